This is an optimization exercise on Yosys and OpenROAD, whose aim is small area and a short achievable clock period, not a production implementation. The RTL was checked by simulation tests, not by an equivalence proof against the original design. Runs are listed by start time; runs that overlapped did not see each other's results, and the first one shown may already differ from the original design. Some runs may be left out. An edit can pass the tests and still lose a function that they never use. Power and IR drop assume default switching activity.

[design/flow/config.mk]
export PLATFORM = sky130hd
export DESIGN_NAME = two_class_tx_queue
export DESIGN_NICKNAME = two_class_tx_queue
export VERILOG_FILES = /design/flow/design.v
export SDC_FILE = /design/flow/constraint.sdc
export NUM_CORES = 4
export LEC_CHECK = 0
export CAP_MARGIN = 20
export CORE_MARGIN = 2
export CORE_UTILIZATION = 40
export SLEW_MARGIN = 20
[design/flow/constraint.sdc]
create_clock -name core_clock -period 4.0 [get_ports {clk}]
set_input_delay 0.8000 -clock core_clock [delete_from_list [all_inputs] [get_ports {clk}]]
set_output_delay 0.8000 -clock core_clock [all_outputs]
set_load 0.01 [all_outputs]
[design/flow/design.v]
`default_nettype none
package tcq_pkg;
  localparam int RING_DEPTH = 64;
  localparam int RING_AW    = $clog2(RING_DEPTH);
  localparam int RING_CW    = $clog2(RING_DEPTH + 1);
  localparam int SLOT_COUNT = 16;
  localparam int SLOT_AW    = $clog2(SLOT_COUNT);
  localparam int PCNT_W     = $clog2(SLOT_COUNT + 1);
  localparam int TAG_W      = 16;
  localparam int MSG_W      = 4;
  localparam int DEPTH_W    = 7;
  localparam int ENTRY_W    = MSG_W + TAG_W;
  typedef logic [RING_AW-1:0] ring_ptr_t;
  typedef logic [RING_CW-1:0] ring_cnt_t;
  typedef logic [SLOT_AW-1:0] slot_idx_t;
  typedef logic [PCNT_W-1:0]  pcnt_t;
  typedef logic [DEPTH_W-1:0] depth_t;
  typedef logic [TAG_W-1:0]   tag_t;
  typedef logic [MSG_W-1:0]   msg_t;
  typedef logic [ENTRY_W-1:0] entry_t;
  typedef enum logic [1:0] {
    CMD_ENQ = 2'd0,
    CMD_DEQ = 2'd1,
    CMD_REQ = 2'd2
  } cmd_t;
  typedef enum logic [2:0] {
    ST_ENQUEUED  = 3'd0,
    ST_COALESCED = 3'd1,
    ST_DROPPED   = 3'd2,
    ST_DEQUEUED  = 3'd3,
    ST_EMPTY     = 3'd4,
    ST_REJECTED  = 3'd5
  } status_t;
  typedef struct packed {
    cmd_t cmd;
    logic keep_newest;
    msg_t msg_slot;
    tag_t packet_tag;
  } item_t;
  typedef struct packed {
    status_t status;
    tag_t    tag;
    msg_t    slot;
    logic    keep_newest;
    depth_t  depth;
    logic    from_ring;    
  } result_t;
  typedef struct packed {
    logic      wr_en;
    ring_ptr_t wr_addr;
    entry_t    wr_data;
    logic      rd_en;
    ring_ptr_t rd_addr;
  } ring_req_t;
endpackage
`default_nettype wire
`default_nettype none
module tcq_ring_mem (
  input  wire logic               clk,
  input  wire tcq_pkg::ring_req_t req,
  output tcq_pkg::entry_t         rd_data
);
  tcq_pkg::entry_t mem [tcq_pkg::RING_DEPTH];
  tcq_pkg::entry_t rd_data_r;
  always_ff @(posedge clk) begin
    if (req.wr_en) begin
      mem[req.wr_addr] <= req.wr_data;
    end
    if (req.rd_en) begin
      rd_data_r <= mem[req.rd_addr];
    end
  end
  assign rd_data = rd_data_r;
endmodule
`default_nettype wire
`default_nettype none
module tcq_ctrl (
  input  wire logic               clk,
  input  wire logic               rst_n,
  input  wire logic               fire,
  input  wire tcq_pkg::item_t     item,
  output tcq_pkg::ring_req_t      ring_req,
  output tcq_pkg::result_t        result
);
  tcq_pkg::ring_ptr_t head_r, head_nxt;
  tcq_pkg::ring_cnt_t cnt_r, cnt_nxt;
  logic [tcq_pkg::SLOT_COUNT-1:0] pend_r, pend_nxt;
  tcq_pkg::pcnt_t     pcnt_r, pcnt_nxt;
  tcq_pkg::tag_t      slot_tag_r [tcq_pkg::SLOT_COUNT];
  tcq_pkg::slot_idx_t idx;
  tcq_pkg::slot_idx_t pick;
  logic [tcq_pkg::SLOT_COUNT-1:0] lowbit;
  logic               full;
  logic               slot_we;
  tcq_pkg::ring_req_t req;
  tcq_pkg::result_t   res;
  assign idx  = tcq_pkg::slot_idx_t'(item.msg_slot);
  assign full = (cnt_r == tcq_pkg::ring_cnt_t'(tcq_pkg::RING_DEPTH));
  assign lowbit = pend_r & (~pend_r + 1'b1);
  always_comb begin
    pick = '0;
    for (int i = 0; i < tcq_pkg::SLOT_COUNT; i++) begin
      if (lowbit[i]) begin
        pick = pick | tcq_pkg::slot_idx_t'(i);
      end
    end
  end
  always_comb begin
    head_nxt        = head_r;
    cnt_nxt         = cnt_r;
    pend_nxt        = pend_r;
    pcnt_nxt        = pcnt_r;
    slot_we         = 1'b0;
    req             = '0;
    res             = '0;
    res.status      = tcq_pkg::ST_EMPTY;
    unique case (item.cmd)
      tcq_pkg::CMD_ENQ: begin
        if (item.keep_newest) begin
          res.status    = pend_r[idx] ? tcq_pkg::ST_COALESCED : tcq_pkg::ST_ENQUEUED;
          slot_we       = 1'b1;
          pend_nxt[idx] = 1'b1;
          if (!pend_r[idx]) begin
            pcnt_nxt = pcnt_r + 1'b1;
          end
        end else if (full) begin
          res.status = tcq_pkg::ST_DROPPED;
        end else begin
          req.wr_en   = 1'b1;
          req.wr_addr = tcq_pkg::ring_ptr_t'(head_r + tcq_pkg::ring_ptr_t'(cnt_r));
          req.wr_data = {item.msg_slot, item.packet_tag};
          cnt_nxt     = cnt_r + 1'b1;
          res.status  = tcq_pkg::ST_ENQUEUED;
        end
      end
      tcq_pkg::CMD_DEQ: begin
        if (cnt_r != '0) begin
          req.rd_en     = 1'b1;
          req.rd_addr   = head_r;
          head_nxt      = head_r + 1'b1;
          cnt_nxt       = cnt_r - 1'b1;
          res.from_ring = 1'b1;
          res.status    = tcq_pkg::ST_DEQUEUED;
        end else if (pend_r != '0) begin
          pend_nxt[pick]  = 1'b0;
          pcnt_nxt        = pcnt_r - 1'b1;
          res.tag         = slot_tag_r[pick];
          res.slot        = tcq_pkg::msg_t'(pick);
          res.keep_newest = 1'b1;
          res.status      = tcq_pkg::ST_DEQUEUED;
        end
      end
      tcq_pkg::CMD_REQ: begin
        if (full) begin
          res.status = tcq_pkg::ST_REJECTED;
        end else begin
          head_nxt    = head_r - 1'b1;
          req.wr_en   = 1'b1;
          req.wr_addr = head_nxt;
          req.wr_data = {item.msg_slot, item.packet_tag};
          cnt_nxt     = cnt_r + 1'b1;
          res.status  = tcq_pkg::ST_ENQUEUED;
        end
      end
      default: begin
      end
    endcase
    res.depth = tcq_pkg::depth_t'(cnt_nxt) + tcq_pkg::depth_t'(pcnt_nxt);
  end
  always_ff @(posedge clk) begin
    if (!rst_n) begin
      head_r <= '0;
      cnt_r  <= '0;
      pend_r <= '0;
      pcnt_r <= '0;
    end else if (fire) begin
      head_r <= head_nxt;
      cnt_r  <= cnt_nxt;
      pend_r <= pend_nxt;
      pcnt_r <= pcnt_nxt;
    end
  end
  always_ff @(posedge clk) begin
    if (fire && slot_we) begin
      slot_tag_r[idx] <= item.packet_tag;
    end
  end
  always_comb begin
    ring_req       = req;
    ring_req.wr_en = req.wr_en & fire;
    ring_req.rd_en = req.rd_en & fire;
  end
  assign result = res;
endmodule
`default_nettype wire
`default_nettype none
module two_class_tx_queue (
  input  wire logic        clk,
  input  wire logic        rst_n,
  input  wire logic        in_tvalid,
  output logic             in_tready,
  input  wire logic [23:0] in_tdata,    
  input  wire logic [2:0]  in_tuser,    
  output logic             out_tvalid,
  input  wire logic        out_tready,
  output logic [31:0]      out_tdata,   
  output logic [3:0]       out_tuser    
);
  logic               s1_valid_r;
  tcq_pkg::item_t     s1_item_r;
  tcq_pkg::item_t     in_item;
  logic               out_valid_r;
  tcq_pkg::result_t   res_r;
  tcq_pkg::result_t   res;
  tcq_pkg::ring_req_t ring_req;
  tcq_pkg::entry_t    rd_data;
  logic               advance;
  tcq_pkg::tag_t      tag;
  tcq_pkg::msg_t      slot;
  assign in_item.cmd         = tcq_pkg::cmd_t'(in_tuser[1:0]);
  assign in_item.keep_newest = in_tuser[2];
  assign in_item.msg_slot    = in_tdata[3:0];
  assign in_item.packet_tag  = in_tdata[19:4];
  assign advance   = s1_valid_r && (!out_valid_r || out_tready);
  assign in_tready = !s1_valid_r || advance;
  always_ff @(posedge clk) begin
    if (!rst_n) begin
      s1_valid_r  <= 1'b0;
      out_valid_r <= 1'b0;
    end else begin
      if (in_tready) begin
        s1_valid_r <= in_tvalid;
      end
      if (advance) begin
        out_valid_r <= 1'b1;
      end else if (out_tready) begin
        out_valid_r <= 1'b0;
      end
    end
  end
  always_ff @(posedge clk) begin
    if (in_tvalid && in_tready) begin
      s1_item_r <= in_item;
    end
    if (advance) begin
      res_r <= res;
    end
  end
  tcq_ctrl u_ctrl (
    .clk      (clk),
    .rst_n    (rst_n),
    .fire     (advance),
    .item     (s1_item_r),
    .ring_req (ring_req),
    .result   (res)
  );
  tcq_ring_mem u_ring (
    .clk     (clk),
    .req     (ring_req),
    .rd_data (rd_data)
  );
  assign tag  = res_r.from_ring ? rd_data[tcq_pkg::TAG_W-1:0] : res_r.tag;
  assign slot = res_r.from_ring ? rd_data[tcq_pkg::ENTRY_W-1:tcq_pkg::TAG_W] : res_r.slot;
  assign out_tvalid = out_valid_r;
  assign out_tdata  = {5'b0, res_r.depth, slot, tag};
  assign out_tuser  = {res_r.keep_newest, res_r.status};
endmodule
`default_nettype wire
[design/flow/run.sh]
#!/bin/bash
# synth_recipe.tcl (not shown) runs the flow's synth.tcl, then flattens the netlist and writes it again
# the make line also repeats each setting of config.mk as NAME=value (left out here)
make -C /OpenROAD-flow-scripts/flow DESIGN_CONFIG=/design/flow/config.mk WORK_HOME=/design/flow/orfs CLKGATE_MAP_FILE= SYNTH_SCRIPT=/design/flow/synth_recipe.tcl finish
==> results.ini, run 1 <==
[job]
maxCapViolations = 0

[route]
drt_drc_violations_left = 0
routed_via_density = 5.81
avgRoutedWirePerCell_um = 26.6
drt-pass1-iter-count = 5
starting_drt_drc_count = 4892
routed-via-count = 40352
post_drt_antenna_nets = 0
totalWireLength_um = 185000

[cells_and_area]
area_growth_pct = 16.5
layout.cell_area.non_filler_um2 = 78300
ff_latch_area_um2 = 49100
multiInputGateArea_um2 = 17200
fillers = 14306
finalNetCount = 4659
post_route_cells_drive_above_1_share = 0.172
layoutNonFillerInstCount = 6940

[global_route]
grt_antenna_before_repair = 3
maximum_number_of_pins_on_one_net_before_global_route_repair = 147
grt_use_met3 = 0.0313
global_route.usage.total = 0.210
busiest_layer = met2
gr-usage-met1 = 0.288
first_global_vias = 38965
grt_pass1_wl_um = 269000
grt_overflow = 0
met2_usage = 0.341

[pwr]
power_per_cell_area_nw_per_um2 = 469
peakVddDrop_mv = 0.433
p_leak_nw = 26.4

[yosys]
syn_avg_cell_area_um2 = 15.4
mappedNetlistArea_um2 = 67300
ys_warns = 3
synth.cells.most_frequent = edfxtp_1 (1,611), nor2_1 (334), mux2i_1 (303), nand2_1 (264), clkbuf_1 (161)
yosys.area.top_type_share = 0.719
ys_dominant_reg_cell = edfxtp_1
ys_seq_elements = 1647
postSynthCellCount = 4380
ys_types = 83
synth_top_area_cell = edfxtp_1
ys_seq_area_frac = 0.730
synthTopCellsByArea = edfxtp_1 (72%), mux2i_1 (4.5%), nor2_1 (1.9%), o221ai_1 (1.8%), mux2_2 (1.7%)
synth.most_common_cell = edfxtp_1
count_of_flip_flops_with_a_built_in_enable_after_synthesis = 1611
asyncSetResetFlopFracSynth = 0

[timing]
setup_viol_count_final = 0
max_freq_mhz = 261
final-max-slew-violation-count = 0
hold_violations = 0
final_hold_slack_ns = 0.486
rsz0062_at_grt = no
relSlewSlack = 0.294
finalClockSkew_ns = 0.0674
layout_worst_path_cycle_share = 0.957
finalWorstPathRequiredPeriod_ns = 3.83
worst_slew_pin_slew_ns = 1.06

[cts]
htree_levels = 4
bufs_on_longest_clock_path = 3
clk_pin_slew_worst_paths_ns = 0.07
tritoncts_num_sinks = 1647
cts_buf_count = 170
clock_tree_root = clkbuf_16
cts.repair_timing.setup_buffer_count = 0
clock_latency_ns = 0.83
cts_tree = built

[worst_setup_path]
worstSetupEndpointType = flip-flop
cpMostUsedCell = buf_4
data_arrival_at_the_endpoint_of_the_critical_path_ns = 4.32
worstSetupPathType = flip-flop to flip-flop
regToRegEndpoint = u_ring.rd_data_r[0]$_DFFE_PP_
path_depth = 12
reg2reg_slack_ns = 0.17
r2r_cells = 12
crit-reg2reg-launch = u_ctrl.cnt_r[1]$_SDFFE_PN0P_
critPathBufInv = 4
cpMaxStageDelayCell = or3b_1
critPathCapture = u_ring.rd_data_r[0]$_DFFE_PP_
path_cells = inv_1 > ha_1 > or3b_1 > buf_4 > o311ai_4 > buf_12 > mux2_2 > a21oi_1 > o221ai_1 > nand4_1 > buf_4 > nand3_1
timing.critical_path.fanout_max = 37
slowest_delay_ns = 0.44
worstSetupStartpointType = flip-flop
timing.critical_path.required_ns = 4.49
worst_setup_path_startpoint = u_ctrl.cnt_r[1]$_SDFFE_PN0P_
path_delay_family = simple AND/OR/NAND/NOR gates

[placed_design]
portBuffers = 59
place_hpwl_um = 112000
dp_cells = 6628
place_area_um2 = 72800
gpl_wtd_cong = 0.894

[floorplan]
fp-row-count = 150
die_height_um = 414
die_w_um = 414
ioPinCount = 69
design.die.area_um2 = 171000
initial_core_util = 0.403
placeableCoreArea_um2 = 167000

[hold_path]
hp-start = u_ctrl.pcnt_r[4]$_SDFFE_PN0P_
hold_class = flip-flop to flip-flop

[run_status]
status = timing/DRC/antenna clean

-- worst min-delay path by stage --
stage,endpoint,cells after the start
6_report,u_ctrl.pcnt_r[4]$_SDFFE_PN0P_,2
5_1_grt,s1_item_r[20]$_DFFE_PP_,1
4_1_cts,s1_item_r[21]$_DFFE_PP_,1
3_5_place_dp,u_ctrl.pcnt_r[4]$_SDFFE_PN0P_,2
3_3_place_gp,u_ctrl.pcnt_r[4]$_SDFFE_PN0P_,2
2_1_floorplan,u_ctrl.pcnt_r[4]$_SDFFE_PN0P_,2
-- power breakdown --
group          internal (mW)  switching, mW  total [mW]
Sequential              19.1         0.0572        19.1
Combinational          0.658           1.43        2.09
Clock                   8.75           6.79        15.5
-- through the flow --
| stage | TNS [ns] | power, mW | util | setup slack (ns) |
|---|---|---|---|---|
| after floorplan | -86.09 | 20.6 | - | -0.208 |
| after global placement | 0 | 21.5 | 0.436 | 0.262 |
| after detailed placement | 0 | 21.6 | 0.436 | 0.286 |
| after CTS | 0 | 37.0 | 0.469 | 0.228 |
| after global routing | 0 | 37.8 | 0.469 | 0.00753 |
| final | 0 | 36.7 | 0.469 | 0.173 |
-- worst reg2reg max path, stage by stage (launching register included) --
cell,delay (ns)
dfxtp_1,0.36
inv_1,0.09
ha_1,0.23
or3b_1,0.44
buf_4,0.20
o311ai_4,0.34
buf_12,0.26
mux2_2,0.46
a21oi_1,0.20
o221ai_1,0.31
nand4_1,0.21
buf_4,0.17
nand3_1,0.22
-- flip-flops by register name, indices dropped and copies added, names as in the netlist --
signal,flops
s1_item_r,23
s1_valid_r,1
res_r,32
u_ctrl.cnt_r,7
u_ctrl.pend_r,16
u_ring.mem,1280
u_ctrl.pcnt_r,5
u_ctrl.head_r,6
out_valid_r,1
u_ctrl.slot_tag_r,256
u_ring.rd_data_r,20
-- metal layers --
| metal | wire (um) | part of all wire |
|---|---|---|
| met5 | 17 | 0.000092 |
| met1 | 77900 | 0.42 |
| met2 | 88500 | 0.48 |
| met3 | 12200 | 0.066 |
| met4 | 6240 | 0.034 |
-- final cells by class --
type / count / area share
Inverter: 35 / 0.00177
Sequential cell: 1647 / 0.627
Clock buffer: 209 / 0.0562
Clock inverter: 101 / 0.0138
Antenna cell: 2 / 0.0000639
Timing Repair Buffer: 362 / 0.0467
Tap cell: 2204 / 0.0352
Multi-Input combinational cell: 2380 / 0.219
-- logic make-up after synthesis --
kind of cell,synth area share
AND/OR/NAND/NOR,0.0622
other,0.0000558
flip-flops,0.730
multiplexers,0.0699
adder cells (fa/ha/maj),0.00618
XOR/XNOR,0.00195
buffers and inverters,0.0235
AO/OA/AOI/OAI,0.106
-- what timing repair did --
| action | in CTS | in global routing |
|---|---|---|
| gates resized for setup | 0 | 5 |
| hold buffers | 0 | 0 |
| setup endpoints to repair | 0 | 12 |
| endpoints found under the hold margin | 0 | 0 |
-- placed cells by master, fill, tap and decap left out, drive strengths merged, types with 59 or more instances in the layout --
master,synthesis,layout
edfxtp,1611,1611
nor2,336,336
mux2i,303,303
buf,161,303
nand2,266,266
clkbuf,161,209
o21ai,163,163
a21oi,158,158
o221ai,139,139
o22ai,100,100
mux2,100,100
nand3,97,97
o22a,77,77
clkinv,2,76
clkdlybuf4s50,0,59
nor3,59,59
==> run 2, diff against run 1 <==
==> design/flow/design.v (replaced) <==
`default_nettype none
package tcq_pkg;
  localparam int RING_DEPTH = 64;
  localparam int SLOT_COUNT = 16;
  localparam logic [2:0] ST_ENQUEUED  = 3'd0;
  localparam logic [2:0] ST_COALESCED = 3'd1;
  localparam logic [2:0] ST_DROPPED   = 3'd2;
  localparam logic [2:0] ST_DEQUEUED  = 3'd3;
  localparam logic [2:0] ST_EMPTY     = 3'd4;
  localparam logic [2:0] ST_REJECTED  = 3'd5;
endpackage
`default_nettype wire
`default_nettype none
module tcq_ring_mem (
  input  wire logic        clk,
  input  wire logic [63:0] we,        
  input  wire logic [19:0] wr_data,
  input  wire logic [63:0] rd_sel,    
  output logic      [19:0] rd_data
);
  logic [19:0] mem [64];
  for (genvar i = 0; i < 64; i++) begin : g_row
    always_ff @(posedge clk) begin
      if (we[i]) mem[i] <= wr_data;
    end
  end
  always_comb begin
    rd_data = '0;
    for (int i = 0; i < 64; i++) begin
      rd_data = rd_data | (mem[i] & {20{rd_sel[i]}});
    end
  end
endmodule
`default_nettype wire
`default_nettype none
module two_class_tx_queue (
  input  wire logic        clk,
  input  wire logic        rst_n,
  input  wire logic        in_tvalid,
  output logic             in_tready,
  input  wire logic [23:0] in_tdata,    
  input  wire logic [2:0]  in_tuser,    
  output logic             out_tvalid,
  input  wire logic        out_tready,
  output logic [31:0]      out_tdata,   
  output logic [3:0]       out_tuser    
);
  logic        s1_valid_r;
  logic [1:0]  s1_cmd;
  logic        s1_kn;
  logic [3:0]  s1_slot;
  logic [15:0] s1_tag;
  logic        out_valid_r;
  logic        hold;
  logic        fire;
  assign hold      = out_valid_r & ~out_tready;
  assign fire      = s1_valid_r & ~hold;
  assign in_tready = ~s1_valid_r | ~hold;
  always_ff @(posedge clk) begin
    if (!rst_n) begin
      s1_valid_r  <= 1'b0;
      out_valid_r <= 1'b0;
    end else begin
      if (in_tready) s1_valid_r <= in_tvalid;
      if (!hold)     out_valid_r <= s1_valid_r;
    end
  end
  always_ff @(posedge clk) begin
    if (in_tready) begin
      s1_cmd  <= in_tuser[1:0];
      s1_kn   <= in_tuser[2];
      s1_slot <= in_tdata[3:0];
      s1_tag  <= in_tdata[19:4];
    end
  end
  logic [5:0]  head_r, tail_r;
  logic [6:0]  cnt_r;
  logic [6:0]  depth_r;
  logic [15:0] pend_r;
  logic full, ring_empty, pend_any;
  assign full       = cnt_r[6];
  assign ring_empty = (cnt_r == 7'd0);
  assign pend_any   = |pend_r;
  logic is_enq, is_deq, is_req;
  assign is_enq = (s1_cmd == 2'd0);
  assign is_deq = (s1_cmd == 2'd1);
  assign is_req = (s1_cmd == 2'd2);
  logic [15:0] idx_oh;
  always_comb begin
    idx_oh = '0;
    idx_oh[s1_slot] = 1'b1;
  end
  logic idx_pend;
  assign idx_pend = |(pend_r & idx_oh);
  logic [15:0] low_oh;
  assign low_oh = pend_r & (~pend_r + 16'd1);
  logic [3:0] pick;
  always_comb begin
    pick = '0;
    for (int i = 0; i < 16; i++) begin
      if (low_oh[i]) pick = pick | 4'(i);
    end
  end
  logic [63:0] head_oh, tail_oh, headm1_oh;
  always_comb begin
    head_oh = '0;
    head_oh[head_r] = 1'b1;
    tail_oh = '0;
    tail_oh[tail_r] = 1'b1;
  end
  assign headm1_oh = {head_oh[0], head_oh[63:1]};
  logic [63:0] ring_we;
  assign ring_we = full ? 64'd0 : (is_req ? headm1_oh : tail_oh);
  logic [19:0] ring_rd;
  tcq_ring_mem u_ring (
    .clk     (clk),
    .we      (ring_we),
    .wr_data ({s1_slot, s1_tag}),
    .rd_sel  (head_oh),
    .rd_data (ring_rd)
  );
  logic [15:0] slot_tag_r [16];
  logic        slot_wr;
  assign slot_wr = s1_valid_r & is_enq & s1_kn;
  for (genvar i = 0; i < 16; i++) begin : g_slot
    always_ff @(posedge clk) begin
      if (slot_wr && idx_oh[i]) slot_tag_r[i] <= s1_tag;
    end
  end
  logic [15:0] slot_rd;
  always_comb begin
    slot_rd = '0;
    for (int i = 0; i < 16; i++) begin
      slot_rd = slot_rd | (slot_tag_r[i] & {16{low_oh[i]}});
    end
  end
  logic ring_enq, ring_req, ring_deq, slot_enq, slot_deq;
  assign ring_enq = is_enq & ~s1_kn & ~full;
  assign ring_req = is_req & ~full;
  assign ring_deq = is_deq & ~ring_empty;
  assign slot_enq = is_enq & s1_kn;
  assign slot_deq = is_deq & ring_empty & pend_any;
  logic inc, dec;
  assign inc = ring_enq | ring_req | (slot_enq & ~idx_pend);
  assign dec = ring_deq | slot_deq;
  logic [2:0] status;
  always_comb begin
    status = tcq_pkg::ST_EMPTY;
    case (s1_cmd)
      2'd0: status = s1_kn ? (idx_pend ? tcq_pkg::ST_COALESCED : tcq_pkg::ST_ENQUEUED)
                           : (full ? tcq_pkg::ST_DROPPED : tcq_pkg::ST_ENQUEUED);
      2'd1: status = (ring_deq | slot_deq) ? tcq_pkg::ST_DEQUEUED : tcq_pkg::ST_EMPTY;
      2'd2: status = full ? tcq_pkg::ST_REJECTED : tcq_pkg::ST_ENQUEUED;
      default: status = tcq_pkg::ST_EMPTY;
    endcase
  end
  always_ff @(posedge clk) begin
    if (!rst_n) begin
      head_r  <= '0;
      tail_r  <= '0;
      cnt_r   <= '0;
      depth_r <= '0;
      pend_r  <= '0;
    end else if (fire) begin
      if (ring_deq) head_r <= head_r + 6'd1;
      else if (ring_req) head_r <= head_r - 6'd1;
      if (ring_enq) tail_r <= tail_r + 6'd1;
      if (ring_enq | ring_req) cnt_r <= cnt_r + 7'd1;
      else if (ring_deq) cnt_r <= cnt_r - 7'd1;
      if (inc) depth_r <= depth_r + 7'd1;
      else if (dec) depth_r <= depth_r - 7'd1;
      pend_r <= (pend_r | (slot_enq ? idx_oh : 16'd0)) & ~(slot_deq ? low_oh : 16'd0);
    end
  end
  logic [2:0]  res_status;
  logic        res_kn;
  logic [15:0] res_tag;
  logic [3:0]  res_slot;
  always_ff @(posedge clk) begin
    if (!hold) begin
      res_status <= status;
      res_kn     <= slot_deq;
      res_tag    <= ring_deq ? ring_rd[15:0] : (slot_deq ? slot_rd : 16'd0);
      res_slot   <= ring_deq ? ring_rd[19:16] : (slot_deq ? pick : 4'd0);
    end
  end
  assign out_tvalid = out_valid_r;
  assign out_tdata  = {5'b0, depth_r, res_slot, res_tag};
  assign out_tuser  = {res_kn, res_status};
endmodule
`default_nettype wire
==> run 2 against run 1 <==
Now fails the layout checks on negative setup slack. Total power is 6.6% higher. Clock skew is 0.029 ns lower. Synthesized cell count decreased by 6.7%. Largest power group unchanged. Critical path type unchanged. Via count is 16% higher. Area after synthesis is 3.1% lower. Wire length increased by 46%. Combinational power grew 150%. Utilization increased by 3.2 points. Sequential power about the same. Cell count rose by 2.3%. Register-to-register slack worse by 0.28 ns.
==> results.ini, run 2 <==
[pwr]
power_per_cell_area_nw_per_um2 = 481  ; +2.6%
p_leak_nw = 26.5  ; +0.62%
peakVddDrop_mv = 0.398  ; -8.0%

[placed_design]
portBuffers = 59  ; unchanged
place_hpwl_um = 177000  ; +58%
dp_cells = 6763  ; +2.0%
place_area_um2 = 75400  ; +3.5%
gpl_wtd_cong = 0.975  ; +9.1%

[timing]
setup_viol_count_final = 6  ; +6
max_freq_mhz = 244  ; -6.7%
finalWorstSetupSlack_ns = -0.104  ; -0.276 ns
relSlewSlack = 0.200  ; -0.0943
finalClockSkew_ns = 0.0384  ; -0.0291 ns
worst_slew_pin_slew_ns = 1.20  ; +0.143 ns
rsz0062_at_grt = yes
hold_violations = 0  ; unchanged
setup_total_negative_slack_ns = -0.275  ; -0.275 ns
final-max-slew-violation-count = 0  ; unchanged
layout_worst_path_cycle_share = 1.03  ; +0.0691
finalWorstPathRequiredPeriod_ns = 4.10  ; +0.276 ns

[yosys]
asyncSetResetFlopFracSynth = 0  ; unchanged
synth.cells.most_frequent = edfxtp_1 (1,583), a22oi_1 (321), nand2_1 (194), clkbuf_1 (155), nor2_1 (138)
ys_warns = 4  ; +1
synth.most_common_cell = edfxtp_1
count_of_flip_flops_with_a_built_in_enable_after_synthesis = 1583  ; -1.7%
synth_top_area_cell = edfxtp_1
postSynthCellCount = 4088  ; -6.7%
ys_seq_area_frac = 0.743  ; +0.0127
ys_seq_elements = 1627  ; -1.2%
ys_dominant_reg_cell = edfxtp_1
ys_types = 111  ; +34%
synthTopCellsByArea = edfxtp_1 (73%), a22oi_1 (3.7%), a22o_1 (1.7%), dfxtp_1 (1.4%), nand2_1 (1.1%)
yosys.area.top_type_share = 0.729  ; +0.00988
mappedNetlistArea_um2 = 65200  ; -3.1%
syn_avg_cell_area_um2 = 15.9  ; +3.9%

[floorplan]
die_w_um = 408  ; -1.5%
die_height_um = 408  ; -1.5%
design.die.area_um2 = 166000  ; -3.0%
fp-row-count = 148  ; -1.3%
placeableCoreArea_um2 = 162000  ; -2.8%
initial_core_util = 0.401  ; -0.00122
ioPinCount = 69  ; unchanged

[cells_and_area]
fillers = 13480  ; -5.8%
mostFrequentLayoutCell = edfxtp_1
regMostFlops = u_ring.mem
largestRegisters = u_ring.mem (1280), slot_tag_r (256)
post_route_cells_drive_above_1_share = 0.251  ; +0.0787
largest_reg_flops = 1280  ; unchanged
layoutNonFillerInstCount = 7099  ; +2.3%
multiInputGateArea_um2 = 17300  ; +0.60%
ff_latch_area_um2 = 48400  ; -1.4%
area_growth_pct = 24.8
final_cell_utilization_of_the_core = 0.501  ; +0.0321
layout.cell_area.non_filler_um2 = 81400  ; +3.9%
layout.cells.most_common_list = edfxtp_1 (1,583), buf_4 (608), a22oi_1 (318)
finalNetCount = 4846  ; +4.0%

[global_route]
grt_antenna_before_repair = 19  ; +16
maximum_number_of_pins_on_one_net_before_global_route_repair = 81  ; -45%
global_route.usage.total = 0.315  ; +0.105
grt_pass1_wl_um = 363000  ; +35%
first_global_vias = 43459  ; +12%
grt_overflow = 0  ; unchanged

[worst_setup_path]
timing.critical_path.fanout_max = 12  ; -68%
reg2reg_slack_ns = -0.10  ; -0.28 ns
timing.critical_path.required_ns = 4.56  ; +0.07 ns
worstSetupPathType = flip-flop to flip-flop
data_arrival_at_the_endpoint_of_the_critical_path_ns = 4.67  ; +0.35 ns
worstSetupStartpointType = flip-flop
r2r_cells = 13  ; +1
crit-reg2reg-launch = head_r[1]$_SDFFE_PN0P_
regToRegEndpoint = res_tag[15]$_DFFE_PN_
worstSetupEndpointType = flip-flop

[cts]
cts_tree = built
tritoncts_num_sinks = 1627  ; -1.2%
clk_pin_slew_worst_paths_ns = 0.06  ; about the same
bufs_on_longest_clock_path = 3  ; unchanged
cts_buf_count = 166  ; -2.4%
clock_tree_root = clkbuf_16
htree_levels = 4  ; unchanged
post_cts_hold_buffer_count = 0  ; unchanged
clock_latency_ns = 0.85  ; +0.02 ns

[route]
drt-pass1-iter-count = 7  ; +2
starting_drt_drc_count = 9375  ; +92%
avgRoutedWirePerCell_um = 38.1  ; +43%
routed_via_density = 6.61  ; +14%
post_drt_antenna_nets = 0  ; unchanged
drt_drc_violations_left = 0  ; unchanged
routed-via-count = 46913  ; +16%
totalWireLength_um = 270000  ; +46%

[hold_path]
min_delay_path_depth = 2  ; unchanged
hp-start = depth_r[5]$_SDFFE_PN0P_
hold_class = flip-flop to flip-flop
worstHoldEndpoint = depth_r[5]$_SDFFE_PN0P_

[run_status]
status = finished with violations
check.faults = negative setup slack

[job]
maxCapViolations = 0  ; unchanged

## run 2: worst max path at each step
stage / to / start / depth (start not counted)
after floorplan: u_ring.mem[18][0]$_DFFE_PP_ / head_r[0]$_SDFFE_PN0P_ / 12
after global placement: res_tag[15]$_DFFE_PN_ / head_r[1]$_SDFFE_PN0P_ / 14
after detailed placement: res_tag[15]$_DFFE_PN_ / head_r[0]$_SDFFE_PN0P_ / 14
after CTS: res_tag[9]$_DFFE_PN_ / head_r[1]$_SDFFE_PN0P_ / 15
after global routing: res_tag[10]$_DFFE_PN_ / head_r[1]$_SDFFE_PN0P_ / 15
final: res_tag[15]$_DFFE_PN_ / head_r[1]$_SDFFE_PN0P_ / 13
## run 2: critical path, stage by stage, from the launching register on
cell,delay (ns)
dfxtp_1,0.32
buf_4,0.20
or3_1,0.52
buf_4,0.24
a31oi_4,0.38
buf_6,0.19
a21oi_2,0.05
buf_12,0.19
a22o_1,0.31
a311oi_2,0.34
nand4_1,0.21
nor4_4,0.59
buf_4,0.23
o22ai_1,0.08
## run 2: per-stage QoR
stage          setup slack [ns]  power [mW]  hold WS, ns
2_1_floorplan            -0.667        21.2        0.458
3_3_place_gp             -0.625        24.0        0.472
3_5_place_dp             -0.607        24.0        0.473
4_1_cts                 -0.0699        38.8        0.481
5_1_grt                  -0.140        39.9        0.501
6_report                 -0.104        39.2        0.482
## run 2: what timing repair did
action / 4_1_cts / 5_1_grt
resized for setup: 26 / 88
endpoints found under the setup margin: 16 / 20
cloned: 0 / 0
setup buffers: 7 / 21
pin swaps: 9 / 24
## run 2: area by class of cell
class,count,share of cell area
timing repair buffer,796,0.0933
clock buffer,210,0.0533
sequential,1627,0.595
multi-input combinational,2156,0.212
inverter,38,0.00192
clock inverter,91,0.0103
antenna,6,0.000185
tap,2175,0.0334
## run 2: power by group
group          switching (mW)  internal (mW)
sequential             0.0890           18.9
clock                    6.83           8.21
combinational            3.38           1.77
## run 2: per-layer routing
metal,part of all wire,vias to the layer above,track usage
li1,-,18532,-
met1,0.36,23750,0.416
met2,0.44,3887,0.471
met3,0.14,734,0.0918
met4,0.064,10,0.169
met5,0.00025,-,0
## run 2: cell families (layout without fill, tap and decap cells)
| logic type | count (synthesis) | in the layout | synth area share |
|---|---|---|---|
| compound gates | 1234 | 1234 | 0.148 |
| xor+xnor | 27 | 27 | 0.00363 |
| fa+ha+maj | 30 | 30 | 0.00610 |
| buf+inv | 309 | 1135 | 0.0212 |
| flops | 1627 | 1627 | 0.743 |
| mux | 86 | 86 | 0.0136 |
| other cells | 1 | 11 | 0.0000575 |
| simple gates | 774 | 774 | 0.0644 |
==> run 3, diff against run 2 <==
==> design/flow/design.v (replaced) <==
`default_nettype none
package tcq_pkg;
  localparam int RING_DEPTH = 64;
  localparam int SLOT_COUNT = 16;
  localparam logic [2:0] ST_ENQUEUED  = 3'd0;
  localparam logic [2:0] ST_COALESCED = 3'd1;
  localparam logic [2:0] ST_DROPPED   = 3'd2;
  localparam logic [2:0] ST_DEQUEUED  = 3'd3;
  localparam logic [2:0] ST_EMPTY     = 3'd4;
  localparam logic [2:0] ST_REJECTED  = 3'd5;
endpackage
`default_nettype wire
`default_nettype none
module tcq_ring_mem (
  input  wire logic        clk,
  input  wire logic [63:0] we,        
  input  wire logic [19:0] wr_data,
  input  wire logic [63:0] rd_sel,    
  output logic      [19:0] rd_data
);
  logic [19:0] mem [64];
  for (genvar i = 0; i < 64; i++) begin : g_row
    always_ff @(posedge clk) begin
      if (we[i]) mem[i] <= wr_data;
    end
  end
  always_comb begin
    rd_data = '0;
    for (int i = 0; i < 64; i++) begin
      rd_data = rd_data | (mem[i] & {20{rd_sel[i]}});
    end
  end
endmodule
`default_nettype wire
`default_nettype none
module two_class_tx_queue (
  input  wire logic        clk,
  input  wire logic        rst_n,
  input  wire logic        in_tvalid,
  output logic             in_tready,
  input  wire logic [23:0] in_tdata,    
  input  wire logic [2:0]  in_tuser,    
  output logic             out_tvalid,
  input  wire logic        out_tready,
  output logic [31:0]      out_tdata,   
  output logic [3:0]       out_tuser    
);
  logic        s1_valid_r;
  logic        out_valid_r;
  logic        hold;
  logic        fire;
  assign hold      = out_valid_r & ~out_tready;
  assign fire      = s1_valid_r & ~hold;
  assign in_tready = ~(s1_valid_r & hold);
  always_ff @(posedge clk) begin
    if (!rst_n) begin
      s1_valid_r  <= 1'b0;
      out_valid_r <= 1'b0;
    end else begin
      if (in_tready) s1_valid_r <= in_tvalid;
      if (!hold)     out_valid_r <= s1_valid_r;
    end
  end
  logic        f_enq_ring, f_enq_slot, f_deq, f_req, f_nop;
  logic [15:0] s1_idx_oh;
  logic [3:0]  s1_slot;
  logic [15:0] s1_tag;
  always_ff @(posedge clk) begin
    if (in_tready) begin
      f_enq_ring <= (in_tuser[1:0] == 2'd0) & ~in_tuser[2];
      f_enq_slot <= (in_tuser[1:0] == 2'd0) & in_tuser[2];
      f_deq      <= (in_tuser[1:0] == 2'd1);
      f_req      <= (in_tuser[1:0] == 2'd2);
      f_nop      <= (in_tuser[1:0] == 2'd3);
      s1_idx_oh  <= 16'd1 << in_tdata[3:0];
      s1_slot    <= in_tdata[3:0];
      s1_tag     <= in_tdata[19:4];
    end
  end
  logic [63:0] head_oh;
  logic [5:0]  tail_r;
  logic [6:0]  cnt_r;
  logic        empty_r;
  logic [6:0]  depth_r;
  logic [15:0] pend_r;
  logic full;
  assign full = cnt_r[6];
  logic pend_any;
  assign pend_any = |pend_r;
  logic idx_pend;
  assign idx_pend = |(pend_r & s1_idx_oh);
  logic [63:0] tail_oh;
  always_comb begin
    tail_oh = '0;
    tail_oh[tail_r] = 1'b1;
  end
  logic [63:0] ring_we;
  assign ring_we = full ? 64'd0 : (f_req ? {head_oh[0], head_oh[63:1]} : tail_oh);
  logic [19:0] ring_rd;
  tcq_ring_mem u_ring (
    .clk     (clk),
    .we      (ring_we),
    .wr_data ({s1_slot, s1_tag}),
    .rd_sel  (head_oh),
    .rd_data (ring_rd)
  );
  logic [15:0] slot_tag_r [16];
  for (genvar i = 0; i < 16; i++) begin : g_slot
    always_ff @(posedge clk) begin
      if (s1_valid_r && f_enq_slot && s1_idx_oh[i]) slot_tag_r[i] <= s1_tag;
    end
  end
  logic [7:0]  a1; logic [15:0] v1 [8]; logic       n1 [8];
  logic [3:0]  a2; logic [15:0] v2 [4]; logic [1:0] n2 [4];
  logic [1:0]  a3; logic [15:0] v3 [2]; logic [2:0] n3 [2];
  logic [15:0] slot_rd;
  logic [3:0]  pick;
  always_comb begin
    for (int k = 0; k < 8; k++) begin
      a1[k] = pend_r[2*k] | pend_r[2*k+1];
      v1[k] = pend_r[2*k] ? slot_tag_r[2*k] : slot_tag_r[2*k+1];
      n1[k] = ~pend_r[2*k];
    end
    for (int k = 0; k < 4; k++) begin
      a2[k] = a1[2*k] | a1[2*k+1];
      v2[k] = a1[2*k] ? v1[2*k] : v1[2*k+1];
      n2[k] = a1[2*k] ? {1'b0, n1[2*k]} : {1'b1, n1[2*k+1]};
    end
    for (int k = 0; k < 2; k++) begin
      a3[k] = a2[2*k] | a2[2*k+1];
      v3[k] = a2[2*k] ? v2[2*k] : v2[2*k+1];
      n3[k] = a2[2*k] ? {1'b0, n2[2*k]} : {1'b1, n2[2*k+1]};
    end
    slot_rd = a3[0] ? v3[0] : v3[1];
    pick    = a3[0] ? {1'b0, n3[0]} : {1'b1, n3[1]};
  end
  logic [15:0] low_oh;
  always_comb begin
    for (int j = 0; j < 16; j++) begin
      low_oh[j] = pend_r[j] & ~|(pend_r & ((16'd1 << j) - 16'd1));
    end
  end
  logic ring_deq, slot_deq, any_deq, ring_inc, inc;
  assign ring_deq = f_deq & ~empty_r;
  assign slot_deq = f_deq & empty_r & pend_any;
  assign any_deq  = f_deq & (~empty_r | pend_any);
  assign ring_inc = (f_enq_ring | f_req) & ~full;
  assign inc      = ring_inc | (f_enq_slot & ~idx_pend);
  logic [2:0] status;
  assign status[0] = (f_enq_slot & idx_pend) | any_deq | (f_req & full);
  assign status[1] = (f_enq_ring & full) | any_deq;
  assign status[2] = (f_deq & empty_r & ~pend_any) | (f_req & full) | f_nop;
  logic [6:0] depth_p1, depth_m1, cnt_p1, cnt_m1;
  assign depth_p1 = depth_r + 7'd1;
  assign depth_m1 = depth_r - 7'd1;
  assign cnt_p1   = cnt_r + 7'd1;
  assign cnt_m1   = cnt_r - 7'd1;
  always_ff @(posedge clk) begin
    if (!rst_n) begin
      head_oh <= 64'd1;
      tail_r  <= '0;
      cnt_r   <= '0;
      empty_r <= 1'b1;
      depth_r <= '0;
      pend_r  <= '0;
    end else if (fire) begin
      if (ring_deq) head_oh <= {head_oh[62:0], head_oh[63]};
      else if (f_req & ~full) head_oh <= {head_oh[0], head_oh[63:1]};
      if (f_enq_ring & ~full) tail_r <= tail_r + 6'd1;
      if (ring_inc) begin
        cnt_r   <= cnt_p1;
        empty_r <= 1'b0;
      end else if (ring_deq) begin
        cnt_r   <= cnt_m1;
        empty_r <= (cnt_r == 7'd1);
      end
      if (inc) depth_r <= depth_p1;
      else if (any_deq) depth_r <= depth_m1;
      pend_r <= (pend_r | (f_enq_slot ? s1_idx_oh : 16'd0)) & ~(slot_deq ? low_oh : 16'd0);
    end
  end
  logic [2:0]  res_status;
  logic        res_kn;
  logic [15:0] res_tag;
  logic [3:0]  res_slot;
  always_ff @(posedge clk) begin
    if (!hold) begin
      res_status <= status;
      res_kn     <= slot_deq;
      res_tag    <= ring_deq ? ring_rd[15:0] : (slot_deq ? slot_rd : 16'd0);
      res_slot   <= ring_deq ? ring_rd[19:16] : (slot_deq ? pick : 4'd0);
    end
  end
  assign out_tvalid = out_valid_r;
  assign out_tdata  = {5'b0, depth_r, res_slot, res_tag};
  assign out_tuser  = {res_kn, res_status};
endmodule
`default_nettype wire
==> run 3 against run 2 <==
Now clean on timing, DRC and antenna. Non-clock buffer count shrank 401. Die area is 2.7% lower. Clock skew up 0.021 ns. Final area fell by 8.0%. Largest power group unchanged.
==> results.ini, run 3 <==
[yosys]
synth_comb_area_leader = compound AO/OA/AOI/OAI gates
asyncSetResetFlopFracSynth = 0  ; unchanged
synth_simple_gate_area_share = 0.0470  ; -0.0174
synthXorXnorAreaFrac = 0.00235  ; -0.00128
synthTopCellsByArea = edfxtp_1 (76%), a221oi_1 (4.6%), a22o_1 (4.5%), dfxtp_1 (3.3%), nand2_1 (1.6%)
synth.most_common_cell = edfxtp_1
mappedNetlistArea_um2 = 63400  ; -2.8%
count_of_flip_flops_with_a_built_in_enable_after_synthesis = 1601  ; +1.1%
synth_top_area_cell = edfxtp_1
synth_mux_area_frac = 0.0124  ; -0.00119
yosys.area_share.adder = 0.00288  ; -0.00322
ys_seq_area_frac = 0.791  ; +0.0483
synth.cells.most_frequent = edfxtp_1 (1,601), a221oi_1 (336), a22o_1 (325), nand2_1 (275), clkbuf_1 (227)
ys_dominant_reg_cell = edfxtp_1
yosys.area.top_type_share = 0.758  ; +0.0293
syn_avg_cell_area_um2 = 17.0  ; +6.3%
ys_warns = 10  ; +6
postSynthCellCount = 3740  ; -8.5%
synth_compound_area_frac = 0.128  ; -0.0205
ys_seq_elements = 1704  ; +4.7%
ys_types = 60  ; -46%

[route]
routed_via_density = 6.64  ; +0.42%
starting_drt_drc_count = 7683  ; -18%
routed-via-count = 41676  ; -11%
totalWireLength_um = 244000  ; -9.9%
drt-pass1-iter-count = 6  ; -1
drt_drc_violations_left = 0  ; unchanged
avgRoutedWirePerCell_um = 38.8  ; +1.8%
post_drt_antenna_nets = 0  ; unchanged

[pwr]
p_sw_frac = 0.235  ; -0.0281
internal_power_mw = 28.9  ; about the same
pwr-share-comb = 0.062  ; -0.069
power.share.sequential = 0.533  ; +0.048
net-switching-power_mw = 8.86  ; -14%
p_leak_nw = 23.7  ; -11%
peakVddDrop_mv = 0.478  ; +20%
power_per_cell_area_nw_per_um2 = 504  ; +4.8%
power_frac_clock = 0.405  ; +0.021
post-layout-total-power_mw = 37.7  ; -3.6%

[cells_and_area]
finalNetCount = 4109  ; -15%
largest_reg_flops = 1280  ; unchanged
multiInputGateArea_um2 = 12900  ; -25%
final_cell_utilization_of_the_core = 0.474  ; -0.0269
layout.cells.most_common_list = edfxtp_1 (1,601), a221oi_1 (336), a22o_1 (325)
area_growth_pct = 18.0
regMostFlops = u_ring.mem
layout.cell_area.non_filler_um2 = 74800  ; -8.0%
ff_latch_area_um2 = 50200  ; +3.6%
mostFrequentLayoutCell = edfxtp_1
largestRegisters = u_ring.mem (1280), slot_tag_r (256), head_oh (64)
post_route_cells_drive_above_1_share = 0.161  ; -0.0896
fillers = 13322  ; -1.2%

[worst_setup_path]
reg2reg_slack_ns = 0.32  ; +0.43 ns
worstSetupEndpointType = flip-flop
crit-reg2reg-launch = tail_r[0]$_SDFFE_PN0P_
data_arrival_at_the_endpoint_of_the_critical_path_ns = 4.17  ; -0.50 ns
worstSetupPathType = flip-flop to flip-flop
r2r_cells = 6  ; -7
timing.critical_path.required_ns = 4.49  ; -0.07 ns
worstSetupStartpointType = flip-flop
regToRegEndpoint = u_ring.mem[62][2]$_DFFE_PP_
timing.critical_path.fanout_max = 10  ; -2

[timing]
final-max-slew-violation-count = 0  ; unchanged
worst_slew_pin_slew_ns = 1.32  ; +0.122 ns
final_hold_slack_ns = 0.500  ; +0.0177 ns
relSlewSlack = 0.117  ; -0.0826
max_freq_mhz = 272  ; +12%
finalWorstPathRequiredPeriod_ns = 3.68  ; -0.427 ns
setup_viol_count_final = 0  ; -6
hold_violations = 0  ; unchanged
finalClockSkew_ns = 0.0594  ; +0.0211 ns
setup_total_negative_slack_ns = 0  ; +0.275 ns
layout_worst_path_cycle_share = 0.919  ; -0.107
rsz0062_at_grt = no

[floorplan]
design.die.area_um2 = 162000  ; -2.7%
die_height_um = 402  ; -1.4%
fp-row-count = 146  ; -1.4%
initial_core_util = 0.402  ; about the same
placeableCoreArea_um2 = 158000  ; -2.8%
ioPinCount = 69  ; unchanged
die_w_um = 402  ; -1.4%

[cts]
cts.repair_timing.setup_buffer_count = 0  ; -7
cts_tree = built
tritoncts_num_sinks = 1704  ; +4.7%
htree_levels = 4  ; unchanged
post_cts_hold_buffer_count = 0  ; unchanged
clock_latency_ns = 0.82  ; -0.03 ns
post_cts.resized_instances = 0  ; -100%
bufs_on_longest_clock_path = 3  ; unchanged
clock_tree_root = clkbuf_16
cts_buf_count = 170  ; +2.4%
clk_pin_slew_worst_paths_ns = 0.06  ; about the same

[hold_path]
hold_class = flip-flop to flip-flop
min_delay_path_depth = 2  ; unchanged
worstHoldEndpoint = depth_r[6]$_SDFFE_PN0P_
hp-start = depth_r[6]$_SDFFE_PN0P_

[global_route]
grt_antenna_before_repair = 8  ; -11
first_global_vias = 38841  ; -11%
global_route.usage.total = 0.296  ; -0.0195
grt_overflow = 0  ; unchanged
maximum_number_of_pins_on_one_net_before_global_route_repair = 103  ; +27%
grt_pass1_wl_um = 327000  ; -9.9%

[run_status]
status = timing/DRC/antenna clean

[placed_design]
place_area_um2 = 69600  ; -7.7%
gpl_wtd_cong = 0.977  ; +0.15%
portBuffers = 59  ; unchanged
place_hpwl_um = 150000  ; -15%

[job]
maxCapViolations = 0  ; unchanged

run 3: cell type report:
cell class,instances,share of cell area
Antenna cell,3,0.000100
Clock buffer,214,0.0607
Clock inverter,99,0.00946
Inverter,22,0.00112
Multi-Input combinational cell,1771,0.173
Sequential cell,1704,0.670
Tap cell,2072,0.0346
Timing Repair Buffer,395,0.0505
run 3: logic make-up (layout without fill, tap and decap cells):
family          after synthesis  in the layout
xor+xnor                     17             17
fa+ha+maj                    14             14
flops                      1704           1704
compound gates             1014           1014
other cells                   1              8
buf+inv                     269            730
mux                          77             77
simple gates                644            644
run 3: how the worst max path moves through the flow:
| stage | cells past startpoint | startpoint | end |
|---|---|---|---|
| final | 6 | tail_r[0]$_SDFFE_PN0P_ | u_ring.mem[62][2]$_DFFE_PP_ |
| after global placement | 9 | tail_r[0]$_SDFFE_PN0P_ | u_ring.mem[17][11]$_DFFE_PP_ |
| after CTS | 10 | tail_r[0]$_SDFFE_PN0P_ | u_ring.mem[53][3]$_DFFE_PP_ |
| after floorplan | 9 | tail_r[0]$_SDFFE_PN0P_ | u_ring.mem[36][0]$_DFFE_PP_ |
| after global routing | 13 | s1_idx_oh[8]$_SDFFCE_PN0N_ | depth_r[6]$_SDFFE_PN0P_ |
| after detailed placement | 10 | tail_r[0]$_SDFFE_PN0P_ | u_ring.mem[53][3]$_DFFE_PP_ |
run 3: per-stage QoR:
| stage | instances | setup slack, ns |
|---|---|---|
| 2_1_floorplan | 3744 | 0.252 |
| 3_3_place_gp | 5959 | 0.386 |
| 3_5_place_dp | 5964 | 0.607 |
| 4_1_cts | 6277 | 0.597 |
| 5_1_grt | 6277 | 0.347 |
| 6_report | 6280 | 0.324 |
run 3: worst max-delay path, cell delays in order, from the launching register on:
cell and delay, ns:
dfxtp_1 0.52, inv_1 0.12, ha_1 0.33, o21ai_0 0.90, nand2_1 0.55, o21ai_4 0.69
buf_12 0.25
run 3: routing by layer:
layer  share of wire  vias to the layer above  track usage
met5         0.00056                        -      0.00446
met4           0.061                        8        0.156
met3            0.14                      779       0.0941
met2            0.44                     3569        0.445
met1            0.36                    21200        0.384
li1                -                    16120            -
run 3: power groups by stage:
stage,Sequential [mW],Clock (mW),Combinational (mW)
4_1_cts,20.1,15.4,2.23
6_report,20.1,15.3,2.33
3_5_place_dp,20.5,0,2.23
2_1_floorplan,20.4,0,0.871
5_1_grt,20.1,16.1,2.37
3_3_place_gp,20.5,0,2.20
==> run 4, diff against run 3 <==
--- a/design/flow/config.mk
+++ b/design/flow/config.mk
@@ -5,7 +5,9 @@
 export SDC_FILE = /design/flow/constraint.sdc
 export NUM_CORES = 4
 export LEC_CHECK = 0
+export ABC_CLOCK_PERIOD_IN_PS = 2200
 export CAP_MARGIN = 20
 export CORE_MARGIN = 2
-export CORE_UTILIZATION = 40
+export CORE_UTILIZATION = 55
+export SETUP_SLACK_MARGIN = 1.6
 export SLEW_MARGIN = 20
==> run 4 against run 3 <==
Largest cell class unchanged. Final area grew 11%. Area after synthesis stayed put. Synthesized cell count is the same. Via count grew 11%. Flip-flop and latch count did not move.
==> results.ini, run 4 <==
[yosys]
synth_top_area_cell = edfxtp_1
ys_dominant_reg_cell = edfxtp_1
ys_seq_elements = 1704  ; unchanged
mappedNetlistArea_um2 = 63400  ; unchanged
synth.most_common_cell = edfxtp_1
yosys.area.top_type_share = 0.758  ; unchanged
synthTopCellsByArea = edfxtp_1 (76%), a221oi_1 (4.6%), a22o_1 (4.5%), dfxtp_1 (3.3%), nand2_1 (1.6%)
synth.cells.most_frequent = edfxtp_1 (1,601), a221oi_1 (336), a22o_1 (325), nand2_1 (275), clkbuf_1 (227)
postSynthCellCount = 3740  ; unchanged
count_of_flip_flops_with_a_built_in_enable_after_synthesis = 1601  ; unchanged
ys_warns = 10  ; unchanged
ys_seq_area_frac = 0.791  ; unchanged
ys_types = 60  ; unchanged
syn_avg_cell_area_um2 = 17.0  ; unchanged
asyncSetResetFlopFracSynth = 0  ; unchanged

[pwr]
p_sw_frac = 0.239  ; +0.00417
power.share.sequential = 0.507  ; -0.026
peakVddDrop_mv = 0.492  ; +2.9%
p_leak_nw = 27.5  ; +16%
post-layout-total-power_mw = 39.4  ; +4.4%
pwr-share-comb = 0.085  ; +0.023
power_per_cell_area_nw_per_um2 = 475  ; -5.9%
net-switching-power_mw = 9.41  ; +6.2%
power_frac_clock = 0.408  ; +0.003
internal_power_mw = 30.0  ; +3.8%

[cts]
clock_tree_root = clkbuf_16
cts_buf_count = 170  ; unchanged
bufs_on_longest_clock_path = 3  ; unchanged
tritoncts_num_sinks = 1704  ; unchanged
cts_tree = built
htree_levels = 4  ; unchanged
post_cts_hold_buffer_count = 0  ; unchanged
clk_pin_slew_worst_paths_ns = 0.06  ; about the same
clock_latency_ns = 0.82  ; about the same

[timing]
rsz0062_at_grt = yes
final-max-slew-violation-count = 0  ; unchanged
max_freq_mhz = 360  ; +33%
worst_slew_pin_slew_ns = 1.13  ; -0.189 ns
setup_total_negative_slack_ns = 0  ; unchanged
layout_worst_path_cycle_share = 0.694  ; -0.226
hold_violations = 0  ; unchanged
finalClockSkew_ns = 0.0357  ; -0.0237 ns
finalWorstPathRequiredPeriod_ns = 2.77  ; -0.902 ns
relSlewSlack = 0.244  ; +0.127
setup_viol_count_final = 0  ; unchanged

[hold_path]
hold_class = flip-flop to flip-flop
hp-start = depth_r[6]$_SDFFE_PN0P_

[global_route]
first_global_vias = 40791  ; +5.0%
global_route.usage.total = 0.448  ; +0.152
maximum_number_of_pins_on_one_net_before_global_route_repair = 81  ; -21%
grt_antenna_before_repair = 24  ; +16
grt_overflow = 0  ; unchanged
grt_pass1_wl_um = 350000  ; +7.0%

[route]
routed-via-count = 46272  ; +11%
post_drt_antenna_nets = 0  ; unchanged
drt_drc_violations_left = 0  ; unchanged
totalWireLength_um = 289000  ; +19%
routed_via_density = 7.60  ; +14%
starting_drt_drc_count = 9119  ; +19%
avgRoutedWirePerCell_um = 47.5  ; +22%
drt-pass1-iter-count = 9  ; +3

[cells_and_area]
mostFrequentLayoutCell = edfxtp_1
finalNetCount = 4468  ; +8.7%
area_growth_pct = 30.9
regMostFlops = u_ring.mem
largestRegisters = u_ring.mem (1280), slot_tag_r (256), head_oh (64)
fillers = 6781  ; -49%
largest_reg_flops = 1280  ; unchanged
post_route_cells_drive_above_1_share = 0.296  ; +0.135
layout.cells.most_common_list = edfxtp_1 (1,601), a22o_1 (322), buf_4 (318)

[worst_setup_path]
timing.critical_path.required_ns = 4.49  ; about the same
data_arrival_at_the_endpoint_of_the_critical_path_ns = 3.26  ; -0.91 ns
worstSetupEndpointType = flip-flop
worstSetupStartpointType = flip-flop
worst_setup_path_startpoint = u_ring.mem[26][8]$_DFFE_PP_
timing.critical_path.fanout_max = 1  ; -9
crit-reg2reg-launch = u_ring.mem[26][8]$_DFFE_PP_
worstSetupPathType = flip-flop to flip-flop

[run_status]
status = timing/DRC/antenna clean

[job]
maxCapViolations = 0  ; unchanged

[floorplan]
initial_core_util = 0.554  ; +0.153
design.die.area_um2 = 118000  ; -27%
die_w_um = 344  ; -15%
die_height_um = 344  ; -15%
fp-row-count = 124  ; -15%
ioPinCount = 69  ; unchanged
placeableCoreArea_um2 = 114000  ; -28%

[placed_design]
place_hpwl_um = 146000  ; -2.5%
portBuffers = 59  ; unchanged
gpl_wtd_cong = 0.971  ; -0.61%

run 4: cell counts after synthesis:
Identical to the previous run, type by type.
run 4: cells by family (layout without fill, tap and decap cells):
| logic type | Yosys count | count (layout) | synth area share |
|---|---|---|---|
| xor gates and xnor gates | 17 | 17 | 0.00235 |
| adders and majority gates | 14 | 14 | 0.00288 |
| buffers and inverters | 269 | 1087 | 0.0166 |
| AOI/OAI and AO/OA | 1014 | 1015 | 0.128 |
| other | 1 | 17 | 0.0000592 |
| DFF | 1704 | 1704 | 0.791 |
| and+or+nand+nor | 644 | 648 | 0.0470 |
| muxes | 77 | 77 | 0.0124 |
run 4: worst max-delay path, stage by stage, from the launching register on:
cell and delay [ns]:
edfxtp_1 0.39, a22o_4 0.28, a221oi_4 0.27, nand4_1 0.76
nor4_2 0.47, buf_4 0.20, o32ai_2 0.07
run 4: path summary, 6_finish.rpt:
kind                                                end  slack, ns  cells after the start
worst max-delay path               res_tag[8]$_DFFE_PN_       1.23                      6
worst min-delay path            depth_r[6]$_SDFFE_PN0P_       0.49                      2
worst max register to register     res_tag[8]$_DFFE_PN_       1.23                      6
worst min register to register  depth_r[6]$_SDFFE_PN0P_       0.49                      2
run 4: through the flow:
step                       util  hold slack (ns)  std cells  instance area [um2]  setup slack (ns)
after floorplan               -            0.453       3744                64300              1.48
after global placement    0.597            0.485       5335                68300             0.607
after detailed placement  0.598            0.482       5336                68300             0.639
after CTS                 0.692            0.493       5908                79100              1.22
after global routing      0.726            0.517       6082                83000              1.14
final                     0.726            0.494       6091                83000              1.23
run 4: layout make-up:
| type | count | area, um2 | share of cell area |
|---|---|---|---|
| sequential | 1704 | 50400 | 0.607 |
| antenna | 12 | 30.0 | 0.000362 |
| timing repair buffer | 749 | 10100 | 0.121 |
| inverter | 22 | 104 | 0.00125 |
| clock inverter | 100 | 1010 | 0.0122 |
| multi-input combinational | 1776 | 15000 | 0.181 |
| clock buffer | 216 | 4510 | 0.0543 |
| tap | 1512 | 1890 | 0.0228 |
run 4: power groups by stage:
stage                     clock (mW)  sequential (mW)  combinational (mW)
final                           16.1             20.0                3.34
after global routing            16.7             20.0                3.26
after CTS                       15.9             20.0                2.78
after detailed placement           0             20.4                2.29
after global placement             0             20.4                2.26
after floorplan                    0             20.4               0.919
run 4: per-layer routing:
metal	vias up	routed length [um]	track usage
met5	-	458	0
met4	24	31500	0.318
met3	1556	51600	0.172
met2	5005	118000	0.647
met1	22730	87600	0.557
li1	16957	-	-
run 4: timing repair:
item                                   in CTS  in global routing
setup endpoints to repair                1408               1158
pin swaps                                 110                107
gates resized for setup                   585                269
endpoints found under the hold margin       0                  0
setup buffers                             230                112
cloned                                     26                 59
==> run 5, diff against run 4 <==
--- a/design/flow/design.v
+++ b/design/flow/design.v
@@ -78,7 +78,7 @@
     end
   end
   logic [63:0] head_oh;
-  logic [5:0]  tail_r;
+  logic [7:0]  thi_oh, tlo_oh;    
   logic [6:0]  cnt_r;
   logic        empty_r;
   logic [6:0]  depth_r;
@@ -89,13 +89,13 @@
   assign pend_any = |pend_r;
   logic idx_pend;
   assign idx_pend = |(pend_r & s1_idx_oh);
-  logic [63:0] tail_oh;
-  always_comb begin
-    tail_oh = '0;
-    tail_oh[tail_r] = 1'b1;
-  end
+  logic we_head, we_tail;
+  assign we_head = f_req & ~full;
+  assign we_tail = ~f_req & ~full;
   logic [63:0] ring_we;
-  assign ring_we = full ? 64'd0 : (f_req ? {head_oh[0], head_oh[63:1]} : tail_oh);
+  for (genvar i = 0; i < 64; i++) begin : g_we
+    assign ring_we[i] = (we_head & head_oh[(i + 1) % 64]) | (we_tail & thi_oh[i / 8] & tlo_oh[i % 8]);
+  end
   logic [19:0] ring_rd;
   tcq_ring_mem u_ring (
     .clk     (clk),
@@ -150,23 +150,27 @@
   assign status[0] = (f_enq_slot & idx_pend) | any_deq | (f_req & full);
   assign status[1] = (f_enq_ring & full) | any_deq;
   assign status[2] = (f_deq & empty_r & ~pend_any) | (f_req & full) | f_nop;
-  logic [6:0] depth_p1, depth_m1, cnt_p1, cnt_m1;
-  assign depth_p1 = depth_r + 7'd1;
-  assign depth_m1 = depth_r - 7'd1;
+  logic [6:0] depth_p1_r, depth_m1_r, cnt_p1, cnt_m1;
   assign cnt_p1   = cnt_r + 7'd1;
   assign cnt_m1   = cnt_r - 7'd1;
   always_ff @(posedge clk) begin
     if (!rst_n) begin
       head_oh <= 64'd1;
-      tail_r  <= '0;
+      thi_oh  <= 8'd1;
+      tlo_oh  <= 8'd1;
       cnt_r   <= '0;
       empty_r <= 1'b1;
       depth_r <= '0;
+      depth_p1_r <= 7'd1;
+      depth_m1_r <= 7'h7f;
       pend_r  <= '0;
     end else if (fire) begin
       if (ring_deq) head_oh <= {head_oh[62:0], head_oh[63]};
       else if (f_req & ~full) head_oh <= {head_oh[0], head_oh[63:1]};
-      if (f_enq_ring & ~full) tail_r <= tail_r + 6'd1;
+      if (f_enq_ring & ~full) begin
+        tlo_oh <= {tlo_oh[6:0], tlo_oh[7]};
+        if (tlo_oh[7]) thi_oh <= {thi_oh[6:0], thi_oh[7]};
+      end
       if (ring_inc) begin
         cnt_r   <= cnt_p1;
         empty_r <= 1'b0;
@@ -174,8 +178,15 @@
         cnt_r   <= cnt_m1;
         empty_r <= (cnt_r == 7'd1);
       end
-      if (inc) depth_r <= depth_p1;
-      else if (any_deq) depth_r <= depth_m1;
+      if (inc) begin
+        depth_r    <= depth_p1_r;
+        depth_p1_r <= depth_p1_r + 7'd1;
+        depth_m1_r <= depth_r;
+      end else if (any_deq) begin
+        depth_r    <= depth_m1_r;
+        depth_p1_r <= depth_r;
+        depth_m1_r <= depth_m1_r - 7'd1;
+      end
       pend_r <= (pend_r | (f_enq_slot ? s1_idx_oh : 16'd0)) & ~(slot_deq ? low_oh : 16'd0);
     end
   end
==> design/flow/config.mk (replaced) <==
export PLATFORM = sky130hd
export DESIGN_NAME = two_class_tx_queue
export DESIGN_NICKNAME = two_class_tx_queue
export VERILOG_FILES = /design/flow/design.v
export SDC_FILE = /design/flow/constraint.sdc
export NUM_CORES = 4
export LEC_CHECK = 0
export ABC_CLOCK_PERIOD_IN_PS = 2000
export CAP_MARGIN = 20
export CORE_MARGIN = 2
export CORE_UTILIZATION = 60
export SETUP_SLACK_MARGIN = 1.8
export SLEW_MARGIN = 20
export TNS_END_PERCENT = 10
==> run 5 against run 4 <==
Global-route usage rose by 1.7 points. Critical path type unchanged. Setup slack improved by 0.099 ns. Register-to-register slack improved by 0.099 ns. Largest power group unchanged.
==> results.ini, run 5 <==
[route]
totalWireLength_um = 260000  ; -10%
starting_drt_drc_count = 9117  ; -0.022%
routed-via-count = 45688  ; -1.3%
drt-pass1-iter-count = 8  ; -1
avgRoutedWirePerCell_um = 43.4  ; -8.7%
drt_drc_violations_left = 0  ; unchanged
post_drt_antenna_nets = 0  ; unchanged
routed_via_density = 7.64  ; +0.52%

[cells_and_area]
layoutNonFillerInstCount = 5983  ; -1.8%
final_cell_utilization_of_the_core = 0.734  ; +0.00790
area_growth_pct = 21.4
layout.cells.most_common_list = edfxtp_1 (1,601), buf_4 (376), a22o_1 (320)
largestRegisters = u_ring.mem (1280), slot_tag_r (256), head_oh (64)
largest_reg_flops = 1280  ; unchanged
mostFrequentLayoutCell = edfxtp_1
layout.cell_area.non_filler_um2 = 78400  ; -5.5%
finalNetCount = 4474  ; +0.13%
post_route_cells_drive_above_1_share = 0.234  ; -0.0621
regMostFlops = u_ring.mem

[yosys]
synth.most_common_cell = edfxtp_1
ys_seq_area_frac = 0.783  ; -0.00742
postSynthCellCount = 3950  ; +5.6%
yosys.area.top_type_share = 0.744  ; -0.0142
ys_types = 59  ; -1.7%
ys_dominant_reg_cell = edfxtp_1
synth.cells.most_frequent = edfxtp_1 (1,601), a221oi_1 (336), a22o_1 (320), nand2_1 (287), nor2_1 (280)
synth_top_area_cell = edfxtp_1
asyncSetResetFlopFracSynth = 0  ; unchanged
mappedNetlistArea_um2 = 64600  ; +1.9%
ys_seq_elements = 1728  ; +1.4%
count_of_flip_flops_with_a_built_in_enable_after_synthesis = 1601  ; unchanged
synthTopCellsByArea = edfxtp_1 (74%), a221oi_1 (4.6%), a22o_1 (4.3%), dfxtp_1 (3.9%), nand2_1 (1.7%)
ys_warns = 10  ; unchanged
syn_avg_cell_area_um2 = 16.4  ; -3.5%

[placed_design]
place_hpwl_um = 147000  ; +0.78%
gpl_wtd_cong = 0.954  ; -1.7%
place_area_um2 = 68900  ; +0.90%
dp_cells = 5421  ; +1.6%
portBuffers = 59  ; unchanged
preCtsSetupSlack_ns = 0.831  ; +0.193 ns

[timing]
setup_total_negative_slack_ns = 0  ; unchanged
finalClockSkew_ns = 0.0385  ; +0.00276 ns
relSlewSlack = 0.280  ; +0.0361
layout_worst_path_cycle_share = 0.669  ; -0.0247
max_freq_mhz = 374  ; +3.7%
hold_violations = 0  ; unchanged
final_hold_slack_ns = 0.489  ; -0.00529 ns
finalWorstSetupSlack_ns = 1.32  ; +0.0990 ns
finalWorstPathRequiredPeriod_ns = 2.68  ; -0.0990 ns
final-max-slew-violation-count = 0  ; unchanged
rsz0062_at_grt = yes
setup_viol_count_final = 0  ; unchanged
worst_slew_pin_slew_ns = 1.08  ; -0.0541 ns

[global_route]
maximum_number_of_pins_on_one_net_before_global_route_repair = 129  ; +59%
grt_antenna_before_repair = 16  ; -33%
grt_pass1_wl_um = 345000  ; -1.4%
first_global_vias = 41725  ; +2.3%
grt_overflow = 0  ; unchanged
global_route.usage.total = 0.465  ; +0.0173

[pwr]
p_sw_frac = 0.232  ; -0.00693
peakVddDrop_mv = 0.444  ; -9.9%
post-layout-total-power_mw = 38.2  ; -3.1%
internal_power_mw = 29.3  ; -2.2%
pwr-share-comb = 0.072  ; -0.013
p_leak_nw = 25.9  ; -5.8%
power_frac_clock = 0.397  ; -0.011
power_per_cell_area_nw_per_um2 = 487  ; +2.6%
power.share.sequential = 0.530  ; +0.023
net-switching-power_mw = 8.86  ; -5.9%

[cts]
tritoncts_num_sinks = 1728  ; +1.4%
clk_pin_slew_worst_paths_ns = 0.06  ; about the same
cts_tree = built
cts_buf_count = 169  ; -0.59%
clock_tree_root = clkbuf_16
clock_latency_ns = 0.80  ; -0.02 ns
htree_levels = 4  ; unchanged
bufs_on_longest_clock_path = 3  ; unchanged
post_cts_hold_buffer_count = 0  ; unchanged

[floorplan]
ioPinCount = 69  ; unchanged
die_w_um = 332  ; -3.3%
initial_core_util = 0.604  ; +0.0500
die_height_um = 332  ; -3.3%
placeableCoreArea_um2 = 107000  ; -6.5%
fp-row-count = 120  ; -3.2%
design.die.area_um2 = 110000  ; -6.5%

[worst_setup_path]
worstSetupPathType = flip-flop to flip-flop
path_cells = buf_4 > buf_12 > buf_4 > a22o_1 > a221oi_2 > nand4_1 > nor4_2 > buf_4 > o22ai_1
data_arrival_at_the_endpoint_of_the_critical_path_ns = 3.11  ; -0.15 ns
slowest_delay_ns = 0.40  ; -0.36 ns
timing.critical_path.fanout_max = 5  ; +4
timing.critical_path.required_ns = 4.44  ; -0.05 ns
worstSetupStartpointType = flip-flop
path_delay_family = buffers and inverters
cpMostUsedCell = buf_4
critPathBufInv = 4  ; +3
cpMaxStageDelayCell = dfxtp_4
worstSetupEndpointType = flip-flop

[job]
maxCapViolations = 0  ; unchanged

[hold_path]
hold_class = flip-flop to flip-flop

[run_status]
status = timing/DRC/antenna clean

## run 5: cell types whose count changed after synthesis, sizes merged, moves of 24 or more
cell / previous run / this run
o211ai: 31 / 6
mux2i: 66 / 106
a21oi: 84 / 112
o21ai: 102 / 63
nor2: 144 / 280
o22ai: 6 / 49
dfxtp: 103 / 127
## run 5: power by group through the flow
stage	Sequential, mW	Clock (mW)	Combinational (mW)
after floorplan	20.6	0	0.893
after global placement	20.7	0	2.11
after detailed placement	20.7	0	2.15
after CTS	20.2	15.1	2.53
after global routing	20.2	15.8	2.75
final	20.2	15.2	2.76
## run 5: worst paths after layout
| path | start | endpoint | slack, ns | cells after the start |
|---|---|---|---|---|
| worst max register to register | head_oh[20]$_SDFFE_PN0P_ | res_tag[3]$_DFFE_PN_ | 1.32 | 9 |
| worst min-delay path | depth_m1_r[6]$_SDFFE_PN1P_ | depth_r[6]$_SDFFE_PN0P_ | 0.49 | 2 |
| worst max-delay path | head_oh[20]$_SDFFE_PN0P_ | res_tag[3]$_DFFE_PN_ | 1.32 | 9 |
| worst min register to register | depth_m1_r[6]$_SDFFE_PN1P_ | depth_r[6]$_SDFFE_PN0P_ | 0.49 | 2 |
## run 5: worst reg2reg max path, delay by kind of cell (launching register included)
family / cells / cell delay (ns)
AOI/OAI and AO/OA: 3 / 0.65
buffers and inverters: 4 / 0.76
DFF: 1 / 0.40
and+or+nand+nor: 2 / 0.52
## run 5: area by class of cell
type	instances	area, um2
Tap cell	1403	1760
Multi-Input combinational cell	1925	14400
Inverter	25	118
Clock inverter	92	721
Timing Repair Buffer	586	6110
Sequential cell	1728	50900
Timing Repair inverter	3	26.3
Antenna cell	7	17.5
Clock buffer	214	4440
Fill cell	6588	28500
## run 5: cell families (layout without fill, tap and decap cells)
group,after synthesis,after routing,share of synthesized area
fa+ha+maj,5,5,0.000968
other cells,1,12,0.0000580
buf+inv,304,920,0.0186
mux,106,106,0.0164
xor+xnor,4,4,0.000542
flops,1728,1728,0.783
simple gates,760,761,0.0519
compound gates,1042,1044,0.128
## run 5: repair_timing
action	in CTS	in global routing
hold endpoints to repair	0	0
setup buffers	166	66
gates cloned	15	1
pin swaps	81	32
endpoints found under the setup margin	1137	1185
resized for setup	324	79
## run 5: metal layers
| layer | share of wire | vias up | GRT usage | routed length [um] |
|---|---|---|---|---|
| li1 | - | 17166 | - | - |
| met1 | 0.32 | 22675 | 0.584 | 82600 |
| met2 | 0.43 | 4707 | 0.669 | 111000 |
| met3 | 0.17 | 1114 | 0.174 | 43300 |
| met4 | 0.085 | 26 | 0.332 | 22100 |
| met5 | 0.00094 | - | 0.00955 | 245 |
==> run 6, diff against run 5 <==
--- a/design/flow/config.mk
+++ b/design/flow/config.mk
@@ -9,6 +9,8 @@
 export CAP_MARGIN = 20
 export CORE_MARGIN = 2
 export CORE_UTILIZATION = 60
+export CTS_CLUSTER_DIAMETER = 100
+export CTS_CLUSTER_SIZE = 30
 export SETUP_SLACK_MARGIN = 1.8
 export SLEW_MARGIN = 20
 export TNS_END_PERCENT = 10
==> run 6 against run 5 <==
Register-to-register slack improved by 0.08 ns. Utilization fell by 2.7 points. Cell count fell by 3.0%. Largest power group unchanged. Maximum frequency rose by 2.9%. Worst hold slack improved by 0.0096 ns. Via count fell by 1.6%. Critical path depth fell by 3. Area after synthesis did not move. Final area fell by 3.7%. Sequential share of layout area rose by 2.5 points. Sequential power barely moved. Wire length fell by 0.56%.
==> results.ini, run 6 <==
[placed_design]
portBuffers = 59  ; unchanged
dp_cells = 5421  ; unchanged
place_hpwl_um = 147000  ; unchanged
gpl_wtd_cong = 0.954  ; unchanged

[cells_and_area]
multiInputGateArea_um2 = 14500  ; +0.95%
mostFrequentLayoutCell = edfxtp_1
finalNetCount = 4398  ; -1.7%
largest_reg_flops = 1280  ; unchanged
largestRegisters = u_ring.mem (1280), slot_tag_r (256), head_oh (64)
fillers = 6890  ; +4.6%
layout.cells.most_common_list = edfxtp_1 (1,601), buf_4 (397), a22o_1 (319)
regMostFlops = u_ring.mem
final_cell_utilization_of_the_core = 0.707  ; -0.0270
post_route_cells_drive_above_1_share = 0.219  ; -0.0153
ff_latch_area_um2 = 50900  ; about the same
layoutNonFillerInstCount = 5804  ; -3.0%
area_growth_pct = 16.9

[cts]
cts_buf_count = 68  ; -60%
post_cts_hold_buffer_count = 0  ; unchanged
clock_tree_root = clkbuf_16
htree_levels = 3  ; -1
tritoncts_num_sinks = 1728  ; unchanged
cts_tree = built
clk_pin_slew_worst_paths_ns = 0.12  ; +0.06 ns
bufs_on_longest_clock_path = 3  ; unchanged
clock_latency_ns = 0.75  ; -0.05 ns

[timing]
layout_worst_path_cycle_share = 0.650  ; -0.0189
finalClockSkew_ns = 0.0501  ; +0.0116 ns
max_freq_mhz = 385  ; +2.9%
finalWorstPathRequiredPeriod_ns = 2.60  ; -0.0756 ns
relSlewSlack = 0.201  ; -0.0791
rsz0062_at_grt = yes
worst_slew_pin_slew_ns = 1.20  ; +0.119 ns
final-max-slew-violation-count = 0  ; unchanged
setup_total_negative_slack_ns = 0  ; unchanged
hold_violations = 0  ; unchanged
setup_viol_count_final = 0  ; unchanged

[yosys]
syn_avg_cell_area_um2 = 16.4  ; unchanged
synth.most_common_cell = edfxtp_1
asyncSetResetFlopFracSynth = 0  ; unchanged
mappedNetlistArea_um2 = 64600  ; unchanged
count_of_flip_flops_with_a_built_in_enable_after_synthesis = 1601  ; unchanged
ys_types = 59  ; unchanged
synthTopCellsByArea = edfxtp_1 (74%), a221oi_1 (4.6%), a22o_1 (4.3%), dfxtp_1 (3.9%), nand2_1 (1.7%)
synth_top_area_cell = edfxtp_1
ys_dominant_reg_cell = edfxtp_1
synth.cells.most_frequent = edfxtp_1 (1,601), a221oi_1 (336), a22o_1 (320), nand2_1 (287), nor2_1 (280)
ys_warns = 10  ; unchanged
yosys.area.top_type_share = 0.744  ; unchanged
postSynthCellCount = 3950  ; unchanged
ys_seq_elements = 1728  ; unchanged
ys_seq_area_frac = 0.783  ; unchanged

[route]
drt-pass1-iter-count = 8  ; unchanged
routed-via-count = 44936  ; -1.6%
routed_via_density = 7.74  ; +1.4%
drt_drc_violations_left = 0  ; unchanged
totalWireLength_um = 258000  ; -0.56%
avgRoutedWirePerCell_um = 44.5  ; +2.5%
post_drt_antenna_nets = 0  ; unchanged
starting_drt_drc_count = 9017  ; -1.1%

[floorplan]
die_height_um = 332  ; unchanged
initial_core_util = 0.604  ; unchanged
placeableCoreArea_um2 = 107000  ; unchanged
design.die.area_um2 = 110000  ; unchanged
fp-row-count = 120  ; unchanged
die_w_um = 332  ; unchanged
ioPinCount = 69  ; unchanged

[pwr]
power_frac_clock = 0.275  ; -0.122
net-switching-power_mw = 7.54  ; -15%
internal_power_mw = 24.2  ; -17%
p_leak_nw = 24.5  ; -5.6%
peakVddDrop_mv = 0.421  ; -5.2%
pwr-share-comb = 0.089  ; +0.017
p_sw_frac = 0.237  ; +0.00549
power_per_cell_area_nw_per_um2 = 421  ; -14%
power.share.sequential = 0.636  ; +0.106

[worst_setup_path]
data_arrival_at_the_endpoint_of_the_critical_path_ns = 3.03  ; -0.08 ns
timing.critical_path.fanout_max = 3  ; -2
worstSetupEndpointType = flip-flop
worstSetupPathType = flip-flop to flip-flop
timing.critical_path.required_ns = 4.43  ; about the same
worstSetupStartpointType = flip-flop

[job]
maxCapViolations = 0  ; unchanged

[hold_path]
hold_class = flip-flop to flip-flop

[run_status]
status = timing/DRC/antenna clean

[global_route]
global_route.usage.total = 0.461  ; -0.00457
first_global_vias = 40690  ; -2.5%
grt_pass1_wl_um = 341000  ; -1.1%
grt_antenna_before_repair = 10  ; -6
maximum_number_of_pins_on_one_net_before_global_route_repair = 129  ; unchanged
grt_overflow = 0  ; unchanged

run 6: cell counts after synthesis:
No cell type changed its count.
run 6: through the flow:
step	power (mW)	setup slack (ns)	area [um2]	hold WS, ns
6_report	31.8	1.40	75600	0.498
5_1_grt	32.2	1.36	75500	0.525
4_1_cts	31.4	1.35	74600	0.502
3_5_place_dp	22.9	0.831	68900	0.485
3_3_place_gp	22.8	0.704	68900	0.486
2_1_floorplan	21.5	1.56	64800	0.461
run 6: path summary, 6_finish.rpt:
path                         startpoint                       to  slack (ns)  depth (start not counted)
max             head_oh[2]$_SDFFE_PN0P_    res_tag[10]$_DFFE_PN_        1.40                          6
min          depth_m1_r[6]$_SDFFE_PN1P_  depth_r[6]$_SDFFE_PN0P_        0.50                          2
max reg2reg     head_oh[2]$_SDFFE_PN0P_    res_tag[10]$_DFFE_PN_        1.40                          6
min reg2reg  depth_m1_r[6]$_SDFFE_PN1P_  depth_r[6]$_SDFFE_PN0P_        0.50                          2
run 6: cell type report:
type,count,share of cell area
diodes,7,0.000232
clock inverters,7,0.00119
repair inverters,2,0.000232
repair buffers,611,0.0839
well taps,1403,0.0232
multi-input cells,1926,0.192
clock buffers,95,0.0241
flip-flops and latches,1728,0.673
inverters,25,0.00156
run 6: kinds of logic after synthesis:
group           after synthesis  synth area share
flops                      1728             0.783
compound gates             1042             0.128
simple gates                760            0.0519
buf+inv                     304            0.0186
mux                         106            0.0164
fa+ha+maj                     5          0.000968
xor+xnor                      4          0.000542
other cells                   1         0.0000580
run 6: repair_timing:
item | CTS | global route
endpoints found under the setup margin | 1198 | 1165
setup buffers | 198 | 59
resized for setup | 357 | 56
gates cloned | 14 | 3
pin swaps | 86 | 28
run 6: routing by layer:
layer	vias up	part of all wire	global-route usage	wire [um]
met3	1126	0.17	0.161	43200
met4	16	0.090	0.322	23300
met5	-	0.00079	0.00608	205
met2	4526	0.42	0.668	110000
li1	16882	-	-	-
met1	22386	0.32	0.584	81900
run 6: critical path, cell delays in order (launching register included):
cell	delay, ns
dfxtp_1	0.41
a22o_1	0.27
a221oi_4	0.31
nand4_1	0.51
nor4_2	0.49
buf_4	0.22
o22ai_4	0.07
run 6: power groups by stage:
stage | Combinational, mW | Clock (mW) | Sequential [mW]
6_report | 2.84 | 8.74 | 20.2
4_1_cts | 2.58 | 8.66 | 20.2
2_1_floorplan | 0.893 | 0 | 20.6
5_1_grt | 2.83 | 9.22 | 20.2
3_3_place_gp | 2.11 | 0 | 20.7
3_5_place_dp | 2.15 | 0 | 20.7
==> run 7, diff against run 6 <==
--- a/design/flow/design.v
+++ b/design/flow/design.v
@@ -45,32 +45,32 @@
   output logic [31:0]      out_tdata,   
   output logic [3:0]       out_tuser    
 );
-  logic        s1_valid_r;
-  logic        out_valid_r;
-  logic        hold;
-  logic        fire;
+  logic s1_valid_r, out_valid_r, busy_r;
+  logic hold, fire;
   assign hold      = out_valid_r & ~out_tready;
   assign fire      = s1_valid_r & ~hold;
-  assign in_tready = ~(s1_valid_r & hold);
-  always_ff @(posedge clk) begin
-    if (!rst_n) begin
-      s1_valid_r  <= 1'b0;
-      out_valid_r <= 1'b0;
-    end else begin
-      if (in_tready) s1_valid_r <= in_tvalid;
-      if (!hold)     out_valid_r <= s1_valid_r;
-    end
+  assign in_tready = ~busy_r | out_tready;
+  logic s1_valid_nxt, out_valid_nxt;
+  assign s1_valid_nxt  = rst_n & (in_tready ? in_tvalid : s1_valid_r);
+  assign out_valid_nxt = rst_n & (hold ? out_valid_r : s1_valid_r);
+  always_ff @(posedge clk) begin
+    s1_valid_r  <= s1_valid_nxt;
+    out_valid_r <= out_valid_nxt;
+    busy_r      <= s1_valid_nxt & out_valid_nxt;
   end
   logic        f_enq_ring, f_enq_slot, f_deq, f_req, f_nop;
   logic [15:0] s1_idx_oh;
   logic [3:0]  s1_slot;
   logic [15:0] s1_tag;
-  always_ff @(posedge clk) begin
+  logic f_deq_nxt, f_req_nxt;
+  assign f_deq_nxt = in_tready ? (in_tuser[1:0] == 2'd1) : f_deq;
+  assign f_req_nxt = in_tready ? (in_tuser[1:0] == 2'd2) : f_req;
+  always_ff @(posedge clk) begin
+    f_deq <= f_deq_nxt;
+    f_req <= f_req_nxt;
     if (in_tready) begin
       f_enq_ring <= (in_tuser[1:0] == 2'd0) & ~in_tuser[2];
       f_enq_slot <= (in_tuser[1:0] == 2'd0) & in_tuser[2];
-      f_deq      <= (in_tuser[1:0] == 2'd1);
-      f_req      <= (in_tuser[1:0] == 2'd2);
       f_nop      <= (in_tuser[1:0] == 2'd3);
       s1_idx_oh  <= 16'd1 << in_tdata[3:0];
       s1_slot    <= in_tdata[3:0];
@@ -81,20 +81,18 @@
   logic [7:0]  thi_oh, tlo_oh;    
   logic [6:0]  cnt_r;
   logic        empty_r;
-  logic [6:0]  depth_r;
+  logic [6:0]  depth_r, depth_p1_r, depth_m1_r;    
   logic [15:0] pend_r;
+  logic        rdeq_r, rreq_r, wtail_r;
   logic full;
   assign full = cnt_r[6];
   logic pend_any;
   assign pend_any = |pend_r;
   logic idx_pend;
   assign idx_pend = |(pend_r & s1_idx_oh);
-  logic we_head, we_tail;
-  assign we_head = f_req & ~full;
-  assign we_tail = ~f_req & ~full;
   logic [63:0] ring_we;
   for (genvar i = 0; i < 64; i++) begin : g_we
-    assign ring_we[i] = (we_head & head_oh[(i + 1) % 64]) | (we_tail & thi_oh[i / 8] & tlo_oh[i % 8]);
+    assign ring_we[i] = (rreq_r & head_oh[(i + 1) % 64]) | (wtail_r & thi_oh[i / 8] & tlo_oh[i % 8]);
   end
   logic [19:0] ring_rd;
   tcq_ring_mem u_ring (
@@ -140,43 +138,56 @@
       low_oh[j] = pend_r[j] & ~|(pend_r & ((16'd1 << j) - 16'd1));
     end
   end
-  logic ring_deq, slot_deq, any_deq, ring_inc, inc;
-  assign ring_deq = f_deq & ~empty_r;
+  logic slot_deq, any_deq, ring_enq, ring_inc, inc;
   assign slot_deq = f_deq & empty_r & pend_any;
-  assign any_deq  = f_deq & (~empty_r | pend_any);
-  assign ring_inc = (f_enq_ring | f_req) & ~full;
+  assign any_deq  = rdeq_r | slot_deq;
+  assign ring_enq = f_enq_ring & ~full;
+  assign ring_inc = ring_enq | rreq_r;
   assign inc      = ring_inc | (f_enq_slot & ~idx_pend);
   logic [2:0] status;
   assign status[0] = (f_enq_slot & idx_pend) | any_deq | (f_req & full);
   assign status[1] = (f_enq_ring & full) | any_deq;
   assign status[2] = (f_deq & empty_r & ~pend_any) | (f_req & full) | f_nop;
-  logic [6:0] depth_p1_r, depth_m1_r, cnt_p1, cnt_m1;
-  assign cnt_p1   = cnt_r + 7'd1;
-  assign cnt_m1   = cnt_r - 7'd1;
-  always_ff @(posedge clk) begin
+  logic [6:0] cnt_nxt;
+  logic       empty_nxt;
+  always_comb begin
+    cnt_nxt   = cnt_r;
+    empty_nxt = empty_r;
     if (!rst_n) begin
-      head_oh <= 64'd1;
-      thi_oh  <= 8'd1;
-      tlo_oh  <= 8'd1;
-      cnt_r   <= '0;
-      empty_r <= 1'b1;
-      depth_r <= '0;
+      cnt_nxt   = '0;
+      empty_nxt = 1'b1;
+    end else if (fire) begin
+      if (ring_inc) begin
+        cnt_nxt   = cnt_r + 7'd1;
+        empty_nxt = 1'b0;
+      end else if (rdeq_r) begin
+        cnt_nxt   = cnt_r - 7'd1;
+        empty_nxt = (cnt_r == 7'd1);
+      end
+    end
+  end
+  always_ff @(posedge clk) begin
+    cnt_r   <= cnt_nxt;
+    empty_r <= empty_nxt;
+    rdeq_r  <= f_deq_nxt & ~empty_nxt;
+    rreq_r  <= f_req_nxt & ~cnt_nxt[6];
+    wtail_r <= ~f_req_nxt & ~cnt_nxt[6];
+  end
+  always_ff @(posedge clk) begin
+    if (!rst_n) begin
+      head_oh    <= 64'd1;
+      thi_oh     <= 8'd1;
+      tlo_oh     <= 8'd1;
+      depth_r    <= '0;
       depth_p1_r <= 7'd1;
       depth_m1_r <= 7'h7f;
-      pend_r  <= '0;
+      pend_r     <= '0;
     end else if (fire) begin
-      if (ring_deq) head_oh <= {head_oh[62:0], head_oh[63]};
-      else if (f_req & ~full) head_oh <= {head_oh[0], head_oh[63:1]};
-      if (f_enq_ring & ~full) begin
+      if (rdeq_r) head_oh <= {head_oh[62:0], head_oh[63]};
+      else if (rreq_r) head_oh <= {head_oh[0], head_oh[63:1]};
+      if (ring_enq) begin
         tlo_oh <= {tlo_oh[6:0], tlo_oh[7]};
         if (tlo_oh[7]) thi_oh <= {thi_oh[6:0], thi_oh[7]};
-      end
-      if (ring_inc) begin
-        cnt_r   <= cnt_p1;
-        empty_r <= 1'b0;
-      end else if (ring_deq) begin
-        cnt_r   <= cnt_m1;
-        empty_r <= (cnt_r == 7'd1);
       end
       if (inc) begin
         depth_r    <= depth_p1_r;
@@ -198,8 +209,8 @@
     if (!hold) begin
       res_status <= status;
       res_kn     <= slot_deq;
-      res_tag    <= ring_deq ? ring_rd[15:0] : (slot_deq ? slot_rd : 16'd0);
-      res_slot   <= ring_deq ? ring_rd[19:16] : (slot_deq ? pick : 4'd0);
+      res_tag    <= rdeq_r ? ring_rd[15:0] : (slot_deq ? slot_rd : 16'd0);
+      res_slot   <= rdeq_r ? ring_rd[19:16] : (slot_deq ? pick : 4'd0);
     end
   end
   assign out_tvalid = out_valid_r;
--- a/design/flow/config.mk
+++ b/design/flow/config.mk
@@ -9,8 +9,6 @@
 export CAP_MARGIN = 20
 export CORE_MARGIN = 2
 export CORE_UTILIZATION = 60
-export CTS_CLUSTER_DIAMETER = 100
-export CTS_CLUSTER_SIZE = 30
-export SETUP_SLACK_MARGIN = 1.8
+export SETUP_SLACK_MARGIN = 1.6
 export SLEW_MARGIN = 20
-export TNS_END_PERCENT = 10
+export TNS_END_PERCENT = 30
==> run 7 against run 6 <==
Largest power group unchanged. Non-clock buffer count decreased by 197. Utilization rose by 0.23 points. Worst hold slack got worse by 0.0040 ns. Total power up 22%. Final area rose by 0.18%. Critical path type unchanged. Critical path depth unchanged. Clock power grew 83%. Via count is 3.0% lower. Global-route usage down 1.4 points. Highest routed layer unchanged. First-iteration DRC count decreased by 6.4%. Synthesized cell count fell by 4.4%.
==> results.ini, run 7 <==
[hold_path]
hold_class = flip-flop to flip-flop
worstHoldEndpoint = depth_p1_r[6]$_SDFFE_PN0P_
hp-start = depth_p1_r[6]$_SDFFE_PN0P_
min_delay_path_depth = 2  ; unchanged

[timing]
layout_worst_path_cycle_share = 0.651  ; +0.00102
final-max-slew-violation-count = 0  ; unchanged
setup_viol_count_final = 0  ; unchanged
setup_total_negative_slack_ns = 0  ; unchanged
hold_violations = 0  ; unchanged
rsz0062_at_grt = yes
finalWorstPathRequiredPeriod_ns = 2.60  ; +0.00409 ns
worst_slew_pin_slew_ns = 1.38  ; +0.179 ns
relSlewSlack = 0.0822  ; -0.119
finalClockSkew_ns = 0.0249  ; -0.0252 ns
max_freq_mhz = 384  ; -0.16%

[cts]
clock_latency_ns = 0.80  ; +0.05 ns
clk_pin_slew_worst_paths_ns = 0.06  ; -0.06 ns
tritoncts_num_sinks = 1732  ; +0.23%
htree_levels = 4  ; +1
post_cts_hold_buffer_count = 0  ; unchanged
cts_tree = built
clock_tree_root = clkbuf_16
bufs_on_longest_clock_path = 3  ; unchanged
cts_buf_count = 172  ; +150%

[global_route]
first_global_vias = 40294  ; -0.97%
grt_pass1_wl_um = 331000  ; -3.1%
grt_use_met3 = 0.165  ; +0.00397
global_route.usage.total = 0.446  ; -0.0143
met2_usage = 0.659  ; -0.00895
maximum_number_of_pins_on_one_net_before_global_route_repair = 129  ; unchanged
gr-usage-met1 = 0.562  ; -0.0222
grt_overflow = 0  ; unchanged
busiest_layer = met2
grt_antenna_before_repair = 9  ; -1

[cells_and_area]
finalNetCount = 4138  ; -5.9%
post_route_cells_drive_above_1_share = 0.195  ; -0.0235
layoutNonFillerInstCount = 5655  ; -2.6%
mostFrequentLayoutCell = edfxtp_1
regMostFlops = u_ring.mem
largestRegisters = u_ring.mem (1280), slot_tag_r (256), head_oh (64)
fillers = 6788  ; -1.5%
largest_reg_flops = 1280  ; unchanged
layout.cells.most_common_list = edfxtp_1 (1,599), buf_4 (268), a22o_1 (237)
final_cell_utilization_of_the_core = 0.709  ; +0.00230
area_growth_pct = 17.5

[pwr]
post-layout-total-power_mw = 38.7  ; +22%
power_per_cell_area_nw_per_um2 = 511  ; +22%
peakVddDrop_mv = 0.444  ; +5.5%
p_leak_nw = 24.6  ; +0.69%

[yosys]
ys_seq_elements = 1732  ; +0.23%
postSynthCellCount = 3778  ; -4.4%
ys_types = 65  ; +10%
synth.cells.most_frequent = edfxtp_1 (1,599), a22o_1 (272), a221oi_1 (235), a22oi_1 (208), clkbuf_1 (208)
synthTopCellsByArea = edfxtp_1 (75%), dfxtp_1 (4.1%), a22o_1 (3.7%), a221oi_1 (3.2%), a22oi_1 (2.4%)
count_of_flip_flops_with_a_built_in_enable_after_synthesis = 1599  ; -0.12%
yosys.area.top_type_share = 0.745  ; +0.00122
synth.most_common_cell = edfxtp_1
syn_avg_cell_area_um2 = 17.1  ; +4.3%
ys_seq_area_frac = 0.787  ; +0.00320
mappedNetlistArea_um2 = 64400  ; -0.29%
synth_top_area_cell = edfxtp_1
ys_dominant_reg_cell = edfxtp_1
asyncSetResetFlopFracSynth = 0  ; unchanged
ys_warns = 10  ; unchanged

[job]
maxCapViolations = 0  ; unchanged

[placed_design]
gpl_wtd_cong = 0.946  ; -0.85%
portBuffers = 59  ; unchanged
place_hpwl_um = 145000  ; -1.9%
dp_cells = 5239  ; -3.4%

[worst_setup_path]
data_arrival_at_the_endpoint_of_the_critical_path_ns = 3.13  ; +0.10 ns
r2r_cells = 6  ; unchanged
worst_setup_path_startpoint = head_oh[30]$_SDFFE_PN0P_
worstSetupPathType = flip-flop to flip-flop
regToRegEndpoint = res_tag[5]$_DFFE_PN_
worstSetupEndpointType = flip-flop
timing.critical_path.fanout_max = 8  ; +5
crit-reg2reg-launch = head_oh[30]$_SDFFE_PN0P_
reg2reg_slack_ns = 1.40  ; about the same
timing.critical_path.required_ns = 4.53  ; +0.10 ns
worstSetupStartpointType = flip-flop

[floorplan]
design.die.area_um2 = 110000  ; -0.29%
die_w_um = 332  ; -0.14%
initial_core_util = 0.603  ; -0.000896
die_height_um = 332  ; -0.14%
placeableCoreArea_um2 = 107000  ; -0.14%
fp-row-count = 120  ; unchanged
ioPinCount = 69  ; unchanged

[route]
post_drt_antenna_nets = 0  ; unchanged
starting_drt_drc_count = 8437  ; -6.4%
routed_via_density = 7.71  ; -0.41%
avgRoutedWirePerCell_um = 44.0  ; -1.0%
drt_drc_violations_left = 0  ; unchanged
totalWireLength_um = 249000  ; -3.6%
routed-via-count = 43602  ; -3.0%
drt-pass1-iter-count = 9  ; +1

[run_status]
status = timing/DRC/antenna clean

run 7: critical path: stages, from the launching register on:
cell and delay (ns):
dfxtp_4 0.42, buf_12 0.17, a221oi_4 0.43, nand4_1 0.54, nor4_4 0.50, buf_4 0.18, o32ai_2 0.06
run 7: kinds of logic (layout without fill, tap and decap cells):
group | after synthesis | after routing | share of synthesized area
muxes | 153 | 153 | 0.0238
xor gates and xnor gates | 4 | 4 | 0.000544
buffers and inverters | 298 | 762 | 0.0183
adders and majority gates | 5 | 5 | 0.000971
other | 1 | 10 | 0.0000582
and+or+nand+nor | 540 | 541 | 0.0411
AOI/OAI and AO/OA | 1045 | 1045 | 0.129
DFF | 1732 | 1732 | 0.787
run 7: layout make-up:
type / instances / area (um2) / share of cell area
Sequential cell: 1732 / 50900 / 0.672
Multi-Input combinational cell: 1753 / 13400 / 0.177
Clock buffer: 214 / 4540 / 0.0599
Timing Repair Buffer: 414 / 4010 / 0.0530
Tap cell: 1403 / 1760 / 0.0232
Clock inverter: 105 / 1020 / 0.0134
Inverter: 29 / 111 / 0.00147
Antenna cell: 5 / 12.5 / 0.000165
run 7: worst max path at each step:
| stage | to | slack [ns] | depth (start not counted) |
|---|---|---|---|
| floorplan | depth_m1_r[5]$_SDFFE_PN1P_ | 1.62 | 7 |
| global placement | res_tag[5]$_DFFE_PN_ | 0.60 | 6 |
| detailed placement | res_tag[5]$_DFFE_PN_ | 0.61 | 6 |
| CTS | out_tdata[3] | 1.45 | 1 |
| global route | res_tag[5]$_DFFE_PN_ | 1.47 | 6 |
| finish | res_tag[5]$_DFFE_PN_ | 1.40 | 6 |
run 7: power by group:
part | switching [mW] | leakage, nW | internal (mW)
logic | 1.66 | 6.21 | 0.692
clock network | 6.90 | 2.72 | 9.12
registers | 0.250 | 15.7 | 20.1
run 7: through the flow:
stage | instance area (um2) | hold slack, ns | worst slack (ns)
2_1_floorplan | 64400 | 0.449 | 1.62
3_3_place_gp | 68000 | 0.477 | 0.604
3_5_place_dp | 68000 | 0.484 | 0.612
4_1_cts | 74700 | 0.498 | 1.45
5_1_grt | 75700 | 0.519 | 1.47
6_report | 75700 | 0.494 | 1.40
run 7: repair_timing:
action | 4_1_cts | 5_1_grt
gates cloned | 2 | 3
setup buffers | 35 | 52
pin swaps | 40 | 32
hold endpoints to repair | 0 | 0
endpoints found under the setup margin | 720 | 235
gates resized for setup | 223 | 121
run 7: metal layers:
metal	share of wire	vias up	wire [um]
li1	-	16361	-
met1	0.32	21827	79900
met2	0.44	4295	108000
met3	0.16	1107	40200
met4	0.082	12	20400
met5	0.00050	-	124
==> run 8, diff against run 7 <==
--- a/design/flow/design.v
+++ b/design/flow/design.v
@@ -108,34 +108,20 @@
       if (s1_valid_r && f_enq_slot && s1_idx_oh[i]) slot_tag_r[i] <= s1_tag;
     end
   end
-  logic [7:0]  a1; logic [15:0] v1 [8]; logic       n1 [8];
-  logic [3:0]  a2; logic [15:0] v2 [4]; logic [1:0] n2 [4];
-  logic [1:0]  a3; logic [15:0] v3 [2]; logic [2:0] n3 [2];
+  logic [15:0] low_oh;
+  always_comb begin
+    for (int j = 0; j < 16; j++) begin
+      low_oh[j] = pend_r[j] & ~|(pend_r & ((16'd1 << j) - 16'd1));
+    end
+  end
   logic [15:0] slot_rd;
   logic [3:0]  pick;
   always_comb begin
-    for (int k = 0; k < 8; k++) begin
-      a1[k] = pend_r[2*k] | pend_r[2*k+1];
-      v1[k] = pend_r[2*k] ? slot_tag_r[2*k] : slot_tag_r[2*k+1];
-      n1[k] = ~pend_r[2*k];
-    end
-    for (int k = 0; k < 4; k++) begin
-      a2[k] = a1[2*k] | a1[2*k+1];
-      v2[k] = a1[2*k] ? v1[2*k] : v1[2*k+1];
-      n2[k] = a1[2*k] ? {1'b0, n1[2*k]} : {1'b1, n1[2*k+1]};
-    end
-    for (int k = 0; k < 2; k++) begin
-      a3[k] = a2[2*k] | a2[2*k+1];
-      v3[k] = a2[2*k] ? v2[2*k] : v2[2*k+1];
-      n3[k] = a2[2*k] ? {1'b0, n2[2*k]} : {1'b1, n2[2*k+1]};
-    end
-    slot_rd = a3[0] ? v3[0] : v3[1];
-    pick    = a3[0] ? {1'b0, n3[0]} : {1'b1, n3[1]};
-  end
-  logic [15:0] low_oh;
-  always_comb begin
+    slot_rd = '0;
+    pick    = '0;
     for (int j = 0; j < 16; j++) begin
-      low_oh[j] = pend_r[j] & ~|(pend_r & ((16'd1 << j) - 16'd1));
+      slot_rd = slot_rd | (slot_tag_r[j] & {16{low_oh[j]}});
+      pick    = pick | (4'(j) & {4{low_oh[j]}});
     end
   end
   logic slot_deq, any_deq, ring_enq, ring_inc, inc;
--- a/design/flow/config.mk
+++ b/design/flow/config.mk
@@ -9,6 +9,8 @@
 export CAP_MARGIN = 20
 export CORE_MARGIN = 2
 export CORE_UTILIZATION = 60
+export CTS_CLUSTER_DIAMETER = 60
+export CTS_CLUSTER_SIZE = 30
 export SETUP_SLACK_MARGIN = 1.6
 export SLEW_MARGIN = 20
 export TNS_END_PERCENT = 30
==> run 8 against run 7 <==
First-iteration DRC count is 6.5% higher. Global-route usage increased by 2.0 points. Flip-flop and latch count is the same. Cell count down 1.3%. Clock skew up 0.037 ns. Maximum frequency is 7.5% lower. Critical path depth is 2 higher. Largest power group unchanged.
==> results.ini, run 8 <==
[cells_and_area]
layoutNonFillerInstCount = 5583  ; -1.3%
regMostFlops = u_ring.mem
largest_reg_flops = 1280  ; unchanged
final_cell_utilization_of_the_core = 0.715  ; +0.00604
finalNetCount = 4118  ; -0.48%
mostFrequentLayoutCell = edfxtp_1
post_route_cells_drive_above_1_share = 0.224  ; +0.0290
largestRegisters = u_ring.mem (1280), slot_tag_r (256), head_oh (64)
area_growth_pct = 17.9
layout.cells.most_common_list = edfxtp_1 (1,599), a22oi_1 (333), buf_4 (333)

[cts]
tritoncts_num_sinks = 1732  ; unchanged
clock_tree_root = clkbuf_16
cts_buf_count = 114  ; -34%
bufs_on_longest_clock_path = 3  ; unchanged
cts_tree = built
clk_pin_slew_worst_paths_ns = 0.10  ; +0.04 ns
htree_levels = 3  ; -1
clock_latency_ns = 0.78  ; -0.02 ns

[timing]
setup_total_negative_slack_ns = 0  ; unchanged
final-max-slew-violation-count = 0  ; unchanged
finalWorstSetupSlack_ns = 1.19  ; -0.210 ns
worst_slew_pin_slew_ns = 1.26  ; -0.119 ns
setup_viol_count_final = 0  ; unchanged
relSlewSlack = 0.162  ; +0.0796
max_freq_mhz = 355  ; -7.5%
layout_worst_path_cycle_share = 0.703  ; +0.0525
final_hold_slack_ns = 0.507  ; +0.0131 ns
finalClockSkew_ns = 0.0620  ; +0.0371 ns
hold_violations = 0  ; unchanged
finalWorstPathRequiredPeriod_ns = 2.81  ; +0.210 ns
rsz0062_at_grt = yes

[yosys]
asyncSetResetFlopFracSynth = 0  ; unchanged
synthTopCellsByArea = edfxtp_1 (75%), dfxtp_1 (4.2%), a22oi_1 (4.1%), a22o_1 (3.5%), a221oi_1 (2.5%)
synth.most_common_cell = edfxtp_1
ys_seq_area_frac = 0.790  ; +0.00373
ys_warns = 4  ; -6
postSynthCellCount = 3704  ; -2.0%
syn_avg_cell_area_um2 = 17.3  ; +1.5%
ys_types = 74  ; +14%
count_of_flip_flops_with_a_built_in_enable_after_synthesis = 1599  ; unchanged
yosys.area.top_type_share = 0.749  ; +0.00353
synth.cells.most_frequent = edfxtp_1 (1,599), a22oi_1 (351), a22o_1 (254), a221oi_1 (185), clkbuf_1 (181)
mappedNetlistArea_um2 = 64100  ; -0.47%
ys_seq_elements = 1732  ; unchanged
ys_dominant_reg_cell = edfxtp_1
synth_top_area_cell = edfxtp_1

[global_route]
maximum_number_of_pins_on_one_net_before_global_route_repair = 81  ; -37%
grt_pass1_wl_um = 339000  ; +2.5%
grt_antenna_before_repair = 12  ; +3
first_global_vias = 40534  ; +0.60%
global_route.usage.total = 0.466  ; +0.0198
grt_overflow = 0  ; unchanged

[pwr]
peakVddDrop_mv = 0.473  ; +6.5%
power_per_cell_area_nw_per_um2 = 476  ; -6.8%
p_leak_nw = 24.6  ; about the same

[hold_path]
hold_class = flip-flop to flip-flop
hp-start = depth_m1_r[6]$_SDFFE_PN1P_
min_delay_path_depth = 2  ; unchanged
worstHoldEndpoint = depth_r[6]$_SDFFE_PN0P_

[worst_setup_path]
path_depth = 8  ; +2
crit-reg2reg-launch = head_oh[29]$_SDFFE_PN0P_
cpMaxStageDelayCell = or4_4
slowest_delay_ns = 0.57  ; +0.03 ns
reg2reg_slack_ns = 1.19  ; -0.21 ns
worstSetupStartpointType = flip-flop
data_arrival_at_the_endpoint_of_the_critical_path_ns = 3.30  ; +0.17 ns
cpMostUsedCell = buf_4
critPathBufInv = 2  ; unchanged
regToRegEndpoint = res_tag[4]$_DFFE_PN_
timing.critical_path.required_ns = 4.49  ; -0.04 ns
worstSetupEndpointType = flip-flop
r2r_cells = 8  ; +2
worstSetupPathType = flip-flop to flip-flop
path_delay_family = compound AO/OA/AOI/OAI gates
timing.critical_path.fanout_max = 5  ; -3
path_cells = buf_4 > a22o_1 > a221oi_2 > nand3_2 > or4_4 > o41ai_4 > buf_4 > nand2_1

[route]
totalWireLength_um = 256000  ; +2.7%
routed_via_density = 7.81  ; +1.2%
drt-pass1-iter-count = 9  ; unchanged
starting_drt_drc_count = 8986  ; +6.5%
post_drt_antenna_nets = 0  ; unchanged
avgRoutedWirePerCell_um = 45.8  ; +4.1%
routed-via-count = 43582  ; -0.046%
drt_drc_violations_left = 0  ; unchanged

[run_status]
status = timing/DRC/antenna clean

[placed_design]
portBuffers = 59  ; unchanged
preCtsSetupSlack_ns = 0.379  ; -0.233 ns
gpl_wtd_cong = 0.951  ; +0.58%
place_hpwl_um = 153000  ; +5.8%
dp_cells = 5216  ; -0.44%

[floorplan]
fp-row-count = 119  ; -0.83%
placeableCoreArea_um2 = 106000  ; -0.97%
initial_core_util = 0.607  ; +0.00305
ioPinCount = 69  ; unchanged
die_height_um = 331  ; -0.23%
die_w_um = 331  ; -0.23%
design.die.area_um2 = 109000  ; -0.47%

[job]
maxCapViolations = 0  ; unchanged

## run 8: changes by cell type in the layout (fill, tap and decap cells not counted), sizes merged, moves of 46 or more
cell	change
a221oi	-50
mux2i	-71
a21oi	-48
clkinv	-46
a22oi	+143
clkbuf	-97
buf	+100
## run 8: through the flow
stage	total power [mW]	area (um2)
final	36.0	75600
after global routing	36.6	75600
after CTS	35.7	75200
after detailed placement	22.7	68200
after global placement	22.7	68100
after floorplan	21.5	64100
## run 8: repair_timing
item,4_1_cts,5_1_grt
hold buffers,0,0
setup buffers,120,19
gates cloned,2,0
pin swaps,95,41
setup endpoints to repair,489,98
resized for setup,378,57
## run 8: power by group
part           total, mW  leakage, nW  switching [mW]  internal, mW
sequential          20.2         15.7           0.225          20.0
combinational       2.51         6.91            1.76         0.750
clock               13.2         2.03            7.25          5.98
## run 8: worst reg2reg max path: cells and delay by family, from the launching register on
kind | cells | cell delay, ns
compound gates | 3 | 0.92
simple gates | 3 | 0.86
flops | 1 | 0.38
buf+inv | 2 | 0.37
## run 8: kinds of logic (layout without fill, tap and decap cells)
group	Yosys count	count (layout)	share of synthesized area
flops	1732	1732	0.790
other cells	1	13	0.0000585
mux	84	84	0.0132
compound gates	1073	1074	0.133
buf+inv	271	746	0.0176
fa+ha+maj	5	5	0.000976
xor+xnor	6	6	0.000820
simple gates	532	532	0.0438
## run 8: routing by layer
layer | wire (um) | vias to the layer above | track usage
met5 | 114 | - | 0
met4 | 22000 | 16 | 0.316
met3 | 41500 | 1120 | 0.173
met2 | 111000 | 4464 | 0.686
met1 | 80800 | 21682 | 0.580
li1 | - | 16300 | -
## run 8: cell type report
| class | count | area [um2] |
|---|---|---|
| sequential | 1732 | 50900 |
| fill | 6606 | 30100 |
| multi-input combinational | 1706 | 13600 |
| timing repair buffer | 510 | 5060 |
| clock buffer | 120 | 2960 |
| tap | 1391 | 1740 |
| clock inverter | 98 | 1250 |
| inverter | 18 | 70.1 |
| antenna | 8 | 20.0 |
## run 8: worst max path at each step
stage	from	end	slack [ns]
CTS	head_oh[29]$_SDFFE_PN0P_	res_tag[4]$_DFFE_PN_	1.32
floorplan	out_tready	head_oh[51]$_SDFFE_PN0P_	1.71
global route	head_oh[29]$_SDFFE_PN0P_	res_tag[4]$_DFFE_PN_	1.23
detailed placement	head_oh[44]$_SDFFE_PN0P_	res_tag[4]$_DFFE_PN_	0.38
global placement	head_oh[24]$_SDFFE_PN0P_	res_tag[1]$_DFFE_PN_	0.49
finish	head_oh[29]$_SDFFE_PN0P_	res_tag[4]$_DFFE_PN_	1.19
==> run 9, diff against run 8 <==
==> design/flow/flow/run.sh (new file) <==
#!/bin/bash
# Standard layout, with the port buffers made from buf_4 cells instead of
# the cell buffer_ports picks by default.
cp standard.sh standard_sh.txt
cp config.mk config_mk.txt
export BUFFER_PORTS_ARGS="-buffer_cell sky130_fd_sc_hd__buf_4"
bash standard.sh > standard.log 2>&1
==> design/flow/standard.sh (new file) <==
#!/bin/bash
# synth_recipe.tcl (not shown) runs the flow's synth.tcl, then flattens the netlist and writes it again
# the make line also repeats each setting of config.mk as NAME=value (left out here)
make -C /OpenROAD-flow-scripts/flow DESIGN_CONFIG=/design/flow/config.mk WORK_HOME=/design/flow/orfs CLKGATE_MAP_FILE= SYNTH_SCRIPT=/design/flow/synth_recipe.tcl "${@:-finish}"
removed: design/flow/run.sh
==> run 9 against run 8 <==
Flip-flop and latch count is the same. Largest cell class unchanged. Via count grew 0.96%. Clock power grew 5%. Largest power group unchanged. Critical path depth shrank 5.
==> results.ini, run 9 <==
[placed_design]
place_area_um2 = 67900  ; -0.33%
place_hpwl_um = 154000  ; +0.51%
preCtsSetupSlack_ns = 0.595  ; +0.216 ns
gpl_wtd_cong = 0.963  ; +1.2%
portBuffers = 59  ; unchanged

[pwr]
p_leak_nw = 24.8  ; +0.46%
peakVddDrop_mv = 0.421  ; -11%
power_per_cell_area_nw_per_um2 = 483  ; +1.4%

[cells_and_area]
regMostFlops = u_ring.mem
post_route_cells_drive_above_1_share = 0.246  ; +0.0217
finalNetCount = 4150  ; +0.78%
area_growth_pct = 18.6
largestRegisters = u_ring.mem (1280), slot_tag_r (256), head_oh (64)
fillers = 6611  ; +0.076%
mostFrequentLayoutCell = edfxtp_1
largest_reg_flops = 1280  ; unchanged
layout.cells.most_common_list = edfxtp_1 (1,599), buf_4 (399), a22oi_1 (330)
layout.cell_area.non_filler_um2 = 76100  ; +0.61%

[worst_setup_path]
worstSetupEndpointType = flip-flop
crit-reg2reg-launch = wtail_r$_DFF_P_
path_delay_family = compound AO/OA/AOI/OAI gates
critPathBufInv = 1  ; -1
worstSetupStartpointType = flip-flop
slowest_delay_ns = 0.97  ; +0.40 ns
worst_setup_path_startpoint = wtail_r$_DFF_P_
data_arrival_at_the_endpoint_of_the_critical_path_ns = 3.04  ; -0.26 ns
worstSetupPathType = flip-flop to flip-flop
path_cells = and2_1 > a22o_1 > buf_12
timing.critical_path.fanout_max = 14  ; +9
cpMaxStageDelayCell = a22o_1
timing.critical_path.required_ns = 4.45  ; -0.04 ns

[hold_path]
hold_class = input port to flip-flop
hp-start = in_tdata[17]

[timing]
final-max-slew-violation-count = 0  ; unchanged
finalClockSkew_ns = 0.0463  ; -0.0157 ns
rsz0062_at_grt = yes
layout_worst_path_cycle_share = 0.647  ; -0.0564
setup_total_negative_slack_ns = 0  ; unchanged
finalWorstSetupSlack_ns = 1.41  ; +0.225 ns
relSlewSlack = 0.148  ; -0.0137
hold_violations = 0  ; unchanged
setup_viol_count_final = 0  ; unchanged
max_freq_mhz = 386  ; +8.7%
finalWorstPathRequiredPeriod_ns = 2.59  ; -0.225 ns
worst_slew_pin_slew_ns = 1.28  ; +0.0206 ns

[global_route]
grt_overflow = 0  ; unchanged
grt_antenna_before_repair = 11  ; -1
grt_pass1_wl_um = 342000  ; +1.0%
maximum_number_of_pins_on_one_net_before_global_route_repair = 81  ; unchanged
first_global_vias = 40862  ; +0.81%
global_route.usage.total = 0.472  ; +0.00604

[cts]
cts_tree = built
htree_levels = 4  ; +1
clock_latency_ns = 0.79  ; about the same
clock_tree_root = clkbuf_16
cts_buf_count = 130  ; +14%
clk_pin_slew_worst_paths_ns = 0.09  ; about the same
bufs_on_longest_clock_path = 3  ; unchanged
tritoncts_num_sinks = 1732  ; unchanged

[route]
avgRoutedWirePerCell_um = 46.1  ; +0.60%
routed-via-count = 43999  ; +0.96%
routed_via_density = 7.84  ; +0.38%
post_drt_antenna_nets = 0  ; unchanged
drt_drc_violations_left = 0  ; unchanged
totalWireLength_um = 259000  ; +1.2%
starting_drt_drc_count = 8791  ; -2.2%
drt-pass1-iter-count = 7  ; -2

[floorplan]
die_height_um = 331  ; unchanged
die_w_um = 331  ; unchanged
ioPinCount = 69  ; unchanged
design.die.area_um2 = 109000  ; unchanged
initial_core_util = 0.607  ; unchanged
fp-row-count = 119  ; unchanged
placeableCoreArea_um2 = 106000  ; unchanged

[yosys]
asyncSetResetFlopFracSynth = 0  ; unchanged
syn_avg_cell_area_um2 = 17.3  ; unchanged
ys_types = 74  ; unchanged
ys_seq_elements = 1732  ; unchanged
mappedNetlistArea_um2 = 64100  ; unchanged
synth.most_common_cell = edfxtp_1
ys_seq_area_frac = 0.790  ; unchanged
yosys.area.top_type_share = 0.749  ; unchanged
ys_warns = 4  ; unchanged
postSynthCellCount = 3704  ; unchanged
synth.cells.most_frequent = edfxtp_1 (1,599), a22oi_1 (351), a22o_1 (254), a221oi_1 (185), clkbuf_1 (181)
count_of_flip_flops_with_a_built_in_enable_after_synthesis = 1599  ; unchanged
ys_dominant_reg_cell = edfxtp_1
synthTopCellsByArea = edfxtp_1 (75%), dfxtp_1 (4.2%), a22oi_1 (4.1%), a22o_1 (3.5%), a221oi_1 (2.5%)
synth_top_area_cell = edfxtp_1

[job]
maxCapViolations = 0  ; unchanged

[run_status]
status = timing/DRC/antenna clean

run 9: cell counts after synthesis:
Identical to the previous run, type by type.
run 9: path summary, 6_finish.rpt:
check	cells past startpoint	to	slack, ns
worst min register to register	2	depth_p1_r[6]$_SDFFE_PN0P_	0.50
worst max-delay path	3	u_ring.mem[14][7]$_DFFE_PP_	1.41
worst max register to register	3	u_ring.mem[14][7]$_DFFE_PP_	1.41
worst min-delay path	1	s1_tag[13]$_DFFE_PN_	0.20
run 9: what timing repair did:
action                     CTS  global route
setup endpoints to repair  465           116
cloned                       5             2
setup buffers              117            42
hold buffers                 0             0
gates resized for setup    366           104
pin swaps                   90            51
run 9: worst reg2reg max path, cell delays in order, from the launching register on:
cell	delay [ns]
dfxtp_1	0.44
and2_1	0.50
a22o_1	0.98
buf_12	0.34
run 9: area by class of cell:
| cell class | count | area [um2] | share of cell area |
|---|---|---|---|
| Antenna cell | 11 | 27.5 | 0.000362 |
| Clock buffer | 145 | 3500 | 0.0460 |
| Clock inverter | 86 | 1000 | 0.0132 |
| Inverter | 18 | 70.1 | 0.000921 |
| Multi-Input combinational cell | 1709 | 13800 | 0.182 |
| Sequential cell | 1732 | 50900 | 0.669 |
| Tap cell | 1391 | 1740 | 0.0229 |
| Timing Repair Buffer | 523 | 5000 | 0.0657 |
run 9: per-stage QoR:
| step | instances | util | power (mW) | hold WS [ns] |
|---|---|---|---|---|
| final | 5615 | 0.720 | 36.7 | 0.203 |
| after global routing | 5607 | 0.719 | 37.3 | 0.185 |
| after CTS | 5560 | 0.710 | 36.4 | 0.176 |
| after detailed placement | 5207 | 0.643 | 22.7 | 0.489 |
| after global placement | 5206 | 0.642 | 22.6 | 0.477 |
| after floorplan | 3708 | - | 21.5 | 0.456 |
run 9: where the power goes:
group          switching, mW  internal [mW]  total [mW]
clock network           6.68           7.23        13.9
logic                   1.76          0.754        2.52
registers              0.256           20.0        20.3
run 9: per-layer routing:
| metal | vias to the layer above | share of wire | GRT usage |
|---|---|---|---|
| li1 | 16366 | - | - |
| met2 | 4595 | 0.43 | 0.694 |
| met5 | - | 0.0011 | 0.0130 |
| met1 | 21766 | 0.31 | 0.583 |
| met3 | 1262 | 0.16 | 0.175 |
| met4 | 10 | 0.092 | 0.328 |
run 9: cell families (layout without fill, tap and decap cells):
family,count (synthesis),after routing,synth area share
AOI/OAI and AO/OA,1073,1074,0.133
xor gates and xnor gates,6,6,0.000820
adders and majority gates,5,5,0.000976
buffers and inverters,271,772,0.0176
DFF,1732,1732,0.790
muxes,84,84,0.0132
other,1,16,0.0000585
and+or+nand+nor,532,535,0.0438
==> run 10, diff against run 9 <==
--- a/design/flow/design.v
+++ b/design/flow/design.v
@@ -16,7 +16,8 @@
   input  wire logic [63:0] we,        
   input  wire logic [19:0] wr_data,
   input  wire logic [63:0] rd_sel,    
-  output logic      [19:0] rd_data
+  output logic      [19:0] rd_lo,     
+  output logic      [19:0] rd_hi      
 );
   logic [19:0] mem [64];
   for (genvar i = 0; i < 64; i++) begin : g_row
@@ -25,9 +26,11 @@
     end
   end
   always_comb begin
-    rd_data = '0;
-    for (int i = 0; i < 64; i++) begin
-      rd_data = rd_data | (mem[i] & {20{rd_sel[i]}});
+    rd_lo = '0;
+    rd_hi = '0;
+    for (int i = 0; i < 32; i++) begin
+      rd_lo = rd_lo | (mem[i] & {20{rd_sel[i]}});
+      rd_hi = rd_hi | (mem[i + 32] & {20{rd_sel[i + 32]}});
     end
   end
 endmodule
@@ -94,13 +97,14 @@
   for (genvar i = 0; i < 64; i++) begin : g_we
     assign ring_we[i] = (rreq_r & head_oh[(i + 1) % 64]) | (wtail_r & thi_oh[i / 8] & tlo_oh[i % 8]);
   end
-  logic [19:0] ring_rd;
+  logic [19:0] ring_rd_lo, ring_rd_hi;
   tcq_ring_mem u_ring (
     .clk     (clk),
     .we      (ring_we),
     .wr_data ({s1_slot, s1_tag}),
     .rd_sel  (head_oh),
-    .rd_data (ring_rd)
+    .rd_lo   (ring_rd_lo),
+    .rd_hi   (ring_rd_hi)
   );
   logic [15:0] slot_tag_r [16];
   for (genvar i = 0; i < 16; i++) begin : g_slot
@@ -189,18 +193,19 @@
   end
   logic [2:0]  res_status;
   logic        res_kn;
-  logic [15:0] res_tag;
-  logic [3:0]  res_slot;
+  logic [19:0] res_a, res_b;    
   always_ff @(posedge clk) begin
     if (!hold) begin
       res_status <= status;
       res_kn     <= slot_deq;
-      res_tag    <= rdeq_r ? ring_rd[15:0] : (slot_deq ? slot_rd : 16'd0);
-      res_slot   <= rdeq_r ? ring_rd[19:16] : (slot_deq ? pick : 4'd0);
-    end
-  end
+      res_a      <= rdeq_r ? ring_rd_lo : (slot_deq ? {pick, slot_rd} : 20'd0);
+      res_b      <= rdeq_r ? ring_rd_hi : 20'd0;
+    end
+  end
+  logic [19:0] res_ts;
+  assign res_ts = res_a | res_b;
   assign out_tvalid = out_valid_r;
-  assign out_tdata  = {5'b0, depth_r, res_slot, res_tag};
+  assign out_tdata  = {5'b0, depth_r, res_ts};
   assign out_tuser  = {res_kn, res_status};
 endmodule
 `default_nettype wire
==> design/flow/run.sh (new file) <==
#!/bin/bash
# synth_recipe.tcl (not shown) runs the flow's synth.tcl, then flattens the netlist and writes it again
# the make line also repeats each setting of config.mk as NAME=value (left out here)
make -C /OpenROAD-flow-scripts/flow DESIGN_CONFIG=/design/flow/config.mk WORK_HOME=/design/flow/orfs CLKGATE_MAP_FILE= SYNTH_SCRIPT=/design/flow/synth_recipe.tcl finish
--- a/design/flow/config.mk
+++ b/design/flow/config.mk
@@ -9,8 +9,8 @@
 export CAP_MARGIN = 20
 export CORE_MARGIN = 2
 export CORE_UTILIZATION = 60
-export CTS_CLUSTER_DIAMETER = 60
+export CTS_CLUSTER_DIAMETER = 80
 export CTS_CLUSTER_SIZE = 30
-export SETUP_SLACK_MARGIN = 1.6
+export SETUP_SLACK_MARGIN = 1.8
 export SLEW_MARGIN = 20
-export TNS_END_PERCENT = 30
+export TNS_END_PERCENT = 20
removed: design/flow/flow/run.sh
removed: design/flow/standard.sh
==> run 10 against run 9 <==
Clock power down 35%. Highest routed layer unchanged. Worst hold slack improved by 0.30 ns. Critical path type unchanged. Setup slack improved by 0.15 ns.
==> results.ini, run 10 <==
[route]
routed-via-count = 40197  ; -8.6%
totalWireLength_um = 213000  ; -18%
avgRoutedWirePerCell_um = 39.7  ; -14%
post_drt_antenna_nets = 0  ; unchanged
drt-pass1-iter-count = 6  ; -1
drt_drc_violations_left = 0  ; unchanged
starting_drt_drc_count = 7674  ; -13%
routed_via_density = 7.50  ; -4.2%

[floorplan]
fp-row-count = 120  ; +0.84%
placeableCoreArea_um2 = 107000  ; +1.1%
initial_core_util = 0.605  ; -0.00184
die_w_um = 332  ; +0.40%
design.die.area_um2 = 110000  ; +0.81%
die_height_um = 332  ; +0.40%
ioPinCount = 69  ; unchanged

[yosys]
ys_warns = 4  ; unchanged
count_of_flip_flops_with_a_built_in_enable_after_synthesis = 1619  ; +1.3%
synth_comb_area_leader = compound AO/OA/AOI/OAI gates
synthTopCellsByArea = edfxtp_1 (75%), a22oi_1 (6.0%), dfxtp_1 (4.1%), a22o_1 (2.3%), mux2i_1 (1.4%)
postSynthCellCount = 3712  ; +0.22%
asyncSetResetFlopFracSynth = 0  ; unchanged
synth.most_common_cell = edfxtp_1
synth_mux_area_frac = 0.0143  ; +0.00111
synth.cells.most_frequent = edfxtp_1 (1,619), a22oi_1 (514), clkbuf_1 (221), a22o_1 (173), nand4_1 (142)
ys_seq_elements = 1752  ; +1.2%
mappedNetlistArea_um2 = 64600  ; +0.82%
synthXorXnorAreaFrac = 0.000677  ; -0.000142
yosys.area_share.adder = 0.000968  ; -0.00000791
syn_avg_cell_area_um2 = 17.4  ; +0.60%
yosys.area.top_type_share = 0.752  ; +0.00322
ys_seq_area_frac = 0.793  ; +0.00288
synth_compound_area_frac = 0.132  ; -0.00143
ys_dominant_reg_cell = edfxtp_1
synth_top_area_cell = edfxtp_1
ys_types = 73  ; -1.4%
synth_simple_gate_area_share = 0.0422  ; -0.00161

[timing]
worst_slew_pin_slew_ns = 1.09  ; -0.188 ns
rsz0062_at_grt = yes
max_freq_mhz = 409  ; +6.0%
setup_viol_count_final = 0  ; unchanged
final_hold_slack_ns = 0.507  ; +0.304 ns
finalClockSkew_ns = 0.0297  ; -0.0166 ns
layout_worst_path_cycle_share = 0.611  ; -0.0364
finalWorstPathRequiredPeriod_ns = 2.44  ; -0.146 ns
hold_violations = 0  ; unchanged
relSlewSlack = 0.274  ; +0.125
setup_total_negative_slack_ns = 0  ; unchanged
final-max-slew-violation-count = 0  ; unchanged

[cells_and_area]
layoutNonFillerInstCount = 5357  ; -4.6%
post_route_cells_drive_above_1_share = 0.158  ; -0.0878
area_growth_pct = 11.1
mostFrequentLayoutCell = edfxtp_1
layout.cells.most_common_list = edfxtp_1 (1,619), a22oi_1 (507), buf_4 (261)
finalNetCount = 3950  ; -4.8%
largestRegisters = u_ring.mem (1280), slot_tag_r (256), head_oh (64)
largest_reg_flops = 1280  ; unchanged
regMostFlops = u_ring.mem
antenna-diode-count = 0  ; -11

[global_route]
grt_antenna_before_repair = 9  ; -2
first_global_vias = 37630  ; -7.9%
global_route.usage.total = 0.381  ; -0.0915
grt_overflow = 0  ; unchanged
grt_pass1_wl_um = 291000  ; -15%
maximum_number_of_pins_on_one_net_before_global_route_repair = 81  ; unchanged

[placed_design]
place_hpwl_um = 122000  ; -21%
gpl_wtd_cong = 0.892  ; -7.3%
dp_cells = 5165  ; -0.81%
portBuffers = 59  ; unchanged

[worst_setup_path]
path_cells = buf_4 > a22o_1 > buf_4
worstSetupEndpointType = flip-flop
cpMaxStageDelayCell = dfxtp_1
timing.critical_path.fanout_max = 20  ; +6
worstSetupPathType = flip-flop to flip-flop
worstSetupStartpointType = flip-flop
slowest_delay_ns = 0.92  ; -0.05 ns
cpMostUsedCell = buf_4
timing.critical_path.required_ns = 4.33  ; -0.12 ns
data_arrival_at_the_endpoint_of_the_critical_path_ns = 2.78  ; -0.26 ns

[cts]
cts_buf_count = 70  ; -46%
bufs_on_longest_clock_path = 3  ; unchanged
htree_levels = 3  ; -1
post_cts_hold_buffer_count = 0  ; unchanged
clk_pin_slew_worst_paths_ns = 0.11  ; +0.02 ns
clock_tree_root = clkbuf_16
cts_tree = built
tritoncts_num_sinks = 1752  ; +1.2%
clock_latency_ns = 0.70  ; -0.09 ns

[run_status]
status = timing/DRC/antenna clean

[pwr]
peakVddDrop_mv = 0.548  ; +30%
power_per_cell_area_nw_per_um2 = 437  ; -9.4%
p_leak_nw = 22.6  ; -8.5%

[hold_path]
hold_class = flip-flop to flip-flop

[job]
maxCapViolations = 0  ; unchanged

-- run 10: cell count changes after synthesis, sizes merged, moves of 12 or more --
cell / before / now
edfxtp: 1599 / 1619
o31a: 0 / 20
a22o: 254 / 173
nand4: 72 / 142
a222oi: 12 / 24
or4: 24 / 3
buf: 72 / 37
clkbuf: 181 / 221
nand3: 89 / 16
or2: 5 / 23
a22oi: 351 / 514
a221oi: 185 / 90
nand2: 96 / 81
-- run 10: critical path: cells and delay by family, from the launching register on --
family	cells	cell delay, ns
buf+inv	2	0.94
flops	1	0.92
compound gates	1	0.20
-- run 10: cell type report --
| type | instances | area, um2 |
|---|---|---|
| multi-input combinational | 1695 | 12900 |
| sequential | 1752 | 51400 |
| tap | 1403 | 1760 |
| fill | 7238 | 35100 |
| clock buffer | 99 | 1890 |
| clock inverter | 13 | 179 |
| inverter | 14 | 55.1 |
| timing repair buffer | 381 | 3590 |
-- run 10: path summary, 6_finish.rpt --
kind	slack [ns]	end	cells past startpoint	startpoint
worst max-delay path	1.56	u_ring.mem[61][9]$_DFFE_PP_	3	head_oh[62]$_SDFFE_PN0P_
worst min-delay path	0.51	depth_p1_r[5]$_SDFFE_PN0P_	2	depth_p1_r[5]$_SDFFE_PN0P_
worst max register to register	1.56	u_ring.mem[61][9]$_DFFE_PP_	3	head_oh[62]$_SDFFE_PN0P_
worst min register to register	0.51	depth_p1_r[5]$_SDFFE_PN0P_	2	depth_p1_r[5]$_SDFFE_PN0P_
-- run 10: cell families (layout without fill, tap and decap cells) --
family / after synthesis / after routing
mux: 92 / 92
compound gates: 1086 / 1087
simple gates: 499 / 501
flops: 1752 / 1752
buf+inv: 272 / 507
other cells: 1 / 5
fa+ha+maj: 5 / 5
xor+xnor: 5 / 5
-- run 10: power breakdown --
part | total [mW] | switching, mW | internal (mW)
registers | 20.5 | 0.255 | 20.3
logic | 1.86 | 1.30 | 0.554
clock network | 9.00 | 5.40 | 3.59
total | 31.4 | 6.96 | 24.4
-- run 10: repair_timing --
action                                  4_1_cts  5_1_grt
endpoints found under the setup margin     1299      437
gates cloned                                  7        0
gates resized for setup                     312       51
hold endpoints to repair                      0        0
pin swaps                                    85       39
setup buffers                                55       17
-- run 10: metal layers --
layer | vias to the layer above | track usage | part of all wire | wire length [um]
met4 | 12 | 0.126 | 0.038 | 8120
met3 | 422 | 0.0907 | 0.14 | 29200
met2 | 3227 | 0.578 | 0.45 | 96000
met1 | 20700 | 0.550 | 0.37 | 79300
li1 | 15836 | - | - | -
met5 | - | 0 | 0.00042 | 89
-- run 10: per-stage QoR --
stage	util	cell area [um2]	setup WS, ns	total power [mW]
after floorplan	-	64700	1.70	21.7
after global placement	0.638	68200	1.01	22.6
after detailed placement	0.638	68200	0.914	22.6
after CTS	0.669	71500	1.52	31.3
after global routing	0.672	71800	1.53	32.0
final	0.672	71800	1.56	31.4
==> run 11, diff against run 10 <==
--- a/design/flow/design.v
+++ b/design/flow/design.v
@@ -86,16 +86,18 @@
   logic        empty_r;
   logic [6:0]  depth_r, depth_p1_r, depth_m1_r;    
   logic [15:0] pend_r;
-  logic        rdeq_r, rreq_r, wtail_r;
+  logic        rdeq_r, rreq_r;
+  logic [7:0]  rqg_r, wthi_r;
+  logic        pany_r, ipend_r;
   logic full;
   assign full = cnt_r[6];
   logic pend_any;
-  assign pend_any = |pend_r;
+  assign pend_any = pany_r;
   logic idx_pend;
-  assign idx_pend = |(pend_r & s1_idx_oh);
+  assign idx_pend = ipend_r;
   logic [63:0] ring_we;
   for (genvar i = 0; i < 64; i++) begin : g_we
-    assign ring_we[i] = (rreq_r & head_oh[(i + 1) % 64]) | (wtail_r & thi_oh[i / 8] & tlo_oh[i % 8]);
+    assign ring_we[i] = (rqg_r[i / 8] & head_oh[(i + 1) % 64]) | (wthi_r[i / 8] & tlo_oh[i % 8]);
   end
   logic [19:0] ring_rd_lo, ring_rd_hi;
   tcq_ring_mem u_ring (
@@ -156,39 +158,89 @@
       end
     end
   end
-  always_ff @(posedge clk) begin
-    cnt_r   <= cnt_nxt;
-    empty_r <= empty_nxt;
-    rdeq_r  <= f_deq_nxt & ~empty_nxt;
-    rreq_r  <= f_req_nxt & ~cnt_nxt[6];
-    wtail_r <= ~f_req_nxt & ~cnt_nxt[6];
-  end
-  always_ff @(posedge clk) begin
+  logic [63:0] head_nxt;
+  logic [7:0]  thi_nxt, tlo_nxt;
+  logic [6:0]  depth_nxt, depth_p1_nxt, depth_m1_nxt;
+  logic [15:0] pend_nxt;
+  logic        pany_nxt, ipend_nxt;
+  logic multi;
+  always_comb begin
+    multi = 1'b0;
+    for (int j = 1; j < 16; j++) begin
+      multi = multi | (pend_r[j] & |(pend_r & ((16'd1 << j) - 16'd1)));
+    end
+  end
+  logic [15:0] in_idx_oh;
+  assign in_idx_oh = 16'd1 << in_tdata[3:0];
+  logic p_in, lower_in, eq_in;
+  assign p_in     = |(pend_r & in_idx_oh);
+  assign lower_in = |(pend_r & (in_idx_oh - 16'd1));
+  assign eq_in    = |(s1_idx_oh & in_idx_oh);
+  always_comb begin
+    head_nxt     = head_oh;
+    thi_nxt      = thi_oh;
+    tlo_nxt      = tlo_oh;
+    depth_nxt    = depth_r;
+    depth_p1_nxt = depth_p1_r;
+    depth_m1_nxt = depth_m1_r;
+    pend_nxt     = pend_r;
+    pany_nxt     = pany_r;
+    ipend_nxt    = ipend_r;
     if (!rst_n) begin
-      head_oh    <= 64'd1;
-      thi_oh     <= 8'd1;
-      tlo_oh     <= 8'd1;
-      depth_r    <= '0;
-      depth_p1_r <= 7'd1;
-      depth_m1_r <= 7'h7f;
-      pend_r     <= '0;
-    end else if (fire) begin
-      if (rdeq_r) head_oh <= {head_oh[62:0], head_oh[63]};
-      else if (rreq_r) head_oh <= {head_oh[0], head_oh[63:1]};
-      if (ring_enq) begin
-        tlo_oh <= {tlo_oh[6:0], tlo_oh[7]};
-        if (tlo_oh[7]) thi_oh <= {thi_oh[6:0], thi_oh[7]};
+      head_nxt     = 64'd1;
+      thi_nxt      = 8'd1;
+      tlo_nxt      = 8'd1;
+      depth_nxt    = '0;
+      depth_p1_nxt = 7'd1;
+      depth_m1_nxt = 7'h7f;
+      pend_nxt     = '0;
+      pany_nxt     = 1'b0;
+      ipend_nxt    = 1'b0;
+    end else begin
+      if (fire) begin
+        if (rdeq_r) head_nxt = {head_oh[62:0], head_oh[63]};
+        else if (rreq_r) head_nxt = {head_oh[0], head_oh[63:1]};
+        if (ring_enq) begin
+          tlo_nxt = {tlo_oh[6:0], tlo_oh[7]};
+          if (tlo_oh[7]) thi_nxt = {thi_oh[6:0], thi_oh[7]};
+        end
+        if (inc) begin
+          depth_nxt    = depth_p1_r;
+          depth_p1_nxt = depth_p1_r + 7'd1;
+          depth_m1_nxt = depth_r;
+        end else if (any_deq) begin
+          depth_nxt    = depth_m1_r;
+          depth_p1_nxt = depth_r;
+          depth_m1_nxt = depth_m1_r - 7'd1;
+        end
+        pend_nxt = (pend_r | (f_enq_slot ? s1_idx_oh : 16'd0)) & ~(slot_deq ? low_oh : 16'd0);
+        pany_nxt = f_enq_slot | (slot_deq ? multi : pany_r);
       end
-      if (inc) begin
-        depth_r    <= depth_p1_r;
-        depth_p1_r <= depth_p1_r + 7'd1;
-        depth_m1_r <= depth_r;
-      end else if (any_deq) begin
-        depth_r    <= depth_m1_r;
-        depth_p1_r <= depth_r;
-        depth_m1_r <= depth_m1_r - 7'd1;
+      if (in_tready) begin
+        ipend_nxt = fire ? ((p_in | (f_enq_slot & eq_in)) & ~(slot_deq & p_in & ~lower_in))
+                         : p_in;
       end
-      pend_r <= (pend_r | (f_enq_slot ? s1_idx_oh : 16'd0)) & ~(slot_deq ? low_oh : 16'd0);
+    end
+  end
+  logic [63:0] head_nxt_rot;    
+  assign head_nxt_rot = {head_nxt[0], head_nxt[63:1]};
+  always_ff @(posedge clk) begin
+    cnt_r      <= cnt_nxt;
+    empty_r    <= empty_nxt;
+    head_oh    <= head_nxt;
+    thi_oh     <= thi_nxt;
+    tlo_oh     <= tlo_nxt;
+    depth_r    <= depth_nxt;
+    depth_p1_r <= depth_p1_nxt;
+    depth_m1_r <= depth_m1_nxt;
+    pend_r     <= pend_nxt;
+    pany_r     <= pany_nxt;
+    ipend_r    <= ipend_nxt;
+    rdeq_r     <= f_deq_nxt & ~empty_nxt;
+    rreq_r     <= f_req_nxt & ~cnt_nxt[6];
+    for (int k = 0; k < 8; k++) begin
+      rqg_r[k]  <= f_req_nxt & ~cnt_nxt[6] & |head_nxt_rot[8*k +: 8];
+      wthi_r[k] <= ~f_req_nxt & ~cnt_nxt[6] & thi_nxt[k];
     end
   end
   logic [2:0]  res_status;
--- a/design/flow/config.mk
+++ b/design/flow/config.mk
@@ -9,7 +9,7 @@
 export CAP_MARGIN = 20
 export CORE_MARGIN = 2
 export CORE_UTILIZATION = 60
-export CTS_CLUSTER_DIAMETER = 80
+export CTS_CLUSTER_DIAMETER = 60
 export CTS_CLUSTER_SIZE = 30
 export SETUP_SLACK_MARGIN = 1.8
 export SLEW_MARGIN = 20
==> run 11 against run 10 <==
Die area up 1.8%. Register-to-register slack worse by 0.02 ns. Maximum frequency down 3.9%. Still clean on timing, DRC and antenna.
==> results.ini, run 11 <==
[timing]
layout_worst_path_cycle_share = 0.636  ; +0.0248
final_hold_slack_ns = 0.499  ; -0.00734 ns
setup_viol_count_final = 0  ; unchanged
finalWorstPathRequiredPeriod_ns = 2.54  ; +0.0992 ns
setup_total_negative_slack_ns = 0  ; unchanged
worst_slew_pin_slew_ns = 1.16  ; +0.0722 ns
relSlewSlack = 0.224  ; -0.0492
hold_violations = 0  ; unchanged
final-max-slew-violation-count = 0  ; unchanged
max_freq_mhz = 393  ; -3.9%
finalWorstSetupSlack_ns = 1.46  ; -0.0992 ns
finalClockSkew_ns = 0.0449  ; +0.0152 ns
rsz0062_at_grt = yes

[floorplan]
placeableCoreArea_um2 = 109000  ; +1.8%
ioPinCount = 69  ; unchanged
design.die.area_um2 = 112000  ; +1.8%
die_w_um = 335  ; +0.89%
die_height_um = 335  ; +0.89%
fp-row-count = 121  ; +0.83%
initial_core_util = 0.605  ; about the same

[worst_setup_path]
worstSetupStartpointType = flip-flop
path_cells = or2_4 > buf_6
worstSetupEndpointType = output pin
timing.critical_path.fanout_max = 1  ; -95%
data_arrival_at_the_endpoint_of_the_critical_path_ns = 1.74  ; -1.04 ns
critPathBufInv = 1  ; -1
path_depth = 2  ; -1
worstSetupPathType = flip-flop to output pin
r2r_cells = 2  ; -1
path_delay_family = flip-flops
timing.critical_path.required_ns = 3.20  ; -1.13 ns
crit-reg2reg-launch = tlo_oh[5]$_SDFFE_PN0P_
slowest_delay_ns = 0.53  ; -0.39 ns
cpMaxStageDelayCell = edfxtp_1
regToRegEndpoint = u_ring.mem[45][12]$_DFFE_PP_
reg2reg_slack_ns = 1.54  ; -0.02 ns

[yosys]
yosys.area_share.adder = 0.00129  ; +0.000325
ys_warns = 4  ; unchanged
postSynthCellCount = 3925  ; +5.7%
synth_simple_gate_area_share = 0.0452  ; +0.00307
synth.most_common_cell = edfxtp_1
ys_seq_elements = 1769  ; +0.97%
synthXorXnorAreaFrac = 0.000665  ; -0.0000121
mappedNetlistArea_um2 = 65800  ; +1.8%
ys_seq_area_frac = 0.784  ; -0.00896
ys_types = 75  ; +2.7%
synth_top_area_cell = edfxtp_1
yosys.area.top_type_share = 0.739  ; -0.0134
count_of_flip_flops_with_a_built_in_enable_after_synthesis = 1619  ; unchanged
synth_compound_area_frac = 0.137  ; +0.00545
ys_dominant_reg_cell = edfxtp_1
synth_mux_area_frac = 0.0127  ; -0.00162
synth_comb_area_leader = compound AO/OA/AOI/OAI gates
synth.cells.most_frequent = edfxtp_1 (1,619), a22oi_1 (550), clkbuf_1 (215), a22o_1 (165), nor2_1 (155)
asyncSetResetFlopFracSynth = 0  ; unchanged
synthTopCellsByArea = edfxtp_1 (74%), a22oi_1 (6.3%), dfxtp_1 (4.6%), a22o_1 (2.2%), nand4_1 (1.3%)
syn_avg_cell_area_um2 = 16.8  ; -3.7%

[route]
starting_drt_drc_count = 6562  ; -14%
avgRoutedWirePerCell_um = 38.7  ; -2.5%
drt-pass1-iter-count = 8  ; +2
routed_via_density = 7.38  ; -1.7%
drt_drc_violations_left = 0  ; unchanged
totalWireLength_um = 220000  ; +3.2%
routed-via-count = 41863  ; +4.1%
post_drt_antenna_nets = 0  ; unchanged

[placed_design]
gpl_wtd_cong = 0.865  ; -3.1%
dp_cells = 5360  ; +3.8%
place_hpwl_um = 126000  ; +3.7%
preCtsSetupSlack_ns = 0.728  ; -0.186 ns
portBuffers = 59  ; unchanged
place_area_um2 = 69200  ; +1.5%

[pwr]
post-layout-total-power_mw = 36.1  ; +15%
p_leak_nw = 24.2  ; +7.0%
peakVddDrop_mv = 0.433  ; -21%
power_per_cell_area_nw_per_um2 = 476  ; +8.8%

[cts]
cts_tree = built
clk_pin_slew_worst_paths_ns = 0.08  ; -0.03 ns
clock_latency_ns = 0.80  ; +0.10 ns
htree_levels = 4  ; +1
cts_buf_count = 130  ; +86%
clock_tree_root = clkbuf_16
tritoncts_num_sinks = 1769  ; +0.97%
bufs_on_longest_clock_path = 3  ; unchanged
post_cts_hold_buffer_count = 0  ; unchanged

[global_route]
grt_overflow = 0  ; unchanged
global_route.usage.total = 0.387  ; +0.00629
grt_antenna_before_repair = 0  ; -9
grt_pass1_wl_um = 300000  ; +3.1%
first_global_vias = 39408  ; +4.7%
maximum_number_of_pins_on_one_net_before_global_route_repair = 108  ; +33%

[hold_path]
hold_class = flip-flop to flip-flop
worstHoldEndpoint = depth_r[6]$_SDFFE_PN0P_
hp-start = depth_m1_r[6]$_SDFFE_PN1P_
min_delay_path_depth = 2  ; unchanged

[cells_and_area]
largestRegisters = u_ring.mem (1280), slot_tag_r (256), head_oh (64)
area_growth_pct = 15.4
layoutNonFillerInstCount = 5675  ; +5.9%
finalNetCount = 4194  ; +6.2%
layout.cells.most_common_list = edfxtp_1 (1,619), a22oi_1 (510), buf_4 (263)
layout.cell_area.non_filler_um2 = 75900  ; +5.8%
mostFrequentLayoutCell = edfxtp_1
regMostFlops = u_ring.mem
largest_reg_flops = 1280  ; unchanged
post_route_cells_drive_above_1_share = 0.189  ; +0.0309
final_cell_utilization_of_the_core = 0.698  ; +0.0260

[run_status]
status = timing/DRC/antenna clean

[job]
maxCapViolations = 0  ; unchanged

## run 11: changes by cell type after synthesis, moves of 17 or more
| cell | change |
|---|---|
| a22oi_1 | +36 |
| buf_1 | +19 |
| a222oi_1 | -24 |
| a211oi_1 | -29 |
| o21ai_0 | +39 |
| a21oi_1 | +52 |
| dfxtp_1 | +17 |
| buf_2 | +18 |
| nor2_1 | +36 |
## run 11: tightest hold or removal path: stages, from the launching register on
cell      delay [ns]
dfxtp_1         0.33
nand2_1         0.06
a311oi_1        0.07
## run 11: worst max-delay path by stage
stage	start	to	slack, ns
global route	res_b[13]$_SDFFCE_PN0N_	out_tdata[13]	1.45
global placement	pend_r[10]$_SDFFE_PN0P_	res_a[1]$_DFFE_PN_	0.51
floorplan	in_tdata[3]	ipend_r$_SDFFE_PN0N_	1.27
finish	res_b[13]$_SDFFCE_PN0N_	out_tdata[13]	1.46
CTS	res_a[7]$_DFFE_PN_	out_tdata[7]	1.44
detailed placement	in_tdata[0]	ipend_r$_SDFFE_PN0N_	0.73
## run 11: area by class of cell
cell class | instances | area [um2]
flip-flops and latches | 1769 | 51800
fillers | 6954 | 32900
multi-input cells | 1860 | 14300
repair buffers | 378 | 3490
clock buffers | 142 | 3400
well taps | 1414 | 1770
clock inverters | 93 | 1080
inverters | 18 | 78.8
diodes | 1 | 2.50
## run 11: power breakdown
part	leakage (nW)	internal (mW)	switching (mW)
Sequential	16.1	20.4	0.236
Combinational	6.02	0.500	1.16
Clock	2.18	7.01	6.84
Total	24.2	27.9	8.24
## run 11: logic make-up (layout without fill, tap and decap cells)
logic type | after synthesis | count (layout)
DFF | 1769 | 1769
buffers and inverters | 305 | 631
AOI/OAI and AO/OA | 1185 | 1186
adders and majority gates | 7 | 7
and+or+nand+nor | 570 | 574
muxes | 83 | 83
xor gates and xnor gates | 5 | 5
other | 1 | 6
## run 11: routing by layer
layer,GRT usage,routed length [um],vias up
met1,0.531,79700,21303
met4,0.188,12200,0
li1,-,-,16730
met2,0.599,102000,3229
met3,0.0794,25700,601
met5,0,0,-
## run 11: timing repair
action                     in CTS  in global routing
gates cloned                    6                  0
gates resized for setup       385                 89
setup endpoints to repair     508                315
pin swaps                      69                 46
setup buffers                  37                 35
==> run 12, diff against run 11 <==
--- a/design/flow/design.v
+++ b/design/flow/design.v
@@ -63,6 +63,7 @@
   end
   logic        f_enq_ring, f_enq_slot, f_deq, f_req, f_nop;
   logic [15:0] s1_idx_oh;
+  logic [15:0] s1_swe_oh;    
   logic [3:0]  s1_slot;
   logic [15:0] s1_tag;
   logic f_deq_nxt, f_req_nxt;
@@ -71,6 +72,8 @@
   always_ff @(posedge clk) begin
     f_deq <= f_deq_nxt;
     f_req <= f_req_nxt;
+    if (!rst_n) s1_swe_oh <= '0;
+    else if (in_tready) s1_swe_oh <= (in_tvalid & (in_tuser[1:0] == 2'd0) & in_tuser[2]) ? 16'd1 << in_tdata[3:0] : 16'd0;
     if (in_tready) begin
       f_enq_ring <= (in_tuser[1:0] == 2'd0) & ~in_tuser[2];
       f_enq_slot <= (in_tuser[1:0] == 2'd0) & in_tuser[2];
@@ -111,7 +114,7 @@
   logic [15:0] slot_tag_r [16];
   for (genvar i = 0; i < 16; i++) begin : g_slot
     always_ff @(posedge clk) begin
-      if (s1_valid_r && f_enq_slot && s1_idx_oh[i]) slot_tag_r[i] <= s1_tag;
+      if (s1_swe_oh[i]) slot_tag_r[i] <= s1_tag;
     end
   end
   logic [15:0] low_oh;
==> run 12 against run 11 <==
Still clean. Cell count up 1.5%. Die area up 0.62%. Largest power group unchanged. Wire length down 2.4%. Largest cell class unchanged. Final area down 0.71%. Total power up 0.11%. Area after synthesis up 0.62%. Critical endpoint is now out_tdata[16].
==> results.ini, run 12 <==
[cts]
clk_pin_slew_worst_paths_ns = 0.09  ; about the same
tritoncts_num_sinks = 1785  ; +0.90%
cts_tree = built
clock_latency_ns = 0.76  ; -0.04 ns
htree_levels = 3  ; -1
cts_buf_count = 118  ; -9.2%
clock_tree_root = clkbuf_16
bufs_on_longest_clock_path = 3  ; unchanged

[cells_and_area]
final_cell_utilization_of_the_core = 0.691  ; -0.00686
finalNetCount = 4215  ; +0.50%
layout.cells.most_common_list = edfxtp_1 (1,619), a22oi_1 (522), buf_4 (251)
ff_latch_area_um2 = 52100  ; +0.67%
fillers = 7110  ; +2.2%
multiInputGateArea_um2 = 13700  ; -4.3%
regMostFlops = u_ring.mem
area_growth_pct = 13.8
post_route_cells_drive_above_1_share = 0.173  ; -0.0162
mostFrequentLayoutCell = edfxtp_1
largestRegisters = u_ring.mem (1280), slot_tag_r (256), head_oh (64)
layout.cell_area.non_filler_um2 = 75400  ; -0.71%
largest_reg_flops = 1280  ; unchanged

[yosys]
syn_avg_cell_area_um2 = 16.7  ; -0.62%
ys_types = 79  ; +5.3%
count_of_flip_flops_with_a_built_in_enable_after_synthesis = 1619  ; unchanged
ys_dominant_reg_cell = edfxtp_1
synth_simple_gate_area_share = 0.0496  ; +0.00435
synthTopCellsByArea = edfxtp_1 (73%), a22oi_1 (6.0%), dfxtp_1 (5.0%), a22o_1 (2.0%), a221oi_1 (1.4%)
postSynthCellCount = 3974  ; +1.2%
synth.cells.most_frequent = edfxtp_1 (1,619), a22oi_1 (532), clkbuf_1 (198), nor2_1 (169), dfxtp_1 (166)
synth_mux_area_frac = 0.0123  ; -0.000400
mappedNetlistArea_um2 = 66200  ; +0.62%
synth_comb_area_leader = compound AO/OA/AOI/OAI gates
synthXorXnorAreaFrac = 0.000793  ; +0.000128
ys_seq_area_frac = 0.784  ; about the same
synth_top_area_cell = edfxtp_1
yosys.area.top_type_share = 0.734  ; -0.00458
yosys.area_share.adder = 0.00159  ; +0.000294
ys_seq_elements = 1785  ; +0.90%
synth_compound_area_frac = 0.133  ; -0.00435
ys_warns = 4  ; unchanged
asyncSetResetFlopFracSynth = 0  ; unchanged
synth.most_common_cell = edfxtp_1

[timing]
finalClockSkew_ns = 0.0269  ; -0.0180 ns
layout_worst_path_cycle_share = 0.632  ; -0.00319
worst_slew_pin_slew_ns = 1.15  ; -0.0162 ns
max_freq_mhz = 395  ; +0.50%
setup_viol_count_final = 0  ; unchanged
final-max-slew-violation-count = 0  ; unchanged
setup_total_negative_slack_ns = 0  ; unchanged
relSlewSlack = 0.235  ; +0.0108
finalWorstSetupSlack_ns = 1.47  ; +0.0127 ns
finalWorstPathRequiredPeriod_ns = 2.53  ; -0.0128 ns
hold_violations = 0  ; unchanged
rsz0062_at_grt = yes

[hold_path]
hold_class = flip-flop to flip-flop
hp-start = f_deq$_DFF_P_
min_delay_path_depth = 2  ; unchanged
worstHoldEndpoint = f_deq$_DFF_P_

[global_route]
grt_overflow = 0  ; unchanged
grt_antenna_before_repair = 9  ; +9
global_route.usage.total = 0.379  ; -0.00821
grt_pass1_wl_um = 296000  ; -1.3%
first_global_vias = 39100  ; -0.78%
maximum_number_of_pins_on_one_net_before_global_route_repair = 103  ; -4.6%

[floorplan]
die_w_um = 336  ; +0.31%
die_height_um = 336  ; +0.31%
initial_core_util = 0.607  ; +0.00208
ioPinCount = 69  ; unchanged
fp-row-count = 121  ; unchanged
placeableCoreArea_um2 = 109000  ; +0.28%
design.die.area_um2 = 113000  ; +0.62%

[pwr]
p_leak_nw = 23.8  ; -2.0%
peakVddDrop_mv = 0.487  ; +12%
power_per_cell_area_nw_per_um2 = 479  ; +0.83%
post-layout-total-power_mw = 36.1  ; +0.11%

[worst_setup_path]
slowest_delay_ns = 0.51  ; -0.02 ns
worstSetupEndpointType = output pin
worstSetupStartpointType = flip-flop
timing.critical_path.fanout_max = 1  ; unchanged
timing.critical_path.required_ns = 3.20  ; about the same
crit-reg2reg-launch = head_oh[52]$_DFF_P_
worst_setup_path_startpoint = res_b[16]$_SDFFCE_PN0N_
r2r_cells = 2  ; unchanged
cpMaxStageDelayCell = edfxtp_1
path_cells = or2_4 > buf_6
data_arrival_at_the_endpoint_of_the_critical_path_ns = 1.73  ; about the same
worstSetupPathType = flip-flop to output pin
path_delay_family = flip-flops
regToRegEndpoint = u_ring.mem[51][18]$_DFFE_PP_
reg2reg_slack_ns = 1.56  ; +0.02 ns
critPathBufInv = 1  ; unchanged

[run_status]
status = timing/DRC/antenna clean

[route]
post_drt_antenna_nets = 0  ; unchanged
avgRoutedWirePerCell_um = 37.2  ; -3.8%
routed-via-count = 41769  ; -0.22%
drt_drc_violations_left = 0  ; unchanged
drt-pass1-iter-count = 9  ; +1
starting_drt_drc_count = 7440  ; +13%
totalWireLength_um = 214000  ; -2.4%
routed_via_density = 7.25  ; -1.7%

[placed_design]
gpl_wtd_cong = 0.884  ; +2.2%
preCtsSetupSlack_ns = 0.669  ; -0.0592 ns
place_hpwl_um = 123000  ; -2.4%
portBuffers = 59  ; unchanged
place_area_um2 = 69600  ; +0.58%

[job]
maxCapViolations = 0  ; unchanged

## run 12: cell families after synthesis
logic type | Yosys count
DFF | 1785
AOI/OAI and AO/OA | 1159
and+or+nand+nor | 634
buffers and inverters | 299
muxes | 81
adders and majority gates | 9
xor gates and xnor gates | 6
other | 1
## run 12: how the worst max path moves through the flow
stage | depth (start not counted) | to
after floorplan | 8 | wthi_r[7]$_DFF_P_
after global placement | 10 | ipend_r$_SDFFE_PN0N_
after detailed placement | 10 | ipend_r$_SDFFE_PN0N_
after CTS | 2 | out_tdata[16]
after global routing | 2 | out_tdata[16]
final | 2 | out_tdata[16]
## run 12: repair_timing
action                     4_1_cts  5_1_grt
hold endpoints to repair         0        0
gates resized for setup        359       19
hold buffers                     0        0
setup endpoints to repair      459      221
gates cloned                     5        1
setup buffers                   71        3
pin swaps                       51        5
## run 12: worst min-delay path, delay by kind of cell (launching register included)
kind	cells	cell delay (ns)
simple gates	2	0.11
flops	1	0.33
## run 12: area by class of cell
cell class	instances	share of cell area
Multi-Input combinational cell	1896	0.182
Inverter	20	0.00118
Clock buffer	125	0.0405
Timing Repair Buffer	357	0.0431
Tap cell	1476	0.0245
Clock inverter	101	0.0176
Sequential cell	1785	0.691
Antenna cell	1	0.0000332
## run 12: layer usage
metal  GRT usage  part of all wire
met1       0.524              0.37
met3      0.0780              0.12
met2       0.596              0.47
met5           0           0.00022
met4       0.152             0.047
## run 12: through the flow
stage / hold slack (ns) / cells
floorplan: 0.443 / 3978
global placement: 0.470 / 5454
detailed placement: 0.472 / 5454
CTS: 0.486 / 5756
global route: 0.507 / 5760
finish: 0.485 / 5761
## run 12: report_power, final
part | internal (mW) | switching (mW)
Sequential | 20.5 | 0.247
Clock | 6.41 | 7.09
Combinational | 0.566 | 1.30
Total | 27.5 | 8.63
==> run 13, diff against run 12 <==
--- a/design/flow/config.mk
+++ b/design/flow/config.mk
@@ -9,8 +9,8 @@
 export CAP_MARGIN = 20
 export CORE_MARGIN = 2
 export CORE_UTILIZATION = 60
-export CTS_CLUSTER_DIAMETER = 60
+export CTS_CLUSTER_DIAMETER = 80
 export CTS_CLUSTER_SIZE = 30
-export SETUP_SLACK_MARGIN = 1.8
+export SETUP_SLACK_MARGIN = 1.7
 export SLEW_MARGIN = 20
-export TNS_END_PERCENT = 20
+export TNS_END_PERCENT = 100
==> run 13 against run 12 <==
Setup slack improved by 0.14 ns. Maximum frequency is 6.0% higher. Critical endpoint is now out_tdata[0]. Wire length decreased by 0.21%. Area after synthesis unchanged. First-iteration DRC count decreased by 3.9%. Global-route usage decreased by 0.35 points. Combinational power hardly changed. Final area is 3.0% lower. Largest cell class unchanged. Sequential share of layout area rose by 2.1 points. Total power down 12%. Still clean. Critical path type unchanged.
==> results.ini, run 13 <==
[cts]
post_cts_hold_buffer_count = 0  ; unchanged
clk_pin_slew_worst_paths_ns = 0.11  ; +0.02 ns
bufs_on_longest_clock_path = 3  ; unchanged
clock_tree_root = clkbuf_16
clock_latency_ns = 0.71  ; -0.05 ns
cts_tree = built
tritoncts_num_sinks = 1785  ; unchanged
cts_buf_count = 71  ; -40%
htree_levels = 3  ; unchanged

[timing]
worst_slew_pin_slew_ns = 1.12  ; -0.0271 ns
relSlewSlack = 0.254  ; +0.0191
finalClockSkew_ns = 0.0344  ; +0.00745 ns
layout_worst_path_cycle_share = 0.597  ; -0.0358
hold_violations = 0  ; unchanged
final_hold_slack_ns = 0.513  ; +0.0284 ns
rsz0062_at_grt = yes
setup_viol_count_final = 0  ; unchanged
setup_total_negative_slack_ns = 0  ; unchanged
finalWorstPathRequiredPeriod_ns = 2.39  ; -0.143 ns
final-max-slew-violation-count = 0  ; unchanged
max_freq_mhz = 419  ; +6.0%

[placed_design]
place_hpwl_um = 126000  ; +1.8%
place_area_um2 = 69700  ; about the same
dp_cells = 5456  ; +0.037%
gpl_wtd_cong = 0.860  ; -2.7%
portBuffers = 59  ; unchanged

[global_route]
grt_antenna_before_repair = 6  ; -3
global_route.usage.total = 0.375  ; -0.00349
maximum_number_of_pins_on_one_net_before_global_route_repair = 126  ; +22%
grt_pass1_wl_um = 295000  ; -0.64%
grt_overflow = 0  ; unchanged
first_global_vias = 39059  ; -0.10%

[route]
totalWireLength_um = 214000  ; -0.21%
starting_drt_drc_count = 7149  ; -3.9%
drt_drc_violations_left = 0  ; unchanged
drt-pass1-iter-count = 9  ; unchanged
avgRoutedWirePerCell_um = 37.9  ; +1.8%
routed-via-count = 41268  ; -1.2%
post_drt_antenna_nets = 0  ; unchanged
routed_via_density = 7.31  ; +0.76%

[pwr]
peakVddDrop_mv = 0.420  ; -14%
p_sw_frac = 0.223  ; -0.0159
power_per_cell_area_nw_per_um2 = 435  ; -9.2%
power_frac_clock = 0.287  ; -0.086
power.share.sequential = 0.653  ; +0.078
post-layout-total-power_mw = 31.8  ; -12%
p_leak_nw = 22.7  ; -4.5%
internal_power_mw = 24.7  ; -10%
net-switching-power_mw = 7.09  ; -18%
pwr-share-comb = 0.059  ; +0.007

[yosys]
ys_warns = 4  ; unchanged
count_of_flip_flops_with_a_built_in_enable_after_synthesis = 1619  ; unchanged
ys_dominant_reg_cell = edfxtp_1
syn_avg_cell_area_um2 = 16.7  ; unchanged
synth_top_area_cell = edfxtp_1
synth.cells.most_frequent = edfxtp_1 (1,619), a22oi_1 (532), clkbuf_1 (198), nor2_1 (169), dfxtp_1 (166)
ys_seq_area_frac = 0.784  ; unchanged
synthTopCellsByArea = edfxtp_1 (73%), a22oi_1 (6.0%), dfxtp_1 (5.0%), a22o_1 (2.0%), a221oi_1 (1.4%)
ys_seq_elements = 1785  ; unchanged
mappedNetlistArea_um2 = 66200  ; unchanged
ys_types = 79  ; unchanged
asyncSetResetFlopFracSynth = 0  ; unchanged
yosys.area.top_type_share = 0.734  ; unchanged
postSynthCellCount = 3974  ; unchanged
synth.most_common_cell = edfxtp_1

[worst_setup_path]
critPathCapture = out_tdata[0]
timing.critical_path.required_ns = 3.20  ; about the same
path_depth = 2  ; unchanged
path_delay_family = flip-flops
worst_setup_path_startpoint = res_b[0]$_SDFFCE_PN0N_
slowest_delay_ns = 0.49  ; -0.02 ns
critPathBufInv = 1  ; unchanged
data_arrival_at_the_endpoint_of_the_critical_path_ns = 1.59  ; -0.14 ns
worstSetupEndpointType = output pin
regToRegEndpoint = res_a[11]$_DFFE_PN_
path_cells = or2_4 > buf_6
reg2reg_slack_ns = 1.64  ; +0.08 ns
crit-reg2reg-launch = pend_r[2]$_SDFFE_PN0P_
worstSetupPathType = flip-flop to output pin
r2r_cells = 7  ; +5
cpMaxStageDelayCell = edfxtp_1
timing.critical_path.fanout_max = 1  ; unchanged
worstSetupStartpointType = flip-flop

[floorplan]
die_w_um = 336  ; unchanged
ioPinCount = 69  ; unchanged
initial_core_util = 0.607  ; unchanged
fp-row-count = 121  ; unchanged
die_height_um = 336  ; unchanged
placeableCoreArea_um2 = 109000  ; unchanged
design.die.area_um2 = 113000  ; unchanged

[cells_and_area]
antenna-diode-count = 0  ; -1
post_route_cells_drive_above_1_share = 0.147  ; -0.0256
layout.cells.most_common_list = edfxtp_1 (1,619), a22oi_1 (512), buf_4 (259)
mostFrequentLayoutCell = edfxtp_1
area_growth_pct = 10.4
regMostFlops = u_ring.mem
layoutNonFillerInstCount = 5649  ; -1.9%
finalNetCount = 4170  ; -1.1%
largestRegisters = u_ring.mem (1280), slot_tag_r (256), head_oh (64)
largest_reg_flops = 1280  ; unchanged
layout.cell_area.non_filler_um2 = 73100  ; -3.0%

[hold_path]
hold_class = flip-flop to flip-flop

[job]
maxCapViolations = 0  ; unchanged

[run_status]
status = timing/DRC/antenna clean

run 13: how the worst min path moves through the flow:
stage | startpoint | to | slack (ns) | depth (start not counted)
floorplan | f_deq$_DFF_P_ | f_deq$_DFF_P_ | 0.44 | 2
global placement | f_deq$_DFF_P_ | f_deq$_DFF_P_ | 0.47 | 2
detailed placement | f_deq$_DFF_P_ | f_deq$_DFF_P_ | 0.48 | 2
CTS | f_deq$_DFF_P_ | f_deq$_DFF_P_ | 0.50 | 2
global route | f_deq$_DFF_P_ | f_deq$_DFF_P_ | 0.56 | 2
finish | f_deq$_DFF_P_ | f_deq$_DFF_P_ | 0.51 | 2
run 13: cell families (layout without fill, tap and decap cells):
logic type      Yosys count  count (layout)  synth area share
mux                      81              81            0.0123
compound gates         1159            1159             0.133
simple gates            634             635            0.0496
xor+xnor                  6               6          0.000794
fa+ha+maj                 9               9           0.00159
buf+inv                 299             493            0.0186
other cells               1               5         0.0000566
flops                  1785            1785             0.784
run 13: what timing repair did:
item	in CTS	in global routing
cloned	1	2
endpoints found under the setup margin	272	75
gates resized for setup	270	79
setup buffers	49	28
pin swaps	31	29
run 13: power groups by stage:
| stage | clock network [mW] | logic, mW | registers (mW) |
|---|---|---|---|
| after CTS | 9.14 | 1.80 | 20.8 |
| after detailed placement | 0 | 1.71 | 21.3 |
| final | 9.14 | 1.89 | 20.8 |
| after global routing | 9.77 | 1.96 | 20.8 |
| after global placement | 0 | 1.67 | 21.2 |
| after floorplan | 0 | 0.841 | 21.2 |
run 13: per-stage QoR:
| step | util | worst slack, ns |
|---|---|---|
| 6_report | 0.670 | 1.61 |
| 5_1_grt | 0.670 | 1.53 |
| 4_1_cts | 0.665 | 1.40 |
| 3_5_place_dp | 0.638 | 0.560 |
| 3_3_place_gp | 0.638 | 0.498 |
| 2_1_floorplan | - | 1.09 |
run 13: layout make-up:
type                       count  area [um2]
inverter                      20        88.8
clock buffer                 102        1980
clock inverter                11         141
timing repair buffer         360        3190
fill                        7361       36000
sequential                  1785       52100
tap                         1476        1850
multi-input combinational   1895       13800
run 13: metal layers:
layer  vias to the layer above  routed length [um]  part of all wire  GRT usage
met4                         8               10600             0.049      0.158
met5                         -                  55           0.00026          0
li1                      16619                   -                 -          -
met2                      3115              100000              0.47      0.599
met3                       535               24400              0.11     0.0627
met1                     20991               78500              0.37      0.518
run 13: tightest hold or removal path: stages, from the launching register on:
cell and delay [ns]:
dfxtp_1 0.35, nand2_1 0.06, nand2_1 0.06
==> run 14, diff against run 13 <==
--- a/design/flow/design.v
+++ b/design/flow/design.v
@@ -62,7 +62,6 @@
     busy_r      <= s1_valid_nxt & out_valid_nxt;
   end
   logic        f_enq_ring, f_enq_slot, f_deq, f_req, f_nop;
-  logic [15:0] s1_idx_oh;
   logic [15:0] s1_swe_oh;    
   logic [3:0]  s1_slot;
   logic [15:0] s1_tag;
@@ -78,7 +77,6 @@
       f_enq_ring <= (in_tuser[1:0] == 2'd0) & ~in_tuser[2];
       f_enq_slot <= (in_tuser[1:0] == 2'd0) & in_tuser[2];
       f_nop      <= (in_tuser[1:0] == 2'd3);
-      s1_idx_oh  <= 16'd1 << in_tdata[3:0];
       s1_slot    <= in_tdata[3:0];
       s1_tag     <= in_tdata[19:4];
     end
@@ -178,7 +176,7 @@
   logic p_in, lower_in, eq_in;
   assign p_in     = |(pend_r & in_idx_oh);
   assign lower_in = |(pend_r & (in_idx_oh - 16'd1));
-  assign eq_in    = |(s1_idx_oh & in_idx_oh);
+  assign eq_in    = |(s1_swe_oh & in_idx_oh);    
   always_comb begin
     head_nxt     = head_oh;
     thi_nxt      = thi_oh;
@@ -216,7 +214,7 @@
           depth_p1_nxt = depth_r;
           depth_m1_nxt = depth_m1_r - 7'd1;
         end
-        pend_nxt = (pend_r | (f_enq_slot ? s1_idx_oh : 16'd0)) & ~(slot_deq ? low_oh : 16'd0);
+        pend_nxt = (pend_r | s1_swe_oh) & ~(slot_deq ? low_oh : 16'd0);
         pany_nxt = f_enq_slot | (slot_deq ? multi : pany_r);
       end
       if (in_tready) begin
--- a/design/flow/config.mk
+++ b/design/flow/config.mk
@@ -11,6 +11,6 @@
 export CORE_UTILIZATION = 60
 export CTS_CLUSTER_DIAMETER = 80
 export CTS_CLUSTER_SIZE = 30
-export SETUP_SLACK_MARGIN = 1.7
+export SETUP_SLACK_MARGIN = 1.8
 export SLEW_MARGIN = 20
-export TNS_END_PERCENT = 100
+export TNS_END_PERCENT = 20
==> run 14 against run 13 <==
Clock power is 0.9% lower. Largest cell class unchanged. Critical path depth is the same. Register-to-register slack got worse by 0.08 ns. Total power decreased by 0.85%. Utilization is 0.29 points higher. Final area grew 0.15%.
==> results.ini, run 14 <==
[run_status]
status = timing/DRC/antenna clean

[yosys]
syn_avg_cell_area_um2 = 16.7  ; about the same
count_of_flip_flops_with_a_built_in_enable_after_synthesis = 1603  ; -0.99%
synth_top_area_cell = edfxtp_1
ys_warns = 4  ; unchanged
ys_seq_elements = 1769  ; -0.90%
synth.cells.most_frequent = edfxtp_1 (1,603), a22oi_1 (500), clkbuf_1 (198), a22o_1 (173), dfxtp_1 (166)
synth.most_common_cell = edfxtp_1
mappedNetlistArea_um2 = 65900  ; -0.49%
synthTopCellsByArea = edfxtp_1 (73%), a22oi_1 (5.7%), dfxtp_1 (5.0%), a22o_1 (2.3%), a221oi_1 (1.4%)
ys_dominant_reg_cell = edfxtp_1
postSynthCellCount = 3955  ; -0.48%
ys_types = 77  ; -2.5%
yosys.area.top_type_share = 0.730  ; -0.00365
ys_seq_area_frac = 0.781  ; -0.00340
asyncSetResetFlopFracSynth = 0  ; unchanged

[floorplan]
initial_core_util = 0.605  ; -0.00131
ioPinCount = 69  ; unchanged
fp-row-count = 121  ; unchanged
die_height_um = 335  ; -0.25%
placeableCoreArea_um2 = 109000  ; -0.28%
die_w_um = 335  ; -0.25%
design.die.area_um2 = 113000  ; -0.49%

[cells_and_area]
antenna-diode-count = 0  ; unchanged
finalNetCount = 4177  ; +0.17%
largestRegisters = u_ring.mem (1280), slot_tag_r (256), head_oh (64)
final_cell_utilization_of_the_core = 0.673  ; +0.00289
layout.cells.most_common_list = edfxtp_1 (1,603), a22oi_1 (486), buf_4 (278)
layoutNonFillerInstCount = 5598  ; -0.90%
fillers = 7331  ; -0.41%
mostFrequentLayoutCell = edfxtp_1
area_growth_pct = 11.2
regMostFlops = u_ring.mem
layout.cell_area.non_filler_um2 = 73300  ; +0.15%
post_route_cells_drive_above_1_share = 0.155  ; +0.00822
largest_reg_flops = 1280  ; unchanged

[global_route]
grt_pass1_wl_um = 301000  ; +2.2%
grt_overflow = 0  ; unchanged
global_route.usage.total = 0.387  ; +0.0116
grt_antenna_before_repair = 5  ; -1
first_global_vias = 39253  ; +0.50%
maximum_number_of_pins_on_one_net_before_global_route_repair = 81  ; -36%

[worst_setup_path]
timing.critical_path.fanout_max = 1  ; unchanged
path_delay_family = flip-flops
path_cells = or2_4 > buf_6
r2r_cells = 3  ; -4
crit-reg2reg-launch = head_oh[41]$_DFF_P_
regToRegEndpoint = u_ring.mem[40][10]$_DFFE_PP_
data_arrival_at_the_endpoint_of_the_critical_path_ns = 1.68  ; +0.09 ns
worstSetupStartpointType = flip-flop
worstSetupPathType = flip-flop to output pin
cpMaxStageDelayCell = edfxtp_1
worstSetupEndpointType = output pin
reg2reg_slack_ns = 1.56  ; -0.08 ns
timing.critical_path.required_ns = 3.20  ; about the same
critPathBufInv = 1  ; unchanged
slowest_delay_ns = 0.54  ; +0.05 ns

[timing]
relSlewSlack = 0.221  ; -0.0329
finalWorstSetupSlack_ns = 1.52  ; -0.0947 ns
final_hold_slack_ns = 0.525  ; +0.0112 ns
setup_total_negative_slack_ns = 0  ; unchanged
max_freq_mhz = 403  ; -3.8%
rsz0062_at_grt = yes
finalClockSkew_ns = 0.0342  ; -0.000127 ns
layout_worst_path_cycle_share = 0.620  ; +0.0237
hold_violations = 0  ; unchanged
setup_viol_count_final = 0  ; unchanged
finalWorstPathRequiredPeriod_ns = 2.48  ; +0.0947 ns
worst_slew_pin_slew_ns = 1.17  ; +0.0477 ns
final-max-slew-violation-count = 0  ; unchanged

[pwr]
power.share.sequential = 0.654  ; about the same
net-switching-power_mw = 7.04  ; -0.70%
power_per_cell_area_nw_per_um2 = 431  ; -1.0%
power_frac_clock = 0.287  ; about the same
internal_power_mw = 24.5  ; -0.89%
post-layout-total-power_mw = 31.6  ; -0.85%
p_leak_nw = 22.8  ; +0.59%
p_sw_frac = 0.223  ; +0.000326
peakVddDrop_mv = 0.386  ; -7.9%
pwr-share-comb = 0.059  ; about the same

[hold_path]
min_delay_path_depth = 2  ; unchanged
hp-start = thi_oh[7]$_DFF_P_
worstHoldEndpoint = thi_oh[0]$_DFF_P_
hold_class = flip-flop to flip-flop

[cts]
clock_latency_ns = 0.72  ; about the same
clk_pin_slew_worst_paths_ns = 0.11  ; about the same
tritoncts_num_sinks = 1769  ; -0.90%
cts_buf_count = 70  ; -1.4%
clock_tree_root = clkbuf_16
post_cts_hold_buffer_count = 0  ; unchanged
bufs_on_longest_clock_path = 3  ; unchanged
cts_tree = built
htree_levels = 3  ; unchanged

[route]
totalWireLength_um = 219000  ; +2.2%
drt_drc_violations_left = 0  ; unchanged
drt-pass1-iter-count = 6  ; -3
post_drt_antenna_nets = 0  ; unchanged
avgRoutedWirePerCell_um = 39.1  ; +3.1%
routed_via_density = 7.45  ; +2.0%
routed-via-count = 41707  ; +1.1%
starting_drt_drc_count = 7045  ; -1.5%

[placed_design]
portBuffers = 59  ; unchanged
gpl_wtd_cong = 0.862  ; +0.29%
dp_cells = 5398  ; -1.1%
preCtsSetupSlack_ns = 0.654  ; +0.0939 ns
place_hpwl_um = 123000  ; -1.8%
place_area_um2 = 69300  ; -0.59%

[job]
maxCapViolations = 0  ; unchanged

==> run 14: cell types whose count changed after synthesis, sizes merged, moves of 17 or more <==
cell | before | now
a21oi | 76 | 58
o211ai | 3 | 20
a22o | 151 | 173
a221o | 0 | 17
a32oi | 3 | 26
a22oi | 532 | 500
==> run 14: power by group through the flow <==
stage,logic [mW],registers (mW),clock network [mW]
3_5_place_dp,1.66,21.1,0
6_report,1.87,20.6,9.06
4_1_cts,1.81,20.6,9.06
5_1_grt,1.94,20.6,9.64
2_1_floorplan,0.811,21.0,0
3_3_place_gp,1.62,21.1,0
==> run 14: logic make-up after synthesis <==
group | synth area share
muxes | 0.0124
buffers and inverters | 0.0187
AOI/OAI and AO/OA | 0.137
and+or+nand+nor | 0.0493
xor gates and xnor gates | 0.000532
other | 0.0000569
DFF | 0.781
adders and majority gates | 0.00129
==> run 14: per-layer routing <==
metal / share of wire / vias up / global-route usage
met5: 0.000059 / - / 0
met4: 0.055 / 2 / 0.182
met3: 0.12 / 582 / 0.0740
met2: 0.46 / 3205 / 0.603
met1: 0.37 / 21255 / 0.533
li1: - / 16663 / -
==> run 14: worst reg2reg max path, delay by kind of cell, from the launching register on <==
kind	cells	cell delay, ns
compound gates	1	0.20
buf+inv	2	0.84
flops	1	0.99
==> run 14: worst max path at each step <==
stage | start | endpoint | depth (start not counted) | slack, ns
floorplan | in_tdata[3] | ipend_r$_SDFFE_PN0N_ | 11 | 1.34
global placement | out_tready | rqg_r[6]$_DFF_P_ | 8 | 0.70
detailed placement | out_tready | rqg_r[3]$_DFF_P_ | 8 | 0.65
CTS | res_a[3]$_DFFE_PN_ | out_tdata[3] | 2 | 1.49
global route | res_a[4]$_DFFE_PN_ | out_tdata[4] | 2 | 1.52
finish | res_a[3]$_DFFE_PN_ | out_tdata[3] | 2 | 1.52
==> run 14: what timing repair did <==
item / CTS / global route
resized for setup: 390 / 10
endpoints found under the setup margin: 497 / 279
cloned: 8 / 0
hold endpoints to repair: 0 / 0
pin swaps: 60 / 8
setup buffers: 72 / 1
==> run 14: cell type report <==
type	count	area, um2	share of cell area
Sequential cell	1769	51600	0.705
Multi-Input combinational cell	1887	14000	0.191
Timing Repair Buffer	395	3640	0.0497
Clock buffer	104	1960	0.0268
Tap cell	1414	1770	0.0242
Clock inverter	12	129	0.00176
Inverter	17	97.6	0.00133
==> run 15, diff against run 14 <==
--- a/design/flow/design.v
+++ b/design/flow/design.v
@@ -48,18 +48,19 @@
   output logic [31:0]      out_tdata,   
   output logic [3:0]       out_tuser    
 );
-  logic s1_valid_r, out_valid_r, busy_r;
+  logic s1_valid_r, out_valid_r;
+  logic free_r;    
   logic hold, fire;
   assign hold      = out_valid_r & ~out_tready;
   assign fire      = s1_valid_r & ~hold;
-  assign in_tready = ~busy_r | out_tready;
+  assign in_tready = free_r | out_tready;
   logic s1_valid_nxt, out_valid_nxt;
   assign s1_valid_nxt  = rst_n & (in_tready ? in_tvalid : s1_valid_r);
   assign out_valid_nxt = rst_n & (hold ? out_valid_r : s1_valid_r);
   always_ff @(posedge clk) begin
     s1_valid_r  <= s1_valid_nxt;
     out_valid_r <= out_valid_nxt;
-    busy_r      <= s1_valid_nxt & out_valid_nxt;
+    free_r      <= ~(s1_valid_nxt & out_valid_nxt);
   end
   logic        f_enq_ring, f_enq_slot, f_deq, f_req, f_nop;
   logic [15:0] s1_swe_oh;    
@@ -88,7 +89,8 @@
   logic [6:0]  depth_r, depth_p1_r, depth_m1_r;    
   logic [15:0] pend_r;
   logic        rdeq_r, rreq_r;
-  logic [7:0]  rqg_r, wthi_r;
+  logic [7:0]  rqh_r, wthi_r;
+  logic [7:0]  hhi_oh, hlo_oh;    
   logic        pany_r, ipend_r;
   logic full;
   assign full = cnt_r[6];
@@ -98,7 +100,7 @@
   assign idx_pend = ipend_r;
   logic [63:0] ring_we;
   for (genvar i = 0; i < 64; i++) begin : g_we
-    assign ring_we[i] = (rqg_r[i / 8] & head_oh[(i + 1) % 64]) | (wthi_r[i / 8] & tlo_oh[i % 8]);
+    assign ring_we[i] = (rqh_r[i / 8] & hlo_oh[i % 8]) | (wthi_r[i / 8] & tlo_oh[i % 8]);
   end
   logic [19:0] ring_rd_lo, ring_rd_hi;
   tcq_ring_mem u_ring (
@@ -223,10 +225,27 @@
       end
     end
   end
-  logic [63:0] head_nxt_rot;    
-  assign head_nxt_rot = {head_nxt[0], head_nxt[63:1]};
+  logic [7:0] hhi_nxt, hlo_nxt;
+  always_comb begin
+    hhi_nxt = hhi_oh;
+    hlo_nxt = hlo_oh;
+    if (!rst_n) begin
+      hhi_nxt = 8'h80;
+      hlo_nxt = 8'h80;
+    end else if (fire) begin
+      if (rdeq_r) begin
+        hlo_nxt = {hlo_oh[6:0], hlo_oh[7]};
+        if (hlo_oh[7]) hhi_nxt = {hhi_oh[6:0], hhi_oh[7]};
+      end else if (rreq_r) begin
+        hlo_nxt = {hlo_oh[0], hlo_oh[7:1]};
+        if (hlo_oh[0]) hhi_nxt = {hhi_oh[0], hhi_oh[7:1]};
+      end
+    end
+  end
   always_ff @(posedge clk) begin
     cnt_r      <= cnt_nxt;
+    hhi_oh     <= hhi_nxt;
+    hlo_oh     <= hlo_nxt;
     empty_r    <= empty_nxt;
     head_oh    <= head_nxt;
     thi_oh     <= thi_nxt;
@@ -240,15 +259,22 @@
     rdeq_r     <= f_deq_nxt & ~empty_nxt;
     rreq_r     <= f_req_nxt & ~cnt_nxt[6];
     for (int k = 0; k < 8; k++) begin
-      rqg_r[k]  <= f_req_nxt & ~cnt_nxt[6] & |head_nxt_rot[8*k +: 8];
+      rqh_r[k]  <= f_req_nxt & ~cnt_nxt[6] & hhi_nxt[k];
       wthi_r[k] <= ~f_req_nxt & ~cnt_nxt[6] & thi_nxt[k];
     end
   end
   logic [2:0]  res_status;
   logic        res_kn;
   logic [19:0] res_a, res_b;    
-  always_ff @(posedge clk) begin
-    if (!hold) begin
+  logic res_clr;
+  assign res_clr = ~rst_n | (~s1_valid_r & ~hold);
+  always_ff @(posedge clk) begin
+    if (res_clr) begin
+      res_status <= '0;
+      res_kn     <= 1'b0;
+      res_a      <= '0;
+      res_b      <= '0;
+    end else if (fire) begin
       res_status <= status;
       res_kn     <= slot_deq;
       res_a      <= rdeq_r ? ring_rd_lo : (slot_deq ? {pick, slot_rd} : 20'd0);
--- a/design/flow/config.mk
+++ b/design/flow/config.mk
@@ -11,6 +11,6 @@
 export CORE_UTILIZATION = 60
 export CTS_CLUSTER_DIAMETER = 80
 export CTS_CLUSTER_SIZE = 30
-export SETUP_SLACK_MARGIN = 1.8
+export SETUP_SLACK_MARGIN = 1.7
 export SLEW_MARGIN = 20
-export TNS_END_PERCENT = 20
+export TNS_END_PERCENT = 100
==> run 15 against run 14 <==
Still clean. Via count rose by 2.9%. Clock power rose by 2.4%. Wire length rose by 0.61%. Clock skew rose by 0.0086 ns. First-iteration DRC count rose by 9.5%. Largest cell class unchanged. Largest power group unchanged. Highest routed layer is now met4.
==> results.ini, run 15 <==
[yosys]
yosys.area.top_type_share = 0.703  ; -0.0279
synth.cells.most_frequent = edfxtp_1 (1,559), a22oi_1 (677), clkbuf_1 (264), dfxtp_1 (226), nor2_1 (203)
count_of_flip_flops_with_a_built_in_enable_after_synthesis = 1559  ; -2.7%
yosys.area_share.adder = 0.00130  ; +0.00000455
synth_top_area_cell = edfxtp_1
ys_types = 77  ; unchanged
syn_avg_cell_area_um2 = 15.8  ; -5.3%
ys_seq_elements = 1785  ; +0.90%
synth_compound_area_frac = 0.131  ; -0.00577
mappedNetlistArea_um2 = 66600  ; +1.1%
ys_warns = 4  ; unchanged
synthTopCellsByArea = edfxtp_1 (70%), a22oi_1 (7.6%), dfxtp_1 (6.8%), nand4_1 (1.5%), clkbuf_1 (1.5%)
asyncSetResetFlopFracSynth = 0  ; unchanged
ys_dominant_reg_cell = edfxtp_1
postSynthCellCount = 4223  ; +6.8%
synth_comb_area_leader = compound AO/OA/AOI/OAI gates
ys_seq_area_frac = 0.770  ; -0.0104
synthXorXnorAreaFrac = 0.000789  ; +0.000257
synth.most_common_cell = edfxtp_1
synth_simple_gate_area_share = 0.0650  ; +0.0156
synth_mux_area_frac = 0.0122  ; -0.000193

[cts]
cts_tree = built
bufs_on_longest_clock_path = 3  ; unchanged
tritoncts_num_sinks = 1785  ; +0.90%
post_cts_hold_buffer_count = 0  ; unchanged
cts_buf_count = 72  ; +2.9%
clock_tree_root = clkbuf_16
clk_pin_slew_worst_paths_ns = 0.12  ; about the same
htree_levels = 3  ; unchanged
clock_latency_ns = 0.73  ; about the same

[floorplan]
die_height_um = 337  ; +0.55%
ioPinCount = 69  ; unchanged
initial_core_util = 0.604  ; -0.00163
placeableCoreArea_um2 = 110000  ; +1.4%
fp-row-count = 122  ; +0.83%
die_w_um = 337  ; +0.55%
design.die.area_um2 = 114000  ; +1.1%

[cells_and_area]
layout.cell_area.non_filler_um2 = 73500  ; +0.37%
regMostFlops = u_ring.mem
ff_latch_area_um2 = 51600  ; -0.14%
layoutNonFillerInstCount = 5869  ; +4.8%
mostFrequentLayoutCell = edfxtp_1
largestRegisters = u_ring.mem (1280), slot_tag_r (256), head_oh (64)
finalNetCount = 4371  ; +4.6%
largest_reg_flops = 1280  ; unchanged
layout.cells.most_common_list = edfxtp_1 (1,559), a22oi_1 (674), buf_4 (248)
multiInputGateArea_um2 = 14800  ; +5.8%
area_growth_pct = 10.3
post_route_cells_drive_above_1_share = 0.144  ; -0.0111
fillers = 7518  ; +2.6%

[worst_setup_path]
timing.critical_path.required_ns = 4.63  ; +1.43 ns
worstSetupStartpointType = flip-flop
cpMostUsedCell = or4_4
path_delay_family = simple AND/OR/NAND/NOR gates
data_arrival_at_the_endpoint_of_the_critical_path_ns = 3.01  ; +1.33 ns
worstSetupEndpointType = flip-flop
reg2reg_slack_ns = 1.62  ; +0.06 ns
slowest_delay_ns = 0.57  ; +0.03 ns
worstSetupPathType = flip-flop to flip-flop
path_cells = or4_4 > buf_12 > a2111oi_1 > nand4bb_4 > or4_4 > a221oi_2 > o22ai_1
critPathBufInv = 1  ; unchanged
timing.critical_path.fanout_max = 8  ; +7
cpMaxStageDelayCell = or4_4

[placed_design]
dp_cells = 5673  ; +5.1%
place_hpwl_um = 122000  ; -0.77%
portBuffers = 59  ; unchanged
place_area_um2 = 69700  ; +0.59%
gpl_wtd_cong = 0.874  ; +1.3%

[global_route]
first_global_vias = 39697  ; +1.1%
global_route.usage.total = 0.381  ; -0.00627
grt_antenna_before_repair = 1  ; -4
grt_overflow = 0  ; unchanged
maximum_number_of_pins_on_one_net_before_global_route_repair = 111  ; +37%
grt_pass1_wl_um = 300000  ; -0.51%

[pwr]
p_leak_nw = 22.7  ; -0.66%
peakVddDrop_mv = 0.394  ; +2.0%
power_per_cell_area_nw_per_um2 = 432  ; +0.25%
post-layout-total-power_mw = 31.7  ; +0.61%

[timing]
final-max-slew-violation-count = 0  ; unchanged
setup_total_negative_slack_ns = 0  ; unchanged
relSlewSlack = 0.207  ; -0.0144
setup_viol_count_final = 0  ; unchanged
worst_slew_pin_slew_ns = 1.19  ; +0.0215 ns
max_freq_mhz = 419  ; +4.1%
finalWorstPathRequiredPeriod_ns = 2.38  ; -0.0968 ns
finalClockSkew_ns = 0.0429  ; +0.00863 ns
layout_worst_path_cycle_share = 0.596  ; -0.0242
rsz0062_at_grt = yes
final_hold_slack_ns = 0.469  ; -0.0555 ns
hold_violations = 0  ; unchanged

[route]
routed_via_density = 7.31  ; -1.8%
totalWireLength_um = 220000  ; +0.61%
drt_drc_violations_left = 0  ; unchanged
routed-via-count = 42924  ; +2.9%
post_drt_antenna_nets = 0  ; unchanged
avgRoutedWirePerCell_um = 37.5  ; -4.0%
drt-pass1-iter-count = 6  ; unchanged
starting_drt_drc_count = 7715  ; +9.5%

[run_status]
status = timing/DRC/antenna clean

[hold_path]
hold_class = flip-flop to flip-flop

[job]
maxCapViolations = 0  ; unchanged

## run 15: per-stage QoR
stage / worst slack [ns] / utilization
4_1_cts: 1.63 / 0.657
3_5_place_dp: 0.675 / 0.631
3_3_place_gp: 0.706 / 0.631
6_report: 1.62 / 0.666
5_1_grt: 1.48 / 0.666
2_1_floorplan: 1.60 / -
## run 15: worst paths after layout
kind	from	to	cells past startpoint
min reg2reg	res_a[1]$_SDFFE_PP0P_	res_a[1]$_SDFFE_PP0P_	1
max reg2reg	pend_r[1]$_SDFFE_PN0P_	res_a[6]$_SDFFE_PP0P_	7
min	res_a[1]$_SDFFE_PP0P_	res_a[1]$_SDFFE_PP0P_	1
max	pend_r[1]$_SDFFE_PN0P_	res_a[6]$_SDFFE_PP0P_	7
## run 15: where the power goes
| group | internal [mW] | total (mW) | leakage (nW) | switching, mW |
|---|---|---|---|---|
| sequential | 20.4 | 20.7 | 16.0 | 0.338 |
| combinational | 0.544 | 1.78 | 5.67 | 1.23 |
| clock | 3.65 | 9.28 | 1.04 | 5.63 |
| total | 24.6 | 31.7 | 22.7 | 7.20 |
## run 15: area by class of cell
class / count / area share
inverters: 18 / 0.00107
repair buffers: 340 / 0.0408
clock buffers: 104 / 0.0270
multi-input cells: 2116 / 0.202
well taps: 1488 / 0.0253
flip-flops and latches: 1785 / 0.701
repair inverters: 1 / 0.000102
clock inverters: 16 / 0.00252
diodes: 1 / 0.0000340
## run 15: worst register-to-register path, cell delays in order, from the launching register on
cell and delay (ns):
dfxtp_4 0.42, or4_4 0.57, buf_12 0.17, a2111oi_1 0.48, nand4bb_4 0.30, or4_4 0.17, a221oi_2 0.04, o22ai_1 0.14
## run 15: kinds of logic (layout without fill, tap and decap cells)
group | count (synthesis) | count (layout)
flops | 1785 | 1785
buf+inv | 326 | 479
mux | 81 | 81
fa+ha+maj | 7 | 7
simple gates | 815 | 815
xor+xnor | 6 | 6
compound gates | 1202 | 1202
other cells | 1 | 6
## run 15: metal layers
layer | wire length [um] | up-vias | global-route usage
met5 | 0 | - | 0
met1 | 81300 | 21883 | 0.551
met4 | 8460 | 0 | 0.129
met2 | 99000 | 3308 | 0.578
li1 | - | 17315 | -
met3 | 31200 | 418 | 0.0854
## run 15: timing repair
item                                    in CTS  in global routing
endpoints found under the setup margin      90                 79
cloned                                       0                  4
gates resized for setup                    264                 90
pin swaps                                   19                 28
setup buffers                               16                 53
==> run 16, diff against run 15 <==
--- a/design/flow/config.mk
+++ b/design/flow/config.mk
@@ -8,7 +8,7 @@
 export ABC_CLOCK_PERIOD_IN_PS = 2000
 export CAP_MARGIN = 20
 export CORE_MARGIN = 2
-export CORE_UTILIZATION = 60
+export CORE_UTILIZATION = 70
 export CTS_CLUSTER_DIAMETER = 80
 export CTS_CLUSTER_SIZE = 30
 export SETUP_SLACK_MARGIN = 1.7
==> run 16 against run 15 <==
Total power decreased by 1.3%. Flip-flop and latch count unchanged. Setup slack improved by 0.073 ns. Area after synthesis unchanged. Global-route usage increased by 4.1 points. Synthesized cell count unchanged. Via count increased by 0.68%. Die area decreased by 14%. Highest routed layer is now met5.
==> results.ini, run 16 <==
[yosys]
ys_seq_area_frac = 0.770  ; unchanged
ys_seq_elements = 1785  ; unchanged
synth_top_area_cell = edfxtp_1
count_of_flip_flops_with_a_built_in_enable_after_synthesis = 1559  ; unchanged
asyncSetResetFlopFracSynth = 0  ; unchanged
ys_types = 77  ; unchanged
mappedNetlistArea_um2 = 66600  ; unchanged
synth.most_common_cell = edfxtp_1
yosys.area.top_type_share = 0.703  ; unchanged
syn_avg_cell_area_um2 = 15.8  ; unchanged
synthTopCellsByArea = edfxtp_1 (70%), a22oi_1 (7.6%), dfxtp_1 (6.8%), nand4_1 (1.5%), clkbuf_1 (1.5%)
ys_warns = 4  ; unchanged
synth.cells.most_frequent = edfxtp_1 (1,559), a22oi_1 (677), clkbuf_1 (264), dfxtp_1 (226), nor2_1 (203)
postSynthCellCount = 4223  ; unchanged
ys_dominant_reg_cell = edfxtp_1

[cts]
clk_pin_slew_worst_paths_ns = 0.11  ; about the same
cts_buf_count = 70  ; -2.8%
clock_latency_ns = 0.71  ; -0.02 ns
htree_levels = 3  ; unchanged
cts_tree = built
tritoncts_num_sinks = 1785  ; unchanged
clock_tree_root = clkbuf_16
bufs_on_longest_clock_path = 3  ; unchanged

[worst_setup_path]
crit-reg2reg-launch = u_ring.mem[3][19]$_DFFE_PP_
timing.critical_path.required_ns = 4.58  ; -0.05 ns
worstSetupStartpointType = flip-flop
reg2reg_slack_ns = 1.69  ; +0.07 ns
worst_setup_path_startpoint = u_ring.mem[3][19]$_DFFE_PP_
regToRegEndpoint = res_a[19]$_SDFFE_PP0P_
critPathCapture = res_a[19]$_SDFFE_PP0P_
timing.critical_path.fanout_max = 1  ; -7
data_arrival_at_the_endpoint_of_the_critical_path_ns = 2.89  ; -0.12 ns
r2r_cells = 5  ; -2
worstSetupEndpointType = flip-flop
worstSetupPathType = flip-flop to flip-flop

[timing]
relSlewSlack = 0.202  ; -0.00535
hold_violations = 0  ; unchanged
setup_viol_count_final = 0  ; unchanged
final-max-slew-violation-count = 0  ; unchanged
worst_slew_pin_slew_ns = 1.20  ; +0.00801 ns
max_freq_mhz = 433  ; +3.2%
layout_worst_path_cycle_share = 0.578  ; -0.0184
rsz0062_at_grt = yes
finalClockSkew_ns = 0.0458  ; +0.00297 ns
finalWorstPathRequiredPeriod_ns = 2.31  ; -0.0734 ns
final_hold_slack_ns = 0.468  ; -0.00164 ns
setup_total_negative_slack_ns = 0  ; unchanged

[cells_and_area]
ff_latch_area_um2 = 51500  ; about the same
layout.cells.most_common_list = edfxtp_1 (1,559), a22oi_1 (676), nor2_1 (197)
multiInputGateArea_um2 = 14800  ; about the same
post_route_cells_drive_above_1_share = 0.130  ; -0.0146
mostFrequentLayoutCell = edfxtp_1
largestRegisters = u_ring.mem (1280), slot_tag_r (256), head_oh (64)
layout.cell_area.non_filler_um2 = 72400  ; -1.6%
finalNetCount = 4295  ; -1.7%
area_growth_pct = 8.63
regMostFlops = u_ring.mem
fillers = 5453  ; -27%
largest_reg_flops = 1280  ; unchanged

[route]
wl_met3_um = 35000  ; +12%
post_drt_antenna_nets = 0  ; unchanged
drt-pass1-iter-count = 8  ; +2
routed-via-count = 43218  ; +0.68%
routed_via_density = 7.76  ; +6.1%
starting_drt_drc_count = 8796  ; +14%
wl_met1_um = 70000  ; -14%
drt_drc_violations_left = 0  ; unchanged
totalWireLength_um = 208000  ; -5.6%
top_layer = met5
met2_length_um = 91500  ; -7.6%
avgRoutedWirePerCell_um = 37.3  ; -0.54%

[global_route]
grt_overflow = 0  ; unchanged
grt_pass1_wl_um = 289000  ; -3.4%
first_global_vias = 40652  ; +2.4%
maximum_number_of_pins_on_one_net_before_global_route_repair = 85  ; -23%
global_route.usage.total = 0.422  ; +0.0409
grt_antenna_before_repair = 7  ; +6

[placed_design]
portBuffers = 59  ; unchanged
place_hpwl_um = 118000  ; -3.4%
place_area_um2 = 69100  ; -0.73%
gpl_wtd_cong = 0.891  ; +2.0%

[pwr]
peakVddDrop_mv = 0.378  ; -4.2%
post-layout-total-power_mw = 31.3  ; -1.3%
p_leak_nw = 22.2  ; -2.2%
power_per_cell_area_nw_per_um2 = 433  ; +0.22%

[floorplan]
ioPinCount = 69  ; unchanged
die_w_um = 313  ; -7.3%
fp-row-count = 113  ; -7.4%
placeableCoreArea_um2 = 94700  ; -14%
die_height_um = 313  ; -7.3%
design.die.area_um2 = 97700  ; -14%
initial_core_util = 0.703  ; +0.0997

[run_status]
status = timing/DRC/antenna clean

[hold_path]
hold_class = flip-flop to flip-flop

[job]
maxCapViolations = 0  ; unchanged

==> run 16: area by class of cell <==
type | instances | area share
clock buffers | 108 | 0.0275
repair buffers | 266 | 0.0310
diodes | 3 | 0.000104
flip-flops and latches | 1785 | 0.712
clock inverters | 8 | 0.00123
well taps | 1265 | 0.0219
inverters | 18 | 0.00118
multi-input cells | 2116 | 0.205
repair inverters | 1 | 0.0000691
==> run 16: worst min-delay path by stage <==
stage                          start                    end  slack (ns)  depth (start not counted)
2_1_floorplan  res_a[1]$_SDFFE_PP0P_  res_a[1]$_SDFFE_PP0P_        0.43                          1
3_3_place_gp   res_a[4]$_SDFFE_PP0P_  res_a[4]$_SDFFE_PP0P_        0.45                          1
3_5_place_dp   res_a[4]$_SDFFE_PP0P_  res_a[4]$_SDFFE_PP0P_        0.44                          1
4_1_cts        res_a[4]$_SDFFE_PP0P_  res_a[4]$_SDFFE_PP0P_        0.47                          1
5_1_grt        res_a[2]$_SDFFE_PP0P_  res_a[2]$_SDFFE_PP0P_        0.50                          1
6_report       res_a[4]$_SDFFE_PP0P_  res_a[4]$_SDFFE_PP0P_        0.47                          1
==> run 16: cells by family (layout without fill, tap and decap cells) <==
| logic type | Yosys count | after routing | share of synthesized area |
|---|---|---|---|
| AO/OA/AOI/OAI | 1202 | 1202 | 0.131 |
| XOR/XNOR | 6 | 6 | 0.000789 |
| adder cells (fa/ha/maj) | 7 | 7 | 0.00130 |
| buffers and inverters | 326 | 401 | 0.0191 |
| flip-flops | 1785 | 1785 | 0.770 |
| multiplexers | 81 | 81 | 0.0122 |
| other | 1 | 8 | 0.0000563 |
| AND/OR/NAND/NOR | 815 | 815 | 0.0650 |
==> run 16: repair_timing <==
item / in CTS / in global routing
gates resized for setup: 256 / 81
hold buffers: 0 / 0
pin swaps: 19 / 22
setup buffers: 18 / 10
gates cloned: 2 / 0
endpoints found under the setup margin: 112 / 73
==> run 16: routing by layer <==
layer	global-route usage	vias up
met3	0.121	676
li1	-	17135
met5	0	-
met4	0.193	8
met1	0.593	21268
met2	0.622	4131
==> run 16: power breakdown <==
part | switching, mW | leakage (nW) | internal, mW
Sequential | 0.335 | 16.0 | 20.4
Combinational | 1.20 | 5.22 | 0.521
Clock | 5.38 | 0.996 | 3.53
Total | 6.91 | 22.2 | 24.4
==> run 16: per-stage QoR <==
step                cells  setup slack [ns]  utilization
CTS                  5555              1.51        0.760
detailed placement   5419             0.699        0.730
global route         5567              1.57        0.764
finish               5570              1.69        0.764
global placement     5418             0.712        0.730
floorplan            4227              1.60            -
==> run 16: worst max-delay path: stages, from the launching register on <==
cell and delay, ns:
edfxtp_1 0.41, a22o_1 0.27, a221oi_1 0.36, nand4_1 0.52, o31ai_4 0.52, a21oi_1 0.12
==> run 17, diff against run 16 <==
--- a/design/flow/config.mk
+++ b/design/flow/config.mk
@@ -8,9 +8,9 @@
 export ABC_CLOCK_PERIOD_IN_PS = 2000
 export CAP_MARGIN = 20
 export CORE_MARGIN = 2
-export CORE_UTILIZATION = 70
+export CORE_UTILIZATION = 60
 export CTS_CLUSTER_DIAMETER = 80
 export CTS_CLUSTER_SIZE = 30
-export SETUP_SLACK_MARGIN = 1.7
+export SETUP_SLACK_MARGIN = 1.9
 export SLEW_MARGIN = 20
 export TNS_END_PERCENT = 100
==> run 17 against run 16 <==
Total power increased by 2.2%. Clock-buffer cell count rose by 10. Global-route usage is 3.3 points lower. Final area up 4.5%. Critical path type unchanged. Still clean on timing, DRC and antenna.
==> results.ini, run 17 <==
[floorplan]
placeableCoreArea_um2 = 110000  ; +17%
fp-row-count = 122  ; +8.0%
initial_core_util = 0.604  ; -0.0997
ioPinCount = 69  ; unchanged
design.die.area_um2 = 114000  ; +16%
die_w_um = 337  ; +7.9%
die_height_um = 337  ; +7.9%

[pwr]
net-switching-power_mw = 7.26  ; +5.1%
power_per_cell_area_nw_per_um2 = 423  ; -2.2%
internal_power_mw = 24.8  ; +1.4%
post-layout-total-power_mw = 32.0  ; +2.2%
p_leak_nw = 23.6  ; +6.3%
p_sw_frac = 0.227  ; +0.00617
peakVddDrop_mv = 0.402  ; +6.3%
power_frac_clock = 0.294  ; +0.010
pwr-share-comb = 0.062  ; +0.007
power.share.sequential = 0.644  ; -0.017

[cts]
post_cts_hold_buffer_count = 0  ; unchanged
tritoncts_num_sinks = 1785  ; unchanged
cts_buf_count = 72  ; +2.9%
cts_tree = built
clk_pin_slew_worst_paths_ns = 0.12  ; about the same
clock_latency_ns = 0.71  ; about the same
bufs_on_longest_clock_path = 3  ; unchanged
clock_tree_root = clkbuf_16
htree_levels = 3  ; unchanged

[cells_and_area]
layout.cells.most_common_list = edfxtp_1 (1,559), a22oi_1 (661), buf_4 (319)
area_growth_pct = 13.5
largest_reg_flops = 1280  ; unchanged
regMostFlops = u_ring.mem
layout.cell_area.non_filler_um2 = 75600  ; +4.5%
layoutNonFillerInstCount = 6006  ; +7.8%
finalNetCount = 4494  ; +4.6%
post_route_cells_drive_above_1_share = 0.189  ; +0.0592
mostFrequentLayoutCell = edfxtp_1
final_cell_utilization_of_the_core = 0.685  ; -0.0787
largestRegisters = u_ring.mem (1280), slot_tag_r (256), head_oh (64)

[run_status]
status = timing/DRC/antenna clean

[yosys]
asyncSetResetFlopFracSynth = 0  ; unchanged
synth_top_area_cell = edfxtp_1
syn_avg_cell_area_um2 = 15.8  ; unchanged
postSynthCellCount = 4223  ; unchanged
synthTopCellsByArea = edfxtp_1 (70%), a22oi_1 (7.6%), dfxtp_1 (6.8%), nand4_1 (1.5%), clkbuf_1 (1.5%)
count_of_flip_flops_with_a_built_in_enable_after_synthesis = 1559  ; unchanged
ys_types = 77  ; unchanged
yosys.area.top_type_share = 0.703  ; unchanged
ys_dominant_reg_cell = edfxtp_1
mappedNetlistArea_um2 = 66600  ; unchanged
synth.cells.most_frequent = edfxtp_1 (1,559), a22oi_1 (677), clkbuf_1 (264), dfxtp_1 (226), nor2_1 (203)
ys_seq_area_frac = 0.770  ; unchanged
synth.most_common_cell = edfxtp_1
ys_seq_elements = 1785  ; unchanged
ys_warns = 4  ; unchanged

[timing]
relSlewSlack = 0.213  ; +0.0115
setup_viol_count_final = 0  ; unchanged
hold_violations = 0  ; unchanged
finalWorstPathRequiredPeriod_ns = 2.36  ; +0.0463 ns
max_freq_mhz = 424  ; -2.0%
layout_worst_path_cycle_share = 0.589  ; +0.0116
finalClockSkew_ns = 0.0372  ; -0.00860 ns
worst_slew_pin_slew_ns = 1.18  ; -0.0173 ns
final-max-slew-violation-count = 0  ; unchanged
rsz0062_at_grt = yes
setup_total_negative_slack_ns = 0  ; unchanged

[placed_design]
gpl_wtd_cong = 0.911  ; +2.2%
place_area_um2 = 69700  ; +0.84%
dp_cells = 5682  ; +4.9%
place_hpwl_um = 124000  ; +5.1%
portBuffers = 59  ; unchanged

[global_route]
global_route.usage.total = 0.389  ; -0.0326
grt_pass1_wl_um = 306000  ; +5.7%
maximum_number_of_pins_on_one_net_before_global_route_repair = 81  ; -4.7%
grt_antenna_before_repair = 10  ; +3
first_global_vias = 40141  ; -1.3%
grt_overflow = 0  ; unchanged

[route]
totalWireLength_um = 227000  ; +9.1%
routed_via_density = 7.34  ; -5.3%
starting_drt_drc_count = 8447  ; -4.0%
drt_drc_violations_left = 0  ; unchanged
post_drt_antenna_nets = 0  ; unchanged
drt-pass1-iter-count = 8  ; unchanged
avgRoutedWirePerCell_um = 37.7  ; +1.2%
routed-via-count = 44110  ; +2.1%

[worst_setup_path]
worstSetupStartpointType = flip-flop
worstSetupEndpointType = flip-flop
data_arrival_at_the_endpoint_of_the_critical_path_ns = 2.97  ; +0.08 ns
timing.critical_path.fanout_max = 7  ; +6
timing.critical_path.required_ns = 4.61  ; +0.03 ns
reg2reg_slack_ns = 1.64  ; -0.05 ns
worstSetupPathType = flip-flop to flip-flop

[hold_path]
hold_class = flip-flop to flip-flop

[job]
maxCapViolations = 0  ; unchanged

[run 17: cell counts after synthesis]
No cell type changed its count.
[run 17: cells by family (layout without fill, tap and decap cells)]
family,count (synthesis),count (layout),synth area share
simple gates,815,815,0.0650
flops,1785,1785,0.770
other cells,1,7,0.0000563
xor+xnor,6,6,0.000789
buf+inv,326,615,0.0191
fa+ha+maj,7,7,0.00130
compound gates,1202,1202,0.131
mux,81,81,0.0122
[run 17: worst paths after layout]
| path | end | startpoint | cells after the start |
|---|---|---|---|
| setup / recovery | res_a[7]$_SDFFE_PP0P_ | pend_r[0]$_SDFFE_PN0P_ | 6 |
| hold reg to reg | res_a[4]$_SDFFE_PP0P_ | res_a[4]$_SDFFE_PP0P_ | 1 |
| hold / removal | res_a[4]$_SDFFE_PP0P_ | res_a[4]$_SDFFE_PP0P_ | 1 |
| setup reg to reg | res_a[7]$_SDFFE_PP0P_ | pend_r[0]$_SDFFE_PN0P_ | 6 |
[run 17: power groups by stage]
| stage | registers, mW | clock network (mW) | logic [mW] |
|---|---|---|---|
| 6_report | 20.6 | 9.40 | 1.99 |
| 5_1_grt | 20.6 | 10.0 | 2.04 |
| 4_1_cts | 20.6 | 9.41 | 1.81 |
| 3_5_place_dp | 21.1 | 0 | 1.60 |
| 3_3_place_gp | 21.1 | 0 | 1.55 |
| 2_1_floorplan | 21.0 | 0 | 0.768 |
[run 17: cell type report]
| class | instances | area [um2] |
|---|---|---|
| timing repair inverter | 1 | 5.00 |
| timing repair buffer | 463 | 4380 |
| sequential | 1785 | 51700 |
| multi-input combinational | 2116 | 15400 |
| tap | 1488 | 1860 |
| antenna | 2 | 5.00 |
| inverter | 18 | 80.1 |
| fill | 7354 | 34700 |
| clock inverter | 15 | 174 |
| clock buffer | 118 | 2080 |
[run 17: through the flow]
stage	hold WS [ns]	setup WS [ns]
floorplan	0.428	1.60
global placement	0.437	0.773
detailed placement	0.444	0.711
CTS	0.461	1.71
global route	0.473	1.62
finish	0.470	1.64
[run 17: repair_timing]
action / 4_1_cts / 5_1_grt
hold endpoints to repair: 0 / 0
pin swaps: 72 / 78
gates resized for setup: 495 / 133
setup buffers: 113 / 65
cloned: 5 / 4
endpoints found under the setup margin: 242 / 174
[run 17: layer usage]
layer / vias up / wire length [um] / global-route usage
li1: 17557 / - / -
met1: 22361 / 82700 / 0.568
met2: 3661 / 101000 / 0.590
met3: 523 / 33200 / 0.0843
met4: 8 / 9580 / 0.125
met5: - / 51 / 0
[run 17: worst max-delay path, stage by stage (launching register included)]
cell	delay [ns]
dfxtp_4	0.40
or4_4	0.60
a2111oi_4	0.54
nand4bb_4	0.30
or4_4	0.21
a221oi_4	0.05
o22ai_1	0.16
==> run 18, diff against run 17 <==
--- a/design/flow/config.mk
+++ b/design/flow/config.mk
@@ -8,9 +8,9 @@
 export ABC_CLOCK_PERIOD_IN_PS = 2000
 export CAP_MARGIN = 20
 export CORE_MARGIN = 2
-export CORE_UTILIZATION = 60
-export CTS_CLUSTER_DIAMETER = 80
+export CORE_UTILIZATION = 78
+export CTS_CLUSTER_DIAMETER = 70
 export CTS_CLUSTER_SIZE = 30
-export SETUP_SLACK_MARGIN = 1.9
+export SETUP_SLACK_MARGIN = 1.7
 export SLEW_MARGIN = 20
 export TNS_END_PERCENT = 100
==> run 18 against run 17 <==
Clock-buffer cell count rose by 1. Synthesized cell count unchanged. Clock skew is 0.0010 ns lower. Die area is 23% lower. Worst hold slack better by 0.019 ns. Final area fell by 3.9%. Register-to-register slack worse by 0.07 ns. Flip-flop and latch count unchanged. First-iteration DRC count is 22% higher.
==> results.ini, run 18 <==
[route]
starting_drt_drc_count = 10284  ; +22%
avgRoutedWirePerCell_um = 39.1  ; +3.7%
post_drt_antenna_nets = 0  ; unchanged
totalWireLength_um = 215000  ; -5.3%
routed-via-count = 45176  ; +2.4%
drt-pass1-iter-count = 10  ; +2
routed_via_density = 8.24  ; +12%
drt_drc_violations_left = 0  ; unchanged

[yosys]
ys_seq_area_frac = 0.770  ; unchanged
synth.most_common_cell = edfxtp_1
ys_dominant_reg_cell = edfxtp_1
ys_types = 77  ; unchanged
postSynthCellCount = 4223  ; unchanged
asyncSetResetFlopFracSynth = 0  ; unchanged
synthTopCellsByArea = edfxtp_1 (70%), a22oi_1 (7.6%), dfxtp_1 (6.8%), nand4_1 (1.5%), clkbuf_1 (1.5%)
mappedNetlistArea_um2 = 66600  ; unchanged
ys_seq_elements = 1785  ; unchanged
count_of_flip_flops_with_a_built_in_enable_after_synthesis = 1559  ; unchanged
synth.cells.most_frequent = edfxtp_1 (1,559), a22oi_1 (677), clkbuf_1 (264), dfxtp_1 (226), nor2_1 (203)
ys_warns = 4  ; unchanged
synth_top_area_cell = edfxtp_1
yosys.area.top_type_share = 0.703  ; unchanged
syn_avg_cell_area_um2 = 15.8  ; unchanged

[cells_and_area]
largest_reg_flops = 1280  ; unchanged
mostFrequentLayoutCell = edfxtp_1
largestRegisters = u_ring.mem (1280), slot_tag_r (256), head_oh (64)
layout.cell_area.non_filler_um2 = 72700  ; -3.9%
finalNetCount = 4318  ; -3.9%
fillers = 3714  ; -49%
layout.cells.most_common_list = edfxtp_1 (1,559), a22oi_1 (677), buf_4 (199)
regMostFlops = u_ring.mem
area_growth_pct = 9.06
post_route_cells_drive_above_1_share = 0.135  ; -0.0538
layoutNonFillerInstCount = 5485  ; -8.7%

[global_route]
grt_overflow = 0  ; unchanged
global_route.usage.total = 0.480  ; +0.0908
first_global_vias = 42543  ; +6.0%
grt_pass1_wl_um = 292000  ; -4.5%
maximum_number_of_pins_on_one_net_before_global_route_repair = 147  ; +81%
grt_antenna_before_repair = 8  ; -2

[worst_setup_path]
path_cells = clkdlybuf4s50_1 > buf_6 > inv_4 > buf_12 > a211oi_1
cpMaxStageDelayCell = clkdlybuf4s50_1
worstSetupEndpointType = flip-flop
data_arrival_at_the_endpoint_of_the_critical_path_ns = 2.96  ; about the same
worstSetupPathType = input port to flip-flop
regToRegEndpoint = u_ring.mem[29][2]$_DFFE_PP_
worstSetupStartpointType = input port
timing.critical_path.fanout_max = 88  ; +81
crit-reg2reg-launch = hlo_oh[5]$_SDFFE_PN0P_
reg2reg_slack_ns = 1.58  ; -0.07 ns
slowest_delay_ns = 0.77  ; +0.17 ns
timing.critical_path.required_ns = 4.54  ; -0.07 ns
r2r_cells = 2  ; -4

[cts]
bufs_on_longest_clock_path = 3  ; unchanged
post_cts_hold_buffer_count = 0  ; unchanged
tritoncts_num_sinks = 1785  ; unchanged
htree_levels = 3  ; unchanged
clock_tree_root = clkbuf_16
clk_pin_slew_worst_paths_ns = 0.11  ; about the same
clock_latency_ns = 0.70  ; about the same
cts_buf_count = 72  ; unchanged
cts_tree = built

[floorplan]
placeableCoreArea_um2 = 84900  ; -23%
initial_core_util = 0.785  ; +0.181
fp-row-count = 107  ; -12%
ioPinCount = 69  ; unchanged
die_height_um = 296  ; -12%
design.die.area_um2 = 87800  ; -23%
die_w_um = 296  ; -12%

[timing]
max_freq_mhz = 412  ; -2.8%
relSlewSlack = 0.197  ; -0.0164
finalClockSkew_ns = 0.0362  ; -0.00101 ns
setup_viol_count_final = 0  ; unchanged
final_hold_slack_ns = 0.489  ; +0.0192 ns
rsz0062_at_grt = yes
setup_total_negative_slack_ns = 0  ; unchanged
layout_worst_path_cycle_share = 0.606  ; +0.0168
hold_violations = 0  ; unchanged
worst_slew_pin_slew_ns = 1.20  ; +0.0246 ns
finalWorstPathRequiredPeriod_ns = 2.42  ; +0.0672 ns
final-max-slew-violation-count = 0  ; unchanged

[hold_path]
worstHoldEndpoint = thi_oh[5]$_DFF_P_
hold_class = flip-flop to flip-flop
hp-start = thi_oh[5]$_DFF_P_
min_delay_path_depth = 2  ; +1

[pwr]
peakVddDrop_mv = 0.413  ; +2.9%
power_per_cell_area_nw_per_um2 = 436  ; +3.0%
p_leak_nw = 22.4  ; -5.0%
post-layout-total-power_mw = 31.7  ; -1.0%

[placed_design]
dp_cells = 5292  ; -6.9%
gpl_wtd_cong = 0.919  ; +0.94%
place_hpwl_um = 116000  ; -6.8%
portBuffers = 59  ; unchanged
place_area_um2 = 68900  ; -1.2%

[job]
maxCapViolations = 0  ; unchanged

[run_status]
status = timing/DRC/antenna clean

[run 18: cell counts after synthesis]
Identical to the previous run, type by type.
[run 18: area by class of cell]
cell class / count / area [um2] / area share
timing repair buffer: 285 / 2410 / 0.0332
inverter: 18 / 77.6 / 0.00107
antenna: 3 / 7.51 / 0.000103
timing repair inverter: 1 / 5.00 / 0.0000689
multi-input combinational: 2118 / 14900 / 0.206
clock inverter: 12 / 149 / 0.00205
tap: 1144 / 1430 / 0.0197
clock buffer: 119 / 2080 / 0.0287
sequential: 1785 / 51600 / 0.709
[run 18: metrics by stage]
step,setup slack (ns),util
finish,1.58,0.856
global route,1.63,0.856
CTS,1.63,0.848
detailed placement,0.708,0.812
global placement,0.729,0.812
floorplan,1.60,-
[run 18: power by group]
group	leakage (nW)	switching, mW	total, mW	internal [mW]
Combinational	5.38	1.26	1.80	0.537
Sequential	16.0	0.348	20.7	20.4
Clock	1.06	5.48	9.19	3.71
[run 18: routing by layer]
layer | up-vias | GRT usage | share of wire
met1 | 21434 | 0.634 | 0.30
met3 | 1188 | 0.193 | 0.20
met2 | 5353 | 0.693 | 0.43
met5 | - | 0.00499 | 0.00048
li1 | 17189 | - | -
met4 | 12 | 0.255 | 0.070
[run 18: cells by family after synthesis]
family / Yosys count / synth area share
DFF: 1785 / 0.770
AOI/OAI and AO/OA: 1202 / 0.131
and+or+nand+nor: 815 / 0.0650
buffers and inverters: 326 / 0.0191
muxes: 81 / 0.0122
adders and majority gates: 7 / 0.00130
xor gates and xnor gates: 6 / 0.000789
other: 1 / 0.0000563
[run 18: timing repair]
item                                    in CTS  in global routing
gates resized for setup                    278                 90
cloned                                       2                  3
endpoints found under the hold margin        0                  0
endpoints found under the setup margin     195                111
pin swaps                                   16                 27
setup buffers                               20                 31
[run 18: worst max-delay path by stage]
| stage | startpoint | endpoint | slack (ns) | cells after the start |
|---|---|---|---|---|
| after CTS | pend_r[7]$_SDFFE_PN0P_ | res_a[6]$_SDFFE_PP0P_ | 1.63 | 8 |
| after global placement | in_tdata[1] | ipend_r$_SDFFE_PN0N_ | 0.73 | 8 |
| after global routing | pend_r[1]$_SDFFE_PN0P_ | res_a[7]$_SDFFE_PP0P_ | 1.63 | 7 |
| final | rst_n | head_oh[36]$_SDFFE_PN0P_ | 1.58 | 5 |
| after detailed placement | in_tdata[1] | ipend_r$_SDFFE_PN0N_ | 0.71 | 8 |
| after floorplan | in_tdata[2] | ipend_r$_SDFFE_PN0N_ | 1.60 | 11 |
[run 18: critical path, delay by kind of cell]
family	cells	cell delay [ns]
buffers and inverters	4	1.53
AOI/OAI and AO/OA	1	0.47
==> run 19, diff against run 18 <==
--- a/design/flow/config.mk
+++ b/design/flow/config.mk
@@ -8,9 +8,10 @@
 export ABC_CLOCK_PERIOD_IN_PS = 2000
 export CAP_MARGIN = 20
 export CORE_MARGIN = 2
-export CORE_UTILIZATION = 78
+export CORE_UTILIZATION = 70
 export CTS_CLUSTER_DIAMETER = 70
 export CTS_CLUSTER_SIZE = 30
+export PLACE_DENSITY = 0.85
 export SETUP_SLACK_MARGIN = 1.7
 export SLEW_MARGIN = 20
 export TNS_END_PERCENT = 100
==> run 19 against run 18 <==
Die area increased by 11%. Register-to-register slack improved by 0.06 ns. Sequential power barely moved. Synthesized cell count is the same. Maximum frequency rose by 2.6%. Wire length shrank 1.3%. Clock skew increased by 0.016 ns. Via count decreased by 1.2%. Worst hold slack worse by 0.0067 ns. Critical endpoint is now u_ring.mem[60][9]$_DFFE_PP_. Largest power group unchanged.
==> results.ini, run 19 <==
[cts]
clock_tree_root = clkbuf_16
cts_buf_count = 76  ; +5.6%
cts_tree = built
htree_levels = 3  ; unchanged
tritoncts_num_sinks = 1785  ; unchanged
clk_pin_slew_worst_paths_ns = 0.11  ; about the same
clock_latency_ns = 0.73  ; +0.03 ns
bufs_on_longest_clock_path = 3  ; unchanged

[cells_and_area]
area_growth_pct = 8.92
layout.cell_area.non_filler_um2 = 72600  ; -0.13%
post_route_cells_drive_above_1_share = 0.129  ; -0.00621
largest_reg_flops = 1280  ; unchanged
final_cell_utilization_of_the_core = 0.766  ; -0.0900
layout.cells.most_common_list = edfxtp_1 (1,559), a22oi_1 (677), nor2_1 (198)
largestRegisters = u_ring.mem (1280), slot_tag_r (256), head_oh (64)
finalNetCount = 4304  ; -0.32%
mostFrequentLayoutCell = edfxtp_1
fillers = 4932  ; +33%
regMostFlops = u_ring.mem

[global_route]
global_route.usage.total = 0.424  ; -0.0555
maximum_number_of_pins_on_one_net_before_global_route_repair = 117  ; -20%
first_global_vias = 41654  ; -2.1%
grt_pass1_wl_um = 293000  ; +0.26%
grt_antenna_before_repair = 5  ; -3
grt_overflow = 0  ; unchanged

[worst_setup_path]
worstSetupEndpointType = flip-flop
data_arrival_at_the_endpoint_of_the_critical_path_ns = 2.80  ; -0.16 ns
reg2reg_slack_ns = 1.64  ; +0.06 ns
regToRegEndpoint = u_ring.mem[60][9]$_DFFE_PP_
worstSetupStartpointType = flip-flop
worstSetupPathType = flip-flop to flip-flop
timing.critical_path.required_ns = 4.44  ; -0.10 ns
timing.critical_path.fanout_max = 14  ; -84%
r2r_cells = 2  ; unchanged
crit-reg2reg-launch = hlo_oh[4]$_SDFFE_PN0P_

[floorplan]
die_height_um = 313  ; +5.5%
die_w_um = 313  ; +5.5%
initial_core_util = 0.703  ; -0.0816
placeableCoreArea_um2 = 94700  ; +12%
design.die.area_um2 = 97700  ; +11%
ioPinCount = 69  ; unchanged
fp-row-count = 113  ; +5.6%

[route]
routed-via-count = 44633  ; -1.2%
totalWireLength_um = 212000  ; -1.3%
starting_drt_drc_count = 10035  ; -2.4%
drt-pass1-iter-count = 8  ; -2
routed_via_density = 7.99  ; -3.0%
drt_drc_violations_left = 0  ; unchanged
avgRoutedWirePerCell_um = 37.9  ; -3.1%
post_drt_antenna_nets = 0  ; unchanged

[placed_design]
gpl_wtd_cong = 0.923  ; +0.37%
place_area_um2 = 69200  ; +0.33%
place_hpwl_um = 115000  ; -0.89%
portBuffers = 59  ; unchanged
preCtsSetupSlack_ns = 0.724  ; +0.0156 ns

[timing]
finalClockSkew_ns = 0.0520  ; +0.0158 ns
layout_worst_path_cycle_share = 0.591  ; -0.0152
setup_total_negative_slack_ns = 0  ; unchanged
finalWorstSetupSlack_ns = 1.64  ; +0.0609 ns
hold_violations = 0  ; unchanged
relSlewSlack = 0.151  ; -0.0464
worst_slew_pin_slew_ns = 1.27  ; +0.0712 ns
final_hold_slack_ns = 0.482  ; -0.00673 ns
rsz0062_at_grt = yes
finalWorstPathRequiredPeriod_ns = 2.36  ; -0.0609 ns
max_freq_mhz = 423  ; +2.6%
setup_viol_count_final = 0  ; unchanged
final-max-slew-violation-count = 0  ; unchanged

[run_status]
status = timing/DRC/antenna clean

[yosys]
synth.cells.most_frequent = edfxtp_1 (1,559), a22oi_1 (677), clkbuf_1 (264), dfxtp_1 (226), nor2_1 (203)
ys_warns = 4  ; unchanged
syn_avg_cell_area_um2 = 15.8  ; unchanged
ys_seq_elements = 1785  ; unchanged
ys_types = 77  ; unchanged
synth_compound_area_frac = 0.131  ; unchanged
synth_simple_gate_area_share = 0.0650  ; unchanged
synthXorXnorAreaFrac = 0.000789  ; unchanged
yosys.area.top_type_share = 0.703  ; unchanged
postSynthCellCount = 4223  ; unchanged
synth_comb_area_leader = compound AO/OA/AOI/OAI gates
synth_top_area_cell = edfxtp_1
count_of_flip_flops_with_a_built_in_enable_after_synthesis = 1559  ; unchanged
ys_seq_area_frac = 0.770  ; unchanged
synthTopCellsByArea = edfxtp_1 (70%), a22oi_1 (7.6%), dfxtp_1 (6.8%), nand4_1 (1.5%), clkbuf_1 (1.5%)
synth.most_common_cell = edfxtp_1
ys_dominant_reg_cell = edfxtp_1
asyncSetResetFlopFracSynth = 0  ; unchanged
yosys.area_share.adder = 0.00130  ; unchanged
synth_mux_area_frac = 0.0122  ; unchanged
mappedNetlistArea_um2 = 66600  ; unchanged

[job]
maxCapViolations = 0  ; unchanged

[pwr]
p_leak_nw = 22.3  ; -0.42%
power_per_cell_area_nw_per_um2 = 441  ; +1.1%
peakVddDrop_mv = 0.490  ; +19%

[hold_path]
min_delay_path_depth = 2  ; unchanged
worstHoldEndpoint = thi_oh[7]$_DFF_P_
hp-start = thi_oh[7]$_DFF_P_
hold_class = flip-flop to flip-flop

## run 19: cell counts after synthesis
Identical to the previous run, type by type.
## run 19: cell families after synthesis
logic type / count (synthesis)
DFF: 1785
AOI/OAI and AO/OA: 1202
and+or+nand+nor: 815
buffers and inverters: 326
muxes: 81
adders and majority gates: 7
xor gates and xnor gates: 6
other: 1
## run 19: metal layers
metal	part of all wire	GRT usage
met4	0.071	0.229
met5	0.00018	0.000484
met1	0.30	0.551
met3	0.20	0.174
met2	0.43	0.618
## run 19: critical path, cell delays in order, from the launching register on
cell and delay [ns]:
dfxtp_1 0.63, a22o_1 1.08, buf_4 0.36
## run 19: what timing repair did
item,in CTS,in global routing
pin swaps,23,18
setup buffers,19,11
hold buffers,0,0
gates cloned,0,1
endpoints found under the hold margin,0,0
endpoints found under the setup margin,112,93
gates resized for setup,264,81
## run 19: how the worst max path moves through the flow
stage | slack, ns | from | to
2_1_floorplan | 1.60 | in_tdata[2] | ipend_r$_SDFFE_PN0N_
3_3_place_gp | 0.72 | in_tdata[1] | ipend_r$_SDFFE_PN0N_
3_5_place_dp | 0.72 | in_tdata[1] | ipend_r$_SDFFE_PN0N_
4_1_cts | 1.51 | head_oh[2]$_SDFFE_PN0P_ | res_a[10]$_SDFFE_PP0P_
5_1_grt | 1.63 | pend_r[2]$_SDFFE_PN0P_ | res_a[14]$_SDFFE_PP0P_
6_report | 1.64 | hlo_oh[4]$_SDFFE_PN0P_ | u_ring.mem[60][9]$_DFFE_PP_
## run 19: through the flow
step                      std cells  total power [mW]
final                          5588              32.0
after global routing           5587              32.5
after CTS                      5574              31.7
after detailed placement       5422              22.6
after global placement         5419              22.5
after floorplan                4227              21.8
## run 19: cell type report
class,count,area (um2),area share
Antenna cell,1,2.50,0.0000345
Multi-Input combinational cell,2116,14600,0.201
Tap cell,1265,1580,0.0218
Clock buffer,105,2080,0.0287
Sequential cell,1785,51500,0.710
Clock inverter,28,347,0.00478
Timing Repair Buffer,270,2330,0.0321
Inverter,18,75.1,0.00103
## run 19: where the power goes
part,internal (mW),switching (mW),leakage (nW)
Sequential,20.3,0.308,16.0
Combinational,0.481,1.19,5.18
Clock,3.92,5.75,1.17
==> run 20, diff against run 19 <==
--- a/design/flow/config.mk
+++ b/design/flow/config.mk
@@ -9,9 +9,8 @@
 export CAP_MARGIN = 20
 export CORE_MARGIN = 2
 export CORE_UTILIZATION = 70
-export CTS_CLUSTER_DIAMETER = 70
+export CTS_CLUSTER_DIAMETER = 80
 export CTS_CLUSTER_SIZE = 30
-export PLACE_DENSITY = 0.85
-export SETUP_SLACK_MARGIN = 1.7
+export SETUP_SLACK_MARGIN = 1.8
 export SLEW_MARGIN = 20
 export TNS_END_PERCENT = 100
==> run 20 against run 19 <==
Critical endpoint is now res_a[15]$_SDFFE_PP0P_. Critical path type unchanged. Maximum frequency up 0.42%. Final area up 1.4%. Still clean. Clock skew down 0.022 ns.
==> results.ini, run 20 <==
[run_status]
status = timing/DRC/antenna clean

[yosys]
ys_seq_area_frac = 0.770  ; unchanged
syn_avg_cell_area_um2 = 15.8  ; unchanged
mappedNetlistArea_um2 = 66600  ; unchanged
ys_warns = 4  ; unchanged
ys_seq_elements = 1785  ; unchanged
synth.cells.most_frequent = edfxtp_1 (1,559), a22oi_1 (677), clkbuf_1 (264), dfxtp_1 (226), nor2_1 (203)
postSynthCellCount = 4223  ; unchanged
ys_types = 77  ; unchanged
synth_top_area_cell = edfxtp_1
asyncSetResetFlopFracSynth = 0  ; unchanged
ys_dominant_reg_cell = edfxtp_1
synthTopCellsByArea = edfxtp_1 (70%), a22oi_1 (7.6%), dfxtp_1 (6.8%), nand4_1 (1.5%), clkbuf_1 (1.5%)
synth.most_common_cell = edfxtp_1
yosys.area.top_type_share = 0.703  ; unchanged
count_of_flip_flops_with_a_built_in_enable_after_synthesis = 1559  ; unchanged

[timing]
hold_violations = 0  ; unchanged
rsz0062_at_grt = yes
worst_slew_pin_slew_ns = 1.23  ; -0.0406 ns
setup_total_negative_slack_ns = 0  ; unchanged
setup_viol_count_final = 0  ; unchanged
finalClockSkew_ns = 0.0304  ; -0.0216 ns
finalWorstSetupSlack_ns = 1.65  ; +0.00979 ns
final-max-slew-violation-count = 0  ; unchanged
finalWorstPathRequiredPeriod_ns = 2.35  ; -0.00979 ns
layout_worst_path_cycle_share = 0.588  ; -0.00245
max_freq_mhz = 425  ; +0.42%
relSlewSlack = 0.178  ; +0.0271

[pwr]
power_frac_clock = 0.283  ; -0.019
peakVddDrop_mv = 0.385  ; -22%
post-layout-total-power_mw = 31.4  ; -1.9%
net-switching-power_mw = 6.99  ; -3.6%
p_leak_nw = 22.6  ; +1.5%
pwr-share-comb = 0.059  ; +0.007
p_sw_frac = 0.223  ; -0.00407
internal_power_mw = 24.4  ; -1.4%
power_per_cell_area_nw_per_um2 = 427  ; -3.2%
power.share.sequential = 0.659  ; +0.013

[worst_setup_path]
cpMaxStageDelayCell = or4_4
data_arrival_at_the_endpoint_of_the_critical_path_ns = 2.95  ; +0.15 ns
slowest_delay_ns = 0.54  ; -0.54 ns
worstSetupStartpointType = flip-flop
timing.critical_path.required_ns = 4.60  ; +0.16 ns
critPathBufInv = 2  ; +1
timing.critical_path.fanout_max = 7  ; -7
worstSetupPathType = flip-flop to flip-flop
path_cells = buf_12 > or4_4 > buf_6 > nor3_4 > o21ai_1 > nand4_1 > nor2b_1 > o22ai_1
worstSetupEndpointType = flip-flop
path_delay_family = simple AND/OR/NAND/NOR gates

[global_route]
grt_antenna_before_repair = 5  ; unchanged
global_route.usage.total = 0.433  ; +0.00862
grt_overflow = 0  ; unchanged
first_global_vias = 41078  ; -1.4%
maximum_number_of_pins_on_one_net_before_global_route_repair = 100  ; -15%
grt_pass1_wl_um = 297000  ; +1.4%

[cts]
tritoncts_num_sinks = 1785  ; unchanged
clk_pin_slew_worst_paths_ns = 0.12  ; about the same
bufs_on_longest_clock_path = 3  ; unchanged
cts_buf_count = 70  ; -7.9%
cts_tree = built
clock_latency_ns = 0.70  ; -0.03 ns
htree_levels = 3  ; unchanged
clock_tree_root = clkbuf_16

[route]
post_drt_antenna_nets = 0  ; unchanged
routed_via_density = 7.79  ; -2.4%
drt-pass1-iter-count = 9  ; +1
drt_drc_violations_left = 0  ; unchanged
avgRoutedWirePerCell_um = 38.4  ; +1.3%
starting_drt_drc_count = 9540  ; -4.9%
routed-via-count = 43954  ; -1.5%
totalWireLength_um = 217000  ; +2.3%

[job]
maxCapViolations = 0  ; unchanged

[cells_and_area]
largest_reg_flops = 1280  ; unchanged
largestRegisters = u_ring.mem (1280), slot_tag_r (256), head_oh (64)
mostFrequentLayoutCell = edfxtp_1
fillers = 5193  ; +5.3%
regMostFlops = u_ring.mem
area_growth_pct = 10.4
post_route_cells_drive_above_1_share = 0.152  ; +0.0229
layout.cells.most_common_list = edfxtp_1 (1,559), a22oi_1 (673), buf_4 (215)
finalNetCount = 4357  ; +1.2%

[placed_design]
gpl_wtd_cong = 0.901  ; -2.3%
place_hpwl_um = 117000  ; +1.5%
preCtsSetupSlack_ns = 0.743  ; +0.0195 ns
portBuffers = 59  ; unchanged

[floorplan]
die_w_um = 313  ; unchanged
placeableCoreArea_um2 = 94700  ; unchanged
ioPinCount = 69  ; unchanged
die_height_um = 313  ; unchanged
initial_core_util = 0.703  ; unchanged
fp-row-count = 113  ; unchanged
design.die.area_um2 = 97700  ; unchanged

[hold_path]
hold_class = flip-flop to flip-flop

run 20: cell types whose count changed in the layout (fill, tap and decap cells not counted), sizes merged:
cell,previous run,this run
buf,232,285
inv,32,18
clkbuf,108,121
clkinv,9,3
diode,1,7
bufinv,1,0
clkdlybuf4s15,1,2
clkinvlp,4,3
dlygate4sd2,13,14
run 20: kinds of logic after synthesis:
group | after synthesis | synth area share
buffers and inverters | 326 | 0.0191
other | 1 | 0.0000563
xor gates and xnor gates | 6 | 0.000789
DFF | 1785 | 0.770
muxes | 81 | 0.0122
and+or+nand+nor | 815 | 0.0650
AOI/OAI and AO/OA | 1202 | 0.131
adders and majority gates | 7 | 0.00130
run 20: layout make-up:
type | count | area [um2] | share of cell area
flip-flops and latches | 1785 | 51600 | 0.702
multi-input cells | 2116 | 15100 | 0.205
repair buffers | 328 | 3120 | 0.0424
clock buffers | 115 | 1980 | 0.0270
well taps | 1265 | 1580 | 0.0215
inverters | 18 | 82.6 | 0.00112
clock inverters | 5 | 58.8 | 0.000799
diodes | 7 | 17.5 | 0.000238
repair inverters | 1 | 5.00 | 0.0000680
run 20: power groups by stage:
stage,clock [mW],sequential (mW),combinational (mW)
2_1_floorplan,0,21.0,0.767
3_3_place_gp,0,21.2,1.43
3_5_place_dp,0,21.2,1.49
4_1_cts,8.80,20.7,1.62
5_1_grt,9.39,20.7,1.90
6_report,8.87,20.7,1.84
run 20: routing by layer:
metal | up-vias | wire length (um) | GRT usage
li1 | 17283 | - | -
met1 | 21578 | 71800 | 0.613
met2 | 4332 | 95300 | 0.644
met3 | 753 | 38300 | 0.129
met4 | 8 | 11100 | 0.171
met5 | - | 130 | 0
run 20: timing repair:
action                     4_1_cts  5_1_grt
pin swaps                       42       51
resized for setup              359      106
setup buffers                   47       57
hold buffers                     0        0
setup endpoints to repair      174      161
cloned                           1        0
run 20: path summary, 6_finish.rpt:
path                               start                      to  slack, ns  cells past startpoint
hold / removal       res_kn$_SDFFE_PP0P_     res_kn$_SDFFE_PP0P_       0.49                      2
setup / recovery  pend_r[0]$_SDFFE_PN0P_  res_a[15]$_SDFFE_PP0P_       1.65                      8
setup reg to reg  pend_r[0]$_SDFFE_PN0P_  res_a[15]$_SDFFE_PP0P_       1.65                      8
hold reg to reg      res_kn$_SDFFE_PP0P_     res_kn$_SDFFE_PP0P_       0.49                      2
run 20: through the flow:
step	hold WS [ns]	std cells	cell area, um2	utilization
after floorplan	0.428	4227	66700	-
after global placement	0.435	5405	69000	0.729
after detailed placement	0.474	5406	69000	0.729
after CTS	0.488	5574	72500	0.765
after global routing	0.515	5633	73600	0.776
final	0.487	5640	73600	0.777
run 20: worst min-delay path: cells and delay by family, from the launching register on:
kind	cells	cell delay, ns
compound gates	1	0.05
simple gates	1	0.05
flops	1	0.35
==> run 21, diff against run 20 <==
==> design/flow/config.mk (replaced) <==
export PLATFORM = sky130hd
export DESIGN_NAME = two_class_tx_queue
export DESIGN_NICKNAME = two_class_tx_queue
export VERILOG_FILES = /design/flow/design.v
export SDC_FILE = /design/flow/constraint.sdc
export NUM_CORES = 4
export LEC_CHECK = 0
export ABC_CLOCK_PERIOD_IN_PS = 1800
export CAP_MARGIN = 20
export CORE_MARGIN = 2
export CORE_UTILIZATION = 72
export CTS_CLUSTER_DIAMETER = 80
export CTS_CLUSTER_SIZE = 30
export SETUP_SLACK_MARGIN = 1.7
export SLEW_MARGIN = 20
export TNS_END_PERCENT = 100
==> run 21 against run 20 <==
Wire length decreased by 3.5%. Worst hold slack improved by 0.0040 ns. Global-route usage increased by 0.48 points. Setup slack got worse by 0.038 ns. Sequential share of layout area increased by 1.0 points. Register-to-register slack got worse by 0.04 ns. Total power decreased by 0.23%. Clock skew increased by 0.014 ns. Combinational power decreased by 9%. Clock power increased by 0.7%. Final area decreased by 1.6%.
==> results.ini, run 21 <==
[run_status]
status = timing/DRC/antenna clean

[yosys]
yosys.area.top_type_share = 0.703  ; unchanged
yosys.area_share.adder = 0.00130  ; unchanged
synth_top_area_cell = edfxtp_1
synth_comb_area_leader = compound AO/OA/AOI/OAI gates
count_of_flip_flops_with_a_built_in_enable_after_synthesis = 1559  ; unchanged
synth_simple_gate_area_share = 0.0650  ; unchanged
synthXorXnorAreaFrac = 0.000789  ; unchanged
ys_types = 77  ; unchanged
synth_compound_area_frac = 0.131  ; unchanged
synth.most_common_cell = edfxtp_1
synth.cells.most_frequent = edfxtp_1 (1,559), a22oi_1 (677), clkbuf_1 (264), dfxtp_1 (226), nor2_1 (203)
ys_dominant_reg_cell = edfxtp_1
synthTopCellsByArea = edfxtp_1 (70%), a22oi_1 (7.6%), dfxtp_1 (6.8%), nand4_1 (1.5%), clkbuf_1 (1.5%)
ys_seq_elements = 1785  ; unchanged
ys_warns = 4  ; unchanged
ys_seq_area_frac = 0.770  ; unchanged
asyncSetResetFlopFracSynth = 0  ; unchanged
syn_avg_cell_area_um2 = 15.8  ; unchanged
synth_mux_area_frac = 0.0122  ; unchanged
postSynthCellCount = 4223  ; unchanged
mappedNetlistArea_um2 = 66600  ; unchanged

[worst_setup_path]
r2r_cells = 7  ; -1
timing.critical_path.fanout_max = 7  ; unchanged
timing.critical_path.required_ns = 4.58  ; -0.02 ns
worstSetupPathType = flip-flop to flip-flop
worstSetupEndpointType = flip-flop
path_depth = 7  ; -1
critPathBufInv = 1  ; -1
worstSetupStartpointType = flip-flop
data_arrival_at_the_endpoint_of_the_critical_path_ns = 2.97  ; +0.02 ns
path_delay_family = simple AND/OR/NAND/NOR gates
cpMaxStageDelayCell = or4_1
slowest_delay_ns = 0.62  ; +0.08 ns
path_cells = or4_4 > buf_4 > a2111oi_2 > nand4bb_4 > or4_1 > a221oi_1 > o22ai_1

[cells_and_area]
fillers = 4922  ; -5.2%
layoutNonFillerInstCount = 5518  ; -2.2%
post_route_cells_drive_above_1_share = 0.134  ; -0.0180
layout.cell_area.non_filler_um2 = 72400  ; -1.6%
regMostFlops = u_ring.mem
multiInputGateArea_um2 = 14800  ; -2.1%
area_growth_pct = 8.67
largest_reg_flops = 1280  ; unchanged
finalNetCount = 4321  ; -0.83%
largestRegisters = u_ring.mem (1280), slot_tag_r (256), head_oh (64)
ff_latch_area_um2 = 51600  ; -0.16%
layout.cells.most_common_list = edfxtp_1 (1,559), a22oi_1 (676), buf_4 (209)
mostFrequentLayoutCell = edfxtp_1

[floorplan]
ioPinCount = 69  ; unchanged
initial_core_util = 0.727  ; +0.0235
die_w_um = 308  ; -1.4%
fp-row-count = 111  ; -1.8%
placeableCoreArea_um2 = 91700  ; -3.2%
die_height_um = 308  ; -1.4%
design.die.area_um2 = 95000  ; -2.7%

[timing]
finalWorstPathRequiredPeriod_ns = 2.39  ; +0.0376 ns
hold_violations = 0  ; unchanged
layout_worst_path_cycle_share = 0.598  ; +0.00940
setup_total_negative_slack_ns = 0  ; unchanged
finalClockSkew_ns = 0.0445  ; +0.0141 ns
setup_viol_count_final = 0  ; unchanged
finalWorstSetupSlack_ns = 1.61  ; -0.0376 ns
worst_slew_pin_slew_ns = 1.20  ; -0.0330 ns
relSlewSlack = 0.198  ; +0.0209
final-max-slew-violation-count = 0  ; unchanged
max_freq_mhz = 418  ; -1.6%
rsz0062_at_grt = yes

[cts]
htree_levels = 3  ; unchanged
tritoncts_num_sinks = 1785  ; unchanged
clock_latency_ns = 0.71  ; about the same
bufs_on_longest_clock_path = 3  ; unchanged
cts_buf_count = 70  ; unchanged
clock_tree_root = clkbuf_16
cts_tree = built
clk_pin_slew_worst_paths_ns = 0.12  ; about the same

[route]
totalWireLength_um = 209000  ; -3.5%
wl_met3_um = 37800  ; -1.3%
met2_length_um = 92000  ; -3.5%
routed-via-count = 43795  ; -0.36%
routed_via_density = 7.94  ; +1.8%
drt_drc_violations_left = 0  ; unchanged
starting_drt_drc_count = 9529  ; -0.12%
wl_met1_um = 68300  ; -4.8%
top_layer = met5
drt-pass1-iter-count = 9  ; unchanged
avgRoutedWirePerCell_um = 37.9  ; -1.4%
post_drt_antenna_nets = 0  ; unchanged

[placed_design]
place_area_um2 = 69000  ; about the same
place_hpwl_um = 116000  ; -0.46%
gpl_wtd_cong = 0.914  ; +1.4%
dp_cells = 5340  ; -1.2%
portBuffers = 59  ; unchanged
preCtsSetupSlack_ns = 0.695  ; -0.0481 ns

[pwr]
peakVddDrop_mv = 0.531  ; +38%
power_per_cell_area_nw_per_um2 = 433  ; +1.4%
post-layout-total-power_mw = 31.3  ; -0.23%
p_leak_nw = 22.3  ; -1.5%

[hold_path]
min_delay_path_depth = 2  ; unchanged
hold_class = flip-flop to flip-flop

[global_route]
grt_pass1_wl_um = 290000  ; -2.4%
grt_overflow = 0  ; unchanged
grt_antenna_before_repair = 4  ; -1
maximum_number_of_pins_on_one_net_before_global_route_repair = 147  ; +47%
first_global_vias = 40968  ; -0.27%
global_route.usage.total = 0.438  ; +0.00476

[job]
maxCapViolations = 0  ; unchanged

[run 21: cell count changes in the layout (fill, tap and decap cells not counted), moves of 8 or more]
cell      previous run  this run
buf_2                1        21
nor4_1              13        23
clkbuf_1            42        34
dfxtp_1            108       128
dfxtp_4             59        37
nor4_4              20        12
buf_6               36         8
[run 21: path summary, 6_finish.rpt]
kind | slack, ns | start | to
min reg2reg | 0.49 | thi_oh[3]$_DFF_P_ | thi_oh[3]$_DFF_P_
min | 0.49 | thi_oh[3]$_DFF_P_ | thi_oh[3]$_DFF_P_
max reg2reg | 1.61 | pend_r[7]$_SDFFE_PN0P_ | res_a[12]$_SDFFE_PP0P_
max | 1.61 | pend_r[7]$_SDFFE_PN0P_ | res_a[12]$_SDFFE_PP0P_
[run 21: area by class of cell]
cell class	instances	area share
clock inverters	7	0.00114
clock buffers	110	0.0276
repair buffers	291	0.0337
flip-flops and latches	1785	0.712
inverters	18	0.00104
diodes	3	0.000104
well taps	1186	0.0205
repair inverters	1	0.0000691
multi-input cells	2117	0.204
[run 21: worst min-delay path, stage by stage (launching register included)]
cell and delay (ns):
dfxtp_1 0.33, nand2_1 0.05, a21oi_1 0.06
[run 21: metrics by stage]
| step | hold slack, ns | util |
|---|---|---|
| 6_report | 0.491 | 0.790 |
| 5_1_grt | 0.513 | 0.790 |
| 4_1_cts | 0.479 | 0.783 |
| 3_5_place_dp | 0.464 | 0.753 |
| 3_3_place_gp | 0.459 | 0.753 |
| 2_1_floorplan | 0.428 | - |
[run 21: where the power goes]
part	total [mW]	internal, mW	switching, mW
registers	20.7	20.4	0.369
logic	1.67	0.521	1.15
clock network	8.93	3.54	5.38
[run 21: kinds of logic (layout without fill, tap and decap cells)]
kind of cell             after synthesis  after routing
flip-flops                          1785           1785
adder cells (fa/ha/maj)                7              7
other                                  1              8
AND/OR/NAND/NOR                      815            815
multiplexers                          81             81
AO/OA/AOI/OAI                       1202           1203
buffers and inverters                326            427
XOR/XNOR                               6              6
[run 21: timing repair]
item | 4_1_cts | 5_1_grt
cloned | 2 | 1
gates resized for setup | 245 | 81
setup buffers | 22 | 32
pin swaps | 16 | 22
setup endpoints to repair | 101 | 74
hold buffers | 0 | 0
[run 21: metal layers]
metal,track usage,vias to the layer above
met3,0.133,722
met5,0,-
met1,0.616,21439
met2,0.644,4447
li1,-,17181
met4,0.191,6
==> run 22, diff against run 21 <==
--- a/design/flow/design.v
+++ b/design/flow/design.v
@@ -89,8 +89,7 @@
   logic [6:0]  depth_r, depth_p1_r, depth_m1_r;    
   logic [15:0] pend_r;
   logic        rdeq_r, rreq_r;
-  logic [7:0]  rqh_r, wthi_r;
-  logic [7:0]  hhi_oh, hlo_oh;    
+  logic [63:0] we_r;
   logic        pany_r, ipend_r;
   logic full;
   assign full = cnt_r[6];
@@ -99,9 +98,7 @@
   logic idx_pend;
   assign idx_pend = ipend_r;
   logic [63:0] ring_we;
-  for (genvar i = 0; i < 64; i++) begin : g_we
-    assign ring_we[i] = (rqh_r[i / 8] & hlo_oh[i % 8]) | (wthi_r[i / 8] & tlo_oh[i % 8]);
-  end
+  assign ring_we = we_r;
   logic [19:0] ring_rd_lo, ring_rd_hi;
   tcq_ring_mem u_ring (
     .clk     (clk),
@@ -144,20 +141,24 @@
   assign status[1] = (f_enq_ring & full) | any_deq;
   assign status[2] = (f_deq & empty_r & ~pend_any) | (f_req & full) | f_nop;
   logic [6:0] cnt_nxt;
-  logic       empty_nxt;
+  logic       empty_nxt, full_nxt;    
   always_comb begin
     cnt_nxt   = cnt_r;
     empty_nxt = empty_r;
+    full_nxt  = full;
     if (!rst_n) begin
       cnt_nxt   = '0;
       empty_nxt = 1'b1;
+      full_nxt  = 1'b0;
     end else if (fire) begin
       if (ring_inc) begin
         cnt_nxt   = cnt_r + 7'd1;
         empty_nxt = 1'b0;
+        full_nxt  = (cnt_r == 7'd63);
       end else if (rdeq_r) begin
         cnt_nxt   = cnt_r - 7'd1;
         empty_nxt = (cnt_r == 7'd1);
+        full_nxt  = 1'b0;
       end
     end
   end
@@ -225,27 +226,8 @@
       end
     end
   end
-  logic [7:0] hhi_nxt, hlo_nxt;
-  always_comb begin
-    hhi_nxt = hhi_oh;
-    hlo_nxt = hlo_oh;
-    if (!rst_n) begin
-      hhi_nxt = 8'h80;
-      hlo_nxt = 8'h80;
-    end else if (fire) begin
-      if (rdeq_r) begin
-        hlo_nxt = {hlo_oh[6:0], hlo_oh[7]};
-        if (hlo_oh[7]) hhi_nxt = {hhi_oh[6:0], hhi_oh[7]};
-      end else if (rreq_r) begin
-        hlo_nxt = {hlo_oh[0], hlo_oh[7:1]};
-        if (hlo_oh[0]) hhi_nxt = {hhi_oh[0], hhi_oh[7:1]};
-      end
-    end
-  end
   always_ff @(posedge clk) begin
     cnt_r      <= cnt_nxt;
-    hhi_oh     <= hhi_nxt;
-    hlo_oh     <= hlo_nxt;
     empty_r    <= empty_nxt;
     head_oh    <= head_nxt;
     thi_oh     <= thi_nxt;
@@ -257,10 +239,9 @@
     pany_r     <= pany_nxt;
     ipend_r    <= ipend_nxt;
     rdeq_r     <= f_deq_nxt & ~empty_nxt;
-    rreq_r     <= f_req_nxt & ~cnt_nxt[6];
-    for (int k = 0; k < 8; k++) begin
-      rqh_r[k]  <= f_req_nxt & ~cnt_nxt[6] & hhi_nxt[k];
-      wthi_r[k] <= ~f_req_nxt & ~cnt_nxt[6] & thi_nxt[k];
+    rreq_r     <= f_req_nxt & ~full_nxt;
+    for (int i = 0; i < 64; i++) begin
+      we_r[i] <= ~full_nxt & (f_req_nxt ? head_nxt[(i + 1) % 64] : (thi_nxt[i / 8] & tlo_nxt[i % 8]));
     end
   end
   logic [2:0]  res_status;
--- a/design/flow/config.mk
+++ b/design/flow/config.mk
@@ -5,10 +5,10 @@
 export SDC_FILE = /design/flow/constraint.sdc
 export NUM_CORES = 4
 export LEC_CHECK = 0
-export ABC_CLOCK_PERIOD_IN_PS = 1800
+export ABC_CLOCK_PERIOD_IN_PS = 2000
 export CAP_MARGIN = 20
 export CORE_MARGIN = 2
-export CORE_UTILIZATION = 72
+export CORE_UTILIZATION = 70
 export CTS_CLUSTER_DIAMETER = 80
 export CTS_CLUSTER_SIZE = 30
 export SETUP_SLACK_MARGIN = 1.7
==> run 22 against run 21 <==
Still clean. Flip-flop and latch count is 32 higher. Via count shrank 1.4%. Worst hold slack improved by 0.0078 ns. Maximum frequency down 1.1%. Clock-buffer cell count down 1. Clock power grew 1%. Final area is 0.38% higher. First-iteration DRC count down 16%. Highest routed layer unchanged.
==> results.ini, run 22 <==
[route]
routed_via_density = 7.79  ; -1.8%
post_drt_antenna_nets = 0  ; unchanged
drt_drc_violations_left = 0  ; unchanged
starting_drt_drc_count = 8019  ; -16%
drt-pass1-iter-count = 9  ; unchanged
totalWireLength_um = 210000  ; +0.29%
routed-via-count = 43191  ; -1.4%
avgRoutedWirePerCell_um = 37.8  ; -0.12%

[worst_setup_path]
timing.critical_path.fanout_max = 5  ; -2
crit-reg2reg-launch = pend_r[2]$_SDFFE_PN0P_
worstSetupStartpointType = flip-flop
data_arrival_at_the_endpoint_of_the_critical_path_ns = 1.62  ; -1.35 ns
cpMaxStageDelayCell = dfxtp_2
worstSetupEndpointType = output pin
regToRegEndpoint = res_a[17]$_SDFFE_PP0P_
reg2reg_slack_ns = 1.61  ; about the same
timing.critical_path.required_ns = 3.20  ; -1.38 ns
worstSetupPathType = flip-flop to output pin
worst_setup_path_startpoint = free_r$_DFF_P_
path_cells = nor2_4 > buf_12 > inv_1 > clkdlybuf4s15_1
r2r_cells = 7  ; unchanged
slowest_delay_ns = 0.34  ; -0.28 ns

[global_route]
grt_overflow = 0  ; unchanged
grt_antenna_before_repair = 5  ; +1
maximum_number_of_pins_on_one_net_before_global_route_repair = 81  ; -45%
grt_pass1_wl_um = 292000  ; +0.56%
global_route.usage.total = 0.426  ; -0.0116
first_global_vias = 40845  ; -0.30%

[floorplan]
die_w_um = 312  ; +1.2%
initial_core_util = 0.708  ; -0.0187
ioPinCount = 69  ; unchanged
die_height_um = 312  ; +1.2%
placeableCoreArea_um2 = 93600  ; +2.1%
fp-row-count = 112  ; +0.90%
design.die.area_um2 = 97200  ; +2.3%

[cells_and_area]
regMostFlops = u_ring.mem
area_growth_pct = 9.63
mostFrequentLayoutCell = edfxtp_1
largest_reg_flops = 1280  ; unchanged
largestRegisters = u_ring.mem (1280), slot_tag_r (256)
final_cell_utilization_of_the_core = 0.777  ; -0.0135
fillers = 5263  ; +6.9%
layout.cells.most_common_list = edfxtp_1 (1,559), a22oi_1 (675), buf_4 (241)
post_route_cells_drive_above_1_share = 0.146  ; +0.0121
finalNetCount = 4278  ; -1.0%

[placed_design]
place_hpwl_um = 118000  ; +1.9%
gpl_wtd_cong = 0.914  ; about the same
preCtsSetupSlack_ns = 0.562  ; -0.133 ns
portBuffers = 59  ; unchanged

[hold_path]
hp-start = rst_n
min_delay_path_depth = 2  ; unchanged
hold_class = input port to flip-flop
worstHoldEndpoint = depth_m1_r[2]$_SDFFE_PN1P_

[cts]
bufs_on_longest_clock_path = 3  ; unchanged
htree_levels = 3  ; unchanged
cts_tree = built
clk_pin_slew_worst_paths_ns = 0.11  ; about the same
clock_latency_ns = 0.70  ; about the same
clock_tree_root = clkbuf_16
cts_buf_count = 71  ; +1.4%
tritoncts_num_sinks = 1817  ; +1.8%

[yosys]
ys_warns = 4  ; unchanged
ys_types = 80  ; +3.9%
mappedNetlistArea_um2 = 66300  ; -0.50%
synth.most_common_cell = edfxtp_1
postSynthCellCount = 4120  ; -2.4%
ys_dominant_reg_cell = edfxtp_1
synth.cells.most_frequent = edfxtp_1 (1,559), a22oi_1 (681), dfxtp_1 (258), clkbuf_1 (226)
ys_seq_elements = 1817  ; +1.8%
syn_avg_cell_area_um2 = 16.1  ; +2.0%
synthTopCellsByArea = edfxtp_1 (71%), dfxtp_1 (7.8%), a22oi_1 (7.7%), nand4_1 (1.5%), clkbuf_1 (1.3%)
synth_top_area_cell = edfxtp_1
asyncSetResetFlopFracSynth = 0  ; unchanged
count_of_flip_flops_with_a_built_in_enable_after_synthesis = 1559  ; unchanged
ys_seq_area_frac = 0.784  ; +0.0135
yosys.area.top_type_share = 0.706  ; +0.00351

[timing]
final_hold_slack_ns = 0.499  ; +0.00779 ns
layout_worst_path_cycle_share = 0.604  ; +0.00657
setup_total_negative_slack_ns = 0  ; unchanged
final-max-slew-violation-count = 0  ; unchanged
finalWorstPathRequiredPeriod_ns = 2.42  ; +0.0263 ns
rsz0062_at_grt = yes
hold_violations = 0  ; unchanged
finalClockSkew_ns = 0.0348  ; -0.00968 ns
setup_viol_count_final = 0  ; unchanged
worst_slew_pin_slew_ns = 1.21  ; +0.0122 ns
relSlewSlack = 0.190  ; -0.00813
max_freq_mhz = 414  ; -1.1%
finalWorstSetupSlack_ns = 1.58  ; -0.0263 ns

[pwr]
power_per_cell_area_nw_per_um2 = 441  ; +1.9%
p_leak_nw = 22.7  ; +1.7%
peakVddDrop_mv = 0.481  ; -9.4%
post-layout-total-power_mw = 32.1  ; +2.3%

[run_status]
status = timing/DRC/antenna clean

[job]
maxCapViolations = 0  ; unchanged

-- run 22: cell types whose count changed in the layout (fill, tap and decap cells not counted), sizes merged, moves of 39 or more --
cell | before | now
a211oi | 85 | 12
a21oi | 125 | 164
a22o | 74 | 20
buf | 252 | 291
mux2i | 77 | 15
nor2 | 206 | 113
o21ai | 62 | 111
o22ai | 30 | 73
o2bb2ai | 3 | 65
-- run 22: cell families after synthesis --
family                   count (synthesis)  share of synthesized area
XOR/XNOR                                 7                   0.000925
adder cells (fa/ha/maj)                 10                    0.00174
AND/OR/NAND/NOR                        674                     0.0545
AO/OA/AOI/OAI                         1283                      0.138
other                                    1                  0.0000566
flip-flops                            1817                      0.784
multiplexers                            17                    0.00260
buffers and inverters                  311                     0.0184
-- run 22: critical path: cells and delay by family, from the launching register on --
kind / cells / cell delay [ns]
and+or+nand+nor: 1 / 0.14
DFF: 1 / 0.34
buffers and inverters: 3 / 0.44
-- run 22: what timing repair did --
action	CTS	global route
hold buffers	0	0
pin swaps	14	39
setup endpoints to repair	201	173
setup buffers	24	27
cloned	4	2
gates resized for setup	293	113
-- run 22: final cells by class --
class / count / area (um2) / area share
timing repair buffer: 332 / 2870 / 0.0394
inverter: 21 / 83.8 / 0.00115
multi-input combinational: 1998 / 13900 / 0.191
clock buffer: 109 / 1980 / 0.0273
clock inverter: 8 / 105 / 0.00145
sequential: 1817 / 52200 / 0.718
antenna: 2 / 5.00 / 0.0000689
tap: 1254 / 1570 / 0.0216
-- run 22: per-stage QoR --
stage / std cells / cell area, um2
floorplan: 4124 / 66400
global placement: 5365 / 69100
detailed placement: 5365 / 69100
CTS: 5510 / 72000
global route: 5539 / 72700
finish: 5541 / 72700
-- run 22: worst max path at each step --
stage,cells past startpoint,endpoint,slack [ns]
2_1_floorplan,11,ipend_r$_SDFFE_PN0N_,1.47
3_3_place_gp,8,we_r[8]$_DFF_P_,0.60
3_5_place_dp,8,we_r[18]$_DFF_P_,0.56
4_1_cts,5,in_tready,1.45
5_1_grt,4,in_tready,1.55
6_report,4,in_tready,1.58
-- run 22: report_power, final --
group | total, mW | switching, mW | internal, mW
logic | 1.91 | 1.36 | 0.549
clock network | 9.03 | 5.47 | 3.56
registers | 21.1 | 0.322 | 20.8
-- run 22: metal layers --
layer  track usage  vias to the layer above  part of all wire
met5             0                        -           0.00020
li1              -                    17045                 -
met4         0.205                        6             0.058
met3         0.124                      751              0.17
met2         0.634                     4174              0.45
met1         0.587                    21215              0.33
==> run 23, diff against run 22 <==
--- a/design/flow/config.mk
+++ b/design/flow/config.mk
@@ -9,7 +9,7 @@
 export CAP_MARGIN = 20
 export CORE_MARGIN = 2
 export CORE_UTILIZATION = 70
-export CTS_CLUSTER_DIAMETER = 80
+export CTS_CLUSTER_DIAMETER = 70
 export CTS_CLUSTER_SIZE = 30
 export SETUP_SLACK_MARGIN = 1.7
 export SLEW_MARGIN = 20
==> run 23 against run 22 <==
Clock-buffer cell count decreased by 14. Via count increased by 1.0%. Critical path depth increased by 3. Utilization increased by 0.51 points. Largest power group unchanged. First-iteration DRC count increased by 11%. Flip-flop and latch count unchanged. Critical endpoint is now res_a[2]$_SDFFE_PP0P_.
==> results.ini, run 23 <==
[global_route]
maximum_number_of_pins_on_one_net_before_global_route_repair = 81  ; unchanged
grt_antenna_before_repair = 4  ; -1
grt_pass1_wl_um = 294000  ; +0.61%
first_global_vias = 40990  ; +0.36%
grt_overflow = 0  ; unchanged
global_route.usage.total = 0.429  ; +0.00245

[pwr]
power_frac_clock = 0.305  ; +0.023
p_leak_nw = 23.0  ; +1.2%
net-switching-power_mw = 7.54  ; +5.5%
peakVddDrop_mv = 0.477  ; -0.81%
pwr-share-comb = 0.057  ; -0.002
p_sw_frac = 0.228  ; +0.00454
internal_power_mw = 25.6  ; +2.7%
power.share.sequential = 0.638  ; -0.021
power_per_cell_area_nw_per_um2 = 453  ; +2.7%

[cells_and_area]
largestRegisters = u_ring.mem (1280), slot_tag_r (256)
mostFrequentLayoutCell = edfxtp_1
layoutNonFillerInstCount = 5562  ; +0.38%
regMostFlops = u_ring.mem
fillers = 5188  ; -1.4%
post_route_cells_drive_above_1_share = 0.154  ; +0.00808
final_cell_utilization_of_the_core = 0.782  ; +0.00515
largest_reg_flops = 1280  ; unchanged
layout.cells.most_common_list = edfxtp_1 (1,559), a22oi_1 (673), buf_4 (251)
finalNetCount = 4291  ; +0.30%
area_growth_pct = 10.4

[worst_setup_path]
worst_setup_path_startpoint = pend_r[2]$_SDFFE_PN0P_
r2r_cells = 7  ; unchanged
data_arrival_at_the_endpoint_of_the_critical_path_ns = 2.98  ; +1.36 ns
timing.critical_path.required_ns = 4.62  ; +1.42 ns
worstSetupEndpointType = flip-flop
cpMaxStageDelayCell = or4_4
worstSetupStartpointType = flip-flop
crit-reg2reg-launch = pend_r[2]$_SDFFE_PN0P_
regToRegEndpoint = res_a[2]$_SDFFE_PP0P_
slowest_delay_ns = 0.61  ; +0.27 ns
critPathCapture = res_a[2]$_SDFFE_PP0P_
timing.critical_path.fanout_max = 9  ; +4
worstSetupPathType = flip-flop to flip-flop
reg2reg_slack_ns = 1.64  ; +0.03 ns
path_cells = buf_12 > or4_4 > nor3_4 > and3_4 > a32oi_1 > and3_1 > o221ai_2

[yosys]
asyncSetResetFlopFracSynth = 0  ; unchanged
synth_simple_gate_area_share = 0.0545  ; unchanged
synth_top_area_cell = edfxtp_1
ys_seq_elements = 1817  ; unchanged
synth.most_common_cell = edfxtp_1
syn_avg_cell_area_um2 = 16.1  ; unchanged
ys_seq_area_frac = 0.784  ; unchanged
postSynthCellCount = 4120  ; unchanged
yosys.area.top_type_share = 0.706  ; unchanged
synth_compound_area_frac = 0.138  ; unchanged
synthXorXnorAreaFrac = 0.000925  ; unchanged
synth_mux_area_frac = 0.00260  ; unchanged
count_of_flip_flops_with_a_built_in_enable_after_synthesis = 1559  ; unchanged
yosys.area_share.adder = 0.00174  ; unchanged
synth.cells.most_frequent = edfxtp_1 (1,559), a22oi_1 (681), dfxtp_1 (258), clkbuf_1 (226)
ys_types = 80  ; unchanged
ys_dominant_reg_cell = edfxtp_1
mappedNetlistArea_um2 = 66300  ; unchanged
synthTopCellsByArea = edfxtp_1 (71%), dfxtp_1 (7.8%), a22oi_1 (7.7%), nand4_1 (1.5%), clkbuf_1 (1.3%)
ys_warns = 4  ; unchanged
synth_comb_area_leader = compound AO/OA/AOI/OAI gates

[route]
avgRoutedWirePerCell_um = 37.9  ; +0.17%
drt_drc_violations_left = 0  ; unchanged
totalWireLength_um = 211000  ; +0.55%
post_drt_antenna_nets = 0  ; unchanged
routed_via_density = 7.84  ; +0.62%
starting_drt_drc_count = 8881  ; +11%
routed-via-count = 43623  ; +1.0%
drt-pass1-iter-count = 6  ; -3

[cts]
clk_pin_slew_worst_paths_ns = 0.11  ; about the same
clock_tree_root = clkbuf_16
post_cts_hold_buffer_count = 0  ; unchanged
bufs_on_longest_clock_path = 3  ; unchanged
cts_buf_count = 79  ; +11%
cts_tree = built
tritoncts_num_sinks = 1817  ; unchanged
clock_latency_ns = 0.72  ; +0.02 ns
htree_levels = 3  ; unchanged

[hold_path]
hold_class = input port to flip-flop

[floorplan]
die_height_um = 312  ; unchanged
fp-row-count = 112  ; unchanged
placeableCoreArea_um2 = 93600  ; unchanged
initial_core_util = 0.708  ; unchanged
ioPinCount = 69  ; unchanged
design.die.area_um2 = 97200  ; unchanged
die_w_um = 312  ; unchanged

[placed_design]
portBuffers = 59  ; unchanged
dp_cells = 5365  ; unchanged
place_hpwl_um = 118000  ; unchanged
gpl_wtd_cong = 0.914  ; unchanged
preCtsSetupSlack_ns = 0.562  ; unchanged

[timing]
relSlewSlack = 0.188  ; -0.00201
setup_total_negative_slack_ns = 0  ; unchanged
finalWorstSetupSlack_ns = 1.64  ; +0.0579 ns
final-max-slew-violation-count = 0  ; unchanged
hold_violations = 0  ; unchanged
rsz0062_at_grt = yes
finalWorstPathRequiredPeriod_ns = 2.36  ; -0.0579 ns
final_hold_slack_ns = 0.489  ; -0.00972 ns
worst_slew_pin_slew_ns = 1.22  ; +0.00301 ns
layout_worst_path_cycle_share = 0.590  ; -0.0145
max_freq_mhz = 424  ; +2.5%
setup_viol_count_final = 0  ; unchanged
finalClockSkew_ns = 0.0362  ; +0.00135 ns

[run_status]
status = timing/DRC/antenna clean

[job]
maxCapViolations = 0  ; unchanged

==> run 23: cell counts after synthesis <==
Identical to the previous run, type by type.
==> run 23: worst min-delay path by stage <==
stage                               start  cells after the start                          to  slack, ns
3_5_place_dp        res_a[5]$_SDFFE_PP0P_                      1       res_a[5]$_SDFFE_PP0P_       0.47
6_report                       out_tready                      3              free_r$_DFF_P_       0.49
4_1_cts                             rst_n                      2  depth_m1_r[2]$_SDFFE_PN1P_       0.46
2_1_floorplan      res_a[12]$_SDFFE_PP0P_                      2      res_a[12]$_SDFFE_PP0P_       0.42
5_1_grt                             rst_n                      2  depth_m1_r[4]$_SDFFE_PN1P_       0.50
3_3_place_gp   depth_m1_r[6]$_SDFFE_PN1P_                      2  depth_m1_r[6]$_SDFFE_PN1P_       0.46
==> run 23: final cells by class <==
cell class | instances | area, um2 | share of cell area
well taps | 1254 | 1570 | 0.0214
diodes | 1 | 2.50 | 0.0000342
repair buffers | 337 | 2870 | 0.0393
inverters | 21 | 83.8 | 0.00115
flip-flops and latches | 1817 | 52200 | 0.713
clock inverters | 39 | 498 | 0.00681
clock buffers | 95 | 2100 | 0.0287
multi-input cells | 1998 | 13900 | 0.189
==> run 23: stage by stage <==
stage / cell area [um2] / power (mW)
2_1_floorplan: 66400 / 22.3
3_3_place_gp: 69100 / 23.2
3_5_place_dp: 69100 / 23.3
4_1_cts: 72500 / 33.0
5_1_grt: 73200 / 33.8
6_report: 73200 / 33.1
==> run 23: routing by layer <==
metal | vias to the layer above | routed length, um | track usage | share of wire
li1 | 17076 | - | - | -
met1 | 21348 | 68900 | 0.590 | 0.33
met2 | 4414 | 93400 | 0.635 | 0.44
met3 | 779 | 35200 | 0.123 | 0.17
met4 | 6 | 13300 | 0.216 | 0.063
met5 | - | 43 | 0 | 0.00020
==> run 23: cell families (layout without fill, tap and decap cells) <==
group                      count (synthesis)  in the layout
DFF                                     1817           1817
muxes                                     17             17
and+or+nand+nor                          674            676
buffers and inverters                    311            492
AOI/OAI and AO/OA                       1283           1283
other                                      1              6
adders and majority gates                 10             10
xor gates and xnor gates                   7              7
==> run 23: timing repair <==
action                                  4_1_cts  5_1_grt
resized for setup                           293      100
pin swaps                                    17       29
setup buffers                                24       31
cloned                                        5        2
endpoints found under the setup margin      195      135
==> run 23: critical path, delay by kind of cell, from the launching register on <==
family | cells | cell delay [ns]
compound gates | 2 | 0.26
buf+inv | 1 | 0.13
flops | 1 | 0.34
simple gates | 4 | 1.53
==> run 23: power groups by stage <==
stage / combinational [mW] / clock (mW) / sequential (mW)
5_1_grt: 1.96 / 10.7 / 21.1
3_5_place_dp: 1.71 / 0 / 21.5
2_1_floorplan: 0.768 / 0 / 21.5
3_3_place_gp: 1.65 / 0 / 21.5
4_1_cts: 1.78 / 10.1 / 21.1
6_report: 1.90 / 10.1 / 21.1
==> run 24, diff against run 23 <==
==> design/flow/design.v: back to that of run 15 <==
==> design/flow/flow/run.sh (new file) <==
#!/bin/bash
# The standard layout (standard.sh), with the port buffers made from
# buf_4 cells instead of the cell buffer_ports picks by default.
# make's output goes to standard.log; ORFS keeps each step's log in orfs/logs.
export BUFFER_PORTS_ARGS="-buffer_cell sky130_fd_sc_hd__buf_4"
bash standard.sh > standard.log 2>&1
==> design/flow/standard.sh (new file) <==
#!/bin/bash
# synth_recipe.tcl (not shown) runs the flow's synth.tcl, then flattens the netlist and writes it again
# the make line also repeats each setting of config.mk as NAME=value (left out here)
make -C /OpenROAD-flow-scripts/flow DESIGN_CONFIG=/design/flow/config.mk WORK_HOME=/design/flow/orfs CLKGATE_MAP_FILE= SYNTH_SCRIPT=/design/flow/synth_recipe.tcl "${@:-finish}"
--- a/design/flow/config.mk
+++ b/design/flow/config.mk
@@ -9,7 +9,7 @@
 export CAP_MARGIN = 20
 export CORE_MARGIN = 2
 export CORE_UTILIZATION = 70
-export CTS_CLUSTER_DIAMETER = 70
+export CTS_CLUSTER_DIAMETER = 80
 export CTS_CLUSTER_SIZE = 30
 export SETUP_SLACK_MARGIN = 1.7
 export SLEW_MARGIN = 20
removed: design/flow/run.sh
==> run 24 against run 23 <==
Register-to-register slack about the same. Clock skew decreased by 0.010 ns. Die area increased by 0.49%. Wire length decreased by 1.5%. Sequential power decreased by 2%. Total power decreased by 4.9%. Area after synthesis increased by 0.50%. Final area decreased by 1.5%. Global-route usage decreased by 0.76 points. Largest cell class unchanged. Highest routed layer unchanged.
==> results.ini, run 24 <==
[run_status]
status = timing/DRC/antenna clean

[worst_setup_path]
worstSetupStartpointType = flip-flop
path_delay_family = simple AND/OR/NAND/NOR gates
slowest_delay_ns = 0.69  ; +0.08 ns
critPathBufInv = 1  ; unchanged
worstSetupEndpointType = flip-flop
path_cells = buf_4 > a22oi_1 > nand4_1 > nor4_4 > nor3_1 > a211o_1
timing.critical_path.required_ns = 4.59  ; -0.03 ns
worstSetupPathType = flip-flop to flip-flop
cpMaxStageDelayCell = nor4_4
timing.critical_path.fanout_max = 14  ; +5
data_arrival_at_the_endpoint_of_the_critical_path_ns = 2.94  ; -0.04 ns

[yosys]
ys_dominant_reg_cell = edfxtp_1
synthTopCellsByArea = edfxtp_1 (70%), a22oi_1 (7.6%), dfxtp_1 (6.8%), nand4_1 (1.5%), clkbuf_1 (1.5%)
asyncSetResetFlopFracSynth = 0  ; unchanged
synth_top_area_cell = edfxtp_1
count_of_flip_flops_with_a_built_in_enable_after_synthesis = 1559  ; unchanged
ys_types = 77  ; -3.8%
ys_seq_elements = 1785  ; -1.8%
ys_seq_area_frac = 0.770  ; -0.0135
ys_warns = 4  ; unchanged
postSynthCellCount = 4223  ; +2.5%
yosys.area.top_type_share = 0.703  ; -0.00351
synth.most_common_cell = edfxtp_1
syn_avg_cell_area_um2 = 15.8  ; -2.0%
synth.cells.most_frequent = edfxtp_1 (1,559), a22oi_1 (677), clkbuf_1 (264), dfxtp_1 (226), nor2_1 (203)
mappedNetlistArea_um2 = 66600  ; +0.50%

[cells_and_area]
area_growth_pct = 8.18
layout.cells.most_common_list = edfxtp_1 (1,559), a22oi_1 (677), buf_4 (215)
finalNetCount = 4267  ; -0.56%
mostFrequentLayoutCell = edfxtp_1
largestRegisters = u_ring.mem (1280), slot_tag_r (256), head_oh (64)
post_route_cells_drive_above_1_share = 0.128  ; -0.0264
regMostFlops = u_ring.mem
fillers = 5520  ; +6.4%
layoutNonFillerInstCount = 5541  ; -0.38%
largest_reg_flops = 1280  ; unchanged

[timing]
hold_violations = 0  ; unchanged
worst_slew_pin_slew_ns = 1.19  ; -0.0242 ns
setup_viol_count_final = 0  ; unchanged
finalClockSkew_ns = 0.0260  ; -0.0101 ns
max_freq_mhz = 426  ; +0.51%
setup_total_negative_slack_ns = 0  ; unchanged
rsz0062_at_grt = yes
layout_worst_path_cycle_share = 0.587  ; -0.00298
relSlewSlack = 0.205  ; +0.0162
final_hold_slack_ns = 0.268  ; -0.221 ns
final-max-slew-violation-count = 0  ; unchanged
finalWorstPathRequiredPeriod_ns = 2.35  ; -0.0119 ns

[global_route]
grt_overflow = 0  ; unchanged
met2_usage = 0.626  ; -0.00922
grt_antenna_before_repair = 3  ; -1
global_route.usage.total = 0.421  ; -0.00763
first_global_vias = 40123  ; -2.1%
maximum_number_of_pins_on_one_net_before_global_route_repair = 148  ; +83%
busiest_layer = met2
grt_pass1_wl_um = 288000  ; -1.8%
grt_use_met3 = 0.121  ; -0.00255
gr-usage-met1 = 0.594  ; +0.00447

[route]
starting_drt_drc_count = 8544  ; -3.8%
routed_via_density = 7.78  ; -0.82%
totalWireLength_um = 208000  ; -1.5%
routed-via-count = 43103  ; -1.2%
drt_drc_violations_left = 0  ; unchanged
drt-pass1-iter-count = 6  ; unchanged
avgRoutedWirePerCell_um = 37.5  ; -1.1%
post_drt_antenna_nets = 0  ; unchanged

[cts]
cts_buf_count = 71  ; -10%
clk_pin_slew_worst_paths_ns = 0.11  ; about the same
post_cts_hold_buffer_count = 0  ; unchanged
htree_levels = 3  ; unchanged
clock_tree_root = clkbuf_16
cts_tree = built
clock_latency_ns = 0.70  ; -0.02 ns
tritoncts_num_sinks = 1785  ; -1.8%
bufs_on_longest_clock_path = 3  ; unchanged

[pwr]
power_per_cell_area_nw_per_um2 = 437  ; -3.4%
p_leak_nw = 22.0  ; -4.1%
peakVddDrop_mv = 0.580  ; +22%

[job]
maxCapViolations = 0  ; unchanged

[floorplan]
design.die.area_um2 = 97700  ; +0.49%
ioPinCount = 69  ; unchanged
die_w_um = 313  ; +0.25%
fp-row-count = 113  ; +0.89%
initial_core_util = 0.703  ; -0.00486
placeableCoreArea_um2 = 94700  ; +1.2%
die_height_um = 313  ; +0.25%

[placed_design]
portBuffers = 59  ; unchanged
dp_cells = 5389  ; +0.45%
place_hpwl_um = 114000  ; -3.6%
gpl_wtd_cong = 0.904  ; -1.0%

[hold_path]
hold_class = input port to flip-flop

[run 24: cell types whose count changed in the layout (fill, tap and decap cells not counted), sizes merged, moves of 39 or more]
cell and change:
mux2i +62, o22ai -43, nor2 +93, o21ai -49, a21oi -39, o2bb2ai -62
a211oi +73, a22o +54, buf -61
[run 24: logic make-up after synthesis]
family                   after synthesis  synth area share
other                                  1         0.0000563
flip-flops                          1785             0.770
AO/OA/AOI/OAI                       1202             0.131
buffers and inverters                326            0.0191
XOR/XNOR                               6          0.000789
adder cells (fa/ha/maj)                7           0.00130
AND/OR/NAND/NOR                      815            0.0650
multiplexers                          81            0.0122
[run 24: area by class of cell]
cell class | count | area [um2] | share of cell area
inverter | 18 | 76.3 | 0.00106
tap | 1265 | 1580 | 0.0220
antenna | 2 | 5.00 | 0.0000694
clock inverter | 11 | 140 | 0.00194
clock buffer | 106 | 2020 | 0.0281
sequential | 1785 | 51500 | 0.715
timing repair inverter | 1 | 5.00 | 0.0000694
timing repair buffer | 236 | 1960 | 0.0272
multi-input combinational | 2117 | 14800 | 0.205
[run 24: through the flow]
stage,power [mW],worst slack (ns),cell area (um2),utilization
3_3_place_gp,22.5,0.833,68800,0.726
3_5_place_dp,22.6,0.828,68800,0.726
5_1_grt,32.1,1.63,72100,0.761
2_1_floorplan,21.8,1.60,66700,-
4_1_cts,31.4,1.51,71700,0.757
6_report,31.5,1.65,72100,0.761
[run 24: path summary, 6_finish.rpt]
path / depth (start not counted) / slack, ns / start / endpoint
worst max-delay path: 6 / 1.65 / head_oh[29]$_SDFFE_PN0P_ / res_a[1]$_SDFFE_PP0P_
worst min-delay path: 1 / 0.27 / in_tdata[11] / s1_tag[7]$_DFFE_PN_
worst min register to register: 1 / 0.48 / res_a[2]$_SDFFE_PP0P_ / res_a[2]$_SDFFE_PP0P_
worst max register to register: 6 / 1.65 / head_oh[29]$_SDFFE_PN0P_ / res_a[1]$_SDFFE_PP0P_
[run 24: per-layer routing]
| layer | wire, um | part of all wire |
|---|---|---|
| met5 | 28 | 0.00013 |
| met1 | 70700 | 0.34 |
| met2 | 91900 | 0.44 |
| met3 | 34200 | 0.16 |
| met4 | 10700 | 0.052 |
[run 24: repair_timing]
action,CTS,global route
setup buffers,14,11
gates resized for setup,150,56
pin swaps,9,15
endpoints found under the setup margin,97,63
hold endpoints to repair,0,0
gates cloned,3,2
[run 24: where the power goes]
| part | internal (mW) | leakage [nW] | total [mW] | switching (mW) |
|---|---|---|---|---|
| registers | 20.4 | 16.0 | 20.7 | 0.388 |
| logic | 0.495 | 5.01 | 1.63 | 1.13 |
| clock network | 3.69 | 1.05 | 9.14 | 5.45 |
==> run 25, diff against run 24 <==
==> design/flow/design.v: back to that of run 22 <==
==> run 25 against run 24 <==
Maximum frequency is 0.88% higher. Clock skew is 0.0064 ns higher. Critical path depth is 1 lower. Global-route usage is 0.27 points lower. Sequential share of layout area is 0.89 points higher. Utilization is 0.91 points higher. Still clean on timing, DRC and antenna. Final area hardly changed. Die area is 0.49% lower. Cell count is 0.63% lower. Critical path type is now flip-flop to output pin.
==> results.ini, run 25 <==
[worst_setup_path]
timing.critical_path.required_ns = 3.20  ; -1.39 ns
slowest_delay_ns = 0.34  ; -0.35 ns
path_cells = nor2_4 > buf_8 > inv_6 > buf_12 > buf_6
worstSetupPathType = flip-flop to output pin
reg2reg_slack_ns = 1.69  ; +0.04 ns
r2r_cells = 7  ; +1
worstSetupStartpointType = flip-flop
cpMaxStageDelayCell = dfxtp_2
worstSetupEndpointType = output pin
timing.critical_path.fanout_max = 2  ; -12
crit-reg2reg-launch = head_oh[0]$_DFF_P_
regToRegEndpoint = res_a[18]$_SDFFE_PP0P_
data_arrival_at_the_endpoint_of_the_critical_path_ns = 1.53  ; -1.41 ns
worst_setup_path_startpoint = free_r$_DFF_P_

[cts]
clk_pin_slew_worst_paths_ns = 0.11  ; about the same
clock_tree_root = clkbuf_16
post_cts_hold_buffer_count = 0  ; unchanged
cts_buf_count = 72  ; +1.4%
bufs_on_longest_clock_path = 3  ; unchanged
cts_tree = built
clock_latency_ns = 0.71  ; about the same
tritoncts_num_sinks = 1817  ; +1.8%
htree_levels = 3  ; unchanged

[cells_and_area]
multiInputGateArea_um2 = 13700  ; -7.2%
post_route_cells_drive_above_1_share = 0.142  ; +0.0146
finalNetCount = 4244  ; -0.54%
mostFrequentLayoutCell = edfxtp_1
ff_latch_area_um2 = 52200  ; +1.3%
layout.cell_area.non_filler_um2 = 72100  ; about the same
layout.cells.most_common_list = edfxtp_1 (1,559), a22oi_1 (678), buf_4 (267)
largestRegisters = u_ring.mem (1280), slot_tag_r (256)
fillers = 5379  ; -2.6%
largest_reg_flops = 1280  ; unchanged
regMostFlops = u_ring.mem
area_growth_pct = 8.73

[pwr]
peakVddDrop_mv = 0.411  ; -29%
post-layout-total-power_mw = 32.1  ; +2.0%
p_leak_nw = 22.4  ; +1.7%
power_per_cell_area_nw_per_um2 = 446  ; +2.0%

[global_route]
first_global_vias = 39979  ; -0.36%
grt_pass1_wl_um = 286000  ; -0.59%
global_route.usage.total = 0.418  ; -0.00269
grt_antenna_before_repair = 2  ; -1
grt_overflow = 0  ; unchanged
maximum_number_of_pins_on_one_net_before_global_route_repair = 81  ; -45%

[yosys]
synth.most_common_cell = edfxtp_1
syn_avg_cell_area_um2 = 16.1  ; +2.0%
ys_seq_area_frac = 0.784  ; +0.0135
ys_seq_elements = 1817  ; +1.8%
yosys.area.top_type_share = 0.706  ; +0.00351
ys_types = 80  ; +3.9%
count_of_flip_flops_with_a_built_in_enable_after_synthesis = 1559  ; unchanged
synth.cells.most_frequent = edfxtp_1 (1,559), a22oi_1 (681), dfxtp_1 (258), clkbuf_1 (226)
ys_dominant_reg_cell = edfxtp_1
asyncSetResetFlopFracSynth = 0  ; unchanged
ys_warns = 4  ; unchanged
synthTopCellsByArea = edfxtp_1 (71%), dfxtp_1 (7.8%), a22oi_1 (7.7%), nand4_1 (1.5%), clkbuf_1 (1.3%)
mappedNetlistArea_um2 = 66300  ; -0.50%
postSynthCellCount = 4120  ; -2.4%
synth_top_area_cell = edfxtp_1

[timing]
relSlewSlack = 0.137  ; -0.0671
final-max-slew-violation-count = 0  ; unchanged
hold_violations = 0  ; unchanged
finalClockSkew_ns = 0.0325  ; +0.00644 ns
rsz0062_at_grt = yes
setup_total_negative_slack_ns = 0  ; unchanged
max_freq_mhz = 430  ; +0.88%
setup_viol_count_final = 0  ; unchanged
layout_worst_path_cycle_share = 0.582  ; -0.00515
finalWorstPathRequiredPeriod_ns = 2.33  ; -0.0206 ns
worst_slew_pin_slew_ns = 1.29  ; +0.100 ns

[hold_path]
hp-start = in_tdata[15]
worstHoldEndpoint = s1_tag[11]$_DFFE_PN_
min_delay_path_depth = 1  ; unchanged
hold_class = input port to flip-flop

[route]
routed-via-count = 42784  ; -0.74%
wl_met3_um = 34500  ; +0.76%
wl_met1_um = 69600  ; -1.5%
avgRoutedWirePerCell_um = 37.4  ; -0.10%
starting_drt_drc_count = 8986  ; +5.2%
drt_drc_violations_left = 0  ; unchanged
routed_via_density = 7.77  ; -0.11%
drt-pass1-iter-count = 8  ; +2
totalWireLength_um = 206000  ; -0.74%
met2_length_um = 90600  ; -1.4%
top_layer = met4
post_drt_antenna_nets = 0  ; unchanged

[floorplan]
design.die.area_um2 = 97200  ; -0.49%
die_w_um = 312  ; -0.25%
initial_core_util = 0.708  ; +0.00486
placeableCoreArea_um2 = 93600  ; -1.2%
die_height_um = 312  ; -0.25%
fp-row-count = 112  ; -0.88%
ioPinCount = 69  ; unchanged

[placed_design]
place_hpwl_um = 118000  ; +3.3%
portBuffers = 59  ; unchanged
gpl_wtd_cong = 0.915  ; +1.2%
place_area_um2 = 68900  ; +0.18%

[job]
maxCapViolations = 0  ; unchanged

[run_status]
status = timing/DRC/antenna clean

-- run 25: cell types whose count changed after synthesis, moves of 15 or more --
cell / previous run / this run
o2bb2ai_1: 3 / 65
a211oi_1: 85 / 12
nor2_1: 203 / 113
o22ai_1: 30 / 73
nor3_1: 39 / 54
nand2_1: 145 / 119
a31oi_1: 23 / 8
clkbuf_1: 264 / 226
and2_1: 21 / 6
o21ai_0: 50 / 110
mux2i_1: 77 / 15
dfxtp_1: 226 / 258
a22o_1: 74 / 20
a21oi_1: 124 / 164
-- run 25: power breakdown --
| part | leakage, nW | total (mW) | internal, mW | switching, mW |
|---|---|---|---|---|
| Clock | 1.04 | 9.15 | 3.62 | 5.53 |
| Combinational | 5.10 | 1.85 | 0.531 | 1.32 |
| Sequential | 16.2 | 21.1 | 20.8 | 0.341 |
| Total | 22.4 | 32.1 | 25.0 | 7.19 |
-- run 25: per-stage QoR --
step | setup WS, ns | util | hold slack, ns | cells
after global routing | 1.63 | 0.770 | 0.237 | 5505
after global placement | 0.959 | 0.736 | 0.459 | 5352
after CTS | 1.63 | 0.766 | 0.230 | 5485
after detailed placement | 0.912 | 0.736 | 0.467 | 5352
final | 1.67 | 0.770 | 0.260 | 5506
after floorplan | 1.47 | - | 0.425 | 4124
-- run 25: worst max-delay path by stage --
stage / endpoint / cells past startpoint
2_1_floorplan: ipend_r$_SDFFE_PN0N_ / 11
3_3_place_gp: we_r[36]$_DFF_P_ / 8
5_1_grt: in_tready / 5
4_1_cts: in_tready / 5
3_5_place_dp: we_r[37]$_DFF_P_ / 8
6_report: in_tready / 5
-- run 25: critical path, delay by kind of cell, from the launching register on --
kind / cells / cell delay, ns
flip-flops: 1 / 0.34
buffers and inverters: 4 / 0.41
AND/OR/NAND/NOR: 1 / 0.10
-- run 25: final cells by class --
class / instances / area share
multi-input cells: 1997 / 0.190
repair buffers: 298 / 0.0331
clock inverters: 12 / 0.00241
flip-flops and latches: 1817 / 0.724
diodes: 1 / 0.0000347
well taps: 1254 / 0.0218
inverters: 21 / 0.00121
clock buffers: 106 / 0.0276
-- run 25: what timing repair did --
item                                    in CTS  in global routing
resized for setup                          158                 76
gates cloned                                 4                  1
pin swaps                                   11                 15
endpoints found under the setup margin     177                118
setup buffers                               11                 19
-- run 25: kinds of logic (layout without fill, tap and decap cells) --
kind of cell | Yosys count | after routing | share of synthesized area
DFF | 1817 | 1817 | 0.784
AOI/OAI and AO/OA | 1283 | 1283 | 0.138
and+or+nand+nor | 674 | 675 | 0.0545
buffers and inverters | 311 | 437 | 0.0184
muxes | 17 | 17 | 0.00260
adders and majority gates | 10 | 10 | 0.00174
xor gates and xnor gates | 7 | 7 | 0.000925
other | 1 | 6 | 0.0000566
-- run 25: metal layers --
metal | vias up | global-route usage
li1 | 16969 | -
met1 | 21146 | 0.589
met2 | 4009 | 0.610
met3 | 660 | 0.126
met4 | 0 | 0.192
met5 | - | 0
==> run 26, diff against run 25 <==
--- a/design/flow/config.mk
+++ b/design/flow/config.mk
@@ -11,6 +11,6 @@
 export CORE_UTILIZATION = 70
 export CTS_CLUSTER_DIAMETER = 80
 export CTS_CLUSTER_SIZE = 30
-export SETUP_SLACK_MARGIN = 1.7
+export SETUP_SLACK_MARGIN = 1.8
 export SLEW_MARGIN = 20
 export TNS_END_PERCENT = 100
==> run 26 against run 25 <==
Setup slack got worse by 0.0033 ns. Utilization is 1.2 points higher. Area after synthesis is the same. Sequential power about the same. Final area up 1.6%. Wire length up 2.4%. Combinational power increased by 9%. Cell count rose by 1.3%. Highest routed layer is now met5. Still clean on timing, DRC and antenna. Register-to-register slack worse by 0.02 ns. Sequential share of layout area down 1.0 points. Largest cell class unchanged. Worst hold slack better by 0.013 ns.
==> results.ini, run 26 <==
[run_status]
status = timing/DRC/antenna clean

[timing]
finalWorstPathRequiredPeriod_ns = 2.33  ; +0.00334 ns
setup_viol_count_final = 0  ; unchanged
rsz0062_at_grt = yes
max_freq_mhz = 429  ; -0.14%
finalWorstSetupSlack_ns = 1.67  ; -0.00334 ns
final-max-slew-violation-count = 0  ; unchanged
layout_worst_path_cycle_share = 0.583  ; +0.000835
hold_violations = 0  ; unchanged
worst_slew_pin_slew_ns = 1.26  ; -0.0370 ns
setup_total_negative_slack_ns = 0  ; unchanged
finalClockSkew_ns = 0.0363  ; +0.00379 ns
relSlewSlack = 0.162  ; +0.0247

[cells_and_area]
ff_latch_area_um2 = 52200  ; +0.11%
area_growth_pct = 10.4
fillers = 5227  ; -2.8%
largestRegisters = u_ring.mem (1280), slot_tag_r (256)
final_cell_utilization_of_the_core = 0.782  ; +0.0120
layout.cells.most_common_list = edfxtp_1 (1,559), a22oi_1 (676), buf_4 (294)
finalNetCount = 4309  ; +1.5%
multiInputGateArea_um2 = 14000  ; +2.1%
post_route_cells_drive_above_1_share = 0.166  ; +0.0237
regMostFlops = u_ring.mem
largest_reg_flops = 1280  ; unchanged
mostFrequentLayoutCell = edfxtp_1

[yosys]
count_of_flip_flops_with_a_built_in_enable_after_synthesis = 1559  ; unchanged
ys_seq_area_frac = 0.784  ; unchanged
synthTopCellsByArea = edfxtp_1 (71%), dfxtp_1 (7.8%), a22oi_1 (7.7%), nand4_1 (1.5%), clkbuf_1 (1.3%)
syn_avg_cell_area_um2 = 16.1  ; unchanged
ys_types = 80  ; unchanged
synth_top_area_cell = edfxtp_1
yosys.area.top_type_share = 0.706  ; unchanged
ys_dominant_reg_cell = edfxtp_1
synth.most_common_cell = edfxtp_1
asyncSetResetFlopFracSynth = 0  ; unchanged
synth.cells.most_frequent = edfxtp_1 (1,559), a22oi_1 (681), dfxtp_1 (258), clkbuf_1 (226)
mappedNetlistArea_um2 = 66300  ; unchanged
ys_warns = 4  ; unchanged
postSynthCellCount = 4120  ; unchanged
ys_seq_elements = 1817  ; unchanged

[global_route]
grt_pass1_wl_um = 291000  ; +1.5%
grt_overflow = 0  ; unchanged
global_route.usage.total = 0.425  ; +0.00691
maximum_number_of_pins_on_one_net_before_global_route_repair = 81  ; unchanged
grt_antenna_before_repair = 5  ; +3
first_global_vias = 40477  ; +1.2%

[floorplan]
die_height_um = 312  ; unchanged
design.die.area_um2 = 97200  ; unchanged
initial_core_util = 0.708  ; unchanged
placeableCoreArea_um2 = 93600  ; unchanged
die_w_um = 312  ; unchanged
ioPinCount = 69  ; unchanged
fp-row-count = 112  ; unchanged

[worst_setup_path]
worstSetupPathType = flip-flop to flip-flop
slowest_delay_ns = 0.57  ; +0.23 ns
cpMaxStageDelayCell = or4_4
path_delay_family = simple AND/OR/NAND/NOR gates
timing.critical_path.fanout_max = 4  ; +2
timing.critical_path.required_ns = 4.59  ; +1.39 ns
worstSetupEndpointType = flip-flop
path_cells = or4_4 > or3_4 > o211ai_1 > nor3_2 > o221ai_2
worstSetupStartpointType = flip-flop
critPathBufInv = 0  ; -4
data_arrival_at_the_endpoint_of_the_critical_path_ns = 2.92  ; +1.39 ns

[cts]
bufs_on_longest_clock_path = 3  ; unchanged
tritoncts_num_sinks = 1817  ; unchanged
cts_tree = built
htree_levels = 3  ; unchanged
post_cts_hold_buffer_count = 0  ; unchanged
clk_pin_slew_worst_paths_ns = 0.11  ; about the same
clock_tree_root = clkbuf_16
cts_buf_count = 71  ; -1.4%
clock_latency_ns = 0.71  ; about the same

[route]
top_layer = met5
met2_length_um = 93600  ; +3.3%
drt-pass1-iter-count = 7  ; -1
avgRoutedWirePerCell_um = 37.9  ; +1.2%
wl_met3_um = 36200  ; +5.1%
post_drt_antenna_nets = 0  ; unchanged
starting_drt_drc_count = 8565  ; -4.7%
wl_met1_um = 69200  ; -0.59%
drt_drc_violations_left = 0  ; unchanged
totalWireLength_um = 211000  ; +2.4%
routed_via_density = 7.81  ; +0.49%
routed-via-count = 43534  ; +1.8%

[pwr]
p_leak_nw = 22.9  ; +2.4%
internal_power_mw = 25.1  ; +0.55%
power_frac_clock = 0.284  ; about the same
peakVddDrop_mv = 0.444  ; +8.0%
net-switching-power_mw = 7.20  ; +0.19%
power.share.sequential = 0.654  ; -0.004
pwr-share-comb = 0.063  ; +0.005
p_sw_frac = 0.223  ; -0.000622
power_per_cell_area_nw_per_um2 = 441  ; -1.1%

[placed_design]
gpl_wtd_cong = 0.910  ; -0.52%
preCtsSetupSlack_ns = 0.648  ; -0.264 ns
portBuffers = 59  ; unchanged
place_hpwl_um = 118000  ; +0.27%

[hold_path]
hold_class = input port to flip-flop

[job]
maxCapViolations = 0  ; unchanged

run 26: cell counts after synthesis:
No cell type changed its count.
run 26: logic make-up after synthesis:
| group | share of synthesized area |
|---|---|
| and+or+nand+nor | 0.0545 |
| buffers and inverters | 0.0184 |
| DFF | 0.784 |
| xor gates and xnor gates | 0.000925 |
| other | 0.0000566 |
| muxes | 0.00260 |
| AOI/OAI and AO/OA | 0.138 |
| adders and majority gates | 0.00174 |
run 26: per-layer routing:
layer / GRT usage / vias to the layer above
met1: 0.589 / 21400
li1: - / 17112
met5: 0 / -
met2: 0.630 / 4301
met4: 0.210 / 2
met3: 0.120 / 719
run 26: power by group through the flow:
stage	Clock [mW]	Sequential (mW)	Combinational (mW)
final	9.16	21.1	2.02
after global routing	9.70	21.1	2.08
after CTS	9.08	21.1	1.84
after detailed placement	0	21.6	1.72
after global placement	0	21.5	1.67
after floorplan	0	21.5	0.772
run 26: what timing repair did:
action,CTS,global route
gates resized for setup,247,102
gates cloned,3,4
pin swaps,37,47
setup endpoints to repair,226,138
setup buffers,47,45
run 26: worst paths after layout:
path / start / end / slack [ns] / cells past startpoint
worst min-delay path: in_tdata[18] / s1_tag[14]$_DFFE_PN_ / 0.27 / 1
worst min register to register: depth_m1_r[6]$_SDFFE_PN1P_ / depth_m1_r[6]$_SDFFE_PN1P_ / 0.49 / 2
worst max register to register: pend_r[1]$_SDFFE_PN0P_ / res_a[12]$_SDFFE_PP0P_ / 1.67 / 5
worst max-delay path: pend_r[1]$_SDFFE_PN0P_ / res_a[12]$_SDFFE_PP0P_ / 1.67 / 5
run 26: cell type report:
type	instances	share of cell area
antenna	3	0.000103
clock buffer	112	0.0281
clock inverter	7	0.00138
inverter	21	0.00118
multi-input combinational	1999	0.191
sequential	1817	0.713
tap	1254	0.0214
timing repair buffer	362	0.0433
run 26: stage by stage:
step,cells,total power [mW],hold slack (ns),instance area (um2)
CTS,5522,32.0,0.252,72300
global route,5572,32.9,0.264,73200
floorplan,4124,22.3,0.425,66400
global placement,5353,23.2,0.459,68900
detailed placement,5353,23.3,0.455,68900
finish,5575,32.3,0.272,73200
==> run 27, diff against run 26 <==
--- a/design/flow/config.mk
+++ b/design/flow/config.mk
@@ -8,9 +8,9 @@
 export ABC_CLOCK_PERIOD_IN_PS = 2000
 export CAP_MARGIN = 20
 export CORE_MARGIN = 2
-export CORE_UTILIZATION = 70
-export CTS_CLUSTER_DIAMETER = 80
+export CORE_UTILIZATION = 73
+export CTS_CLUSTER_DIAMETER = 75
 export CTS_CLUSTER_SIZE = 30
-export SETUP_SLACK_MARGIN = 1.8
+export SETUP_SLACK_MARGIN = 1.7
 export SLEW_MARGIN = 20
 export TNS_END_PERCENT = 100
==> run 27 against run 26 <==
Utilization is 1.8 points higher. Synthesized cell count unchanged. Clock-buffer cell count fell by 7. Critical path type is now flip-flop to output pin. First-iteration DRC count is 5.3% higher. Non-clock buffer count down 67. Worst hold slack worse by 0.0012 ns. Wire length fell by 0.78%. Highest routed layer unchanged.
==> results.ini, run 27 <==
[run_status]
status = timing/DRC/antenna clean

[placed_design]
place_hpwl_um = 118000  ; -0.20%
gpl_wtd_cong = 0.910  ; about the same
dp_cells = 5268  ; -1.6%
portBuffers = 59  ; unchanged
place_area_um2 = 68800  ; -0.20%

[timing]
worst_slew_pin_slew_ns = 1.17  ; -0.0869 ns
max_freq_mhz = 420  ; -2.2%
relSlewSlack = 0.221  ; +0.0591
final-max-slew-violation-count = 0  ; unchanged
hold_violations = 0  ; unchanged
setup_total_negative_slack_ns = 0  ; unchanged
finalWorstPathRequiredPeriod_ns = 2.38  ; +0.0519 ns
finalClockSkew_ns = 0.0472  ; +0.0110 ns
layout_worst_path_cycle_share = 0.596  ; +0.0130
setup_viol_count_final = 0  ; unchanged
rsz0062_at_grt = yes

[yosys]
asyncSetResetFlopFracSynth = 0  ; unchanged
ys_dominant_reg_cell = edfxtp_1
synth_mux_area_frac = 0.00260  ; unchanged
yosys.area.top_type_share = 0.706  ; unchanged
synth_simple_gate_area_share = 0.0545  ; unchanged
synth.cells.most_frequent = edfxtp_1 (1,559), a22oi_1 (681), dfxtp_1 (258), clkbuf_1 (226)
ys_seq_area_frac = 0.784  ; unchanged
synth_comb_area_leader = compound AO/OA/AOI/OAI gates
ys_types = 80  ; unchanged
mappedNetlistArea_um2 = 66300  ; unchanged
postSynthCellCount = 4120  ; unchanged
synthXorXnorAreaFrac = 0.000925  ; unchanged
synth.most_common_cell = edfxtp_1
ys_seq_elements = 1817  ; unchanged
syn_avg_cell_area_um2 = 16.1  ; unchanged
synth_compound_area_frac = 0.138  ; unchanged
yosys.area_share.adder = 0.00174  ; unchanged
synthTopCellsByArea = edfxtp_1 (71%), dfxtp_1 (7.8%), a22oi_1 (7.7%), nand4_1 (1.5%), clkbuf_1 (1.3%)
synth_top_area_cell = edfxtp_1
ys_warns = 4  ; unchanged
count_of_flip_flops_with_a_built_in_enable_after_synthesis = 1559  ; unchanged

[floorplan]
design.die.area_um2 = 93300  ; -4.1%
fp-row-count = 110  ; -1.8%
die_w_um = 305  ; -2.0%
ioPinCount = 69  ; unchanged
placeableCoreArea_um2 = 90000  ; -3.8%
initial_core_util = 0.737  ; +0.0283
die_height_um = 305  ; -2.0%

[cells_and_area]
fillers = 4712  ; -9.9%
finalNetCount = 4244  ; -1.5%
layoutNonFillerInstCount = 5425  ; -2.7%
ff_latch_area_um2 = 52200  ; -0.11%
layout.cells.most_common_list = edfxtp_1 (1,559), a22oi_1 (678), buf_4 (265)
largest_reg_flops = 1280  ; unchanged
post_route_cells_drive_above_1_share = 0.146  ; -0.0199
regMostFlops = u_ring.mem
layout.cell_area.non_filler_um2 = 72000  ; -1.6%
largestRegisters = u_ring.mem (1280), slot_tag_r (256)
mostFrequentLayoutCell = edfxtp_1
area_growth_pct = 8.62
multiInputGateArea_um2 = 13800  ; -1.4%

[job]
maxCapViolations = 0  ; unchanged

[cts]
tritoncts_num_sinks = 1817  ; unchanged
cts_tree = built
bufs_on_longest_clock_path = 3  ; unchanged
cts_buf_count = 72  ; +1.4%
clock_latency_ns = 0.71  ; about the same
htree_levels = 3  ; unchanged
clock_tree_root = clkbuf_16
clk_pin_slew_worst_paths_ns = 0.11  ; about the same

[pwr]
post-layout-total-power_mw = 32.2  ; -0.31%
peakVddDrop_mv = 0.469  ; +5.7%
power_per_cell_area_nw_per_um2 = 447  ; +1.3%
p_leak_nw = 22.4  ; -2.3%

[global_route]
grt_antenna_before_repair = 3  ; -2
maximum_number_of_pins_on_one_net_before_global_route_repair = 81  ; unchanged
global_route.usage.total = 0.445  ; +0.0197
grt_pass1_wl_um = 291000  ; +0.22%
first_global_vias = 40913  ; +1.1%
grt_overflow = 0  ; unchanged

[worst_setup_path]
cpMaxStageDelayCell = dfxtp_2
critPathBufInv = 3  ; +3
path_cells = nor2_4 > buf_6 > clkinvlp_4 > buf_6
cpMostUsedCell = buf_6
timing.critical_path.fanout_max = 2  ; -2
worstSetupEndpointType = output pin
worstSetupStartpointType = flip-flop
timing.critical_path.required_ns = 3.20  ; -1.39 ns
slowest_delay_ns = 0.34  ; -0.23 ns
path_delay_family = buffers and inverters
data_arrival_at_the_endpoint_of_the_critical_path_ns = 1.58  ; -1.34 ns
worstSetupPathType = flip-flop to output pin

[route]
drt_drc_violations_left = 0  ; unchanged
drt-pass1-iter-count = 8  ; +1
post_drt_antenna_nets = 0  ; unchanged
routed-via-count = 43413  ; -0.28%
routed_via_density = 8.00  ; +2.5%
totalWireLength_um = 209000  ; -0.78%
starting_drt_drc_count = 9016  ; +5.3%
avgRoutedWirePerCell_um = 38.6  ; +2.0%

[hold_path]
hold_class = input port to flip-flop

-- run 27: power by group --
| group | internal [mW] | switching (mW) | leakage (nW) | total, mW |
|---|---|---|---|---|
| clock network | 3.61 | 5.50 | 1.03 | 9.11 |
| logic | 0.548 | 1.37 | 5.13 | 1.92 |
| registers | 20.8 | 0.351 | 16.2 | 21.2 |
| total | 25.0 | 7.23 | 22.4 | 32.2 |
-- run 27: kinds of logic after synthesis --
family / after synthesis
compound gates: 1283
xor+xnor: 7
fa+ha+maj: 10
other cells: 1
simple gates: 674
mux: 17
buf+inv: 311
flops: 1817
-- run 27: path summary, 6_finish.rpt --
kind	depth (start not counted)	slack [ns]	end	start
worst max-delay path	4	1.62	in_tready	free_r$_DFF_P_
worst min-delay path	1	0.27	s1_tag[10]$_DFFE_PN_	in_tdata[14]
worst max register to register	5	1.64	res_a[6]$_SDFFE_PP0P_	head_oh[11]$_DFF_P_
worst min register to register	2	0.48	depth_m1_r[6]$_SDFFE_PN1P_	depth_m1_r[6]$_SDFFE_PN1P_
-- run 27: per-stage QoR --
| step | setup WS, ns | hold slack [ns] | utilization |
|---|---|---|---|
| 4_1_cts | 1.59 | 0.247 | 0.795 |
| 5_1_grt | 1.58 | 0.249 | 0.800 |
| 6_report | 1.62 | 0.271 | 0.800 |
| 3_5_place_dp | 0.895 | 0.456 | 0.764 |
| 2_1_floorplan | 1.47 | 0.425 | - |
| 3_3_place_gp | 0.701 | 0.455 | 0.764 |
-- run 27: timing repair --
action	4_1_cts	5_1_grt
hold buffers	0	0
endpoints found under the setup margin	151	123
pin swaps	10	17
gates resized for setup	148	83
setup buffers	15	18
hold endpoints to repair	0	0
gates cloned	5	2
-- run 27: worst reg2reg max path, delay by kind of cell (launching register included) --
family	cells	cell delay, ns
flops	1	0.46
buf+inv	1	0.27
compound gates	2	0.61
simple gates	2	0.90
-- run 27: per-layer routing --
metal | wire length, um | up-vias | share of wire | global-route usage
met3 | 37200 | 864 | 0.18 | 0.144
met5 | 147 | - | 0.00070 | 0
met1 | 67200 | 21103 | 0.32 | 0.613
li1 | - | 16951 | - | -
met2 | 90600 | 4487 | 0.43 | 0.646
met4 | 14200 | 8 | 0.068 | 0.231
-- run 27: layout make-up --
class,count,area share
sequential,1817,0.724
multi-input combinational,2000,0.191
timing repair buffer,295,0.0328
clock buffer,105,0.0279
tap,1176,0.0204
clock inverter,10,0.00167
inverter,21,0.00116
antenna,1,0.0000347
==> run 28, diff against run 27 <==
==> design/flow/flow/run.sh (replaced) <==
#!/bin/bash
# The standard layout (standard.sh), with the port buffers made from
# buf_8 cells instead of the cell buffer_ports picks by default.
# make's output goes to standard.log; ORFS keeps each step's log in orfs/logs.
export BUFFER_PORTS_ARGS="-buffer_cell sky130_fd_sc_hd__buf_8"
bash standard.sh > standard.log 2>&1
--- a/design/flow/config.mk
+++ b/design/flow/config.mk
@@ -8,9 +8,9 @@
 export ABC_CLOCK_PERIOD_IN_PS = 2000
 export CAP_MARGIN = 20
 export CORE_MARGIN = 2
-export CORE_UTILIZATION = 73
-export CTS_CLUSTER_DIAMETER = 75
+export CORE_UTILIZATION = 70
+export CTS_CLUSTER_DIAMETER = 80
 export CTS_CLUSTER_SIZE = 30
-export SETUP_SLACK_MARGIN = 1.7
+export SETUP_SLACK_MARGIN = 1.75
 export SLEW_MARGIN = 20
 export TNS_END_PERCENT = 100
==> run 28 against run 27 <==
Sequential power hardly changed. Clock power is 0.5% lower. Register-to-register slack hardly changed. Area after synthesis stayed put. First-iteration DRC count is 2.3% lower. Sequential share of layout area is 0.97 points lower. Setup slack better by 0.014 ns. Highest routed layer unchanged. Via count is 0.66% higher. Maximum frequency is 0.59% higher. Combinational power is 3% higher. Synthesized cell count stayed put. Clock-buffer cell count is 10 higher.
==> results.ini, run 28 <==
[run_status]
status = timing/DRC/antenna clean

[route]
routed-via-count = 43700  ; +0.66%
drt-pass1-iter-count = 8  ; unchanged
totalWireLength_um = 212000  ; +1.3%
avgRoutedWirePerCell_um = 38.2  ; -1.1%
starting_drt_drc_count = 8809  ; -2.3%
post_drt_antenna_nets = 0  ; unchanged
drt_drc_violations_left = 0  ; unchanged
routed_via_density = 7.87  ; -1.7%

[yosys]
yosys.area.top_type_share = 0.706  ; unchanged
postSynthCellCount = 4120  ; unchanged
synth.most_common_cell = edfxtp_1
ys_dominant_reg_cell = edfxtp_1
asyncSetResetFlopFracSynth = 0  ; unchanged
synthTopCellsByArea = edfxtp_1 (71%), dfxtp_1 (7.8%), a22oi_1 (7.7%), nand4_1 (1.5%), clkbuf_1 (1.3%)
syn_avg_cell_area_um2 = 16.1  ; unchanged
synth_top_area_cell = edfxtp_1
ys_warns = 4  ; unchanged
ys_seq_elements = 1817  ; unchanged
synth.cells.most_frequent = edfxtp_1 (1,559), a22oi_1 (681), dfxtp_1 (258), clkbuf_1 (226)
ys_types = 80  ; unchanged
count_of_flip_flops_with_a_built_in_enable_after_synthesis = 1559  ; unchanged
ys_seq_area_frac = 0.784  ; unchanged
mappedNetlistArea_um2 = 66300  ; unchanged

[worst_setup_path]
data_arrival_at_the_endpoint_of_the_critical_path_ns = 2.97  ; +1.39 ns
slowest_delay_ns = 0.60  ; +0.26 ns
path_delay_family = simple AND/OR/NAND/NOR gates
path_cells = or4_4 > or3_4 > o211ai_1 > nor3_1 > o221ai_1
timing.critical_path.fanout_max = 6  ; +4
worstSetupPathType = flip-flop to flip-flop
critPathBufInv = 0  ; -3
timing.critical_path.required_ns = 4.60  ; +1.40 ns
cpMaxStageDelayCell = or4_4
worstSetupEndpointType = flip-flop
worstSetupStartpointType = flip-flop

[cells_and_area]
largestRegisters = u_ring.mem (1280), slot_tag_r (256)
area_growth_pct = 10.1
mostFrequentLayoutCell = edfxtp_1
layoutNonFillerInstCount = 5555  ; +2.4%
regMostFlops = u_ring.mem
final_cell_utilization_of_the_core = 0.780  ; -0.0202
largest_reg_flops = 1280  ; unchanged
finalNetCount = 4284  ; +0.94%
post_route_cells_drive_above_1_share = 0.154  ; +0.00811
fillers = 5342  ; +13%
layout.cells.most_common_list = edfxtp_1 (1,559), a22oi_1 (679), buf_4 (248)

[global_route]
grt_overflow = 0  ; unchanged
grt_antenna_before_repair = 4  ; +1
first_global_vias = 40777  ; -0.33%
grt_pass1_wl_um = 293000  ; +0.59%
global_route.usage.total = 0.428  ; -0.0163
maximum_number_of_pins_on_one_net_before_global_route_repair = 81  ; unchanged

[timing]
setup_total_negative_slack_ns = 0  ; unchanged
relSlewSlack = 0.236  ; +0.0144
finalWorstPathRequiredPeriod_ns = 2.37  ; -0.0139 ns
max_freq_mhz = 422  ; +0.59%
final_hold_slack_ns = 0.269  ; -0.00191 ns
layout_worst_path_cycle_share = 0.592  ; -0.00348
final-max-slew-violation-count = 0  ; unchanged
hold_violations = 0  ; unchanged
finalClockSkew_ns = 0.0342  ; -0.0131 ns
setup_viol_count_final = 0  ; unchanged
rsz0062_at_grt = yes
worst_slew_pin_slew_ns = 1.15  ; -0.0231 ns

[pwr]
peakVddDrop_mv = 0.501  ; +6.8%
power_per_cell_area_nw_per_um2 = 441  ; -1.4%
p_leak_nw = 22.8  ; +1.6%
net-switching-power_mw = 7.23  ; about the same
power.share.sequential = 0.657  ; about the same
power_frac_clock = 0.282  ; about the same
internal_power_mw = 24.9  ; about the same
p_sw_frac = 0.225  ; +0.000296
pwr-share-comb = 0.062  ; +0.002
post-layout-total-power_mw = 32.2  ; about the same

[cts]
tritoncts_num_sinks = 1817  ; unchanged
bufs_on_longest_clock_path = 3  ; unchanged
clk_pin_slew_worst_paths_ns = 0.11  ; about the same
htree_levels = 3  ; unchanged
cts_tree = built
clock_latency_ns = 0.71  ; about the same
clock_tree_root = clkbuf_16
cts_buf_count = 71  ; -1.4%

[floorplan]
die_height_um = 312  ; +2.1%
initial_core_util = 0.708  ; -0.0283
placeableCoreArea_um2 = 93600  ; +4.0%
ioPinCount = 69  ; unchanged
die_w_um = 312  ; +2.1%
fp-row-count = 112  ; +1.8%
design.die.area_um2 = 97200  ; +4.2%

[hold_path]
hold_class = input port to flip-flop

[placed_design]
place_hpwl_um = 120000  ; +1.6%
dp_cells = 5364  ; +1.8%
gpl_wtd_cong = 0.914  ; +0.48%
portBuffers = 59  ; unchanged

[job]
maxCapViolations = 0  ; unchanged

==> run 28: path summary, 6_finish.rpt <==
path,start,endpoint,slack [ns],cells after the start
min,in_tdata[13],s1_tag[9]$_DFFE_PN_,0.27,1
max,pend_r[0]$_SDFFE_PN0P_,res_a[4]$_SDFFE_PP0P_,1.63,5
max reg2reg,pend_r[0]$_SDFFE_PN0P_,res_a[4]$_SDFFE_PP0P_,1.63,5
min reg2reg,depth_m1_r[6]$_SDFFE_PN1P_,depth_m1_r[6]$_SDFFE_PN1P_,0.49,2
==> run 28: cell families after synthesis <==
group	Yosys count	synth area share
flops	1817	0.784
compound gates	1283	0.138
simple gates	674	0.0545
buf+inv	311	0.0184
mux	17	0.00260
fa+ha+maj	10	0.00174
xor+xnor	7	0.000925
other cells	1	0.0000566
==> run 28: per-stage QoR <==
| step | area [um2] | setup WS [ns] |
|---|---|---|
| 3_3_place_gp | 69400 | 0.881 |
| 5_1_grt | 73000 | 1.64 |
| 3_5_place_dp | 69400 | 0.735 |
| 2_1_floorplan | 66400 | 1.47 |
| 6_report | 73000 | 1.63 |
| 4_1_cts | 72300 | 1.65 |
==> run 28: layout make-up <==
cell class / instances / area (um2) / share of cell area
Sequential cell: 1817 / 52200 / 0.715
Antenna cell: 4 / 10.0 / 0.000137
Inverter: 21 / 85.1 / 0.00117
Clock inverter: 8 / 83.8 / 0.00115
Clock buffer: 115 / 2010 / 0.0275
Multi-Input combinational cell: 2000 / 13900 / 0.190
Tap cell: 1254 / 1570 / 0.0215
Timing Repair Buffer: 336 / 3170 / 0.0434
==> run 28: worst reg2reg max path, stage by stage (launching register included) <==
cell and delay (ns):
dfxtp_4 0.37, or4_4 0.60, or3_4 0.39, o211ai_1 0.60, nor3_1 0.11, o221ai_1 0.21
==> run 28: power groups by stage <==
stage | combinational [mW] | clock, mW | sequential, mW
floorplan | 0.769 | 0 | 21.5
global placement | 1.68 | 0 | 21.5
detailed placement | 1.73 | 0 | 21.6
CTS | 1.82 | 9.00 | 21.1
global route | 2.04 | 9.57 | 21.1
finish | 1.98 | 9.06 | 21.1
==> run 28: timing repair <==
| action | 4_1_cts | 5_1_grt |
|---|---|---|
| pin swaps | 21 | 20 |
| gates cloned | 2 | 4 |
| setup buffers | 27 | 29 |
| resized for setup | 187 | 91 |
| endpoints found under the setup margin | 209 | 129 |
| hold buffers | 0 | 0 |
==> run 28: per-layer routing <==
layer,wire length (um),GRT usage
met5,10,0
met4,12700,0.214
met3,35700,0.135
met2,93100,0.626
met1,70700,0.592
==> run 29, diff against run 28 <==
==> design/flow/flow/run.sh (replaced) <==
#!/bin/bash
# The standard layout (standard.sh), with the port buffers made from
# buf_4 cells instead of the cell buffer_ports picks by default.
# make's output goes to standard.log; ORFS keeps each step's log in orfs/logs.
export BUFFER_PORTS_ARGS="-buffer_cell sky130_fd_sc_hd__buf_4"
bash standard.sh > standard.log 2>&1
--- a/design/flow/config.mk
+++ b/design/flow/config.mk
@@ -8,9 +8,9 @@
 export ABC_CLOCK_PERIOD_IN_PS = 2000
 export CAP_MARGIN = 20
 export CORE_MARGIN = 2
-export CORE_UTILIZATION = 70
+export CORE_UTILIZATION = 66
 export CTS_CLUSTER_DIAMETER = 80
 export CTS_CLUSTER_SIZE = 30
-export SETUP_SLACK_MARGIN = 1.75
+export SETUP_SLACK_MARGIN = 1.7
 export SLEW_MARGIN = 20
 export TNS_END_PERCENT = 100
==> run 29 against run 28 <==
Register-to-register slack better by 0.03 ns. Wire length is 0.14% higher. Final area is 0.77% lower. Global-route usage is 2.2 points lower. Clock skew is 0.012 ns higher. Flip-flop and latch count stayed put. Clock-buffer cell count is 12 lower. Largest cell class unchanged. Highest routed layer unchanged.
==> results.ini, run 29 <==
[cells_and_area]
final_cell_utilization_of_the_core = 0.725  ; -0.0544
finalNetCount = 4278  ; -0.14%
largestRegisters = u_ring.mem (1280), slot_tag_r (256)
fillers = 6307  ; +18%
layout.cells.most_common_list = edfxtp_1 (1,559), a22oi_1 (678), buf_4 (300)
area_growth_pct = 9.26
mostFrequentLayoutCell = edfxtp_1
regMostFlops = u_ring.mem
largest_reg_flops = 1280  ; unchanged
post_route_cells_drive_above_1_share = 0.148  ; -0.00557

[placed_design]
gpl_wtd_cong = 0.882  ; -3.6%
portBuffers = 59  ; unchanged
place_hpwl_um = 122000  ; +1.9%

[hold_path]
hold_class = input port to flip-flop
worstHoldEndpoint = s1_tag[11]$_DFFE_PN_
min_delay_path_depth = 1  ; unchanged
hp-start = in_tdata[15]

[global_route]
gr-usage-met1 = 0.585  ; -0.00642
grt_antenna_before_repair = 6  ; +2
maximum_number_of_pins_on_one_net_before_global_route_repair = 81  ; unchanged
met2_usage = 0.606  ; -0.0202
grt_use_met3 = 0.105  ; -0.0293
first_global_vias = 39404  ; -3.4%
global_route.usage.total = 0.406  ; -0.0220
grt_overflow = 0  ; unchanged
busiest_layer = met2
grt_pass1_wl_um = 292000  ; -0.28%

[cts]
cts_tree = built
clk_pin_slew_worst_paths_ns = 0.11  ; about the same
clock_latency_ns = 0.71  ; about the same
htree_levels = 3  ; unchanged
post_cts_hold_buffer_count = 0  ; unchanged
cts_buf_count = 72  ; +1.4%
clock_tree_root = clkbuf_16
bufs_on_longest_clock_path = 3  ; unchanged
tritoncts_num_sinks = 1817  ; unchanged

[timing]
finalClockSkew_ns = 0.0459  ; +0.0118 ns
final-max-slew-violation-count = 0  ; unchanged
layout_worst_path_cycle_share = 0.599  ; +0.00676
setup_total_negative_slack_ns = 0  ; unchanged
setup_viol_count_final = 0  ; unchanged
relSlewSlack = 0.179  ; -0.0569
hold_violations = 0  ; unchanged
max_freq_mhz = 417  ; -1.1%
worst_slew_pin_slew_ns = 1.23  ; +0.0852 ns
final_hold_slack_ns = 0.283  ; +0.0136 ns
rsz0062_at_grt = yes
finalWorstPathRequiredPeriod_ns = 2.40  ; +0.0270 ns

[worst_setup_path]
r2r_cells = 6  ; +1
slowest_delay_ns = 0.34  ; -0.26 ns
cpMaxStageDelayCell = dfxtp_2
worstSetupStartpointType = flip-flop
timing.critical_path.required_ns = 3.20  ; -1.40 ns
worstSetupEndpointType = output pin
path_cells = nor2_4 > buf_6 > clkinvlp_4 > buf_6
cpMostUsedCell = buf_6
worstSetupPathType = flip-flop to output pin
data_arrival_at_the_endpoint_of_the_critical_path_ns = 1.60  ; -1.37 ns
timing.critical_path.fanout_max = 2  ; -4
regToRegEndpoint = pany_r$_SDFFE_PN0P_
reg2reg_slack_ns = 1.66  ; +0.03 ns
crit-reg2reg-launch = pend_r[7]$_SDFFE_PN0P_

[yosys]
mappedNetlistArea_um2 = 66300  ; unchanged
yosys.area.top_type_share = 0.706  ; unchanged
synth.cells.most_frequent = edfxtp_1 (1,559), a22oi_1 (681), dfxtp_1 (258), clkbuf_1 (226)
ys_warns = 4  ; unchanged
synth_top_area_cell = edfxtp_1
synth.most_common_cell = edfxtp_1
count_of_flip_flops_with_a_built_in_enable_after_synthesis = 1559  ; unchanged
asyncSetResetFlopFracSynth = 0  ; unchanged
ys_types = 80  ; unchanged
synthTopCellsByArea = edfxtp_1 (71%), dfxtp_1 (7.8%), a22oi_1 (7.7%), nand4_1 (1.5%), clkbuf_1 (1.3%)
ys_seq_elements = 1817  ; unchanged
ys_seq_area_frac = 0.784  ; unchanged
syn_avg_cell_area_um2 = 16.1  ; unchanged
ys_dominant_reg_cell = edfxtp_1
postSynthCellCount = 4120  ; unchanged

[pwr]
p_sw_frac = 0.226  ; +0.00117
internal_power_mw = 24.9  ; -0.32%
power.share.sequential = 0.657  ; about the same
net-switching-power_mw = 7.26  ; +0.35%
p_leak_nw = 22.6  ; -0.74%
power_per_cell_area_nw_per_um2 = 443  ; +0.60%
power_frac_clock = 0.282  ; about the same
peakVddDrop_mv = 0.410  ; -18%
pwr-share-comb = 0.061  ; about the same

[run_status]
status = timing/DRC/antenna clean

[route]
totalWireLength_um = 212000  ; +0.14%
starting_drt_drc_count = 8197  ; -6.9%
drt-pass1-iter-count = 6  ; -2
drt_drc_violations_left = 0  ; unchanged
routed-via-count = 42854  ; -1.9%
avgRoutedWirePerCell_um = 38.0  ; -0.40%
post_drt_antenna_nets = 0  ; unchanged
routed_via_density = 7.67  ; -2.5%

[floorplan]
fp-row-count = 116  ; +3.6%
die_height_um = 321  ; +2.9%
die_w_um = 321  ; +2.9%
design.die.area_um2 = 103000  ; +6.0%
ioPinCount = 69  ; unchanged
placeableCoreArea_um2 = 99900  ; +6.7%
initial_core_util = 0.664  ; -0.0443

[job]
maxCapViolations = 0  ; unchanged

==> run 29: cell counts after synthesis <==
Identical to the previous run, type by type.
==> run 29: kinds of logic (layout without fill, tap and decap cells) <==
| group | after synthesis | in the layout | share of synthesized area |
|---|---|---|---|
| other | 1 | 9 | 0.0000566 |
| DFF | 1817 | 1817 | 0.784 |
| AOI/OAI and AO/OA | 1283 | 1284 | 0.138 |
| xor gates and xnor gates | 7 | 7 | 0.000925 |
| and+or+nand+nor | 674 | 675 | 0.0545 |
| adders and majority gates | 10 | 10 | 0.00174 |
| buffers and inverters | 311 | 468 | 0.0184 |
| muxes | 17 | 17 | 0.00260 |
==> run 29: area by class of cell <==
cell class / count / area, um2 / share of cell area
flip-flops and latches: 1817 / 52200 / 0.720
multi-input cells: 1998 / 13800 / 0.191
repair buffers: 331 / 2670 / 0.0369
clock buffers: 103 / 1950 / 0.0269
well taps: 1298 / 1620 / 0.0224
clock inverters: 13 / 130 / 0.00180
inverters: 21 / 83.8 / 0.00116
diodes: 4 / 10.0 / 0.000138
==> run 29: worst max-delay path by stage <==
stage | from | to | slack, ns
final | free_r$_DFF_P_ | in_tready | 1.60
after global routing | free_r$_DFF_P_ | in_tready | 1.59
after CTS | rdeq_r$_DFF_P_ | we_r[45]$_DFF_P_ | 1.57
after detailed placement | out_tready | we_r[45]$_DFF_P_ | 0.66
after global placement | out_tready | we_r[1]$_DFF_P_ | 0.73
after floorplan | in_tdata[3] | ipend_r$_SDFFE_PN0N_ | 1.47
==> run 29: critical path, delay by kind of cell, from the launching register on <==
kind	cells	cell delay [ns]
buffers and inverters	3	0.48
flip-flops	1	0.34
AND/OR/NAND/NOR	1	0.09
==> run 29: routing by layer <==
layer | part of all wire | vias up
met4 | 0.046 | 4
met1 | 0.35 | 21478
met5 | 0.00022 | -
li1 | - | 17015
met2 | 0.45 | 3810
met3 | 0.15 | 547
==> run 29: what timing repair did <==
action / 4_1_cts / 5_1_grt
pin swaps: 12 / 32
cloned: 2 / 2
setup endpoints to repair: 147 / 170
gates resized for setup: 157 / 86
setup buffers: 12 / 34
==> run 29: power groups by stage <==
stage / logic, mW / registers (mW) / clock network, mW
3_5_place_dp: 1.74 / 21.5 / 0
4_1_cts: 1.83 / 21.1 / 9.05
6_report: 1.95 / 21.1 / 9.05
2_1_floorplan: 0.768 / 21.5 / 0
5_1_grt: 2.02 / 21.1 / 9.65
3_3_place_gp: 1.69 / 21.5 / 0
==> run 29: stage by stage <==
stage / area [um2] / std cells / power [mW] / setup slack, ns
after floorplan: 66400 / 4124 / 22.3 / 1.47
after detailed placement: 69100 / 5413 / 23.3 / 0.663
final: 72400 / 5585 / 32.1 / 1.60
after CTS: 71800 / 5543 / 32.0 / 1.57
after global placement: 69000 / 5413 / 23.2 / 0.732
after global routing: 72400 / 5581 / 32.8 / 1.59

## re-timing with driven ports
In the flow no input, the clock included, has a driving cell. The finished layouts below were timed again as built, in two steps.
Step 1: set_driving_cell puts a clkbuf_16 on clk and a buf_2 on each other input, an assumption about the parent block.
Step 2 adds t to the input delays and takes it off the output delays; t is the mean of the earliest and latest rising clock arrival at the registers after step 1. Input paths then give back, and output paths get back, about the clock's delay inside the block.
Slacks: ideal ports / drivers / drivers and shift; pairs: ideal ports / drivers.
run | shift t [ns] | setup WS [ns] | worst hold slack (ns) | worst register clock-pin slew, ns | cell pins on the clock port's net
run 1 | 0.887 | 0.173 / 0.173 / 0.173 | 0.486 / 0.462 / 0.486 | 0.07 / 0.07 | 1
run 2 | 0.909 | -0.104 / -0.104 / -0.104 | 0.482 / 0.457 / 0.482 | 0.07 / 0.07 | 1
run 3 | 0.873 | 0.324 / 0.324 / 0.324 | 0.500 / 0.500 / 0.500 | 0.07 / 0.07 | 1
run 4 | 0.881 | 1.226 / 1.226 / 1.226 | 0.494 / 0.477 / 0.494 | 0.07 / 0.07 | 1
run 5 | 0.851 | 1.325 / 1.325 / 0.964 | 0.489 / 0.489 / 0.489 | 0.07 / 0.07 | 1
run 6 | 0.791 | 1.400 / 1.400 / 1.037 | 0.498 / 0.498 / 0.498 | 0.12 / 0.12 | 1
run 7 | 0.866 | 1.396 / 1.396 / 1.006 | 0.494 / 0.494 / 0.494 | 0.07 / 0.07 | 1
run 8 | 0.827 | 1.186 / 1.186 / 0.786 | 0.507 / 0.507 / 0.507 | 0.11 / 0.11 | 1
run 9 | 0.843 | 1.411 / 1.411 / 1.013 | 0.203 / 0.154 / 0.495 | 0.10 / 0.10 | 1
run 10 | 0.758 | 1.557 / 1.557 / 1.314 | 0.507 / 0.507 / 0.507 | 0.12 / 0.12 | 1
run 11 | 0.845 | 1.458 / 1.387 / 0.883 | 0.499 / 0.479 / 0.499 | 0.10 / 0.10 | 1
run 12 | 0.832 | 1.471 / 1.394 / 1.017 | 0.485 / 0.485 / 0.485 | 0.10 / 0.10 | 1
run 13 | 0.766 | 1.614 / 1.536 / 1.097 | 0.513 / 0.513 / 0.513 | 0.12 / 0.12 | 1
run 14 | 0.780 | 1.519 / 1.440 / 1.100 | 0.525 / 0.504 / 0.525 | 0.12 / 0.12 | 1
run 15 | 0.782 | 1.616 / 1.616 / 1.050 | 0.469 / 0.439 / 0.469 | 0.12 / 0.12 | 1
run 16 | 0.762 | 1.689 / 1.650 / 1.062 | 0.468 / 0.468 / 0.468 | 0.12 / 0.12 | 1
run 17 | 0.772 | 1.643 / 1.637 / 1.225 | 0.470 / 0.431 / 0.470 | 0.12 / 0.12 | 1
run 18 | 0.754 | 1.576 / 1.580 / 0.873 | 0.489 / 0.489 / 0.489 | 0.12 / 0.12 | 1
run 19 | 0.784 | 1.637 / 1.584 / 1.049 | 0.482 / 0.442 / 0.482 | 0.12 / 0.12 | 1
run 20 | 0.760 | 1.646 / 1.646 / 1.141 | 0.487 / 0.487 / 0.487 | 0.12 / 0.12 | 1
run 21 | 0.759 | 1.609 / 1.609 / 1.109 | 0.491 / 0.491 / 0.491 | 0.12 / 0.12 | 1
run 22 | 0.758 | 1.582 / 1.514 / 1.065 | 0.499 / 0.453 / 0.503 | 0.12 / 0.12 | 1
run 23 | 0.767 | 1.640 / 1.640 / 1.088 | 0.489 / 0.451 / 0.499 | 0.11 / 0.11 | 1
run 24 | 0.768 | 1.652 / 1.644 / 1.257 | 0.268 / 0.219 / 0.478 | 0.11 / 0.11 | 1
run 25 | 0.770 | 1.673 / 1.597 / 1.067 | 0.260 / 0.214 / 0.490 | 0.11 / 0.11 | 1
run 26 | 0.756 | 1.670 / 1.613 / 1.192 | 0.272 / 0.237 / 0.492 | 0.12 / 0.12 | 1
run 27 | 0.752 | 1.618 / 1.550 / 1.090 | 0.271 / 0.233 / 0.479 | 0.12 / 0.12 | 1
run 28 | 0.770 | 1.632 / 1.632 / 1.029 | 0.269 / 0.247 / 0.493 | 0.12 / 0.12 | 1
run 29 | 0.762 | 1.604 / 1.535 / 0.988 | 0.283 / 0.239 / 0.489 | 0.12 / 0.12 | 1
The setup slack of run 18, which loses most, moves by +0.004 ns with the drivers and by -0.703 ns with both steps.
